From an optimization exercise on the open Yosys and OpenROAD flow, aimed at small area, a short achievable clock period and few clock cycles per item; shortcuts taken in it are not production practice. Where RTL was checked, it was by simulation tests only, not by an equivalence proof against the original. Runs are listed by start time; runs that overlapped did not see each other's results, and the first one shown may already differ from the original design. Not every run is shown, and edits may drop behaviour that the tests do not exercise. No functional check of the RTL was part of runs 2 to 5, 12, 14, 23 and 32.

==> flow/design.v <==
package dds_pkg;
    localparam int PHASE_BITS = 32;
    localparam int TABLE_BITS = 8;
    localparam int CODE_BITS  = 12;
    localparam int TABLE_SIZE = 1 << TABLE_BITS;
    localparam int PROD_BITS  = 2 * CODE_BITS;
    localparam logic [CODE_BITS-1:0] CODE_MAX   = 12'd4095;
    localparam logic [CODE_BITS-1:0] ROUND_HALF = 12'd2047;
    localparam logic [1:0] REG_PHASE_STEP = 2'd0;
    localparam logic [1:0] REG_LOW_CODE   = 2'd1;
    localparam logic [1:0] REG_HIGH_CODE  = 2'd2;
    typedef logic [CODE_BITS-1:0]  code_t;
    typedef logic [PHASE_BITS-1:0] phase_t;
    typedef logic [TABLE_BITS-1:0] rom_addr_t;
    typedef logic [PROD_BITS-1:0]  prod_t;
endpackage
module dds_sine_sample_generator (
    input  logic                  clk,
    input  logic                  rst_n,
    input  logic                  in_valid,
    output logic                  in_ready,
    input  logic                  restart,
    output logic                  out_valid,
    input  logic                  out_ready,
    output dds_pkg::code_t        sample,
    input  logic                  cfg_valid,
    output logic                  cfg_ready,
    input  logic [1:0]            cfg_index,
    input  logic [31:0]           cfg_data
);
    dds_pkg::phase_t    phase_step_reg;
    dds_pkg::code_t     low_code_reg;
    dds_pkg::code_t     high_code_reg;
    dds_pkg::phase_t    phase_acc_reg;
    dds_pkg::phase_t    phase_base;
    dds_pkg::rom_addr_t rom_addr;
    logic      v1_reg, v2_reg;
    logic      adv1, adv2;
    logic      in_fire, cfg_fire;
    dds_pkg::code_t     sine1_reg, lo1_reg, span1_reg;
    dds_pkg::code_t     lo_next, span_next;
    dds_pkg::prod_t     prod_next;
    logic [dds_pkg::CODE_BITS-1:0] quo_est;
    logic [dds_pkg::CODE_BITS:0]   rem_est;
    logic [dds_pkg::CODE_BITS:0]   quo;
    logic [dds_pkg::CODE_BITS:0]   code_sum;
    dds_pkg::code_t                sample_next;
    dds_pkg::code_t                sample_reg;
    assign cfg_ready = 1'b1;
    assign cfg_fire  = cfg_valid & cfg_ready;
    assign adv2     = ~v2_reg | out_ready;
    assign adv1     = ~v1_reg | adv2;
    assign in_ready = adv1;
    assign in_fire  = in_valid & in_ready;
    always_ff @(posedge clk or negedge rst_n)
    begin
        if (!rst_n)
        begin
            phase_step_reg <= '0;
            low_code_reg   <= '0;
            high_code_reg  <= dds_pkg::CODE_MAX;
        end
        else if (cfg_fire)
        begin
            case (cfg_index)
                dds_pkg::REG_PHASE_STEP: phase_step_reg <= cfg_data;
                dds_pkg::REG_LOW_CODE:   low_code_reg   <= cfg_data[dds_pkg::CODE_BITS-1:0];
                dds_pkg::REG_HIGH_CODE:  high_code_reg  <= cfg_data[dds_pkg::CODE_BITS-1:0];
                default:        ;
            endcase
        end
    end
    assign phase_base = restart ? '0 : phase_acc_reg;
    assign rom_addr   = phase_base[dds_pkg::PHASE_BITS-1 -: dds_pkg::TABLE_BITS];
    dds_pkg::code_t     rom_data;
    always_comb
    begin
        case (rom_addr)
            8'd0: rom_data = 12'd2048;
            8'd1: rom_data = 12'd2098;
            8'd2: rom_data = 12'd2148;
            8'd3: rom_data = 12'd2198;
            8'd4: rom_data = 12'd2248;
            8'd5: rom_data = 12'd2298;
            8'd6: rom_data = 12'd2348;
            8'd7: rom_data = 12'd2398;
            8'd8: rom_data = 12'd2447;
            8'd9: rom_data = 12'd2496;
            8'd10: rom_data = 12'd2545;
            8'd11: rom_data = 12'd2594;
            8'd12: rom_data = 12'd2642;
            8'd13: rom_data = 12'd2690;
            8'd14: rom_data = 12'd2737;
            8'd15: rom_data = 12'd2784;
            8'd16: rom_data = 12'd2831;
            8'd17: rom_data = 12'd2877;
            8'd18: rom_data = 12'd2923;
            8'd19: rom_data = 12'd2968;
            8'd20: rom_data = 12'd3013;
            8'd21: rom_data = 12'd3057;
            8'd22: rom_data = 12'd3100;
            8'd23: rom_data = 12'd3143;
            8'd24: rom_data = 12'd3185;
            8'd25: rom_data = 12'd3226;
            8'd26: rom_data = 12'd3267;
            8'd27: rom_data = 12'd3307;
            8'd28: rom_data = 12'd3346;
            8'd29: rom_data = 12'd3385;
            8'd30: rom_data = 12'd3423;
            8'd31: rom_data = 12'd3459;
            8'd32: rom_data = 12'd3495;
            8'd33: rom_data = 12'd3530;
            8'd34: rom_data = 12'd3565;
            8'd35: rom_data = 12'd3598;
            8'd36: rom_data = 12'd3630;
            8'd37: rom_data = 12'd3662;
            8'd38: rom_data = 12'd3692;
            8'd39: rom_data = 12'd3722;
            8'd40: rom_data = 12'd3750;
            8'd41: rom_data = 12'd3777;
            8'd42: rom_data = 12'd3804;
            8'd43: rom_data = 12'd3829;
            8'd44: rom_data = 12'd3853;
            8'd45: rom_data = 12'd3876;
            8'd46: rom_data = 12'd3898;
            8'd47: rom_data = 12'd3919;
            8'd48: rom_data = 12'd3939;
            8'd49: rom_data = 12'd3958;
            8'd50: rom_data = 12'd3975;
            8'd51: rom_data = 12'd3992;
            8'd52: rom_data = 12'd4007;
            8'd53: rom_data = 12'd4021;
            8'd54: rom_data = 12'd4034;
            8'd55: rom_data = 12'd4045;
            8'd56: rom_data = 12'd4056;
            8'd57: rom_data = 12'd4065;
            8'd58: rom_data = 12'd4073;
            8'd59: rom_data = 12'd4080;
            8'd60: rom_data = 12'd4085;
            8'd61: rom_data = 12'd4089;
            8'd62: rom_data = 12'd4093;
            8'd63: rom_data = 12'd4094;
            8'd64: rom_data = 12'd4095;
            8'd65: rom_data = 12'd4094;
            8'd66: rom_data = 12'd4093;
            8'd67: rom_data = 12'd4089;
            8'd68: rom_data = 12'd4085;
            8'd69: rom_data = 12'd4080;
            8'd70: rom_data = 12'd4073;
            8'd71: rom_data = 12'd4065;
            8'd72: rom_data = 12'd4056;
            8'd73: rom_data = 12'd4045;
            8'd74: rom_data = 12'd4034;
            8'd75: rom_data = 12'd4021;
            8'd76: rom_data = 12'd4007;
            8'd77: rom_data = 12'd3992;
            8'd78: rom_data = 12'd3975;
            8'd79: rom_data = 12'd3958;
            8'd80: rom_data = 12'd3939;
            8'd81: rom_data = 12'd3919;
            8'd82: rom_data = 12'd3898;
            8'd83: rom_data = 12'd3876;
            8'd84: rom_data = 12'd3853;
            8'd85: rom_data = 12'd3829;
            8'd86: rom_data = 12'd3804;
            8'd87: rom_data = 12'd3777;
            8'd88: rom_data = 12'd3750;
            8'd89: rom_data = 12'd3722;
            8'd90: rom_data = 12'd3692;
            8'd91: rom_data = 12'd3662;
            8'd92: rom_data = 12'd3630;
            8'd93: rom_data = 12'd3598;
            8'd94: rom_data = 12'd3565;
            8'd95: rom_data = 12'd3530;
            8'd96: rom_data = 12'd3495;
            8'd97: rom_data = 12'd3459;
            8'd98: rom_data = 12'd3423;
            8'd99: rom_data = 12'd3385;
            8'd100: rom_data = 12'd3346;
            8'd101: rom_data = 12'd3307;
            8'd102: rom_data = 12'd3267;
            8'd103: rom_data = 12'd3226;
            8'd104: rom_data = 12'd3185;
            8'd105: rom_data = 12'd3143;
            8'd106: rom_data = 12'd3100;
            8'd107: rom_data = 12'd3057;
            8'd108: rom_data = 12'd3013;
            8'd109: rom_data = 12'd2968;
            8'd110: rom_data = 12'd2923;
            8'd111: rom_data = 12'd2877;
            8'd112: rom_data = 12'd2831;
            8'd113: rom_data = 12'd2784;
            8'd114: rom_data = 12'd2737;
            8'd115: rom_data = 12'd2690;
            8'd116: rom_data = 12'd2642;
            8'd117: rom_data = 12'd2594;
            8'd118: rom_data = 12'd2545;
            8'd119: rom_data = 12'd2496;
            8'd120: rom_data = 12'd2447;
            8'd121: rom_data = 12'd2398;
            8'd122: rom_data = 12'd2348;
            8'd123: rom_data = 12'd2298;
            8'd124: rom_data = 12'd2248;
            8'd125: rom_data = 12'd2198;
            8'd126: rom_data = 12'd2148;
            8'd127: rom_data = 12'd2098;
            8'd128: rom_data = 12'd2048;
            8'd129: rom_data = 12'd1997;
            8'd130: rom_data = 12'd1947;
            8'd131: rom_data = 12'd1897;
            8'd132: rom_data = 12'd1847;
            8'd133: rom_data = 12'd1797;
            8'd134: rom_data = 12'd1747;
            8'd135: rom_data = 12'd1697;
            8'd136: rom_data = 12'd1648;
            8'd137: rom_data = 12'd1599;
            8'd138: rom_data = 12'd1550;
            8'd139: rom_data = 12'd1501;
            8'd140: rom_data = 12'd1453;
            8'd141: rom_data = 12'd1405;
            8'd142: rom_data = 12'd1358;
            8'd143: rom_data = 12'd1311;
            8'd144: rom_data = 12'd1264;
            8'd145: rom_data = 12'd1218;
            8'd146: rom_data = 12'd1172;
            8'd147: rom_data = 12'd1127;
            8'd148: rom_data = 12'd1082;
            8'd149: rom_data = 12'd1038;
            8'd150: rom_data = 12'd995;
            8'd151: rom_data = 12'd952;
            8'd152: rom_data = 12'd910;
            8'd153: rom_data = 12'd869;
            8'd154: rom_data = 12'd828;
            8'd155: rom_data = 12'd788;
            8'd156: rom_data = 12'd749;
            8'd157: rom_data = 12'd710;
            8'd158: rom_data = 12'd672;
            8'd159: rom_data = 12'd636;
            8'd160: rom_data = 12'd600;
            8'd161: rom_data = 12'd565;
            8'd162: rom_data = 12'd530;
            8'd163: rom_data = 12'd497;
            8'd164: rom_data = 12'd465;
            8'd165: rom_data = 12'd433;
            8'd166: rom_data = 12'd403;
            8'd167: rom_data = 12'd373;
            8'd168: rom_data = 12'd345;
            8'd169: rom_data = 12'd318;
            8'd170: rom_data = 12'd291;
            8'd171: rom_data = 12'd266;
            8'd172: rom_data = 12'd242;
            8'd173: rom_data = 12'd219;
            8'd174: rom_data = 12'd197;
            8'd175: rom_data = 12'd176;
            8'd176: rom_data = 12'd156;
            8'd177: rom_data = 12'd137;
            8'd178: rom_data = 12'd120;
            8'd179: rom_data = 12'd103;
            8'd180: rom_data = 12'd88;
            8'd181: rom_data = 12'd74;
            8'd182: rom_data = 12'd61;
            8'd183: rom_data = 12'd50;
            8'd184: rom_data = 12'd39;
            8'd185: rom_data = 12'd30;
            8'd186: rom_data = 12'd22;
            8'd187: rom_data = 12'd15;
            8'd188: rom_data = 12'd10;
            8'd189: rom_data = 12'd6;
            8'd190: rom_data = 12'd2;
            8'd191: rom_data = 12'd1;
            8'd192: rom_data = 12'd0;
            8'd193: rom_data = 12'd1;
            8'd194: rom_data = 12'd2;
            8'd195: rom_data = 12'd6;
            8'd196: rom_data = 12'd10;
            8'd197: rom_data = 12'd15;
            8'd198: rom_data = 12'd22;
            8'd199: rom_data = 12'd30;
            8'd200: rom_data = 12'd39;
            8'd201: rom_data = 12'd50;
            8'd202: rom_data = 12'd61;
            8'd203: rom_data = 12'd74;
            8'd204: rom_data = 12'd88;
            8'd205: rom_data = 12'd103;
            8'd206: rom_data = 12'd120;
            8'd207: rom_data = 12'd137;
            8'd208: rom_data = 12'd156;
            8'd209: rom_data = 12'd176;
            8'd210: rom_data = 12'd197;
            8'd211: rom_data = 12'd219;
            8'd212: rom_data = 12'd242;
            8'd213: rom_data = 12'd266;
            8'd214: rom_data = 12'd291;
            8'd215: rom_data = 12'd318;
            8'd216: rom_data = 12'd345;
            8'd217: rom_data = 12'd373;
            8'd218: rom_data = 12'd403;
            8'd219: rom_data = 12'd433;
            8'd220: rom_data = 12'd465;
            8'd221: rom_data = 12'd497;
            8'd222: rom_data = 12'd530;
            8'd223: rom_data = 12'd565;
            8'd224: rom_data = 12'd600;
            8'd225: rom_data = 12'd636;
            8'd226: rom_data = 12'd672;
            8'd227: rom_data = 12'd710;
            8'd228: rom_data = 12'd749;
            8'd229: rom_data = 12'd788;
            8'd230: rom_data = 12'd828;
            8'd231: rom_data = 12'd869;
            8'd232: rom_data = 12'd910;
            8'd233: rom_data = 12'd952;
            8'd234: rom_data = 12'd995;
            8'd235: rom_data = 12'd1038;
            8'd236: rom_data = 12'd1082;
            8'd237: rom_data = 12'd1127;
            8'd238: rom_data = 12'd1172;
            8'd239: rom_data = 12'd1218;
            8'd240: rom_data = 12'd1264;
            8'd241: rom_data = 12'd1311;
            8'd242: rom_data = 12'd1358;
            8'd243: rom_data = 12'd1405;
            8'd244: rom_data = 12'd1453;
            8'd245: rom_data = 12'd1501;
            8'd246: rom_data = 12'd1550;
            8'd247: rom_data = 12'd1599;
            8'd248: rom_data = 12'd1648;
            8'd249: rom_data = 12'd1697;
            8'd250: rom_data = 12'd1747;
            8'd251: rom_data = 12'd1797;
            8'd252: rom_data = 12'd1847;
            8'd253: rom_data = 12'd1897;
            8'd254: rom_data = 12'd1947;
            8'd255: rom_data = 12'd1997;
            default: rom_data = 12'd0;
        endcase
    end
    always_ff @(posedge clk or negedge rst_n)
    begin
        if (!rst_n)
        begin
            phase_acc_reg <= '0;
        end
        else if (in_fire)
        begin
            phase_acc_reg <= phase_base + phase_step_reg;
        end
    end
    always_comb
    begin
        if (low_code_reg > high_code_reg)
        begin
            lo_next   = high_code_reg;
            span_next = low_code_reg - high_code_reg;
        end
        else
        begin
            lo_next   = low_code_reg;
            span_next = high_code_reg - low_code_reg;
        end
    end
    assign prod_next = dds_pkg::PROD_BITS'(span1_reg) * dds_pkg::PROD_BITS'(sine1_reg)
                     + dds_pkg::PROD_BITS'(dds_pkg::ROUND_HALF);
    assign quo_est  = prod_next[dds_pkg::PROD_BITS-1:dds_pkg::CODE_BITS];
    assign rem_est  = {1'b0, prod_next[dds_pkg::CODE_BITS-1:0]} + {1'b0, quo_est};
    assign quo      = {1'b0, quo_est} + (dds_pkg::CODE_BITS+1)'(rem_est >= {1'b0, dds_pkg::CODE_MAX});
    assign code_sum = {1'b0, lo1_reg} + quo;
    assign sample_next = code_sum[dds_pkg::CODE_BITS] ? dds_pkg::CODE_MAX : code_sum[dds_pkg::CODE_BITS-1:0];
    always_ff @(posedge clk or negedge rst_n)
    begin
        if (!rst_n)
        begin
            v1_reg <= 1'b0;
            v2_reg <= 1'b0;
        end
        else
        begin
            if (adv1)
            begin
                v1_reg <= in_valid;
            end
            if (adv2)
            begin
                v2_reg <= v1_reg;
            end
        end
    end
    always_ff @(posedge clk)
    begin
        if (in_fire)
        begin
            sine1_reg <= rom_data;
            lo1_reg   <= lo_next;
            span1_reg <= span_next;
        end
        if (adv2 && v1_reg)
        begin
            sample_reg <= sample_next;
        end
    end
    assign out_valid = v2_reg;
    assign sample    = sample_reg;
endmodule
==> flow/constraint.sdc <==
create_clock -name core_clock -period 11.0 [get_ports {clk}]
set_input_delay 2.2000 -clock core_clock [delete_from_list [all_inputs] [get_ports {clk}]]
set_output_delay 2.2000 -clock core_clock [all_outputs]
set_load 0.01 [all_outputs]
==> flow/config.mk <==
export PLATFORM = sky130hd
export DESIGN_NAME = dds_sine_sample_generator
export DESIGN_NICKNAME = dds_sine_sample_generator
export VERILOG_FILES = /design/flow/design.v
export SDC_FILE = /design/flow/constraint.sdc
export NUM_CORES = 4
export LEC_CHECK = 0
export CAP_MARGIN = 20
export CORE_MARGIN = 2
export CORE_UTILIZATION = 40
export SLEW_MARGIN = 20
==> flow/run.sh <==
#!/bin/bash
# synth_recipe.tcl (not shown) runs the flow's synth.tcl, then flattens the netlist and writes it again
# the make line also repeats each setting of config.mk as NAME=value (left out here)
make -C /OpenROAD-flow-scripts/flow DESIGN_CONFIG=/design/flow/config.mk WORK_HOME=/design/flow/orfs CLKGATE_MAP_FILE= SYNTH_SCRIPT=/design/flow/synth_recipe.tcl finish
==> results of run 1 <==
-- worst max-delay path: cells and delay by family (launching register included) --
family,cells,cell delay [ns]
DFF,1,0.54
xor gates and xnor gates,1,0.23
buffers and inverters,4,0.19
and+or+nand+nor,6,1.38
adders and majority gates,9,3.90
AOI/OAI and AO/OA,15,3.78
-- metrics by stage --
stage          util (%)  std cells  worst slack [ns]  cell area, um^2
2_1_floorplan         -       2119             1.561            17530
3_3_place_gp      42.59       2639            0.8343            18390
3_5_place_dp      42.59       2639            0.5586            18390
4_1_cts           43.96       2671            0.4900            18980
5_1_grt           43.97       2671           0.02049            18980
6_report          43.97       2671            0.6981            18980
-- worst paths after layout --
path	endpoint	slack (ns)	cells past startpoint
max in group asynchronous	phase_acc_reg[27]	8.21	2
worst min-delay path	phase_acc_reg[8]	0.47	2
worst max register to register	sample_reg[10]	0.70	35
worst min register to register	phase_acc_reg[8]	0.47	2
min in group asynchronous	phase_step_reg[26]	1.71	1
worst max-delay path	sample_reg[10]	0.70	35
-- synthesized netlist by cell type (28+ instances only) --
master    number  share of area (%)
and2_1        84                3.0
nor2b_1       47                1.7
o21ai_0      153                4.4
xor2_1        29                1.4
nor3_1        34               0.97
nand2b_1      32                1.1
nor2_1        99                2.1
xnor2_1       34                1.7
nand3_1       34               0.97
a21oi_1      153                4.4
fa_1         115                 13
edfxtp_1      48                8.2
clkbuf_1      99                2.1
a21o_1        44                1.9
ha_1         153                 11
o211ai_1      28                1.2
buf_2         30               0.86
inv_1        212                4.5
mux2_2        58                3.7
dfrtp_1       78                 11
nand2_1      255                5.5
-- timing repair --
action / CTS / global route
setup buffers: 0 / 0
gates resized for setup: 0 / 1
setup endpoints to repair: 0 / 1
-- final cells by class --
class,count,area (um^2),share of cell area (%)
clock buffer,17,425.4,2.241
clock inverter,15,166.4,0.8767
tap,585,732.0,3.856
timing repair buffer,73,673.1,3.546
inverter,221,829.5,4.370
sequential,138,3711,19.55
multi-input combinational,1622,12440,65.56
-- cells by family after synthesis --
logic type      Yosys count  share of synthesized area, %
compound gates          577                         21.13
xor+xnor                 63                         3.147
fa+ha+maj               268                         24.05
buf+inv                 359                         7.964
flops                   138                         21.15
mux                      76                         5.145
other cells               1                       0.02139
simple gates            637                         17.39
-- routing by layer --
metal / track usage (%) / routed length, um / vias to the layer above
met5: 0 / 38 / -
met4: 7.639 / 1459 / 6
met3: 3.544 / 3474 / 122
met2: 38.38 / 24080 / 638
met1: 29.89 / 21630 / 7467
li1: - / - / 7247
==> results.sh, run 1 <==
export IMPL_grt_pass1_vias=15380
export IMPL_clk_latency_ns=0.43
export IMPL_ys_async_sr_fraction_pct=65.22
export IMPL_status="complete, no violations"
export IMPL_cts_root_buf="clkbuf_16"
export IMPL_port_buffers=53
export IMPL_synth_cells=2119
export IMPL_worstPathMaxFanout=12
export IMPL_rsz0062_at_grt="false"
export IMPL_hold_ws_ns=0.4688
export IMPL_grt_pass1_wl_um=81900
export IMPL_synth_edff_count=48
export IMPL_slowest_stage="edfxtp_1"
export IMPL_ys_seq_elements=138
export IMPL_synth_area_um2=17530
export IMPL_start_util_pct=40.61
export IMPL_final_hold_viol_count=0
export IMPL_max_slew_margin_pct=32.12
export IMPL_antenna_cells=0
export IMPL_clkSinkCount=138
export IMPL_startpoint_type="flip-flop"
export IMPL_synthToLayoutAreaGrowth_pct=8.257
export IMPL_synth_cell_types=85
export IMPL_io_pins=55
export IMPL_antenna_left=0
export IMPL_fmax_ghz=0.09707
export IMPL_hpwl_um=37120
export IMPL_finalSetupViolations=0
export IMPL_drive_gt1_share_pct=7.718
export IMPL_tightest_slew_ns=1.017
export IMPL_critPathLaunch="sine1_reg[1]"
export IMPL_synth_ff_type="dfrtp_1"
export IMPL_cts_buffer_depth=2
export IMPL_wl_per_cell_um=18.98
export IMPL_finalNetCount=2381
export IMPL_mostFrequentLayoutCell="nand2_1"
export IMPL_syn_nets=2427
export IMPL_first_pass_iters=6
export IMPL_grt_antenna_before_repair=3
export IMPL_vias_per_cell=5.796
export IMPL_cts_hold_fix_buffers=0
export IMPL_avgSynthCellArea_um2=8.274
export IMPL_gp_congestion=0.9811
export IMPL_nFillCells=4334
export IMPL_core_rowCount=76
export IMPL_arrival_ns=10.48
export IMPL_dieHeight_um=213.4
export IMPL_endpoint_kind="flip-flop"
export IMPL_vias=15480
export IMPL_yosys_warnings=1
export IMPL_finalMaxSlewViolations=0
export IMPL_ys_seq_area_share_pct=21.15
export IMPL_tns_ns=0
export IMPL_grt_max_degree=77
export IMPL_die_w_um=213.4
export IMPL_cpPeakStageDelay_ns=0.54
export IMPL_clk_pin_slew_worst_paths_ns=0.07
export IMPL_routed_wl_um=50680
export IMPL_core_area_um2=43170
export IMPL_grt_overflow=0
export IMPL_h_tree_depth=4
export IMPL_crit_type="reg2reg"
export IMPL_cts_buffers=17
export IMPL_cpMostUsedCell="fa_1"
export IMPL_mostFrequentLayoutCells="nand2_1 (254), inv_1 (212), a21oi_1 (153), o21ai_0 (153), ha_1 (153)"
export IMPL_die_area_um2=45520
export IMPL_grt_usage_pct=22.78
export IMPL_drt_iter0_markers=1397
export IMPL_hp_class="reg2reg"
export IMPL_maxCapViolations=0
export IMPL_post_route_drc_count=0
export IMPL_skew_ns=0.009165
export IMPL_finalCritPeriodShare_pct=93.65
export IMPL_period_minus_slack_ns=10.30
export IMPL_rr_startpoint="sine1_reg[1]"
export IMPL_cts_tree="done"
export IMPL_hold_path_startpoint="phase_acc_reg[8]"
export IMPL_cp_required_ns=11.18
Testbench counts, summed over its fixed seeds: cycles 16,008, items 16,000.
Power of run 1 is not shown: default switching activity piles up to over one toggle a cycle in this logic, so the estimate is an artifact.
==> run 2: changes to the inputs <==
==> flow/design.v (replaced) <==
package dds_pkg;
    localparam int PHASE_BITS = 32;
    localparam int TABLE_BITS = 8;
    localparam int CODE_BITS  = 12;
    localparam int TABLE_SIZE = 1 << TABLE_BITS;
    localparam int PROD_BITS  = 2 * CODE_BITS;
    localparam logic [CODE_BITS-1:0] CODE_MAX   = 12'd4095;
    localparam logic [CODE_BITS-1:0] ROUND_HALF = 12'd2047;
    localparam logic [1:0] REG_PHASE_STEP = 2'd0;
    localparam logic [1:0] REG_LOW_CODE   = 2'd1;
    localparam logic [1:0] REG_HIGH_CODE  = 2'd2;
    typedef logic [CODE_BITS-1:0]  code_t;
    typedef logic [PHASE_BITS-1:0] phase_t;
    typedef logic [TABLE_BITS-1:0] rom_addr_t;
    typedef logic [PROD_BITS-1:0]  prod_t;
endpackage
module dds_sine_sample_generator (
    input  logic                  clk,
    input  logic                  rst_n,
    input  logic                  in_valid,
    output logic                  in_ready,
    input  logic                  restart,
    output logic                  out_valid,
    input  logic                  out_ready,
    output dds_pkg::code_t        sample,
    input  logic                  cfg_valid,
    output logic                  cfg_ready,
    input  logic [1:0]            cfg_index,
    input  logic [31:0]           cfg_data
);
    logic [31:0] phase_step_reg;
    logic [11:0] low_code_reg;
    logic [11:0] high_code_reg;
    logic [31:0] phase_acc_reg;
    logic [31:0] acc_sum;
    logic        in_ready_reg, in_fire;
    logic        v1_reg, v2_reg, v3_reg;
    logic        en1, en2, en3;
    logic [11:0] sine1_reg, lo1_reg, span1_reg;
    logic [23:0] row2a_reg, row2b_reg;
    logic [23:0] x3_reg;
    logic [11:0] head_reg, tail_reg;
    logic        head_v_reg, tail_v_reg;
    logic [11:0] rom_val, sine_next, lo_next, span_next;
    logic [23:0] row_a, row_b;
    logic [23:0] x_sum;
    logic [11:0] res;
    logic        wr, rd;
    logic        v1_next, v2_next, v3_next, head_v_next, tail_v_next;
    assign cfg_ready = 1'b1;
    always_ff @(posedge clk or negedge rst_n)
    begin
        if (!rst_n)
        begin
            phase_step_reg <= '0;
            low_code_reg   <= '0;
            high_code_reg  <= 12'd4095;
        end
        else if (cfg_valid)
        begin
            case (cfg_index)
                2'd0: phase_step_reg <= cfg_data;
                2'd1: low_code_reg   <= cfg_data[11:0];
                2'd2: high_code_reg  <= cfg_data[11:0];
                default: ;
            endcase
        end
    end
    assign in_ready = in_ready_reg;
    assign in_fire  = in_valid & in_ready_reg;
    assign wr  = v3_reg & ~tail_v_reg;
    assign rd  = head_v_reg & out_ready;
    assign en3 = ~v3_reg | ~tail_v_reg;
    assign en2 = ~v2_reg | en3;
    assign en1 = in_ready_reg;
    assign v1_next     = en1 ? in_valid : v1_reg;
    assign v2_next     = en2 ? v1_reg   : v2_reg;
    assign v3_next     = en3 ? v2_reg   : v3_reg;
    assign head_v_next = wr | tail_v_reg | (head_v_reg & ~rd);
    assign tail_v_next = (tail_v_reg & ~rd) | (wr & head_v_reg & (tail_v_reg | ~rd));
    always_ff @(posedge clk or negedge rst_n)
    begin
        if (!rst_n)
        begin
            v1_reg       <= 1'b0;
            v2_reg       <= 1'b0;
            v3_reg       <= 1'b0;
            head_v_reg   <= 1'b0;
            tail_v_reg   <= 1'b0;
            in_ready_reg <= 1'b1;
        end
        else
        begin
            v1_reg       <= v1_next;
            v2_reg       <= v2_next;
            v3_reg       <= v3_next;
            head_v_reg   <= head_v_next;
            tail_v_reg   <= tail_v_next;
            in_ready_reg <= ~(v1_next & v2_next & v3_next & tail_v_next);
        end
    end
    always_ff @(posedge clk or negedge rst_n)
    begin
        if (!rst_n)
            phase_acc_reg <= '0;
        else if (in_fire)
            phase_acc_reg <= restart ? phase_step_reg : acc_sum;
    end
    logic ac_g0_0, ac_p0_0, ac_g0_1, ac_p0_1, ac_g0_2, ac_p0_2, ac_g0_3, ac_p0_3, ac_g0_4, ac_p0_4, ac_g0_5, ac_p0_5, ac_g0_6, ac_p0_6, ac_g0_7, ac_p0_7;
    logic ac_g0_8, ac_p0_8, ac_g0_9, ac_p0_9, ac_g0_10, ac_p0_10, ac_g0_11, ac_p0_11, ac_g0_12, ac_p0_12, ac_g0_13, ac_p0_13, ac_g0_14, ac_p0_14, ac_g0_15, ac_p0_15;
    logic ac_g0_16, ac_p0_16, ac_g0_17, ac_p0_17, ac_g0_18, ac_p0_18, ac_g0_19, ac_p0_19, ac_g0_20, ac_p0_20, ac_g0_21, ac_p0_21, ac_g0_22, ac_p0_22, ac_g0_23, ac_p0_23;
    logic ac_g0_24, ac_p0_24, ac_g0_25, ac_p0_25, ac_g0_26, ac_p0_26, ac_g0_27, ac_p0_27, ac_g0_28, ac_p0_28, ac_g0_29, ac_p0_29, ac_g0_30, ac_p0_30, ac_g0_31, ac_p0_31;
    logic ac_G0_1, ac_P0_1, ac_G0_3, ac_P0_3, ac_G0_5, ac_P0_5, ac_G0_7, ac_P0_7, ac_G0_9, ac_P0_9, ac_G0_11, ac_P0_11, ac_G0_13, ac_P0_13, ac_G0_15, ac_P0_15;
    logic ac_G0_17, ac_P0_17, ac_G0_19, ac_P0_19, ac_G0_21, ac_P0_21, ac_G0_23, ac_P0_23, ac_G0_25, ac_P0_25, ac_G0_27, ac_P0_27, ac_G0_29, ac_P0_29, ac_G0_31, ac_P0_31;
    logic ac_G1_2, ac_P1_2, ac_G1_3, ac_P1_3, ac_G1_6, ac_P1_6, ac_G1_7, ac_P1_7, ac_G1_10, ac_P1_10, ac_G1_11, ac_P1_11, ac_G1_14, ac_P1_14, ac_G1_15, ac_P1_15;
    logic ac_G1_18, ac_P1_18, ac_G1_19, ac_P1_19, ac_G1_22, ac_P1_22, ac_G1_23, ac_P1_23, ac_G1_26, ac_P1_26, ac_G1_27, ac_P1_27, ac_G1_30, ac_P1_30, ac_G1_31, ac_P1_31;
    logic ac_G2_4, ac_P2_4, ac_G2_5, ac_P2_5, ac_G2_6, ac_P2_6, ac_G2_7, ac_P2_7, ac_G2_12, ac_P2_12, ac_G2_13, ac_P2_13, ac_G2_14, ac_P2_14, ac_G2_15, ac_P2_15;
    logic ac_G2_20, ac_P2_20, ac_G2_21, ac_P2_21, ac_G2_22, ac_P2_22, ac_G2_23, ac_P2_23, ac_G2_28, ac_P2_28, ac_G2_29, ac_P2_29, ac_G2_30, ac_P2_30, ac_G2_31, ac_P2_31;
    logic ac_G3_8, ac_P3_8, ac_G3_9, ac_P3_9, ac_G3_10, ac_P3_10, ac_G3_11, ac_P3_11, ac_G3_12, ac_P3_12, ac_G3_13, ac_P3_13, ac_G3_14, ac_P3_14, ac_G3_15, ac_P3_15;
    logic ac_G3_24, ac_P3_24, ac_G3_25, ac_P3_25, ac_G3_26, ac_P3_26, ac_G3_27, ac_P3_27, ac_G3_28, ac_P3_28, ac_G3_29, ac_P3_29, ac_G3_30, ac_P3_30, ac_G3_31, ac_P3_31;
    logic ac_G4_16, ac_P4_16, ac_G4_17, ac_P4_17, ac_G4_18, ac_P4_18, ac_G4_19, ac_P4_19, ac_G4_20, ac_P4_20, ac_G4_21, ac_P4_21, ac_G4_22, ac_P4_22, ac_G4_23, ac_P4_23;
    logic ac_G4_24, ac_P4_24, ac_G4_25, ac_P4_25, ac_G4_26, ac_P4_26, ac_G4_27, ac_P4_27, ac_G4_28, ac_P4_28, ac_G4_29, ac_P4_29, ac_G4_30, ac_P4_30, ac_G4_31, ac_P4_31;
    assign ac_g0_0 = phase_acc_reg[0]&phase_step_reg[0];
    assign ac_p0_0 = phase_acc_reg[0]^phase_step_reg[0];
    assign ac_g0_1 = phase_acc_reg[1]&phase_step_reg[1];
    assign ac_p0_1 = phase_acc_reg[1]^phase_step_reg[1];
    assign ac_g0_2 = phase_acc_reg[2]&phase_step_reg[2];
    assign ac_p0_2 = phase_acc_reg[2]^phase_step_reg[2];
    assign ac_g0_3 = phase_acc_reg[3]&phase_step_reg[3];
    assign ac_p0_3 = phase_acc_reg[3]^phase_step_reg[3];
    assign ac_g0_4 = phase_acc_reg[4]&phase_step_reg[4];
    assign ac_p0_4 = phase_acc_reg[4]^phase_step_reg[4];
    assign ac_g0_5 = phase_acc_reg[5]&phase_step_reg[5];
    assign ac_p0_5 = phase_acc_reg[5]^phase_step_reg[5];
    assign ac_g0_6 = phase_acc_reg[6]&phase_step_reg[6];
    assign ac_p0_6 = phase_acc_reg[6]^phase_step_reg[6];
    assign ac_g0_7 = phase_acc_reg[7]&phase_step_reg[7];
    assign ac_p0_7 = phase_acc_reg[7]^phase_step_reg[7];
    assign ac_g0_8 = phase_acc_reg[8]&phase_step_reg[8];
    assign ac_p0_8 = phase_acc_reg[8]^phase_step_reg[8];
    assign ac_g0_9 = phase_acc_reg[9]&phase_step_reg[9];
    assign ac_p0_9 = phase_acc_reg[9]^phase_step_reg[9];
    assign ac_g0_10 = phase_acc_reg[10]&phase_step_reg[10];
    assign ac_p0_10 = phase_acc_reg[10]^phase_step_reg[10];
    assign ac_g0_11 = phase_acc_reg[11]&phase_step_reg[11];
    assign ac_p0_11 = phase_acc_reg[11]^phase_step_reg[11];
    assign ac_g0_12 = phase_acc_reg[12]&phase_step_reg[12];
    assign ac_p0_12 = phase_acc_reg[12]^phase_step_reg[12];
    assign ac_g0_13 = phase_acc_reg[13]&phase_step_reg[13];
    assign ac_p0_13 = phase_acc_reg[13]^phase_step_reg[13];
    assign ac_g0_14 = phase_acc_reg[14]&phase_step_reg[14];
    assign ac_p0_14 = phase_acc_reg[14]^phase_step_reg[14];
    assign ac_g0_15 = phase_acc_reg[15]&phase_step_reg[15];
    assign ac_p0_15 = phase_acc_reg[15]^phase_step_reg[15];
    assign ac_g0_16 = phase_acc_reg[16]&phase_step_reg[16];
    assign ac_p0_16 = phase_acc_reg[16]^phase_step_reg[16];
    assign ac_g0_17 = phase_acc_reg[17]&phase_step_reg[17];
    assign ac_p0_17 = phase_acc_reg[17]^phase_step_reg[17];
    assign ac_g0_18 = phase_acc_reg[18]&phase_step_reg[18];
    assign ac_p0_18 = phase_acc_reg[18]^phase_step_reg[18];
    assign ac_g0_19 = phase_acc_reg[19]&phase_step_reg[19];
    assign ac_p0_19 = phase_acc_reg[19]^phase_step_reg[19];
    assign ac_g0_20 = phase_acc_reg[20]&phase_step_reg[20];
    assign ac_p0_20 = phase_acc_reg[20]^phase_step_reg[20];
    assign ac_g0_21 = phase_acc_reg[21]&phase_step_reg[21];
    assign ac_p0_21 = phase_acc_reg[21]^phase_step_reg[21];
    assign ac_g0_22 = phase_acc_reg[22]&phase_step_reg[22];
    assign ac_p0_22 = phase_acc_reg[22]^phase_step_reg[22];
    assign ac_g0_23 = phase_acc_reg[23]&phase_step_reg[23];
    assign ac_p0_23 = phase_acc_reg[23]^phase_step_reg[23];
    assign ac_g0_24 = phase_acc_reg[24]&phase_step_reg[24];
    assign ac_p0_24 = phase_acc_reg[24]^phase_step_reg[24];
    assign ac_g0_25 = phase_acc_reg[25]&phase_step_reg[25];
    assign ac_p0_25 = phase_acc_reg[25]^phase_step_reg[25];
    assign ac_g0_26 = phase_acc_reg[26]&phase_step_reg[26];
    assign ac_p0_26 = phase_acc_reg[26]^phase_step_reg[26];
    assign ac_g0_27 = phase_acc_reg[27]&phase_step_reg[27];
    assign ac_p0_27 = phase_acc_reg[27]^phase_step_reg[27];
    assign ac_g0_28 = phase_acc_reg[28]&phase_step_reg[28];
    assign ac_p0_28 = phase_acc_reg[28]^phase_step_reg[28];
    assign ac_g0_29 = phase_acc_reg[29]&phase_step_reg[29];
    assign ac_p0_29 = phase_acc_reg[29]^phase_step_reg[29];
    assign ac_g0_30 = phase_acc_reg[30]&phase_step_reg[30];
    assign ac_p0_30 = phase_acc_reg[30]^phase_step_reg[30];
    assign ac_g0_31 = phase_acc_reg[31]&phase_step_reg[31];
    assign ac_p0_31 = phase_acc_reg[31]^phase_step_reg[31];
    assign ac_G0_1 = ac_g0_1|(ac_p0_1&ac_g0_0);
    assign ac_P0_1 = ac_p0_1&ac_p0_0;
    assign ac_G0_3 = ac_g0_3|(ac_p0_3&ac_g0_2);
    assign ac_P0_3 = ac_p0_3&ac_p0_2;
    assign ac_G0_5 = ac_g0_5|(ac_p0_5&ac_g0_4);
    assign ac_P0_5 = ac_p0_5&ac_p0_4;
    assign ac_G0_7 = ac_g0_7|(ac_p0_7&ac_g0_6);
    assign ac_P0_7 = ac_p0_7&ac_p0_6;
    assign ac_G0_9 = ac_g0_9|(ac_p0_9&ac_g0_8);
    assign ac_P0_9 = ac_p0_9&ac_p0_8;
    assign ac_G0_11 = ac_g0_11|(ac_p0_11&ac_g0_10);
    assign ac_P0_11 = ac_p0_11&ac_p0_10;
    assign ac_G0_13 = ac_g0_13|(ac_p0_13&ac_g0_12);
    assign ac_P0_13 = ac_p0_13&ac_p0_12;
    assign ac_G0_15 = ac_g0_15|(ac_p0_15&ac_g0_14);
    assign ac_P0_15 = ac_p0_15&ac_p0_14;
    assign ac_G0_17 = ac_g0_17|(ac_p0_17&ac_g0_16);
    assign ac_P0_17 = ac_p0_17&ac_p0_16;
    assign ac_G0_19 = ac_g0_19|(ac_p0_19&ac_g0_18);
    assign ac_P0_19 = ac_p0_19&ac_p0_18;
    assign ac_G0_21 = ac_g0_21|(ac_p0_21&ac_g0_20);
    assign ac_P0_21 = ac_p0_21&ac_p0_20;
    assign ac_G0_23 = ac_g0_23|(ac_p0_23&ac_g0_22);
    assign ac_P0_23 = ac_p0_23&ac_p0_22;
    assign ac_G0_25 = ac_g0_25|(ac_p0_25&ac_g0_24);
    assign ac_P0_25 = ac_p0_25&ac_p0_24;
    assign ac_G0_27 = ac_g0_27|(ac_p0_27&ac_g0_26);
    assign ac_P0_27 = ac_p0_27&ac_p0_26;
    assign ac_G0_29 = ac_g0_29|(ac_p0_29&ac_g0_28);
    assign ac_P0_29 = ac_p0_29&ac_p0_28;
    assign ac_G0_31 = ac_g0_31|(ac_p0_31&ac_g0_30);
    assign ac_P0_31 = ac_p0_31&ac_p0_30;
    assign ac_G1_2 = ac_g0_2|(ac_p0_2&ac_G0_1);
    assign ac_P1_2 = ac_p0_2&ac_P0_1;
    assign ac_G1_3 = ac_G0_3|(ac_P0_3&ac_G0_1);
    assign ac_P1_3 = ac_P0_3&ac_P0_1;
    assign ac_G1_6 = ac_g0_6|(ac_p0_6&ac_G0_5);
    assign ac_P1_6 = ac_p0_6&ac_P0_5;
    assign ac_G1_7 = ac_G0_7|(ac_P0_7&ac_G0_5);
    assign ac_P1_7 = ac_P0_7&ac_P0_5;
    assign ac_G1_10 = ac_g0_10|(ac_p0_10&ac_G0_9);
    assign ac_P1_10 = ac_p0_10&ac_P0_9;
    assign ac_G1_11 = ac_G0_11|(ac_P0_11&ac_G0_9);
    assign ac_P1_11 = ac_P0_11&ac_P0_9;
    assign ac_G1_14 = ac_g0_14|(ac_p0_14&ac_G0_13);
    assign ac_P1_14 = ac_p0_14&ac_P0_13;
    assign ac_G1_15 = ac_G0_15|(ac_P0_15&ac_G0_13);
    assign ac_P1_15 = ac_P0_15&ac_P0_13;
    assign ac_G1_18 = ac_g0_18|(ac_p0_18&ac_G0_17);
    assign ac_P1_18 = ac_p0_18&ac_P0_17;
    assign ac_G1_19 = ac_G0_19|(ac_P0_19&ac_G0_17);
    assign ac_P1_19 = ac_P0_19&ac_P0_17;
    assign ac_G1_22 = ac_g0_22|(ac_p0_22&ac_G0_21);
    assign ac_P1_22 = ac_p0_22&ac_P0_21;
    assign ac_G1_23 = ac_G0_23|(ac_P0_23&ac_G0_21);
    assign ac_P1_23 = ac_P0_23&ac_P0_21;
    assign ac_G1_26 = ac_g0_26|(ac_p0_26&ac_G0_25);
    assign ac_P1_26 = ac_p0_26&ac_P0_25;
    assign ac_G1_27 = ac_G0_27|(ac_P0_27&ac_G0_25);
    assign ac_P1_27 = ac_P0_27&ac_P0_25;
    assign ac_G1_30 = ac_g0_30|(ac_p0_30&ac_G0_29);
    assign ac_P1_30 = ac_p0_30&ac_P0_29;
    assign ac_G1_31 = ac_G0_31|(ac_P0_31&ac_G0_29);
    assign ac_P1_31 = ac_P0_31&ac_P0_29;
    assign ac_G2_4 = ac_g0_4|(ac_p0_4&ac_G1_3);
    assign ac_P2_4 = ac_p0_4&ac_P1_3;
    assign ac_G2_5 = ac_G0_5|(ac_P0_5&ac_G1_3);
    assign ac_P2_5 = ac_P0_5&ac_P1_3;
    assign ac_G2_6 = ac_G1_6|(ac_P1_6&ac_G1_3);
    assign ac_P2_6 = ac_P1_6&ac_P1_3;
    assign ac_G2_7 = ac_G1_7|(ac_P1_7&ac_G1_3);
    assign ac_P2_7 = ac_P1_7&ac_P1_3;
    assign ac_G2_12 = ac_g0_12|(ac_p0_12&ac_G1_11);
    assign ac_P2_12 = ac_p0_12&ac_P1_11;
    assign ac_G2_13 = ac_G0_13|(ac_P0_13&ac_G1_11);
    assign ac_P2_13 = ac_P0_13&ac_P1_11;
    assign ac_G2_14 = ac_G1_14|(ac_P1_14&ac_G1_11);
    assign ac_P2_14 = ac_P1_14&ac_P1_11;
    assign ac_G2_15 = ac_G1_15|(ac_P1_15&ac_G1_11);
    assign ac_P2_15 = ac_P1_15&ac_P1_11;
    assign ac_G2_20 = ac_g0_20|(ac_p0_20&ac_G1_19);
    assign ac_P2_20 = ac_p0_20&ac_P1_19;
    assign ac_G2_21 = ac_G0_21|(ac_P0_21&ac_G1_19);
    assign ac_P2_21 = ac_P0_21&ac_P1_19;
    assign ac_G2_22 = ac_G1_22|(ac_P1_22&ac_G1_19);
    assign ac_P2_22 = ac_P1_22&ac_P1_19;
    assign ac_G2_23 = ac_G1_23|(ac_P1_23&ac_G1_19);
    assign ac_P2_23 = ac_P1_23&ac_P1_19;
    assign ac_G2_28 = ac_g0_28|(ac_p0_28&ac_G1_27);
    assign ac_P2_28 = ac_p0_28&ac_P1_27;
    assign ac_G2_29 = ac_G0_29|(ac_P0_29&ac_G1_27);
    assign ac_P2_29 = ac_P0_29&ac_P1_27;
    assign ac_G2_30 = ac_G1_30|(ac_P1_30&ac_G1_27);
    assign ac_P2_30 = ac_P1_30&ac_P1_27;
    assign ac_G2_31 = ac_G1_31|(ac_P1_31&ac_G1_27);
    assign ac_P2_31 = ac_P1_31&ac_P1_27;
    assign ac_G3_8 = ac_g0_8|(ac_p0_8&ac_G2_7);
    assign ac_P3_8 = ac_p0_8&ac_P2_7;
    assign ac_G3_9 = ac_G0_9|(ac_P0_9&ac_G2_7);
    assign ac_P3_9 = ac_P0_9&ac_P2_7;
    assign ac_G3_10 = ac_G1_10|(ac_P1_10&ac_G2_7);
    assign ac_P3_10 = ac_P1_10&ac_P2_7;
    assign ac_G3_11 = ac_G1_11|(ac_P1_11&ac_G2_7);
    assign ac_P3_11 = ac_P1_11&ac_P2_7;
    assign ac_G3_12 = ac_G2_12|(ac_P2_12&ac_G2_7);
    assign ac_P3_12 = ac_P2_12&ac_P2_7;
    assign ac_G3_13 = ac_G2_13|(ac_P2_13&ac_G2_7);
    assign ac_P3_13 = ac_P2_13&ac_P2_7;
    assign ac_G3_14 = ac_G2_14|(ac_P2_14&ac_G2_7);
    assign ac_P3_14 = ac_P2_14&ac_P2_7;
    assign ac_G3_15 = ac_G2_15|(ac_P2_15&ac_G2_7);
    assign ac_P3_15 = ac_P2_15&ac_P2_7;
    assign ac_G3_24 = ac_g0_24|(ac_p0_24&ac_G2_23);
    assign ac_P3_24 = ac_p0_24&ac_P2_23;
    assign ac_G3_25 = ac_G0_25|(ac_P0_25&ac_G2_23);
    assign ac_P3_25 = ac_P0_25&ac_P2_23;
    assign ac_G3_26 = ac_G1_26|(ac_P1_26&ac_G2_23);
    assign ac_P3_26 = ac_P1_26&ac_P2_23;
    assign ac_G3_27 = ac_G1_27|(ac_P1_27&ac_G2_23);
    assign ac_P3_27 = ac_P1_27&ac_P2_23;
    assign ac_G3_28 = ac_G2_28|(ac_P2_28&ac_G2_23);
    assign ac_P3_28 = ac_P2_28&ac_P2_23;
    assign ac_G3_29 = ac_G2_29|(ac_P2_29&ac_G2_23);
    assign ac_P3_29 = ac_P2_29&ac_P2_23;
    assign ac_G3_30 = ac_G2_30|(ac_P2_30&ac_G2_23);
    assign ac_P3_30 = ac_P2_30&ac_P2_23;
    assign ac_G3_31 = ac_G2_31|(ac_P2_31&ac_G2_23);
    assign ac_P3_31 = ac_P2_31&ac_P2_23;
    assign ac_G4_16 = ac_g0_16|(ac_p0_16&ac_G3_15);
    assign ac_P4_16 = ac_p0_16&ac_P3_15;
    assign ac_G4_17 = ac_G0_17|(ac_P0_17&ac_G3_15);
    assign ac_P4_17 = ac_P0_17&ac_P3_15;
    assign ac_G4_18 = ac_G1_18|(ac_P1_18&ac_G3_15);
    assign ac_P4_18 = ac_P1_18&ac_P3_15;
    assign ac_G4_19 = ac_G1_19|(ac_P1_19&ac_G3_15);
    assign ac_P4_19 = ac_P1_19&ac_P3_15;
    assign ac_G4_20 = ac_G2_20|(ac_P2_20&ac_G3_15);
    assign ac_P4_20 = ac_P2_20&ac_P3_15;
    assign ac_G4_21 = ac_G2_21|(ac_P2_21&ac_G3_15);
    assign ac_P4_21 = ac_P2_21&ac_P3_15;
    assign ac_G4_22 = ac_G2_22|(ac_P2_22&ac_G3_15);
    assign ac_P4_22 = ac_P2_22&ac_P3_15;
    assign ac_G4_23 = ac_G2_23|(ac_P2_23&ac_G3_15);
    assign ac_P4_23 = ac_P2_23&ac_P3_15;
    assign ac_G4_24 = ac_G3_24|(ac_P3_24&ac_G3_15);
    assign ac_P4_24 = ac_P3_24&ac_P3_15;
    assign ac_G4_25 = ac_G3_25|(ac_P3_25&ac_G3_15);
    assign ac_P4_25 = ac_P3_25&ac_P3_15;
    assign ac_G4_26 = ac_G3_26|(ac_P3_26&ac_G3_15);
    assign ac_P4_26 = ac_P3_26&ac_P3_15;
    assign ac_G4_27 = ac_G3_27|(ac_P3_27&ac_G3_15);
    assign ac_P4_27 = ac_P3_27&ac_P3_15;
    assign ac_G4_28 = ac_G3_28|(ac_P3_28&ac_G3_15);
    assign ac_P4_28 = ac_P3_28&ac_P3_15;
    assign ac_G4_29 = ac_G3_29|(ac_P3_29&ac_G3_15);
    assign ac_P4_29 = ac_P3_29&ac_P3_15;
    assign ac_G4_30 = ac_G3_30|(ac_P3_30&ac_G3_15);
    assign ac_P4_30 = ac_P3_30&ac_P3_15;
    assign ac_G4_31 = ac_G3_31|(ac_P3_31&ac_G3_15);
    assign ac_P4_31 = ac_P3_31&ac_P3_15;
    assign acc_sum[0] = ac_p0_0;
    assign acc_sum[1] = ac_p0_1^ac_g0_0;
    assign acc_sum[2] = ac_p0_2^ac_G0_1;
    assign acc_sum[3] = ac_p0_3^ac_G1_2;
    assign acc_sum[4] = ac_p0_4^ac_G1_3;
    assign acc_sum[5] = ac_p0_5^ac_G2_4;
    assign acc_sum[6] = ac_p0_6^ac_G2_5;
    assign acc_sum[7] = ac_p0_7^ac_G2_6;
    assign acc_sum[8] = ac_p0_8^ac_G2_7;
    assign acc_sum[9] = ac_p0_9^ac_G3_8;
    assign acc_sum[10] = ac_p0_10^ac_G3_9;
    assign acc_sum[11] = ac_p0_11^ac_G3_10;
    assign acc_sum[12] = ac_p0_12^ac_G3_11;
    assign acc_sum[13] = ac_p0_13^ac_G3_12;
    assign acc_sum[14] = ac_p0_14^ac_G3_13;
    assign acc_sum[15] = ac_p0_15^ac_G3_14;
    assign acc_sum[16] = ac_p0_16^ac_G3_15;
    assign acc_sum[17] = ac_p0_17^ac_G4_16;
    assign acc_sum[18] = ac_p0_18^ac_G4_17;
    assign acc_sum[19] = ac_p0_19^ac_G4_18;
    assign acc_sum[20] = ac_p0_20^ac_G4_19;
    assign acc_sum[21] = ac_p0_21^ac_G4_20;
    assign acc_sum[22] = ac_p0_22^ac_G4_21;
    assign acc_sum[23] = ac_p0_23^ac_G4_22;
    assign acc_sum[24] = ac_p0_24^ac_G4_23;
    assign acc_sum[25] = ac_p0_25^ac_G4_24;
    assign acc_sum[26] = ac_p0_26^ac_G4_25;
    assign acc_sum[27] = ac_p0_27^ac_G4_26;
    assign acc_sum[28] = ac_p0_28^ac_G4_27;
    assign acc_sum[29] = ac_p0_29^ac_G4_28;
    assign acc_sum[30] = ac_p0_30^ac_G4_29;
    assign acc_sum[31] = ac_p0_31^ac_G4_30;
    logic [6:0]  rom_j;
    logic [10:0] rom_q;
    logic [7:0]  rom_addr;
    assign rom_addr = phase_acc_reg[31:24];
    assign rom_j = rom_addr[6] ? (7'd64 - {1'b0, rom_addr[5:0]}) : {1'b0, rom_addr[5:0]};
    always_comb
    begin
        case (rom_j)
            7'd0: rom_q = 11'd0;
            7'd1: rom_q = 11'd50;
            7'd2: rom_q = 11'd100;
            7'd3: rom_q = 11'd150;
            7'd4: rom_q = 11'd200;
            7'd5: rom_q = 11'd250;
            7'd6: rom_q = 11'd300;
            7'd7: rom_q = 11'd350;
            7'd8: rom_q = 11'd399;
            7'd9: rom_q = 11'd448;
            7'd10: rom_q = 11'd497;
            7'd11: rom_q = 11'd546;
            7'd12: rom_q = 11'd594;
            7'd13: rom_q = 11'd642;
            7'd14: rom_q = 11'd689;
            7'd15: rom_q = 11'd736;
            7'd16: rom_q = 11'd783;
            7'd17: rom_q = 11'd829;
            7'd18: rom_q = 11'd875;
            7'd19: rom_q = 11'd920;
            7'd20: rom_q = 11'd965;
            7'd21: rom_q = 11'd1009;
            7'd22: rom_q = 11'd1052;
            7'd23: rom_q = 11'd1095;
            7'd24: rom_q = 11'd1137;
            7'd25: rom_q = 11'd1178;
            7'd26: rom_q = 11'd1219;
            7'd27: rom_q = 11'd1259;
            7'd28: rom_q = 11'd1298;
            7'd29: rom_q = 11'd1337;
            7'd30: rom_q = 11'd1375;
            7'd31: rom_q = 11'd1411;
            7'd32: rom_q = 11'd1447;
            7'd33: rom_q = 11'd1482;
            7'd34: rom_q = 11'd1517;
            7'd35: rom_q = 11'd1550;
            7'd36: rom_q = 11'd1582;
            7'd37: rom_q = 11'd1614;
            7'd38: rom_q = 11'd1644;
            7'd39: rom_q = 11'd1674;
            7'd40: rom_q = 11'd1702;
            7'd41: rom_q = 11'd1729;
            7'd42: rom_q = 11'd1756;
            7'd43: rom_q = 11'd1781;
            7'd44: rom_q = 11'd1805;
            7'd45: rom_q = 11'd1828;
            7'd46: rom_q = 11'd1850;
            7'd47: rom_q = 11'd1871;
            7'd48: rom_q = 11'd1891;
            7'd49: rom_q = 11'd1910;
            7'd50: rom_q = 11'd1927;
            7'd51: rom_q = 11'd1944;
            7'd52: rom_q = 11'd1959;
            7'd53: rom_q = 11'd1973;
            7'd54: rom_q = 11'd1986;
            7'd55: rom_q = 11'd1997;
            7'd56: rom_q = 11'd2008;
            7'd57: rom_q = 11'd2017;
            7'd58: rom_q = 11'd2025;
            7'd59: rom_q = 11'd2032;
            7'd60: rom_q = 11'd2037;
            7'd61: rom_q = 11'd2041;
            7'd62: rom_q = 11'd2045;
            7'd63: rom_q = 11'd2046;
            7'd64: rom_q = 11'd2047;
            default: rom_q = 11'd0;
        endcase
    end
    assign rom_val = (rom_addr == 8'd128) ? 12'd2048
                   : (rom_addr[7] ? {1'b0, ~rom_q} : {1'b1, rom_q});
    assign sine_next = restart ? 12'd2048 : rom_val;
    logic [12:0] hl_diff, lh_diff;
    assign hl_diff = {1'b0, high_code_reg} - {1'b0, low_code_reg};
    assign lh_diff = {1'b0, low_code_reg} - {1'b0, high_code_reg};
    assign lo_next   = hl_diff[12] ? high_code_reg : low_code_reg;
    assign span_next = hl_diff[12] ? lh_diff[11:0] : hl_diff[11:0];
    always_ff @(posedge clk)
    begin
        if (en1)
        begin
            sine1_reg <= sine_next;
            lo1_reg   <= lo_next;
            span1_reg <= span_next;
        end
    end
    logic [11:0] a, b;
    assign a = span1_reg;
    assign b = sine1_reg;
    logic t1, t2, t3, t4, t5, t6, t7, t8, t9, t10, t11, t12, t13, t14, t15, t16;
    logic t17, t18, t19, t20, t21, t22, t23, t24, t25, t26, t27, t28, t29, t30, t31, t32;
    logic t33, t34, t35, t36, t37, t38, t39, t40, t41, t42, t43, t44, t45, t46, t47, t48;
    logic t49, t50, t51, t52, t53, t54, t55, t56, t57, t58, t59, t60, t61, t62, t63, t64;
    logic t65, t66, t67, t68, t69, t70, t71, t72, t73, t74, t75, t76, t77, t78, t79, t80;
    logic t81, t82, t83, t84, t85, t86, t87, t88, t89, t90, t91, t92, t93, t94, t95, t96;
    logic t97, t98, t99, t100, t101, t102, t103, t104, t105, t106, t107, t108, t109, t110, t111, t112;
    logic t113, t114, t115, t116, t117, t118, t119, t120, t121, t122, t123, t124, t125, t126, t127, t128;
    logic t129, t130, t131, t132, t133, t134, t135, t136, t137, t138, t139, t140, t141, t142, t143, t144;
    logic t145, t146, t147, t148, t149, t150, t151, t152, t153, t154, t155, t156, t157, t158, t159, t160;
    logic t161, t162, t163, t164, t165, t166, t167, t168, t169, t170, t171, t172, t173, t174, t175, t176;
    logic t177, t178, t179, t180, t181, t182, t183, t184, t185, t186, t187, t188, t189, t190, t191, t192;
    logic t193, t194, t195, t196, t197, t198, t199, t200, t201, t202, t203, t204, t205, t206, t207, t208;
    logic t209, t210, t211, t212, t213, t214, t215, t216, t217, t218, t219, t220, t221, t222, t223, t224;
    logic t225, t226, t227, t228, t229, t230, t231, t232, t233, t234, t235, t236, t237, t238, t239, t240;
    logic t241, t242, t243, t244, t245, t246, t247, t248, t249, t250, t251, t252, t253, t254, t255, t256;
    logic t257, t258, t259, t260, t261, t262, t263, t264, t265, t266, t267, t268, t269, t270, t271, t272;
    logic t273, t274, t275, t276, t277, t278, t279, t280, t281, t282, t283, t284, t285, t286;
    assign t1 = (a[7]&b[0])^(a[6]&b[1]);
    assign t2 = (a[7]&b[0])&(a[6]&b[1]);
    assign t3 = (a[8]&b[0])^(a[7]&b[1])^(a[6]&b[2]);
    assign t4 = ((a[8]&b[0])&(a[7]&b[1]))|((a[8]&b[0])&(a[6]&b[2]))|((a[7]&b[1])&(a[6]&b[2]));
    assign t5 = (a[5]&b[3])^(a[4]&b[4]);
    assign t6 = (a[5]&b[3])&(a[4]&b[4]);
    assign t7 = (a[9]&b[0])^(a[8]&b[1])^(a[7]&b[2]);
    assign t8 = ((a[9]&b[0])&(a[8]&b[1]))|((a[9]&b[0])&(a[7]&b[2]))|((a[8]&b[1])&(a[7]&b[2]));
    assign t9 = (a[6]&b[3])^(a[5]&b[4])^(a[4]&b[5]);
    assign t10 = ((a[6]&b[3])&(a[5]&b[4]))|((a[6]&b[3])&(a[4]&b[5]))|((a[5]&b[4])&(a[4]&b[5]));
    assign t11 = (a[3]&b[6])^(a[2]&b[7]);
    assign t12 = (a[3]&b[6])&(a[2]&b[7]);
    assign t13 = (a[10]&b[0])^(a[9]&b[1])^(a[8]&b[2]);
    assign t14 = ((a[10]&b[0])&(a[9]&b[1]))|((a[10]&b[0])&(a[8]&b[2]))|((a[9]&b[1])&(a[8]&b[2]));
    assign t15 = (a[7]&b[3])^(a[6]&b[4])^(a[5]&b[5]);
    assign t16 = ((a[7]&b[3])&(a[6]&b[4]))|((a[7]&b[3])&(a[5]&b[5]))|((a[6]&b[4])&(a[5]&b[5]));
    assign t17 = (a[4]&b[6])^(a[3]&b[7])^(a[2]&b[8]);
    assign t18 = ((a[4]&b[6])&(a[3]&b[7]))|((a[4]&b[6])&(a[2]&b[8]))|((a[3]&b[7])&(a[2]&b[8]));
    assign t19 = (a[1]&b[9])^(a[0]&b[10]);
    assign t20 = (a[1]&b[9])&(a[0]&b[10]);
    assign t21 = (a[11]&b[0])^(a[10]&b[1])^(a[9]&b[2]);
    assign t22 = ((a[11]&b[0])&(a[10]&b[1]))|((a[11]&b[0])&(a[9]&b[2]))|((a[10]&b[1])&(a[9]&b[2]));
    assign t23 = (a[8]&b[3])^(a[7]&b[4])^(a[6]&b[5]);
    assign t24 = ((a[8]&b[3])&(a[7]&b[4]))|((a[8]&b[3])&(a[6]&b[5]))|((a[7]&b[4])&(a[6]&b[5]));
    assign t25 = (a[5]&b[6])^(a[4]&b[7])^(a[3]&b[8]);
    assign t26 = ((a[5]&b[6])&(a[4]&b[7]))|((a[5]&b[6])&(a[3]&b[8]))|((a[4]&b[7])&(a[3]&b[8]));
    assign t27 = (a[2]&b[9])^(a[1]&b[10])^(a[0]&b[11]);
    assign t28 = ((a[2]&b[9])&(a[1]&b[10]))|((a[2]&b[9])&(a[0]&b[11]))|((a[1]&b[10])&(a[0]&b[11]));
    assign t29 = (a[11]&b[1])^(a[10]&b[2])^(a[9]&b[3]);
    assign t30 = ((a[11]&b[1])&(a[10]&b[2]))|((a[11]&b[1])&(a[9]&b[3]))|((a[10]&b[2])&(a[9]&b[3]));
    assign t31 = (a[8]&b[4])^(a[7]&b[5])^(a[6]&b[6]);
    assign t32 = ((a[8]&b[4])&(a[7]&b[5]))|((a[8]&b[4])&(a[6]&b[6]))|((a[7]&b[5])&(a[6]&b[6]));
    assign t33 = (a[5]&b[7])^(a[4]&b[8])^(a[3]&b[9]);
    assign t34 = ((a[5]&b[7])&(a[4]&b[8]))|((a[5]&b[7])&(a[3]&b[9]))|((a[4]&b[8])&(a[3]&b[9]));
    assign t35 = (a[2]&b[10])^(a[1]&b[11]);
    assign t36 = (a[2]&b[10])&(a[1]&b[11]);
    assign t37 = (a[11]&b[2])^(a[10]&b[3])^(a[9]&b[4]);
    assign t38 = ((a[11]&b[2])&(a[10]&b[3]))|((a[11]&b[2])&(a[9]&b[4]))|((a[10]&b[3])&(a[9]&b[4]));
    assign t39 = (a[8]&b[5])^(a[7]&b[6])^(a[6]&b[7]);
    assign t40 = ((a[8]&b[5])&(a[7]&b[6]))|((a[8]&b[5])&(a[6]&b[7]))|((a[7]&b[6])&(a[6]&b[7]));
    assign t41 = (a[5]&b[8])^(a[4]&b[9])^(a[3]&b[10]);
    assign t42 = ((a[5]&b[8])&(a[4]&b[9]))|((a[5]&b[8])&(a[3]&b[10]))|((a[4]&b[9])&(a[3]&b[10]));
    assign t43 = (a[11]&b[3])^(a[10]&b[4])^(a[9]&b[5]);
    assign t44 = ((a[11]&b[3])&(a[10]&b[4]))|((a[11]&b[3])&(a[9]&b[5]))|((a[10]&b[4])&(a[9]&b[5]));
    assign t45 = (a[8]&b[6])^(a[7]&b[7])^(a[6]&b[8]);
    assign t46 = ((a[8]&b[6])&(a[7]&b[7]))|((a[8]&b[6])&(a[6]&b[8]))|((a[7]&b[7])&(a[6]&b[8]));
    assign t47 = (a[11]&b[4])^(a[10]&b[5])^(a[9]&b[6]);
    assign t48 = ((a[11]&b[4])&(a[10]&b[5]))|((a[11]&b[4])&(a[9]&b[6]))|((a[10]&b[5])&(a[9]&b[6]));
    assign t49 = (a[4]&b[0])^(a[3]&b[1]);
    assign t50 = (a[4]&b[0])&(a[3]&b[1]);
    assign t51 = (a[5]&b[0])^(a[4]&b[1])^(a[3]&b[2]);
    assign t52 = ((a[5]&b[0])&(a[4]&b[1]))|((a[5]&b[0])&(a[3]&b[2]))|((a[4]&b[1])&(a[3]&b[2]));
    assign t53 = (a[2]&b[3])^(a[1]&b[4]);
    assign t54 = (a[2]&b[3])&(a[1]&b[4]);
    assign t55 = (a[6]&b[0])^(a[5]&b[1])^(a[4]&b[2]);
    assign t56 = ((a[6]&b[0])&(a[5]&b[1]))|((a[6]&b[0])&(a[4]&b[2]))|((a[5]&b[1])&(a[4]&b[2]));
    assign t57 = (a[3]&b[3])^(a[2]&b[4])^(a[1]&b[5]);
    assign t58 = ((a[3]&b[3])&(a[2]&b[4]))|((a[3]&b[3])&(a[1]&b[5]))|((a[2]&b[4])&(a[1]&b[5]));
    assign t59 = (a[0]&b[6])^~lo1_reg[6];
    assign t60 = (a[0]&b[6])&~lo1_reg[6];
    assign t61 = t1^(a[5]&b[2])^(a[4]&b[3]);
    assign t62 = (t1&(a[5]&b[2]))|(t1&(a[4]&b[3]))|((a[5]&b[2])&(a[4]&b[3]));
    assign t63 = (a[3]&b[4])^(a[2]&b[5])^(a[1]&b[6]);
    assign t64 = ((a[3]&b[4])&(a[2]&b[5]))|((a[3]&b[4])&(a[1]&b[6]))|((a[2]&b[5])&(a[1]&b[6]));
    assign t65 = (a[0]&b[7])^~lo1_reg[7]^1'b1;
    assign t66 = ((a[0]&b[7])&~lo1_reg[7])|((a[0]&b[7])&1'b1)|(~lo1_reg[7]&1'b1);
    assign t67 = t2^t3^t5;
    assign t68 = (t2&t3)|(t2&t5)|(t3&t5);
    assign t69 = (a[3]&b[5])^(a[2]&b[6])^(a[1]&b[7]);
    assign t70 = ((a[3]&b[5])&(a[2]&b[6]))|((a[3]&b[5])&(a[1]&b[7]))|((a[2]&b[6])&(a[1]&b[7]));
    assign t71 = (a[0]&b[8])^~lo1_reg[8]^1'b1;
    assign t72 = ((a[0]&b[8])&~lo1_reg[8])|((a[0]&b[8])&1'b1)|(~lo1_reg[8]&1'b1);
    assign t73 = t4^t6^t7;
    assign t74 = (t4&t6)|(t4&t7)|(t6&t7);
    assign t75 = t9^t11^(a[1]&b[8]);
    assign t76 = (t9&t11)|(t9&(a[1]&b[8]))|(t11&(a[1]&b[8]));
    assign t77 = (a[0]&b[9])^~lo1_reg[9]^1'b1;
    assign t78 = ((a[0]&b[9])&~lo1_reg[9])|((a[0]&b[9])&1'b1)|(~lo1_reg[9]&1'b1);
    assign t79 = t8^t10^t12;
    assign t80 = (t8&t10)|(t8&t12)|(t10&t12);
    assign t81 = t13^t15^t17;
    assign t82 = (t13&t15)|(t13&t17)|(t15&t17);
    assign t83 = t19^~lo1_reg[10]^1'b1;
    assign t84 = (t19&~lo1_reg[10])|(t19&1'b1)|(~lo1_reg[10]&1'b1);
    assign t85 = t14^t16^t18;
    assign t86 = (t14&t16)|(t14&t18)|(t16&t18);
    assign t87 = t20^t21^t23;
    assign t88 = (t20&t21)|(t20&t23)|(t21&t23);
    assign t89 = t25^t27^~lo1_reg[11];
    assign t90 = (t25&t27)|(t25&~lo1_reg[11])|(t27&~lo1_reg[11]);
    assign t91 = t22^t24^t26;
    assign t92 = (t22&t24)|(t22&t26)|(t24&t26);
    assign t93 = t28^t29^t31;
    assign t94 = (t28&t29)|(t28&t31)|(t29&t31);
    assign t95 = t33^t35^lo1_reg[0];
    assign t96 = (t33&t35)|(t33&lo1_reg[0])|(t35&lo1_reg[0]);
    assign t97 = t30^t32^t34;
    assign t98 = (t30&t32)|(t30&t34)|(t32&t34);
    assign t99 = t36^t37^t39;
    assign t100 = (t36&t37)|(t36&t39)|(t37&t39);
    assign t101 = t41^(a[2]&b[11])^lo1_reg[1];
    assign t102 = (t41&(a[2]&b[11]))|(t41&lo1_reg[1])|((a[2]&b[11])&lo1_reg[1]);
    assign t103 = t38^t40^t42;
    assign t104 = (t38&t40)|(t38&t42)|(t40&t42);
    assign t105 = t43^t45^(a[5]&b[9]);
    assign t106 = (t43&t45)|(t43&(a[5]&b[9]))|(t45&(a[5]&b[9]));
    assign t107 = (a[4]&b[10])^(a[3]&b[11])^lo1_reg[2];
    assign t108 = ((a[4]&b[10])&(a[3]&b[11]))|((a[4]&b[10])&lo1_reg[2])|((a[3]&b[11])&lo1_reg[2]);
    assign t109 = t44^t46^t47;
    assign t110 = (t44&t46)|(t44&t47)|(t46&t47);
    assign t111 = (a[8]&b[7])^(a[7]&b[8])^(a[6]&b[9]);
    assign t112 = ((a[8]&b[7])&(a[7]&b[8]))|((a[8]&b[7])&(a[6]&b[9]))|((a[7]&b[8])&(a[6]&b[9]));
    assign t113 = (a[5]&b[10])^(a[4]&b[11])^lo1_reg[3];
    assign t114 = ((a[5]&b[10])&(a[4]&b[11]))|((a[5]&b[10])&lo1_reg[3])|((a[4]&b[11])&lo1_reg[3]);
    assign t115 = t48^(a[11]&b[5])^(a[10]&b[6]);
    assign t116 = (t48&(a[11]&b[5]))|(t48&(a[10]&b[6]))|((a[11]&b[5])&(a[10]&b[6]));
    assign t117 = (a[9]&b[7])^(a[8]&b[8])^(a[7]&b[9]);
    assign t118 = ((a[9]&b[7])&(a[8]&b[8]))|((a[9]&b[7])&(a[7]&b[9]))|((a[8]&b[8])&(a[7]&b[9]));
    assign t119 = (a[6]&b[10])^(a[5]&b[11])^lo1_reg[4];
    assign t120 = ((a[6]&b[10])&(a[5]&b[11]))|((a[6]&b[10])&lo1_reg[4])|((a[5]&b[11])&lo1_reg[4]);
    assign t121 = (a[11]&b[6])^(a[10]&b[7])^(a[9]&b[8]);
    assign t122 = ((a[11]&b[6])&(a[10]&b[7]))|((a[11]&b[6])&(a[9]&b[8]))|((a[10]&b[7])&(a[9]&b[8]));
    assign t123 = (a[8]&b[9])^(a[7]&b[10])^(a[6]&b[11]);
    assign t124 = ((a[8]&b[9])&(a[7]&b[10]))|((a[8]&b[9])&(a[6]&b[11]))|((a[7]&b[10])&(a[6]&b[11]));
    assign t125 = (a[11]&b[7])^(a[10]&b[8])^(a[9]&b[9]);
    assign t126 = ((a[11]&b[7])&(a[10]&b[8]))|((a[11]&b[7])&(a[9]&b[9]))|((a[10]&b[8])&(a[9]&b[9]));
    assign t127 = (a[2]&b[0])^(a[1]&b[1]);
    assign t128 = (a[2]&b[0])&(a[1]&b[1]);
    assign t129 = (a[3]&b[0])^(a[2]&b[1])^(a[1]&b[2]);
    assign t130 = ((a[3]&b[0])&(a[2]&b[1]))|((a[3]&b[0])&(a[1]&b[2]))|((a[2]&b[1])&(a[1]&b[2]));
    assign t131 = (a[0]&b[3])^~lo1_reg[3];
    assign t132 = (a[0]&b[3])&~lo1_reg[3];
    assign t133 = t49^(a[2]&b[2])^(a[1]&b[3]);
    assign t134 = (t49&(a[2]&b[2]))|(t49&(a[1]&b[3]))|((a[2]&b[2])&(a[1]&b[3]));
    assign t135 = (a[0]&b[4])^~lo1_reg[4]^1'b1;
    assign t136 = ((a[0]&b[4])&~lo1_reg[4])|((a[0]&b[4])&1'b1)|(~lo1_reg[4]&1'b1);
    assign t137 = t50^t51^t53;
    assign t138 = (t50&t51)|(t50&t53)|(t51&t53);
    assign t139 = (a[0]&b[5])^~lo1_reg[5]^1'b1;
    assign t140 = ((a[0]&b[5])&~lo1_reg[5])|((a[0]&b[5])&1'b1)|(~lo1_reg[5]&1'b1);
    assign t141 = t52^t54^t55;
    assign t142 = (t52&t54)|(t52&t55)|(t54&t55);
    assign t143 = t57^t59^1'b1;
    assign t144 = (t57&t59)|(t57&1'b1)|(t59&1'b1);
    assign t145 = t56^t58^t60;
    assign t146 = (t56&t58)|(t56&t60)|(t58&t60);
    assign t147 = t61^t63^t65;
    assign t148 = (t61&t63)|(t61&t65)|(t63&t65);
    assign t149 = t62^t64^t66;
    assign t150 = (t62&t64)|(t62&t66)|(t64&t66);
    assign t151 = t67^t69^t71;
    assign t152 = (t67&t69)|(t67&t71)|(t69&t71);
    assign t153 = t68^t70^t72;
    assign t154 = (t68&t70)|(t68&t72)|(t70&t72);
    assign t155 = t73^t75^t77;
    assign t156 = (t73&t75)|(t73&t77)|(t75&t77);
    assign t157 = t74^t76^t78;
    assign t158 = (t74&t76)|(t74&t78)|(t76&t78);
    assign t159 = t79^t81^t83;
    assign t160 = (t79&t81)|(t79&t83)|(t81&t83);
    assign t161 = t80^t82^t84;
    assign t162 = (t80&t82)|(t80&t84)|(t82&t84);
    assign t163 = t85^t87^t89;
    assign t164 = (t85&t87)|(t85&t89)|(t87&t89);
    assign t165 = t86^t88^t90;
    assign t166 = (t86&t88)|(t86&t90)|(t88&t90);
    assign t167 = t91^t93^t95;
    assign t168 = (t91&t93)|(t91&t95)|(t93&t95);
    assign t169 = t92^t94^t96;
    assign t170 = (t92&t94)|(t92&t96)|(t94&t96);
    assign t171 = t97^t99^t101;
    assign t172 = (t97&t99)|(t97&t101)|(t99&t101);
    assign t173 = t98^t100^t102;
    assign t174 = (t98&t100)|(t98&t102)|(t100&t102);
    assign t175 = t103^t105^t107;
    assign t176 = (t103&t105)|(t103&t107)|(t105&t107);
    assign t177 = t104^t106^t108;
    assign t178 = (t104&t106)|(t104&t108)|(t106&t108);
    assign t179 = t109^t111^t113;
    assign t180 = (t109&t111)|(t109&t113)|(t111&t113);
    assign t181 = t110^t112^t114;
    assign t182 = (t110&t112)|(t110&t114)|(t112&t114);
    assign t183 = t115^t117^t119;
    assign t184 = (t115&t117)|(t115&t119)|(t117&t119);
    assign t185 = t116^t118^t120;
    assign t186 = (t116&t118)|(t116&t120)|(t118&t120);
    assign t187 = t121^t123^lo1_reg[5];
    assign t188 = (t121&t123)|(t121&lo1_reg[5])|(t123&lo1_reg[5]);
    assign t189 = t122^t124^t125;
    assign t190 = (t122&t124)|(t122&t125)|(t124&t125);
    assign t191 = (a[8]&b[10])^(a[7]&b[11])^lo1_reg[6];
    assign t192 = ((a[8]&b[10])&(a[7]&b[11]))|((a[8]&b[10])&lo1_reg[6])|((a[7]&b[11])&lo1_reg[6]);
    assign t193 = t126^(a[11]&b[8])^(a[10]&b[9]);
    assign t194 = (t126&(a[11]&b[8]))|(t126&(a[10]&b[9]))|((a[11]&b[8])&(a[10]&b[9]));
    assign t195 = (a[9]&b[10])^(a[8]&b[11])^lo1_reg[7];
    assign t196 = ((a[9]&b[10])&(a[8]&b[11]))|((a[9]&b[10])&lo1_reg[7])|((a[8]&b[11])&lo1_reg[7]);
    assign t197 = (a[11]&b[9])^(a[10]&b[10])^(a[9]&b[11]);
    assign t198 = ((a[11]&b[9])&(a[10]&b[10]))|((a[11]&b[9])&(a[9]&b[11]))|((a[10]&b[10])&(a[9]&b[11]));
    assign t199 = (a[1]&b[0])^(a[0]&b[1]);
    assign t200 = (a[1]&b[0])&(a[0]&b[1]);
    assign t201 = t127^(a[0]&b[2])^~lo1_reg[2];
    assign t202 = (t127&(a[0]&b[2]))|(t127&~lo1_reg[2])|((a[0]&b[2])&~lo1_reg[2]);
    assign t203 = t128^t129^t131;
    assign t204 = (t128&t129)|(t128&t131)|(t129&t131);
    assign t205 = t130^t132^t133;
    assign t206 = (t130&t132)|(t130&t133)|(t132&t133);
    assign t207 = t134^t136^t137;
    assign t208 = (t134&t136)|(t134&t137)|(t136&t137);
    assign t209 = t138^t140^t141;
    assign t210 = (t138&t140)|(t138&t141)|(t140&t141);
    assign t211 = t142^t144^t145;
    assign t212 = (t142&t144)|(t142&t145)|(t144&t145);
    assign t213 = t146^t148^t149;
    assign t214 = (t146&t148)|(t146&t149)|(t148&t149);
    assign t215 = t150^t152^t153;
    assign t216 = (t150&t152)|(t150&t153)|(t152&t153);
    assign t217 = t154^t156^t157;
    assign t218 = (t154&t156)|(t154&t157)|(t156&t157);
    assign t219 = t158^t160^t161;
    assign t220 = (t158&t160)|(t158&t161)|(t160&t161);
    assign t221 = t162^t164^t165;
    assign t222 = (t162&t164)|(t162&t165)|(t164&t165);
    assign t223 = t166^t168^t169;
    assign t224 = (t166&t168)|(t166&t169)|(t168&t169);
    assign t225 = t170^t172^t173;
    assign t226 = (t170&t172)|(t170&t173)|(t172&t173);
    assign t227 = t174^t176^t177;
    assign t228 = (t174&t176)|(t174&t177)|(t176&t177);
    assign t229 = t178^t180^t181;
    assign t230 = (t178&t180)|(t178&t181)|(t180&t181);
    assign t231 = t182^t184^t185;
    assign t232 = (t182&t184)|(t182&t185)|(t184&t185);
    assign t233 = t186^t188^t189;
    assign t234 = (t186&t188)|(t186&t189)|(t188&t189);
    assign t235 = t190^t192^t193;
    assign t236 = (t190&t192)|(t190&t193)|(t192&t193);
    assign t237 = t194^t196^t197;
    assign t238 = (t194&t196)|(t194&t197)|(t196&t197);
    assign t239 = t198^(a[11]&b[10])^(a[10]&b[11]);
    assign t240 = (t198&(a[11]&b[10]))|(t198&(a[10]&b[11]))|((a[11]&b[10])&(a[10]&b[11]));
    assign t241 = (a[0]&b[0])^~lo1_reg[0];
    assign t242 = (a[0]&b[0])&~lo1_reg[0];
    assign t243 = t199^~lo1_reg[1]^1'b1;
    assign t244 = (t199&~lo1_reg[1])|(t199&1'b1)|(~lo1_reg[1]&1'b1);
    assign t245 = t200^t201^1'b1;
    assign t246 = (t200&t201)|(t200&1'b1)|(t201&1'b1);
    assign t247 = t202^t203^1'b1;
    assign t248 = (t202&t203)|(t202&1'b1)|(t203&1'b1);
    assign t249 = t204^t205^t135;
    assign t250 = (t204&t205)|(t204&t135)|(t205&t135);
    assign t251 = t206^t207^t139;
    assign t252 = (t206&t207)|(t206&t139)|(t207&t139);
    assign t253 = t208^t209^t143;
    assign t254 = (t208&t209)|(t208&t143)|(t209&t143);
    assign t255 = t210^t211^t147;
    assign t256 = (t210&t211)|(t210&t147)|(t211&t147);
    assign t257 = t212^t213^t151;
    assign t258 = (t212&t213)|(t212&t151)|(t213&t151);
    assign t259 = t214^t215^t155;
    assign t260 = (t214&t215)|(t214&t155)|(t215&t155);
    assign t261 = t216^t217^t159;
    assign t262 = (t216&t217)|(t216&t159)|(t217&t159);
    assign t263 = t218^t219^t163;
    assign t264 = (t218&t219)|(t218&t163)|(t219&t163);
    assign t265 = t220^t221^t167;
    assign t266 = (t220&t221)|(t220&t167)|(t221&t167);
    assign t267 = t222^t223^t171;
    assign t268 = (t222&t223)|(t222&t171)|(t223&t171);
    assign t269 = t224^t225^t175;
    assign t270 = (t224&t225)|(t224&t175)|(t225&t175);
    assign t271 = t226^t227^t179;
    assign t272 = (t226&t227)|(t226&t179)|(t227&t179);
    assign t273 = t228^t229^t183;
    assign t274 = (t228&t229)|(t228&t183)|(t229&t183);
    assign t275 = t230^t231^t187;
    assign t276 = (t230&t231)|(t230&t187)|(t231&t187);
    assign t277 = t232^t233^t191;
    assign t278 = (t232&t233)|(t232&t191)|(t233&t191);
    assign t279 = t234^t235^t195;
    assign t280 = (t234&t235)|(t234&t195)|(t235&t195);
    assign t281 = t236^t237^lo1_reg[8];
    assign t282 = (t236&t237)|(t236&lo1_reg[8])|(t237&lo1_reg[8]);
    assign t283 = t238^t239^lo1_reg[9];
    assign t284 = (t238&t239)|(t238&lo1_reg[9])|(t239&lo1_reg[9]);
    assign t285 = t240^(a[11]&b[11])^lo1_reg[10];
    assign t286 = (t240&(a[11]&b[11]))|(t240&lo1_reg[10])|((a[11]&b[11])&lo1_reg[10]);
    assign row_a[0] = t241;
    assign row_b[0] = 1'b1;
    assign row_a[1] = t242;
    assign row_b[1] = t243;
    assign row_a[2] = t244;
    assign row_b[2] = t245;
    assign row_a[3] = t246;
    assign row_b[3] = t247;
    assign row_a[4] = t248;
    assign row_b[4] = t249;
    assign row_a[5] = t250;
    assign row_b[5] = t251;
    assign row_a[6] = t252;
    assign row_b[6] = t253;
    assign row_a[7] = t254;
    assign row_b[7] = t255;
    assign row_a[8] = t256;
    assign row_b[8] = t257;
    assign row_a[9] = t258;
    assign row_b[9] = t259;
    assign row_a[10] = t260;
    assign row_b[10] = t261;
    assign row_a[11] = t262;
    assign row_b[11] = t263;
    assign row_a[12] = t264;
    assign row_b[12] = t265;
    assign row_a[13] = t266;
    assign row_b[13] = t267;
    assign row_a[14] = t268;
    assign row_b[14] = t269;
    assign row_a[15] = t270;
    assign row_b[15] = t271;
    assign row_a[16] = t272;
    assign row_b[16] = t273;
    assign row_a[17] = t274;
    assign row_b[17] = t275;
    assign row_a[18] = t276;
    assign row_b[18] = t277;
    assign row_a[19] = t278;
    assign row_b[19] = t279;
    assign row_a[20] = t280;
    assign row_b[20] = t281;
    assign row_a[21] = t282;
    assign row_b[21] = t283;
    assign row_a[22] = t284;
    assign row_b[22] = t285;
    assign row_a[23] = t286;
    assign row_b[23] = lo1_reg[11];
    always_ff @(posedge clk)
    begin
        if (en2)
        begin
            row2a_reg <= row_a;
            row2b_reg <= row_b;
        end
    end
    logic xs_g0_0, xs_p0_0, xs_g0_1, xs_p0_1, xs_g0_2, xs_p0_2, xs_g0_3, xs_p0_3, xs_g0_4, xs_p0_4, xs_g0_5, xs_p0_5, xs_g0_6, xs_p0_6, xs_g0_7, xs_p0_7;
    logic xs_g0_8, xs_p0_8, xs_g0_9, xs_p0_9, xs_g0_10, xs_p0_10, xs_g0_11, xs_p0_11, xs_g0_12, xs_p0_12, xs_g0_13, xs_p0_13, xs_g0_14, xs_p0_14, xs_g0_15, xs_p0_15;
    logic xs_g0_16, xs_p0_16, xs_g0_17, xs_p0_17, xs_g0_18, xs_p0_18, xs_g0_19, xs_p0_19, xs_g0_20, xs_p0_20, xs_g0_21, xs_p0_21, xs_g0_22, xs_p0_22, xs_g0_23, xs_p0_23;
    logic xs_G0_1, xs_P0_1, xs_G0_3, xs_P0_3, xs_G0_5, xs_P0_5, xs_G0_7, xs_P0_7, xs_G0_9, xs_P0_9, xs_G0_11, xs_P0_11, xs_G0_13, xs_P0_13, xs_G0_15, xs_P0_15;
    logic xs_G0_17, xs_P0_17, xs_G0_19, xs_P0_19, xs_G0_21, xs_P0_21, xs_G0_23, xs_P0_23, xs_G1_2, xs_P1_2, xs_G1_3, xs_P1_3, xs_G1_6, xs_P1_6, xs_G1_7, xs_P1_7;
    logic xs_G1_10, xs_P1_10, xs_G1_11, xs_P1_11, xs_G1_14, xs_P1_14, xs_G1_15, xs_P1_15, xs_G1_18, xs_P1_18, xs_G1_19, xs_P1_19, xs_G1_22, xs_P1_22, xs_G1_23, xs_P1_23;
    logic xs_G2_4, xs_P2_4, xs_G2_5, xs_P2_5, xs_G2_6, xs_P2_6, xs_G2_7, xs_P2_7, xs_G2_12, xs_P2_12, xs_G2_13, xs_P2_13, xs_G2_14, xs_P2_14, xs_G2_15, xs_P2_15;
    logic xs_G2_20, xs_P2_20, xs_G2_21, xs_P2_21, xs_G2_22, xs_P2_22, xs_G2_23, xs_P2_23, xs_G3_8, xs_P3_8, xs_G3_9, xs_P3_9, xs_G3_10, xs_P3_10, xs_G3_11, xs_P3_11;
    logic xs_G3_12, xs_P3_12, xs_G3_13, xs_P3_13, xs_G3_14, xs_P3_14, xs_G3_15, xs_P3_15, xs_G4_16, xs_P4_16, xs_G4_17, xs_P4_17, xs_G4_18, xs_P4_18, xs_G4_19, xs_P4_19;
    logic xs_G4_20, xs_P4_20, xs_G4_21, xs_P4_21, xs_G4_22, xs_P4_22, xs_G4_23, xs_P4_23;
    assign xs_g0_0 = row2a_reg[0]&row2b_reg[0];
    assign xs_p0_0 = row2a_reg[0]^row2b_reg[0];
    assign xs_g0_1 = row2a_reg[1]&row2b_reg[1];
    assign xs_p0_1 = row2a_reg[1]^row2b_reg[1];
    assign xs_g0_2 = row2a_reg[2]&row2b_reg[2];
    assign xs_p0_2 = row2a_reg[2]^row2b_reg[2];
    assign xs_g0_3 = row2a_reg[3]&row2b_reg[3];
    assign xs_p0_3 = row2a_reg[3]^row2b_reg[3];
    assign xs_g0_4 = row2a_reg[4]&row2b_reg[4];
    assign xs_p0_4 = row2a_reg[4]^row2b_reg[4];
    assign xs_g0_5 = row2a_reg[5]&row2b_reg[5];
    assign xs_p0_5 = row2a_reg[5]^row2b_reg[5];
    assign xs_g0_6 = row2a_reg[6]&row2b_reg[6];
    assign xs_p0_6 = row2a_reg[6]^row2b_reg[6];
    assign xs_g0_7 = row2a_reg[7]&row2b_reg[7];
    assign xs_p0_7 = row2a_reg[7]^row2b_reg[7];
    assign xs_g0_8 = row2a_reg[8]&row2b_reg[8];
    assign xs_p0_8 = row2a_reg[8]^row2b_reg[8];
    assign xs_g0_9 = row2a_reg[9]&row2b_reg[9];
    assign xs_p0_9 = row2a_reg[9]^row2b_reg[9];
    assign xs_g0_10 = row2a_reg[10]&row2b_reg[10];
    assign xs_p0_10 = row2a_reg[10]^row2b_reg[10];
    assign xs_g0_11 = row2a_reg[11]&row2b_reg[11];
    assign xs_p0_11 = row2a_reg[11]^row2b_reg[11];
    assign xs_g0_12 = row2a_reg[12]&row2b_reg[12];
    assign xs_p0_12 = row2a_reg[12]^row2b_reg[12];
    assign xs_g0_13 = row2a_reg[13]&row2b_reg[13];
    assign xs_p0_13 = row2a_reg[13]^row2b_reg[13];
    assign xs_g0_14 = row2a_reg[14]&row2b_reg[14];
    assign xs_p0_14 = row2a_reg[14]^row2b_reg[14];
    assign xs_g0_15 = row2a_reg[15]&row2b_reg[15];
    assign xs_p0_15 = row2a_reg[15]^row2b_reg[15];
    assign xs_g0_16 = row2a_reg[16]&row2b_reg[16];
    assign xs_p0_16 = row2a_reg[16]^row2b_reg[16];
    assign xs_g0_17 = row2a_reg[17]&row2b_reg[17];
    assign xs_p0_17 = row2a_reg[17]^row2b_reg[17];
    assign xs_g0_18 = row2a_reg[18]&row2b_reg[18];
    assign xs_p0_18 = row2a_reg[18]^row2b_reg[18];
    assign xs_g0_19 = row2a_reg[19]&row2b_reg[19];
    assign xs_p0_19 = row2a_reg[19]^row2b_reg[19];
    assign xs_g0_20 = row2a_reg[20]&row2b_reg[20];
    assign xs_p0_20 = row2a_reg[20]^row2b_reg[20];
    assign xs_g0_21 = row2a_reg[21]&row2b_reg[21];
    assign xs_p0_21 = row2a_reg[21]^row2b_reg[21];
    assign xs_g0_22 = row2a_reg[22]&row2b_reg[22];
    assign xs_p0_22 = row2a_reg[22]^row2b_reg[22];
    assign xs_g0_23 = row2a_reg[23]&row2b_reg[23];
    assign xs_p0_23 = row2a_reg[23]^row2b_reg[23];
    assign xs_G0_1 = xs_g0_1|(xs_p0_1&xs_g0_0);
    assign xs_P0_1 = xs_p0_1&xs_p0_0;
    assign xs_G0_3 = xs_g0_3|(xs_p0_3&xs_g0_2);
    assign xs_P0_3 = xs_p0_3&xs_p0_2;
    assign xs_G0_5 = xs_g0_5|(xs_p0_5&xs_g0_4);
    assign xs_P0_5 = xs_p0_5&xs_p0_4;
    assign xs_G0_7 = xs_g0_7|(xs_p0_7&xs_g0_6);
    assign xs_P0_7 = xs_p0_7&xs_p0_6;
    assign xs_G0_9 = xs_g0_9|(xs_p0_9&xs_g0_8);
    assign xs_P0_9 = xs_p0_9&xs_p0_8;
    assign xs_G0_11 = xs_g0_11|(xs_p0_11&xs_g0_10);
    assign xs_P0_11 = xs_p0_11&xs_p0_10;
    assign xs_G0_13 = xs_g0_13|(xs_p0_13&xs_g0_12);
    assign xs_P0_13 = xs_p0_13&xs_p0_12;
    assign xs_G0_15 = xs_g0_15|(xs_p0_15&xs_g0_14);
    assign xs_P0_15 = xs_p0_15&xs_p0_14;
    assign xs_G0_17 = xs_g0_17|(xs_p0_17&xs_g0_16);
    assign xs_P0_17 = xs_p0_17&xs_p0_16;
    assign xs_G0_19 = xs_g0_19|(xs_p0_19&xs_g0_18);
    assign xs_P0_19 = xs_p0_19&xs_p0_18;
    assign xs_G0_21 = xs_g0_21|(xs_p0_21&xs_g0_20);
    assign xs_P0_21 = xs_p0_21&xs_p0_20;
    assign xs_G0_23 = xs_g0_23|(xs_p0_23&xs_g0_22);
    assign xs_P0_23 = xs_p0_23&xs_p0_22;
    assign xs_G1_2 = xs_g0_2|(xs_p0_2&xs_G0_1);
    assign xs_P1_2 = xs_p0_2&xs_P0_1;
    assign xs_G1_3 = xs_G0_3|(xs_P0_3&xs_G0_1);
    assign xs_P1_3 = xs_P0_3&xs_P0_1;
    assign xs_G1_6 = xs_g0_6|(xs_p0_6&xs_G0_5);
    assign xs_P1_6 = xs_p0_6&xs_P0_5;
    assign xs_G1_7 = xs_G0_7|(xs_P0_7&xs_G0_5);
    assign xs_P1_7 = xs_P0_7&xs_P0_5;
    assign xs_G1_10 = xs_g0_10|(xs_p0_10&xs_G0_9);
    assign xs_P1_10 = xs_p0_10&xs_P0_9;
    assign xs_G1_11 = xs_G0_11|(xs_P0_11&xs_G0_9);
    assign xs_P1_11 = xs_P0_11&xs_P0_9;
    assign xs_G1_14 = xs_g0_14|(xs_p0_14&xs_G0_13);
    assign xs_P1_14 = xs_p0_14&xs_P0_13;
    assign xs_G1_15 = xs_G0_15|(xs_P0_15&xs_G0_13);
    assign xs_P1_15 = xs_P0_15&xs_P0_13;
    assign xs_G1_18 = xs_g0_18|(xs_p0_18&xs_G0_17);
    assign xs_P1_18 = xs_p0_18&xs_P0_17;
    assign xs_G1_19 = xs_G0_19|(xs_P0_19&xs_G0_17);
    assign xs_P1_19 = xs_P0_19&xs_P0_17;
    assign xs_G1_22 = xs_g0_22|(xs_p0_22&xs_G0_21);
    assign xs_P1_22 = xs_p0_22&xs_P0_21;
    assign xs_G1_23 = xs_G0_23|(xs_P0_23&xs_G0_21);
    assign xs_P1_23 = xs_P0_23&xs_P0_21;
    assign xs_G2_4 = xs_g0_4|(xs_p0_4&xs_G1_3);
    assign xs_P2_4 = xs_p0_4&xs_P1_3;
    assign xs_G2_5 = xs_G0_5|(xs_P0_5&xs_G1_3);
    assign xs_P2_5 = xs_P0_5&xs_P1_3;
    assign xs_G2_6 = xs_G1_6|(xs_P1_6&xs_G1_3);
    assign xs_P2_6 = xs_P1_6&xs_P1_3;
    assign xs_G2_7 = xs_G1_7|(xs_P1_7&xs_G1_3);
    assign xs_P2_7 = xs_P1_7&xs_P1_3;
    assign xs_G2_12 = xs_g0_12|(xs_p0_12&xs_G1_11);
    assign xs_P2_12 = xs_p0_12&xs_P1_11;
    assign xs_G2_13 = xs_G0_13|(xs_P0_13&xs_G1_11);
    assign xs_P2_13 = xs_P0_13&xs_P1_11;
    assign xs_G2_14 = xs_G1_14|(xs_P1_14&xs_G1_11);
    assign xs_P2_14 = xs_P1_14&xs_P1_11;
    assign xs_G2_15 = xs_G1_15|(xs_P1_15&xs_G1_11);
    assign xs_P2_15 = xs_P1_15&xs_P1_11;
    assign xs_G2_20 = xs_g0_20|(xs_p0_20&xs_G1_19);
    assign xs_P2_20 = xs_p0_20&xs_P1_19;
    assign xs_G2_21 = xs_G0_21|(xs_P0_21&xs_G1_19);
    assign xs_P2_21 = xs_P0_21&xs_P1_19;
    assign xs_G2_22 = xs_G1_22|(xs_P1_22&xs_G1_19);
    assign xs_P2_22 = xs_P1_22&xs_P1_19;
    assign xs_G2_23 = xs_G1_23|(xs_P1_23&xs_G1_19);
    assign xs_P2_23 = xs_P1_23&xs_P1_19;
    assign xs_G3_8 = xs_g0_8|(xs_p0_8&xs_G2_7);
    assign xs_P3_8 = xs_p0_8&xs_P2_7;
    assign xs_G3_9 = xs_G0_9|(xs_P0_9&xs_G2_7);
    assign xs_P3_9 = xs_P0_9&xs_P2_7;
    assign xs_G3_10 = xs_G1_10|(xs_P1_10&xs_G2_7);
    assign xs_P3_10 = xs_P1_10&xs_P2_7;
    assign xs_G3_11 = xs_G1_11|(xs_P1_11&xs_G2_7);
    assign xs_P3_11 = xs_P1_11&xs_P2_7;
    assign xs_G3_12 = xs_G2_12|(xs_P2_12&xs_G2_7);
    assign xs_P3_12 = xs_P2_12&xs_P2_7;
    assign xs_G3_13 = xs_G2_13|(xs_P2_13&xs_G2_7);
    assign xs_P3_13 = xs_P2_13&xs_P2_7;
    assign xs_G3_14 = xs_G2_14|(xs_P2_14&xs_G2_7);
    assign xs_P3_14 = xs_P2_14&xs_P2_7;
    assign xs_G3_15 = xs_G2_15|(xs_P2_15&xs_G2_7);
    assign xs_P3_15 = xs_P2_15&xs_P2_7;
    assign xs_G4_16 = xs_g0_16|(xs_p0_16&xs_G3_15);
    assign xs_P4_16 = xs_p0_16&xs_P3_15;
    assign xs_G4_17 = xs_G0_17|(xs_P0_17&xs_G3_15);
    assign xs_P4_17 = xs_P0_17&xs_P3_15;
    assign xs_G4_18 = xs_G1_18|(xs_P1_18&xs_G3_15);
    assign xs_P4_18 = xs_P1_18&xs_P3_15;
    assign xs_G4_19 = xs_G1_19|(xs_P1_19&xs_G3_15);
    assign xs_P4_19 = xs_P1_19&xs_P3_15;
    assign xs_G4_20 = xs_G2_20|(xs_P2_20&xs_G3_15);
    assign xs_P4_20 = xs_P2_20&xs_P3_15;
    assign xs_G4_21 = xs_G2_21|(xs_P2_21&xs_G3_15);
    assign xs_P4_21 = xs_P2_21&xs_P3_15;
    assign xs_G4_22 = xs_G2_22|(xs_P2_22&xs_G3_15);
    assign xs_P4_22 = xs_P2_22&xs_P3_15;
    assign xs_G4_23 = xs_G2_23|(xs_P2_23&xs_G3_15);
    assign xs_P4_23 = xs_P2_23&xs_P3_15;
    assign x_sum[0] = xs_p0_0;
    assign x_sum[1] = xs_p0_1^xs_g0_0;
    assign x_sum[2] = xs_p0_2^xs_G0_1;
    assign x_sum[3] = xs_p0_3^xs_G1_2;
    assign x_sum[4] = xs_p0_4^xs_G1_3;
    assign x_sum[5] = xs_p0_5^xs_G2_4;
    assign x_sum[6] = xs_p0_6^xs_G2_5;
    assign x_sum[7] = xs_p0_7^xs_G2_6;
    assign x_sum[8] = xs_p0_8^xs_G2_7;
    assign x_sum[9] = xs_p0_9^xs_G3_8;
    assign x_sum[10] = xs_p0_10^xs_G3_9;
    assign x_sum[11] = xs_p0_11^xs_G3_10;
    assign x_sum[12] = xs_p0_12^xs_G3_11;
    assign x_sum[13] = xs_p0_13^xs_G3_12;
    assign x_sum[14] = xs_p0_14^xs_G3_13;
    assign x_sum[15] = xs_p0_15^xs_G3_14;
    assign x_sum[16] = xs_p0_16^xs_G3_15;
    assign x_sum[17] = xs_p0_17^xs_G4_16;
    assign x_sum[18] = xs_p0_18^xs_G4_17;
    assign x_sum[19] = xs_p0_19^xs_G4_18;
    assign x_sum[20] = xs_p0_20^xs_G4_19;
    assign x_sum[21] = xs_p0_21^xs_G4_20;
    assign x_sum[22] = xs_p0_22^xs_G4_21;
    assign x_sum[23] = xs_p0_23^xs_G4_22;
    always_ff @(posedge clk)
    begin
        if (en3)
            x3_reg <= x_sum;
    end
    logic        quo_c;
    logic [11:0] x_hi_dec;
    logic [11:0] cc_unused;
    logic cc_g0_0, cc_p0_0, cc_g0_1, cc_p0_1, cc_g0_2, cc_p0_2, cc_g0_3, cc_p0_3, cc_g0_4, cc_p0_4, cc_g0_5, cc_p0_5, cc_g0_6, cc_p0_6, cc_g0_7, cc_p0_7;
    logic cc_g0_8, cc_p0_8, cc_g0_9, cc_p0_9, cc_g0_10, cc_p0_10, cc_g0_11, cc_p0_11, cc_gc, cc_G0_1, cc_P0_1, cc_G0_3, cc_P0_3, cc_G0_5, cc_P0_5, cc_G0_7;
    logic cc_P0_7, cc_G0_9, cc_P0_9, cc_G0_11, cc_P0_11, cc_G1_2, cc_P1_2, cc_G1_3, cc_P1_3, cc_G1_6, cc_P1_6, cc_G1_7, cc_P1_7, cc_G1_10, cc_P1_10, cc_G1_11;
    logic cc_P1_11, cc_G2_4, cc_P2_4, cc_G2_5, cc_P2_5, cc_G2_6, cc_P2_6, cc_G2_7, cc_P2_7, cc_G3_8, cc_P3_8, cc_G3_9, cc_P3_9, cc_G3_10, cc_P3_10, cc_G3_11;
    logic cc_P3_11;
    assign cc_g0_0 = x3_reg[0]&x3_reg[12];
    assign cc_p0_0 = x3_reg[0]^x3_reg[12];
    assign cc_g0_1 = x3_reg[1]&x3_reg[13];
    assign cc_p0_1 = x3_reg[1]^x3_reg[13];
    assign cc_g0_2 = x3_reg[2]&x3_reg[14];
    assign cc_p0_2 = x3_reg[2]^x3_reg[14];
    assign cc_g0_3 = x3_reg[3]&x3_reg[15];
    assign cc_p0_3 = x3_reg[3]^x3_reg[15];
    assign cc_g0_4 = x3_reg[4]&x3_reg[16];
    assign cc_p0_4 = x3_reg[4]^x3_reg[16];
    assign cc_g0_5 = x3_reg[5]&x3_reg[17];
    assign cc_p0_5 = x3_reg[5]^x3_reg[17];
    assign cc_g0_6 = x3_reg[6]&x3_reg[18];
    assign cc_p0_6 = x3_reg[6]^x3_reg[18];
    assign cc_g0_7 = x3_reg[7]&x3_reg[19];
    assign cc_p0_7 = x3_reg[7]^x3_reg[19];
    assign cc_g0_8 = x3_reg[8]&x3_reg[20];
    assign cc_p0_8 = x3_reg[8]^x3_reg[20];
    assign cc_g0_9 = x3_reg[9]&x3_reg[21];
    assign cc_p0_9 = x3_reg[9]^x3_reg[21];
    assign cc_g0_10 = x3_reg[10]&x3_reg[22];
    assign cc_p0_10 = x3_reg[10]^x3_reg[22];
    assign cc_g0_11 = x3_reg[11]&x3_reg[23];
    assign cc_p0_11 = x3_reg[11]^x3_reg[23];
    assign cc_gc = cc_g0_0|(cc_p0_0&1'b1);
    assign cc_G0_1 = cc_g0_1|(cc_p0_1&cc_gc);
    assign cc_P0_1 = cc_p0_1&cc_p0_0;
    assign cc_G0_3 = cc_g0_3|(cc_p0_3&cc_g0_2);
    assign cc_P0_3 = cc_p0_3&cc_p0_2;
    assign cc_G0_5 = cc_g0_5|(cc_p0_5&cc_g0_4);
    assign cc_P0_5 = cc_p0_5&cc_p0_4;
    assign cc_G0_7 = cc_g0_7|(cc_p0_7&cc_g0_6);
    assign cc_P0_7 = cc_p0_7&cc_p0_6;
    assign cc_G0_9 = cc_g0_9|(cc_p0_9&cc_g0_8);
    assign cc_P0_9 = cc_p0_9&cc_p0_8;
    assign cc_G0_11 = cc_g0_11|(cc_p0_11&cc_g0_10);
    assign cc_P0_11 = cc_p0_11&cc_p0_10;
    assign cc_G1_2 = cc_g0_2|(cc_p0_2&cc_G0_1);
    assign cc_P1_2 = cc_p0_2&cc_P0_1;
    assign cc_G1_3 = cc_G0_3|(cc_P0_3&cc_G0_1);
    assign cc_P1_3 = cc_P0_3&cc_P0_1;
    assign cc_G1_6 = cc_g0_6|(cc_p0_6&cc_G0_5);
    assign cc_P1_6 = cc_p0_6&cc_P0_5;
    assign cc_G1_7 = cc_G0_7|(cc_P0_7&cc_G0_5);
    assign cc_P1_7 = cc_P0_7&cc_P0_5;
    assign cc_G1_10 = cc_g0_10|(cc_p0_10&cc_G0_9);
    assign cc_P1_10 = cc_p0_10&cc_P0_9;
    assign cc_G1_11 = cc_G0_11|(cc_P0_11&cc_G0_9);
    assign cc_P1_11 = cc_P0_11&cc_P0_9;
    assign cc_G2_4 = cc_g0_4|(cc_p0_4&cc_G1_3);
    assign cc_P2_4 = cc_p0_4&cc_P1_3;
    assign cc_G2_5 = cc_G0_5|(cc_P0_5&cc_G1_3);
    assign cc_P2_5 = cc_P0_5&cc_P1_3;
    assign cc_G2_6 = cc_G1_6|(cc_P1_6&cc_G1_3);
    assign cc_P2_6 = cc_P1_6&cc_P1_3;
    assign cc_G2_7 = cc_G1_7|(cc_P1_7&cc_G1_3);
    assign cc_P2_7 = cc_P1_7&cc_P1_3;
    assign cc_G3_8 = cc_g0_8|(cc_p0_8&cc_G2_7);
    assign cc_P3_8 = cc_p0_8&cc_P2_7;
    assign cc_G3_9 = cc_G0_9|(cc_P0_9&cc_G2_7);
    assign cc_P3_9 = cc_P0_9&cc_P2_7;
    assign cc_G3_10 = cc_G1_10|(cc_P1_10&cc_G2_7);
    assign cc_P3_10 = cc_P1_10&cc_P2_7;
    assign cc_G3_11 = cc_G1_11|(cc_P1_11&cc_G2_7);
    assign cc_P3_11 = cc_P1_11&cc_P2_7;
    assign cc_unused[0] = cc_p0_0^1'b1;
    assign cc_unused[1] = cc_p0_1^cc_gc;
    assign cc_unused[2] = cc_p0_2^cc_G0_1;
    assign cc_unused[3] = cc_p0_3^cc_G1_2;
    assign cc_unused[4] = cc_p0_4^cc_G1_3;
    assign cc_unused[5] = cc_p0_5^cc_G2_4;
    assign cc_unused[6] = cc_p0_6^cc_G2_5;
    assign cc_unused[7] = cc_p0_7^cc_G2_6;
    assign cc_unused[8] = cc_p0_8^cc_G2_7;
    assign cc_unused[9] = cc_p0_9^cc_G3_8;
    assign cc_unused[10] = cc_p0_10^cc_G3_9;
    assign cc_unused[11] = cc_p0_11^cc_G3_10;
    assign quo_c = cc_G3_11;
    assign x_hi_dec = x3_reg[23:12] - 12'd1;
    assign res = quo_c ? x3_reg[23:12] : x_hi_dec;
    always_ff @(posedge clk)
    begin
        if (wr)
            tail_reg <= res;
        if (~head_v_reg | out_ready)
            head_reg <= tail_v_reg ? tail_reg : res;
    end
    assign out_valid = head_v_reg;
    assign sample    = head_reg;
endmodule
==> run 2 against run 1 <==
Utilization increased by 0.95 points. Clock-buffer cell count increased by 10. Critical endpoint is now sine1_reg[7]. Synthesized cell count decreased by 23%. First-iteration DRC count decreased by 51%. Non-clock buffer count decreased by 9. Critical path type unchanged. Register-to-register slack improved by 6.3 ns. Sequential share of layout area increased by 14 points. Worst setup slack improved by 6.3 ns. Cell count decreased by 17%. Final area decreased by 0.29%. Clock skew increased by 0.025 ns.
==> results.sh, run 2 <==
export IMPL_finalMaxSlewViolations=0
export IMPL_grt_usage_pct=17.14
export IMPL_cpPeakStageDelay_ns=0.72
export IMPL_die_w_um=211.0
export IMPL_endpoint_kind="flip-flop"
export IMPL_rr_startpoint="phase_acc_reg[24]"
export IMPL_status="complete, no violations"
export IMPL_yosysMostFrequentCell="inv_1"
export IMPL_finalSetupViolations=0
export IMPL_synth_compound_area_share_pct=10.53
export IMPL_port_buffers=53
export IMPL_post_route_drc_count=0
export IMPL_cts_tree="done"
export IMPL_synth_common_cells="inv_1 (208), nand2_1 (164), fa_1 (133), edfxtp_1 (131), ha_1 (118)"
export IMPL_maxCapViolations=0
export IMPL_cts_hold_fix_buffers=0
export IMPL_arrival_ns=4.34
export IMPL_core_area_um2=42130
export IMPL_slowest_stage="dfrtp_1"
export IMPL_ys_seq_elements=225
export IMPL_cts_root_buf="clkbuf_16"
export IMPL_ys_seq_area_share_pct=36.77
export IMPL_ff_latch_area_um2=6302
export IMPL_vias=11520
export IMPL_synth_xor_area_share_pct=3.810
export IMPL_cp_cell_sequence="inv_1 > ha_1 > nand2_1 > a21boi_1 > inv_1 > ha_1 > a311oi_1 > o22ai_1 > o21ai_0 > a21oi_1 > o21ai_0 > a211oi_2 > xnor2_1 > nor2_1"
export IMPL_worstPathMaxFanout=14
export IMPL_antenna_cells=0
export IMPL_avgSynthCellArea_um2=10.48
export IMPL_period_minus_slack_ns=4.035
export IMPL_wl_per_cell_um=16.70
export IMPL_first_pass_iters=7
export IMPL_core_rowCount=75
export IMPL_rsz0062_at_grt="false"
export IMPL_tightest_slew_ns=0.9774
export IMPL_synthToLayoutAreaGrowth_pct=10.41
export IMPL_dieHeight_um=211.0
export IMPL_routed_wl_um=36880
export IMPL_start_util_pct=40.68
export IMPL_cts_resized=0
export IMPL_io_pins=55
export IMPL_fmax_ghz=0.2478
export IMPL_drt_iter0_markers=686
export IMPL_postLayoutCellArea_um2=18930
export IMPL_cts_buffer_depth=3
export IMPL_grt_overflow=0
export IMPL_startpoint_type="flip-flop"
export IMPL_mostFrequentLayoutCell="inv_1"
export IMPL_hp_class="reg2reg"
export IMPL_mostFrequentLayoutCells="inv_1 (208), nand2_1 (163), fa_1 (133)"
export IMPL_gp_congestion=0.8527
export IMPL_grt_max_degree=67
export IMPL_synth_area_um2=17140
export IMPL_critPathTopFamily="compound AO/OA/AOI/OAI gates"
export IMPL_synth_cell_types=80
export IMPL_clkSinkCount=225
export IMPL_min_path_cells=2
export IMPL_min_to="phase_acc_reg[21]"
export IMPL_grt_antenna_before_repair=0
export IMPL_clk_latency_ns=0.55
export IMPL_synthTopCellsByArea="edfxtp_1 (23%), fa_1 (16%), dfrtp_1 (12%), ha_1 (8.6%), inv_1 (4.6%)"
export IMPL_cp_required_ns=11.31
export IMPL_clk_pin_slew_worst_paths_ns=0.06
export IMPL_hpwl_um=27620
export IMPL_antenna_left=0
export IMPL_yosysTopAreaCellShare_pct=22.95
export IMPL_placed_area_um2=18090
export IMPL_crit_type="reg2reg"
export IMPL_r2r_slack_ns=6.96
export IMPL_tns_ns=0
export IMPL_synth_ff_type="edfxtp_1"
export IMPL_max_slew_margin_pct=34.54
export IMPL_multi_input_area_um2=9731
export IMPL_synth_edff_count=131
export IMPL_syn_nets=1926
export IMPL_r2r_end="sine1_reg[7]"
export IMPL_finalCritPeriodShare_pct=36.68
export IMPL_rr_worst_depth=14
export IMPL_grt_pass1_vias=11830
export IMPL_vias_per_cell=5.214
export IMPL_die_area_um2=44530
export IMPL_post_cts_buffers=0
export IMPL_drive_gt1_share_pct=9.760
export IMPL_grt_pass1_wl_um=61270
export IMPL_final_hold_viol_count=0
export IMPL_finalNetCount=1942
export IMPL_skew_ns=0.03426
export IMPL_synth_cells=1635
export IMPL_h_tree_depth=1
export IMPL_crit_buf_inv=2
export IMPL_ys_async_sr_fraction_pct=41.78
export IMPL_synth_comb_area_leader="adder cells"
export IMPL_hold_path_startpoint="phase_acc_reg[21]"
export IMPL_place_ws_ns=6.991
export IMPL_synth_simple_area_share_pct=12.22
export IMPL_synth_top_area_cell="edfxtp_1"
export IMPL_cts_buffers=25
export IMPL_yosys_warnings=1
export IMPL_worst_slack_ns=6.965
export IMPL_synthAdderAreaFrac_pct=24.15
export IMPL_nFillCells=3942
export IMPL_synth_mux_area_share_pct=5.927
-- run 2: changes by cell type after synthesis, sizes merged, moves of 18 or more --
cell / before / now
nor2: 99 / 75
o211ai: 28 / 7
nand3: 34 / 16
clkbuf: 99 / 49
fa: 115 / 133
nand2: 255 / 164
edfxtp: 48 / 131
a21o: 44 / 16
nand2b: 32 / 12
nor2b: 47 / 9
ha: 153 / 118
o21ai: 160 / 82
a21oi: 153 / 92
-- run 2: cell families (layout without fill, tap and decap cells) --
group | count (synthesis) | count (layout)
buffers and inverters | 283 | 318
adder cells (fa/ha/maj) | 251 | 251
AO/OA/AOI/OAI | 285 | 285
flip-flops | 225 | 225
XOR/XNOR | 72 | 72
AND/OR/NAND/NOR | 426 | 426
other | 1 | 1
multiplexers | 92 | 92
-- run 2: area by class of cell --
cell class	count	share of cell area [%]
flip-flops and latches	225	33.30
multi-input cells	1127	51.41
clock inverters	19	1.051
inverters	208	4.125
repair buffers	64	3.200
well taps	539	3.563
clock buffers	27	3.345
-- run 2: tightest hold or removal path, delay by kind of cell, from the launching register on --
| kind | cells | cell delay (ns) |
|---|---|---|
| flip-flops | 1 | 0.34 |
| AO/OA/AOI/OAI | 1 | 0.06 |
| AND/OR/NAND/NOR | 1 | 0.04 |
-- run 2: how the worst max path moves through the flow --
stage,from,to,slack [ns],depth (start not counted)
floorplan,cfg_index[1],phase_step_reg[10],7.31,3
global placement,in_valid,in_ready_reg,7.01,5
detailed placement,phase_acc_reg[24],sine1_reg[7],6.99,14
CTS,phase_acc_reg[24],sine1_reg[7],6.98,14
global route,phase_acc_reg[24],sine1_reg[7],6.63,14
finish,phase_acc_reg[24],sine1_reg[7],6.96,14
-- run 2: per-stage QoR --
step                util, %  cells  hold WS [ns]
finish                44.92   2209        0.4785
global route          44.92   2209        0.5211
CTS                   44.92   2209        0.4884
detailed placement    42.94   2163        0.4742
global placement      42.94   2163        0.4692
floorplan                 -   1635        0.4314
-- run 2: routing by layer --
metal  wire, um  track usage [%]
met2      17420            28.30
met5          0                0
met3       1285            2.156
met4        889            4.760
met1      17280            23.81
Power of run 2 is left out for the same reason.
==> run 3: changes to the inputs <==
==> flow/flow/run.sh (new file) <==
#!/bin/bash
# Standard ORFS layout, with port buffers of a plain buffer cell and the
# setup repair aiming for margin below the clock period.
set -euo pipefail
bash standard.sh \
  "SETUP_SLACK_MARGIN=7.7" \
  "BUFFER_PORTS_ARGS=-buffer_cell sky130_fd_sc_hd__buf_2" \
  finish > standard_flow.log 2>&1
==> flow/standard.sh (new file) <==
#!/bin/bash
# synth_recipe.tcl (not shown) runs the flow's synth.tcl, then flattens the netlist and writes it again
# the make line also repeats each setting of config.mk as NAME=value (left out here)
make -C /OpenROAD-flow-scripts/flow DESIGN_CONFIG=/design/flow/config.mk WORK_HOME=/design/flow/orfs CLKGATE_MAP_FILE= SYNTH_SCRIPT=/design/flow/synth_recipe.tcl "${@:-finish}"
removed: flow/run.sh
==> run 3 against run 2 <==
Area after synthesis is the same. First-iteration DRC count grew 5.4%. Clock-buffer cell count grew 9. Flip-flop and latch count is the same. Global-route usage grew 0.75 points. Clock skew shrank 0.022 ns. Register-to-register slack gained 0.59 ns. Hold slack gained 0.0011 ns. Final area grew 4.7%.
==> results.sh, run 3 <==
export IMPL_status="complete, no violations"
export IMPL_synth_ff_type="edfxtp_1"
export IMPL_core_rowCount=75
export IMPL_max_slew_margin_pct=32.92
export IMPL_r2r_end="row2b_reg[16]"
export IMPL_clk_pin_slew_worst_paths_ns=0.06
export IMPL_grt_max_degree=77
export IMPL_h_tree_depth=1
export IMPL_synth_cells=1635
export IMPL_yosysTopAreaCellShare_pct=22.95
export IMPL_ys_seq_area_share_pct=36.77
export IMPL_ys_seq_elements=225
export IMPL_met1_length_um=17540
export IMPL_arrival_ns=1.34
export IMPL_synthTopCellsByArea="edfxtp_1 (23%), fa_1 (16%), dfrtp_1 (12%), ha_1 (8.6%), inv_1 (4.6%)"
export IMPL_final_hold_viol_count=0
export IMPL_grt_pass1_wl_um=63220
export IMPL_yosys_warnings=1
export IMPL_cts_tree="done"
export IMPL_finalSetupViolations=0
export IMPL_drt_iter0_markers=723
export IMPL_io_pins=55
export IMPL_met3_length_um=1591
export IMPL_die_w_um=211.0
export IMPL_hp_class="reg2reg"
export IMPL_antenna_left=0
export IMPL_critPathTopFamily="flip-flops"
export IMPL_core_area_um2=42130
export IMPL_min_path_cells=2
export IMPL_cts_buffers=26
export IMPL_vias_per_cell=5.218
export IMPL_cp_cell_sequence="buf_6"
export IMPL_cpPeakStageDelay_ns=0.67
export IMPL_fmax_ghz=0.2821
export IMPL_syn_nets=1926
export IMPL_grt_usage_pct=17.89
export IMPL_avgSynthCellArea_um2=10.48
export IMPL_port_buffers=53
export IMPL_dieHeight_um=211.0
export IMPL_synth_cell_types=80
export IMPL_finalNetCount=2030
export IMPL_synth_edff_count=131
export IMPL_antenna_cells=0
export IMPL_yosysMostFrequentCell="inv_1"
export IMPL_mostFrequentLayoutCells="inv_1 (185), nand2_1 (156), edfxtp_1 (131)"
export IMPL_finalCritPeriodShare_pct=32.23
export IMPL_crit_buf_inv=1
export IMPL_synthToLayoutAreaGrowth_pct=15.57
export IMPL_synth_top_area_cell="edfxtp_1"
export IMPL_endpoint_kind="output pin"
export IMPL_first_pass_iters=5
export IMPL_tns_ns=0
export IMPL_clk_latency_ns=0.54
export IMPL_grt_pass1_vias=12070
export IMPL_rr_startpoint="span1_reg[11]"
export IMPL_cts_root_buf="clkbuf_16"
export IMPL_hold_path_startpoint="phase_acc_reg[13]"
export IMPL_min_to="phase_acc_reg[13]"
export IMPL_start_util_pct=40.68
export IMPL_hpwl_um=27930
export IMPL_post_route_drc_count=0
export IMPL_finalMaxSlewViolations=0
export IMPL_met2_length_um=19140
export IMPL_ys_async_sr_fraction_pct=41.78
export IMPL_grt_overflow=0
export IMPL_grt_antenna_before_repair=1
export IMPL_cp_required_ns=8.80
export IMPL_maxCapViolations=0
export IMPL_synth_area_um2=17140
export IMPL_cts_buffer_depth=3
export IMPL_slowest_stage="dfstp_2"
export IMPL_wl_per_cell_um=17.21
export IMPL_startpoint_type="flip-flop"
export IMPL_tightest_slew_ns=1.004
export IMPL_clkSinkCount=225
export IMPL_drive_gt1_share_pct=22.91
export IMPL_routed_top_layer="met5"
export IMPL_rsz0062_at_grt="true"
export IMPL_period_minus_slack_ns=3.545
export IMPL_skew_ns=0.01245
export IMPL_routed_wl_um=39550
export IMPL_rr_worst_depth=10
export IMPL_crit_type="reg2out"
export IMPL_mostFrequentLayoutCell="inv_1"
export IMPL_worstPathMaxFanout=2
export IMPL_gp_congestion=0.8094
export IMPL_vias=11990
export IMPL_die_area_um2=44530
export IMPL_synth_common_cells="inv_1 (208), nand2_1 (164), fa_1 (133), edfxtp_1 (131), ha_1 (118)"
export IMPL_r2r_slack_ns=7.55
==> run 3: cell count changes in the layout (fill, tap and decap cells not counted), moves of 6 or more <==
cell | previous run | this run
inv_1 | 208 | 185
buf_4 | 12 | 76
buf_12 | 0 | 6
and2_1 | 87 | 71
and2_4 | 1 | 17
inv_2 | 0 | 22
buf_6 | 0 | 15
buf_2 | 1 | 51
nand2_1 | 163 | 156
clkdlybuf4s50_1 | 51 | 0
fa_1 | 133 | 89
fa_2 | 0 | 44
==> run 3: layout make-up <==
cell class / count / area (um^2)
Sequential cell: 225 / 6307
Fill cell: 3855 / 22320
Clock buffer: 36 / 759.5
Timing Repair inverter: 1 / 7.507
Tap cell: 539 / 674.4
Clock inverter: 12 / 132.6
Timing Repair Buffer: 148 / 1115
Multi-Input combinational cell: 1129 / 10030
Inverter: 208 / 784.5
==> run 3: worst min-delay path: stages (launching register included) <==
cell and delay, ns:
dfrtp_1 0.34, nand2_1 0.05, o21ai_0 0.06
==> run 3: worst max path at each step <==
stage	slack, ns	to	start	cells after the start
floorplan	7.70	row2b_reg[12]	span1_reg[5]	9
global placement	7.03	sine1_reg[7]	phase_acc_reg[24]	14
detailed placement	6.95	sine1_reg[7]	phase_acc_reg[24]	14
CTS	7.44	in_ready	in_ready_reg	1
global route	7.45	in_ready	in_ready_reg	1
finish	7.46	in_ready	in_ready_reg	1
==> run 3: repair_timing <==
action	4_1_cts	5_1_grt
pin swaps	43	28
setup buffers	62	23
setup endpoints to repair	59	79
gates resized for setup	57	51
gates cloned	0	3
hold buffers	0	0
==> run 3: kinds of logic (layout without fill, tap and decap cells) <==
group	Yosys count	count (layout)	synth area share [%]
multiplexers	92	92	5.927
adder cells (fa/ha/maj)	251	251	24.15
AND/OR/NAND/NOR	426	426	12.22
flip-flops	225	225	36.77
AO/OA/AOI/OAI	285	287	10.53
buffers and inverters	283	405	6.584
other	1	1	0.02188
XOR/XNOR	72	72	3.810
==> run 3: routing by layer <==
layer	up-vias	global-route usage, %
met3	82	2.349
met4	2	5.512
met5	-	0
met2	298	30.57
met1	5873	23.67
li1	5735	-
==> run 3: through the flow <==
step	cell area (um^2)	cells	util (%)	hold slack, ns	setup WS, ns
floorplan	17310	1635	-	0.4314	7.700
global placement	17880	2162	42.45	0.4525	7.029
detailed placement	17880	2162	42.45	0.4570	6.949
CTS	19480	2272	46.23	0.4704	7.435
global route	19810	2298	47.02	0.4917	7.445
finish	19810	2298	47.02	0.4796	7.455
Power of run 3 is left out for the same reason.
==> run 4: changes to the inputs <==
--- a/flow/design.v
+++ b/flow/design.v
@@ -35,3 +35,3 @@
     logic [31:0] acc_sum;
-    logic        in_ready_reg, in_fire;
+    logic        in_ready_reg, in_busy_reg, in_fire;
     logic        v1_reg, v2_reg, v3_reg;
@@ -69,3 +69,3 @@
     assign in_ready = in_ready_reg;
-    assign in_fire  = in_valid & in_ready_reg;
+    assign in_fire  = in_valid & ~in_busy_reg;
     assign wr  = v3_reg & ~tail_v_reg;
@@ -74,3 +74,3 @@
     assign en2 = ~v2_reg | en3;
-    assign en1 = in_ready_reg;
+    assign en1 = ~in_busy_reg;
     assign v1_next     = en1 ? in_valid : v1_reg;
@@ -89,3 +89,4 @@
             tail_v_reg   <= 1'b0;
-            in_ready_reg <= 1'b1;
+            in_ready_reg <= 1'b0;
+            in_busy_reg  <= 1'b1;
         end
@@ -99,2 +100,3 @@
             in_ready_reg <= ~(v1_next & v2_next & v3_next & tail_v_next);
+            in_busy_reg  <= v1_next & v2_next & v3_next & tail_v_next;
         end
@@ -378,78 +380,147 @@
     assign acc_sum[31] = ac_p0_31^ac_G4_30;
-    logic [6:0]  rom_j;
-    logic [10:0] rom_q;
+    logic [5:0]  rom_k, rom_kn;
+    logic [10:0] rom_q0, rom_q1, rom_q;
     logic [7:0]  rom_addr;
     assign rom_addr = phase_acc_reg[31:24];
-    assign rom_j = rom_addr[6] ? (7'd64 - {1'b0, rom_addr[5:0]}) : {1'b0, rom_addr[5:0]};
+    assign rom_k  = rom_addr[5:0];
+    assign rom_kn = ~rom_addr[5:0];
     always_comb
     begin
-        case (rom_j)
-            7'd0: rom_q = 11'd0;
-            7'd1: rom_q = 11'd50;
-            7'd2: rom_q = 11'd100;
-            7'd3: rom_q = 11'd150;
-            7'd4: rom_q = 11'd200;
-            7'd5: rom_q = 11'd250;
-            7'd6: rom_q = 11'd300;
-            7'd7: rom_q = 11'd350;
-            7'd8: rom_q = 11'd399;
-            7'd9: rom_q = 11'd448;
-            7'd10: rom_q = 11'd497;
-            7'd11: rom_q = 11'd546;
-            7'd12: rom_q = 11'd594;
-            7'd13: rom_q = 11'd642;
-            7'd14: rom_q = 11'd689;
-            7'd15: rom_q = 11'd736;
-            7'd16: rom_q = 11'd783;
-            7'd17: rom_q = 11'd829;
-            7'd18: rom_q = 11'd875;
-            7'd19: rom_q = 11'd920;
-            7'd20: rom_q = 11'd965;
-            7'd21: rom_q = 11'd1009;
-            7'd22: rom_q = 11'd1052;
-            7'd23: rom_q = 11'd1095;
-            7'd24: rom_q = 11'd1137;
-            7'd25: rom_q = 11'd1178;
-            7'd26: rom_q = 11'd1219;
-            7'd27: rom_q = 11'd1259;
-            7'd28: rom_q = 11'd1298;
-            7'd29: rom_q = 11'd1337;
-            7'd30: rom_q = 11'd1375;
-            7'd31: rom_q = 11'd1411;
-            7'd32: rom_q = 11'd1447;
-            7'd33: rom_q = 11'd1482;
-            7'd34: rom_q = 11'd1517;
-            7'd35: rom_q = 11'd1550;
-            7'd36: rom_q = 11'd1582;
-            7'd37: rom_q = 11'd1614;
-            7'd38: rom_q = 11'd1644;
-            7'd39: rom_q = 11'd1674;
-            7'd40: rom_q = 11'd1702;
-            7'd41: rom_q = 11'd1729;
-            7'd42: rom_q = 11'd1756;
-            7'd43: rom_q = 11'd1781;
-            7'd44: rom_q = 11'd1805;
-            7'd45: rom_q = 11'd1828;
-            7'd46: rom_q = 11'd1850;
-            7'd47: rom_q = 11'd1871;
-            7'd48: rom_q = 11'd1891;
-            7'd49: rom_q = 11'd1910;
-            7'd50: rom_q = 11'd1927;
-            7'd51: rom_q = 11'd1944;
-            7'd52: rom_q = 11'd1959;
-            7'd53: rom_q = 11'd1973;
-            7'd54: rom_q = 11'd1986;
-            7'd55: rom_q = 11'd1997;
-            7'd56: rom_q = 11'd2008;
-            7'd57: rom_q = 11'd2017;
-            7'd58: rom_q = 11'd2025;
-            7'd59: rom_q = 11'd2032;
-            7'd60: rom_q = 11'd2037;
-            7'd61: rom_q = 11'd2041;
-            7'd62: rom_q = 11'd2045;
-            7'd63: rom_q = 11'd2046;
-            7'd64: rom_q = 11'd2047;
-            default: rom_q = 11'd0;
+        case (rom_k)
+            6'd0: rom_q0 = 11'd0;
+            6'd1: rom_q0 = 11'd50;
+            6'd2: rom_q0 = 11'd100;
+            6'd3: rom_q0 = 11'd150;
+            6'd4: rom_q0 = 11'd200;
+            6'd5: rom_q0 = 11'd250;
+            6'd6: rom_q0 = 11'd300;
+            6'd7: rom_q0 = 11'd350;
+            6'd8: rom_q0 = 11'd399;
+            6'd9: rom_q0 = 11'd448;
+            6'd10: rom_q0 = 11'd497;
+            6'd11: rom_q0 = 11'd546;
+            6'd12: rom_q0 = 11'd594;
+            6'd13: rom_q0 = 11'd642;
+            6'd14: rom_q0 = 11'd689;
+            6'd15: rom_q0 = 11'd736;
+            6'd16: rom_q0 = 11'd783;
+            6'd17: rom_q0 = 11'd829;
+            6'd18: rom_q0 = 11'd875;
+            6'd19: rom_q0 = 11'd920;
+            6'd20: rom_q0 = 11'd965;
+            6'd21: rom_q0 = 11'd1009;
+            6'd22: rom_q0 = 11'd1052;
+            6'd23: rom_q0 = 11'd1095;
+            6'd24: rom_q0 = 11'd1137;
+            6'd25: rom_q0 = 11'd1178;
+            6'd26: rom_q0 = 11'd1219;
+            6'd27: rom_q0 = 11'd1259;
+            6'd28: rom_q0 = 11'd1298;
+            6'd29: rom_q0 = 11'd1337;
+            6'd30: rom_q0 = 11'd1375;
+            6'd31: rom_q0 = 11'd1411;
+            6'd32: rom_q0 = 11'd1447;
+            6'd33: rom_q0 = 11'd1482;
+            6'd34: rom_q0 = 11'd1517;
+            6'd35: rom_q0 = 11'd1550;
+            6'd36: rom_q0 = 11'd1582;
+            6'd37: rom_q0 = 11'd1614;
+            6'd38: rom_q0 = 11'd1644;
+            6'd39: rom_q0 = 11'd1674;
+            6'd40: rom_q0 = 11'd1702;
+            6'd41: rom_q0 = 11'd1729;
+            6'd42: rom_q0 = 11'd1756;
+            6'd43: rom_q0 = 11'd1781;
+            6'd44: rom_q0 = 11'd1805;
+            6'd45: rom_q0 = 11'd1828;
+            6'd46: rom_q0 = 11'd1850;
+            6'd47: rom_q0 = 11'd1871;
+            6'd48: rom_q0 = 11'd1891;
+            6'd49: rom_q0 = 11'd1910;
+            6'd50: rom_q0 = 11'd1927;
+            6'd51: rom_q0 = 11'd1944;
+            6'd52: rom_q0 = 11'd1959;
+            6'd53: rom_q0 = 11'd1973;
+            6'd54: rom_q0 = 11'd1986;
+            6'd55: rom_q0 = 11'd1997;
+            6'd56: rom_q0 = 11'd2008;
+            6'd57: rom_q0 = 11'd2017;
+            6'd58: rom_q0 = 11'd2025;
+            6'd59: rom_q0 = 11'd2032;
+            6'd60: rom_q0 = 11'd2037;
+            6'd61: rom_q0 = 11'd2041;
+            6'd62: rom_q0 = 11'd2045;
+            6'd63: rom_q0 = 11'd2046;
         endcase
     end
+    always_comb
+    begin
+        case (rom_kn)
+            6'd0: rom_q1 = 11'd50;
+            6'd1: rom_q1 = 11'd100;
+            6'd2: rom_q1 = 11'd150;
+            6'd3: rom_q1 = 11'd200;
+            6'd4: rom_q1 = 11'd250;
+            6'd5: rom_q1 = 11'd300;
+            6'd6: rom_q1 = 11'd350;
+            6'd7: rom_q1 = 11'd399;
+            6'd8: rom_q1 = 11'd448;
+            6'd9: rom_q1 = 11'd497;
+            6'd10: rom_q1 = 11'd546;
+            6'd11: rom_q1 = 11'd594;
+            6'd12: rom_q1 = 11'd642;
+            6'd13: rom_q1 = 11'd689;
+            6'd14: rom_q1 = 11'd736;
+            6'd15: rom_q1 = 11'd783;
+            6'd16: rom_q1 = 11'd829;
+            6'd17: rom_q1 = 11'd875;
+            6'd18: rom_q1 = 11'd920;
+            6'd19: rom_q1 = 11'd965;
+            6'd20: rom_q1 = 11'd1009;
+            6'd21: rom_q1 = 11'd1052;
+            6'd22: rom_q1 = 11'd1095;
+            6'd23: rom_q1 = 11'd1137;
+            6'd24: rom_q1 = 11'd1178;
+            6'd25: rom_q1 = 11'd1219;
+            6'd26: rom_q1 = 11'd1259;
+            6'd27: rom_q1 = 11'd1298;
+            6'd28: rom_q1 = 11'd1337;
+            6'd29: rom_q1 = 11'd1375;
+            6'd30: rom_q1 = 11'd1411;
+            6'd31: rom_q1 = 11'd1447;
+            6'd32: rom_q1 = 11'd1482;
+            6'd33: rom_q1 = 11'd1517;
+            6'd34: rom_q1 = 11'd1550;
+            6'd35: rom_q1 = 11'd1582;
+            6'd36: rom_q1 = 11'd1614;
+            6'd37: rom_q1 = 11'd1644;
+            6'd38: rom_q1 = 11'd1674;
+            6'd39: rom_q1 = 11'd1702;
+            6'd40: rom_q1 = 11'd1729;
+            6'd41: rom_q1 = 11'd1756;
+            6'd42: rom_q1 = 11'd1781;
+            6'd43: rom_q1 = 11'd1805;
+            6'd44: rom_q1 = 11'd1828;
+            6'd45: rom_q1 = 11'd1850;
+            6'd46: rom_q1 = 11'd1871;
+            6'd47: rom_q1 = 11'd1891;
+            6'd48: rom_q1 = 11'd1910;
+            6'd49: rom_q1 = 11'd1927;
+            6'd50: rom_q1 = 11'd1944;
+            6'd51: rom_q1 = 11'd1959;
+            6'd52: rom_q1 = 11'd1973;
+            6'd53: rom_q1 = 11'd1986;
+            6'd54: rom_q1 = 11'd1997;
+            6'd55: rom_q1 = 11'd2008;
+            6'd56: rom_q1 = 11'd2017;
+            6'd57: rom_q1 = 11'd2025;
+            6'd58: rom_q1 = 11'd2032;
+            6'd59: rom_q1 = 11'd2037;
+            6'd60: rom_q1 = 11'd2041;
+            6'd61: rom_q1 = 11'd2045;
+            6'd62: rom_q1 = 11'd2046;
+            6'd63: rom_q1 = 11'd2047;
+        endcase
+    end
+    assign rom_q   = rom_addr[6] ? rom_q1 : rom_q0;
     assign rom_val = (rom_addr == 8'd128) ? 12'd2048
--- a/flow/flow/run.sh
+++ b/flow/flow/run.sh
@@ -5,3 +5,3 @@
 bash standard.sh \
-  "SETUP_SLACK_MARGIN=7.7" \
+  "SETUP_SLACK_MARGIN=7.9" \
   "BUFFER_PORTS_ARGS=-buffer_cell sky130_fd_sc_hd__buf_2" \
==> run 4 against run 3 <==
Still clean. Sequential share of layout area decreased by 1.2 points. Synthesized cell count increased by 5.1%. Flip-flop and latch count increased by 1. Cell count increased by 5.4%. Area after synthesis increased by 2.2%. Global-route usage increased by 0.079 points. Maximum frequency increased by 3.6%. Worst setup slack improved by 0.12 ns. Clock skew increased by 0.025 ns. Die area increased by 2.2%. Critical path depth increased by 9. Routed wire length increased by 1.2%. Critical endpoint is now row2b_reg[9].
==> results.sh, run 4 <==
export IMPL_crit_type="reg2reg"
export IMPL_h_tree_depth=1
export IMPL_drive_gt1_share_pct=24.59
export IMPL_multi_input_area_um2=10610
export IMPL_wl_per_cell_um=16.51
export IMPL_finalMaxSlewViolations=0
export IMPL_mostFrequentLayoutCell="inv_1"
export IMPL_critPathLaunch="sine1_reg[0]"
export IMPL_fmax_ghz=0.2924
export IMPL_synth_area_um2=17520
export IMPL_clkSinkCount=226
export IMPL_synth_top_area_cell="edfxtp_1"
export IMPL_max_slew_margin_pct=30.72
export IMPL_hold_path_startpoint="phase_acc_reg[3]"
export IMPL_dieHeight_um=213.3
export IMPL_yosysMostFrequentCell="inv_1"
export IMPL_core_rowCount=76
export IMPL_rr_worst_depth=10
export IMPL_min_path_cells=2
export IMPL_r2r_slack_ns=7.58
export IMPL_post_route_drc_count=0
export IMPL_startpoint_type="flip-flop"
export IMPL_maxCapViolations=0
export IMPL_grt_antenna_before_repair=0
export IMPL_final_hold_viol_count=0
export IMPL_tightest_slew_ns=1.037
export IMPL_cts_tree="done"
export IMPL_nFillCells=3957
export IMPL_gp_congestion=0.8981
export IMPL_clk_pin_slew_worst_paths_ns=0.07
export IMPL_grt_overflow=0
export IMPL_min_to="phase_acc_reg[3]"
export IMPL_avgSynthCellArea_um2=10.20
export IMPL_hp_class="reg2reg"
export IMPL_antenna_cells=0
export IMPL_port_buffers=53
export IMPL_start_util_pct=40.59
export IMPL_clk_latency_ns=0.56
export IMPL_synth_cell_types=67
export IMPL_hpwl_um=27730
export IMPL_r2r_end="row2b_reg[9]"
export IMPL_synth_common_cells="inv_1 (212), nand2_1 (164), fa_1 (133), edfxtp_1 (131), ha_1 (120)"
export IMPL_synth_cells=1718
export IMPL_antenna_left=0
export IMPL_ys_seq_area_share_pct=36.11
export IMPL_rr_startpoint="sine1_reg[0]"
export IMPL_ff_latch_area_um2=6334
export IMPL_core_area_um2=43170
export IMPL_status="complete, no violations"
export IMPL_vias=12550
export IMPL_arrival_ns=3.73
export IMPL_routed_wl_um=40010
export IMPL_cp_required_ns=11.31
export IMPL_synthToLayoutAreaGrowth_pct=17.85
export IMPL_tns_ns=0
export IMPL_vias_per_cell=5.179
export IMPL_ys_seq_elements=226
export IMPL_drt_iter0_markers=650
export IMPL_grt_pass1_wl_um=66140
export IMPL_mostFrequentLayoutCells="inv_1 (180), nand2_1 (152), edfxtp_1 (131)"
export IMPL_endpoint_kind="flip-flop"
export IMPL_io_pins=55
export IMPL_skew_ns=0.03738
export IMPL_synthTopCellsByArea="edfxtp_1 (22%), fa_1 (15%), dfrtp_1 (12%), ha_1 (8.6%), inv_1 (4.5%)"
export IMPL_period_minus_slack_ns=3.420
export IMPL_synth_edff_count=131
export IMPL_rsz0062_at_grt="true"
export IMPL_ys_async_sr_fraction_pct=42.04
export IMPL_grt_pass1_vias=13020
export IMPL_yosys_warnings=1
export IMPL_cts_buffer_depth=3
export IMPL_worstPathMaxFanout=6
export IMPL_die_w_um=213.3
export IMPL_syn_nets=2011
export IMPL_grt_usage_pct=17.97
export IMPL_first_pass_iters=5
export IMPL_finalSetupViolations=0
export IMPL_finalCritPeriodShare_pct=31.10
export IMPL_finalNetCount=2112
export IMPL_grt_max_degree=89
export IMPL_die_area_um2=45490
export IMPL_cts_root_buf="clkbuf_16"
export IMPL_yosysTopAreaCellShare_pct=22.45
export IMPL_cts_buffers=25
export IMPL_synth_ff_type="edfxtp_1"
-- run 4: final cells by class --
class	count	area share, %
clock buffer	33	3.472
clock inverter	13	0.7574
inverter	212	3.872
multi-input combinational	1188	51.38
sequential	226	30.67
tap	585	3.545
timing repair buffer	166	6.296
-- run 4: worst max path at each step --
stage,end,slack (ns),depth (start not counted)
5_1_grt,row2b_reg[14],7.50,9
2_1_floorplan,row2b_reg[16],7.72,11
3_5_place_dp,phase_step_reg[10],7.26,4
3_3_place_gp,phase_step_reg[10],7.31,4
4_1_cts,row2b_reg[12],7.60,11
6_report,row2b_reg[9],7.58,10
-- run 4: metrics by stage --
step / worst slack, ns / util [%] / cell area, um^2 / instances / hold slack, ns
final: 7.580 / 47.83 / 20650 / 2423 / 0.4890
after floorplan: 7.718 / - / 17990 / 1718 / 0.4492
after global placement: 7.312 / 42.84 / 18500 / 2276 / 0.4654
after detailed placement: 7.261 / 42.84 / 18500 / 2276 / 0.4787
after global routing: 7.498 / 47.83 / 20650 / 2423 / 0.5096
after CTS: 7.596 / 46.65 / 20140 / 2390 / 0.4927
-- run 4: timing repair --
action / CTS / global route
cloned: 1 / 1
hold endpoints to repair: 0 / 0
setup buffers: 67 / 32
gates resized for setup: 64 / 95
endpoints found under the setup margin: 112 / 88
hold buffers: 0 / 0
pin swaps: 45 / 75
-- run 4: worst max-delay path, stage by stage (launching register included) --
cell      delay (ns)
edfxtp_1        0.53
buf_4           0.19
nand2_4         0.05
fa_1            0.49
inv_2           0.04
fa_2            0.53
inv_2           0.04
fa_2            0.35
fa_1            0.52
inv_2           0.04
fa_2            0.39
-- run 4: logic make-up (layout without fill, tap and decap cells) --
kind of cell / Yosys count / in the layout / share of synthesized area [%]
simple gates: 441 / 441 / 12.20
flops: 226 / 226 / 36.11
mux: 92 / 92 / 5.941
fa+ha+maj: 253 / 253 / 23.76
other cells: 1 / 1 / 0.02140
compound gates: 330 / 330 / 11.81
xor+xnor: 71 / 71 / 3.549
buf+inv: 304 / 424 / 6.598
-- run 4: routing by layer --
metal | track usage (%) | part of all wire [%] | up-vias
li1 | - | - | 5991
met1 | 22.61 | 43 | 6150
met2 | 31.65 | 49 | 309
met3 | 2.574 | 4.2 | 99
met4 | 5.963 | 4.0 | 0
met5 | 0 | 0 | -
Power of run 4 is not shown: the default activity estimate is doubtful for this run.
==> run 5: changes to the inputs <==
--- a/flow/design.v
+++ b/flow/design.v
@@ -380,147 +380,78 @@
     assign acc_sum[31] = ac_p0_31^ac_G4_30;
-    logic [5:0]  rom_k, rom_kn;
-    logic [10:0] rom_q0, rom_q1, rom_q;
+    logic [6:0]  rom_j;
+    logic [10:0] rom_q;
     logic [7:0]  rom_addr;
     assign rom_addr = phase_acc_reg[31:24];
-    assign rom_k  = rom_addr[5:0];
-    assign rom_kn = ~rom_addr[5:0];
+    assign rom_j = rom_addr[6] ? (7'd64 - {1'b0, rom_addr[5:0]}) : {1'b0, rom_addr[5:0]};
     always_comb
     begin
-        case (rom_k)
-            6'd0: rom_q0 = 11'd0;
-            6'd1: rom_q0 = 11'd50;
-            6'd2: rom_q0 = 11'd100;
-            6'd3: rom_q0 = 11'd150;
-            6'd4: rom_q0 = 11'd200;
-            6'd5: rom_q0 = 11'd250;
-            6'd6: rom_q0 = 11'd300;
-            6'd7: rom_q0 = 11'd350;
-            6'd8: rom_q0 = 11'd399;
-            6'd9: rom_q0 = 11'd448;
-            6'd10: rom_q0 = 11'd497;
-            6'd11: rom_q0 = 11'd546;
-            6'd12: rom_q0 = 11'd594;
-            6'd13: rom_q0 = 11'd642;
-            6'd14: rom_q0 = 11'd689;
-            6'd15: rom_q0 = 11'd736;
-            6'd16: rom_q0 = 11'd783;
-            6'd17: rom_q0 = 11'd829;
-            6'd18: rom_q0 = 11'd875;
-            6'd19: rom_q0 = 11'd920;
-            6'd20: rom_q0 = 11'd965;
-            6'd21: rom_q0 = 11'd1009;
-            6'd22: rom_q0 = 11'd1052;
-            6'd23: rom_q0 = 11'd1095;
-            6'd24: rom_q0 = 11'd1137;
-            6'd25: rom_q0 = 11'd1178;
-            6'd26: rom_q0 = 11'd1219;
-            6'd27: rom_q0 = 11'd1259;
-            6'd28: rom_q0 = 11'd1298;
-            6'd29: rom_q0 = 11'd1337;
-            6'd30: rom_q0 = 11'd1375;
-            6'd31: rom_q0 = 11'd1411;
-            6'd32: rom_q0 = 11'd1447;
-            6'd33: rom_q0 = 11'd1482;
-            6'd34: rom_q0 = 11'd1517;
-            6'd35: rom_q0 = 11'd1550;
-            6'd36: rom_q0 = 11'd1582;
-            6'd37: rom_q0 = 11'd1614;
-            6'd38: rom_q0 = 11'd1644;
-            6'd39: rom_q0 = 11'd1674;
-            6'd40: rom_q0 = 11'd1702;
-            6'd41: rom_q0 = 11'd1729;
-            6'd42: rom_q0 = 11'd1756;
-            6'd43: rom_q0 = 11'd1781;
-            6'd44: rom_q0 = 11'd1805;
-            6'd45: rom_q0 = 11'd1828;
-            6'd46: rom_q0 = 11'd1850;
-            6'd47: rom_q0 = 11'd1871;
-            6'd48: rom_q0 = 11'd1891;
-            6'd49: rom_q0 = 11'd1910;
-            6'd50: rom_q0 = 11'd1927;
-            6'd51: rom_q0 = 11'd1944;
-            6'd52: rom_q0 = 11'd1959;
-            6'd53: rom_q0 = 11'd1973;
-            6'd54: rom_q0 = 11'd1986;
-            6'd55: rom_q0 = 11'd1997;
-            6'd56: rom_q0 = 11'd2008;
-            6'd57: rom_q0 = 11'd2017;
-            6'd58: rom_q0 = 11'd2025;
-            6'd59: rom_q0 = 11'd2032;
-            6'd60: rom_q0 = 11'd2037;
-            6'd61: rom_q0 = 11'd2041;
-            6'd62: rom_q0 = 11'd2045;
-            6'd63: rom_q0 = 11'd2046;
+        case (rom_j)
+            7'd0: rom_q = 11'd0;
+            7'd1: rom_q = 11'd50;
+            7'd2: rom_q = 11'd100;
+            7'd3: rom_q = 11'd150;
+            7'd4: rom_q = 11'd200;
+            7'd5: rom_q = 11'd250;
+            7'd6: rom_q = 11'd300;
+            7'd7: rom_q = 11'd350;
+            7'd8: rom_q = 11'd399;
+            7'd9: rom_q = 11'd448;
+            7'd10: rom_q = 11'd497;
+            7'd11: rom_q = 11'd546;
+            7'd12: rom_q = 11'd594;
+            7'd13: rom_q = 11'd642;
+            7'd14: rom_q = 11'd689;
+            7'd15: rom_q = 11'd736;
+            7'd16: rom_q = 11'd783;
+            7'd17: rom_q = 11'd829;
+            7'd18: rom_q = 11'd875;
+            7'd19: rom_q = 11'd920;
+            7'd20: rom_q = 11'd965;
+            7'd21: rom_q = 11'd1009;
+            7'd22: rom_q = 11'd1052;
+            7'd23: rom_q = 11'd1095;
+            7'd24: rom_q = 11'd1137;
+            7'd25: rom_q = 11'd1178;
+            7'd26: rom_q = 11'd1219;
+            7'd27: rom_q = 11'd1259;
+            7'd28: rom_q = 11'd1298;
+            7'd29: rom_q = 11'd1337;
+            7'd30: rom_q = 11'd1375;
+            7'd31: rom_q = 11'd1411;
+            7'd32: rom_q = 11'd1447;
+            7'd33: rom_q = 11'd1482;
+            7'd34: rom_q = 11'd1517;
+            7'd35: rom_q = 11'd1550;
+            7'd36: rom_q = 11'd1582;
+            7'd37: rom_q = 11'd1614;
+            7'd38: rom_q = 11'd1644;
+            7'd39: rom_q = 11'd1674;
+            7'd40: rom_q = 11'd1702;
+            7'd41: rom_q = 11'd1729;
+            7'd42: rom_q = 11'd1756;
+            7'd43: rom_q = 11'd1781;
+            7'd44: rom_q = 11'd1805;
+            7'd45: rom_q = 11'd1828;
+            7'd46: rom_q = 11'd1850;
+            7'd47: rom_q = 11'd1871;
+            7'd48: rom_q = 11'd1891;
+            7'd49: rom_q = 11'd1910;
+            7'd50: rom_q = 11'd1927;
+            7'd51: rom_q = 11'd1944;
+            7'd52: rom_q = 11'd1959;
+            7'd53: rom_q = 11'd1973;
+            7'd54: rom_q = 11'd1986;
+            7'd55: rom_q = 11'd1997;
+            7'd56: rom_q = 11'd2008;
+            7'd57: rom_q = 11'd2017;
+            7'd58: rom_q = 11'd2025;
+            7'd59: rom_q = 11'd2032;
+            7'd60: rom_q = 11'd2037;
+            7'd61: rom_q = 11'd2041;
+            7'd62: rom_q = 11'd2045;
+            7'd63: rom_q = 11'd2046;
+            7'd64: rom_q = 11'd2047;
+            default: rom_q = 11'd0;
         endcase
     end
-    always_comb
-    begin
-        case (rom_kn)
-            6'd0: rom_q1 = 11'd50;
-            6'd1: rom_q1 = 11'd100;
-            6'd2: rom_q1 = 11'd150;
-            6'd3: rom_q1 = 11'd200;
-            6'd4: rom_q1 = 11'd250;
-            6'd5: rom_q1 = 11'd300;
-            6'd6: rom_q1 = 11'd350;
-            6'd7: rom_q1 = 11'd399;
-            6'd8: rom_q1 = 11'd448;
-            6'd9: rom_q1 = 11'd497;
-            6'd10: rom_q1 = 11'd546;
-            6'd11: rom_q1 = 11'd594;
-            6'd12: rom_q1 = 11'd642;
-            6'd13: rom_q1 = 11'd689;
-            6'd14: rom_q1 = 11'd736;
-            6'd15: rom_q1 = 11'd783;
-            6'd16: rom_q1 = 11'd829;
-            6'd17: rom_q1 = 11'd875;
-            6'd18: rom_q1 = 11'd920;
-            6'd19: rom_q1 = 11'd965;
-            6'd20: rom_q1 = 11'd1009;
-            6'd21: rom_q1 = 11'd1052;
-            6'd22: rom_q1 = 11'd1095;
-            6'd23: rom_q1 = 11'd1137;
-            6'd24: rom_q1 = 11'd1178;
-            6'd25: rom_q1 = 11'd1219;
-            6'd26: rom_q1 = 11'd1259;
-            6'd27: rom_q1 = 11'd1298;
-            6'd28: rom_q1 = 11'd1337;
-            6'd29: rom_q1 = 11'd1375;
-            6'd30: rom_q1 = 11'd1411;
-            6'd31: rom_q1 = 11'd1447;
-            6'd32: rom_q1 = 11'd1482;
-            6'd33: rom_q1 = 11'd1517;
-            6'd34: rom_q1 = 11'd1550;
-            6'd35: rom_q1 = 11'd1582;
-            6'd36: rom_q1 = 11'd1614;
-            6'd37: rom_q1 = 11'd1644;
-            6'd38: rom_q1 = 11'd1674;
-            6'd39: rom_q1 = 11'd1702;
-            6'd40: rom_q1 = 11'd1729;
-            6'd41: rom_q1 = 11'd1756;
-            6'd42: rom_q1 = 11'd1781;
-            6'd43: rom_q1 = 11'd1805;
-            6'd44: rom_q1 = 11'd1828;
-            6'd45: rom_q1 = 11'd1850;
-            6'd46: rom_q1 = 11'd1871;
-            6'd47: rom_q1 = 11'd1891;
-            6'd48: rom_q1 = 11'd1910;
-            6'd49: rom_q1 = 11'd1927;
-            6'd50: rom_q1 = 11'd1944;
-            6'd51: rom_q1 = 11'd1959;
-            6'd52: rom_q1 = 11'd1973;
-            6'd53: rom_q1 = 11'd1986;
-            6'd54: rom_q1 = 11'd1997;
-            6'd55: rom_q1 = 11'd2008;
-            6'd56: rom_q1 = 11'd2017;
-            6'd57: rom_q1 = 11'd2025;
-            6'd58: rom_q1 = 11'd2032;
-            6'd59: rom_q1 = 11'd2037;
-            6'd60: rom_q1 = 11'd2041;
-            6'd61: rom_q1 = 11'd2045;
-            6'd62: rom_q1 = 11'd2046;
-            6'd63: rom_q1 = 11'd2047;
-        endcase
-    end
-    assign rom_q   = rom_addr[6] ? rom_q1 : rom_q0;
     assign rom_val = (rom_addr == 8'd128) ? 12'd2048
==> run 5 against run 4 <==
Still clean on timing, DRC and antenna. Die area decreased by 2.5%. Final area decreased by 1.5%. Sequential share of layout area increased by 0.44 points. Area after synthesis decreased by 2.6%. Utilization increased by 0.56 points. Highest routed layer is now met5.
==> results.sh, run 5 <==
export IMPL_period_minus_slack_ns=3.438
export IMPL_rsz0062_at_grt="true"
export IMPL_cp_required_ns=11.26
export IMPL_syn_nets=1910
export IMPL_cts_buffers=26
export IMPL_gp_congestion=0.8608
export IMPL_synth_top_area_cell="edfxtp_1"
export IMPL_critPathTopFamily="adder cells"
export IMPL_h_tree_depth=1
export IMPL_tns_ns=0
export IMPL_first_pass_iters=4
export IMPL_grt_pass1_vias=12050
export IMPL_synth_edff_count=131
export IMPL_crit_buf_inv=3
export IMPL_finalNetCount=2040
export IMPL_cpPeakStageDelay_ns=0.53
export IMPL_fmax_ghz=0.2909
export IMPL_min_to="phase_acc_reg[18]"
export IMPL_gr_usage_met2_pct=29.65
export IMPL_antenna_left=0
export IMPL_postLayoutCellArea_um2=20340
export IMPL_final_hold_viol_count=0
export IMPL_cts_root_buf="clkbuf_16"
export IMPL_synth_cell_types=76
export IMPL_dieHeight_um=210.6
export IMPL_synth_common_cells="inv_1 (215), nand2_1 (145), fa_1 (133), edfxtp_1 (131), ha_1 (118)"
export IMPL_r2r_end="row2b_reg[13]"
export IMPL_yosys_warnings=1
export IMPL_tightest_slew_ns=1.070
export IMPL_grt_busiest_layer="met2"
export IMPL_post_route_drc_count=0
export IMPL_status="complete, no violations"
export IMPL_rr_startpoint="span1_reg[5]"
export IMPL_die_area_um2=44350
export IMPL_core_rowCount=75
export IMPL_placed_area_um2=17980
export IMPL_wl_per_cell_um=16.61
export IMPL_yosysMostFrequentCell="inv_1"
export IMPL_cts_tree="done"
export IMPL_use_met1_pct=23.27
export IMPL_r2r_slack_ns=7.56
export IMPL_grt_antenna_before_repair=3
export IMPL_mostFrequentLayoutCells="inv_1 (184), nand2_1 (137), edfxtp_1 (131)"
export IMPL_crit_type="reg2reg"
export IMPL_avgSynthCellArea_um2=10.55
export IMPL_vias=11850
export IMPL_hp_class="reg2reg"
export IMPL_cts_buffer_depth=3
export IMPL_grt_use_met3_pct=2.905
export IMPL_worstPathMaxFanout=3
export IMPL_clk_latency_ns=0.54
export IMPL_rr_worst_depth=9
export IMPL_io_pins=55
export IMPL_hpwl_um=26860
export IMPL_vias_per_cell=5.133
export IMPL_port_buffers=53
export IMPL_finalCritPeriodShare_pct=31.25
export IMPL_hold_ws_ns=0.4826
export IMPL_finalSetupViolations=0
export IMPL_synthTopCellsByArea="edfxtp_1 (23%), fa_1 (16%), dfrtp_1 (12%), ha_1 (8.6%), inv_1 (4.7%)"
export IMPL_drt_iter0_markers=743
export IMPL_arrival_ns=3.70
export IMPL_skew_ns=0.02680
export IMPL_grt_overflow=0
export IMPL_hold_path_startpoint="phase_acc_reg[18]"
export IMPL_endpoint_kind="flip-flop"
export IMPL_synth_area_um2=17070
export IMPL_synth_ff_type="edfxtp_1"
export IMPL_slowest_stage="fa_1"
export IMPL_clk_pin_slew_worst_paths_ns=0.06
export IMPL_max_slew_margin_pct=28.50
export IMPL_grt_pass1_wl_um=62560
export IMPL_cpMostUsedCell="fa_1"
export IMPL_grt_max_degree=69
export IMPL_yosysTopAreaCellShare_pct=23.04
export IMPL_finalMaxSlewViolations=0
export IMPL_startpoint_type="flip-flop"
export IMPL_ys_seq_area_share_pct=37.06
export IMPL_grt_usage_pct=17.55
export IMPL_cp_cell_sequence="buf_6 > and2_4 > fa_1 > fa_1 > inv_2 > fa_2 > fa_1 > inv_2 > fa_2"
export IMPL_synthToLayoutAreaGrowth_pct=19.15
export IMPL_ys_async_sr_fraction_pct=42.04
export IMPL_mostFrequentLayoutCell="inv_1"
export IMPL_clkSinkCount=226
export IMPL_start_util_pct=40.61
export IMPL_ys_seq_elements=226
export IMPL_maxCapViolations=0
export IMPL_drive_gt1_share_pct=25.95
export IMPL_synth_cells=1619
export IMPL_routed_wl_um=38350
export IMPL_min_path_cells=2
export IMPL_die_w_um=210.6
export IMPL_core_area_um2=42040
-- run 5: worst max-delay path by stage --
stage | from | end | slack [ns] | cells after the start
final | span1_reg[5] | row2b_reg[13] | 7.56 | 9
after global routing | span1_reg[5] | row2b_reg[13] | 7.49 | 9
after CTS | span1_reg[9] | row2b_reg[16] | 7.57 | 9
after floorplan | span1_reg[9] | row2b_reg[16] | 7.72 | 11
after detailed placement | phase_acc_reg[24] | sine1_reg[7] | 7.12 | 11
after global placement | phase_acc_reg[24] | sine1_reg[0] | 7.21 | 11
-- run 5: cells by family after synthesis --
logic type / synth area share, %
AND/OR/NAND/NOR: 11.77
buffers and inverters: 6.661
AO/OA/AOI/OAI: 10.13
adder cells (fa/ha/maj): 24.24
flip-flops: 37.06
multiplexers: 6.126
XOR/XNOR: 3.987
other: 0.02196
-- run 5: stage by stage --
step                std cells  worst slack (ns)  util (%)
finish                   2309             7.562     48.39
global placement         2151             7.205     42.76
detailed placement       2151             7.124     42.76
floorplan                1619             7.717         -
CTS                      2284             7.573     47.40
global route             2309             7.492     48.39
-- run 5: cell type report --
type                    count  area [um^2]
fillers                  3843        21700
multi-input cells        1110        10200
flip-flops and latches    226         6330
repair buffers            169         1378
inverters                 215        810.8
clock buffers              34        754.5
well taps                 539        674.4
clock inverters            14        182.7
repair inverters            1        7.507
diodes                      1        2.502
-- run 5: metal layers --
metal	share of wire, %	vias to the layer above
met3	4.7	79
met2	48	286
li1	-	5681
met4	3.4	4
met5	0.047	-
met1	44	5801
-- run 5: repair_timing --
item,in CTS,in global routing
setup buffers,83,23
setup endpoints to repair,87,81
cloned,2,1
hold buffers,0,0
gates resized for setup,81,73
pin swaps,61,45
-- run 5: worst min-delay path, stage by stage (launching register included) --
cell and delay [ns]:
dfrtp_1 0.34, nand2_1 0.04, o21ai_0 0.06
Power of run 5 is left out: the tool's default activity adds up to more than one toggle a clock period on the data nets, which glitch-free logic cannot reach.
## Run 6: large edit since run 5, in outline
flow/design.v: 1125 -> 1090 lines; modules unchanged: 0
  dds_sine_sample_generator: edited, 1109 -> 1074 lines, shown in part
==> module dds_sine_sample_generator, changes in run 6, first 50 of 669 lines <==
@@ -22,3 +22,5 @@
     logic        en1, en2, en3;
-    logic [11:0] sine1_reg, lo1_reg, span1_reg;
+    logic [5:0]  neg1_reg, one1_reg, two1_reg;
+    logic        top1_reg;
+    logic [11:0] lo1_reg, span1_reg;
     logic [23:0] row2a_reg, row2b_reg;
@@ -442,3 +444,24 @@
                    : (rom_addr[7] ? {1'b0, ~rom_q} : {1'b1, rom_q});
-    assign sine_next = restart ? 12'd2048 : rom_val;
+    logic [12:0] rom_ext;
+    logic [5:0]  neg_next, one_next, two_next;
+    logic        top_next;
+    assign rom_ext = {rom_val, 1'b0};
+    always_comb
+    begin
+        for (int i = 0; i < 6; i++)
+        begin
+            one_next[i] = rom_ext[2*i+1] ^ rom_ext[2*i];
+            two_next[i] = (rom_ext[2*i+2] & ~rom_ext[2*i+1] & ~rom_ext[2*i])
+                        | (~rom_ext[2*i+2] & rom_ext[2*i+1] & rom_ext[2*i]);
+            neg_next[i] = rom_ext[2*i+2] & ~(rom_ext[2*i+1] & rom_ext[2*i]);
+        end
+        top_next = rom_val[11];
+        if (restart)
+        begin
+            one_next = 6'b000000;
+            two_next = 6'b100000;
+            neg_next = 6'b100000;
+            top_next = 1'b1;
+        end
+    end
     logic [12:0] hl_diff, lh_diff;
@@ -452,3 +475,6 @@
         begin
-            sine1_reg <= sine_next;
+            neg1_reg  <= neg_next;
+            one1_reg  <= one_next;
+            two1_reg  <= two_next;
+            top1_reg  <= top_next;
             lo1_reg   <= lo_next;
@@ -457,5 +483,12 @@
     end
-    logic [11:0] a, b;
-    assign a = span1_reg;
-    assign b = sine1_reg;
+    logic [12:0] bp0, bp1, bp2, bp3, bp4, bp5;
+    logic [12:0] span_x1, span_x2;
+    assign span_x1 = {1'b0, span1_reg};
+    assign span_x2 = {span1_reg, 1'b0};
==> run 6 against run 5 <==
Utilization rose by 2.7 points. Sequential share of layout area down 1.3 points. Final area is 7.9% higher. Register-to-register slack better by 0.05 ns. Via count rose by 8.8%. Highest routed layer is now met4. Flip-flop and latch count rose by 7. Largest cell class unchanged.
==> results.sh, run 6 <==
export IMPL_core_rowCount=76
export IMPL_finalNetCount=2107
export IMPL_nFillCells=3816
export IMPL_fmax_ghz=0.2953
export IMPL_synthTopCellsByArea="edfxtp_1 (24%), dfrtp_1 (12%), fa_1 (10%), ha_1 (9.3%), xnor2_1 (6.3%)"
export IMPL_port_buffers=53
export IMPL_placed_area_um2=18380
export IMPL_routed_wl_um=41600
export IMPL_synthToLayoutAreaGrowth_pct=26.15
export IMPL_grt_pass1_wl_um=67860
export IMPL_cp_required_ns=11.27
export IMPL_max_slew_margin_pct=35.08
export IMPL_synth_ff_type="edfxtp_1"
export IMPL_die_w_um=212.5
export IMPL_cts_hold_fix_buffers=0
export IMPL_io_pins=55
export IMPL_clkSinkCount=233
export IMPL_antenna_left=0
export IMPL_status="complete, no violations"
export IMPL_worstPathMaxFanout=5
export IMPL_r2r_slack_ns=7.61
export IMPL_ys_seq_elements=233
export IMPL_avgSynthCellArea_um2=10.49
export IMPL_yosysMostFrequentCell="inv_1"
export IMPL_grt_pass1_vias=13230
export IMPL_rsz0062_at_grt="true"
export IMPL_hp_class="reg2reg"
export IMPL_grt_max_degree=69
export IMPL_yosys_warnings=1
export IMPL_tns_ns=0
export IMPL_gp_congestion=0.8732
export IMPL_postLayoutCellArea_um2=21950
export IMPL_synth_area_um2=17400
export IMPL_tightest_slew_ns=0.9715
export IMPL_clk_pin_slew_worst_paths_ns=0.07
export IMPL_multi_input_area_um2=11040
export IMPL_crit_type="reg2reg"
export IMPL_skew_ns=0.04612
export IMPL_start_util_pct=40.48
export IMPL_synth_edff_count=138
export IMPL_finalCritPeriodShare_pct=30.78
export IMPL_arrival_ns=3.65
export IMPL_cts_buffers=27
export IMPL_cts_buffer_depth=3
export IMPL_finalSetupViolations=0
export IMPL_hpwl_um=27330
export IMPL_synth_cells=1658
export IMPL_mostFrequentLayoutCells="inv_1 (147), edfxtp_1 (138), buf_4 (129)"
export IMPL_yosysTopAreaCellShare_pct=23.82
export IMPL_post_route_drc_count=0
export IMPL_cts_tree="done"
export IMPL_mostFrequentLayoutCell="inv_1"
export IMPL_drt_iter0_markers=687
export IMPL_core_area_um2=42980
export IMPL_die_area_um2=45180
export IMPL_syn_nets=1917
export IMPL_ys_async_sr_fraction_pct=40.77
export IMPL_ff_latch_area_um2=6546
export IMPL_maxCapViolations=0
export IMPL_synth_cell_types=77
export IMPL_grt_overflow=0
export IMPL_synth_common_cells="inv_1 (178), edfxtp_1 (138), ha_1 (130), xnor2_1 (125), nand2_1 (116)"
export IMPL_final_hold_viol_count=0
export IMPL_grt_antenna_before_repair=0
export IMPL_endpoint_kind="flip-flop"
export IMPL_grt_usage_pct=18.54
export IMPL_vias_per_cell=5.256
export IMPL_drive_gt1_share_pct=32.28
export IMPL_cts_root_buf="clkbuf_16"
export IMPL_finalMaxSlewViolations=0
export IMPL_period_minus_slack_ns=3.386
export IMPL_vias=12890
export IMPL_clk_latency_ns=0.57
export IMPL_antenna_cells=0
export IMPL_first_pass_iters=5
export IMPL_min_path_cells=2
export IMPL_startpoint_type="flip-flop"
export IMPL_ys_seq_area_share_pct=37.58
export IMPL_dieHeight_um=212.5
export IMPL_wl_per_cell_um=16.96
export IMPL_synth_top_area_cell="edfxtp_1"
export IMPL_rr_worst_depth=10
export IMPL_h_tree_depth=1
-- run 6: changes by cell type in the layout (fill, tap and decap cells not counted), moves of 26 or more --
cell / delta
nand2_1: -26
and2_1: -63
xnor2_1: +45
inv_1: -37
buf_4: +42
a22oi_2: +40
-- run 6: repair_timing --
action,4_1_cts,5_1_grt
gates resized for setup,145,131
gates cloned,8,1
pin swaps,94,106
setup buffers,149,29
endpoints found under the setup margin,102,78
-- run 6: path summary, 6_finish.rpt --
kind	from	endpoint
max in group asynchronous	rst_n	phase_acc_reg[26]
min in group asynchronous	rst_n	phase_acc_reg[13]
min	phase_acc_reg[23]	phase_acc_reg[23]
max reg2reg	one1_reg[0]	row2b_reg[8]
min reg2reg	phase_acc_reg[23]	phase_acc_reg[23]
max	one1_reg[0]	row2b_reg[8]
-- run 6: area by class of cell --
type | instances | share of cell area, %
tap | 585 | 3.335
sequential | 233 | 29.83
inverter | 181 | 3.141
multi-input combinational | 1161 | 50.32
clock buffer | 34 | 3.244
clock inverter | 15 | 0.6043
timing repair buffer | 244 | 9.521
-- run 6: logic make-up (layout without fill, tap and decap cells) --
group                      after synthesis  count (layout)  synth area share, %
buffers and inverters                  269             474                5.955
other                                    1               1              0.02156
AOI/OAI and AO/OA                      362             365                13.84
xor gates and xnor gates               158             159                8.106
DFF                                    233             233                37.58
and+or+nand+nor                        317             318                8.631
adders and majority gates              220             220                19.65
muxes                                   98              98                6.214
-- run 6: stage by stage --
step                      hold WS, ns  setup slack [ns]  cells  utilization [%]
final                          0.4870             7.614   2453            51.06
after CTS                      0.4898             7.699   2423            49.35
after floorplan                0.4491             7.730   1658                -
after detailed placement       0.4757             6.897   2217            42.75
after global routing           0.5187             7.554   2453            51.06
after global placement         0.4677             6.922   2217            42.75
-- run 6: per-layer routing --
| layer | part of all wire (%) | track usage [%] | vias up | routed length (um) |
|---|---|---|---|---|
| met5 | 0 | 0 | - | 0 |
| met4 | 3.2 | 5.787 | 0 | 1311 |
| met3 | 5.3 | 2.806 | 97 | 2204 |
| met2 | 50 | 32.41 | 381 | 20660 |
| met1 | 42 | 23.58 | 6254 | 17420 |
| li1 | - | - | 6162 | - |
-- run 6: critical path, stage by stage (launching register included) --
cell	delay [ns]
edfxtp_1	0.50
buf_4	0.19
a22oi_2	0.22
xnor2_1	0.13
fa_1	0.52
inv_2	0.04
fa_1	0.49
inv_2	0.04
fa_2	0.52
inv_2	0.04
fa_2	0.41
Testbench counts for the RTL of run 6, summed over its fixed seeds: cycles 16,016, items 16,000.
Power of run 6 is left out for the same reason.
==> run 7: changes to the inputs <==
--- a/flow/flow/run.sh
+++ b/flow/flow/run.sh
@@ -5,3 +5,3 @@
 bash standard.sh \
-  "SETUP_SLACK_MARGIN=7.9" \
+  "SETUP_SLACK_MARGIN=7.7" \
   "BUFFER_PORTS_ARGS=-buffer_cell sky130_fd_sc_hd__buf_2" \
==> run 7 against run 6 <==
Critical path depth did not move. Area after synthesis is the same. Cell count decreased by 0.20%. Utilization shrank 0.97 points. Routed wire length is 0.14% lower. Final area down 1.9%. Global-route usage shrank 0.55 points. Register-to-register slack worse by 0.02 ns. Maximum frequency shrank 0.44%.
==> results.sh, run 7 <==
export IMPL_synth_area_um2=17400
export IMPL_tns_ns=0
export IMPL_slowest_stage="fa_2"
export IMPL_start_util_pct=40.48
export IMPL_h_tree_depth=1
export IMPL_cp_cell_sequence="buf_6 > clkbuf_16 > a22oi_2 > xnor2_2 > fa_2 > inv_2 > fa_2 > fa_2 > inv_2 > fa_2"
export IMPL_arrival_ns=3.68
export IMPL_cts_buffers=27
export IMPL_finalSetupViolations=0
export IMPL_ys_seq_elements=233
export IMPL_avgSynthCellArea_um2=10.49
export IMPL_worstPathMaxFanout=4
export IMPL_grt_overflow=0
export IMPL_die_area_um2=45180
export IMPL_mostFrequentLayoutCell="inv_1"
export IMPL_hp_class="reg2reg"
export IMPL_synth_edff_count=138
export IMPL_use_met1_pct=22.34
export IMPL_core_area_um2=42980
export IMPL_cts_hold_fix_buffers=0
export IMPL_die_w_um=212.5
export IMPL_finalMaxSlewViolations=0
export IMPL_crit_type="reg2reg"
export IMPL_drive_gt1_share_pct=29.52
export IMPL_final_hold_viol_count=0
export IMPL_rr_worst_depth=10
export IMPL_grt_usage_pct=17.99
export IMPL_synth_cell_types=77
export IMPL_dieHeight_um=212.5
export IMPL_antenna_left=0
export IMPL_endpoint="row2b_reg[13]"
export IMPL_fmax_ghz=0.2940
export IMPL_cts_tree="done"
export IMPL_yosysMostFrequentCell="inv_1"
export IMPL_gp_congestion=0.8689
export IMPL_r2r_end="row2b_reg[13]"
export IMPL_clk_latency_ns=0.56
export IMPL_synthToLayoutAreaGrowth_pct=23.75
export IMPL_antenna_cells=0
export IMPL_grt_pass1_vias=12910
export IMPL_vias_per_cell=5.262
export IMPL_path_depth=10
export IMPL_vias=12880
export IMPL_io_pins=55
export IMPL_synth_common_cells="inv_1 (178), edfxtp_1 (138), ha_1 (130), xnor2_1 (125), nand2_1 (116)"
export IMPL_wl_per_cell_um=16.97
export IMPL_hpwl_um=27550
export IMPL_cpMostUsedCell="fa_2"
export IMPL_syn_nets=1917
export IMPL_critPathTopFamily="adder cells"
export IMPL_period_minus_slack_ns=3.401
export IMPL_startpoint_type="flip-flop"
export IMPL_clk_pin_slew_worst_paths_ns=0.06
export IMPL_r2r_slack_ns=7.60
export IMPL_grt_antenna_before_repair=0
export IMPL_ys_async_sr_fraction_pct=40.77
export IMPL_cp_required_ns=11.28
export IMPL_endpoint_kind="flip-flop"
export IMPL_routed_wl_um=41540
export IMPL_grt_busiest_layer="met2"
export IMPL_cts_buffer_depth=3
export IMPL_first_pass_iters=7
export IMPL_finalCritPeriodShare_pct=30.92
export IMPL_status="complete, no violations"
export IMPL_tightest_slew_ns=1.073
export IMPL_max_slew_margin_pct=28.30
export IMPL_crit_buf_inv=4
export IMPL_yosysTopAreaCellShare_pct=23.82
export IMPL_maxCapViolations=0
export IMPL_critPathLaunch="span1_reg[9]"
export IMPL_cts_root_buf="clkbuf_16"
export IMPL_synth_cells=1658
export IMPL_grt_max_degree=69
export IMPL_synth_ff_type="edfxtp_1"
export IMPL_finalNetCount=2101
export IMPL_synthTopCellsByArea="edfxtp_1 (24%), dfrtp_1 (12%), fa_1 (10%), ha_1 (9.3%), xnor2_1 (6.3%)"
export IMPL_skew_ns=0.02574
export IMPL_cpPeakStageDelay_ns=0.54
export IMPL_port_buffers=53
export IMPL_grt_use_met3_pct=2.895
export IMPL_rsz0062_at_grt="true"
export IMPL_core_rowCount=76
export IMPL_drt_iter0_markers=761
export IMPL_grt_pass1_wl_um=65690
export IMPL_yosys_warnings=1
export IMPL_mostFrequentLayoutCells="inv_1 (156), buf_4 (147), edfxtp_1 (138)"
export IMPL_hold_ws_ns=0.4797
export IMPL_synth_top_area_cell="edfxtp_1"
export IMPL_rr_startpoint="span1_reg[9]"
export IMPL_clkSinkCount=233
export IMPL_post_route_drc_count=0
export IMPL_gr_usage_met2_pct=31.42
export IMPL_ys_seq_area_share_pct=37.58
==> run 7: logic make-up (layout without fill, tap and decap cells) <==
family	Yosys count	after routing	synth area share [%]
flip-flops	233	233	37.58
adder cells (fa/ha/maj)	220	220	19.65
AO/OA/AOI/OAI	362	365	13.84
other	1	1	0.02156
buffers and inverters	269	469	5.955
multiplexers	98	98	6.214
AND/OR/NAND/NOR	317	318	8.631
XOR/XNOR	158	159	8.106
==> run 7: metal layers <==
layer,wire length (um),vias to the layer above
met2,20580,397
met4,1705,0
met5,0,-
met1,17070,6224
met3,2176,111
li1,-,6150
==> run 7: repair_timing <==
action	CTS	global route
cloned	4	6
pin swaps	49	109
setup buffers	113	58
gates resized for setup	72	150
setup endpoints to repair	61	50
==> run 7: through the flow <==
step,setup slack [ns],area [um^2],std cells,utilization (%)
after floorplan,7.635,17470,1658,-
after global placement,6.944,18180,2217,42.31
after detailed placement,6.923,18180,2217,42.31
after CTS,7.632,20400,2384,47.47
after global routing,7.503,21530,2448,50.09
final,7.599,21530,2448,50.09
==> run 7: how the worst min path moves through the flow <==
stage | start | end | slack, ns | cells past startpoint
3_5_place_dp | v1_reg | v1_reg | 0.47 | 2
6_report | phase_acc_reg[14] | phase_acc_reg[14] | 0.48 | 2
3_3_place_gp | phase_acc_reg[6] | phase_acc_reg[6] | 0.47 | 2
4_1_cts | phase_acc_reg[15] | phase_acc_reg[15] | 0.49 | 2
2_1_floorplan | v1_reg | v1_reg | 0.45 | 2
5_1_grt | phase_acc_reg[18] | phase_acc_reg[18] | 0.51 | 2
==> run 7: final cells by class <==
cell class                      instances  area, um^2
Clock buffer                           35       755.7
Sequential cell                       233        6548
Tap cell                              585       732.0
Fill cell                            3857       21450
Clock inverter                         15       187.7
Timing Repair inverter                  1       5.005
Timing Repair Buffer                  237        1886
Multi-Input combinational cell       1161       10720
Inverter                              181       699.4
==> run 7: worst reg2reg max path: stages, from the launching register on <==
cell and delay, ns:
edfxtp_1 0.44, buf_6 0.16, clkbuf_16 0.15, a22oi_2 0.22
xnor2_2 0.10, fa_2 0.54, inv_2 0.04, fa_2 0.54
fa_2 0.44, inv_2 0.07, fa_2 0.42
Power of run 7 is left out for the same reason.
==> run 8: changes to the inputs <==
--- a/flow/flow/run.sh
+++ b/flow/flow/run.sh
@@ -5,3 +5,3 @@
 bash standard.sh \
-  "SETUP_SLACK_MARGIN=7.7" \
+  "SETUP_SLACK_MARGIN=0" \
   "BUFFER_PORTS_ARGS=-buffer_cell sky130_fd_sc_hd__buf_2" \
==> run 8 against run 7 <==
Worst setup slack worse by 1.4 ns. Via count is 7.4% lower. Hold slack better by 0.0032 ns. Global-route usage is 0.88 points lower. Clock skew is 0.00058 ns lower. Maximum frequency is 29% lower. Die area stayed put. Register-to-register slack worse by 1.4 ns. Routed wire length is 11% lower. Area after synthesis stayed put.
==> results.sh, run 8 <==
export IMPL_grt_pass1_wl_um=62800
export IMPL_ys_async_sr_fraction_pct=40.77
export IMPL_synthTopCellsByArea="edfxtp_1 (24%), dfrtp_1 (12%), fa_1 (10%), ha_1 (9.3%), xnor2_1 (6.3%)"
export IMPL_antenna_cells=0
export IMPL_finalSetupViolations=0
export IMPL_cts_buffer_depth=3
export IMPL_post_route_drc_count=0
export IMPL_critPathTopFamily="simple AND/OR/NAND/NOR gates"
export IMPL_status="complete, no violations"
export IMPL_h_tree_depth=1
export IMPL_synth_edff_count=138
export IMPL_maxCapViolations=0
export IMPL_slowest_stage="dfrtp_1"
export IMPL_rsz0062_at_grt="false"
export IMPL_wl_per_cell_um=16.41
export IMPL_ys_seq_elements=233
export IMPL_die_w_um=212.5
export IMPL_period_minus_slack_ns=4.773
export IMPL_avgSynthCellArea_um2=10.49
export IMPL_core_area_um2=42980
export IMPL_yosysTopAreaCellShare_pct=23.82
export IMPL_io_pins=55
export IMPL_vias_per_cell=5.268
export IMPL_startpoint_type="flip-flop"
export IMPL_clk_pin_slew_worst_paths_ns=0.06
export IMPL_grt_pass1_vias=12410
export IMPL_tns_ns=0
export IMPL_multi_input_area_um2=9854
export IMPL_ff_latch_area_um2=6538
export IMPL_endpoint_kind="flip-flop"
export IMPL_worst_slack_ns=6.227
export IMPL_fmax_ghz=0.2095
export IMPL_synth_top_area_cell="edfxtp_1"
export IMPL_finalMaxSlewViolations=0
export IMPL_nFillCells=4133
export IMPL_grt_antenna_before_repair=1
export IMPL_synth_cell_types=77
export IMPL_grt_max_degree=69
export IMPL_start_util_pct=40.48
export IMPL_synth_area_um2=17400
export IMPL_worstPathMaxFanout=25
export IMPL_skew_ns=0.02516
export IMPL_synth_ff_type="edfxtp_1"
export IMPL_post_cts_buffers=0
export IMPL_core_rowCount=76
export IMPL_cp_cell_sequence="inv_1 > ha_1 > nor2b_4 > xor2_4 > inv_2 > nand2_1 > o21ai_0 > a211oi_1 > nor3_1 > nor3_1 > xnor2_1 > nor2_1 > ha_1 > nor2b_1"
export IMPL_crit_type="reg2reg"
export IMPL_clkSinkCount=233
export IMPL_finalCritPeriodShare_pct=43.39
export IMPL_cpPeakStageDelay_ns=0.69
export IMPL_first_pass_iters=5
export IMPL_mostFrequentLayoutCell="inv_1"
export IMPL_clk_latency_ns=0.55
export IMPL_dieHeight_um=212.5
export IMPL_grt_usage_pct=17.11
export IMPL_yosys_warnings=1
export IMPL_mostFrequentLayoutCells="inv_1 (177), edfxtp_1 (138), ha_1 (130)"
export IMPL_tightest_slew_ns=1.116
export IMPL_syn_nets=1917
export IMPL_drive_gt1_share_pct=12.08
export IMPL_place_ws_ns=6.193
export IMPL_grt_overflow=0
export IMPL_vias=11930
export IMPL_antenna_left=0
export IMPL_hp_class="reg2reg"
export IMPL_cts_resized=0
export IMPL_max_slew_margin_pct=25.27
export IMPL_die_area_um2=45180
export IMPL_crit_buf_inv=2
export IMPL_synthToLayoutAreaGrowth_pct=8.753
export IMPL_routed_wl_um=37170
export IMPL_yosysMostFrequentCell="inv_1"
export IMPL_gp_congestion=0.8849
export IMPL_final_hold_viol_count=0
export IMPL_cts_root_buf="clkbuf_16"
export IMPL_finalNetCount=1919
export IMPL_ys_seq_area_share_pct=37.58
export IMPL_synth_cells=1658
export IMPL_cts_tree="done"
export IMPL_cts_hold_fix_buffers=0
export IMPL_arrival_ns=5.04
export IMPL_synth_common_cells="inv_1 (178), edfxtp_1 (138), ha_1 (130), xnor2_1 (125), nand2_1 (116)"
export IMPL_cp_required_ns=11.27
export IMPL_drt_iter0_markers=677
export IMPL_port_buffers=53
export IMPL_cts_buffers=26
export IMPL_hpwl_um=27460
[run 8: cell counts after synthesis]
No cell type changed its count.
[run 8: logic make-up after synthesis]
family	after synthesis	synth area share, %
mux	98	6.214
compound gates	362	13.84
xor+xnor	158	8.106
buf+inv	269	5.955
other cells	1	0.02156
flops	233	37.58
fa+ha+maj	220	19.65
simple gates	317	8.631
[run 8: layer usage]
layer	up-vias	wire length (um)	track usage [%]
li1	5760	-	-
met3	68	1786	2.969
met4	2	1004	4.654
met5	-	13	0
met2	286	18050	29.56
met1	5817	16310	22.08
[run 8: metrics by stage]
stage / hold slack [ns] / util [%] / std cells / cell area (um^2)
after floorplan: 0.4491 / - / 1658 / 17400
after global placement: 0.4677 / 42.19 / 2217 / 18130
after detailed placement: 0.4741 / 42.19 / 2217 / 18130
after CTS: 0.4886 / 44.00 / 2265 / 18910
after global routing: 0.5165 / 44.02 / 2265 / 18920
final: 0.4829 / 44.02 / 2265 / 18920
[run 8: area by class of cell]
type                    count  area share, %
clock buffers              41          3.902
multi-input cells        1156          52.09
inverters                 181          3.591
well taps                 585          3.869
flip-flops and latches    233          34.55
repair buffers             62          1.772
clock inverters             7         0.2249
[run 8: path summary, 6_finish.rpt]
check	startpoint	to	slack, ns	cells after the start
worst min register to register	v1_reg	v1_reg	0.48	2
worst max-delay path	phase_acc_reg[24]	one1_reg[2]	6.23	14
min in group asynchronous	rst_n	phase_acc_reg[14]	1.60	1
worst max register to register	phase_acc_reg[24]	one1_reg[2]	6.23	14
worst min-delay path	v1_reg	v1_reg	0.48	2
max in group asynchronous	rst_n	phase_step_reg[27]	8.22	2
[run 8: worst register-to-register path, cell delays in order, from the launching register on]
cell and delay [ns]:
dfrtp_1 0.69, inv_1 0.30, ha_1 0.42, nor2b_4 0.21, xor2_4 0.59, inv_2 0.34, nand2_1 0.23, o21ai_0 0.14
a211oi_1 0.27, nor3_1 0.07, nor3_1 0.57, xnor2_1 0.19, nor2_1 0.06, ha_1 0.29, nor2b_1 0.13
Power of run 8 is left out for the same reason.
==> run 9: changes to the inputs <==
--- a/flow/flow/run.sh
+++ b/flow/flow/run.sh
@@ -5,3 +5,3 @@
 bash standard.sh \
-  "SETUP_SLACK_MARGIN=0" \
+  "SETUP_SLACK_MARGIN=7.3" \
   "BUFFER_PORTS_ARGS=-buffer_cell sky130_fd_sc_hd__buf_2" \
==> run 9 against run 8 <==
Critical path depth fell by 6. Still clean. Via count is 1.4% higher. First-iteration DRC count shrank 10%. Synthesized cell count unchanged. Cell count rose by 1.8%. Sequential share of layout area decreased by 0.91 points.
==> results.sh, run 9 <==
export IMPL_finalSetupViolations=0
export IMPL_rr_startpoint="span1_reg[9]"
export IMPL_grt_overflow=0
export IMPL_cts_buffer_depth=3
export IMPL_drt_iter0_markers=608
export IMPL_grt_pass1_vias=12350
export IMPL_post_route_drc_count=0
export IMPL_slowest_stage="edfxtp_1"
export IMPL_routed_wl_um=38040
export IMPL_synth_top_area_cell="edfxtp_1"
export IMPL_antenna_left=0
export IMPL_synth_cells=1658
export IMPL_die_w_um=212.5
export IMPL_start_util_pct=40.48
export IMPL_cts_hold_fix_buffers=0
export IMPL_synthTopCellsByArea="edfxtp_1 (24%), dfrtp_1 (12%), fa_1 (10%), ha_1 (9.3%), xnor2_1 (6.3%)"
export IMPL_tns_ns=0
export IMPL_clkSinkCount=233
export IMPL_synth_edff_count=138
export IMPL_io_pins=55
export IMPL_cts_buffers=26
export IMPL_skew_ns=0.02977
export IMPL_tightest_slew_ns=1.013
export IMPL_grt_max_degree=69
export IMPL_critPathLaunch="span1_reg[9]"
export IMPL_antenna_cells=0
export IMPL_first_pass_iters=5
export IMPL_wl_per_cell_um=16.49
export IMPL_hpwl_um=27550
export IMPL_cts_tree="done"
export IMPL_cpMostUsedCell="fa_1"
export IMPL_endpoint="row2b_reg[12]"
export IMPL_dieHeight_um=212.5
export IMPL_critPathTopFamily="adder cells"
export IMPL_fmax_ghz=0.2783
export IMPL_drive_gt1_share_pct=15.46
export IMPL_final_cells=2306
export IMPL_grt_pass1_wl_um=63320
export IMPL_die_area_um2=45180
export IMPL_max_slew_margin_pct=31.91
export IMPL_avgSynthCellArea_um2=10.49
export IMPL_mostFrequentLayoutCell="inv_1"
export IMPL_grt_antenna_before_repair=0
export IMPL_ys_async_sr_fraction_pct=40.77
export IMPL_synth_ff_type="edfxtp_1"
export IMPL_maxCapViolations=0
export IMPL_core_area_um2=42980
export IMPL_synth_cell_types=77
export IMPL_mostFrequentLayoutCells="inv_1 (175), edfxtp_1 (138), xnor2_1 (125), ha_1 (125), nand2_1 (115)"
export IMPL_r2r_slack_ns=7.41
export IMPL_port_buffers=53
export IMPL_finalCritPeriodShare_pct=32.67
export IMPL_rsz0062_at_grt="false"
export IMPL_cts_root_buf="clkbuf_16"
export IMPL_grt_usage_pct=17.24
export IMPL_clk_latency_ns=0.55
export IMPL_synthToLayoutAreaGrowth_pct=11.82
export IMPL_ys_seq_elements=233
export IMPL_yosys_warnings=1
export IMPL_worstPathMaxFanout=13
export IMPL_cp_cell_sequence="a22oi_1 > xnor2_1 > fa_1 > inv_1 > fa_1 > fa_1 > inv_1 > fa_1"
export IMPL_vias=12100
export IMPL_h_tree_depth=1
export IMPL_ys_seq_area_share_pct=37.58
export IMPL_synth_common_cells="inv_1 (178), edfxtp_1 (138), ha_1 (130), xnor2_1 (125), nand2_1 (116)"
export IMPL_gp_congestion=0.8533
export IMPL_cpPeakStageDelay_ns=0.71
export IMPL_startpoint_type="flip-flop"
export IMPL_r2r_end="row2b_reg[12]"
export IMPL_place_inst=2217
export IMPL_period_minus_slack_ns=3.594
export IMPL_vias_per_cell=5.247
export IMPL_crit_type="reg2reg"
export IMPL_finalNetCount=1960
export IMPL_status="complete, no violations"
export IMPL_yosysMostFrequentCell="inv_1"
export IMPL_endpoint_kind="flip-flop"
export IMPL_final_hold_viol_count=0
export IMPL_synth_area_um2=17400
export IMPL_nFillCells=4116
export IMPL_finalMaxSlewViolations=0
export IMPL_hp_class="reg2reg"
export IMPL_crit_buf_inv=2
export IMPL_cp_required_ns=11.27
export IMPL_core_rowCount=76
export IMPL_rr_worst_depth=8
export IMPL_path_depth=8
export IMPL_syn_nets=1917
export IMPL_yosysTopAreaCellShare_pct=23.82
export IMPL_clk_pin_slew_worst_paths_ns=0.06
export IMPL_arrival_ns=3.87
-- run 9: stage by stage --
step	hold slack, ns	instance area [um^2]	worst slack [ns]	utilization (%)
floorplan	0.4491	17410	7.375	-
global placement	0.4669	18150	6.783	42.22
detailed placement	0.4768	18150	6.724	42.22
CTS	0.4895	19190	7.305	44.65
global route	0.5117	19450	7.305	45.26
finish	0.4835	19450	7.406	45.26
-- run 9: how the worst min path moves through the flow --
| stage | start | to | slack (ns) | depth (start not counted) |
|---|---|---|---|---|
| 2_1_floorplan | v1_reg | v1_reg | 0.45 | 2 |
| 4_1_cts | phase_acc_reg[10] | phase_acc_reg[10] | 0.49 | 2 |
| 6_report | phase_acc_reg[3] | phase_acc_reg[3] | 0.48 | 2 |
| 5_1_grt | phase_acc_reg[17] | phase_acc_reg[17] | 0.51 | 2 |
| 3_5_place_dp | phase_acc_reg[10] | phase_acc_reg[10] | 0.48 | 2 |
| 3_3_place_gp | phase_acc_reg[23] | phase_acc_reg[23] | 0.47 | 2 |
-- run 9: final cells by class --
| class | instances | area, um^2 | area share, % |
|---|---|---|---|
| Sequential cell | 233 | 6545 | 33.65 |
| Timing Repair Buffer | 100 | 653.1 | 3.358 |
| Clock buffer | 39 | 783.3 | 4.027 |
| Multi-Input combinational cell | 1159 | 9976 | 51.28 |
| Tap cell | 585 | 732.0 | 3.763 |
| Inverter | 181 | 685.7 | 3.525 |
| Clock inverter | 9 | 77.57 | 0.3988 |
-- run 9: worst register-to-register path: stages (launching register included) --
cell	delay, ns
edfxtp_1	0.71
a22oi_1	0.17
xnor2_1	0.19
fa_1	0.53
inv_1	0.06
fa_1	0.51
fa_1	0.62
inv_1	0.08
fa_1	0.45
-- run 9: layer usage --
layer / GRT usage, % / share of wire [%] / up-vias
met5: 0 / 0 / -
li1: - / - / 5853
met3: 2.585 / 4.7 / 63
met2: 30.08 / 49 / 277
met4: 3.955 / 2.1 / 0
met1: 22.55 / 44 / 5907
-- run 9: repair_timing --
action,CTS,global route
gates resized for setup,11,13
pin swaps,1,3
setup buffers,14,24
setup endpoints to repair,24,22
gates cloned,3,0
endpoints found under the hold margin,0,0
-- run 9: cell families (layout without fill, tap and decap cells) --
group           after synthesis  count (layout)  share of synthesized area, %
other cells                   1               1                       0.02156
compound gates              362             364                         13.84
fa+ha+maj                   220             220                         19.65
xor+xnor                    158             159                         8.106
simple gates                317             317                         8.631
buf+inv                     269             329                         5.955
flops                       233             233                         37.58
mux                          98              98                         6.214
Power of run 9 is left out for the same reason.
==> run 10: changes to the inputs <==
==> flow/flow/run.sh (replaced) <==
#!/bin/bash
# The standard layout (standard.sh) with three changes to how it is
# made: port buffers use a plain buffer cell instead of the delay cell the
# resizer picks by default; setup repair aims at a margin below the clock
# period; and repair works on the worst path only (TNS_END_PERCENT).
set -euo pipefail
bash standard.sh \
  "SETUP_SLACK_MARGIN=7.8" \
  "TNS_END_PERCENT=0" \
  "ADDER_MAP_FILE=" \
  "BUFFER_PORTS_ARGS=-buffer_cell sky130_fd_sc_hd__buf_2" \
  finish > standard_flow.log 2>&1
==> run 10 against run 9 <==
Maximum frequency increased by 7.7%. Highest routed layer unchanged. Critical path depth is 2 higher. Cell count increased by 17%. Area after synthesis is 7.4% higher. Non-clock buffer count rose by 18. Worst setup slack gained 0.26 ns. Routed wire length is 22% higher. Clock-buffer cell count shrank 2. Hold slack gained 0.015 ns. Clock skew increased by 0.011 ns. Critical endpoint is now phase_acc_reg[19]. Sequential share of layout area is 2.3 points lower. Largest cell class unchanged.
==> results.sh, run 10 <==
export IMPL_status="complete, no violations"
export IMPL_clkSinkCount=233
export IMPL_post_route_drc_count=0
export IMPL_cp_cell_sequence="a21oi_4 > a221oi_2 > maj3_2 > a211o_4 > a41o_4 > maj3_2 > maj3_2 > maj3_1 > mux2i_1 > o2111ai_1"
export IMPL_h_tree_depth=1
export IMPL_finalMaxSlewViolations=0
export IMPL_wl_per_cell_um=17.20
export IMPL_drive_gt1_share_pct=15.94
export IMPL_worstPathMaxFanout=7
export IMPL_cts_buffer_depth=3
export IMPL_grt_max_degree=76
export IMPL_finalSetupViolations=0
export IMPL_vias_per_cell=5.652
export IMPL_crit_type="reg2reg"
export IMPL_grt_overflow=0
export IMPL_dieHeight_um=220.1
export IMPL_cts_tree="done"
export IMPL_start_util_pct=40.30
export IMPL_synth_edff_count=138
export IMPL_synth_common_cells="xnor2_1 (265), nand2_1 (184), nor2_1 (171), a21oi_1 (140), edfxtp_1 (138)"
export IMPL_synth_ff_type="edfxtp_1"
export IMPL_grt_antenna_before_repair=0
export IMPL_yosysMostFrequentCell="xnor2_1"
export IMPL_fmax_ghz=0.2998
export IMPL_io_pins=55
export IMPL_cpMostUsedCell="maj3_2"
export IMPL_grt_usage_pct=18.94
export IMPL_ff_latch_area_um2=6549
export IMPL_slowest_stage="dfrtp_2"
export IMPL_cts_root_buf="clkbuf_16"
export IMPL_ys_async_sr_fraction_pct=40.77
export IMPL_tightest_slew_ns=1.025
export IMPL_cts_buffers=26
export IMPL_antenna_cells=0
export IMPL_core_rowCount=79
export IMPL_first_pass_iters=5
export IMPL_core_area_um2=46360
export IMPL_routed_wl_um=46500
export IMPL_skew_ns=0.04062
export IMPL_multi_input_area_um2=11660
export IMPL_clk_pin_slew_worst_paths_ns=0.06
export IMPL_die_w_um=220.1
export IMPL_ys_seq_area_share_pct=34.99
export IMPL_final_hold_viol_count=0
export IMPL_maxCapViolations=0
export IMPL_mostFrequentLayoutCells="xnor2_1 (263), nand2_1 (183), nor2_1 (168)"
export IMPL_finalCritPeriodShare_pct=30.33
export IMPL_yosysTopAreaCellShare_pct=22.18
export IMPL_endpoint_kind="flip-flop"
export IMPL_clk_latency_ns=0.56
export IMPL_period_minus_slack_ns=3.336
export IMPL_synthToLayoutAreaGrowth_pct=11.64
export IMPL_hp_class="reg2reg"
export IMPL_rsz0062_at_grt="true"
export IMPL_arrival_ns=3.77
export IMPL_synth_cells=2085
export IMPL_antenna_left=0
export IMPL_cp_required_ns=11.43
export IMPL_startpoint_type="flip-flop"
export IMPL_synth_top_area_cell="edfxtp_1"
export IMPL_max_slew_margin_pct=31.66
export IMPL_cts_hold_fix_buffers=0
export IMPL_ys_seq_elements=233
export IMPL_grt_pass1_wl_um=75160
export IMPL_die_area_um2=48460
export IMPL_mostFrequentLayoutCell="xnor2_1"
export IMPL_synth_area_um2=18680
export IMPL_synthTopCellsByArea="edfxtp_1 (22%), xnor2_1 (12%), dfrtp_1 (11%), maj3_1 (5.0%), mux2_2 (4.3%)"
export IMPL_vias=15280
export IMPL_drt_iter0_markers=1103
export IMPL_grt_pass1_vias=14780
export IMPL_yosys_warnings=1
export IMPL_hpwl_um=32120
export IMPL_cpPeakStageDelay_ns=0.45
export IMPL_tns_ns=0
export IMPL_syn_nets=2125
export IMPL_gp_congestion=0.9262
export IMPL_port_buffers=53
export IMPL_nFillCells=4387
export IMPL_synth_cell_types=80
export IMPL_finalNetCount=2116
export IMPL_avgSynthCellArea_um2=8.961
[run 10: cell count changes after synthesis, moves of 68 or more]
cell / change
xnor2_1: +140
inv_1: -133
ha_1: -130
maj3_1: +93
nor2_1: +90
fa_1: -89
clkbuf_1: +69
nand2_1: +68
[run 10: worst paths after layout]
| kind | startpoint | endpoint | slack, ns | cells after the start |
|---|---|---|---|---|
| max | phase_step_reg[0] | phase_acc_reg[19] | 7.66 | 10 |
| min | v1_reg | v1_reg | 0.50 | 2 |
| min reg2reg | v1_reg | v1_reg | 0.50 | 2 |
| min in group asynchronous | rst_n | phase_step_reg[14] | 1.67 | 1 |
| max in group asynchronous | rst_n | phase_acc_reg[26] | 8.19 | 2 |
| max reg2reg | phase_step_reg[0] | phase_acc_reg[19] | 7.66 | 10 |
[run 10: cells by family (layout without fill, tap and decap cells)]
kind of cell	Yosys count	after routing	share of synthesized area (%)
other	1	1	0.02007
XOR/XNOR	354	354	16.82
adder cells (fa/ha/maj)	101	101	5.458
flip-flops	233	233	34.99
AND/OR/NAND/NOR	550	551	13.47
multiplexers	114	114	6.616
buffers and inverters	206	216	4.165
AO/OA/AOI/OAI	526	526	18.47
[run 10: area by class of cell]
class / instances / area share [%]
inverter: 49 / 0.9418
clock inverter: 11 / 0.6178
clock buffer: 37 / 3.725
tap: 607 / 3.641
sequential: 233 / 31.40
multi-input combinational: 1647 / 55.92
timing repair inverter: 1 / 0.02399
timing repair buffer: 118 / 3.731
[run 10: critical path, delay by kind of cell, from the launching register on]
family / cells / cell delay [ns]
flip-flops: 1 / 0.45
multiplexers: 1 / 0.19
AO/OA/AOI/OAI: 5 / 1.07
adder cells (fa/ha/maj): 4 / 1.47
[run 10: stage by stage]
stage	utilization, %	cell area, um^2	setup slack (ns)	instances	hold WS [ns]
global placement	41.62	19290	7.006	2604	0.4811
detailed placement	41.62	19290	6.949	2604	0.4704
finish	44.99	20860	7.664	2703	0.4985
global route	44.99	20860	7.590	2703	0.5452
floorplan	-	18730	7.727	2085	0.4496
CTS	44.13	20460	7.578	2667	0.4954
[run 10: what timing repair did]
item	4_1_cts	5_1_grt
pin swaps	13	18
endpoints found under the setup margin	82	79
resized for setup	35	30
setup buffers	13	36
gates cloned	2	0
[run 10: routing by layer]
layer | part of all wire (%) | track usage, %
met5 | 0 | 0
met4 | 2.8 | 5.928
met3 | 4.8 | 2.429
met2 | 49 | 33.21
met1 | 44 | 24.19
Power of run 10 is left out for the same reason.
==> run 11: changes to the inputs <==
--- a/flow/flow/run.sh
+++ b/flow/flow/run.sh
@@ -9,3 +9,2 @@
   "TNS_END_PERCENT=0" \
-  "ADDER_MAP_FILE=" \
   "BUFFER_PORTS_ARGS=-buffer_cell sky130_fd_sc_hd__buf_2" \
==> run 11 against run 10 <==
Flip-flop and latch count did not move. Worst setup slack got worse by 0.093 ns. Final area decreased by 2.5%. Register-to-register slack lost 0.09 ns. Routed wire length is 14% lower. Non-clock buffer count rose by 55. Clock skew is 0.018 ns higher. Clock-buffer cell count is the same. Critical endpoint is now row2b_reg[16].
==> results.sh, run 11 <==
export IMPL_cts_root_buf="clkbuf_16"
export IMPL_clk_pin_slew_worst_paths_ns=0.06
export IMPL_hpwl_um=27740
export IMPL_grt_antenna_before_repair=0
export IMPL_grt_pass1_vias=12890
export IMPL_max_slew_margin_pct=36.26
export IMPL_drt_iter0_markers=646
export IMPL_grt_max_degree=69
export IMPL_cts_buffer_depth=3
export IMPL_first_pass_iters=6
export IMPL_finalNetCount=2033
export IMPL_synth_edff_count=138
export IMPL_vias=12580
export IMPL_finalCritPeriodShare_pct=31.18
export IMPL_yosysMostFrequentCell="inv_1"
export IMPL_hp_class="reg2reg"
export IMPL_worstPathMaxFanout=8
export IMPL_arrival_ns=3.69
export IMPL_status="complete, no violations"
export IMPL_antenna_left=0
export IMPL_routed_wl_um=39760
export IMPL_antenna_cells=0
export IMPL_crit_type="reg2reg"
export IMPL_mostFrequentLayoutCells="inv_1 (174), edfxtp_1 (138), ha_1 (123)"
export IMPL_gp_congestion=0.8755
export IMPL_core_area_um2=42980
export IMPL_synthTopCellsByArea="edfxtp_1 (24%), dfrtp_1 (12%), fa_1 (10%), ha_1 (9.3%), xnor2_1 (6.3%)"
export IMPL_cp_required_ns=11.26
export IMPL_die_area_um2=45180
export IMPL_tightest_slew_ns=0.9538
export IMPL_cts_buffers=26
export IMPL_nFillCells=4034
export IMPL_yosys_warnings=1
export IMPL_clkSinkCount=233
export IMPL_drive_gt1_share_pct=21.35
export IMPL_worst_slack_ns=7.571
export IMPL_mostFrequentLayoutCell="inv_1"
export IMPL_startpoint_type="flip-flop"
export IMPL_synth_top_area_cell="edfxtp_1"
export IMPL_grt_usage_pct=18.03
export IMPL_placed_area_um2=18200
export IMPL_synth_area_um2=17400
export IMPL_clk_latency_ns=0.58
export IMPL_ys_seq_area_share_pct=37.58
export IMPL_tns_ns=0
export IMPL_synth_common_cells="inv_1 (178), edfxtp_1 (138), ha_1 (130), xnor2_1 (125), nand2_1 (116)"
export IMPL_synth_cells=1658
export IMPL_ys_seq_elements=233
export IMPL_finalSetupViolations=0
export IMPL_die_w_um=212.5
export IMPL_skew_ns=0.05882
export IMPL_core_rowCount=76
export IMPL_cts_tree="done"
export IMPL_place_ws_ns=7.013
export IMPL_start_util_pct=40.48
export IMPL_period_minus_slack_ns=3.429
export IMPL_wl_per_cell_um=16.71
export IMPL_endpoint_kind="flip-flop"
export IMPL_final_hold_viol_count=0
export IMPL_grt_pass1_wl_um=65870
export IMPL_finalMaxSlewViolations=0
export IMPL_syn_nets=1917
export IMPL_avgSynthCellArea_um2=10.49
export IMPL_post_route_drc_count=0
export IMPL_grt_overflow=0
export IMPL_synthToLayoutAreaGrowth_pct=16.89
export IMPL_postLayoutCellArea_um2=20330
export IMPL_vias_per_cell=5.287
export IMPL_synth_cell_types=77
export IMPL_port_buffers=53
export IMPL_rsz0062_at_grt="true"
export IMPL_h_tree_depth=1
export IMPL_fmax_ghz=0.2916
export IMPL_ys_async_sr_fraction_pct=40.77
export IMPL_yosysTopAreaCellShare_pct=23.82
export IMPL_maxCapViolations=0
export IMPL_dieHeight_um=212.5
export IMPL_synth_ff_type="edfxtp_1"
export IMPL_io_pins=55
==> run 11: worst paths after layout <==
kind                             startpoint                 to  slack (ns)  cells after the start
max in group asynchronous             rst_n  phase_acc_reg[24]        8.18                      2
hold / removal             phase_acc_reg[3]   phase_acc_reg[3]        0.49                      2
min in group asynchronous             rst_n  phase_acc_reg[14]        1.54                      1
hold reg to reg            phase_acc_reg[3]   phase_acc_reg[3]        0.49                      2
setup reg to reg                neg1_reg[2]      row2b_reg[16]        7.57                      8
setup / recovery                neg1_reg[2]      row2b_reg[16]        7.57                      8
==> run 11: area by class of cell <==
cell class,count,area [um^2],share of cell area [%]
multi-input cells,1159,10240,50.37
inverters,181,686.9,3.378
well taps,585,732.0,3.600
clock inverters,11,145.1,0.7138
clock buffers,37,762.0,3.747
flip-flops and latches,233,6548,32.20
repair buffers,173,1219,5.993
==> run 11: timing repair <==
item	in CTS	in global routing
gates resized for setup	36	32
setup buffers	93	18
setup endpoints to repair	89	73
pin swaps	12	20
gates cloned	3	0
hold buffers	0	0
==> run 11: worst max-delay path, stage by stage (launching register included) <==
cell and delay, ns:
edfxtp_1 0.43, buf_4 0.22, xnor2_1 0.43, fa_1 0.49, inv_1 0.09, fa_1 0.43, fa_1 0.49, inv_1 0.05
fa_1 0.47
==> run 11: kinds of logic after synthesis <==
group	share of synthesized area (%)
AOI/OAI and AO/OA	13.84
buffers and inverters	5.955
muxes	6.214
other	0.02156
adders and majority gates	19.65
and+or+nand+nor	8.631
xor gates and xnor gates	8.106
DFF	37.58
==> run 11: metal layers <==
metal / share of wire [%] / track usage (%) / wire (um) / vias up
met5: 0 / 0 / 0 / -
met4: 3.9 / 7.017 / 1551 / 0
met3: 4.2 / 2.422 / 1677 / 109
met2: 50 / 31.73 / 19780 / 360
met1: 42 / 22.41 / 16760 / 6104
li1: - / - / - / 6004
==> run 11: stage by stage <==
| step | cells | hold WS (ns) | utilization [%] |
|---|---|---|---|
| after floorplan | 1658 | 0.4491 | - |
| after global placement | 2217 | 0.4684 | 42.34 |
| after detailed placement | 2217 | 0.4740 | 42.34 |
| after CTS | 2361 | 0.4881 | 46.64 |
| after global routing | 2379 | 0.5124 | 47.31 |
| final | 2379 | 0.4853 | 47.31 |
Power of run 11 is left out for the same reason.
==> run 12: changes to the inputs <==
--- a/flow/design.v
+++ b/flow/design.v
@@ -42,3 +42,4 @@
     logic [23:0] row2a_reg, row2b_reg;
-    logic [23:0] x3_reg;
+    logic [11:0] xh3_reg;
+    logic        c3_reg;
     logic [11:0] head_reg, tail_reg;
@@ -987,9 +988,3 @@
     assign x_sum[23] = xs_p0_23^xs_G4_22;
-    always_ff @(posedge clk)
-    begin
-        if (en3)
-            x3_reg <= x_sum;
-    end
     logic        quo_c;
-    logic [11:0] x_hi_dec;
     logic [11:0] cc_unused;
@@ -1000,26 +995,26 @@
     logic cc_P3_11;
-    assign cc_g0_0 = x3_reg[0]&x3_reg[12];
-    assign cc_p0_0 = x3_reg[0]^x3_reg[12];
-    assign cc_g0_1 = x3_reg[1]&x3_reg[13];
-    assign cc_p0_1 = x3_reg[1]^x3_reg[13];
-    assign cc_g0_2 = x3_reg[2]&x3_reg[14];
-    assign cc_p0_2 = x3_reg[2]^x3_reg[14];
-    assign cc_g0_3 = x3_reg[3]&x3_reg[15];
-    assign cc_p0_3 = x3_reg[3]^x3_reg[15];
-    assign cc_g0_4 = x3_reg[4]&x3_reg[16];
-    assign cc_p0_4 = x3_reg[4]^x3_reg[16];
-    assign cc_g0_5 = x3_reg[5]&x3_reg[17];
-    assign cc_p0_5 = x3_reg[5]^x3_reg[17];
-    assign cc_g0_6 = x3_reg[6]&x3_reg[18];
-    assign cc_p0_6 = x3_reg[6]^x3_reg[18];
-    assign cc_g0_7 = x3_reg[7]&x3_reg[19];
-    assign cc_p0_7 = x3_reg[7]^x3_reg[19];
-    assign cc_g0_8 = x3_reg[8]&x3_reg[20];
-    assign cc_p0_8 = x3_reg[8]^x3_reg[20];
-    assign cc_g0_9 = x3_reg[9]&x3_reg[21];
-    assign cc_p0_9 = x3_reg[9]^x3_reg[21];
-    assign cc_g0_10 = x3_reg[10]&x3_reg[22];
-    assign cc_p0_10 = x3_reg[10]^x3_reg[22];
-    assign cc_g0_11 = x3_reg[11]&x3_reg[23];
-    assign cc_p0_11 = x3_reg[11]^x3_reg[23];
+    assign cc_g0_0 = x_sum[0]&x_sum[12];
+    assign cc_p0_0 = x_sum[0]^x_sum[12];
+    assign cc_g0_1 = x_sum[1]&x_sum[13];
+    assign cc_p0_1 = x_sum[1]^x_sum[13];
+    assign cc_g0_2 = x_sum[2]&x_sum[14];
+    assign cc_p0_2 = x_sum[2]^x_sum[14];
+    assign cc_g0_3 = x_sum[3]&x_sum[15];
+    assign cc_p0_3 = x_sum[3]^x_sum[15];
+    assign cc_g0_4 = x_sum[4]&x_sum[16];
+    assign cc_p0_4 = x_sum[4]^x_sum[16];
+    assign cc_g0_5 = x_sum[5]&x_sum[17];
+    assign cc_p0_5 = x_sum[5]^x_sum[17];
+    assign cc_g0_6 = x_sum[6]&x_sum[18];
+    assign cc_p0_6 = x_sum[6]^x_sum[18];
+    assign cc_g0_7 = x_sum[7]&x_sum[19];
+    assign cc_p0_7 = x_sum[7]^x_sum[19];
+    assign cc_g0_8 = x_sum[8]&x_sum[20];
+    assign cc_p0_8 = x_sum[8]^x_sum[20];
+    assign cc_g0_9 = x_sum[9]&x_sum[21];
+    assign cc_p0_9 = x_sum[9]^x_sum[21];
+    assign cc_g0_10 = x_sum[10]&x_sum[22];
+    assign cc_p0_10 = x_sum[10]^x_sum[22];
+    assign cc_g0_11 = x_sum[11]&x_sum[23];
+    assign cc_p0_11 = x_sum[11]^x_sum[23];
     assign cc_gc = cc_g0_0|(cc_p0_0&1'b1);
@@ -1078,4 +1073,11 @@
     assign quo_c = cc_G3_11;
-    assign x_hi_dec = x3_reg[23:12] - 12'd1;
-    assign res = quo_c ? x3_reg[23:12] : x_hi_dec;
+    always_ff @(posedge clk)
+    begin
+        if (en3)
+        begin
+            xh3_reg <= x_sum[23:12];
+            c3_reg  <= quo_c;
+        end
+    end
+    assign res = c3_reg ? xh3_reg : xh3_reg - 12'd1;
     always_ff @(posedge clk)
==> run 12 against run 11 <==
Flip-flop and latch count shrank 11. Clock skew down 0.025 ns. Register-to-register slack worse by 0.32 ns. Critical endpoint is now c3_reg. Via count down 5.2%. Final area down 6.6%. Global-route usage down 0.43 points. Area after synthesis shrank 2.6%. Still clean on timing, DRC and antenna. Maximum frequency shrank 8.5%. Die area fell by 2.5%. Critical path depth up 6.
==> results.sh, run 12 <==
export IMPL_worstPathMaxFanout=3
export IMPL_synth_top_area_cell="edfxtp_1"
export IMPL_skew_ns=0.03382
export IMPL_avgSynthCellArea_um2=10.33
export IMPL_start_util_pct=40.50
export IMPL_core_rowCount=75
export IMPL_vias=11920
export IMPL_die_w_um=209.9
export IMPL_critPathLaunch="row2a_reg[0]"
export IMPL_mostFrequentLayoutCell="inv_1"
export IMPL_finalNetCount=1928
export IMPL_postLayoutCellArea_um2=18990
export IMPL_cp_required_ns=11.29
export IMPL_max_slew_margin_pct=28.71
export IMPL_port_buffers=53
export IMPL_synth_edff_count=127
export IMPL_wl_per_cell_um=16.68
export IMPL_dieHeight_um=209.9
export IMPL_cpMostUsedCell="nand2b_4"
export IMPL_placed_area_um2=17710
export IMPL_cts_tree="done"
export IMPL_mostFrequentLayoutCells="inv_1 (179), edfxtp_1 (127), ha_1 (125)"
export IMPL_routed_wl_um=37200
export IMPL_synth_cell_types=80
export IMPL_grt_usage_pct=17.60
export IMPL_synth_cells=1641
export IMPL_grt_max_degree=64
export IMPL_final_cells=2230
export IMPL_maxCapViolations=0
export IMPL_finalCritPeriodShare_pct=34.07
export IMPL_crit_buf_inv=0
export IMPL_clk_latency_ns=0.56
export IMPL_syn_nets=1899
export IMPL_tns_ns=0
export IMPL_synthTopCellsByArea="edfxtp_1 (22%), dfrtp_1 (12%), fa_1 (11%), ha_1 (9.5%), xnor2_1 (5.7%)"
export IMPL_cpPeakStageDelay_ns=0.43
export IMPL_yosys_warnings=1
export IMPL_yosysMostFrequentCell="inv_1"
export IMPL_cts_buffers=26
export IMPL_grt_pass1_wl_um=63150
export IMPL_period_minus_slack_ns=3.747
export IMPL_io_pins=55
export IMPL_grt_pass1_vias=12410
export IMPL_synth_common_cells="inv_1 (180), ha_1 (129), edfxtp_1 (127), nand2_1 (119), xnor2_1 (110)"
export IMPL_rr_startpoint="row2a_reg[0]"
export IMPL_gp_congestion=0.8566
export IMPL_ys_async_sr_fraction_pct=42.79
export IMPL_first_pass_iters=5
export IMPL_arrival_ns=4.04
export IMPL_clkSinkCount=222
export IMPL_fmax_ghz=0.2669
export IMPL_cp_cell_sequence="fa_2 > a211oi_2 > o21a_1 > o2111a_2 > o31ai_4 > o41ai_2 > nand2b_4 > nand2b_4 > a21oi_4 > xnor2_2 > ha_1 > a21o_1 > a221oi_2 > o221ai_1"
export IMPL_hpwl_um=27590
export IMPL_core_area_um2=41850
export IMPL_startpoint_type="flip-flop"
export IMPL_path_depth=14
export IMPL_nFillCells=3960
export IMPL_rsz0062_at_grt="true"
export IMPL_antenna_left=0
export IMPL_yosysTopAreaCellShare_pct=22.50
export IMPL_cts_hold_fix_buffers=0
export IMPL_cts_root_buf="clkbuf_16"
export IMPL_grt_overflow=0
export IMPL_drt_iter0_markers=708
export IMPL_cts_buffer_depth=3
export IMPL_slowest_stage="fa_2"
export IMPL_rr_worst_depth=14
export IMPL_critPathTopFamily="compound AO/OA/AOI/OAI gates"
export IMPL_crit_type="reg2reg"
export IMPL_synthToLayoutAreaGrowth_pct=12.05
export IMPL_synth_ff_type="edfxtp_1"
export IMPL_status="complete, no violations"
export IMPL_die_area_um2=44040
export IMPL_clk_pin_slew_worst_paths_ns=0.06
export IMPL_drive_gt1_share_pct=15.98
export IMPL_hold_path_startpoint="phase_acc_reg[12]"
export IMPL_grt_antenna_before_repair=1
export IMPL_ys_seq_elements=222
export IMPL_ys_seq_area_share_pct=36.62
export IMPL_vias_per_cell=5.344
export IMPL_tightest_slew_ns=1.067
export IMPL_synth_area_um2=16950
export IMPL_h_tree_depth=1
export IMPL_final_hold_viol_count=0
export IMPL_finalMaxSlewViolations=0
export IMPL_finalSetupViolations=0
export IMPL_endpoint_kind="flip-flop"
export IMPL_min_path_cells=2
export IMPL_hp_class="reg2reg"
export IMPL_place_inst=2160
export IMPL_post_route_drc_count=0
## run 12: cell types whose count changed in the layout (fill, tap and decap cells not counted), moves of 8 or more
cell and change:
a31oi_1 +9, a22oi_1 +15, xor2_1 +11, mux2i_1 -9, xnor2_1 -9, buf_4 -82
nand3_1 +8, a22oi_2 -14, nor3_1 +8, o21ai_0 -17, and2_1 +10, edfxtp_1 -11
## run 12: logic make-up (layout without fill, tap and decap cells)
group	after synthesis	count (layout)	synth area share, %
AO/OA/AOI/OAI	344	344	13.63
XOR/XNOR	156	157	8.149
adder cells (fa/ha/maj)	218	218	20.03
buffers and inverters	267	315	6.089
flip-flops	222	222	36.62
multiplexers	86	86	5.676
other	1	2	0.02212
AND/OR/NAND/NOR	347	347	9.787
## run 12: routing by layer
metal / wire, um / track usage (%) / share of wire, % / vias to the layer above
met4: 1174 / 6.285 / 3.2 / 0
met3: 1714 / 2.514 / 4.6 / 84
li1: - / - / - / 5743
met2: 18130 / 30.31 / 49 / 298
met5: 0 / 0 / 0 / -
met1: 16170 / 22.63 / 43 / 5792
## run 12: final timing paths
| kind | endpoint | slack, ns |
|---|---|---|
| hold / removal | phase_acc_reg[12] | 0.49 |
| max in group asynchronous | phase_acc_reg[25] | 8.17 |
| hold reg to reg | phase_acc_reg[12] | 0.49 |
| setup reg to reg | c3_reg | 7.25 |
| setup / recovery | c3_reg | 7.25 |
| min in group asynchronous | low_code_reg[9] | 1.59 |
## run 12: what timing repair did
item	in CTS	in global routing
gates resized for setup	11	12
pin swaps	7	6
endpoints found under the setup margin	76	76
setup buffers	17	3
gates cloned	1	0
## run 12: final cells by class
class                           instances  area (um^2)  share of cell area [%]
Clock inverter                          5        62.56                  0.3294
Sequential cell                       222         6210                   32.69
Antenna cell                            1        2.502                 0.01317
Timing Repair Buffer                   83        493.0                   2.595
Multi-Input combinational cell       1153         9931                   52.28
Tap cell                              539        674.4                   3.550
Inverter                              184        694.4                   3.656
Clock buffer                           43        927.1                   4.881
## run 12: worst register-to-register path, delay by kind of cell (launching register included)
family          cells  cell delay (ns)
compound gates      9             1.88
flops               1             0.42
fa+ha+maj           2             0.72
simple gates        2             0.31
xor+xnor            1             0.16
## run 12: metrics by stage
step,utilization [%],setup slack (ns),hold slack [ns]
floorplan,-,7.598,0.4496
global placement,42.31,6.789,0.4662
detailed placement,42.31,6.734,0.4776
CTS,45.13,7.379,0.4924
global route,45.38,7.054,0.5092
finish,45.38,7.253,0.4859
Power of run 12 is left out for the same reason.
==> run 13: too many edits to list; what changed since run 12 <==
flow/design.v: 1092 -> 1127 lines; modules unchanged: 0
  dds_sine_sample_generator: edited, 1076 -> 1111 lines, shown in part
==> module dds_sine_sample_generator, changes in run 13, first 48 of 669 lines <==
@@ -22,5 +22,3 @@
     logic        en1, en2, en3;
-    logic [5:0]  neg1_reg, one1_reg, two1_reg;
-    logic        top1_reg;
-    logic [11:0] lo1_reg, span1_reg;
+    logic [11:0] sine1_reg, lo1_reg, span1_reg;
     logic [23:0] row2a_reg, row2b_reg;
@@ -445,24 +443,3 @@
                    : (rom_addr[7] ? {1'b0, ~rom_q} : {1'b1, rom_q});
-    logic [12:0] rom_ext;
-    logic [5:0]  neg_next, one_next, two_next;
-    logic        top_next;
-    assign rom_ext = {rom_val, 1'b0};
-    always_comb
-    begin
-        for (int i = 0; i < 6; i++)
-        begin
-            one_next[i] = rom_ext[2*i+1] ^ rom_ext[2*i];
-            two_next[i] = (rom_ext[2*i+2] & ~rom_ext[2*i+1] & ~rom_ext[2*i])
-                        | (~rom_ext[2*i+2] & rom_ext[2*i+1] & rom_ext[2*i]);
-            neg_next[i] = rom_ext[2*i+2] & ~(rom_ext[2*i+1] & rom_ext[2*i]);
-        end
-        top_next = rom_val[11];
-        if (restart)
-        begin
-            one_next = 6'b000000;
-            two_next = 6'b100000;
-            neg_next = 6'b100000;
-            top_next = 1'b1;
-        end
-    end
+    assign sine_next = restart ? 12'd2048 : rom_val;
     logic [12:0] hl_diff, lh_diff;
@@ -476,6 +453,3 @@
         begin
-            neg1_reg  <= neg_next;
-            one1_reg  <= one_next;
-            two1_reg  <= two_next;
-            top1_reg  <= top_next;
+            sine1_reg <= sine_next;
             lo1_reg   <= lo_next;
@@ -484,12 +458,5 @@
     end
-    logic [12:0] bp0, bp1, bp2, bp3, bp4, bp5;
-    logic [12:0] span_x1, span_x2;
-    assign span_x1 = {1'b0, span1_reg};
-    assign span_x2 = {span1_reg, 1'b0};
-    assign bp0 = ((span_x1 & {13{one1_reg[0]}}) | (span_x2 & {13{two1_reg[0]}})) ^ {13{neg1_reg[0]}};
--- a/flow/flow/run.sh
+++ b/flow/flow/run.sh
@@ -7,4 +7,4 @@
 bash standard.sh \
-  "SETUP_SLACK_MARGIN=7.8" \
-  "TNS_END_PERCENT=0" \
+  "SETUP_SLACK_MARGIN=7.6" \
+  "TNS_END_PERCENT=100" \
   "BUFFER_PORTS_ARGS=-buffer_cell sky130_fd_sc_hd__buf_2" \
==> run 13 against run 12 <==
Final area increased by 1.2%. Routed wire length decreased by 0.46%. Register-to-register slack improved by 0.06 ns. First-iteration DRC count decreased by 8.3%. Synthesized cell count decreased by 3.0%. Global-route usage decreased by 0.24 points. Area after synthesis decreased by 2.3%. Sequential share of layout area decreased by 1.5 points. Non-clock buffer count increased by 68. Maximum frequency increased by 1.6%.
==> results.sh, run 13 <==
export IMPL_cpPeakStageDelay_ns=0.41
export IMPL_routed_top_layer="met5"
export IMPL_synth_cell_types=73
export IMPL_grt_overflow=0
export IMPL_grt_pass1_wl_um=61240
export IMPL_avgSynthCellArea_um2=10.40
export IMPL_max_slew_margin_pct=31.34
export IMPL_met2_length_um=17920
export IMPL_finalMaxSlewViolations=0
export IMPL_cts_buffers=24
export IMPL_h_tree_depth=1
export IMPL_fmax_ghz=0.2711
export IMPL_period_minus_slack_ns=3.689
export IMPL_first_pass_iters=5
export IMPL_finalNetCount=1991
export IMPL_synth_cells=1592
export IMPL_finalCritPeriodShare_pct=33.53
export IMPL_rsz0062_at_grt="true"
export IMPL_grt_usage_pct=17.36
export IMPL_core_rowCount=74
export IMPL_routed_wl_um=37030
export IMPL_gp_congestion=0.8565
export IMPL_grt_antenna_before_repair=2
export IMPL_crit_type="reg2reg"
export IMPL_status="complete, no violations"
export IMPL_drt_iter0_markers=649
export IMPL_ys_async_sr_fraction_pct=44.19
export IMPL_maxCapViolations=0
export IMPL_arrival_ns=3.94
export IMPL_die_w_um=207.5
export IMPL_worstPathMaxFanout=3
export IMPL_final_hold_viol_count=0
export IMPL_cp_required_ns=11.25
export IMPL_finalSetupViolations=0
export IMPL_core_area_um2=40830
export IMPL_cts_tree="done"
export IMPL_drive_gt1_share_pct=23.12
export IMPL_syn_nets=1883
export IMPL_yosysMostFrequentCell="inv_1"
export IMPL_synth_common_cells="inv_1 (217), nand2_1 (153), fa_1 (133), edfxtp_1 (120), ha_1 (118)"
export IMPL_startpoint_type="flip-flop"
export IMPL_mostFrequentLayoutCell="inv_1"
export IMPL_antenna_left=0
export IMPL_hpwl_um=26830
export IMPL_antenna_cells=0
export IMPL_synth_edff_count=120
export IMPL_synth_top_area_cell="edfxtp_1"
export IMPL_synthToLayoutAreaGrowth_pct=16.06
export IMPL_synthTopCellsByArea="edfxtp_1 (22%), fa_1 (16%), dfrtp_1 (12%), ha_1 (8.9%), inv_1 (4.9%)"
export IMPL_slowest_stage="fa_2"
export IMPL_io_pins=55
export IMPL_skew_ns=0.01820
export IMPL_cpMostUsedCell="a21o_1"
export IMPL_critPathTopFamily="compound AO/OA/AOI/OAI gates"
export IMPL_cp_cell_sequence="fa_2 > a21o_1 > a21oi_4 > o21ai_2 > a41oi_2 > o21a_2 > o21ai_4 > a21oi_2 > o21ai_1 > xor2_1 > ha_1 > a21o_1 > a21o_1 > a221oi_2 > o221ai_1"
export IMPL_endpoint_kind="flip-flop"
export IMPL_fin_util_pct=47.07
export IMPL_grt_max_degree=76
export IMPL_ys_seq_area_share_pct=36.22
export IMPL_yosys_warnings=1
export IMPL_ys_seq_elements=215
export IMPL_grt_pass1_vias=11890
export IMPL_vias_per_cell=5.149
export IMPL_start_util_pct=40.55
export IMPL_synth_area_um2=16560
export IMPL_dieHeight_um=207.5
export IMPL_wl_per_cell_um=16.46
export IMPL_mostFrequentLayoutCells="inv_1 (190), nand2_1 (141), edfxtp_1 (120)"
export IMPL_synth_ff_type="edfxtp_1"
export IMPL_yosysTopAreaCellShare_pct=21.76
export IMPL_clk_pin_slew_worst_paths_ns=0.06
export IMPL_vias=11580
export IMPL_die_area_um2=43040
export IMPL_tns_ns=0
export IMPL_cts_root_buf="clkbuf_16"
export IMPL_cts_buffer_depth=3
export IMPL_crit_buf_inv=0
export IMPL_hp_class="reg2reg"
export IMPL_clkSinkCount=215
export IMPL_met3_length_um=1583
export IMPL_post_route_drc_count=0
export IMPL_met1_length_um=16580
export IMPL_tightest_slew_ns=1.028
export IMPL_hold_ws_ns=0.4846
export IMPL_port_buffers=53
export IMPL_clk_latency_ns=0.53
## run 13: worst min-delay path: cells and delay by family, from the launching register on
kind            cells  cell delay [ns]
compound gates      1             0.06
flops               1             0.35
simple gates        1             0.05
## run 13: repair_timing
action                                  in CTS  in global routing
endpoints found under the hold margin        0                  0
hold buffers                                 0                  0
setup buffers                               73                 13
resized for setup                           66                 62
gates cloned                                 1                  0
endpoints found under the setup margin      36                 34
pin swaps                                   73                 45
## run 13: logic make-up (layout without fill, tap and decap cells)
group                    Yosys count  in the layout  share of synthesized area, %
AND/OR/NAND/NOR                  392            393                         11.39
buffers and inverters            288            412                         6.574
AO/OA/AOI/OAI                    287            287                         11.06
adder cells (fa/ha/maj)          251            251                         25.00
flip-flops                       215            215                         36.22
multiplexers                      93             93                         6.211
XOR/XNOR                          65             65                         3.529
other                              1              1                       0.02265
## run 13: final timing paths
kind,start,to,slack [ns],depth (start not counted)
worst min-delay path,phase_acc_reg[15],phase_acc_reg[15],0.48,2
worst max register to register,row2b_reg[1],c3_reg,7.31,15
min in group asynchronous,rst_n,phase_step_reg[22],1.55,1
worst max-delay path,row2b_reg[1],c3_reg,7.31,15
worst min register to register,phase_acc_reg[15],phase_acc_reg[15],0.48,2
max in group asynchronous,rst_n,low_code_reg[9],8.46,2
## run 13: area by class of cell
type                       instances  area (um^2)
inverter                         218        820.8
clock buffer                      37        724.4
sequential                       215         5998
timing repair buffer             151         1096
multi-input combinational       1090         9832
fill                            3799        21610
tap                              532        665.6
clock inverter                     6        81.33
## run 13: metal layers
metal,up-vias,GRT usage (%)
met4,4,4.261
met2,255,29.49
met3,68,2.587
met1,5690,23.38
met5,-,0
li1,5564,-
## run 13: through the flow
stage                     worst slack, ns  cell area (um^2)  cells
after floorplan                     7.600             16610   1592
after global placement              6.889             17370   2119
after detailed placement            6.880             17370   2119
after CTS                           7.180             18960   2236
after global routing                7.119             19220   2249
final                               7.311             19220   2249
Testbench counts for the RTL of run 13, summed over its fixed seeds: cycles 16,016, items 16,000.
Power of run 13 is left out for the same reason.
==> run 14: changes to the inputs <==
--- a/flow/design.v
+++ b/flow/design.v
@@ -40,4 +40,3 @@
     logic [23:0] row2a_reg, row2b_reg;
-    logic [11:0] xh3_reg;
-    logic        c3_reg;
+    logic [23:0] x3_reg;
     logic [11:0] head_reg, tail_reg;
@@ -460,7 +459,151 @@
     assign sine_next = restart ? 12'd2048 : rom_val;
-    logic [12:0] hl_diff, lh_diff;
-    assign hl_diff = {1'b0, high_code_reg} - {1'b0, low_code_reg};
-    assign lh_diff = {1'b0, low_code_reg} - {1'b0, high_code_reg};
-    assign lo_next   = hl_diff[12] ? high_code_reg : low_code_reg;
-    assign span_next = hl_diff[12] ? lh_diff[11:0] : hl_diff[11:0];
+    logic [12:0] hl_diff;
+    logic sb_g0_0, sb_p0_0, sb_g0_1, sb_p0_1, sb_g0_2, sb_p0_2, sb_g0_3, sb_p0_3, sb_g0_4, sb_p0_4, sb_g0_5, sb_p0_5, sb_g0_6, sb_p0_6, sb_g0_7, sb_p0_7;
+    logic sb_g0_8, sb_p0_8, sb_g0_9, sb_p0_9, sb_g0_10, sb_p0_10, sb_g0_11, sb_p0_11, sb_g0_12, sb_p0_12, sb_gc, sb_G0_1, sb_P0_1, sb_G0_3, sb_P0_3, sb_G0_5;
+    logic sb_P0_5, sb_G0_7, sb_P0_7, sb_G0_9, sb_P0_9, sb_G0_11, sb_P0_11, sb_G1_2, sb_P1_2, sb_G1_3, sb_P1_3, sb_G1_6, sb_P1_6, sb_G1_7, sb_P1_7, sb_G1_10;
+    logic sb_P1_10, sb_G1_11, sb_P1_11, sb_G2_4, sb_P2_4, sb_G2_5, sb_P2_5, sb_G2_6, sb_P2_6, sb_G2_7, sb_P2_7, sb_G2_12, sb_P2_12, sb_G3_8, sb_P3_8, sb_G3_9;
+    logic sb_P3_9, sb_G3_10, sb_P3_10, sb_G3_11, sb_P3_11, sb_G3_12, sb_P3_12;
+    assign sb_g0_0 = high_code_reg[0]&~low_code_reg[0];
+    assign sb_p0_0 = high_code_reg[0]^~low_code_reg[0];
+    assign sb_g0_1 = high_code_reg[1]&~low_code_reg[1];
+    assign sb_p0_1 = high_code_reg[1]^~low_code_reg[1];
+    assign sb_g0_2 = high_code_reg[2]&~low_code_reg[2];
+    assign sb_p0_2 = high_code_reg[2]^~low_code_reg[2];
+    assign sb_g0_3 = high_code_reg[3]&~low_code_reg[3];
+    assign sb_p0_3 = high_code_reg[3]^~low_code_reg[3];
+    assign sb_g0_4 = high_code_reg[4]&~low_code_reg[4];
+    assign sb_p0_4 = high_code_reg[4]^~low_code_reg[4];
+    assign sb_g0_5 = high_code_reg[5]&~low_code_reg[5];
+    assign sb_p0_5 = high_code_reg[5]^~low_code_reg[5];
+    assign sb_g0_6 = high_code_reg[6]&~low_code_reg[6];
+    assign sb_p0_6 = high_code_reg[6]^~low_code_reg[6];
+    assign sb_g0_7 = high_code_reg[7]&~low_code_reg[7];
+    assign sb_p0_7 = high_code_reg[7]^~low_code_reg[7];
+    assign sb_g0_8 = high_code_reg[8]&~low_code_reg[8];
+    assign sb_p0_8 = high_code_reg[8]^~low_code_reg[8];
+    assign sb_g0_9 = high_code_reg[9]&~low_code_reg[9];
+    assign sb_p0_9 = high_code_reg[9]^~low_code_reg[9];
+    assign sb_g0_10 = high_code_reg[10]&~low_code_reg[10];
+    assign sb_p0_10 = high_code_reg[10]^~low_code_reg[10];
+    assign sb_g0_11 = high_code_reg[11]&~low_code_reg[11];
+    assign sb_p0_11 = high_code_reg[11]^~low_code_reg[11];
+    assign sb_g0_12 = 1'b0&1'b1;
+    assign sb_p0_12 = 1'b0^1'b1;
+    assign sb_gc = sb_g0_0|(sb_p0_0&1'b1);
+    assign sb_G0_1 = sb_g0_1|(sb_p0_1&sb_gc);
+    assign sb_P0_1 = sb_p0_1&sb_p0_0;
+    assign sb_G0_3 = sb_g0_3|(sb_p0_3&sb_g0_2);
+    assign sb_P0_3 = sb_p0_3&sb_p0_2;
+    assign sb_G0_5 = sb_g0_5|(sb_p0_5&sb_g0_4);
+    assign sb_P0_5 = sb_p0_5&sb_p0_4;
+    assign sb_G0_7 = sb_g0_7|(sb_p0_7&sb_g0_6);
+    assign sb_P0_7 = sb_p0_7&sb_p0_6;
+    assign sb_G0_9 = sb_g0_9|(sb_p0_9&sb_g0_8);
+    assign sb_P0_9 = sb_p0_9&sb_p0_8;
+    assign sb_G0_11 = sb_g0_11|(sb_p0_11&sb_g0_10);
+    assign sb_P0_11 = sb_p0_11&sb_p0_10;
+    assign sb_G1_2 = sb_g0_2|(sb_p0_2&sb_G0_1);
+    assign sb_P1_2 = sb_p0_2&sb_P0_1;
+    assign sb_G1_3 = sb_G0_3|(sb_P0_3&sb_G0_1);
+    assign sb_P1_3 = sb_P0_3&sb_P0_1;
+    assign sb_G1_6 = sb_g0_6|(sb_p0_6&sb_G0_5);
+    assign sb_P1_6 = sb_p0_6&sb_P0_5;
+    assign sb_G1_7 = sb_G0_7|(sb_P0_7&sb_G0_5);
+    assign sb_P1_7 = sb_P0_7&sb_P0_5;
+    assign sb_G1_10 = sb_g0_10|(sb_p0_10&sb_G0_9);
+    assign sb_P1_10 = sb_p0_10&sb_P0_9;
+    assign sb_G1_11 = sb_G0_11|(sb_P0_11&sb_G0_9);
+    assign sb_P1_11 = sb_P0_11&sb_P0_9;
+    assign sb_G2_4 = sb_g0_4|(sb_p0_4&sb_G1_3);
+    assign sb_P2_4 = sb_p0_4&sb_P1_3;
+    assign sb_G2_5 = sb_G0_5|(sb_P0_5&sb_G1_3);
+    assign sb_P2_5 = sb_P0_5&sb_P1_3;
+    assign sb_G2_6 = sb_G1_6|(sb_P1_6&sb_G1_3);
+    assign sb_P2_6 = sb_P1_6&sb_P1_3;
+    assign sb_G2_7 = sb_G1_7|(sb_P1_7&sb_G1_3);
+    assign sb_P2_7 = sb_P1_7&sb_P1_3;
+    assign sb_G2_12 = sb_g0_12|(sb_p0_12&sb_G1_11);
+    assign sb_P2_12 = sb_p0_12&sb_P1_11;
+    assign sb_G3_8 = sb_g0_8|(sb_p0_8&sb_G2_7);
+    assign sb_P3_8 = sb_p0_8&sb_P2_7;
+    assign sb_G3_9 = sb_G0_9|(sb_P0_9&sb_G2_7);
+    assign sb_P3_9 = sb_P0_9&sb_P2_7;
+    assign sb_G3_10 = sb_G1_10|(sb_P1_10&sb_G2_7);
+    assign sb_P3_10 = sb_P1_10&sb_P2_7;
+    assign sb_G3_11 = sb_G1_11|(sb_P1_11&sb_G2_7);
+    assign sb_P3_11 = sb_P1_11&sb_P2_7;
+    assign sb_G3_12 = sb_G2_12|(sb_P2_12&sb_G2_7);
+    assign sb_P3_12 = sb_P2_12&sb_P2_7;
+    assign hl_diff[0] = sb_p0_0^1'b1;
+    assign hl_diff[1] = sb_p0_1^sb_gc;
+    assign hl_diff[2] = sb_p0_2^sb_G0_1;
+    assign hl_diff[3] = sb_p0_3^sb_G1_2;
+    assign hl_diff[4] = sb_p0_4^sb_G1_3;
+    assign hl_diff[5] = sb_p0_5^sb_G2_4;
+    assign hl_diff[6] = sb_p0_6^sb_G2_5;
+    assign hl_diff[7] = sb_p0_7^sb_G2_6;
+    assign hl_diff[8] = sb_p0_8^sb_G2_7;
+    assign hl_diff[9] = sb_p0_9^sb_G3_8;
+    assign hl_diff[10] = sb_p0_10^sb_G3_9;
+    assign hl_diff[11] = sb_p0_11^sb_G3_10;
+    assign hl_diff[12] = sb_p0_12^sb_G3_11;
+    logic [11:0] span_x;
+    assign span_x = hl_diff[11:0] ^ {12{hl_diff[12]}};
+    logic ng_gc, ng_G0_1, ng_P0_1, ng_G0_3, ng_P0_3, ng_G0_5, ng_P0_5, ng_G0_7, ng_P0_7, ng_G0_9, ng_P0_9, ng_G0_11, ng_P0_11, ng_G1_2, ng_P1_2, ng_G1_3;
+    logic ng_P1_3, ng_G1_6, ng_P1_6, ng_G1_7, ng_P1_7, ng_G1_10, ng_P1_10, ng_G1_11, ng_P1_11, ng_G2_4, ng_P2_4, ng_G2_5, ng_P2_5, ng_G2_6, ng_P2_6, ng_G2_7;
+    logic ng_P2_7, ng_G3_8, ng_P3_8, ng_G3_9, ng_P3_9, ng_G3_10, ng_P3_10, ng_G3_11, ng_P3_11;
+    assign ng_gc = 1'b0|(span_x[0]&hl_diff[12]);
+    assign ng_G0_1 = 1'b0|(span_x[1]&ng_gc);
+    assign ng_P0_1 = span_x[1]&span_x[0];
+    assign ng_G0_3 = 1'b0|(span_x[3]&1'b0);
+    assign ng_P0_3 = span_x[3]&span_x[2];
+    assign ng_G0_5 = 1'b0|(span_x[5]&1'b0);
+    assign ng_P0_5 = span_x[5]&span_x[4];
+    assign ng_G0_7 = 1'b0|(span_x[7]&1'b0);
+    assign ng_P0_7 = span_x[7]&span_x[6];
+    assign ng_G0_9 = 1'b0|(span_x[9]&1'b0);
+    assign ng_P0_9 = span_x[9]&span_x[8];
+    assign ng_G0_11 = 1'b0|(span_x[11]&1'b0);
+    assign ng_P0_11 = span_x[11]&span_x[10];
+    assign ng_G1_2 = 1'b0|(span_x[2]&ng_G0_1);
+    assign ng_P1_2 = span_x[2]&ng_P0_1;
+    assign ng_G1_3 = ng_G0_3|(ng_P0_3&ng_G0_1);
+    assign ng_P1_3 = ng_P0_3&ng_P0_1;
+    assign ng_G1_6 = 1'b0|(span_x[6]&ng_G0_5);
+    assign ng_P1_6 = span_x[6]&ng_P0_5;
+    assign ng_G1_7 = ng_G0_7|(ng_P0_7&ng_G0_5);
+    assign ng_P1_7 = ng_P0_7&ng_P0_5;
+    assign ng_G1_10 = 1'b0|(span_x[10]&ng_G0_9);
+    assign ng_P1_10 = span_x[10]&ng_P0_9;
+    assign ng_G1_11 = ng_G0_11|(ng_P0_11&ng_G0_9);
+    assign ng_P1_11 = ng_P0_11&ng_P0_9;
+    assign ng_G2_4 = 1'b0|(span_x[4]&ng_G1_3);
+    assign ng_P2_4 = span_x[4]&ng_P1_3;
+    assign ng_G2_5 = ng_G0_5|(ng_P0_5&ng_G1_3);
+    assign ng_P2_5 = ng_P0_5&ng_P1_3;
+    assign ng_G2_6 = ng_G1_6|(ng_P1_6&ng_G1_3);
+    assign ng_P2_6 = ng_P1_6&ng_P1_3;
+    assign ng_G2_7 = ng_G1_7|(ng_P1_7&ng_G1_3);
+    assign ng_P2_7 = ng_P1_7&ng_P1_3;
+    assign ng_G3_8 = 1'b0|(span_x[8]&ng_G2_7);
+    assign ng_P3_8 = span_x[8]&ng_P2_7;
+    assign ng_G3_9 = ng_G0_9|(ng_P0_9&ng_G2_7);
+    assign ng_P3_9 = ng_P0_9&ng_P2_7;
+    assign ng_G3_10 = ng_G1_10|(ng_P1_10&ng_G2_7);
+    assign ng_P3_10 = ng_P1_10&ng_P2_7;
+    assign ng_G3_11 = ng_G1_11|(ng_P1_11&ng_G2_7);
+    assign ng_P3_11 = ng_P1_11&ng_P2_7;
+    assign span_next[0] = span_x[0]^hl_diff[12];
+    assign span_next[1] = span_x[1]^ng_gc;
+    assign span_next[2] = span_x[2]^ng_G0_1;
+    assign span_next[3] = span_x[3]^ng_G1_2;
+    assign span_next[4] = span_x[4]^ng_G1_3;
+    assign span_next[5] = span_x[5]^ng_G2_4;
+    assign span_next[6] = span_x[6]^ng_G2_5;
+    assign span_next[7] = span_x[7]^ng_G2_6;
+    assign span_next[8] = span_x[8]^ng_G2_7;
+    assign span_next[9] = span_x[9]^ng_G3_8;
+    assign span_next[10] = span_x[10]^ng_G3_9;
+    assign span_next[11] = span_x[11]^ng_G3_10;
+    assign lo_next = hl_diff[12] ? high_code_reg : low_code_reg;
     always_ff @(posedge clk)
@@ -1023,3 +1166,9 @@
     assign x_sum[23] = xs_p0_23^xs_G4_22;
+    always_ff @(posedge clk)
+    begin
+        if (en3)
+            x3_reg <= x_sum;
+    end
     logic        quo_c;
+    logic [11:0] x_hi_dec;
     logic [11:0] cc_unused;
@@ -1030,26 +1179,26 @@
     logic cc_P3_11;
-    assign cc_g0_0 = x_sum[0]&x_sum[12];
-    assign cc_p0_0 = x_sum[0]^x_sum[12];
-    assign cc_g0_1 = x_sum[1]&x_sum[13];
-    assign cc_p0_1 = x_sum[1]^x_sum[13];
-    assign cc_g0_2 = x_sum[2]&x_sum[14];
-    assign cc_p0_2 = x_sum[2]^x_sum[14];
-    assign cc_g0_3 = x_sum[3]&x_sum[15];
-    assign cc_p0_3 = x_sum[3]^x_sum[15];
-    assign cc_g0_4 = x_sum[4]&x_sum[16];
-    assign cc_p0_4 = x_sum[4]^x_sum[16];
-    assign cc_g0_5 = x_sum[5]&x_sum[17];
-    assign cc_p0_5 = x_sum[5]^x_sum[17];
-    assign cc_g0_6 = x_sum[6]&x_sum[18];
-    assign cc_p0_6 = x_sum[6]^x_sum[18];
-    assign cc_g0_7 = x_sum[7]&x_sum[19];
-    assign cc_p0_7 = x_sum[7]^x_sum[19];
-    assign cc_g0_8 = x_sum[8]&x_sum[20];
-    assign cc_p0_8 = x_sum[8]^x_sum[20];
-    assign cc_g0_9 = x_sum[9]&x_sum[21];
-    assign cc_p0_9 = x_sum[9]^x_sum[21];
-    assign cc_g0_10 = x_sum[10]&x_sum[22];
-    assign cc_p0_10 = x_sum[10]^x_sum[22];
-    assign cc_g0_11 = x_sum[11]&x_sum[23];
-    assign cc_p0_11 = x_sum[11]^x_sum[23];
+    assign cc_g0_0 = x3_reg[0]&x3_reg[12];
+    assign cc_p0_0 = x3_reg[0]^x3_reg[12];
+    assign cc_g0_1 = x3_reg[1]&x3_reg[13];
+    assign cc_p0_1 = x3_reg[1]^x3_reg[13];
+    assign cc_g0_2 = x3_reg[2]&x3_reg[14];
+    assign cc_p0_2 = x3_reg[2]^x3_reg[14];
+    assign cc_g0_3 = x3_reg[3]&x3_reg[15];
+    assign cc_p0_3 = x3_reg[3]^x3_reg[15];
+    assign cc_g0_4 = x3_reg[4]&x3_reg[16];
+    assign cc_p0_4 = x3_reg[4]^x3_reg[16];
+    assign cc_g0_5 = x3_reg[5]&x3_reg[17];
+    assign cc_p0_5 = x3_reg[5]^x3_reg[17];
+    assign cc_g0_6 = x3_reg[6]&x3_reg[18];
+    assign cc_p0_6 = x3_reg[6]^x3_reg[18];
+    assign cc_g0_7 = x3_reg[7]&x3_reg[19];
+    assign cc_p0_7 = x3_reg[7]^x3_reg[19];
+    assign cc_g0_8 = x3_reg[8]&x3_reg[20];
+    assign cc_p0_8 = x3_reg[8]^x3_reg[20];
+    assign cc_g0_9 = x3_reg[9]&x3_reg[21];
+    assign cc_p0_9 = x3_reg[9]^x3_reg[21];
+    assign cc_g0_10 = x3_reg[10]&x3_reg[22];
+    assign cc_p0_10 = x3_reg[10]^x3_reg[22];
+    assign cc_g0_11 = x3_reg[11]&x3_reg[23];
+    assign cc_p0_11 = x3_reg[11]^x3_reg[23];
     assign cc_gc = cc_g0_0|(cc_p0_0&1'b1);
@@ -1108,11 +1257,83 @@
     assign quo_c = cc_G3_11;
-    always_ff @(posedge clk)
-    begin
-        if (en3)
-        begin
-            xh3_reg <= x_sum[23:12];
-            c3_reg  <= quo_c;
-        end
-    end
-    assign res = c3_reg ? xh3_reg : xh3_reg - 12'd1;
+    logic dc_g0_0, dc_p0_0, dc_g0_1, dc_p0_1, dc_g0_2, dc_p0_2, dc_g0_3, dc_p0_3, dc_g0_4, dc_p0_4, dc_g0_5, dc_p0_5, dc_g0_6, dc_p0_6, dc_g0_7, dc_p0_7;
+    logic dc_g0_8, dc_p0_8, dc_g0_9, dc_p0_9, dc_g0_10, dc_p0_10, dc_g0_11, dc_p0_11, dc_G0_1, dc_P0_1, dc_G0_3, dc_P0_3, dc_G0_5, dc_P0_5, dc_G0_7, dc_P0_7;
+    logic dc_G0_9, dc_P0_9, dc_G0_11, dc_P0_11, dc_G1_2, dc_P1_2, dc_G1_3, dc_P1_3, dc_G1_6, dc_P1_6, dc_G1_7, dc_P1_7, dc_G1_10, dc_P1_10, dc_G1_11, dc_P1_11;
+    logic dc_G2_4, dc_P2_4, dc_G2_5, dc_P2_5, dc_G2_6, dc_P2_6, dc_G2_7, dc_P2_7, dc_G3_8, dc_P3_8, dc_G3_9, dc_P3_9, dc_G3_10, dc_P3_10, dc_G3_11, dc_P3_11;
+    assign dc_g0_0 = x3_reg[12]&1'b1;
+    assign dc_p0_0 = x3_reg[12]^1'b1;
+    assign dc_g0_1 = x3_reg[13]&1'b1;
+    assign dc_p0_1 = x3_reg[13]^1'b1;
+    assign dc_g0_2 = x3_reg[14]&1'b1;
+    assign dc_p0_2 = x3_reg[14]^1'b1;
+    assign dc_g0_3 = x3_reg[15]&1'b1;
+    assign dc_p0_3 = x3_reg[15]^1'b1;
+    assign dc_g0_4 = x3_reg[16]&1'b1;
+    assign dc_p0_4 = x3_reg[16]^1'b1;
+    assign dc_g0_5 = x3_reg[17]&1'b1;
+    assign dc_p0_5 = x3_reg[17]^1'b1;
+    assign dc_g0_6 = x3_reg[18]&1'b1;
+    assign dc_p0_6 = x3_reg[18]^1'b1;
+    assign dc_g0_7 = x3_reg[19]&1'b1;
+    assign dc_p0_7 = x3_reg[19]^1'b1;
+    assign dc_g0_8 = x3_reg[20]&1'b1;
+    assign dc_p0_8 = x3_reg[20]^1'b1;
+    assign dc_g0_9 = x3_reg[21]&1'b1;
+    assign dc_p0_9 = x3_reg[21]^1'b1;
+    assign dc_g0_10 = x3_reg[22]&1'b1;
+    assign dc_p0_10 = x3_reg[22]^1'b1;
+    assign dc_g0_11 = x3_reg[23]&1'b1;
+    assign dc_p0_11 = x3_reg[23]^1'b1;
+    assign dc_G0_1 = dc_g0_1|(dc_p0_1&dc_g0_0);
+    assign dc_P0_1 = dc_p0_1&dc_p0_0;
+    assign dc_G0_3 = dc_g0_3|(dc_p0_3&dc_g0_2);
+    assign dc_P0_3 = dc_p0_3&dc_p0_2;
+    assign dc_G0_5 = dc_g0_5|(dc_p0_5&dc_g0_4);
+    assign dc_P0_5 = dc_p0_5&dc_p0_4;
+    assign dc_G0_7 = dc_g0_7|(dc_p0_7&dc_g0_6);
+    assign dc_P0_7 = dc_p0_7&dc_p0_6;
+    assign dc_G0_9 = dc_g0_9|(dc_p0_9&dc_g0_8);
+    assign dc_P0_9 = dc_p0_9&dc_p0_8;
+    assign dc_G0_11 = dc_g0_11|(dc_p0_11&dc_g0_10);
+    assign dc_P0_11 = dc_p0_11&dc_p0_10;
+    assign dc_G1_2 = dc_g0_2|(dc_p0_2&dc_G0_1);
+    assign dc_P1_2 = dc_p0_2&dc_P0_1;
+    assign dc_G1_3 = dc_G0_3|(dc_P0_3&dc_G0_1);
+    assign dc_P1_3 = dc_P0_3&dc_P0_1;
+    assign dc_G1_6 = dc_g0_6|(dc_p0_6&dc_G0_5);
+    assign dc_P1_6 = dc_p0_6&dc_P0_5;
+    assign dc_G1_7 = dc_G0_7|(dc_P0_7&dc_G0_5);
+    assign dc_P1_7 = dc_P0_7&dc_P0_5;
+    assign dc_G1_10 = dc_g0_10|(dc_p0_10&dc_G0_9);
+    assign dc_P1_10 = dc_p0_10&dc_P0_9;
+    assign dc_G1_11 = dc_G0_11|(dc_P0_11&dc_G0_9);
+    assign dc_P1_11 = dc_P0_11&dc_P0_9;
+    assign dc_G2_4 = dc_g0_4|(dc_p0_4&dc_G1_3);
+    assign dc_P2_4 = dc_p0_4&dc_P1_3;
+    assign dc_G2_5 = dc_G0_5|(dc_P0_5&dc_G1_3);
+    assign dc_P2_5 = dc_P0_5&dc_P1_3;
+    assign dc_G2_6 = dc_G1_6|(dc_P1_6&dc_G1_3);
+    assign dc_P2_6 = dc_P1_6&dc_P1_3;
+    assign dc_G2_7 = dc_G1_7|(dc_P1_7&dc_G1_3);
+    assign dc_P2_7 = dc_P1_7&dc_P1_3;
+    assign dc_G3_8 = dc_g0_8|(dc_p0_8&dc_G2_7);
+    assign dc_P3_8 = dc_p0_8&dc_P2_7;
+    assign dc_G3_9 = dc_G0_9|(dc_P0_9&dc_G2_7);
+    assign dc_P3_9 = dc_P0_9&dc_P2_7;
+    assign dc_G3_10 = dc_G1_10|(dc_P1_10&dc_G2_7);
+    assign dc_P3_10 = dc_P1_10&dc_P2_7;
+    assign dc_G3_11 = dc_G1_11|(dc_P1_11&dc_G2_7);
+    assign dc_P3_11 = dc_P1_11&dc_P2_7;
+    assign x_hi_dec[0] = dc_p0_0;
+    assign x_hi_dec[1] = dc_p0_1^dc_g0_0;
+    assign x_hi_dec[2] = dc_p0_2^dc_G0_1;
+    assign x_hi_dec[3] = dc_p0_3^dc_G1_2;
+    assign x_hi_dec[4] = dc_p0_4^dc_G1_3;
+    assign x_hi_dec[5] = dc_p0_5^dc_G2_4;
+    assign x_hi_dec[6] = dc_p0_6^dc_G2_5;
+    assign x_hi_dec[7] = dc_p0_7^dc_G2_6;
+    assign x_hi_dec[8] = dc_p0_8^dc_G2_7;
+    assign x_hi_dec[9] = dc_p0_9^dc_G3_8;
+    assign x_hi_dec[10] = dc_p0_10^dc_G3_9;
+    assign x_hi_dec[11] = dc_p0_11^dc_G3_10;
+    assign res = quo_c ? x3_reg[23:12] : x_hi_dec;
     always_ff @(posedge clk)
--- a/flow/flow/run.sh
+++ b/flow/flow/run.sh
@@ -7,3 +7,3 @@
 bash standard.sh \
-  "SETUP_SLACK_MARGIN=7.6" \
+  "SETUP_SLACK_MARGIN=7.4" \
   "TNS_END_PERCENT=100" \
==> run 14 against run 13 <==
Still clean on timing, DRC and antenna. Via count about the same. Global-route usage decreased by 0.28 points. Routed wire length decreased by 1.0%. Critical endpoint is now row2b_reg[15]. Non-clock buffer count decreased by 31. Flip-flop and latch count increased by 11.
==> results.sh, run 14 <==
export IMPL_status="complete, no violations"
export IMPL_synth_edff_count=131
export IMPL_synth_common_cells="inv_1 (201), nand2_1 (143), fa_1 (135), edfxtp_1 (131), ha_1 (113)"
export IMPL_core_area_um2=41950
export IMPL_clk_latency_ns=0.55
export IMPL_routed_wl_um=36650
export IMPL_cts_hold_fix_buffers=0
export IMPL_cts_tree="done"
export IMPL_use_met1_pct=23.02
export IMPL_die_area_um2=44150
export IMPL_core_rowCount=75
export IMPL_fin_util_pct=45.79
export IMPL_grt_antenna_before_repair=4
export IMPL_vias_per_cell=5.138
export IMPL_avgSynthCellArea_um2=10.48
export IMPL_tightest_slew_ns=1.013
export IMPL_grt_pass1_vias=11850
export IMPL_finalMaxSlewViolations=0
export IMPL_finalNetCount=1981
export IMPL_post_route_drc_count=0
export IMPL_die_w_um=210.1
export IMPL_final_hold_viol_count=0
export IMPL_fmax_ghz=0.2785
export IMPL_vias=11580
export IMPL_cp_cell_sequence="and2_4 > fa_1 > fa_1 > inv_1 > fa_1 > fa_1 > inv_1 > fa_1"
export IMPL_tns_ns=0
export IMPL_startpoint_type="flip-flop"
export IMPL_drive_gt1_share_pct=18.21
export IMPL_crit_type="reg2reg"
export IMPL_ys_async_sr_fraction_pct=42.04
export IMPL_grt_use_met3_pct=2.741
export IMPL_yosysMostFrequentCell="inv_1"
export IMPL_synth_area_um2=16990
export IMPL_hpwl_um=26450
export IMPL_port_buffers=53
export IMPL_wl_per_cell_um=16.26
export IMPL_grt_busiest_layer="met2"
export IMPL_arrival_ns=3.85
export IMPL_synth_cell_types=79
export IMPL_cts_root_buf="clkbuf_16"
export IMPL_grt_pass1_wl_um=61090
export IMPL_worst_slack_ns=7.409
export IMPL_syn_nets=1909
export IMPL_hp_class="reg2reg"
export IMPL_skew_ns=0.02474
export IMPL_grt_max_degree=65
export IMPL_slowest_stage="fa_1"
export IMPL_gp_congestion=0.8697
export IMPL_rsz0062_at_grt="true"
export IMPL_finalSetupViolations=0
export IMPL_dieHeight_um=210.1
export IMPL_antenna_left=0
export IMPL_yosys_warnings=1
export IMPL_h_tree_depth=1
export IMPL_r2r_slack_ns=7.41
export IMPL_grt_usage_pct=17.08
export IMPL_clk_pin_slew_worst_paths_ns=0.07
export IMPL_ys_seq_elements=226
export IMPL_synthTopCellsByArea="edfxtp_1 (23%), fa_1 (16%), dfrtp_1 (12%), ha_1 (8.3%), mux2_2 (5.1%)"
export IMPL_mostFrequentLayoutCells="inv_1 (199), nand2_1 (143), edfxtp_1 (131)"
export IMPL_endpoint_kind="flip-flop"
export IMPL_cpMostUsedCell="fa_1"
export IMPL_cts_buffer_depth=3
export IMPL_synth_cells=1621
export IMPL_first_pass_iters=5
export IMPL_synthToLayoutAreaGrowth_pct=13.03
export IMPL_mostFrequentLayoutCell="inv_1"
export IMPL_grt_overflow=0
export IMPL_maxCapViolations=0
export IMPL_period_minus_slack_ns=3.591
export IMPL_drt_iter0_markers=619
export IMPL_finalCritPeriodShare_pct=32.64
export IMPL_gr_usage_met2_pct=28.83
export IMPL_synth_ff_type="edfxtp_1"
export IMPL_critPathTopFamily="adder cells"
export IMPL_place_ws_ns=6.992
export IMPL_max_slew_margin_pct=32.41
export IMPL_yosysTopAreaCellShare_pct=23.15
export IMPL_crit_buf_inv=2
export IMPL_worstPathMaxFanout=5
export IMPL_cts_buffers=26
export IMPL_io_pins=55
export IMPL_cpPeakStageDelay_ns=0.54
export IMPL_synth_top_area_cell="edfxtp_1"
export IMPL_clkSinkCount=226
export IMPL_nFillCells=3850
export IMPL_cp_required_ns=11.26
export IMPL_start_util_pct=40.51
export IMPL_ys_seq_area_share_pct=37.24
## run 14: cell families (layout without fill, tap and decap cells)
kind of cell / after synthesis / after routing / synth area share [%]
AOI/OAI and AO/OA: 271 / 271 / 9.904
xor gates and xnor gates: 75 / 75 / 3.910
adders and majority gates: 248 / 248 / 24.23
buffers and inverters: 280 / 372 / 6.377
DFF: 226 / 226 / 37.24
muxes: 87 / 87 / 5.795
other: 1 / 2 / 0.02207
and+or+nand+nor: 433 / 433 / 12.53
## run 14: layout make-up
class                           count  area (um^2)  share of cell area [%]
Antenna cell                        1        2.502                 0.01303
Clock inverter                      9        97.59                  0.5081
Tap cell                          539        674.4                   3.511
Sequential cell                   226         6329                   32.95
Clock buffer                       39        775.7                   4.039
Timing Repair Buffer              120        813.3                   4.234
Multi-Input combinational cell   1115         9746                   50.74
Inverter                          204        769.5                   4.006
## run 14: path summary, 6_finish.rpt
path / start / depth (start not counted) / end
worst max-delay path: span1_reg[11] / 8 / row2b_reg[15]
worst min-delay path: phase_acc_reg[9] / 2 / phase_acc_reg[9]
worst max register to register: span1_reg[11] / 8 / row2b_reg[15]
worst min register to register: phase_acc_reg[9] / 2 / phase_acc_reg[9]
max in group asynchronous: rst_n / 2 / low_code_reg[11]
min in group asynchronous: rst_n / 1 / phase_step_reg[17]
## run 14: layer usage
metal	share of wire, %	wire [um]	up-vias
met3	4.6	1694	70
met4	2.5	907	6
met5	0.071	26	-
met2	47	17400	244
li1	-	-	5596
met1	45	16620	5659
## run 14: through the flow
| step | std cells | hold slack [ns] | area, um^2 |
|---|---|---|---|
| 2_1_floorplan | 1621 | 0.4264 | 17000 |
| 3_3_place_gp | 2150 | 0.4679 | 17760 |
| 3_5_place_dp | 2150 | 0.4794 | 17760 |
| 4_1_cts | 2243 | 0.4921 | 19060 |
| 5_1_grt | 2253 | 0.5341 | 19210 |
| 6_report | 2253 | 0.4876 | 19210 |
## run 14: worst register-to-register path: cells and delay by family (launching register included)
family	cells	cell delay (ns)
fa+ha+maj	5	2.46
flops	1	0.52
simple gates	1	0.23
buf+inv	2	0.10
## run 14: repair_timing
| action | 4_1_cts | 5_1_grt |
|---|---|---|
| setup endpoints to repair | 34 | 32 |
| setup buffers | 45 | 9 |
| pin swaps | 0 | 17 |
| gates resized for setup | 16 | 26 |
Power of run 14 is left out for the same reason.
==> run 15: changes to the inputs <==
==> flow/design.v: back to that of run 13 <==
--- a/flow/flow/run.sh
+++ b/flow/flow/run.sh
@@ -9,2 +9,3 @@
   "TNS_END_PERCENT=100" \
+  "ADDER_MAP_FILE=" \
   "BUFFER_PORTS_ARGS=-buffer_cell sky130_fd_sc_hd__buf_2" \
==> run 15 against run 14 <==
Non-clock buffer count rose by 41. Still clean on timing, DRC and antenna. Via count rose by 41%. Synthesized cell count rose by 38%. Sequential share of layout area fell by 4.9 points. Register-to-register slack got worse by 0.08 ns. Utilization rose by 0.26 points. Clock-buffer cell count fell by 8. Maximum frequency fell by 2.1%.
==> results.sh, run 15 <==
export IMPL_status="complete, no violations"
export IMPL_grt_pass1_vias=15180
export IMPL_mostFrequentLayoutCells="nand2_1 (328), xnor2_1 (233), nor2_1 (184)"
export IMPL_startpoint_type="flip-flop"
export IMPL_clkSinkCount=215
export IMPL_yosys_warnings=1
export IMPL_hpwl_um=33910
export IMPL_core_area_um2=46460
export IMPL_synth_common_cells="nand2_1 (328), xnor2_1 (235), nor2_1 (186), o21ai_0 (144), a21oi_1 (142)"
export IMPL_rr_worst_depth=13
export IMPL_place_inst=2758
export IMPL_ys_seq_area_share_pct=31.86
export IMPL_cp_cell_sequence="a31oi_4 > o31ai_4 > maj3_2 > a31o_4 > maj3_2 > a22oi_2 > nor2_4 > o2bb2ai_4 > maj3_2 > maj3_2 > maj3_2 > mux2i_1 > nand4_1"
export IMPL_tightest_slew_ns=1.057
export IMPL_core_rowCount=79
export IMPL_slowest_stage="dfrtp_2"
export IMPL_first_pass_iters=5
export IMPL_grt_usage_pct=19.01
export IMPL_maxCapViolations=0
export IMPL_cts_root_buf="clkbuf_16"
export IMPL_routed_wl_um=49070
export IMPL_mostFrequentLayoutCell="nand2_1"
export IMPL_antenna_left=0
export IMPL_tns_ns=0
export IMPL_die_area_um2=48800
export IMPL_worstPathMaxFanout=7
export IMPL_arrival_ns=4.08
export IMPL_avgSynthCellArea_um2=8.402
export IMPL_drive_gt1_share_pct=17.65
export IMPL_rsz0062_at_grt="true"
export IMPL_final_hold_viol_count=0
export IMPL_period_minus_slack_ns=3.669
export IMPL_start_util_pct=40.51
export IMPL_met3_length_um=2425
export IMPL_drt_iter0_markers=1181
export IMPL_yosysTopAreaCellShare_pct=19.15
export IMPL_min_path_cells=2
export IMPL_synthTopCellsByArea="edfxtp_1 (19%), xnor2_1 (11%), dfrtp_1 (11%), nand2_1 (6.5%), maj3_1 (6.3%)"
export IMPL_crit_buf_inv=0
export IMPL_h_tree_depth=1
export IMPL_ys_async_sr_fraction_pct=44.19
export IMPL_hp_class="reg2reg"
export IMPL_clk_pin_slew_worst_paths_ns=0.06
export IMPL_hold_path_startpoint="v1_reg"
export IMPL_endpoint_kind="flip-flop"
export IMPL_synth_cells=2240
export IMPL_met1_length_um=21440
export IMPL_synth_area_um2=18820
export IMPL_yosysMostFrequentCell="nand2_1"
export IMPL_dieHeight_um=220.9
export IMPL_skew_ns=0.02125
export IMPL_grt_max_degree=73
export IMPL_met2_length_um=23950
export IMPL_grt_pass1_wl_um=77790
export IMPL_cts_tree="done"
export IMPL_synth_top_area_cell="edfxtp_1"
export IMPL_die_w_um=220.9
export IMPL_grt_antenna_before_repair=0
export IMPL_wl_per_cell_um=16.95
export IMPL_final_cells=2896
export IMPL_fmax_ghz=0.2726
export IMPL_ys_seq_elements=215
export IMPL_clk_latency_ns=0.54
export IMPL_cts_buffers=24
export IMPL_finalMaxSlewViolations=0
export IMPL_r2r_slack_ns=7.33
export IMPL_cpMostUsedCell="maj3_2"
export IMPL_cts_buffer_depth=3
export IMPL_finalSetupViolations=0
export IMPL_finalNetCount=2311
export IMPL_min_to="v1_reg"
export IMPL_antenna_cells=0
export IMPL_grt_overflow=0
export IMPL_cp_required_ns=11.41
export IMPL_post_route_drc_count=0
export IMPL_syn_nets=2280
export IMPL_vias_per_cell=5.642
export IMPL_synth_ff_type="edfxtp_1"
export IMPL_synth_edff_count=120
export IMPL_max_slew_margin_pct=29.20
export IMPL_crit_type="reg2reg"
export IMPL_synth_cell_types=90
export IMPL_critPathTopFamily="adder cells"
export IMPL_rr_startpoint="phase_acc_reg[0]"
export IMPL_vias=16340
export IMPL_io_pins=55
export IMPL_finalCritPeriodShare_pct=33.35
export IMPL_cpPeakStageDelay_ns=0.44
export IMPL_routed_top_layer="met4"
export IMPL_gp_congestion=0.9093
export IMPL_synthToLayoutAreaGrowth_pct=13.67
export IMPL_r2r_end="phase_acc_reg[23]"
export IMPL_port_buffers=53
[run 15: cell count changes after synthesis, moves of 113 or more]
cell / change
nand2_1: +185
maj3_1: +119
ha_1: -113
inv_1: -154
xnor2_1: +188
fa_1: -135
[run 15: through the flow]
| step | setup WS, ns | hold slack, ns | area, um^2 | util (%) |
|---|---|---|---|---|
| global placement | 6.753 | 0.4699 | 19410 | 41.79 |
| finish | 7.331 | 0.4868 | 21390 | 46.05 |
| CTS | 7.329 | 0.4933 | 20750 | 44.67 |
| detailed placement | 6.613 | 0.4786 | 19410 | 41.79 |
| global route | 7.206 | 0.5282 | 21390 | 46.05 |
| floorplan | 7.400 | 0.4496 | 18870 | - |
[run 15: worst min-delay path, delay by kind of cell (launching register included)]
kind / cells / cell delay (ns)
flip-flops: 1 / 0.33
AND/OR/NAND/NOR: 2 / 0.12
[run 15: final cells by class]
class                      count  area [um^2]
fill                        4508        25060
multi-input combinational   1819        12430
sequential                   215         6006
timing repair buffer         161         1215
tap                          607        759.5
clock buffer                  31        626.9
inverter                      49        195.2
clock inverter                13        151.4
timing repair inverter         1        7.507
[run 15: what timing repair did]
action                                  in CTS  in global routing
gates cloned                                 2                  0
setup buffers                               42                 50
pin swaps                                   23                 36
endpoints found under the setup margin      33                 54
resized for setup                           44                 43
hold buffers                                 0                  0
[run 15: worst max path at each step]
stage / from / cells past startpoint / end
2_1_floorplan: phase_step_reg[0] / 13 / phase_acc_reg[23]
3_3_place_gp: row2a_reg[0] / 13 / c3_reg
3_5_place_dp: row2b_reg[8] / 12 / c3_reg
4_1_cts: row2a_reg[0] / 13 / c3_reg
5_1_grt: row2b_reg[4] / 14 / c3_reg
6_report: phase_acc_reg[0] / 13 / phase_acc_reg[23]
[run 15: layer usage]
metal	global-route usage, %	vias up
met5	0	-
met4	5.326	0
met3	2.204	98
met2	32.85	440
met1	25.04	7844
li1	-	7958
[run 15: logic make-up (layout without fill, tap and decap cells)]
logic type      after synthesis  after routing  share of synthesized area (%)
fa+ha+maj                   129            129                          6.927
other cells                   1              1                        0.01993
buf+inv                     206            255                          4.142
simple gates                700            700                          16.29
mux                         118            118                          6.848
flops                       215            215                          31.86
xor+xnor                    353            353                          16.66
compound gates              518            518                          17.25
Testbench counts for the RTL of run 15, summed over its fixed seeds: cycles 16,016, items 16,000.
Power of run 15 is left out for the same reason.
==> run 16: changes to the inputs <==
--- a/flow/flow/run.sh
+++ b/flow/flow/run.sh
@@ -9,3 +9,2 @@
   "TNS_END_PERCENT=100" \
-  "ADDER_MAP_FILE=" \
   "BUFFER_PORTS_ARGS=-buffer_cell sky130_fd_sc_hd__buf_2" \
==> run 16 against run 15 <==
Still clean. Register-to-register slack improved by 0.06 ns. Clock skew rose by 0.011 ns. Worst setup slack improved by 0.056 ns. Maximum frequency rose by 1.6%. Area after synthesis fell by 12%. Via count fell by 30%. Clock-buffer cell count rose by 7. Sequential share of layout area rose by 3.8 points. Global-route usage fell by 1.9 points. Hold slack got worse by 0.00090 ns. Highest routed layer is now met5.
==> results.sh, run 16 <==
export IMPL_status="complete, no violations"
export IMPL_grt_antenna_before_repair=4
export IMPL_finalNetCount=1972
export IMPL_synth_cell_types=73
export IMPL_maxCapViolations=0
export IMPL_nFillCells=3742
export IMPL_rr_worst_depth=15
export IMPL_core_area_um2=40830
export IMPL_synthTopCellsByArea="edfxtp_1 (22%), fa_1 (16%), dfrtp_1 (12%), ha_1 (8.9%), inv_1 (4.9%)"
export IMPL_finalMaxSlewViolations=0
export IMPL_max_slew_margin_pct=30.82
export IMPL_avgSynthCellArea_um2=10.40
export IMPL_dieHeight_um=207.5
export IMPL_cts_buffers=24
export IMPL_hpwl_um=26780
export IMPL_cpMostUsedCell="a21o_1"
export IMPL_rr_startpoint="row2b_reg[5]"
export IMPL_antenna_left=0
export IMPL_arrival_ns=3.87
export IMPL_hp_class="reg2reg"
export IMPL_yosysMostFrequentCell="inv_1"
export IMPL_clkSinkCount=215
export IMPL_min_path_cells=2
export IMPL_cts_tree="done"
export IMPL_tightest_slew_ns=1.036
export IMPL_die_w_um=207.5
export IMPL_gp_congestion=0.8319
export IMPL_cp_cell_sequence="ha_4 > or4_4 > nand3_2 > a21oi_1 > a41oi_2 > o21a_2 > o21ai_4 > a21oi_2 > o21ai_2 > xor2_1 > ha_1 > a21o_1 > a21o_1 > a221oi_2 > o221ai_1"
export IMPL_clk_latency_ns=0.55
export IMPL_synth_common_cells="inv_1 (217), nand2_1 (153), fa_1 (133), edfxtp_1 (120), ha_1 (118)"
export IMPL_h_tree_depth=1
export IMPL_antenna_cells=0
export IMPL_finalCritPeriodShare_pct=32.84
export IMPL_synth_area_um2=16560
export IMPL_slowest_stage="or4_4"
export IMPL_grt_pass1_vias=11580
export IMPL_hold_path_startpoint="phase_acc_reg[22]"
export IMPL_cpPeakStageDelay_ns=0.51
export IMPL_finalSetupViolations=0
export IMPL_vias_per_cell=5.130
export IMPL_start_util_pct=40.55
export IMPL_synth_cells=1592
export IMPL_mostFrequentLayoutCell="inv_1"
export IMPL_critPathLaunch="row2b_reg[5]"
export IMPL_endpoint_kind="flip-flop"
export IMPL_drive_gt1_share_pct=17.72
export IMPL_yosysTopAreaCellShare_pct=21.76
export IMPL_vias=11450
export IMPL_cts_buffer_depth=3
export IMPL_synth_top_area_cell="edfxtp_1"
export IMPL_die_area_um2=43040
export IMPL_ff_latch_area_um2=5998
export IMPL_yosys_warnings=1
export IMPL_first_pass_iters=5
export IMPL_io_pins=55
export IMPL_synth_edff_count=120
export IMPL_rsz0062_at_grt="true"
export IMPL_startpoint_type="flip-flop"
export IMPL_cp_required_ns=11.26
export IMPL_ys_async_sr_fraction_pct=44.19
export IMPL_multi_input_area_um2=9686
export IMPL_crit_type="reg2reg"
export IMPL_fin_util_pct=46.12
export IMPL_core_rowCount=74
export IMPL_wl_per_cell_um=16.56
export IMPL_port_buffers=53
export IMPL_routed_wl_um=36950
export IMPL_grt_overflow=0
export IMPL_syn_nets=1883
export IMPL_worstPathMaxFanout=3
export IMPL_tns_ns=0
export IMPL_ys_seq_elements=215
export IMPL_post_route_drc_count=0
export IMPL_clk_pin_slew_worst_paths_ns=0.06
export IMPL_period_minus_slack_ns=3.612
export IMPL_skew_ns=0.03260
export IMPL_fmax_ghz=0.2768
export IMPL_grt_pass1_wl_um=60480
export IMPL_r2r_slack_ns=7.39
export IMPL_synth_ff_type="edfxtp_1"
export IMPL_drt_iter0_markers=622
export IMPL_grt_max_degree=65
export IMPL_min_to="phase_acc_reg[22]"
export IMPL_r2r_end="c3_reg"
export IMPL_cts_root_buf="clkbuf_16"
export IMPL_mostFrequentLayoutCells="inv_1 (217), nand2_1 (147), fa_1 (124)"
export IMPL_grt_usage_pct=17.12
export IMPL_ys_seq_area_share_pct=36.22
export IMPL_synthToLayoutAreaGrowth_pct=13.72
export IMPL_final_hold_viol_count=0
run 16: what timing repair did:
action	4_1_cts	5_1_grt
hold buffers	0	0
endpoints found under the setup margin	30	24
gates resized for setup	5	36
hold endpoints to repair	0	0
gates cloned	1	1
setup buffers	45	20
pin swaps	3	29
run 16: worst max path at each step:
| stage | to | cells past startpoint | slack (ns) |
|---|---|---|---|
| 3_5_place_dp | c3_reg | 15 | 6.99 |
| 4_1_cts | c3_reg | 15 | 7.25 |
| 3_3_place_gp | c3_reg | 15 | 7.06 |
| 6_report | c3_reg | 15 | 7.39 |
| 2_1_floorplan | c3_reg | 15 | 7.41 |
| 5_1_grt | c3_reg | 15 | 7.21 |
run 16: per-stage QoR:
step / worst slack (ns) / instances / cell area [um^2] / hold slack (ns)
floorplan: 7.409 / 1592 / 16570 / 0.4264
global placement: 7.056 / 2120 / 17360 / 0.4671
detailed placement: 6.986 / 2120 / 17360 / 0.4761
CTS: 7.246 / 2210 / 18530 / 0.4880
global route: 7.211 / 2231 / 18830 / 0.5034
finish: 7.388 / 2231 / 18830 / 0.4859
run 16: kinds of logic after synthesis:
family          share of synthesized area [%]
simple gates                            11.39
other cells                           0.02265
xor+xnor                                3.529
compound gates                          11.06
buf+inv                                 6.574
fa+ha+maj                               25.00
flops                                   36.22
mux                                     6.211
run 16: layout make-up:
class                      count  share of cell area [%]
inverter                     218                   4.346
multi-input combinational   1091                   51.44
sequential                   215                   31.85
tap                          532                   3.535
timing repair buffer         131                   4.698
clock buffer                  38                   3.900
clock inverter                 6                  0.2326
run 16: worst max-delay path: cells and delay by family, from the launching register on:
kind	cells	cell delay, ns
adder cells (fa/ha/maj)	2	0.56
XOR/XNOR	1	0.20
AND/OR/NAND/NOR	2	0.59
AO/OA/AOI/OAI	10	1.58
flip-flops	1	0.41
run 16: metal layers:
layer	GRT usage, %	vias to the layer above	routed length (um)
met5	0	-	55
met4	3.300	8	798
met3	2.511	64	1727
met2	29.51	263	17990
met1	23.05	5574	16380
li1	-	5536	-
Power of run 16 is left out for the same reason.
==> run 17: changes to the inputs <==
==> flow/flow/run.sh (replaced) <==
#!/bin/bash
set -euo pipefail
bash standard.sh \
  "SETUP_SLACK_MARGIN=7.4" \
  "CORE_UTILIZATION=60" \
  "BUFFER_PORTS_ARGS=-buffer_cell sky130_fd_sc_hd__buf_2" \
  finish > standard_flow.log 2>&1
==> run 17 against run 16 <==
Utilization rose by 23 points. Final area fell by 0.47%. Synthesized cell count unchanged. Worst setup slack better by 0.017 ns. Highest routed layer unchanged.
==> results.sh, run 17 <==
export IMPL_tightest_slew_ns=0.8176
export IMPL_finalMaxSlewViolations=0
export IMPL_start_util_pct=61.27
export IMPL_yosysMostFrequentCell="inv_1"
export IMPL_synth_common_cells="inv_1 (217), nand2_1 (153), fa_1 (133), edfxtp_1 (120), ha_1 (118)"
export IMPL_period_minus_slack_ns=3.595
export IMPL_worstPathMaxFanout=3
export IMPL_skew_ns=0.009700
export IMPL_endpoint_kind="flip-flop"
export IMPL_grt_overflow=0
export IMPL_ys_seq_area_share_pct=36.22
export IMPL_drt_iter0_markers=791
export IMPL_synth_cells=1592
export IMPL_fmax_ghz=0.2782
export IMPL_ys_seq_elements=215
export IMPL_vias=11560
export IMPL_grt_pass1_vias=11720
export IMPL_routed_wl_um=36430
export IMPL_slowest_stage="edfxtp_1"
export IMPL_hpwl_um=26180
export IMPL_final_hold_viol_count=0
export IMPL_clkSinkCount=215
export IMPL_cts_buffer_depth=3
export IMPL_maxCapViolations=0
export IMPL_die_area_um2=28940
export IMPL_synth_ff_type="edfxtp_1"
export IMPL_max_slew_margin_pct=44.78
export IMPL_dieHeight_um=170.1
export IMPL_rr_startpoint="row2a_reg[0]"
export IMPL_synthAdderAreaFrac_pct=25.00
export IMPL_synth_compound_area_share_pct=11.06
export IMPL_synth_edff_count=120
export IMPL_synthToLayoutAreaGrowth_pct=13.19
export IMPL_clk_pin_slew_worst_paths_ns=0.06
export IMPL_antenna_left=0
export IMPL_min_path_cells=2
export IMPL_cp_required_ns=11.25
export IMPL_gp_congestion=0.8827
export IMPL_syn_nets=1883
export IMPL_tns_ns=0
export IMPL_avgSynthCellArea_um2=10.40
export IMPL_status="complete, no violations"
export IMPL_h_tree_depth=1
export IMPL_hold_path_startpoint="phase_acc_reg[22]"
export IMPL_r2r_end="c3_reg"
export IMPL_yosysTopAreaCellShare_pct=21.76
export IMPL_hp_class="reg2reg"
export IMPL_synth_comb_area_leader="adder cells"
export IMPL_finalCritPeriodShare_pct=32.68
export IMPL_mostFrequentLayoutCell="inv_1"
export IMPL_port_buffers=53
export IMPL_cts_tree="done"
export IMPL_nFillCells=2104
export IMPL_yosys_warnings=1
export IMPL_finalSetupViolations=0
export IMPL_clk_latency_ns=0.52
export IMPL_die_w_um=170.1
export IMPL_post_route_drc_count=0
export IMPL_cpPeakStageDelay_ns=0.42
export IMPL_crit_type="reg2reg"
export IMPL_synth_xor_area_share_pct=3.529
export IMPL_grt_pass1_wl_um=60010
export IMPL_first_pass_iters=5
export IMPL_synth_cell_types=73
export IMPL_drive_gt1_share_pct=18.92
export IMPL_synth_mux_area_share_pct=6.211
export IMPL_wl_per_cell_um=17.69
export IMPL_cp_cell_sequence="fa_2 > a21o_1 > a21oi_2 > o21bai_1 > a21oi_2 > nor2b_2 > o21ai_1 > nand2_1 > fa_2 > xor2_1 > ha_1 > a21o_1 > a21o_1 > a221oi_2 > o221ai_1"
export IMPL_grt_max_degree=65
export IMPL_mostFrequentLayoutCells="inv_1 (214), nand2_1 (148), fa_1 (120), edfxtp_1 (120), ha_1 (117)"
export IMPL_io_pins=55
export IMPL_core_rowCount=60
export IMPL_core_area_um2=27030
export IMPL_rsz0062_at_grt="true"
export IMPL_startpoint_type="flip-flop"
export IMPL_synth_simple_area_share_pct=11.39
export IMPL_min_to="phase_acc_reg[22]"
export IMPL_finalNetCount=1991
export IMPL_rr_worst_depth=15
export IMPL_grt_usage_pct=26.07
export IMPL_ys_async_sr_fraction_pct=44.19
export IMPL_synth_top_area_cell="edfxtp_1"
export IMPL_grt_antenna_before_repair=2
export IMPL_synth_area_um2=16560
export IMPL_cpMostUsedCell="a21o_1"
export IMPL_arrival_ns=3.84
export IMPL_r2r_slack_ns=7.41
export IMPL_vias_per_cell=5.615
export IMPL_antenna_cells=0
export IMPL_cts_buffers=25
export IMPL_synthTopCellsByArea="edfxtp_1 (22%), fa_1 (16%), dfrtp_1 (12%), ha_1 (8.9%), inv_1 (4.9%)"
export IMPL_cts_root_buf="clkbuf_16"
-- run 17: changes by cell type in the layout (fill, tap and decap cells not counted), sizes merged --
cell	before	now
inv	218	220
buf	130	151
clkbuf	39	35
clkinv	5	8
nor3	22	20
clkinvlp	1	0
-- run 17: timing repair --
action,4_1_cts,5_1_grt
setup buffers,60,24
hold buffers,0,0
resized for setup,7,42
pin swaps,3,32
cloned,0,1
setup endpoints to repair,25,20
-- run 17: cell families after synthesis --
family | Yosys count
XOR/XNOR | 65
adder cells (fa/ha/maj) | 251
other | 1
AO/OA/AOI/OAI | 287
flip-flops | 215
buffers and inverters | 288
multiplexers | 93
AND/OR/NAND/NOR | 392
-- run 17: layer usage --
layer | up-vias | global-route usage [%] | wire [um]
li1 | 5582 | - | -
met1 | 5625 | 35.10 | 15880
met2 | 276 | 44.26 | 17680
met3 | 75 | 3.279 | 1704
met4 | 4 | 8.361 | 1140
met5 | - | 0 | 24
-- run 17: through the flow --
step	area, um^2	std cells	utilization (%)	hold slack (ns)	setup slack, ns
3_5_place_dp	17120	1929	63.34	0.4758	7.025
4_1_cts	18400	2034	68.08	0.4874	7.237
5_1_grt	18740	2059	69.35	0.5100	7.281
2_1_floorplan	16570	1592	-	0.4264	7.409
6_report	18740	2059	69.35	0.4811	7.405
3_3_place_gp	17120	1929	63.34	0.4654	7.128
-- run 17: cell type report --
cell class                      instances  area, um^2  area share (%)
Clock buffer                           35       706.9           3.772
Clock inverter                         10       53.80          0.2871
Inverter                              218       818.3           4.366
Multi-Input combinational cell       1089        9657           51.53
Sequential cell                       215        5998           32.00
Tap cell                              341       426.7           2.277
Timing Repair Buffer                  151        1081           5.768
-- run 17: worst max-delay path, delay by kind of cell (launching register included) --
| kind | cells | cell delay [ns] |
|---|---|---|
| AO/OA/AOI/OAI | 9 | 1.53 |
| adder cells (fa/ha/maj) | 3 | 1.06 |
| flip-flops | 1 | 0.42 |
| AND/OR/NAND/NOR | 2 | 0.16 |
| XOR/XNOR | 1 | 0.16 |
-- run 17: worst max-delay path by stage --
stage / start / endpoint / slack (ns) / cells past startpoint
after floorplan: row2a_reg[1] / c3_reg / 7.41 / 15
after global placement: row2a_reg[1] / c3_reg / 7.13 / 15
after detailed placement: row2a_reg[1] / c3_reg / 7.03 / 15
after CTS: row2a_reg[5] / c3_reg / 7.24 / 15
after global routing: row2a_reg[0] / c3_reg / 7.28 / 15
final: row2a_reg[0] / c3_reg / 7.41 / 15
Power of run 17 is left out for the same reason.
--- run 18: outline of the changes from run 17 ---
flow/design.v: 1127 -> 1082 lines; modules unchanged: 0
  dds_sine_sample_generator: edited, 1111 -> 1066 lines, shown in part
==> module dds_sine_sample_generator, changes in run 18, first 45 of 737 lines <==
@@ -22,6 +22,7 @@
     logic        en1, en2, en3;
-    logic [11:0] sine1_reg, lo1_reg, span1_reg;
+    logic [11:0] sine1_reg, lo1_reg;
+    logic [5:0]  neg1_reg, one1_reg, two1_reg;
+    logic        top1_reg;
     logic [23:0] row2a_reg, row2b_reg;
-    logic [11:0] xh3_reg;
-    logic        c3_reg;
+    logic [23:0] x3_reg;
     logic [11:0] head_reg, tail_reg;
@@ -449,2 +450,15 @@
     assign span_next = hl_diff[12] ? lh_diff[11:0] : hl_diff[11:0];
+    logic [12:0] span_ext;
+    logic [5:0]  neg_next, one_next, two_next;
+    assign span_ext = {span_next, 1'b0};
+    always_comb
+    begin
+        for (int i = 0; i < 6; i++)
+        begin
+            one_next[i] = span_ext[2*i+1] ^ span_ext[2*i];
+            two_next[i] = (span_ext[2*i+2] & ~span_ext[2*i+1] & ~span_ext[2*i])
+                        | (~span_ext[2*i+2] & span_ext[2*i+1] & span_ext[2*i]);
+            neg_next[i] = span_ext[2*i+2] & ~(span_ext[2*i+1] & span_ext[2*i]);
+        end
+    end
     always_ff @(posedge clk)
@@ -455,8 +469,18 @@
             lo1_reg   <= lo_next;
-            span1_reg <= span_next;
+            neg1_reg  <= neg_next;
+            one1_reg  <= one_next;
+            two1_reg  <= two_next;
+            top1_reg  <= span_next[11];
         end
     end
-    logic [11:0] a, b;
-    assign a = span1_reg;
-    assign b = sine1_reg;
+    logic [12:0] bp0, bp1, bp2, bp3, bp4, bp5;
+    logic [12:0] sine_x1, sine_x2;
+    assign sine_x1 = {1'b0, sine1_reg};
+    assign sine_x2 = {sine1_reg, 1'b0};
+    assign bp0 = ((sine_x1 & {13{one1_reg[0]}}) | (sine_x2 & {13{two1_reg[0]}})) ^ {13{neg1_reg[0]}};
+    assign bp1 = ((sine_x1 & {13{one1_reg[1]}}) | (sine_x2 & {13{two1_reg[1]}})) ^ {13{neg1_reg[1]}};
==> flow/flow/run.sh (replaced) <==
#!/bin/bash
set -euo pipefail
bash standard.sh \
  "SETUP_SLACK_MARGIN=7.4" \
  "BUFFER_PORTS_ARGS=-buffer_cell sky130_fd_sc_hd__buf_2" \
  finish > standard_flow.log 2>&1
==> run 18 against run 17 <==
Still clean. First-iteration DRC count increased by 14%. Non-clock buffer count fell by 44. Sequential share of layout area grew 2.1 points. Final area increased by 2.4%. Utilization fell by 24 points. Routed wire length up 5.9%. Synthesized cell count grew 2.5%. Flip-flop and latch count grew 18. Global-route usage decreased by 8.7 points. Clock-buffer cell count up 7. Register-to-register slack improved by 0.10 ns. Clock skew grew 0.018 ns. Critical endpoint is now row2b_reg[12].
==> results.sh, run 18 <==
export IMPL_finalCritPeriodShare_pct=31.76
export IMPL_endpoint_kind="flip-flop"
export IMPL_cts_tree="done"
export IMPL_grt_max_degree=56
export IMPL_startpoint_type="flip-flop"
export IMPL_antenna_cells=0
export IMPL_period_minus_slack_ns=3.493
export IMPL_io_pins=55
export IMPL_yosys_warnings=1
export IMPL_finalSetupViolations=0
export IMPL_vias=11960
export IMPL_cts_buffers=27
export IMPL_post_route_drc_count=0
export IMPL_avgSynthCellArea_um2=10.51
export IMPL_hp_class="reg2reg"
export IMPL_grt_usage_pct=17.38
export IMPL_cp_required_ns=11.27
export IMPL_core_area_um2=42130
export IMPL_grt_pass1_wl_um=62770
export IMPL_tightest_slew_ns=0.9999
export IMPL_routed_wl_um=38600
export IMPL_mostFrequentLayoutCells="inv_1 (183), edfxtp_1 (138), ha_1 (129)"
export IMPL_synth_common_cells="inv_1 (183), edfxtp_1 (138), ha_1 (129), xnor2_1 (123), nand2_1 (108)"
export IMPL_cts_hold_fix_buffers=0
export IMPL_grt_antenna_before_repair=0
export IMPL_skew_ns=0.02790
export IMPL_cts_root_buf="clkbuf_16"
export IMPL_status="complete, no violations"
export IMPL_clk_pin_slew_worst_paths_ns=0.06
export IMPL_synth_cell_types=82
export IMPL_synth_ff_type="edfxtp_1"
export IMPL_wl_per_cell_um=17.16
export IMPL_mostFrequentLayoutCell="inv_1"
export IMPL_cp_cell_sequence="inv_2 > xnor2_1 > fa_1 > fa_1 > fa_1 > inv_1 > fa_1"
export IMPL_clk_latency_ns=0.55
export IMPL_drt_iter0_markers=899
export IMPL_finalNetCount=1949
export IMPL_maxCapViolations=0
export IMPL_die_area_um2=44560
export IMPL_rsz0062_at_grt="false"
export IMPL_start_util_pct=40.72
export IMPL_synthToLayoutAreaGrowth_pct=11.84
export IMPL_cts_buffer_depth=3
export IMPL_synth_cells=1632
export IMPL_worstPathMaxFanout=9
export IMPL_first_pass_iters=7
export IMPL_gp_congestion=0.8750
export IMPL_core_rowCount=75
export IMPL_tns_ns=0
export IMPL_antenna_left=0
export IMPL_grt_pass1_vias=12060
export IMPL_crit_type="reg2reg"
export IMPL_fmax_ghz=0.2862
export IMPL_cpMostUsedCell="fa_1"
export IMPL_synth_edff_count=138
export IMPL_synth_top_area_cell="edfxtp_1"
export IMPL_yosysMostFrequentCell="inv_1"
export IMPL_yosysTopAreaCellShare_pct=24.15
export IMPL_vias_per_cell=5.316
export IMPL_grt_overflow=0
export IMPL_slowest_stage="edfxtp_1"
export IMPL_finalMaxSlewViolations=0
export IMPL_die_w_um=211.1
export IMPL_ys_seq_area_share_pct=38.11
export IMPL_synth_area_um2=17160
export IMPL_max_slew_margin_pct=33.01
export IMPL_synthTopCellsByArea="edfxtp_1 (24%), dfrtp_1 (12%), fa_1 (10%), ha_1 (9.4%), xnor2_1 (6.3%)"
export IMPL_h_tree_depth=1
export IMPL_dieHeight_um=211.1
export IMPL_cpPeakStageDelay_ns=0.71
export IMPL_arrival_ns=3.77
export IMPL_hpwl_um=28050
export IMPL_clkSinkCount=233
export IMPL_drive_gt1_share_pct=15.02
export IMPL_final_hold_viol_count=0
export IMPL_port_buffers=53
export IMPL_ys_seq_elements=233
export IMPL_ys_async_sr_fraction_pct=40.77
export IMPL_syn_nets=1890
run 18: cell types whose count changed after synthesis, moves of 14 or more:
| cell | previous run | this run |
|---|---|---|
| xnor2_1 | 44 | 123 |
| a22oi_1 | 0 | 67 |
| and2_1 | 71 | 5 |
| nand2_1 | 153 | 108 |
| fa_1 | 133 | 89 |
| inv_1 | 217 | 183 |
| o21ai_0 | 55 | 81 |
| o21ai_1 | 26 | 6 |
| edfxtp_1 | 120 | 138 |
| nor2_1 | 62 | 76 |
run 18: critical path, delay by kind of cell (launching register included):
kind	cells	cell delay (ns)
adder cells (fa/ha/maj)	4	1.94
flip-flops	1	0.71
buffers and inverters	2	0.31
XOR/XNOR	1	0.27
run 18: final cells by class:
type | count | area [um^2]
fill | 3832 | 22950
multi-input combinational | 1136 | 9678
clock inverter | 7 | 68.82
tap | 539 | 674.4
sequential | 233 | 6539
timing repair buffer | 107 | 748.2
inverter | 186 | 698.2
clock buffer | 42 | 782.0
run 18: routing by layer:
layer | track usage, % | routed length (um) | vias to the layer above
met5 | 0 | 0 | -
met4 | 4.590 | 860 | 0
met3 | 2.572 | 1835 | 58
met2 | 28.29 | 17890 | 300
met1 | 24.26 | 18020 | 5803
li1 | - | - | 5799
run 18: cell families (layout without fill, tap and decap cells):
logic type / Yosys count / in the layout / share of synthesized area [%]
multiplexers: 95 / 95 / 6.148
buffers and inverters: 265 / 342 / 5.922
adder cells (fa/ha/maj): 219 / 219 / 19.85
XOR/XNOR: 154 / 154 / 7.862
flip-flops: 233 / 233 / 38.11
other: 1 / 1 / 0.02186
AND/OR/NAND/NOR: 309 / 309 / 8.409
AO/OA/AOI/OAI: 356 / 358 / 13.68
run 18: what timing repair did:
item | CTS | global route
endpoints found under the setup margin | 27 | 23
hold endpoints to repair | 0 | 0
cloned | 2 | 0
setup buffers | 15 | 27
pin swaps | 1 | 3
gates resized for setup | 2 | 3
run 18: through the flow:
stage	util (%)	hold WS [ns]	area (um^2)	setup WS (ns)	std cells
3_5_place_dp	42.51	0.4782	17910	6.987	2157
3_3_place_gp	42.51	0.4677	17910	7.049	2157
4_1_cts	44.93	0.4895	18930	7.413	2223
5_1_grt	45.54	0.5098	19190	7.386	2250
6_report	45.54	0.4838	19190	7.507	2250
2_1_floorplan	-	0.4496	17160	7.489	1632
run 18: worst paths after layout:
| kind | from | depth (start not counted) | end | slack [ns] |
|---|---|---|---|---|
| hold reg to reg | phase_acc_reg[9] | 2 | phase_acc_reg[9] | 0.48 |
| setup / recovery | neg1_reg[3] | 7 | row2b_reg[12] | 7.51 |
| setup reg to reg | neg1_reg[3] | 7 | row2b_reg[12] | 7.51 |
| min in group asynchronous | rst_n | 1 | phase_step_reg[15] | 1.65 |
| max in group asynchronous | rst_n | 2 | phase_acc_reg[24] | 8.21 |
| hold / removal | phase_acc_reg[9] | 2 | phase_acc_reg[9] | 0.48 |
Testbench counts for the RTL of run 18, summed over its fixed seeds: cycles 16,016, items 16,000.
Power of run 18 is left out for the same reason.
==> run 19: changes to the inputs <==
==> flow/flow/run.sh (replaced) <==
#!/bin/bash
# The standard layout (standard.sh) with changes to how it is made:
#  - after the standard synthesis, flow/fa_polarity.py removes inverter
#    pairs around full-adder cells (a full adder is self-dual, so an adder
#    whose inputs all arrive inverted can take the plain inputs and give
#    inverted outputs); the netlist's function and registers are unchanged;
#  - port buffers use a plain buffer cell instead of the delay cell the
#    resizer picks by default;
set -euo pipefail
run_std() {
  bash standard.sh \
  "SETUP_SLACK_MARGIN=7.4" \
  "BUFFER_PORTS_ARGS=-buffer_cell sky130_fd_sc_hd__buf_2" \
  "$@"
}
run_std synth > standard_synth.log 2>&1
R=orfs/results/${FLOW_PLATFORM}/dds_sine_sample_generator/base
python3 flow/fa_polarity.py $R/1_2_yosys.v $R/1_2_yosys_pol.v > fa_polarity.log 2>&1
cp $R/1_2_yosys.v $R/1_2_yosys_orig.v
mv $R/1_2_yosys_pol.v $R/1_2_yosys.v
rm -f $R/1_synth.odb $R/1_synth.sdc
run_std finish > standard_flow.log 2>&1
==> flow/flow/fa_polarity.py (new file) <==
#!/usr/bin/env python3
"""Push inverters through full-adder cells.

A full adder is self-dual: FA(~a, ~b, ~c) = (~sum, ~cout). Yosys's adder
extraction often leaves a full adder whose three inputs all come through
inverters and whose outputs feed inverters. This rewrites such an adder to
take the un-inverted nets, takes over the nets of inverters that re-invert
its outputs, adds an inverter only where an output still needs the old
polarity, and drops inverters left without loads. The netlist's function is
unchanged. Usage: fa_polarity.py IN.v OUT.v
"""
import re, sys, collections

src = open(sys.argv[1]).read()
mod_start = src.index('module ')
body_end = src.rindex('endmodule')

inst_re = re.compile(r'^(\s*)(sky130_fd_sc_hd__\w+)\s+(\S+)\s*\((.*?)\);\s*$', re.S | re.M)
pin_re = re.compile(r'\.(\w+)\(\s*(.*?)\s*\)\s*(?:,|$)', re.S)

cells = collections.OrderedDict()
order = []
for m in inst_re.finditer(src):
    typ, name, pins = m.group(2), m.group(3), m.group(4)
    pm = collections.OrderedDict()
    for p in pin_re.finditer(pins):
        pm[p.group(1)] = p.group(2).strip()
    cells[name] = {'type': typ, 'pins': pm, 'span': m.span(), 'indent': m.group(1)}
    order.append(name)

OUTS = {'X', 'Y', 'Q', 'Q_N', 'SUM', 'COUT', 'HI', 'LO'}
def is_inv(t): return re.match(r'sky130_fd_sc_hd__(inv|clkinv)_\d+$', t)
def is_fa(t): return re.match(r'sky130_fd_sc_hd__fa_\d+$', t)

port_nets = set()
for m in re.finditer(r'^\s*(input|output)\s+(\[\d+:\d+\]\s+)?(\S+);', src, re.M):
    rng, n = m.group(2), m.group(3)
    if rng:
        hi, lo = map(int, re.findall(r'\d+', rng))
        for i in range(min(hi, lo), max(hi, lo) + 1): port_nets.add(f'{n}[{i}]')
    port_nets.add(n)
assign_text = ' '.join(re.findall(r'^\s*assign\s+(.*?);', src, re.M))

def rebuild_maps():
    drv = {}; loads = collections.defaultdict(list)
    for n, c in cells.items():
        for p, net in c['pins'].items():
            if p in OUTS: drv[net] = (n, p)
            else: loads[net].append((n, p))
    return drv, loads

def pinned(net):
    return net in port_nets or net in assign_text

new_wires = []
cnt = [0]
def fresh():
    cnt[0] += 1
    n = f'_fapol{cnt[0]}_'
    new_wires.append(n)
    return n
new_cells = collections.OrderedDict()
icnt = [0]
def fresh_inst():
    icnt[0] += 1
    return f'_fapol_inv{icnt[0]}_'

changed = True
flips = 0
while changed:
    changed = False
    drv, loads = rebuild_maps()
    for name in list(cells):
        c = cells.get(name)
        if c is None or not is_fa(c['type']): continue
        ins = [c['pins'].get(p) for p in ('A', 'B', 'CIN')]
        srcs = [drv.get(n) for n in ins]
        inv_mask = [bool(s and is_inv(cells[s[0]]['type'])) for s in srcs]
        if sum(inv_mask) < 2: continue
        # gain estimate: input inverters that become dead, output inverters absorbed,
        # outputs that need a new inverter
        gain = -sum(1 for m in inv_mask if not m)
        inv_in = [s[0] for s, m in zip(srcs, inv_mask) if m]
        for iv in set(inv_in):
            y = cells[iv]['pins']['Y']
            if all(l[0] == name for l in loads[y]) and not pinned(y): gain += 1
        for op in ('SUM', 'COUT'):
            net = c['pins'].get(op)
            if net is None: continue
            ls = loads[net]
            invl = [l for l in ls if is_inv(cells[l[0]]['type']) and not pinned(cells[l[0]]['pins']['Y'])]
            other = len(ls) - len(invl) + (1 if pinned(net) else 0)
            gain += len(invl)
            if other: gain -= 1
        if gain <= 0: continue
        # apply
        for p, s_, m in zip(('A', 'B', 'CIN'), srcs, inv_mask):
            if m:
                c['pins'][p] = cells[s_[0]]['pins']['A']
            else:
                old = c['pins'][p]
                nn = fresh()
                iname = fresh_inst()
                cells[iname] = {'type': 'sky130_fd_sc_hd__inv_1',
                                'pins': collections.OrderedDict([('A', old), ('Y', nn)]),
                                'span': None, 'indent': '  '}
                c['pins'][p] = nn
        for op in ('SUM', 'COUT'):
            net = c['pins'].get(op)
            if net is None: continue
            ls = loads[net]
            nn = fresh()
            c['pins'][op] = nn           # nn carries ~old value
            keep_old = pinned(net)
            for (ln, lp) in ls:
                lc = cells[ln]
                if is_inv(lc['type']) and not pinned(lc['pins']['Y']):
                    y = lc['pins']['Y']
                    # every load of y now reads nn
                    for (mn, mp) in loads[y]:
                        if mn in cells: cells[mn]['pins'][mp] = nn
                    del cells[ln]
                else:
                    keep_old = True
            if keep_old:
                iname = fresh_inst()
                cells[iname] = {'type': 'sky130_fd_sc_hd__inv_1',
                                'pins': collections.OrderedDict([('A', nn), ('Y', net)]),
                                'span': None, 'indent': '  '}
        # drop input inverters left without loads
        drv, loads = rebuild_maps()
        for iv in set(inv_in):
            if iv in cells:
                y = cells[iv]['pins']['Y']
                if not loads[y] and not pinned(y): del cells[iv]
        flips += 1
        changed = True
        drv, loads = rebuild_maps()

# write out: replace original instance text, drop deleted, append new ones
def fmt(name, c):
    pins = ',\n'.join(f"    .{p}({n}{' ' if n.startswith(chr(92)) else ''})" for p, n in c['pins'].items())
    return f"  {c['type']} {name} (\n{pins}\n  );"
out = []
pos = 0
spans = []
for name in order:
    pass
parts = []
last = 0
orig = {}
for m in inst_re.finditer(src):
    orig[m.group(3)] = m.span()
items = sorted(orig.items(), key=lambda kv: kv[1][0])
for name, (a, b) in items:
    parts.append(src[last:a])
    if name in cells: parts.append(fmt(name, cells[name]))
    last = b
tail = src[last:]
text = ''.join(parts)
extra = ''.join(f"  wire {w};\n" for w in new_wires)
extra += '\n'.join(fmt(n, c) for n, c in cells.items() if c['span'] is None) + '\n'
i = tail.rindex('endmodule')
text += tail[:i] + extra + tail[i:]
# wires go anywhere in module scope in Verilog-2001
open(sys.argv[2], 'w').write(text)
ninv0 = sum(1 for m in inst_re.finditer(src) if is_inv(m.group(2)))
ninv1 = sum(1 for c in cells.values() if is_inv(c['type']))
print(f"fa_polarity: {flips} adders flipped, inverters {ninv0} -> {ninv1}")
==> run 19 against run 18 <==
Still clean on timing, DRC and antenna. Via count fell by 2.2%. Non-clock buffer count fell by 3. Clock skew rose by 0.0040 ns. Hold slack barely moved. Critical path depth did not move. Area after synthesis fell by 0.85%.
==> results.sh, run 19 <==
export IMPL_startpoint_type="flip-flop"
export IMPL_rr_worst_depth=7
export IMPL_maxCapViolations=0
export IMPL_finalCritPeriodShare_pct=31.99
export IMPL_drive_gt1_share_pct=15.36
export IMPL_skew_ns=0.03190
export IMPL_cts_root_buf="clkbuf_16"
export IMPL_finalNetCount=1905
export IMPL_placed_area_um2=17770
export IMPL_vias=11690
export IMPL_dieHeight_um=210.2
export IMPL_hpwl_um=27450
export IMPL_arrival_ns=3.78
export IMPL_cp_required_ns=11.26
export IMPL_final_hold_viol_count=0
export IMPL_mostFrequentLayoutCells="inv_1 (143), edfxtp_1 (138), ha_1 (129)"
export IMPL_die_area_um2=44190
export IMPL_synth_cells=1593
export IMPL_fin_util_pct=45.40
export IMPL_fmax_ghz=0.2842
export IMPL_synth_area_um2=17010
export IMPL_hp_class="reg2reg"
export IMPL_grt_usage_pct=16.97
export IMPL_clk_latency_ns=0.56
export IMPL_die_w_um=210.2
export IMPL_status="complete, no violations"
export IMPL_postLayoutCellArea_um2=19050
export IMPL_h_tree_depth=1
export IMPL_grt_pass1_vias=11740
export IMPL_tightest_slew_ns=1.002
export IMPL_post_route_drc_count=0
export IMPL_io_pins=55
export IMPL_nFillCells=3853
export IMPL_grt_pass1_wl_um=60980
export IMPL_start_util_pct=40.55
export IMPL_min_path_cells=2
export IMPL_avgSynthCellArea_um2=10.68
export IMPL_vias_per_cell=5.300
export IMPL_cts_buffer_depth=3
export IMPL_grt_max_degree=62
export IMPL_synthToLayoutAreaGrowth_pct=11.97
export IMPL_clk_pin_slew_worst_paths_ns=0.06
export IMPL_max_slew_margin_pct=33.08
export IMPL_finalMaxSlewViolations=0
export IMPL_cts_tree="done"
export IMPL_gp_congestion=0.8520
export IMPL_cts_buffers=27
export IMPL_ff_latch_area_um2=6539
export IMPL_worstPathMaxFanout=13
export IMPL_antenna_left=0
export IMPL_mostFrequentLayoutCell="inv_1"
export IMPL_tns_ns=0
export IMPL_first_pass_iters=5
export IMPL_wl_per_cell_um=16.84
export IMPL_port_buffers=53
export IMPL_core_rowCount=75
export IMPL_grt_antenna_before_repair=0
export IMPL_grt_overflow=0
export IMPL_crit_type="reg2reg"
export IMPL_clkSinkCount=233
export IMPL_core_area_um2=41950
export IMPL_antenna_cells=0
export IMPL_finalSetupViolations=0
export IMPL_period_minus_slack_ns=3.519
export IMPL_drt_iter0_markers=833
export IMPL_multi_input_area_um2=9679
export IMPL_syn_nets=1851
export IMPL_endpoint_kind="flip-flop"
export IMPL_rsz0062_at_grt="true"
export IMPL_routed_wl_um=37140
export IMPL_yosys_warnings=1
-- run 19: cell count changes in the layout (fill, tap and decap cells not counted), sizes merged --
| cell | before | now |
|---|---|---|
| o21ai | 90 | 88 |
| clkinvlp | 0 | 1 |
| buf | 107 | 104 |
| clkbuf | 42 | 41 |
| inv | 187 | 148 |
-- run 19: repair_timing --
item	in CTS	in global routing
pin swaps	0	2
hold buffers	0	0
setup buffers	10	28
endpoints found under the setup margin	14	28
resized for setup	4	11
-- run 19: critical path: stages, from the launching register on --
cell and delay [ns]:
edfxtp_1 0.73, a22oi_1 0.20, xor2_1 0.21, fa_1 0.51, fa_1 0.50, fa_1 0.54, inv_1 0.05, fa_1 0.49
-- run 19: worst paths after layout --
| kind | from | slack [ns] | endpoint |
|---|---|---|---|
| worst min-delay path | v1_reg | 0.48 | v1_reg |
| min in group asynchronous | rst_n | 1.62 | phase_acc_reg[29] |
| max in group asynchronous | rst_n | 8.20 | low_code_reg[0] |
| worst max register to register | sine1_reg[1] | 7.48 | row2b_reg[12] |
| worst min register to register | v1_reg | 0.48 | v1_reg |
| worst max-delay path | sine1_reg[1] | 7.48 | row2b_reg[12] |
-- run 19: layout make-up --
class | instances | area share (%)
Tap cell | 539 | 3.541
Inverter | 147 | 2.897
Clock inverter | 8 | 0.3745
Sequential cell | 233 | 34.33
Multi-Input combinational cell | 1134 | 50.82
Timing Repair Buffer | 104 | 3.942
Clock buffer | 41 | 4.093
-- run 19: through the flow --
stage          setup slack [ns]  instances  hold WS (ns)
2_1_floorplan             7.489       1593        0.4496
3_3_place_gp              7.120       2119        0.4672
3_5_place_dp              6.953       2119        0.4779
4_1_cts                   7.396       2178        0.4916
5_1_grt                   7.376       2206        0.5091
6_report                  7.481       2206        0.4839
-- run 19: routing by layer --
layer  part of all wire (%)  vias up  global-route usage [%]  wire length (um)
li1                       -     5698                       -                 -
met1                     47     5710                   23.65             17610
met2                     47      234                   28.52             17530
met3                    3.5       49                   2.056              1304
met4                    1.9        0                   3.619               702
met5                      0        -                       0                 0
Power of run 19 is left out for the same reason.
==> run 20: changes to the inputs <==
--- a/flow/flow/run.sh
+++ b/flow/flow/run.sh
@@ -11,3 +11,3 @@
   bash standard.sh \
-  "SETUP_SLACK_MARGIN=7.4" \
+  "SETUP_SLACK_MARGIN=7.6" \
   "BUFFER_PORTS_ARGS=-buffer_cell sky130_fd_sc_hd__buf_2" \
==> run 20 against run 19 <==
Register-to-register slack gained 0.13 ns. Final area is 2.0% higher. Via count rose by 2.1%. Utilization is 0.92 points higher. Synthesized cell count is the same. Clock skew is 0.017 ns lower. Global-route usage up 0.41 points. Area after synthesis is the same.
==> results.sh, run 20 <==
export IMPL_status="complete, no violations"
export IMPL_die_area_um2=44190
export IMPL_cts_tree="done"
export IMPL_rsz0062_at_grt="true"
export IMPL_endpoint_kind="flip-flop"
export IMPL_avgSynthCellArea_um2=10.68
export IMPL_syn_nets=1851
export IMPL_drt_iter0_markers=883
export IMPL_first_pass_iters=5
export IMPL_clk_pin_slew_worst_paths_ns=0.06
export IMPL_worstPathMaxFanout=6
export IMPL_finalCritPeriodShare_pct=30.83
export IMPL_mostFrequentLayoutCells="inv_1 (143), edfxtp_1 (138), ha_1 (129)"
export IMPL_wl_per_cell_um=17.01
export IMPL_final_hold_viol_count=0
export IMPL_antenna_left=0
export IMPL_synth_cells=1593
export IMPL_cpPeakStageDelay_ns=0.55
export IMPL_tightest_slew_ns=0.9954
export IMPL_drive_gt1_share_pct=18.29
export IMPL_maxCapViolations=0
export IMPL_io_pins=55
export IMPL_core_area_um2=41950
export IMPL_grt_usage_pct=17.39
export IMPL_cts_buffer_depth=3
export IMPL_finalSetupViolations=0
export IMPL_final_cells=2245
export IMPL_finalNetCount=1943
export IMPL_crit_type="reg2reg"
export IMPL_port_buffers=53
export IMPL_endpoint="row2b_reg[13]"
export IMPL_vias=11940
export IMPL_skew_ns=0.01507
export IMPL_r2r_slack_ns=7.61
export IMPL_mostFrequentLayoutCell="inv_1"
export IMPL_hp_class="reg2reg"
export IMPL_h_tree_depth=1
export IMPL_nFillCells=3867
export IMPL_clkSinkCount=233
export IMPL_place_ws_ns=7.008
export IMPL_r2r_end="row2b_reg[13]"
export IMPL_fmax_ghz=0.2948
export IMPL_die_w_um=210.2
export IMPL_dieHeight_um=210.2
export IMPL_gp_congestion=0.8558
export IMPL_synthToLayoutAreaGrowth_pct=14.25
export IMPL_grt_max_degree=77
export IMPL_hpwl_um=27230
export IMPL_tns_ns=0
export IMPL_slowest_stage="fa_1"
export IMPL_grt_overflow=0
export IMPL_grt_antenna_before_repair=0
export IMPL_core_rowCount=75
export IMPL_cpMostUsedCell="fa_1"
export IMPL_antenna_cells=0
export IMPL_cts_root_buf="clkbuf_16"
export IMPL_finalMaxSlewViolations=0
export IMPL_grt_pass1_wl_um=62290
export IMPL_rr_startpoint="sine1_reg[11]"
export IMPL_startpoint_type="flip-flop"
export IMPL_worst_slack_ns=7.608
export IMPL_start_util_pct=40.55
export IMPL_period_minus_slack_ns=3.392
export IMPL_clk_latency_ns=0.55
export IMPL_cts_buffers=27
export IMPL_critPathLaunch="sine1_reg[11]"
export IMPL_arrival_ns=3.68
export IMPL_vias_per_cell=5.319
export IMPL_cp_cell_sequence="a22oi_1 > xnor2_1 > fa_1 > inv_1 > fa_1 > fa_1 > fa_1 > inv_1"
export IMPL_max_slew_margin_pct=33.31
export IMPL_yosys_warnings=1
export IMPL_synth_area_um2=17010
export IMPL_rr_worst_depth=8
export IMPL_cp_required_ns=11.29
export IMPL_grt_pass1_vias=12030
export IMPL_routed_wl_um=38200
export IMPL_post_route_drc_count=0
export IMPL_place_inst=2117
run 20: worst min-delay path by stage:
stage	from	to	slack [ns]	cells after the start
after floorplan	v1_reg	v1_reg	0.45	2
after global placement	phase_acc_reg[13]	phase_acc_reg[13]	0.47	2
after detailed placement	phase_acc_reg[11]	phase_acc_reg[11]	0.48	2
after CTS	phase_acc_reg[11]	phase_acc_reg[11]	0.49	2
after global routing	phase_acc_reg[17]	phase_acc_reg[17]	0.52	2
final	phase_acc_reg[11]	phase_acc_reg[11]	0.49	2
run 20: layout make-up:
| type | count | area [um^2] | area share [%] |
|---|---|---|---|
| timing repair buffer | 140 | 991.0 | 5.099 |
| clock buffer | 31 | 690.7 | 3.554 |
| sequential | 233 | 6539 | 33.65 |
| tap | 539 | 674.4 | 3.470 |
| clock inverter | 19 | 202.7 | 1.043 |
| multi-input combinational | 1136 | 9782 | 50.33 |
| inverter | 147 | 554.3 | 2.852 |
run 20: repair_timing:
item,in CTS,in global routing
cloned,2,0
setup buffers,49,27
gates resized for setup,3,27
hold buffers,0,0
pin swaps,2,28
setup endpoints to repair,41,37
run 20: worst max-delay path: cells and delay by family (launching register included):
family | cells | cell delay, ns
buffers and inverters | 2 | 0.11
adders and majority gates | 4 | 2.01
AOI/OAI and AO/OA | 1 | 0.35
DFF | 1 | 0.54
xor gates and xnor gates | 1 | 0.14
run 20: routing by layer:
metal  up-vias  wire length [um]  global-route usage [%]
met3        64              1621                   2.563
met1      5800             17570                   23.71
li1       5781                 -                       -
met4         0               926                   4.940
met5         -                 0                       0
met2       296             18080                   28.90
run 20: per-stage QoR:
| step | instance area (um^2) | hold WS, ns | utilization, % |
|---|---|---|---|
| finish | 19430 | 0.4869 | 46.33 |
| global route | 19430 | 0.5243 | 46.33 |
| detailed placement | 17760 | 0.4779 | 42.33 |
| floorplan | 17020 | 0.4496 | - |
| CTS | 19090 | 0.4915 | 45.51 |
| global placement | 17760 | 0.4694 | 42.33 |
Power of run 20 is left out for the same reason.
==> run 21: changes to the inputs <==
--- a/flow/flow/run.sh
+++ b/flow/flow/run.sh
@@ -11,3 +11,3 @@
   bash standard.sh \
-  "SETUP_SLACK_MARGIN=7.6" \
+  "SETUP_SLACK_MARGIN=7.75" \
   "BUFFER_PORTS_ARGS=-buffer_cell sky130_fd_sc_hd__buf_2" \
==> run 21 against run 20 <==
Still clean. Final area grew 1.4%. Hold slack is essentially flat. Clock-buffer cell count grew 6. Critical path depth shrank 1. Area after synthesis is the same. Largest cell class unchanged.
==> results.sh, run 21 <==
export IMPL_status="complete, no violations"
export IMPL_cts_buffers=27
export IMPL_nFillCells=3818
export IMPL_yosys_warnings=1
export IMPL_rr_startpoint="sine1_reg[8]"
export IMPL_cts_root_buf="clkbuf_16"
export IMPL_slowest_stage="fa_2"
export IMPL_finalMaxSlewViolations=0
export IMPL_hpwl_um=27340
export IMPL_crit_type="reg2reg"
export IMPL_synth_area_um2=17010
export IMPL_r2r_slack_ns=7.60
export IMPL_cp_cell_sequence="buf_4 > a22oi_1 > xnor2_1 > fa_1 > fa_2 > fa_2 > fa_1"
export IMPL_syn_nets=1851
export IMPL_maxCapViolations=0
export IMPL_critPathLaunch="sine1_reg[8]"
export IMPL_cts_tree="done"
export IMPL_clk_latency_ns=0.56
export IMPL_arrival_ns=3.68
export IMPL_vias_per_cell=5.332
export IMPL_grt_pass1_vias=12210
export IMPL_final_hold_viol_count=0
export IMPL_finalSetupViolations=0
export IMPL_synthToLayoutAreaGrowth_pct=15.82
export IMPL_antenna_cells=0
export IMPL_core_area_um2=41950
export IMPL_drive_gt1_share_pct=21.40
export IMPL_io_pins=55
export IMPL_mostFrequentLayoutCells="edfxtp_1 (138), inv_1 (136), ha_1 (126)"
export IMPL_avgSynthCellArea_um2=10.68
export IMPL_routed_wl_um=39100
export IMPL_cts_buffer_depth=3
export IMPL_tightest_slew_ns=1.004
export IMPL_skew_ns=0.02679
export IMPL_fmax_ghz=0.2940
export IMPL_finalCritPeriodShare_pct=30.92
export IMPL_gp_congestion=0.8737
export IMPL_clk_pin_slew_worst_paths_ns=0.06
export IMPL_first_pass_iters=5
export IMPL_cpPeakStageDelay_ns=0.56
export IMPL_grt_usage_pct=17.75
export IMPL_hp_class="reg2reg"
export IMPL_max_slew_margin_pct=32.92
export IMPL_grt_max_degree=56
export IMPL_die_area_um2=44190
export IMPL_dieHeight_um=210.2
export IMPL_cp_required_ns=11.27
export IMPL_grt_pass1_wl_um=63410
export IMPL_synth_cells=1593
export IMPL_cts_hold_fix_buffers=0
export IMPL_finalNetCount=1967
export IMPL_rsz0062_at_grt="true"
export IMPL_drt_iter0_markers=827
export IMPL_antenna_left=0
export IMPL_core_rowCount=75
export IMPL_h_tree_depth=1
export IMPL_vias=12090
export IMPL_r2r_end="row2b_reg[16]"
export IMPL_grt_overflow=0
export IMPL_grt_antenna_before_repair=0
export IMPL_post_route_drc_count=0
export IMPL_postLayoutCellArea_um2=19700
export IMPL_start_util_pct=40.55
export IMPL_rr_worst_depth=7
export IMPL_startpoint_type="flip-flop"
export IMPL_min_path_cells=2
export IMPL_mostFrequentLayoutCell="edfxtp_1"
export IMPL_die_w_um=210.2
export IMPL_clkSinkCount=233
export IMPL_period_minus_slack_ns=3.401
export IMPL_min_to="phase_acc_reg[17]"
export IMPL_wl_per_cell_um=17.24
export IMPL_tns_ns=0
export IMPL_endpoint_kind="flip-flop"
export IMPL_hold_path_startpoint="phase_acc_reg[17]"
export IMPL_worstPathMaxFanout=6
export IMPL_port_buffers=53
export IMPL_placed_area_um2=17770
run 21: per-stage QoR:
| step | hold WS [ns] | instances | setup slack, ns | utilization, % |
|---|---|---|---|---|
| after floorplan | 0.4496 | 1593 | 7.751 | - |
| after global placement | 0.4679 | 2117 | 7.034 | 42.37 |
| after detailed placement | 0.4788 | 2117 | 7.026 | 42.37 |
| after CTS | 0.4917 | 2241 | 7.638 | 46.08 |
| after global routing | 0.5147 | 2268 | 7.541 | 46.97 |
| final | 0.4869 | 2268 | 7.599 | 46.97 |
run 21: metal layers:
layer	up-vias	track usage (%)	wire length, um
li1	5838	-	-
met1	5853	24.02	17690
met2	314	29.81	18490
met3	88	2.101	1674
met4	0	5.600	1248
met5	-	0	0
run 21: worst max-delay path, delay by kind of cell, from the launching register on:
family	cells	cell delay, ns
compound gates	1	0.19
xor+xnor	1	0.17
fa+ha+maj	4	1.97
buf+inv	1	0.25
flops	1	0.55
run 21: timing repair:
item | 4_1_cts | 5_1_grt
endpoints found under the setup margin | 58 | 66
setup buffers | 73 | 25
pin swaps | 25 | 37
gates resized for setup | 25 | 44
cloned | 2 | 1
run 21: how the worst max path moves through the flow:
stage	end	depth (start not counted)
after floorplan	row2b_reg[12]	9
after global placement	one1_reg[3]	13
after detailed placement	one1_reg[3]	13
after CTS	row2b_reg[13]	9
after global routing	row2b_reg[13]	9
final	row2b_reg[16]	7
run 21: layout make-up:
class	instances	area [um^2]	area share [%]
Clock buffer	37	773.2	3.925
Multi-Input combinational cell	1137	9906	50.28
Clock inverter	12	91.34	0.4636
Inverter	147	560.5	2.845
Tap cell	539	674.4	3.423
Timing Repair Buffer	163	1155	5.862
Sequential cell	233	6541	33.20
Power of run 21 is left out for the same reason.
==> run 22: changes to the inputs <==
--- a/flow/flow/run.sh
+++ b/flow/flow/run.sh
@@ -11,3 +11,4 @@
   bash standard.sh \
-  "SETUP_SLACK_MARGIN=7.75" \
+  "SETUP_SLACK_MARGIN=7.6" \
+  "CORE_UTILIZATION=55" \
   "BUFFER_PORTS_ARGS=-buffer_cell sky130_fd_sc_hd__buf_2" \
==> run 22 against run 21 <==
First-iteration DRC count up 28%. Clock-buffer cell count fell by 2. Flip-flop and latch count did not move. Critical path depth unchanged. Final area is 2.3% lower. Largest cell class unchanged.
==> results.sh, run 22 <==
export IMPL_cts_tree="done"
export IMPL_hpwl_um=27590
export IMPL_mostFrequentLayoutCell="inv_1"
export IMPL_core_rowCount=64
export IMPL_tightest_slew_ns=1.074
export IMPL_r2r_end="row2b_reg[16]"
export IMPL_routed_wl_um=38440
export IMPL_min_to="phase_acc_reg[17]"
export IMPL_core_area_um2=30510
export IMPL_period_minus_slack_ns=3.391
export IMPL_drt_iter0_markers=1061
export IMPL_crit_type="reg2reg"
export IMPL_synth_area_um2=17010
export IMPL_worstPathMaxFanout=7
export IMPL_grt_overflow=0
export IMPL_grt_pass1_vias=11930
export IMPL_antenna_left=0
export IMPL_yosys_warnings=1
export IMPL_hp_class="reg2reg"
export IMPL_clk_pin_slew_worst_paths_ns=0.06
export IMPL_r2r_slack_ns=7.61
export IMPL_io_pins=55
export IMPL_min_path_cells=2
export IMPL_postLayoutCellArea_um2=19240
export IMPL_max_slew_margin_pct=28.25
export IMPL_cts_root_buf="clkbuf_16"
export IMPL_port_buffers=53
export IMPL_grt_max_degree=56
export IMPL_rr_startpoint="one1_reg[2]"
export IMPL_first_pass_iters=8
export IMPL_finalMaxSlewViolations=0
export IMPL_synth_cells=1593
export IMPL_h_tree_depth=1
export IMPL_drive_gt1_share_pct=18.73
export IMPL_slowest_stage="fa_1"
export IMPL_antenna_cells=0
export IMPL_arrival_ns=3.65
export IMPL_clkSinkCount=233
export IMPL_worst_slack_ns=7.609
export IMPL_start_util_pct=55.75
export IMPL_tns_ns=0
export IMPL_finalSetupViolations=0
export IMPL_dieHeight_um=179.9
export IMPL_clk_latency_ns=0.53
export IMPL_cp_cell_sequence="buf_2 > a22oi_1 > xnor2_1 > fa_1 > fa_1 > fa_1 > fa_1"
export IMPL_gp_congestion=0.9060
export IMPL_final_hold_viol_count=0
export IMPL_rr_worst_depth=7
export IMPL_grt_antenna_before_repair=1
export IMPL_rsz0062_at_grt="true"
export IMPL_cpMostUsedCell="fa_1"
export IMPL_hold_path_startpoint="phase_acc_reg[17]"
export IMPL_vias_per_cell=5.740
export IMPL_grt_usage_pct=23.73
export IMPL_cp_required_ns=11.26
export IMPL_avgSynthCellArea_um2=10.68
export IMPL_die_w_um=179.9
export IMPL_place_ws_ns=7.065
export IMPL_finalCritPeriodShare_pct=30.83
export IMPL_placed_area_um2=17580
export IMPL_wl_per_cell_um=18.31
export IMPL_grt_pass1_wl_um=62680
export IMPL_endpoint_kind="flip-flop"
export IMPL_fmax_ghz=0.2949
export IMPL_synthToLayoutAreaGrowth_pct=13.14
export IMPL_cts_buffer_depth=3
export IMPL_startpoint_type="flip-flop"
export IMPL_syn_nets=1851
export IMPL_skew_ns=0.01424
export IMPL_vias=12050
export IMPL_maxCapViolations=0
export IMPL_post_route_drc_count=0
export IMPL_cts_buffers=26
export IMPL_mostFrequentLayoutCells="inv_1 (141), edfxtp_1 (138), ha_1 (128)"
export IMPL_cpPeakStageDelay_ns=0.54
export IMPL_die_area_um2=32350
export IMPL_status="complete, no violations"
export IMPL_finalNetCount=1941
[run 22: how the worst max path moves through the flow]
stage | startpoint | endpoint | slack, ns
3_5_place_dp | high_code_reg[0] | one1_reg[3] | 7.07
2_1_floorplan | cfg_index[0] | phase_step_reg[10] | 7.55
4_1_cts | high_code_reg[0] | one1_reg[3] | 7.55
5_1_grt | high_code_reg[0] | one1_reg[3] | 7.52
6_report | one1_reg[2] | row2b_reg[16] | 7.61
3_3_place_gp | high_code_reg[0] | one1_reg[3] | 7.11
[run 22: routing by layer]
layer | up-vias | part of all wire (%) | GRT usage, %
met5 | - | 0.034 | 0
met3 | 73 | 5.1 | 2.755
li1 | 5779 | - | -
met1 | 5833 | 45 | 33.23
met2 | 362 | 47 | 39.63
met4 | 2 | 2.5 | 5.886
[run 22: cell type report]
type / count / area (um^2)
clock buffers: 35 / 745.7
clock inverters: 13 / 95.09
flip-flops and latches: 233 / 6540
multi-input cells: 1135 / 9777
repair buffers: 140 / 1037
inverters: 147 / 554.3
well taps: 396 / 495.5
fillers: 2499 / 11260
[run 22: metrics by stage]
stage	std cells	hold slack (ns)	utilization [%]
2_1_floorplan	1593	0.4496	-
3_3_place_gp	1975	0.4669	57.62
3_5_place_dp	1975	0.4773	57.64
4_1_cts	2071	0.4914	61.79
5_1_grt	2099	0.5196	63.08
6_report	2099	0.4875	63.08
[run 22: critical path, delay by kind of cell, from the launching register on]
family / cells / cell delay (ns)
AO/OA/AOI/OAI: 1 / 0.24
XOR/XNOR: 1 / 0.21
adder cells (fa/ha/maj): 4 / 1.92
buffers and inverters: 1 / 0.22
flip-flops: 1 / 0.53
[run 22: repair_timing]
action                     CTS  global route
hold endpoints to repair     0             0
hold buffers                 0             0
setup endpoints to repair   33            34
pin swaps                    3            25
gates resized for setup      4            38
setup buffers               47            27
cloned                       1             1
Power of run 22 is left out for the same reason.
## Run 23: large edit since run 22, in outline
flow/design.v: 1082 -> 1190 lines; modules unchanged: 0
  dds_sine_sample_generator: edited, 1066 -> 1174 lines, shown in part
==> module dds_sine_sample_generator, changes in run 23, first 17 of 437 lines <==
@@ -26,3 +26,4 @@
     logic [23:0] row2a_reg, row2b_reg;
-    logic [23:0] x3_reg;
+    logic [11:0] xh3_reg;
+    logic        c3_reg;
     logic [11:0] head_reg, tail_reg;
@@ -780,9 +781,14 @@
     logic xs_g0_16, xs_p0_16, xs_g0_17, xs_p0_17, xs_g0_18, xs_p0_18, xs_g0_19, xs_p0_19, xs_g0_20, xs_p0_20, xs_g0_21, xs_p0_21, xs_g0_22, xs_p0_22, xs_g0_23, xs_p0_23;
-    logic xs_G0_1, xs_P0_1, xs_G0_3, xs_P0_3, xs_G0_5, xs_P0_5, xs_G0_7, xs_P0_7, xs_G0_9, xs_P0_9, xs_G0_11, xs_P0_11, xs_G0_13, xs_P0_13, xs_G0_15, xs_P0_15;
-    logic xs_G0_17, xs_P0_17, xs_G0_19, xs_P0_19, xs_G0_21, xs_P0_21, xs_G0_23, xs_P0_23, xs_G1_2, xs_P1_2, xs_G1_3, xs_P1_3, xs_G1_6, xs_P1_6, xs_G1_7, xs_P1_7;
-    logic xs_G1_10, xs_P1_10, xs_G1_11, xs_P1_11, xs_G1_14, xs_P1_14, xs_G1_15, xs_P1_15, xs_G1_18, xs_P1_18, xs_G1_19, xs_P1_19, xs_G1_22, xs_P1_22, xs_G1_23, xs_P1_23;
-    logic xs_G2_4, xs_P2_4, xs_G2_5, xs_P2_5, xs_G2_6, xs_P2_6, xs_G2_7, xs_P2_7, xs_G2_12, xs_P2_12, xs_G2_13, xs_P2_13, xs_G2_14, xs_P2_14, xs_G2_15, xs_P2_15;
-    logic xs_G2_20, xs_P2_20, xs_G2_21, xs_P2_21, xs_G2_22, xs_P2_22, xs_G2_23, xs_P2_23, xs_G3_8, xs_P3_8, xs_G3_9, xs_P3_9, xs_G3_10, xs_P3_10, xs_G3_11, xs_P3_11;
-    logic xs_G3_12, xs_P3_12, xs_G3_13, xs_P3_13, xs_G3_14, xs_P3_14, xs_G3_15, xs_P3_15, xs_G4_16, xs_P4_16, xs_G4_17, xs_P4_17, xs_G4_18, xs_P4_18, xs_G4_19, xs_P4_19;
-    logic xs_G4_20, xs_P4_20, xs_G4_21, xs_P4_21, xs_G4_22, xs_P4_22, xs_G4_23, xs_P4_23;
+    logic xs_G0_1, xs_P0_1, xs_G0_2, xs_P0_2, xs_G0_3, xs_P0_3, xs_G0_4, xs_P0_4, xs_G0_5, xs_P0_5, xs_G0_6, xs_P0_6, xs_G0_7, xs_P0_7, xs_G0_8, xs_P0_8;
+    logic xs_G0_9, xs_P0_9, xs_G0_10, xs_P0_10, xs_G0_11, xs_P0_11, xs_G0_12, xs_P0_12, xs_G0_13, xs_P0_13, xs_G0_14, xs_P0_14, xs_G0_15, xs_P0_15, xs_G0_16, xs_P0_16;
--- a/flow/flow/run.sh
+++ b/flow/flow/run.sh
@@ -12,3 +12,2 @@
   "SETUP_SLACK_MARGIN=7.6" \
-  "CORE_UTILIZATION=55" \
   "BUFFER_PORTS_ARGS=-buffer_cell sky130_fd_sc_hd__buf_2" \
==> run 23 against run 22 <==
Sequential share of layout area fell by 2.3 points. Highest routed layer unchanged. Critical path depth grew 7. First-iteration DRC count fell by 17%. Via count rose by 1.2%. Global-route usage is 5.9 points lower.
==> results.sh, run 23 <==
export IMPL_period_minus_slack_ns=3.664
export IMPL_tightest_slew_ns=0.9870
export IMPL_crit_type="reg2reg"
export IMPL_slowest_stage="edfxtp_1"
export IMPL_r2r_end="c3_reg"
export IMPL_placed_area_um2=17620
export IMPL_vias=12190
export IMPL_routed_top_layer="met5"
export IMPL_clk_pin_slew_worst_paths_ns=0.06
export IMPL_drive_gt1_share_pct=21.03
export IMPL_cts_buffers=26
export IMPL_first_pass_iters=5
export IMPL_grt_max_degree=79
export IMPL_synth_area_um2=16820
export IMPL_postLayoutCellArea_um2=19620
export IMPL_startpoint_type="flip-flop"
export IMPL_cts_root_buf="clkbuf_16"
export IMPL_met3_length_um=1651
export IMPL_dieHeight_um=209.1
export IMPL_drt_iter0_markers=882
export IMPL_critPathTopFamily="compound AO/OA/AOI/OAI gates"
export IMPL_maxCapViolations=0
export IMPL_rr_worst_depth=14
export IMPL_antenna_left=0
export IMPL_mostFrequentLayoutCell="inv_1"
export IMPL_core_area_um2=41760
export IMPL_h_tree_depth=1
export IMPL_wl_per_cell_um=17.28
export IMPL_r2r_slack_ns=7.34
export IMPL_synthToLayoutAreaGrowth_pct=16.68
export IMPL_status="complete, no violations"
export IMPL_port_buffers=53
export IMPL_endpoint_kind="flip-flop"
export IMPL_cp_required_ns=11.26
export IMPL_hold_path_startpoint="phase_acc_reg[17]"
export IMPL_met1_length_um=17540
export IMPL_min_to="phase_acc_reg[17]"
export IMPL_gp_congestion=0.9190
export IMPL_path_depth=14
export IMPL_synth_cells=1599
export IMPL_final_hold_viol_count=0
export IMPL_arrival_ns=3.92
export IMPL_syn_nets=1854
export IMPL_die_area_um2=43700
export IMPL_start_util_pct=40.28
export IMPL_cts_hold_fix_buffers=0
export IMPL_finalSetupViolations=0
export IMPL_grt_pass1_wl_um=63620
export IMPL_finalMaxSlewViolations=0
export IMPL_crit_buf_inv=0
export IMPL_hold_ws_ns=0.4876
export IMPL_grt_pass1_vias=12150
export IMPL_skew_ns=0.04529
export IMPL_vias_per_cell=5.369
export IMPL_die_w_um=209.1
export IMPL_finalCritPeriodShare_pct=33.31
export IMPL_clkSinkCount=222
export IMPL_clk_latency_ns=0.57
export IMPL_fmax_ghz=0.2729
export IMPL_grt_usage_pct=17.81
export IMPL_routed_wl_um=39240
export IMPL_rsz0062_at_grt="true"
export IMPL_rr_startpoint="row2a_reg[5]"
export IMPL_hp_class="reg2reg"
export IMPL_met2_length_um=18540
export IMPL_core_rowCount=75
export IMPL_grt_antenna_before_repair=1
export IMPL_max_slew_margin_pct=33.98
export IMPL_cpPeakStageDelay_ns=0.42
export IMPL_cp_cell_sequence="ha_4 > o31a_4 > a311o_2 > o221ai_4 > o21ai_2 > or4_1 > and3_4 > a311oi_2 > xnor2_1 > ha_1 > nand4_1 > nor2_1 > a21oi_1 > o2111ai_1"
export IMPL_io_pins=55
export IMPL_finalNetCount=1966
export IMPL_tns_ns=0
export IMPL_post_route_drc_count=0
export IMPL_mostFrequentLayoutCells="inv_1 (140), edfxtp_1 (127), ha_1 (122)"
export IMPL_worstPathMaxFanout=3
export IMPL_cts_tree="done"
export IMPL_hpwl_um=28080
export IMPL_min_path_cells=2
export IMPL_avgSynthCellArea_um2=10.52
export IMPL_cts_buffer_depth=3
export IMPL_yosys_warnings=1
export IMPL_grt_overflow=0
run 23: per-layer routing:
| layer | track usage (%) | vias up |
|---|---|---|
| met5 | 0 | - |
| met4 | 6.527 | 2 |
| met3 | 2.420 | 91 |
| met2 | 29.67 | 342 |
| met1 | 23.77 | 5878 |
| li1 | - | 5879 |
run 23: how the worst max path moves through the flow:
stage	endpoint	from	slack, ns
6_report	c3_reg	row2a_reg[5]	7.34
5_1_grt	c3_reg	row2a_reg[1]	7.13
4_1_cts	c3_reg	row2a_reg[5]	7.32
3_5_place_dp	c3_reg	row2a_reg[0]	7.14
3_3_place_gp	c3_reg	row2a_reg[1]	7.22
2_1_floorplan	c3_reg	row2b_reg[5]	7.50
run 23: worst register-to-register path: cells and delay by family, from the launching register on:
family / cells / cell delay (ns)
AOI/OAI and AO/OA: 7 / 1.48
adders and majority gates: 2 / 0.56
and+or+nand+nor: 4 / 0.75
DFF: 1 / 0.42
xor gates and xnor gates: 1 / 0.18
run 23: layout make-up:
type	instances	area, um^2
timing repair buffer	158	1119
fill	3852	22140
tap	539	674.4
inverter	149	563.0
antenna	1	2.502
clock inverter	13	210.2
multi-input combinational	1154	10090
clock buffer	35	750.7
sequential	222	6210
run 23: timing repair:
| action | 4_1_cts | 5_1_grt |
|---|---|---|
| cloned | 1 | 0 |
| setup endpoints to repair | 37 | 23 |
| gates resized for setup | 17 | 41 |
| pin swaps | 9 | 26 |
| setup buffers | 51 | 43 |
run 23: through the flow:
step	cells	setup WS, ns	util, %
global route	2270	7.127	46.99
finish	2271	7.336	46.99
detailed placement	2127	7.144	42.19
global placement	2126	7.220	42.13
floorplan	1599	7.496	-
CTS	2227	7.317	45.77
Power of run 23 is left out for the same reason.
==> run 24: changes to the inputs <==
==> flow/design.v: back to that of run 18 <==
--- a/flow/flow/run.sh
+++ b/flow/flow/run.sh
@@ -12,2 +12,5 @@
   "SETUP_SLACK_MARGIN=7.6" \
+  "CTS_BUF_LIST=sky130_fd_sc_hd__clkbuf_8" \
+  "SLEW_MARGIN=0" \
+  "CAP_MARGIN=0" \
   "BUFFER_PORTS_ARGS=-buffer_cell sky130_fd_sc_hd__buf_2" \
==> run 24 against run 23 <==
Still clean. Global-route usage down 0.20 points. Sequential share of layout area up 2.1 points. Maximum frequency up 8.6%. Synthesized cell count fell by 0.38%. First-iteration DRC count shrank 5.4%. Clock-buffer cell count rose by 7. Routed wire length shrank 2.7%. Final area decreased by 1.1%. Critical path depth is 5 lower.
==> results.sh, run 24 <==
export IMPL_mostFrequentLayoutCell="inv_1"
export IMPL_clkSinkCount=233
export IMPL_antenna_left=0
export IMPL_slowest_stage="fa_1"
export IMPL_final_hold_viol_count=0
export IMPL_arrival_ns=3.67
export IMPL_hpwl_um=27230
export IMPL_io_pins=55
export IMPL_avgSynthCellArea_um2=10.68
export IMPL_dieHeight_um=210.2
export IMPL_finalNetCount=1961
export IMPL_first_pass_iters=6
export IMPL_clk_latency_ns=0.58
export IMPL_h_tree_depth=2
export IMPL_rsz0062_at_grt="true"
export IMPL_rr_startpoint="one1_reg[2]"
export IMPL_min_to="phase_acc_reg[17]"
export IMPL_fmax_ghz=0.2963
export IMPL_hold_path_startpoint="phase_acc_reg[17]"
export IMPL_synth_cells=1593
export IMPL_drive_gt1_share_pct=19.26
export IMPL_cts_root_buf="clkbuf_8"
export IMPL_maxCapViolations=0
export IMPL_startpoint_type="flip-flop"
export IMPL_fin_util_pct=46.26
export IMPL_mostFrequentLayoutCells="inv_1 (153), edfxtp_1 (138), ha_1 (129)"
export IMPL_antenna_cells=0
export IMPL_wl_per_cell_um=16.80
export IMPL_grt_pass1_wl_um=62470
export IMPL_period_minus_slack_ns=3.375
export IMPL_synth_area_um2=17010
export IMPL_grt_usage_pct=17.62
export IMPL_hold_ws_ns=0.4860
export IMPL_tns_ns=0
export IMPL_finalSetupViolations=0
export IMPL_grt_pass1_vias=12090
export IMPL_cp_required_ns=11.30
export IMPL_die_area_um2=44190
export IMPL_worstPathMaxFanout=3
export IMPL_routed_wl_um=38190
export IMPL_die_w_um=210.2
export IMPL_gr_usage_met2_pct=28.56
export IMPL_cp_cell_sequence="buf_4 > a22oi_2 > xnor2_2 > fa_1 > inv_1 > fa_1 > fa_1 > inv_1 > fa_1"
export IMPL_cpPeakStageDelay_ns=0.54
export IMPL_r2r_slack_ns=7.63
export IMPL_post_route_drc_count=0
export IMPL_port_buffers=53
export IMPL_yosys_warnings=1
export IMPL_cpMostUsedCell="fa_1"
export IMPL_cts_buffers=40
export IMPL_start_util_pct=40.55
export IMPL_cts_buffer_depth=3
export IMPL_core_rowCount=75
export IMPL_r2r_end="row2b_reg[12]"
export IMPL_rr_worst_depth=9
export IMPL_syn_nets=1851
export IMPL_synthToLayoutAreaGrowth_pct=14.08
export IMPL_gp_congestion=0.8558
export IMPL_finalMaxSlewViolations=0
export IMPL_min_path_cells=2
export IMPL_cts_tree="done"
export IMPL_endpoint_kind="flip-flop"
export IMPL_grt_busiest_layer="met2"
export IMPL_skew_ns=0.03685
export IMPL_cts_hold_fix_buffers=0
export IMPL_grt_overflow=0
export IMPL_crit_type="reg2reg"
export IMPL_use_met1_pct=23.77
export IMPL_grt_max_degree=77
export IMPL_grt_antenna_before_repair=0
export IMPL_clk_pin_slew_worst_paths_ns=0.06
export IMPL_drt_iter0_markers=834
export IMPL_vias=12010
export IMPL_finalCritPeriodShare_pct=30.68
export IMPL_vias_per_cell=5.285
export IMPL_core_area_um2=41950
export IMPL_max_slew_margin_pct=28.00
export IMPL_tightest_slew_ns=1.080
export IMPL_hp_class="reg2reg"
export IMPL_grt_use_met3_pct=3.203
export IMPL_status="complete, no violations"
-- run 24: timing repair --
item	CTS	global route
endpoints found under the setup margin	42	34
pin swaps	2	23
resized for setup	3	25
setup buffers	52	29
cloned	2	0
-- run 24: how the worst max path moves through the flow --
stage                      startpoint                 end
floorplan                cfg_index[0]  phase_step_reg[10]
finish                    one1_reg[2]       row2b_reg[12]
global placement     high_code_reg[0]         one1_reg[3]
global route        phase_acc_reg[24]        sine1_reg[3]
CTS                  high_code_reg[0]         one1_reg[3]
detailed placement   high_code_reg[0]         one1_reg[3]
-- run 24: layout make-up --
type                    count  area, um^2
fillers                  3882       22540
multi-input cells        1136        9792
flip-flops and latches    233        6539
repair buffers            145        1022
well taps                 539       674.4
clock buffers              42       578.1
inverters                 147       554.3
clock inverters            31       245.2
-- run 24: stage by stage --
stage | instances | cell area [um^2] | worst slack, ns
2_1_floorplan | 1593 | 17020 | 7.548
3_3_place_gp | 2117 | 17760 | 7.050
3_5_place_dp | 2117 | 17760 | 7.008
4_1_cts | 2244 | 19050 | 7.602
5_1_grt | 2273 | 19400 | 7.529
6_report | 2273 | 19400 | 7.625
-- run 24: per-layer routing --
| metal | vias up | part of all wire, % |
|---|---|---|
| li1 | 5832 | - |
| met1 | 5811 | 46 |
| met2 | 297 | 47 |
| met3 | 72 | 4.9 |
| met4 | 0 | 2.6 |
| met5 | - | 0 |
-- run 24: critical path: cells and delay by family (launching register included) --
| family | cells | cell delay (ns) |
|---|---|---|
| flip-flops | 1 | 0.43 |
| adder cells (fa/ha/maj) | 4 | 2.05 |
| AO/OA/AOI/OAI | 1 | 0.22 |
| buffers and inverters | 3 | 0.27 |
| XOR/XNOR | 1 | 0.11 |
Testbench counts for the RTL of run 24, summed over its fixed seeds: cycles 16,016, items 16,000.
Power of run 24 is left out for the same reason.
==> run 25: changes to the inputs <==
--- a/flow/flow/run.sh
+++ b/flow/flow/run.sh
@@ -11,6 +11,4 @@
   bash standard.sh \
-  "SETUP_SLACK_MARGIN=7.6" \
+  "SETUP_SLACK_MARGIN=7.7" \
   "CTS_BUF_LIST=sky130_fd_sc_hd__clkbuf_8" \
-  "SLEW_MARGIN=0" \
-  "CAP_MARGIN=0" \
   "BUFFER_PORTS_ARGS=-buffer_cell sky130_fd_sc_hd__buf_2" \
==> run 25 against run 24 <==
Worst setup slack better by 0.013 ns. Clock skew is 0.014 ns higher. Cell count grew 1.0%. Still clean. Synthesized cell count unchanged. Hold slack lost 0.0047 ns. Flip-flop and latch count did not move. Die area unchanged.
==> results.sh, run 25 <==
export IMPL_status="complete, no violations"
export IMPL_antenna_cells=0
export IMPL_endpoint_kind="flip-flop"
export IMPL_final_hold_viol_count=0
export IMPL_cpPeakStageDelay_ns=0.58
export IMPL_die_w_um=210.2
export IMPL_drive_gt1_share_pct=22.77
export IMPL_dieHeight_um=210.2
export IMPL_start_util_pct=40.55
export IMPL_min_path_cells=2
export IMPL_cts_buffer_depth=3
export IMPL_vias=12250
export IMPL_clk_latency_ns=0.61
export IMPL_hpwl_um=27160
export IMPL_cpMostUsedCell="fa_1"
export IMPL_period_minus_slack_ns=3.362
export IMPL_io_pins=55
export IMPL_finalSetupViolations=0
export IMPL_first_pass_iters=7
export IMPL_crit_buf_inv=1
export IMPL_cts_hold_fix_buffers=0
export IMPL_h_tree_depth=2
export IMPL_routed_wl_um=39230
export IMPL_grt_overflow=0
export IMPL_syn_nets=1851
export IMPL_grt_pass1_vias=12260
export IMPL_grt_pass1_wl_um=63260
export IMPL_vias_per_cell=5.334
export IMPL_tns_ns=0
export IMPL_rsz0062_at_grt="true"
export IMPL_finalMaxSlewViolations=0
export IMPL_fmax_ghz=0.2975
export IMPL_hp_class="reg2reg"
export IMPL_clkSinkCount=233
export IMPL_cp_required_ns=11.31
export IMPL_avgSynthCellArea_um2=10.68
export IMPL_wl_per_cell_um=17.09
export IMPL_synthToLayoutAreaGrowth_pct=16.15
export IMPL_finalCritPeriodShare_pct=30.56
export IMPL_drt_iter0_markers=813
export IMPL_core_rowCount=75
export IMPL_mostFrequentLayoutCells="inv_1 (150), edfxtp_1 (138), ha_1 (126)"
export IMPL_max_slew_margin_pct=36.79
export IMPL_worstPathMaxFanout=8
export IMPL_port_buffers=53
export IMPL_post_route_drc_count=0
export IMPL_yosys_warnings=1
export IMPL_nFillCells=3799
export IMPL_cts_tree="done"
export IMPL_crit_type="reg2reg"
export IMPL_slowest_stage="fa_2"
export IMPL_cts_buffers=41
export IMPL_grt_max_degree=77
export IMPL_critPathTopFamily="adder cells"
export IMPL_startpoint_type="flip-flop"
export IMPL_cp_cell_sequence="buf_4 > a22oi_2 > xnor2_2 > fa_1 > fa_1 > fa_2 > fa_1"
export IMPL_antenna_left=0
export IMPL_path_depth=7
export IMPL_maxCapViolations=0
export IMPL_skew_ns=0.05092
export IMPL_finalNetCount=1982
export IMPL_core_area_um2=41950
export IMPL_mostFrequentLayoutCell="inv_1"
export IMPL_synth_area_um2=17010
export IMPL_grt_antenna_before_repair=0
export IMPL_cts_root_buf="clkbuf_8"
export IMPL_grt_usage_pct=17.86
export IMPL_die_area_um2=44190
export IMPL_clk_pin_slew_worst_paths_ns=0.06
export IMPL_tightest_slew_ns=0.9459
export IMPL_gp_congestion=0.8455
export IMPL_rr_worst_depth=7
export IMPL_arrival_ns=3.68
export IMPL_synth_cells=1593
[run 25: stage by stage]
step / hold WS (ns) / area (um^2) / cells / setup WS, ns / utilization (%)
6_report: 0.4813 / 19760 / 2296 / 7.638 / 47.10
5_1_grt: 0.5186 / 19760 / 2296 / 7.551 / 47.10
4_1_cts: 0.4896 / 19300 / 2276 / 7.644 / 46.02
3_5_place_dp: 0.4766 / 17770 / 2118 / 6.998 / 42.36
3_3_place_gp: 0.4665 / 17770 / 2118 / 7.063 / 42.36
2_1_floorplan: 0.4496 / 17030 / 1593 / 7.704 / -
[run 25: cell type report]
type	count	area (um^2)	area share, %
Multi-Input combinational cell	1135	9981	50.52
Sequential cell	233	6541	33.11
Timing Repair Buffer	166	1197	6.061
Tap cell	539	674.4	3.414
Clock buffer	46	633.1	3.205
Inverter	147	558.0	2.825
Clock inverter	30	171.4	0.8676
[run 25: metal layers]
layer / wire, um / track usage (%) / vias up / share of wire [%]
li1: - / - / 5871 / -
met1: 17310 / 24.17 / 5893 / 44
met2: 18430 / 29.00 / 376 / 47
met3: 2215 / 2.875 / 107 / 5.6
met4: 1272 / 6.579 / 0 / 3.2
met5: 0 / 0 / - / 0
[run 25: worst paths after layout]
check	start	end	slack [ns]
min in group asynchronous	rst_n	phase_acc_reg[29]	1.48
max in group asynchronous	rst_n	low_code_reg[0]	8.46
worst min-delay path	phase_acc_reg[9]	phase_acc_reg[9]	0.48
worst max-delay path	two1_reg[4]	row2b_reg[16]	7.64
worst max register to register	two1_reg[4]	row2b_reg[16]	7.64
worst min register to register	phase_acc_reg[9]	phase_acc_reg[9]	0.48
[run 25: what timing repair did]
item | 4_1_cts | 5_1_grt
gates resized for setup | 24 | 62
setup buffers | 81 | 20
pin swaps | 17 | 46
gates cloned | 1 | 0
setup endpoints to repair | 63 | 53
[run 25: worst register-to-register path, stage by stage, from the launching register on]
cell and delay [ns]:
edfxtp_1 0.54, buf_4 0.21, a22oi_2 0.22, xnor2_2 0.15, fa_1 0.46, fa_1 0.49
fa_2 0.58, fa_1 0.44
Power of run 25 is left out for the same reason.
==> run 26: changes to the inputs <==
--- a/flow/flow/run.sh
+++ b/flow/flow/run.sh
@@ -11,4 +11,5 @@
   bash standard.sh \
-  "SETUP_SLACK_MARGIN=7.7" \
-  "CTS_BUF_LIST=sky130_fd_sc_hd__clkbuf_8" \
+  "SETUP_SLACK_MARGIN=7.6" \
+  "CTS_CLUSTER_SIZE=20" \
+  "CTS_CLUSTER_DIAMETER=60" \
   "BUFFER_PORTS_ARGS=-buffer_cell sky130_fd_sc_hd__buf_2" \
==> run 26 against run 25 <==
Worst setup slack better by 0.020 ns. Area after synthesis unchanged. Critical path depth up 1. First-iteration DRC count up 1.1%. Hold slack better by 0.0092 ns. Critical path type unchanged. Critical endpoint is now row2b_reg[13]. Largest cell class unchanged. Highest routed layer unchanged.
==> results.sh, run 26 <==
export IMPL_cts_buffers=21
export IMPL_routed_wl_um=37710
export IMPL_vias=11760
export IMPL_tightest_slew_ns=0.9879
export IMPL_port_buffers=53
export IMPL_endpoint="row2b_reg[13]"
export IMPL_core_area_um2=41950
export IMPL_clk_pin_slew_worst_paths_ns=0.08
export IMPL_startpoint_type="flip-flop"
export IMPL_cts_tree="done"
export IMPL_grt_max_degree=77
export IMPL_rr_startpoint="sine1_reg[11]"
export IMPL_grt_antenna_before_repair=0
export IMPL_grt_pass1_wl_um=61760
export IMPL_hp_class="reg2reg"
export IMPL_status="complete, no violations"
export IMPL_tns_ns=0
export IMPL_antenna_cells=0
export IMPL_critPathLaunch="sine1_reg[11]"
export IMPL_die_area_um2=44190
export IMPL_met1_length_um=17310
export IMPL_cts_buffer_depth=3
export IMPL_endpoint_kind="flip-flop"
export IMPL_synth_area_um2=17010
export IMPL_grt_pass1_vias=11860
export IMPL_cts_hold_fix_buffers=0
export IMPL_clk_latency_ns=0.53
export IMPL_yosys_warnings=1
export IMPL_r2r_end="row2b_reg[13]"
export IMPL_met3_length_um=1750
export IMPL_worstPathMaxFanout=7
export IMPL_r2r_slack_ns=7.66
export IMPL_first_pass_iters=5
export IMPL_cpMostUsedCell="fa_1"
export IMPL_avgSynthCellArea_um2=10.68
export IMPL_rr_worst_depth=8
export IMPL_finalCritPeriodShare_pct=30.38
export IMPL_max_slew_margin_pct=34.01
export IMPL_period_minus_slack_ns=3.342
export IMPL_skew_ns=0.01984
export IMPL_post_route_drc_count=0
export IMPL_finalMaxSlewViolations=0
export IMPL_die_w_um=210.2
export IMPL_critPathTopFamily="adder cells"
export IMPL_io_pins=55
export IMPL_synthToLayoutAreaGrowth_pct=12.89
export IMPL_grt_usage_pct=17.25
export IMPL_dieHeight_um=210.2
export IMPL_cpPeakStageDelay_ns=0.57
export IMPL_maxCapViolations=0
export IMPL_crit_type="reg2reg"
export IMPL_postLayoutCellArea_um2=19200
export IMPL_final_hold_viol_count=0
export IMPL_antenna_left=0
export IMPL_drive_gt1_share_pct=17.54
export IMPL_mostFrequentLayoutCell="inv_1"
export IMPL_start_util_pct=40.55
export IMPL_synth_cells=1593
export IMPL_finalSetupViolations=0
export IMPL_hpwl_um=27230
export IMPL_grt_overflow=0
export IMPL_vias_per_cell=5.282
export IMPL_clkSinkCount=233
export IMPL_drt_iter0_markers=822
export IMPL_cp_cell_sequence="a22oi_1 > xnor2_1 > fa_1 > inv_1 > fa_1 > fa_1 > fa_1 > inv_1"
export IMPL_gp_congestion=0.8558
export IMPL_crit_buf_inv=2
export IMPL_mostFrequentLayoutCells="inv_1 (142), edfxtp_1 (138), ha_1 (129)"
export IMPL_fin_util_pct=45.78
export IMPL_syn_nets=1851
export IMPL_cp_required_ns=11.29
export IMPL_fmax_ghz=0.2992
export IMPL_placed_area_um2=17760
export IMPL_core_rowCount=75
export IMPL_finalNetCount=1931
export IMPL_h_tree_depth=1
export IMPL_arrival_ns=3.63
export IMPL_met2_length_um=17780
export IMPL_routed_top_layer="met4"
export IMPL_cts_root_buf="clkbuf_16"
export IMPL_rsz0062_at_grt="true"
export IMPL_path_depth=8
export IMPL_slowest_stage="fa_1"
export IMPL_wl_per_cell_um=16.93
[run 26: cell type report]
cell class,count,area (um^2)
clock buffer,26,565.5
clock inverter,12,157.7
fill,3879,22740
inverter,147,558.0
multi-input combinational,1136,9752
sequential,233,6539
tap,539,674.4
timing repair buffer,134,957.2
[run 26: repair_timing]
item | 4_1_cts | 5_1_grt
setup buffers | 47 | 23
pin swaps | 2 | 19
resized for setup | 3 | 21
endpoints found under the setup margin | 39 | 35
cloned | 2 | 0
[run 26: how the worst min path moves through the flow]
stage / startpoint / end / slack [ns] / cells after the start
floorplan: v1_reg / v1_reg / 0.45 / 2
global placement: phase_acc_reg[13] / phase_acc_reg[13] / 0.47 / 2
detailed placement: phase_acc_reg[11] / phase_acc_reg[11] / 0.48 / 2
CTS: phase_acc_reg[11] / phase_acc_reg[11] / 0.49 / 2
global route: phase_acc_reg[17] / phase_acc_reg[17] / 0.53 / 2
finish: phase_acc_reg[9] / phase_acc_reg[9] / 0.49 / 2
[run 26: through the flow]
stage	hold WS, ns	instances	setup slack (ns)
floorplan	0.4496	1593	7.548
global placement	0.4694	2117	7.050
detailed placement	0.4779	2117	7.008
CTS	0.4936	2204	7.605
global route	0.5275	2227	7.561
finish	0.4905	2227	7.658
[run 26: per-layer routing]
layer	track usage [%]	vias to the layer above
met5	0	-
met4	4.304	0
met3	2.652	59
met2	28.79	278
met1	23.59	5676
li1	-	5751
[run 26: worst register-to-register path, cell delays in order (launching register included)]
cell and delay (ns):
edfxtp_1 0.55, a22oi_1 0.30, xnor2_1 0.11, fa_1 0.48, inv_1 0.05, fa_1 0.55, fa_1 0.45, fa_1 0.57
inv_1 0.05
Power of run 26 is left out for the same reason.
==> run 27: changes to the inputs <==
--- a/flow/flow/run.sh
+++ b/flow/flow/run.sh
@@ -12,4 +12,4 @@
   "SETUP_SLACK_MARGIN=7.6" \
-  "CTS_CLUSTER_SIZE=20" \
-  "CTS_CLUSTER_DIAMETER=60" \
+  "CTS_CLUSTER_SIZE=30" \
+  "CTS_CLUSTER_DIAMETER=80" \
   "BUFFER_PORTS_ARGS=-buffer_cell sky130_fd_sc_hd__buf_2" \
==> run 27 against run 26 <==
Still clean on timing, DRC and antenna. Clock skew increased by 0.013 ns. Worst setup slack worse by 0.054 ns. Hold slack improved by 0.0046 ns. First-iteration DRC count decreased by 0.61%. Critical path depth stayed put. Synthesized cell count stayed put. Maximum frequency is 1.6% lower. Die area did not move. Sequential share of layout area about the same. Critical path type unchanged. Highest routed layer unchanged.
==> results.sh, run 27 <==
export IMPL_grt_overflow=0
export IMPL_cpMostUsedCell="fa_1"
export IMPL_yosys_warnings=1
export IMPL_post_route_drc_count=0
export IMPL_r2r_end="row2b_reg[16]"
export IMPL_placed_area_um2=17760
export IMPL_antenna_cells=0
export IMPL_endpoint_kind="flip-flop"
export IMPL_wl_per_cell_um=17.10
export IMPL_grt_usage_pct=17.27
export IMPL_hpwl_um=27230
export IMPL_worst_slack_ns=7.604
export IMPL_crit_type="reg2reg"
export IMPL_rsz0062_at_grt="true"
export IMPL_dieHeight_um=210.2
export IMPL_min_path_cells=2
export IMPL_tightest_slew_ns=0.9768
export IMPL_grt_antenna_before_repair=0
export IMPL_critPathTopFamily="adder cells"
export IMPL_antenna_left=0
export IMPL_die_w_um=210.2
export IMPL_skew_ns=0.03240
export IMPL_finalNetCount=1935
export IMPL_first_pass_iters=5
export IMPL_syn_nets=1851
export IMPL_min_to="phase_acc_reg[17]"
export IMPL_routed_wl_um=38030
export IMPL_die_area_um2=44190
export IMPL_mostFrequentLayoutCell="inv_1"
export IMPL_gp_congestion=0.8558
export IMPL_clk_latency_ns=0.51
export IMPL_rr_startpoint="two1_reg[4]"
export IMPL_grt_pass1_wl_um=61870
export IMPL_avgSynthCellArea_um2=10.68
export IMPL_r2r_slack_ns=7.60
export IMPL_fmax_ghz=0.2945
export IMPL_nFillCells=3869
export IMPL_clkSinkCount=233
export IMPL_io_pins=55
export IMPL_grt_max_degree=77
export IMPL_finalCritPeriodShare_pct=30.87
export IMPL_mostFrequentLayoutCells="inv_1 (142), edfxtp_1 (138), ha_1 (129)"
export IMPL_hold_path_startpoint="phase_acc_reg[17]"
export IMPL_vias_per_cell=5.312
export IMPL_postLayoutCellArea_um2=19180
export IMPL_fin_util_pct=45.73
export IMPL_worstPathMaxFanout=9
export IMPL_h_tree_depth=1
export IMPL_cts_tree="done"
export IMPL_grt_pass1_vias=11900
export IMPL_core_area_um2=41950
export IMPL_status="complete, no violations"
export IMPL_hp_class="reg2reg"
export IMPL_synth_area_um2=17010
export IMPL_cp_cell_sequence="buf_4 > a22oi_1 > xnor2_1 > fa_1 > inv_1 > fa_1 > fa_2 > fa_1"
export IMPL_cpPeakStageDelay_ns=0.57
export IMPL_finalSetupViolations=0
export IMPL_cp_required_ns=11.23
export IMPL_place_ws_ns=7.008
export IMPL_multi_input_area_um2=9861
export IMPL_rr_worst_depth=8
export IMPL_arrival_ns=3.63
export IMPL_cts_root_buf="clkbuf_16"
export IMPL_vias=11810
export IMPL_drive_gt1_share_pct=18.87
export IMPL_drt_iter0_markers=817
export IMPL_maxCapViolations=0
export IMPL_final_hold_viol_count=0
export IMPL_finalMaxSlewViolations=0
export IMPL_cts_buffers=15
export IMPL_synth_cells=1593
export IMPL_crit_buf_inv=2
export IMPL_port_buffers=53
export IMPL_cts_hold_fix_buffers=0
export IMPL_ff_latch_area_um2=6539
export IMPL_clk_pin_slew_worst_paths_ns=0.11
export IMPL_startpoint_type="flip-flop"
export IMPL_core_rowCount=75
export IMPL_cts_buffer_depth=3
export IMPL_slowest_stage="fa_2"
export IMPL_start_util_pct=40.55
export IMPL_max_slew_margin_pct=34.75
export IMPL_synthToLayoutAreaGrowth_pct=12.77
export IMPL_period_minus_slack_ns=3.396
export IMPL_tns_ns=0
==> run 27: worst reg2reg max path, cell delays in order (launching register included) <==
cell	delay (ns)
edfxtp_1	0.55
buf_4	0.21
a22oi_1	0.21
xnor2_1	0.15
fa_1	0.55
inv_1	0.06
fa_1	0.39
fa_2	0.57
fa_1	0.42
==> run 27: routing by layer <==
metal  vias up  global-route usage, %  wire length, um
li1       5752                      -                -
met1      5692                  23.85            17600
met2       307                  28.69            17770
met3        62                  2.384             1670
met4         0                  4.378              981
met5         -                      0                0
==> run 27: worst max path at each step <==
| stage | from | to | slack [ns] | cells after the start |
|---|---|---|---|---|
| finish | two1_reg[4] | row2b_reg[16] | 7.60 | 8 |
| global route | two1_reg[4] | row2b_reg[16] | 7.48 | 8 |
| CTS | high_code_reg[0] | one1_reg[3] | 7.60 | 13 |
| detailed placement | high_code_reg[0] | one1_reg[3] | 7.01 | 13 |
| global placement | high_code_reg[0] | one1_reg[3] | 7.05 | 13 |
| floorplan | cfg_index[0] | phase_step_reg[10] | 7.55 | 3 |
==> run 27: final cells by class <==
class	instances	area share, %
Multi-Input combinational cell	1136	51.41
Sequential cell	233	34.09
Timing Repair Buffer	144	5.355
Tap cell	539	3.516
Inverter	147	2.909
Clock buffer	15	1.957
Clock inverter	10	0.7697
==> run 27: timing repair <==
item | in CTS | in global routing
resized for setup | 3 | 44
setup buffers | 54 | 26
gates cloned | 2 | 0
pin swaps | 2 | 32
setup endpoints to repair | 44 | 35
==> run 27: metrics by stage <==
| step | hold slack, ns | std cells |
|---|---|---|
| floorplan | 0.4496 | 1593 |
| global placement | 0.4694 | 2117 |
| detailed placement | 0.4779 | 2117 |
| CTS | 0.5022 | 2198 |
| global route | 0.5364 | 2224 |
| finish | 0.4951 | 2224 |
Power of run 27 is left out for the same reason.
==> run 28: changes to the inputs <==
--- a/flow/flow/run.sh
+++ b/flow/flow/run.sh
@@ -12,4 +12,4 @@
   "SETUP_SLACK_MARGIN=7.6" \
-  "CTS_CLUSTER_SIZE=30" \
-  "CTS_CLUSTER_DIAMETER=80" \
+  "CTS_CLUSTER_SIZE=16" \
+  "CTS_CLUSTER_DIAMETER=50" \
   "BUFFER_PORTS_ARGS=-buffer_cell sky130_fd_sc_hd__buf_2" \
==> run 28 against run 27 <==
Flip-flop and latch count stayed put. Routed wire length rose by 0.67%. Via count grew 1.3%. Synthesized cell count unchanged. Clock skew shrank 0.0077 ns. Global-route usage up 0.16 points. Still clean on timing, DRC and antenna. Cell count is 1.2% higher. Register-to-register slack gained 0.03 ns. Maximum frequency rose by 0.96%. Sequential share of layout area decreased by 0.68 points.
==> results.sh, run 28 <==
export IMPL_post_route_drc_count=0
export IMPL_mostFrequentLayoutCells="inv_1 (143), edfxtp_1 (138), ha_1 (129)"
export IMPL_met3_length_um=1800
export IMPL_startpoint_type="flip-flop"
export IMPL_routed_wl_um=38280
export IMPL_mostFrequentLayoutCell="inv_1"
export IMPL_cts_tree="done"
export IMPL_grt_max_degree=77
export IMPL_cts_buffers=28
export IMPL_endpoint_kind="flip-flop"
export IMPL_yosys_warnings=1
export IMPL_grt_pass1_wl_um=62380
export IMPL_finalNetCount=1947
export IMPL_finalCritPeriodShare_pct=30.58
export IMPL_core_rowCount=75
export IMPL_start_util_pct=40.55
export IMPL_multi_input_area_um2=9754
export IMPL_h_tree_depth=1
export IMPL_cts_root_buf="clkbuf_16"
export IMPL_grt_usage_pct=17.42
export IMPL_final_hold_viol_count=0
export IMPL_avgSynthCellArea_um2=10.68
export IMPL_die_area_um2=44190
export IMPL_core_area_um2=41950
export IMPL_gp_congestion=0.8558
export IMPL_crit_type="reg2reg"
export IMPL_rsz0062_at_grt="true"
export IMPL_tns_ns=0
export IMPL_status="complete, no violations"
export IMPL_fmax_ghz=0.2973
export IMPL_ff_latch_area_um2=6539
export IMPL_maxCapViolations=0
export IMPL_vias_per_cell=5.317
export IMPL_synth_cells=1593
export IMPL_synthToLayoutAreaGrowth_pct=15.06
export IMPL_io_pins=55
export IMPL_met1_length_um=17440
export IMPL_cp_required_ns=11.31
export IMPL_first_pass_iters=5
export IMPL_routed_top_layer="met4"
export IMPL_cts_hold_fix_buffers=0
export IMPL_dieHeight_um=210.2
export IMPL_arrival_ns=3.67
export IMPL_antenna_left=0
export IMPL_clkSinkCount=233
export IMPL_grt_antenna_before_repair=0
export IMPL_worstPathMaxFanout=6
export IMPL_grt_overflow=0
export IMPL_port_buffers=53
export IMPL_die_w_um=210.2
export IMPL_skew_ns=0.02472
export IMPL_hpwl_um=27230
export IMPL_vias=11960
export IMPL_clk_latency_ns=0.57
export IMPL_syn_nets=1851
export IMPL_clk_pin_slew_worst_paths_ns=0.06
export IMPL_cts_buffer_depth=3
export IMPL_grt_pass1_vias=12020
export IMPL_met2_length_um=18100
export IMPL_period_minus_slack_ns=3.364
export IMPL_antenna_cells=0
export IMPL_synth_area_um2=17010
export IMPL_nFillCells=3843
export IMPL_max_slew_margin_pct=29.21
export IMPL_drive_gt1_share_pct=18.64
export IMPL_finalSetupViolations=0
export IMPL_hp_class="reg2reg"
export IMPL_tightest_slew_ns=1.062
export IMPL_finalMaxSlewViolations=0
export IMPL_wl_per_cell_um=17.01
export IMPL_drt_iter0_markers=886
run 28: routing by layer:
layer / GRT usage (%) / up-vias
li1: - / 5796
met1: 23.62 / 5785
met2: 29.14 / 314
met3: 2.816 / 69
met4: 4.500 / 0
met5: 0 / -
run 28: cell type report:
type	count	share of cell area, %
clock buffer	34	4.015
clock inverter	18	1.285
tap	539	3.446
inverter	147	2.832
timing repair buffer	143	5.178
multi-input combinational	1136	49.84
sequential	233	33.41
run 28: through the flow:
| step | cells | utilization [%] | area, um^2 | setup slack (ns) | hold slack, ns |
|---|---|---|---|---|---|
| floorplan | 1593 | - | 17020 | 7.548 | 0.4496 |
| finish | 2250 | 46.66 | 19570 | 7.636 | 0.4866 |
| detailed placement | 2117 | 42.33 | 17760 | 7.008 | 0.4779 |
| CTS | 2223 | 45.91 | 19260 | 7.603 | 0.4912 |
| global placement | 2117 | 42.33 | 17760 | 7.050 | 0.4694 |
| global route | 2250 | 46.66 | 19570 | 7.537 | 0.5248 |
run 28: what timing repair did:
item | CTS | global route
pin swaps | 2 | 25
setup buffers | 52 | 27
setup endpoints to repair | 40 | 36
gates resized for setup | 3 | 20
gates cloned | 2 | 0
run 28: critical path: stages, from the launching register on:
cell and delay [ns]:
edfxtp_1 0.55, a22oi_1 0.33, xnor2_1 0.13, fa_1 0.49, inv_1 0.05, fa_1 0.55
fa_1 0.44, fa_1 0.53, inv_1 0.05
run 28: path summary, 6_finish.rpt:
check,start,endpoint,slack [ns],cells after the start
max in group asynchronous,rst_n,low_code_reg[0],8.23,2
min in group asynchronous,rst_n,phase_acc_reg[24],1.53,1
max reg2reg,sine1_reg[11],row2b_reg[13],7.64,8
min reg2reg,phase_acc_reg[17],phase_acc_reg[17],0.49,2
min,phase_acc_reg[17],phase_acc_reg[17],0.49,2
max,sine1_reg[11],row2b_reg[13],7.64,8
Power of run 28 is left out for the same reason.
==> run 29: changes to the inputs <==
--- a/flow/flow/run.sh
+++ b/flow/flow/run.sh
@@ -11,5 +11,5 @@
   bash standard.sh \
-  "SETUP_SLACK_MARGIN=7.6" \
-  "CTS_CLUSTER_SIZE=16" \
-  "CTS_CLUSTER_DIAMETER=50" \
+  "SETUP_SLACK_MARGIN=7.7" \
+  "CTS_CLUSTER_SIZE=20" \
+  "CTS_CLUSTER_DIAMETER=60" \
   "BUFFER_PORTS_ARGS=-buffer_cell sky130_fd_sc_hd__buf_2" \
==> run 29 against run 28 <==
Clock skew down 0.014 ns. Non-clock buffer count up 28. Still clean on timing, DRC and antenna. Highest routed layer unchanged. Area after synthesis unchanged.
==> results.sh, run 29 <==
export IMPL_grt_max_degree=77
export IMPL_grt_pass1_vias=12080
export IMPL_clkSinkCount=233
export IMPL_final_hold_viol_count=0
export IMPL_startpoint_type="flip-flop"
export IMPL_min_path_cells=2
export IMPL_avgSynthCellArea_um2=10.68
export IMPL_finalMaxSlewViolations=0
export IMPL_core_rowCount=75
export IMPL_post_route_drc_count=0
export IMPL_grt_usage_pct=17.46
export IMPL_core_area_um2=41950
export IMPL_finalCritPeriodShare_pct=30.87
export IMPL_finalNetCount=1967
export IMPL_rr_worst_depth=8
export IMPL_hold_ws_ns=0.4859
export IMPL_grt_overflow=0
export IMPL_cts_tree="done"
export IMPL_rsz0062_at_grt="true"
export IMPL_crit_type="reg2reg"
export IMPL_maxCapViolations=0
export IMPL_fmax_ghz=0.2945
export IMPL_antenna_cells=0
export IMPL_cts_buffers=21
export IMPL_clk_pin_slew_worst_paths_ns=0.07
export IMPL_max_slew_margin_pct=36.63
export IMPL_nFillCells=3804
export IMPL_period_minus_slack_ns=3.396
export IMPL_vias_per_cell=5.349
export IMPL_endpoint_kind="flip-flop"
export IMPL_first_pass_iters=7
export IMPL_skew_ns=0.01041
export IMPL_routed_wl_um=38680
export IMPL_die_w_um=210.2
export IMPL_dieHeight_um=210.2
export IMPL_grt_antenna_before_repair=0
export IMPL_mostFrequentLayoutCells="inv_1 (140), edfxtp_1 (138), ha_1 (127)"
export IMPL_finalSetupViolations=0
export IMPL_hpwl_um=27160
export IMPL_tns_ns=0
export IMPL_postLayoutCellArea_um2=19670
export IMPL_arrival_ns=3.66
export IMPL_cts_root_buf="clkbuf_16"
export IMPL_port_buffers=53
export IMPL_h_tree_depth=1
export IMPL_drt_iter0_markers=840
export IMPL_grt_pass1_wl_um=62620
export IMPL_worstPathMaxFanout=7
export IMPL_syn_nets=1851
export IMPL_vias=12100
export IMPL_antenna_left=0
export IMPL_final_cells=2263
export IMPL_synth_cells=1593
export IMPL_wl_per_cell_um=17.09
export IMPL_mostFrequentLayoutCell="inv_1"
export IMPL_clk_latency_ns=0.53
export IMPL_drive_gt1_share_pct=22.10
export IMPL_place_inst=2118
export IMPL_synth_area_um2=17010
export IMPL_cts_hold_fix_buffers=0
export IMPL_die_area_um2=44190
export IMPL_synthToLayoutAreaGrowth_pct=15.66
export IMPL_tightest_slew_ns=0.9483
export IMPL_status="complete, no violations"
export IMPL_start_util_pct=40.55
export IMPL_gp_congestion=0.8455
export IMPL_io_pins=55
export IMPL_yosys_warnings=1
export IMPL_hp_class="reg2reg"
export IMPL_placed_area_um2=17770
export IMPL_cts_buffer_depth=3
export IMPL_cp_required_ns=11.27
## run 29: cell type report
cell class / count / area (um^2) / share of cell area [%]
clock inverters: 17 / 175.2 / 0.8904
well taps: 539 / 674.4 / 3.428
multi-input cells: 1135 / 9956 / 50.60
flip-flops and latches: 233 / 6541 / 33.25
repair buffers: 171 / 1244 / 6.322
clock buffers: 21 / 525.5 / 2.671
inverters: 147 / 558.0 / 2.836
## run 29: final timing paths
kind                                  startpoint                 end  slack [ns]
max in group asynchronous                  rst_n  phase_step_reg[22]        8.38
worst min register to register  phase_acc_reg[9]    phase_acc_reg[9]        0.49
min in group asynchronous                  rst_n              v2_reg        1.56
worst min-delay path            phase_acc_reg[9]    phase_acc_reg[9]        0.49
worst max register to register      sine1_reg[8]       row2b_reg[16]        7.60
worst max-delay path                sine1_reg[8]       row2b_reg[16]        7.60
## run 29: metal layers
layer | track usage (%) | routed length, um | up-vias
li1 | - | - | 5821
met1 | 23.95 | 17380 | 5927
met2 | 29.09 | 18510 | 298
met3 | 2.443 | 1922 | 58
met4 | 4.647 | 865 | 0
met5 | 0 | 0 | -
## run 29: stage by stage
stage | util (%) | setup WS (ns)
finish | 46.90 | 7.604
global route | 46.90 | 7.556
CTS | 45.69 | 7.644
detailed placement | 42.36 | 6.998
global placement | 42.36 | 7.063
floorplan | - | 7.704
## run 29: timing repair
item,CTS,global route
gates cloned,1,0
setup buffers,78,27
resized for setup,19,63
setup endpoints to repair,50,40
pin swaps,16,46
## run 29: critical path: stages (launching register included)
cell and delay, ns:
edfxtp_1 0.38, buf_6 0.16, buf_4 0.18, a22oi_2 0.18, xnor2_1 0.20, fa_2 0.53
fa_2 0.56, fa_2 0.46, fa_1 0.48
Power of run 29 is left out for the same reason.
==> run 30: changes to the inputs <==
--- a/flow/flow/run.sh
+++ b/flow/flow/run.sh
@@ -11,3 +11,3 @@
   bash standard.sh \
-  "SETUP_SLACK_MARGIN=7.7" \
+  "SETUP_SLACK_MARGIN=7.5" \
   "CTS_CLUSTER_SIZE=20" \
==> run 30 against run 29 <==
Utilization fell by 1.5 points. Clock skew rose by 0.0024 ns. Highest routed layer unchanged. Cell count fell by 1.7%. Worst setup slack got worse by 0.027 ns. First-iteration DRC count rose by 2.5%. Critical endpoint is now row2b_reg[14]. Critical path depth fell by 1. Flip-flop and latch count did not move. Via count fell by 1.1%.
==> results.sh, run 30 <==
export IMPL_core_rowCount=75
export IMPL_cts_buffer_depth=3
export IMPL_final_hold_viol_count=0
export IMPL_first_pass_iters=6
export IMPL_avgSynthCellArea_um2=10.68
export IMPL_syn_nets=1851
export IMPL_maxCapViolations=0
export IMPL_post_route_drc_count=0
export IMPL_startpoint_type="flip-flop"
export IMPL_vias_per_cell=5.381
export IMPL_clkSinkCount=233
export IMPL_mostFrequentLayoutCell="inv_1"
export IMPL_tightest_slew_ns=1.068
export IMPL_antenna_cells=0
export IMPL_drive_gt1_share_pct=16.68
export IMPL_grt_usage_pct=17.24
export IMPL_place_ws_ns=6.988
export IMPL_cts_buffers=21
export IMPL_nFillCells=3869
export IMPL_grt_antenna_before_repair=0
export IMPL_arrival_ns=3.71
export IMPL_skew_ns=0.01280
export IMPL_die_w_um=210.2
export IMPL_port_buffers=53
export IMPL_synth_area_um2=17010
export IMPL_hp_class="reg2reg"
export IMPL_period_minus_slack_ns=3.422
export IMPL_synthToLayoutAreaGrowth_pct=12.06
export IMPL_tns_ns=0
export IMPL_grt_busiest_layer="met2"
export IMPL_grt_pass1_vias=11790
export IMPL_core_area_um2=41950
export IMPL_worst_slack_ns=7.578
export IMPL_worstPathMaxFanout=12
export IMPL_clk_pin_slew_worst_paths_ns=0.07
export IMPL_grt_max_degree=60
export IMPL_grt_overflow=0
export IMPL_synth_cells=1593
export IMPL_mostFrequentLayoutCells="inv_1 (143), edfxtp_1 (138), ha_1 (129)"
export IMPL_hpwl_um=27510
export IMPL_grt_use_met3_pct=2.488
export IMPL_ff_latch_area_um2=6539
export IMPL_io_pins=55
export IMPL_cts_hold_fix_buffers=0
export IMPL_use_met1_pct=23.62
export IMPL_grt_pass1_wl_um=61710
export IMPL_finalMaxSlewViolations=0
export IMPL_cts_tree="done"
export IMPL_cp_required_ns=11.29
export IMPL_rsz0062_at_grt="true"
export IMPL_crit_type="reg2reg"
export IMPL_max_slew_margin_pct=28.81
export IMPL_wl_per_cell_um=17.29
export IMPL_finalCritPeriodShare_pct=31.11
export IMPL_drt_iter0_markers=861
export IMPL_multi_input_area_um2=9689
export IMPL_gp_congestion=0.8763
export IMPL_die_area_um2=44190
export IMPL_vias=11970
export IMPL_status="complete, no violations"
export IMPL_start_util_pct=40.55
export IMPL_finalSetupViolations=0
export IMPL_antenna_left=0
export IMPL_yosys_warnings=1
export IMPL_gr_usage_met2_pct=28.51
export IMPL_fmax_ghz=0.2922
export IMPL_finalNetCount=1928
export IMPL_dieHeight_um=210.2
export IMPL_h_tree_depth=1
export IMPL_clk_latency_ns=0.54
export IMPL_endpoint_kind="flip-flop"
export IMPL_routed_wl_um=38450
export IMPL_cts_root_buf="clkbuf_16"
run 30: layout make-up:
type	instances	share of cell area [%]
Clock buffer	24	2.816
Clock inverter	14	0.9715
Inverter	147	2.908
Multi-Input combinational cell	1136	50.83
Sequential cell	233	34.30
Tap cell	539	3.538
Timing Repair Buffer	131	4.628
run 30: metrics by stage:
step	cell area, um^2	hold WS (ns)	utilization (%)	instances
2_1_floorplan	17020	0.4496	-	1593
3_3_place_gp	17760	0.4671	42.33	2117
3_5_place_dp	17760	0.4737	42.33	2117
4_1_cts	18780	0.4905	44.77	2193
5_1_grt	19060	0.5154	45.44	2224
6_report	19060	0.4897	45.44	2224
run 30: final timing paths:
path                                   start           endpoint  slack (ns)  cells past startpoint
max                              one1_reg[3]      row2b_reg[14]        7.58                      7
min                        phase_acc_reg[15]  phase_acc_reg[15]        0.49                      2
min reg2reg                phase_acc_reg[15]  phase_acc_reg[15]        0.49                      2
max in group asynchronous              rst_n   high_code_reg[2]        8.22                      2
max reg2reg                      one1_reg[3]      row2b_reg[14]        7.58                      7
min in group asynchronous              rst_n             v1_reg        1.74                      1
run 30: critical path, stage by stage (launching register included):
cell,delay (ns)
edfxtp_1,0.69
a22oi_1,0.21
xnor2_1,0.20
fa_1,0.42
fa_1,0.51
fa_1,0.52
fa_1,0.58
inv_1,0.06
run 30: layer usage:
layer	share of wire, %	vias to the layer above
li1	-	5756
met3	5.1	56
met1	45	5817
met5	0	-
met4	2.6	0
met2	47	339
run 30: timing repair:
item,CTS,global route
setup buffers,36,31
setup endpoints to repair,26,17
pin swaps,1,4
gates cloned,2,0
hold endpoints to repair,0,0
gates resized for setup,3,8
Power of run 30 is left out for the same reason.
==> run 31: changes to the inputs <==
--- a/flow/flow/run.sh
+++ b/flow/flow/run.sh
@@ -11,5 +11,6 @@
   bash standard.sh \
-  "SETUP_SLACK_MARGIN=7.5" \
+  "SETUP_SLACK_MARGIN=7.6" \
   "CTS_CLUSTER_SIZE=20" \
   "CTS_CLUSTER_DIAMETER=60" \
+  "CTS_BUF_LIST=sky130_fd_sc_hd__clkbuf_8" \
   "BUFFER_PORTS_ARGS=-buffer_cell sky130_fd_sc_hd__buf_2" \
==> run 31 against run 30 <==
Area after synthesis stayed put. Cell count is 0.54% higher. Clock-buffer cell count is 3 lower. Sequential share of layout area is 0.090 points higher. Die area stayed put. Clock skew is 0.0091 ns higher. Highest routed layer unchanged. Routed wire length is 1.9% lower. Final area is 0.26% lower. Hold slack better by 0.0063 ns. Flip-flop and latch count stayed put. Synthesized cell count stayed put.
==> results.sh, run 31 <==
export IMPL_status="complete, no violations"
export IMPL_finalCritPeriodShare_pct=30.15
export IMPL_synthToLayoutAreaGrowth_pct=11.76
export IMPL_nFillCells=3909
export IMPL_hpwl_um=27230
export IMPL_r2r_slack_ns=7.68
export IMPL_grt_overflow=0
export IMPL_worstPathMaxFanout=8
export IMPL_skew_ns=0.02187
export IMPL_h_tree_depth=1
export IMPL_rr_worst_depth=9
export IMPL_start_util_pct=40.55
export IMPL_tightest_slew_ns=1.087
export IMPL_placed_area_um2=17760
export IMPL_tns_ns=0
export IMPL_core_area_um2=41950
export IMPL_cts_tree="done"
export IMPL_cts_hold_fix_buffers=0
export IMPL_fmax_ghz=0.3016
export IMPL_multi_input_area_um2=9742
export IMPL_min_path_cells=2
export IMPL_finalNetCount=1940
export IMPL_cts_buffers=21
export IMPL_clk_latency_ns=0.59
export IMPL_vias=11850
export IMPL_avgSynthCellArea_um2=10.68
export IMPL_grt_max_degree=77
export IMPL_postLayoutCellArea_um2=19010
export IMPL_max_slew_margin_pct=27.54
export IMPL_clk_pin_slew_worst_paths_ns=0.11
export IMPL_final_hold_viol_count=0
export IMPL_die_area_um2=44190
export IMPL_startpoint_type="flip-flop"
export IMPL_wl_per_cell_um=16.88
export IMPL_dieHeight_um=210.2
export IMPL_io_pins=55
export IMPL_ff_latch_area_um2=6539
export IMPL_mostFrequentLayoutCells="inv_1 (147), edfxtp_1 (138), ha_1 (129)"
export IMPL_finalSetupViolations=0
export IMPL_routed_wl_um=37740
export IMPL_clkSinkCount=233
export IMPL_rsz0062_at_grt="true"
export IMPL_drt_iter0_markers=838
export IMPL_synth_area_um2=17010
export IMPL_synth_cells=1593
export IMPL_finalMaxSlewViolations=0
export IMPL_drive_gt1_share_pct=17.86
export IMPL_hold_ws_ns=0.4960
export IMPL_antenna_left=0
export IMPL_cts_root_buf="clkbuf_8"
export IMPL_cts_buffer_depth=3
export IMPL_antenna_cells=0
export IMPL_port_buffers=53
export IMPL_period_minus_slack_ns=3.316
export IMPL_first_pass_iters=5
export IMPL_gp_congestion=0.8558
export IMPL_grt_pass1_vias=11860
export IMPL_vias_per_cell=5.297
export IMPL_cp_required_ns=11.32
export IMPL_grt_usage_pct=17.18
export IMPL_maxCapViolations=0
export IMPL_arrival_ns=3.64
export IMPL_hp_class="reg2reg"
export IMPL_crit_type="reg2reg"
export IMPL_core_rowCount=75
export IMPL_post_route_drc_count=0
export IMPL_endpoint_kind="flip-flop"
export IMPL_yosys_warnings=1
export IMPL_grt_antenna_before_repair=0
export IMPL_syn_nets=1851
export IMPL_mostFrequentLayoutCell="inv_1"
export IMPL_die_w_um=210.2
export IMPL_grt_pass1_wl_um=61510
[run 31: per-stage QoR]
stage | setup WS [ns] | std cells | utilization [%]
final | 7.684 | 2236 | 45.32
after global routing | 7.546 | 2236 | 45.32
after CTS | 7.605 | 2205 | 44.53
after detailed placement | 7.008 | 2117 | 42.33
after global placement | 7.050 | 2117 | 42.33
after floorplan | 7.548 | 1593 | -
[run 31: final timing paths]
check | from | end
setup / recovery | sine1_reg[10] | row2b_reg[12]
hold / removal | phase_acc_reg[11] | phase_acc_reg[11]
setup reg to reg | sine1_reg[10] | row2b_reg[12]
hold reg to reg | phase_acc_reg[11] | phase_acc_reg[11]
max in group asynchronous | rst_n | low_code_reg[0]
min in group asynchronous | rst_n | phase_acc_reg[24]
[run 31: worst max-delay path: stages, from the launching register on]
cell and delay, ns:
edfxtp_1 0.43, buf_12 0.17, a22oi_1 0.21, xnor2_1 0.11
fa_1 0.50, inv_1 0.05, fa_1 0.50, fa_1 0.54
inv_1 0.05, fa_1 0.49
[run 31: area by class of cell]
cell class | count | share of cell area [%]
Multi-Input combinational cell | 1136 | 51.24
Sequential cell | 233 | 34.40
Timing Repair Buffer | 143 | 5.318
Tap cell | 539 | 3.547
Inverter | 147 | 2.916
Clock buffer | 21 | 1.520
Clock inverter | 17 | 1.060
[run 31: metal layers]
metal  track usage (%)  up-vias  wire length [um]
met2             28.57      303             17750
met1             23.46     5720             17210
met3             2.652       54              1898
met4             4.524        0               879
met5                 0        -                 0
li1                  -     5768                 -
[run 31: what timing repair did]
action | in CTS | in global routing
endpoints found under the setup margin | 42 | 37
pin swaps | 2 | 16
setup buffers | 48 | 31
hold endpoints to repair | 0 | 0
cloned | 2 | 0
resized for setup | 3 | 19
Power of run 31 is left out for the same reason.
==> run 32: changes to the inputs <==
--- a/flow/design.v
+++ b/flow/design.v
@@ -39,4 +39,3 @@
     logic [11:0] sine1_reg, lo1_reg;
-    logic [5:0]  neg1_reg, one1_reg, two1_reg;
-    logic        top1_reg;
+    logic [6:0]  neg1_reg, one1_reg, two1_reg;
     logic [23:0] row2a_reg, row2b_reg;
@@ -45,3 +44,4 @@
     logic        head_v_reg, tail_v_reg;
-    logic [11:0] rom_val, sine_next, lo_next, span_next;
+    logic [11:0] rom_val, sine_next, lo_next;
+    logic        band_neg;
     logic [23:0] row_a, row_b;
@@ -458,16 +458,15 @@
     end
-    assign rom_val = (rom_addr == 8'd128) ? 12'd2048
-                   : (rom_addr[7] ? {1'b0, ~rom_q} : {1'b1, rom_q});
-    assign sine_next = restart ? 12'd2048 : rom_val;
-    logic [12:0] hl_diff, lh_diff;
-    assign hl_diff = {1'b0, high_code_reg} - {1'b0, low_code_reg};
-    assign lh_diff = {1'b0, low_code_reg} - {1'b0, high_code_reg};
-    assign lo_next   = hl_diff[12] ? high_code_reg : low_code_reg;
-    assign span_next = hl_diff[12] ? lh_diff[11:0] : hl_diff[11:0];
-    logic [12:0] span_ext;
-    logic [5:0]  neg_next, one_next, two_next;
-    assign span_ext = {span_next, 1'b0};
+    assign rom_val = (rom_addr == 8'd128) ? (band_neg ? 12'd2047 : 12'd2048)
+                   : ((rom_addr[7] ^ band_neg) ? {1'b0, ~rom_q} : {1'b1, rom_q});
+    assign sine_next = restart ? (band_neg ? 12'd2047 : 12'd2048) : rom_val;
+    logic [12:0] hl_diff;
+    assign hl_diff  = {1'b0, high_code_reg} - {1'b0, low_code_reg};
+    assign band_neg = hl_diff[12];
+    assign lo_next  = low_code_reg;
+    logic [14:0] span_ext;
+    logic [6:0]  neg_next, one_next, two_next;
+    assign span_ext = {hl_diff[12], hl_diff, 1'b0};
     always_comb
     begin
-        for (int i = 0; i < 6; i++)
+        for (int i = 0; i < 7; i++)
         begin
@@ -488,6 +487,5 @@
             two1_reg  <= two_next;
-            top1_reg  <= span_next[11];
         end
     end
-    logic [12:0] bp0, bp1, bp2, bp3, bp4, bp5;
+    logic [12:0] bp0, bp1, bp2, bp3, bp4, bp5, bp6;
     logic [12:0] sine_x1, sine_x2;
@@ -501,2 +499,3 @@
     assign bp5 = ((sine_x1 & {13{one1_reg[5]}}) | (sine_x2 & {13{two1_reg[5]}})) ^ {13{neg1_reg[5]}};
+    assign bp6 = ((sine_x1 & {13{one1_reg[6]}}) | (sine_x2 & {13{two1_reg[6]}})) ^ {13{neg1_reg[6]}};
     logic t1, t2, t3, t4, t5, t6, t7, t8, t9, t10, t11, t12, t13, t14, t15, t16;
@@ -514,3 +513,3 @@
     logic t193, t194, t195, t196, t197, t198, t199, t200, t201, t202, t203, t204, t205, t206, t207, t208;
-    logic t209, t210, t211, t212, t213, t214, t215, t216, t217, t218, t219, t220, t221, t222;
+    logic t209, t210, t211, t212, t213, t214, t215, t216, t217, t218, t219, t220, t221, t222, t223, t224;
     assign t1 = bp0[6]^bp1[4];
@@ -541,154 +540,154 @@
     assign t26 = (bp3[6]&bp4[4])|(bp3[6]&bp5[2])|(bp4[4]&bp5[2]);
-    assign t27 = ~neg1_reg[0]^bp1[11]^bp2[9];
-    assign t28 = (~neg1_reg[0]&bp1[11])|(~neg1_reg[0]&bp2[9])|(bp1[11]&bp2[9]);
-    assign t29 = bp3[7]^bp4[5]^bp5[3];
-    assign t30 = (bp3[7]&bp4[5])|(bp3[7]&bp5[3])|(bp4[5]&bp5[3]);
-    assign t31 = (top1_reg&sine1_reg[1])^lo1_reg[1];
-    assign t32 = (top1_reg&sine1_reg[1])&lo1_reg[1];
-    assign t33 = bp1[12]^bp2[10]^bp3[8];
-    assign t34 = (bp1[12]&bp2[10])|(bp1[12]&bp3[8])|(bp2[10]&bp3[8]);
-    assign t35 = bp4[6]^bp5[4]^(top1_reg&sine1_reg[2]);
-    assign t36 = (bp4[6]&bp5[4])|(bp4[6]&(top1_reg&sine1_reg[2]))|(bp5[4]&(top1_reg&sine1_reg[2]));
-    assign t37 = lo1_reg[2]^1'b1;
-    assign t38 = lo1_reg[2]&1'b1;
-    assign t39 = ~neg1_reg[1]^bp2[11]^bp3[9];
-    assign t40 = (~neg1_reg[1]&bp2[11])|(~neg1_reg[1]&bp3[9])|(bp2[11]&bp3[9]);
-    assign t41 = bp4[7]^bp5[5]^(top1_reg&sine1_reg[3]);
-    assign t42 = (bp4[7]&bp5[5])|(bp4[7]&(top1_reg&sine1_reg[3]))|(bp5[5]&(top1_reg&sine1_reg[3]));
-    assign t43 = bp2[12]^bp3[10]^bp4[8];
-    assign t44 = (bp2[12]&bp3[10])|(bp2[12]&bp4[8])|(bp3[10]&bp4[8]);
-    assign t45 = bp5[6]^(top1_reg&sine1_reg[4]);
-    assign t46 = bp5[6]&(top1_reg&sine1_reg[4]);
-    assign t47 = ~neg1_reg[2]^bp3[11]^bp4[9];
-    assign t48 = (~neg1_reg[2]&bp3[11])|(~neg1_reg[2]&bp4[9])|(bp3[11]&bp4[9]);
-    assign t49 = bp3[12]^bp4[10];
-    assign t50 = bp3[12]&bp4[10];
-    assign t51 = bp0[2]^bp1[0];
-    assign t52 = bp0[2]&bp1[0];
-    assign t53 = bp0[3]^bp1[1];
-    assign t54 = bp0[3]&bp1[1];
-    assign t55 = bp0[4]^bp1[2]^bp2[0];
-    assign t56 = (bp0[4]&bp1[2])|(bp0[4]&bp2[0])|(bp1[2]&bp2[0]);
-    assign t57 = neg1_reg[2]^~lo1_reg[4];
-    assign t58 = neg1_reg[2]&~lo1_reg[4];
-    assign t59 = bp0[5]^bp1[3]^bp2[1];
-    assign t60 = (bp0[5]&bp1[3])|(bp0[5]&bp2[1])|(bp1[3]&bp2[1]);
-    assign t61 = ~lo1_reg[5]^1'b1;
-    assign t62 = ~lo1_reg[5]&1'b1;
-    assign t63 = t1^bp2[2]^bp3[0];
-    assign t64 = (t1&bp2[2])|(t1&bp3[0])|(bp2[2]&bp3[0]);
-    assign t65 = neg1_reg[3]^~lo1_reg[6]^1'b1;
-    assign t66 = (neg1_reg[3]&~lo1_reg[6])|(neg1_reg[3]&1'b1)|(~lo1_reg[6]&1'b1);
-    assign t67 = t2^t3^bp2[3];
-    assign t68 = (t2&t3)|(t2&bp2[3])|(t3&bp2[3]);
-    assign t69 = bp3[1]^~lo1_reg[7]^1'b1;
-    assign t70 = (bp3[1]&~lo1_reg[7])|(bp3[1]&1'b1)|(~lo1_reg[7]&1'b1);
-    assign t71 = t4^t5^t7;
-    assign t72 = (t4&t5)|(t4&t7)|(t5&t7);
-    assign t73 = neg1_reg[4]^~lo1_reg[8]^1'b1;
-    assign t74 = (neg1_reg[4]&~lo1_reg[8])|(neg1_reg[4]&1'b1)|(~lo1_reg[8]&1'b1);
-    assign t75 = t6^t8^t9;
-    assign t76 = (t6&t8)|(t6&t9)|(t8&t9);
-    assign t77 = t11^~lo1_reg[9]^1'b1;
-    assign t78 = (t11&~lo1_reg[9])|(t11&1'b1)|(~lo1_reg[9]&1'b1);
-    assign t79 = t10^t12^t13;
-    assign t80 = (t10&t12)|(t10&t13)|(t12&t13);
-    assign t81 = t15^t17^1'b1;
-    assign t82 = (t15&t17)|(t15&1'b1)|(t17&1'b1);
-    assign t83 = t14^t16^t18;
-    assign t84 = (t14&t16)|(t14&t18)|(t16&t18);
-    assign t85 = t19^t21^~lo1_reg[11];
-    assign t86 = (t19&t21)|(t19&~lo1_reg[11])|(t21&~lo1_reg[11]);
-    assign t87 = t20^t22^t23;
-    assign t88 = (t20&t22)|(t20&t23)|(t22&t23);
-    assign t89 = t25^(top1_reg&sine1_reg[0])^lo1_reg[0];
-    assign t90 = (t25&(top1_reg&sine1_reg[0]))|(t25&lo1_reg[0])|((top1_reg&sine1_reg[0])&lo1_reg[0]);
-    assign t91 = t24^t26^t27;
-    assign t92 = (t24&t26)|(t24&t27)|(t26&t27);
-    assign t93 = t29^t31^1'b1;
-    assign t94 = (t29&t31)|(t29&1'b1)|(t31&1'b1);
-    assign t95 = t28^t30^t32;
-    assign t96 = (t28&t30)|(t28&t32)|(t30&t32);
-    assign t97 = t33^t35^t37;
-    assign t98 = (t33&t35)|(t33&t37)|(t35&t37);
-    assign t99 = t34^t36^t38;
-    assign t100 = (t34&t36)|(t34&t38)|(t36&t38);
-    assign t101 = t39^t41^lo1_reg[3];
-    assign t102 = (t39&t41)|(t39&lo1_reg[3])|(t41&lo1_reg[3]);
-    assign t103 = t40^t42^t43;
-    assign t104 = (t40&t42)|(t40&t43)|(t42&t43);
-    assign t105 = t45^lo1_reg[4]^1'b1;
-    assign t106 = (t45&lo1_reg[4])|(t45&1'b1)|(lo1_reg[4]&1'b1);
-    assign t107 = t44^t46^t47;
-    assign t108 = (t44&t46)|(t44&t47)|(t46&t47);
-    assign t109 = bp5[7]^(top1_reg&sine1_reg[5])^lo1_reg[5];
-    assign t110 = (bp5[7]&(top1_reg&sine1_reg[5]))|(bp5[7]&lo1_reg[5])|((top1_reg&sine1_reg[5])&lo1_reg[5]);
-    assign t111 = t48^t49^bp5[8];
-    assign t112 = (t48&t49)|(t48&bp5[8])|(t49&bp5[8]);
-    assign t113 = (top1_reg&sine1_reg[6])^lo1_reg[6]^1'b1;
-    assign t114 = ((top1_reg&sine1_reg[6])&lo1_reg[6])|((top1_reg&sine1_reg[6])&1'b1)|(lo1_reg[6]&1'b1);
-    assign t115 = t50^~neg1_reg[3]^bp4[11];
-    assign t116 = (t50&~neg1_reg[3])|(t50&bp4[11])|(~neg1_reg[3]&bp4[11]);
-    assign t117 = bp5[9]^(top1_reg&sine1_reg[7])^lo1_reg[7];
-    assign t118 = (bp5[9]&(top1_reg&sine1_reg[7]))|(bp5[9]&lo1_reg[7])|((top1_reg&sine1_reg[7])&lo1_reg[7]);
-    assign t119 = bp4[12]^bp5[10]^(top1_reg&sine1_reg[8]);
-    assign t120 = (bp4[12]&bp5[10])|(bp4[12]&(top1_reg&sine1_reg[8]))|(bp5[10]&(top1_reg&sine1_reg[8]));
-    assign t121 = lo1_reg[8]^1'b1;
-    assign t122 = lo1_reg[8]&1'b1;
-    assign t123 = ~neg1_reg[4]^bp5[11]^(top1_reg&sine1_reg[9]);
-    assign t124 = (~neg1_reg[4]&bp5[11])|(~neg1_reg[4]&(top1_reg&sine1_reg[9]))|(bp5[11]&(top1_reg&sine1_reg[9]));
-    assign t125 = bp5[12]^(top1_reg&sine1_reg[10]);
-    assign t126 = bp5[12]&(top1_reg&sine1_reg[10]);
-    assign t127 = bp0[0]^neg1_reg[0];
-    assign t128 = bp0[0]&neg1_reg[0];
-    assign t129 = bp0[1]^~lo1_reg[1];
-    assign t130 = bp0[1]&~lo1_reg[1];
-    assign t131 = t51^neg1_reg[1]^~lo1_reg[2];
-    assign t132 = (t51&neg1_reg[1])|(t51&~lo1_reg[2])|(neg1_reg[1]&~lo1_reg[2]);
-    assign t133 = t52^t53^~lo1_reg[3];
-    assign t134 = (t52&t53)|(t52&~lo1_reg[3])|(t53&~lo1_reg[3]);
-    assign t135 = t54^t55^t57;
-    assign t136 = (t54&t55)|(t54&t57)|(t55&t57);
-    assign t137 = t56^t58^t59;
-    assign t138 = (t56&t58)|(t56&t59)|(t58&t59);
-    assign t139 = t60^t62^t63;
-    assign t140 = (t60&t62)|(t60&t63)|(t62&t63);
-    assign t141 = t64^t66^t67;
-    assign t142 = (t64&t66)|(t64&t67)|(t66&t67);
-    assign t143 = t68^t70^t71;
-    assign t144 = (t68&t70)|(t68&t71)|(t70&t71);
-    assign t145 = t72^t74^t75;
-    assign t146 = (t72&t74)|(t72&t75)|(t74&t75);
-    assign t147 = t76^t78^t79;
-    assign t148 = (t76&t78)|(t76&t79)|(t78&t79);
-    assign t149 = t80^t82^t83;
-    assign t150 = (t80&t82)|(t80&t83)|(t82&t83);
-    assign t151 = t84^t86^t87;
-    assign t152 = (t84&t86)|(t84&t87)|(t86&t87);
-    assign t153 = t88^t90^t91;
-    assign t154 = (t88&t90)|(t88&t91)|(t90&t91);
-    assign t155 = t92^t94^t95;
-    assign t156 = (t92&t94)|(t92&t95)|(t94&t95);
-    assign t157 = t96^t98^t99;
-    assign t158 = (t96&t98)|(t96&t99)|(t98&t99);
-    assign t159 = t100^t102^t103;
-    assign t160 = (t100&t102)|(t100&t103)|(t102&t103);
-    assign t161 = t104^t106^t107;
-    assign t162 = (t104&t106)|(t104&t107)|(t106&t107);
-    assign t163 = t108^t110^t111;
-    assign t164 = (t108&t110)|(t108&t111)|(t110&t111);
-    assign t165 = t112^t114^t115;
-    assign t166 = (t112&t114)|(t112&t115)|(t114&t115);
-    assign t167 = t116^t118^t119;
-    assign t168 = (t116&t118)|(t116&t119)|(t118&t119);
-    assign t169 = t120^t122^t123;
-    assign t170 = (t120&t122)|(t120&t123)|(t122&t123);
-    assign t171 = t124^t125^lo1_reg[10];
-    assign t172 = (t124&t125)|(t124&lo1_reg[10])|(t125&lo1_reg[10]);
-    assign t173 = t126^~neg1_reg[5]^(top1_reg&sine1_reg[11]);
-    assign t174 = (t126&~neg1_reg[5])|(t126&(top1_reg&sine1_reg[11]))|(~neg1_reg[5]&(top1_reg&sine1_reg[11]));
-    assign t175 = t127^~lo1_reg[0];
-    assign t176 = t127&~lo1_reg[0];
-    assign t177 = t128^t129^1'b1;
-    assign t178 = (t128&t129)|(t128&1'b1)|(t129&1'b1);
+    assign t27 = bp6[0]^neg1_reg[6];
+    assign t28 = bp6[0]&neg1_reg[6];
+    assign t29 = ~neg1_reg[0]^bp1[11]^bp2[9];
+    assign t30 = (~neg1_reg[0]&bp1[11])|(~neg1_reg[0]&bp2[9])|(bp1[11]&bp2[9]);
+    assign t31 = bp3[7]^bp4[5]^bp5[3];
+    assign t32 = (bp3[7]&bp4[5])|(bp3[7]&bp5[3])|(bp4[5]&bp5[3]);
+    assign t33 = bp6[1]^lo1_reg[1]^1'b1;
+    assign t34 = (bp6[1]&lo1_reg[1])|(bp6[1]&1'b1)|(lo1_reg[1]&1'b1);
+    assign t35 = bp1[12]^bp2[10]^bp3[8];
+    assign t36 = (bp1[12]&bp2[10])|(bp1[12]&bp3[8])|(bp2[10]&bp3[8]);
+    assign t37 = bp4[6]^bp5[4]^bp6[2];
+    assign t38 = (bp4[6]&bp5[4])|(bp4[6]&bp6[2])|(bp5[4]&bp6[2]);
+    assign t39 = lo1_reg[2]^1'b1;
+    assign t40 = lo1_reg[2]&1'b1;
+    assign t41 = ~neg1_reg[1]^bp2[11]^bp3[9];
+    assign t42 = (~neg1_reg[1]&bp2[11])|(~neg1_reg[1]&bp3[9])|(bp2[11]&bp3[9]);
+    assign t43 = bp4[7]^bp5[5]^bp6[3];
+    assign t44 = (bp4[7]&bp5[5])|(bp4[7]&bp6[3])|(bp5[5]&bp6[3]);
+    assign t45 = bp2[12]^bp3[10]^bp4[8];
+    assign t46 = (bp2[12]&bp3[10])|(bp2[12]&bp4[8])|(bp3[10]&bp4[8]);
+    assign t47 = bp5[6]^bp6[4];
+    assign t48 = bp5[6]&bp6[4];
+    assign t49 = ~neg1_reg[2]^bp3[11]^bp4[9];
+    assign t50 = (~neg1_reg[2]&bp3[11])|(~neg1_reg[2]&bp4[9])|(bp3[11]&bp4[9]);
+    assign t51 = bp3[12]^bp4[10];
+    assign t52 = bp3[12]&bp4[10];
+    assign t53 = bp0[2]^bp1[0];
+    assign t54 = bp0[2]&bp1[0];
+    assign t55 = bp0[3]^bp1[1];
+    assign t56 = bp0[3]&bp1[1];
+    assign t57 = bp0[4]^bp1[2]^bp2[0];
+    assign t58 = (bp0[4]&bp1[2])|(bp0[4]&bp2[0])|(bp1[2]&bp2[0]);
+    assign t59 = neg1_reg[2]^~lo1_reg[4];
+    assign t60 = neg1_reg[2]&~lo1_reg[4];
+    assign t61 = bp0[5]^bp1[3]^bp2[1];
+    assign t62 = (bp0[5]&bp1[3])|(bp0[5]&bp2[1])|(bp1[3]&bp2[1]);
+    assign t63 = ~lo1_reg[5]^1'b1;
+    assign t64 = ~lo1_reg[5]&1'b1;
+    assign t65 = t1^bp2[2]^bp3[0];
+    assign t66 = (t1&bp2[2])|(t1&bp3[0])|(bp2[2]&bp3[0]);
+    assign t67 = neg1_reg[3]^~lo1_reg[6]^1'b1;
+    assign t68 = (neg1_reg[3]&~lo1_reg[6])|(neg1_reg[3]&1'b1)|(~lo1_reg[6]&1'b1);
+    assign t69 = t2^t3^bp2[3];
+    assign t70 = (t2&t3)|(t2&bp2[3])|(t3&bp2[3]);
+    assign t71 = bp3[1]^~lo1_reg[7]^1'b1;
+    assign t72 = (bp3[1]&~lo1_reg[7])|(bp3[1]&1'b1)|(~lo1_reg[7]&1'b1);
+    assign t73 = t4^t5^t7;
+    assign t74 = (t4&t5)|(t4&t7)|(t5&t7);
+    assign t75 = neg1_reg[4]^~lo1_reg[8]^1'b1;
+    assign t76 = (neg1_reg[4]&~lo1_reg[8])|(neg1_reg[4]&1'b1)|(~lo1_reg[8]&1'b1);
+    assign t77 = t6^t8^t9;
+    assign t78 = (t6&t8)|(t6&t9)|(t8&t9);
+    assign t79 = t11^~lo1_reg[9]^1'b1;
+    assign t80 = (t11&~lo1_reg[9])|(t11&1'b1)|(~lo1_reg[9]&1'b1);
+    assign t81 = t10^t12^t13;
+    assign t82 = (t10&t12)|(t10&t13)|(t12&t13);
+    assign t83 = t15^t17^1'b1;
+    assign t84 = (t15&t17)|(t15&1'b1)|(t17&1'b1);
+    assign t85 = t14^t16^t18;
+    assign t86 = (t14&t16)|(t14&t18)|(t16&t18);
+    assign t87 = t19^t21^~lo1_reg[11];
+    assign t88 = (t19&t21)|(t19&~lo1_reg[11])|(t21&~lo1_reg[11]);
+    assign t89 = t20^t22^t23;
+    assign t90 = (t20&t22)|(t20&t23)|(t22&t23);
+    assign t91 = t25^t27^lo1_reg[0];
+    assign t92 = (t25&t27)|(t25&lo1_reg[0])|(t27&lo1_reg[0]);
+    assign t93 = t24^t26^t28;
+    assign t94 = (t24&t26)|(t24&t28)|(t26&t28);
+    assign t95 = t29^t31^t33;
+    assign t96 = (t29&t31)|(t29&t33)|(t31&t33);
+    assign t97 = t30^t32^t34;
+    assign t98 = (t30&t32)|(t30&t34)|(t32&t34);
+    assign t99 = t35^t37^t39;
+    assign t100 = (t35&t37)|(t35&t39)|(t37&t39);
+    assign t101 = t36^t38^t40;
+    assign t102 = (t36&t38)|(t36&t40)|(t38&t40);
+    assign t103 = t41^t43^lo1_reg[3];
+    assign t104 = (t41&t43)|(t41&lo1_reg[3])|(t43&lo1_reg[3]);
+    assign t105 = t42^t44^t45;
+    assign t106 = (t42&t44)|(t42&t45)|(t44&t45);
+    assign t107 = t47^lo1_reg[4]^1'b1;
+    assign t108 = (t47&lo1_reg[4])|(t47&1'b1)|(lo1_reg[4]&1'b1);
+    assign t109 = t46^t48^t49;
+    assign t110 = (t46&t48)|(t46&t49)|(t48&t49);
+    assign t111 = bp5[7]^bp6[5]^lo1_reg[5];
+    assign t112 = (bp5[7]&bp6[5])|(bp5[7]&lo1_reg[5])|(bp6[5]&lo1_reg[5]);
+    assign t113 = t50^t51^bp5[8];
+    assign t114 = (t50&t51)|(t50&bp5[8])|(t51&bp5[8]);
+    assign t115 = bp6[6]^lo1_reg[6]^1'b1;
+    assign t116 = (bp6[6]&lo1_reg[6])|(bp6[6]&1'b1)|(lo1_reg[6]&1'b1);
+    assign t117 = t52^~neg1_reg[3]^bp4[11];
+    assign t118 = (t52&~neg1_reg[3])|(t52&bp4[11])|(~neg1_reg[3]&bp4[11]);
+    assign t119 = bp5[9]^bp6[7]^lo1_reg[7];
+    assign t120 = (bp5[9]&bp6[7])|(bp5[9]&lo1_reg[7])|(bp6[7]&lo1_reg[7]);
+    assign t121 = bp4[12]^bp5[10]^bp6[8];
+    assign t122 = (bp4[12]&bp5[10])|(bp4[12]&bp6[8])|(bp5[10]&bp6[8]);
+    assign t123 = lo1_reg[8]^1'b1;
+    assign t124 = lo1_reg[8]&1'b1;
+    assign t125 = ~neg1_reg[4]^bp5[11]^bp6[9];
+    assign t126 = (~neg1_reg[4]&bp5[11])|(~neg1_reg[4]&bp6[9])|(bp5[11]&bp6[9]);
+    assign t127 = bp5[12]^bp6[10];
+    assign t128 = bp5[12]&bp6[10];
+    assign t129 = bp0[0]^neg1_reg[0];
+    assign t130 = bp0[0]&neg1_reg[0];
+    assign t131 = bp0[1]^~lo1_reg[1];
+    assign t132 = bp0[1]&~lo1_reg[1];
+    assign t133 = t53^neg1_reg[1]^~lo1_reg[2];
+    assign t134 = (t53&neg1_reg[1])|(t53&~lo1_reg[2])|(neg1_reg[1]&~lo1_reg[2]);
+    assign t135 = t54^t55^~lo1_reg[3];
+    assign t136 = (t54&t55)|(t54&~lo1_reg[3])|(t55&~lo1_reg[3]);
+    assign t137 = t56^t57^t59;
+    assign t138 = (t56&t57)|(t56&t59)|(t57&t59);
+    assign t139 = t58^t60^t61;
+    assign t140 = (t58&t60)|(t58&t61)|(t60&t61);
+    assign t141 = t62^t64^t65;
+    assign t142 = (t62&t64)|(t62&t65)|(t64&t65);
+    assign t143 = t66^t68^t69;
+    assign t144 = (t66&t68)|(t66&t69)|(t68&t69);
+    assign t145 = t70^t72^t73;
+    assign t146 = (t70&t72)|(t70&t73)|(t72&t73);
+    assign t147 = t74^t76^t77;
+    assign t148 = (t74&t76)|(t74&t77)|(t76&t77);
+    assign t149 = t78^t80^t81;
+    assign t150 = (t78&t80)|(t78&t81)|(t80&t81);
+    assign t151 = t82^t84^t85;
+    assign t152 = (t82&t84)|(t82&t85)|(t84&t85);
+    assign t153 = t86^t88^t89;
+    assign t154 = (t86&t88)|(t86&t89)|(t88&t89);
+    assign t155 = t90^t92^t93;
+    assign t156 = (t90&t92)|(t90&t93)|(t92&t93);
+    assign t157 = t94^t96^t97;
+    assign t158 = (t94&t96)|(t94&t97)|(t96&t97);
+    assign t159 = t98^t100^t101;
+    assign t160 = (t98&t100)|(t98&t101)|(t100&t101);
+    assign t161 = t102^t104^t105;
+    assign t162 = (t102&t104)|(t102&t105)|(t104&t105);
+    assign t163 = t106^t108^t109;
+    assign t164 = (t106&t108)|(t106&t109)|(t108&t109);
+    assign t165 = t110^t112^t113;
+    assign t166 = (t110&t112)|(t110&t113)|(t112&t113);
+    assign t167 = t114^t116^t117;
+    assign t168 = (t114&t116)|(t114&t117)|(t116&t117);
+    assign t169 = t118^t120^t121;
+    assign t170 = (t118&t120)|(t118&t121)|(t120&t121);
+    assign t171 = t122^t124^t125;
+    assign t172 = (t122&t124)|(t122&t125)|(t124&t125);
+    assign t173 = t126^t127^lo1_reg[10];
+    assign t174 = (t126&t127)|(t126&lo1_reg[10])|(t127&lo1_reg[10]);
+    assign t175 = t128^~neg1_reg[5]^bp6[11];
+    assign t176 = (t128&~neg1_reg[5])|(t128&bp6[11])|(~neg1_reg[5]&bp6[11]);
+    assign t177 = t129^~lo1_reg[0];
+    assign t178 = t129&~lo1_reg[0];
     assign t179 = t130^t131^1'b1;
@@ -699,88 +698,90 @@
     assign t184 = (t134&t135)|(t134&1'b1)|(t135&1'b1);
-    assign t185 = t136^t137^t61;
-    assign t186 = (t136&t137)|(t136&t61)|(t137&t61);
-    assign t187 = t138^t139^t65;
-    assign t188 = (t138&t139)|(t138&t65)|(t139&t65);
-    assign t189 = t140^t141^t69;
-    assign t190 = (t140&t141)|(t140&t69)|(t141&t69);
-    assign t191 = t142^t143^t73;
-    assign t192 = (t142&t143)|(t142&t73)|(t143&t73);
-    assign t193 = t144^t145^t77;
-    assign t194 = (t144&t145)|(t144&t77)|(t145&t77);
-    assign t195 = t146^t147^t81;
-    assign t196 = (t146&t147)|(t146&t81)|(t147&t81);
-    assign t197 = t148^t149^t85;
-    assign t198 = (t148&t149)|(t148&t85)|(t149&t85);
-    assign t199 = t150^t151^t89;
-    assign t200 = (t150&t151)|(t150&t89)|(t151&t89);
-    assign t201 = t152^t153^t93;
-    assign t202 = (t152&t153)|(t152&t93)|(t153&t93);
-    assign t203 = t154^t155^t97;
-    assign t204 = (t154&t155)|(t154&t97)|(t155&t97);
-    assign t205 = t156^t157^t101;
-    assign t206 = (t156&t157)|(t156&t101)|(t157&t101);
-    assign t207 = t158^t159^t105;
-    assign t208 = (t158&t159)|(t158&t105)|(t159&t105);
-    assign t209 = t160^t161^t109;
-    assign t210 = (t160&t161)|(t160&t109)|(t161&t109);
-    assign t211 = t162^t163^t113;
-    assign t212 = (t162&t163)|(t162&t113)|(t163&t113);
-    assign t213 = t164^t165^t117;
-    assign t214 = (t164&t165)|(t164&t117)|(t165&t117);
-    assign t215 = t166^t167^t121;
-    assign t216 = (t166&t167)|(t166&t121)|(t167&t121);
-    assign t217 = t168^t169^lo1_reg[9];
-    assign t218 = (t168&t169)|(t168&lo1_reg[9])|(t169&lo1_reg[9]);
-    assign t219 = t170^t171^1'b1;
-    assign t220 = (t170&t171)|(t170&1'b1)|(t171&1'b1);
-    assign t221 = t172^t173^lo1_reg[11];
-    assign t222 = (t172&t173)|(t172&lo1_reg[11])|(t173&lo1_reg[11]);
-    assign row_a[0] = t175;
+    assign t185 = t136^t137^1'b1;
+    assign t186 = (t136&t137)|(t136&1'b1)|(t137&1'b1);
+    assign t187 = t138^t139^t63;
+    assign t188 = (t138&t139)|(t138&t63)|(t139&t63);
+    assign t189 = t140^t141^t67;
+    assign t190 = (t140&t141)|(t140&t67)|(t141&t67);
+    assign t191 = t142^t143^t71;
+    assign t192 = (t142&t143)|(t142&t71)|(t143&t71);
+    assign t193 = t144^t145^t75;
+    assign t194 = (t144&t145)|(t144&t75)|(t145&t75);
+    assign t195 = t146^t147^t79;
+    assign t196 = (t146&t147)|(t146&t79)|(t147&t79);
+    assign t197 = t148^t149^t83;
+    assign t198 = (t148&t149)|(t148&t83)|(t149&t83);
+    assign t199 = t150^t151^t87;
+    assign t200 = (t150&t151)|(t150&t87)|(t151&t87);
+    assign t201 = t152^t153^t91;
+    assign t202 = (t152&t153)|(t152&t91)|(t153&t91);
+    assign t203 = t154^t155^t95;
+    assign t204 = (t154&t155)|(t154&t95)|(t155&t95);
+    assign t205 = t156^t157^t99;
+    assign t206 = (t156&t157)|(t156&t99)|(t157&t99);
+    assign t207 = t158^t159^t103;
+    assign t208 = (t158&t159)|(t158&t103)|(t159&t103);
+    assign t209 = t160^t161^t107;
+    assign t210 = (t160&t161)|(t160&t107)|(t161&t107);
+    assign t211 = t162^t163^t111;
+    assign t212 = (t162&t163)|(t162&t111)|(t163&t111);
+    assign t213 = t164^t165^t115;
+    assign t214 = (t164&t165)|(t164&t115)|(t165&t115);
+    assign t215 = t166^t167^t119;
+    assign t216 = (t166&t167)|(t166&t119)|(t167&t119);
+    assign t217 = t168^t169^t123;
+    assign t218 = (t168&t169)|(t168&t123)|(t169&t123);
+    assign t219 = t170^t171^lo1_reg[9];
+    assign t220 = (t170&t171)|(t170&lo1_reg[9])|(t171&lo1_reg[9]);
+    assign t221 = t172^t173^1'b1;
+    assign t222 = (t172&t173)|(t172&1'b1)|(t173&1'b1);
+    assign t223 = t174^t175^lo1_reg[11];
+    assign t224 = (t174&t175)|(t174&lo1_reg[11])|(t175&lo1_reg[11]);
+    assign row_a[0] = t177;
     assign row_b[0] = 1'b1;
-    assign row_a[1] = t176;
-    assign row_b[1] = t177;
-    assign row_a[2] = t178;
-    assign row_b[2] = t179;
-    assign row_a[3] = t180;
-    assign row_b[3] = t181;
-    assign row_a[4] = t182;
-    assign row_b[4] = t183;
-    assign row_a[5] = t184;
-    assign row_b[5] = t185;
-    assign row_a[6] = t186;
-    assign row_b[6] = t187;
-    assign row_a[7] = t188;
-    assign row_b[7] = t189;
-    assign row_a[8] = t190;
-    assign row_b[8] = t191;
-    assign row_a[9] = t192;
-    assign row_b[9] = t193;
-    assign row_a[10] = t194;
-    assign row_b[10] = t195;
-    assign row_a[11] = t196;
-    assign row_b[11] = t197;
-    assign row_a[12] = t198;
-    assign row_b[12] = t199;
-    assign row_a[13] = t200;
-    assign row_b[13] = t201;
-    assign row_a[14] = t202;
-    assign row_b[14] = t203;
-    assign row_a[15] = t204;
-    assign row_b[15] = t205;
-    assign row_a[16] = t206;
-    assign row_b[16] = t207;
-    assign row_a[17] = t208;
-    assign row_b[17] = t209;
-    assign row_a[18] = t210;
-    assign row_b[18] = t211;
-    assign row_a[19] = t212;
-    assign row_b[19] = t213;
-    assign row_a[20] = t214;
-    assign row_b[20] = t215;
-    assign row_a[21] = t216;
-    assign row_b[21] = t217;
-    assign row_a[22] = t218;
-    assign row_b[22] = t219;
-    assign row_a[23] = t220;
-    assign row_b[23] = t221;
+    assign row_a[1] = t178;
+    assign row_b[1] = t179;
+    assign row_a[2] = t180;
+    assign row_b[2] = t181;
+    assign row_a[3] = t182;
+    assign row_b[3] = t183;
+    assign row_a[4] = t184;
+    assign row_b[4] = t185;
+    assign row_a[5] = t186;
+    assign row_b[5] = t187;
+    assign row_a[6] = t188;
+    assign row_b[6] = t189;
+    assign row_a[7] = t190;
+    assign row_b[7] = t191;
+    assign row_a[8] = t192;
+    assign row_b[8] = t193;
+    assign row_a[9] = t194;
+    assign row_b[9] = t195;
+    assign row_a[10] = t196;
+    assign row_b[10] = t197;
+    assign row_a[11] = t198;
+    assign row_b[11] = t199;
+    assign row_a[12] = t200;
+    assign row_b[12] = t201;
+    assign row_a[13] = t202;
+    assign row_b[13] = t203;
+    assign row_a[14] = t204;
+    assign row_b[14] = t205;
+    assign row_a[15] = t206;
+    assign row_b[15] = t207;
+    assign row_a[16] = t208;
+    assign row_b[16] = t209;
+    assign row_a[17] = t210;
+    assign row_b[17] = t211;
+    assign row_a[18] = t212;
+    assign row_b[18] = t213;
+    assign row_a[19] = t214;
+    assign row_b[19] = t215;
+    assign row_a[20] = t216;
+    assign row_b[20] = t217;
+    assign row_a[21] = t218;
+    assign row_b[21] = t219;
+    assign row_a[22] = t220;
+    assign row_b[22] = t221;
+    assign row_a[23] = t222;
+    assign row_b[23] = t223;
     always_ff @(posedge clk)
==> run 32 against run 31 <==
Still clean on timing, DRC and antenna. Critical path depth fell by 1. Clock-buffer cell count rose by 3. Hold slack got worse by 0.019 ns. Routed wire length fell by 0.87%. Final area rose by 0.49%. Utilization rose by 0.53 points. Maximum frequency fell by 2.5%. Global-route usage rose by 0.098 points. Area after synthesis fell by 1.2%. Largest cell class unchanged.
==> results.sh, run 32 <==
export IMPL_status="complete, no violations"
export IMPL_skew_ns=0.07159
export IMPL_yosys_warnings=1
export IMPL_routed_wl_um=37410
export IMPL_port_buffers=53
export IMPL_avgSynthCellArea_um2=11.00
export IMPL_postLayoutCellArea_um2=19100
export IMPL_vias=11650
export IMPL_grt_overflow=0
export IMPL_finalNetCount=1889
export IMPL_cts_hold_fix_buffers=0
export IMPL_fmax_ghz=0.2941
export IMPL_dieHeight_um=209.0
export IMPL_rsz0062_at_grt="true"
export IMPL_vias_per_cell=5.308
export IMPL_period_minus_slack_ns=3.400
export IMPL_worstPathMaxFanout=6
export IMPL_finalCritPeriodShare_pct=30.91
export IMPL_cts_buffers=24
export IMPL_grt_antenna_before_repair=0
export IMPL_mostFrequentLayoutCells="edfxtp_1 (139), inv_1 (127), xnor2_1 (126)"
export IMPL_hpwl_um=26960
export IMPL_cts_root_buf="clkbuf_8"
export IMPL_place_ws_ns=6.856
export IMPL_grt_max_degree=70
export IMPL_io_pins=55
export IMPL_worst_slack_ns=7.600
export IMPL_wl_per_cell_um=17.04
export IMPL_syn_nets=1777
export IMPL_cp_required_ns=11.31
export IMPL_cts_buffer_depth=3
export IMPL_tightest_slew_ns=1.121
export IMPL_synth_cells=1528
export IMPL_crit_type="reg2reg"
export IMPL_clkSinkCount=234
export IMPL_die_area_um2=43680
export IMPL_clk_pin_slew_worst_paths_ns=0.09
export IMPL_finalSetupViolations=0
export IMPL_grt_pass1_wl_um=61400
export IMPL_first_pass_iters=5
export IMPL_die_w_um=209.0
export IMPL_tns_ns=0
export IMPL_placed_area_um2=17550
export IMPL_antenna_cells=0
export IMPL_finalMaxSlewViolations=0
export IMPL_startpoint_type="flip-flop"
export IMPL_core_rowCount=75
export IMPL_antenna_left=0
export IMPL_core_area_um2=41670
export IMPL_endpoint_kind="flip-flop"
export IMPL_hp_class="reg2reg"
export IMPL_final_hold_viol_count=0
export IMPL_h_tree_depth=1
export IMPL_mostFrequentLayoutCell="edfxtp_1"
export IMPL_grt_pass1_vias=11740
export IMPL_maxCapViolations=0
export IMPL_gp_congestion=0.8945
export IMPL_drive_gt1_share_pct=21.26
export IMPL_nFillCells=3920
export IMPL_post_route_drc_count=0
export IMPL_start_util_pct=40.34
export IMPL_drt_iter0_markers=717
export IMPL_max_slew_margin_pct=25.10
export IMPL_clk_latency_ns=0.63
export IMPL_synthToLayoutAreaGrowth_pct=13.66
export IMPL_arrival_ns=3.71
export IMPL_grt_usage_pct=17.27
export IMPL_cts_tree="done"
export IMPL_synth_area_um2=16810
-- run 32: worst paths after layout --
check | end | slack (ns) | cells past startpoint | from
max in group asynchronous | low_code_reg[1] | 8.29 | 2 | rst_n
min | lo1_reg[10] | 0.48 | 0 | low_code_reg[10]
max reg2reg | row2b_reg[16] | 7.60 | 8 | one1_reg[5]
max | row2b_reg[16] | 7.60 | 8 | one1_reg[5]
min in group asynchronous | phase_acc_reg[21] | 1.49 | 1 | rst_n
min reg2reg | lo1_reg[10] | 0.48 | 0 | low_code_reg[10]
-- run 32: metal layers --
metal / part of all wire, % / GRT usage (%) / wire (um) / vias to the layer above
met3: 4.2 / 2.194 / 1556 / 83
met1: 44 / 22.78 / 16360 / 5692
met4: 3.0 / 5.000 / 1137 / 0
li1: - / - / - / 5598
met5: 0 / 0 / 0 / -
met2: 49 / 29.84 / 18360 / 279
-- run 32: metrics by stage --
stage,hold slack [ns],util (%),cells
CTS,0.4857,44.83,2167
global placement,0.4573,42.12,2056
detailed placement,0.4602,42.12,2056
global route,0.5072,45.85,2195
floorplan,0.4411,-,1528
finish,0.4773,45.85,2195
-- run 32: repair_timing --
| item | 4_1_cts | 5_1_grt |
|---|---|---|
| pin swaps | 1 | 27 |
| setup endpoints to repair | 32 | 31 |
| setup buffers | 68 | 28 |
| resized for setup | 5 | 46 |
| gates cloned | 1 | 0 |
-- run 32: cell type report --
cell class | count | area (um^2) | share of cell area, %
multi-input cells | 1091 | 9672 | 50.63
flip-flops and latches | 234 | 6571 | 34.40
repair buffers | 158 | 1145 | 5.993
well taps | 539 | 674.4 | 3.530
inverters | 130 | 494.2 | 2.587
clock buffers | 24 | 330.3 | 1.729
clock inverters | 18 | 212.7 | 1.113
repair inverters | 1 | 5.005 | 0.02620
-- run 32: critical path, stage by stage, from the launching register on --
cell	delay (ns)
edfxtp_1	0.54
buf_4	0.20
a22oi_2	0.18
xor2_1	0.15
fa_1	0.54
inv_1	0.08
fa_2	0.37
fa_1	0.54
fa_1	0.50
Power of run 32 is left out for the same reason.
==> run 33: changes to the inputs <==
==> flow/design.v: back to that of run 18 <==
--- a/flow/flow/run.sh
+++ b/flow/flow/run.sh
@@ -12,4 +12,4 @@
   "SETUP_SLACK_MARGIN=7.6" \
-  "CTS_CLUSTER_SIZE=20" \
-  "CTS_CLUSTER_DIAMETER=60" \
+  "CTS_CLUSTER_SIZE=16" \
+  "CTS_CLUSTER_DIAMETER=50" \
   "CTS_BUF_LIST=sky130_fd_sc_hd__clkbuf_8" \
==> run 33 against run 32 <==
Routed wire length grew 2.6%. Still clean on timing, DRC and antenna. Register-to-register slack gained 0.05 ns. Final area grew 1.3%. Via count grew 2.8%. Largest cell class unchanged. Clock-buffer cell count grew 6. Maximum frequency grew 1.6%.
==> results.sh, run 33 <==
export IMPL_core_rowCount=75
export IMPL_finalSetupViolations=0
export IMPL_mostFrequentLayoutCell="inv_1"
export IMPL_cp_cell_sequence="buf_2"
export IMPL_core_area_um2=41950
export IMPL_start_util_pct=40.55
export IMPL_die_area_um2=44190
export IMPL_grt_pass1_vias=12050
export IMPL_first_pass_iters=5
export IMPL_grt_overflow=0
export IMPL_routed_wl_um=38360
export IMPL_vias=11970
export IMPL_maxCapViolations=0
export IMPL_grt_antenna_before_repair=0
export IMPL_arrival_ns=1.15
export IMPL_antenna_cells=0
export IMPL_period_minus_slack_ns=3.347
export IMPL_tns_ns=0
export IMPL_critPathLaunch="head_v_reg"
export IMPL_finalNetCount=1955
export IMPL_h_tree_depth=1
export IMPL_clk_pin_slew_worst_paths_ns=0.09
export IMPL_finalMaxSlewViolations=0
export IMPL_tightest_slew_ns=1.084
export IMPL_cp_required_ns=8.80
export IMPL_finalCritPeriodShare_pct=30.43
export IMPL_fin_util_pct=46.15
export IMPL_clk_latency_ns=0.62
export IMPL_cts_buffer_depth=3
export IMPL_hpwl_um=27230
export IMPL_place_ws_ns=7.008
export IMPL_worstPathMaxFanout=4
export IMPL_synth_cells=1593
export IMPL_startpoint_type="flip-flop"
export IMPL_cts_root_buf="clkbuf_8"
export IMPL_nFillCells=3849
export IMPL_max_slew_margin_pct=27.77
export IMPL_grt_pass1_wl_um=62250
export IMPL_endpoint_kind="output pin"
export IMPL_avgSynthCellArea_um2=10.68
export IMPL_post_route_drc_count=0
export IMPL_mostFrequentLayoutCells="inv_1 (144), edfxtp_1 (138), ha_1 (128)"
export IMPL_skew_ns=0.03973
export IMPL_slowest_stage="dfrtp_1"
export IMPL_grt_usage_pct=17.38
export IMPL_cts_buffers=28
export IMPL_crit_type="reg2out"
export IMPL_cts_tree="done"
export IMPL_multi_input_area_um2=9809
export IMPL_rsz0062_at_grt="true"
export IMPL_syn_nets=1851
export IMPL_crit_buf_inv=1
export IMPL_cts_hold_fix_buffers=0
export IMPL_placed_area_um2=17760
export IMPL_gp_congestion=0.8558
export IMPL_worst_slack_ns=7.653
export IMPL_port_buffers=53
export IMPL_yosys_warnings=1
export IMPL_ff_latch_area_um2=6539
export IMPL_rr_startpoint="sine1_reg[9]"
export IMPL_final_hold_viol_count=0
export IMPL_dieHeight_um=210.2
export IMPL_cpPeakStageDelay_ns=0.42
export IMPL_wl_per_cell_um=16.99
export IMPL_r2r_slack_ns=7.65
export IMPL_vias_per_cell=5.302
export IMPL_io_pins=55
export IMPL_hp_class="reg2reg"
export IMPL_status="complete, no violations"
export IMPL_critPathTopFamily="flip-flops"
export IMPL_clkSinkCount=233
export IMPL_synth_area_um2=17010
export IMPL_antenna_left=0
export IMPL_drive_gt1_share_pct=19.84
export IMPL_synthToLayoutAreaGrowth_pct=13.81
export IMPL_hold_path_startpoint="phase_acc_reg[17]"
export IMPL_drt_iter0_markers=770
export IMPL_die_w_um=210.2
export IMPL_fmax_ghz=0.2988
export IMPL_grt_max_degree=77
export IMPL_postLayoutCellArea_um2=19360
run 33: cell count changes in the layout (fill, tap and decap cells not counted), moves of 9 or more:
| cell | previous run | this run |
|---|---|---|
| o21ai_0 | 58 | 81 |
| xor2_1 | 48 | 27 |
| nor2_1 | 58 | 76 |
| inv_1 | 127 | 144 |
| a22oi_1 | 45 | 55 |
| a22oi_2 | 22 | 12 |
| mux2i_1 | 14 | 24 |
| ha_1 | 119 | 128 |
| nor3_1 | 22 | 31 |
run 33: area by class of cell:
class                   instances  share of cell area [%]
clock buffers                  30                   2.133
clock inverters                22                   1.577
inverters                     147                   2.883
multi-input cells            1136                   50.67
flip-flops and latches        233                   33.78
well taps                     539                   3.484
repair buffers                151                   5.474
run 33: timing repair:
action,in CTS,in global routing
cloned,2,0
resized for setup,3,35
hold endpoints to repair,0,0
setup buffers,60,27
pin swaps,2,28
endpoints found under the setup margin,44,36
run 33: final timing paths:
path / to / cells after the start
worst max-delay path: out_valid / 1
worst min-delay path: phase_acc_reg[17] / 2
worst max register to register: row2b_reg[16] / 7
worst min register to register: phase_acc_reg[17] / 2
max in group asynchronous: low_code_reg[0] / 2
min in group asynchronous: phase_acc_reg[24] / 1
run 33: through the flow:
stage | hold WS [ns] | instances
2_1_floorplan | 0.4496 | 1593
3_3_place_gp | 0.4694 | 2117
3_5_place_dp | 0.4779 | 2117
4_1_cts | 0.4975 | 2231
5_1_grt | 0.5298 | 2258
6_report | 0.4892 | 2258
run 33: routing by layer:
metal | up-vias | GRT usage (%) | part of all wire (%)
met5 | - | 0 | 0
met3 | 69 | 2.846 | 4.7
met1 | 5798 | 23.58 | 46
met2 | 309 | 28.81 | 47
met4 | 0 | 4.940 | 2.7
li1 | 5797 | - | -
Testbench counts for the RTL of run 33, summed over its fixed seeds: cycles 16,016, items 16,000.
Power of run 33 is left out for the same reason.
==> run 34: changes to the inputs <==
--- a/flow/flow/run.sh
+++ b/flow/flow/run.sh
@@ -12,4 +12,5 @@
   "SETUP_SLACK_MARGIN=7.6" \
-  "CTS_CLUSTER_SIZE=16" \
-  "CTS_CLUSTER_DIAMETER=50" \
+  "TNS_END_PERCENT=30" \
+  "CTS_CLUSTER_SIZE=20" \
+  "CTS_CLUSTER_DIAMETER=60" \
   "CTS_BUF_LIST=sky130_fd_sc_hd__clkbuf_8" \
==> run 34 against run 33 <==
Still clean. First-iteration DRC count increased by 19%. Area after synthesis stayed put. Cell count decreased by 1.2%. Die area unchanged. Synthesized cell count unchanged. Via count hardly changed. Largest cell class unchanged.
==> results.sh, run 34 <==
export IMPL_routed_wl_um=38370
export IMPL_first_pass_iters=5
export IMPL_synthToLayoutAreaGrowth_pct=11.28
export IMPL_place_ws_ns=6.988
export IMPL_grt_max_degree=60
export IMPL_maxCapViolations=0
export IMPL_cp_required_ns=11.34
export IMPL_skew_ns=0.01930
export IMPL_vias=11970
export IMPL_grt_antenna_before_repair=0
export IMPL_grt_pass1_wl_um=61710
export IMPL_gp_congestion=0.8763
export IMPL_endpoint_kind="flip-flop"
export IMPL_multi_input_area_um2=9727
export IMPL_cts_buffers=21
export IMPL_cpMostUsedCell="fa_1"
export IMPL_core_rowCount=75
export IMPL_drive_gt1_share_pct=17.54
export IMPL_final_cells=2232
export IMPL_port_buffers=53
export IMPL_clkSinkCount=233
export IMPL_drt_iter0_markers=918
export IMPL_path_depth=7
export IMPL_slowest_stage="edfxtp_1"
export IMPL_avgSynthCellArea_um2=10.68
export IMPL_hold_path_startpoint="phase_acc_reg[15]"
export IMPL_finalSetupViolations=0
export IMPL_ff_latch_area_um2=6540
export IMPL_postLayoutCellArea_um2=18930
export IMPL_hp_class="reg2reg"
export IMPL_tightest_slew_ns=1.063
export IMPL_post_route_drc_count=0
export IMPL_clk_pin_slew_worst_paths_ns=0.11
export IMPL_status="complete, no violations"
export IMPL_dieHeight_um=210.2
export IMPL_synth_area_um2=17010
export IMPL_cts_buffer_depth=3
export IMPL_r2r_slack_ns=7.61
export IMPL_crit_type="reg2reg"
export IMPL_start_util_pct=40.55
export IMPL_clk_latency_ns=0.59
export IMPL_final_hold_viol_count=0
export IMPL_nFillCells=3874
export IMPL_rsz0062_at_grt="true"
export IMPL_cts_hold_fix_buffers=0
export IMPL_wl_per_cell_um=17.19
export IMPL_io_pins=55
export IMPL_syn_nets=1851
export IMPL_tns_ns=0
export IMPL_grt_usage_pct=17.23
export IMPL_cts_root_buf="clkbuf_8"
export IMPL_hpwl_um=27510
export IMPL_rr_startpoint="sine1_reg[7]"
export IMPL_antenna_cells=0
export IMPL_period_minus_slack_ns=3.389
export IMPL_cp_cell_sequence="buf_4 > a22oi_1 > xnor2_1 > fa_1 > fa_1 > fa_1 > fa_1"
export IMPL_vias_per_cell=5.362
export IMPL_finalNetCount=1936
export IMPL_die_w_um=210.2
export IMPL_finalCritPeriodShare_pct=30.80
export IMPL_min_to="phase_acc_reg[15]"
export IMPL_core_area_um2=41950
export IMPL_grt_overflow=0
export IMPL_grt_pass1_vias=11760
export IMPL_fmax_ghz=0.2951
export IMPL_worst_slack_ns=7.611
export IMPL_mostFrequentLayoutCell="inv_1"
export IMPL_min_path_cells=2
export IMPL_yosys_warnings=1
export IMPL_synth_cells=1593
export IMPL_r2r_end="row2b_reg[16]"
export IMPL_finalMaxSlewViolations=0
export IMPL_arrival_ns=3.73
export IMPL_critPathTopFamily="adder cells"
export IMPL_cts_tree="done"
export IMPL_h_tree_depth=1
export IMPL_antenna_left=0
export IMPL_cpPeakStageDelay_ns=0.56
export IMPL_placed_area_um2=17760
export IMPL_die_area_um2=44190
export IMPL_place_inst=2117
export IMPL_worstPathMaxFanout=6
export IMPL_crit_buf_inv=1
export IMPL_rr_worst_depth=7
export IMPL_mostFrequentLayoutCells="inv_1 (146), edfxtp_1 (138), ha_1 (129)"
export IMPL_max_slew_margin_pct=29.16
export IMPL_startpoint_type="flip-flop"
-- run 34: final cells by class --
type                            count  share of cell area, %
Sequential cell                   233                  34.55
Multi-Input combinational cell   1136                  51.38
Timing Repair Buffer              139                  5.017
Clock inverter                     17                  1.031
Clock buffer                       21                  1.527
Tap cell                          539                  3.563
Inverter                          147                  2.928
-- run 34: per-stage QoR --
stage,utilization [%],hold WS (ns)
finish,45.13,0.4945
global route,45.13,0.5218
CTS,44.27,0.4971
detailed placement,42.33,0.4737
global placement,42.33,0.4671
floorplan,-,0.4496
-- run 34: worst register-to-register path, cell delays in order (launching register included) --
cell,delay (ns)
edfxtp_1,0.56
buf_4,0.24
a22oi_1,0.23
xnor2_1,0.18
fa_1,0.47
fa_1,0.53
fa_1,0.47
fa_1,0.48
-- run 34: what timing repair did --
item / in CTS / in global routing
setup buffers: 39 / 36
cloned: 2 / 0
endpoints found under the setup margin: 38 / 35
endpoints found under the hold margin: 0 / 0
gates resized for setup: 4 / 17
pin swaps: 2 / 9
-- run 34: worst max path at each step --
stage	from	end
2_1_floorplan	cfg_index[0]	phase_step_reg[10]
3_3_place_gp	high_code_reg[0]	one1_reg[3]
3_5_place_dp	high_code_reg[0]	one1_reg[3]
4_1_cts	sine1_reg[4]	row2b_reg[14]
5_1_grt	sine1_reg[8]	row2b_reg[10]
6_report	sine1_reg[7]	row2b_reg[16]
-- run 34: layer usage --
layer / up-vias / global-route usage, % / share of wire [%]
met5: - / 0 / 0
met4: 0 / 4.867 / 2.6
met3: 64 / 2.548 / 4.9
met2: 327 / 28.48 / 47
met1: 5814 / 23.62 / 45
li1: 5763 / - / -
Power of run 34 is left out for the same reason.
==> run 35: changes to the inputs <==
--- a/flow/flow/run.sh
+++ b/flow/flow/run.sh
@@ -11,4 +11,3 @@
   bash standard.sh \
-  "SETUP_SLACK_MARGIN=7.6" \
-  "TNS_END_PERCENT=30" \
+  "SETUP_SLACK_MARGIN=7.65" \
   "CTS_CLUSTER_SIZE=20" \
==> run 35 against run 34 <==
Critical endpoint is now row2b_reg[13]. Die area unchanged. Hold slack got worse by 0.00083 ns. Cell count increased by 0.13%.
==> results.sh, run 35 <==
export IMPL_die_area_um2=44190
export IMPL_cts_root_buf="clkbuf_8"
export IMPL_grt_usage_pct=17.21
export IMPL_yosys_warnings=1
export IMPL_cpMostUsedCell="fa_1"
export IMPL_slowest_stage="fa_1"
export IMPL_clk_pin_slew_worst_paths_ns=0.11
export IMPL_tns_ns=0
export IMPL_wl_per_cell_um=17.00
export IMPL_clk_latency_ns=0.58
export IMPL_gp_congestion=0.8479
export IMPL_endpoint_kind="flip-flop"
export IMPL_grt_antenna_before_repair=0
export IMPL_skew_ns=0.04394
export IMPL_synthToLayoutAreaGrowth_pct=11.99
export IMPL_syn_nets=1851
export IMPL_use_met1_pct=24.10
export IMPL_cpPeakStageDelay_ns=0.54
export IMPL_finalCritPeriodShare_pct=30.46
export IMPL_gr_usage_met2_pct=27.96
export IMPL_fmax_ghz=0.2985
export IMPL_io_pins=55
export IMPL_grt_busiest_layer="met2"
export IMPL_mostFrequentLayoutCell="inv_1"
export IMPL_dieHeight_um=210.2
export IMPL_cp_required_ns=11.32
export IMPL_synth_cells=1593
export IMPL_grt_pass1_vias=11720
export IMPL_nFillCells=3846
export IMPL_rsz0062_at_grt="true"
export IMPL_avgSynthCellArea_um2=10.68
export IMPL_arrival_ns=3.67
export IMPL_max_slew_margin_pct=29.99
export IMPL_maxCapViolations=0
export IMPL_cts_buffers=20
export IMPL_port_buffers=53
export IMPL_first_pass_iters=5
export IMPL_grt_overflow=0
export IMPL_status="complete, no violations"
export IMPL_cts_hold_fix_buffers=0
export IMPL_mostFrequentLayoutCells="inv_1 (147), edfxtp_1 (138), ha_1 (129)"
export IMPL_cts_tree="done"
export IMPL_post_route_drc_count=0
export IMPL_finalMaxSlewViolations=0
export IMPL_worstPathMaxFanout=7
export IMPL_crit_type="reg2reg"
export IMPL_start_util_pct=40.55
export IMPL_grt_pass1_wl_um=61770
export IMPL_vias_per_cell=5.301
export IMPL_h_tree_depth=1
export IMPL_antenna_left=0
export IMPL_vias=11850
export IMPL_final_hold_viol_count=0
export IMPL_period_minus_slack_ns=3.350
export IMPL_die_w_um=210.2
export IMPL_tightest_slew_ns=1.048
export IMPL_drt_iter0_markers=820
export IMPL_cp_cell_sequence="a22oi_2 > xor2_1 > fa_1 > fa_1 > fa_1 > fa_1 > inv_1"
export IMPL_hp_class="reg2reg"
export IMPL_core_area_um2=41950
export IMPL_routed_wl_um=37990
export IMPL_drive_gt1_share_pct=18.81
export IMPL_startpoint_type="flip-flop"
export IMPL_synth_area_um2=17010
export IMPL_grt_use_met3_pct=2.250
export IMPL_antenna_cells=0
export IMPL_grt_max_degree=79
export IMPL_core_rowCount=75
export IMPL_cts_buffer_depth=3
export IMPL_hpwl_um=27320
export IMPL_finalSetupViolations=0
export IMPL_finalNetCount=1940
export IMPL_clkSinkCount=233
## run 35: final timing paths
| path | startpoint | endpoint | slack [ns] | cells past startpoint |
|---|---|---|---|---|
| max | one1_reg[5] | row2b_reg[13] | 7.65 | 7 |
| min | v1_reg | v1_reg | 0.49 | 2 |
| max reg2reg | one1_reg[5] | row2b_reg[13] | 7.65 | 7 |
| min reg2reg | v1_reg | v1_reg | 0.49 | 2 |
| max in group asynchronous | rst_n | low_code_reg[1] | 8.49 | 2 |
| min in group asynchronous | rst_n | phase_acc_reg[25] | 1.49 | 1 |
## run 35: final cells by class
class	instances	area (um^2)	share of cell area [%]
Clock buffer	20	275.3	1.445
Multi-Input combinational cell	1136	9824	51.57
Timing Repair Buffer	144	1036	5.438
Clock inverter	16	145.1	0.7619
Sequential cell	233	6540	34.33
Inverter	147	554.3	2.910
Tap cell	539	674.4	3.540
## run 35: what timing repair did
item,4_1_cts,5_1_grt
setup endpoints to repair,50,43
setup buffers,59,21
resized for setup,10,38
gates cloned,2,0
pin swaps,3,34
## run 35: critical path, delay by kind of cell (launching register included)
family	cells	cell delay, ns
adder cells (fa/ha/maj)	4	1.95
flip-flops	1	0.51
XOR/XNOR	1	0.33
AO/OA/AOI/OAI	1	0.25
buffers and inverters	1	0.04
## run 35: per-stage QoR
step	setup slack (ns)	cell area [um^2]	utilization, %	instances	hold WS, ns
4_1_cts	7.606	18710	44.61	2214	0.5013
5_1_grt	7.562	19050	45.41	2235	0.5203
6_report	7.650	19050	45.41	2235	0.4936
2_1_floorplan	7.548	17020	-	1593	0.4496
3_5_place_dp	6.992	17760	42.35	2117	0.4764
3_3_place_gp	7.041	17760	42.35	2117	0.4664
## run 35: routing by layer
metal | share of wire (%) | wire length, um
met5 | 0 | 0
met4 | 2.8 | 1064
met3 | 4.3 | 1629
met2 | 47 | 17800
met1 | 46 | 17500
Power of run 35 is left out for the same reason.
==> run 36: changes to the inputs <==
--- a/flow/flow/run.sh
+++ b/flow/flow/run.sh
@@ -11,4 +11,4 @@
   bash standard.sh \
-  "SETUP_SLACK_MARGIN=7.65" \
-  "CTS_CLUSTER_SIZE=20" \
+  "SETUP_SLACK_MARGIN=7.6" \
+  "CTS_CLUSTER_SIZE=24" \
   "CTS_CLUSTER_DIAMETER=60" \
==> run 36 against run 35 <==
Global-route usage is essentially flat. Critical path depth grew 2. Area after synthesis is the same. Register-to-register slack gained 0.03 ns. Worst setup slack gained 0.034 ns. Non-clock buffer count shrank 1. Final area shrank 0.20%. Via count is essentially flat. Critical endpoint is now row2b_reg[12].
==> results.sh, run 36 <==
export IMPL_status="complete, no violations"
export IMPL_clk_pin_slew_worst_paths_ns=0.11
export IMPL_arrival_ns=3.64
export IMPL_place_inst=2117
export IMPL_worstPathMaxFanout=8
export IMPL_cpMostUsedCell="fa_1"
export IMPL_antenna_cells=0
export IMPL_vias=11850
export IMPL_core_rowCount=75
export IMPL_clkSinkCount=233
export IMPL_final_cells=2236
export IMPL_crit_type="reg2reg"
export IMPL_vias_per_cell=5.297
export IMPL_grt_pass1_wl_um=61510
export IMPL_yosys_warnings=1
export IMPL_wl_per_cell_um=16.88
export IMPL_avgSynthCellArea_um2=10.68
export IMPL_fin_util_pct=45.32
export IMPL_clk_latency_ns=0.59
export IMPL_antenna_left=0
export IMPL_gp_congestion=0.8558
export IMPL_grt_overflow=0
export IMPL_startpoint_type="flip-flop"
export IMPL_mostFrequentLayoutCells="inv_1 (147), edfxtp_1 (138), ha_1 (129)"
export IMPL_finalSetupViolations=0
export IMPL_maxCapViolations=0
export IMPL_cp_required_ns=11.32
export IMPL_hold_ws_ns=0.4960
export IMPL_dieHeight_um=210.2
export IMPL_die_area_um2=44190
export IMPL_rsz0062_at_grt="true"
export IMPL_routed_wl_um=37740
export IMPL_skew_ns=0.02187
export IMPL_grt_usage_pct=17.18
export IMPL_start_util_pct=40.55
export IMPL_hp_class="reg2reg"
export IMPL_finalMaxSlewViolations=0
export IMPL_max_slew_margin_pct=27.54
export IMPL_mostFrequentLayoutCell="inv_1"
export IMPL_fmax_ghz=0.3016
export IMPL_synth_cells=1593
export IMPL_syn_nets=1851
export IMPL_final_hold_viol_count=0
export IMPL_cp_cell_sequence="buf_12 > a22oi_1 > xnor2_1 > fa_1 > inv_1 > fa_1 > fa_1 > inv_1 > fa_1"
export IMPL_grt_antenna_before_repair=0
export IMPL_drt_iter0_markers=838
export IMPL_die_w_um=210.2
export IMPL_r2r_slack_ns=7.68
export IMPL_cts_tree="done"
export IMPL_cts_buffers=21
export IMPL_rr_worst_depth=9
export IMPL_synthToLayoutAreaGrowth_pct=11.76
export IMPL_h_tree_depth=1
export IMPL_synth_area_um2=17010
export IMPL_cts_root_buf="clkbuf_8"
export IMPL_grt_max_degree=77
export IMPL_cpPeakStageDelay_ns=0.54
export IMPL_slowest_stage="fa_1"
export IMPL_endpoint_kind="flip-flop"
export IMPL_tns_ns=0
export IMPL_finalNetCount=1940
export IMPL_drive_gt1_share_pct=17.86
export IMPL_tightest_slew_ns=1.087
export IMPL_io_pins=55
export IMPL_post_route_drc_count=0
export IMPL_min_path_cells=2
export IMPL_hpwl_um=27230
export IMPL_port_buffers=53
export IMPL_finalCritPeriodShare_pct=30.15
export IMPL_period_minus_slack_ns=3.316
export IMPL_first_pass_iters=5
export IMPL_nFillCells=3909
export IMPL_cts_buffer_depth=3
export IMPL_core_area_um2=41950
export IMPL_grt_pass1_vias=11860
==> run 36: critical path, delay by kind of cell (launching register included) <==
family | cells | cell delay, ns
buffers and inverters | 3 | 0.27
AOI/OAI and AO/OA | 1 | 0.21
xor gates and xnor gates | 1 | 0.11
adders and majority gates | 4 | 2.03
DFF | 1 | 0.43
==> run 36: final cells by class <==
class | count | area, um^2 | share of cell area, %
Multi-Input combinational cell | 1136 | 9742 | 51.24
Sequential cell | 233 | 6539 | 34.40
Timing Repair Buffer | 143 | 1011 | 5.318
Tap cell | 539 | 674.4 | 3.547
Inverter | 147 | 554.3 | 2.916
Clock buffer | 21 | 289.0 | 1.520
Clock inverter | 17 | 201.4 | 1.060
==> run 36: metrics by stage <==
stage,area [um^2],worst slack [ns]
6_report,19010,7.684
3_3_place_gp,17760,7.050
3_5_place_dp,17760,7.008
2_1_floorplan,17020,7.548
4_1_cts,18680,7.605
5_1_grt,19010,7.546
==> run 36: what timing repair did <==
item	in CTS	in global routing
setup buffers	48	31
hold buffers	0	0
pin swaps	2	16
gates cloned	2	0
setup endpoints to repair	42	37
gates resized for setup	3	19
==> run 36: path summary, 6_finish.rpt <==
kind                                     end              start
max                            row2b_reg[12]      sine1_reg[10]
min reg2reg                phase_acc_reg[11]  phase_acc_reg[11]
min in group asynchronous  phase_acc_reg[24]              rst_n
min                        phase_acc_reg[11]  phase_acc_reg[11]
max in group asynchronous    low_code_reg[0]              rst_n
max reg2reg                    row2b_reg[12]      sine1_reg[10]
==> run 36: routing by layer <==
layer  up-vias  global-route usage, %  share of wire (%)
li1       5768                      -                  -
met1      5720                  23.46                 46
met2       303                  28.57                 47
met3        54                  2.652                5.0
met4         0                  4.524                2.3
met5         -                      0                  0
Power of run 36 is left out for the same reason.

separate check: timing with driven ports:
In the flow no input, the clock included, has a driving cell. The finished layouts below were timed again as built, in two steps.
Step 1 (the two cells are an assumption about what drives the block):
set clk [get_ports {clk}]
set_driving_cell -lib_cell sky130_fd_sc_hd__clkbuf_16 $clk
set_driving_cell -lib_cell sky130_fd_sc_hd__buf_2 [delete_from_list [all_inputs] $clk]
Step 2 also shifts input and output timing later by t, the mid clock arrival at the registers, as if the neighbouring blocks saw the same clock.
Slacks: no drivers / after step 1 / after step 2; pairs: no drivers / after step 1.
run | t (ns) | setup slack, ns | worst slew at a driven data input, ns | cell pins on the clock port's net
run 1 | 0.486 | 0.698 / 0.698 / 0.698 | 0.07 | 1
run 2 | 0.583 | 6.965 / 6.965 / 6.965 | 0.07 | 1
run 3 | 0.585 | 7.455 / 7.399 / 7.268 | 0.07 | 1
run 4 | 0.595 | 7.580 / 7.580 / 7.394 | 0.03 | 1
run 5 | 0.581 | 7.562 / 7.562 / 7.466 | 0.06 | 1
run 6 | 0.595 | 7.614 / 7.614 / 7.310 | 0.03 | 1
run 7 | 0.597 | 7.599 / 7.599 / 7.221 | 0.05 | 1
run 8 | 0.580 | 6.227 / 6.227 / 6.227 | 0.05 | 1
run 9 | 0.591 | 7.406 / 7.406 / 7.232 | 0.04 | 1
run 10 | 0.595 | 7.664 / 7.664 / 7.117 | 0.05 | 1
run 11 | 0.593 | 7.571 / 7.571 / 7.286 | 0.04 | 1
run 12 | 0.601 | 7.253 / 7.253 / 6.883 | 0.06 | 1
run 13 | 0.573 | 7.311 / 7.311 / 7.311 | 0.06 | 1
run 14 | 0.589 | 7.409 / 7.409 / 7.163 | 0.07 | 1
run 15 | 0.591 | 7.331 / 7.331 / 7.109 | 0.04 | 1
run 16 | 0.589 | 7.388 / 7.388 / 7.225 | 0.07 | 1
run 17 | 0.561 | 7.405 / 7.405 / 7.243 | 0.05 | 1
run 18 | 0.597 | 7.507 / 7.507 / 7.308 | 0.05 | 1
run 19 | 0.594 | 7.481 / 7.481 / 7.344 | 0.06 | 1
run 20 | 0.595 | 7.608 / 7.608 / 7.283 | 0.06 | 1
run 21 | 0.601 | 7.599 / 7.599 / 7.487 | 0.07 | 1
run 22 | 0.573 | 7.609 / 7.609 / 7.334 | 0.06 | 1
run 23 | 0.600 | 7.336 / 7.336 / 7.265 | 0.05 | 1
run 24 | 0.611 | 7.625 / 7.625 / 7.149 | 0.06 | 1
run 25 | 0.641 | 7.638 / 7.638 / 7.339 | 0.07 | 1
run 26 | 0.575 | 7.658 / 7.658 / 7.276 | 0.06 | 1
run 27 | 0.548 | 7.604 / 7.604 / 7.334 | 0.06 | 1
run 28 | 0.611 | 7.636 / 7.636 / 7.133 | 0.06 | 1
run 29 | 0.585 | 7.604 / 7.604 / 7.435 | 0.07 | 1
run 30 | 0.583 | 7.578 / 7.578 / 7.119 | 0.05 | 1
run 31 | 0.626 | 7.684 / 7.639 / 7.125 | 0.06 | 1
run 32 | 0.645 | 7.600 / 7.600 / 7.194 | 0.03 | 1
run 33 | 0.649 | 7.653 / 7.601 / 7.109 | 0.06 | 1
run 34 | 0.628 | 7.611 / 7.599 / 7.148 | 0.06 | 1
run 35 | 0.613 | 7.650 / 7.650 / 7.251 | 0.06 | 1
run 36 | 0.626 | 7.684 / 7.639 / 7.125 | 0.06 | 1
After both steps setup and hold are still met in every run listed.
